What follows belongs to an exercise in optimizing a design on an open flow for small area, a short achievable clock period and few clock cycles per item; a production flow would make more cautious choices. Where RTL was checked, it was by simulation tests only, not by an equivalence proof against the original. Runs are listed by start time; runs that overlapped did not see each other's results, and the first one shown may already differ from the original design. The series may have gaps, and a smaller design here may also do less where the tests do not look. Function not checked in runs 1 to 8, 15 to 18, 22, 28 to 31, 35 to 42, 46, 51, 56 to 58, 64, 69 and 70: the RTL went through the layout flow alone. Power and IR drop assume default switching activity.

$ cat flow/design.v
package bap_pkg;
   localparam logic [7:0] NameLimitReset = 8'd30;
   localparam int QueueDepth = 4;
   typedef enum logic [1:0] {PH_LEN, PH_TYPE, PH_DATA, PH_STOP} phase_type;
   localparam logic [4:0] K_FLAGS = 5'd0, K_UUID16 = 5'd1, K_UUID32 = 5'd2,
      K_U128LO = 5'd3, K_U128HI = 5'd4, K_SNAME = 5'd5, K_NAME = 5'd6,
      K_TXPWR = 5'd7, K_CLASS = 5'd8, K_DEVID = 5'd9, K_APPEAR = 5'd10,
      K_COMPANY = 5'd11, K_MANUF = 5'd12, K_HASH = 5'd13, K_RAND = 5'd14,
      K_UNKNOWN = 5'd15, K_BLKEND = 5'd16;
   localparam logic [3:0] C_NONE = 4'd0, C_FLAGS = 4'd1, C_TXPWR = 4'd2, C_UUID16 = 4'd3,
      C_UUID32 = 4'd4, C_U128 = 4'd5, C_SNAME = 4'd6, C_NAME = 4'd7, C_CLASS = 4'd8,
      C_HASH = 4'd9, C_RAND = 4'd10, C_DEVID = 4'd11, C_APPEAR = 4'd12, C_MANUF = 4'd13;
   typedef struct packed {
      logic       rec_valid;
      logic [3:0] kind;
      logic       half;
      logic [7:0] lo;
      logic       end_valid;
      logic [1:0] end_status;
      logic [6:0] num;
   } entry_type;
   localparam int EntryBits = 24;
   function automatic logic type_is_known(input logic [7:0] t);
      type_is_known = (t >= 8'h01 && t <= 8'h0A) || (t >= 8'h0D && t <= 8'h10) ||
             (t >= 8'h14 && t <= 8'h19) || (t >= 8'h1F && t <= 8'h21) ||
             (t == 8'hFF);
   endfunction
   function automatic logic [3:0] type_class(input logic [7:0] t);
      case (t)
         8'h01: type_class = C_FLAGS;
         8'h0A: type_class = C_TXPWR;
         8'h02, 8'h03: type_class = C_UUID16;
         8'h04, 8'h05: type_class = C_UUID32;
         8'h06, 8'h07: type_class = C_U128;
         8'h08: type_class = C_SNAME;
         8'h09: type_class = C_NAME;
         8'h0D: type_class = C_CLASS;
         8'h0E: type_class = C_HASH;
         8'h0F: type_class = C_RAND;
         8'h10: type_class = C_DEVID;
         8'h19: type_class = C_APPEAR;
         8'hFF: type_class = C_MANUF;
         default: type_class = C_NONE;
      endcase
   endfunction
   function automatic logic kind_lane1(input logic [3:0] k);
      kind_lane1 = (k == 4'd1) || (k == 4'd2) || (k == 4'd3) || (k == 4'd4) ||
                   (k == 4'd8) || (k == 4'd9) || (k == 4'd10) || (k == 4'd11) ||
                   (k == 4'd13) || (k == 4'd14);
   endfunction
   function automatic logic kind_lane2(input logic [3:0] k);
      kind_lane2 = (k == 4'd2) || (k == 4'd3) || (k == 4'd4) || (k == 4'd8) ||
                   (k == 4'd9) || (k == 4'd13) || (k == 4'd14);
   endfunction
   function automatic logic kind_lane3(input logic [3:0] k);
      kind_lane3 = (k == 4'd2) || (k == 4'd3) || (k == 4'd4) ||
                   (k == 4'd9) || (k == 4'd13) || (k == 4'd14);
   endfunction
   function automatic logic kind_lane4(input logic [3:0] k);
      kind_lane4 = (k == 4'd3) || (k == 4'd4) || (k == 4'd9) || (k == 4'd13) || (k == 4'd14);
   endfunction
endpackage
module bap_front (
   input  logic               clock,
   input  logic               reset,
   input  logic               req_valid,
   output logic               req_stall,
   input  logic [16:0]        req_data,
   output logic               csr_ready,
   input  logic [7:0]         name_limit,
   input  logic               full,
   input  logic               wide_pend,
   output logic               push,
   output logic               wide_push,
   output bap_pkg::entry_type ent,
   output logic [63:0]        acc
);
   logic       in_v, in_first, in_lz, in_l1, in_bz, in_dneg, in_known, in_pre, in_nm;
   logic [7:0] in_b, in_lm1, in_d;
   logic [3:0] in_cls;
   bap_pkg::phase_type phase_ff;
   logic [7:0] offs_ff, rem_ff, pos_ff;
   logic [6:0] cnt_ff;
   logic [1:0] stat_ff;
   logic [3:0] cls_ff;
   logic go, accept, wstall, name_ok;
   logic [2:0] lane;
   logic kw;
   always_comb begin
      if (cls_ff == bap_pkg::C_UUID16) lane = {2'b00, pos_ff[0]};
      else if (cls_ff == bap_pkg::C_UUID32) lane = {1'b0, pos_ff[1:0]};
      else lane = pos_ff[2:0];
      case (cls_ff)
         bap_pkg::C_UUID16, bap_pkg::C_UUID32, bap_pkg::C_U128: kw = 1'b1;
         bap_pkg::C_CLASS, bap_pkg::C_HASH, bap_pkg::C_RAND, bap_pkg::C_DEVID:
            kw = (pos_ff[7:4] == 4'd0);
         bap_pkg::C_APPEAR, bap_pkg::C_MANUF: kw = (pos_ff[7:1] == 7'd0);
         default: kw = 1'b0;
      endcase
   end
   assign wstall = wide_pend && !in_first && (phase_ff == bap_pkg::PH_DATA) && kw &&
                   (lane != 3'd0);
   assign go = in_v && !full && !wstall;
   assign req_stall = in_v && !go;
   assign accept = req_valid && !req_stall;
   assign csr_ready = !in_v;
   assign name_ok = (pos_ff < name_limit);
   logic [8:0] dfull;
   assign dfull = {1'b0, req_data[8:1]} - 9'd1 - {1'b0, req_data[16:9]};
   always_ff @(posedge clock) begin
      if (reset) in_v <= 1'b0;
      else if (accept) in_v <= 1'b1;
      else if (go) in_v <= 1'b0;
   end
   always_ff @(posedge clock) begin
      if (accept) begin
         in_first <= req_data[0];
         in_b <= req_data[16:9];
         in_lm1 <= req_data[8:1] - 8'd1;
         in_lz <= (req_data[8:1] == 8'd0);
         in_l1 <= (req_data[8:1] == 8'd1);
         in_bz <= (req_data[16:9] == 8'd0);
         in_d <= dfull[7:0];
         in_dneg <= dfull[8];
         in_known <= bap_pkg::type_is_known(req_data[16:9]);
         in_cls <= bap_pkg::type_class(req_data[16:9]);
         in_pre <= !in_v;
         in_nm <= name_ok;
      end
   end
   bap_pkg::phase_type ph;
   logic [7:0] rem, ps;
   logic [6:0] cn, cm1;
   logic [1:0] st;
   logic [3:0] cls;
   logic       act, endb, is_wide, nm, stop2;
   always_comb begin
      act = !in_lz && (in_first || offs_ff <= in_lm1);
      endb = !in_lz && (in_first ? in_l1 : (offs_ff == in_lm1));
      stop2 = in_dneg || (!in_first && offs_ff > in_d);
      nm = in_pre ? in_nm : name_ok;
      ph = in_first ? bap_pkg::PH_LEN : phase_ff;
      cn = in_first ? 7'd0 : cnt_ff;
      cm1 = cnt_ff - 7'd1;
      rem = rem_ff;
      ps = pos_ff;
      st = stat_ff;
      cls = cls_ff;
      ent = '0;
      is_wide = 1'b0;
      case (ph)
         bap_pkg::PH_LEN: begin
            if (in_bz) begin
               ph = bap_pkg::PH_STOP; st = 2'd1;
            end else if (stop2) begin
               ph = bap_pkg::PH_STOP; st = 2'd2;
            end else begin
               cn = cn + 7'd1;
               rem = in_b; ph = bap_pkg::PH_TYPE;
            end
         end
         bap_pkg::PH_TYPE: begin
            ps = 8'd0;
            rem = rem_ff - 8'd1;
            cls = in_cls;
            if ((in_cls == bap_pkg::C_HASH || in_cls == bap_pkg::C_RAND) && rem_ff < 8'd17)
               cls = bap_pkg::C_NONE;
            if (!in_known) begin
               ent.rec_valid = 1'b1;
               ent.kind = 4'(bap_pkg::K_UNKNOWN);
            end
            ph = (rem_ff != 8'd1) ? bap_pkg::PH_DATA : bap_pkg::PH_LEN;
         end
         bap_pkg::PH_DATA: begin
            case (cls_ff)
               bap_pkg::C_FLAGS: if (pos_ff == 8'd0) begin
                  ent.rec_valid = 1'b1; ent.kind = 4'(bap_pkg::K_FLAGS);
               end
               bap_pkg::C_TXPWR: if (pos_ff == 8'd0) begin
                  ent.rec_valid = 1'b1; ent.kind = 4'(bap_pkg::K_TXPWR);
               end
               bap_pkg::C_UUID16: if (pos_ff[0]) begin
                  ent.rec_valid = 1'b1; ent.kind = 4'(bap_pkg::K_UUID16); is_wide = 1'b1;
               end
               bap_pkg::C_UUID32: if (pos_ff[1:0] == 2'd3) begin
                  ent.rec_valid = 1'b1; ent.kind = 4'(bap_pkg::K_UUID32); is_wide = 1'b1;
               end
               bap_pkg::C_U128: if (pos_ff[2:0] == 3'd7) begin
                  is_wide = 1'b1;
                  if (!pos_ff[3]) begin
                     ent.rec_valid = (rem_ff >= 8'd9); ent.kind = 4'(bap_pkg::K_U128LO);
                  end else begin
                     ent.rec_valid = 1'b1; ent.kind = 4'(bap_pkg::K_U128HI);
                  end
               end
               bap_pkg::C_SNAME: if (nm) begin
                  ent.rec_valid = 1'b1; ent.kind = 4'(bap_pkg::K_SNAME);
               end
               bap_pkg::C_NAME: if (nm) begin
                  ent.rec_valid = 1'b1; ent.kind = 4'(bap_pkg::K_NAME);
               end
               bap_pkg::C_CLASS: if (pos_ff == 8'd2) begin
                  ent.rec_valid = 1'b1; ent.kind = 4'(bap_pkg::K_CLASS); is_wide = 1'b1;
               end
               bap_pkg::C_HASH, bap_pkg::C_RAND: if (pos_ff == 8'd7 || pos_ff == 8'd15) begin
                  ent.rec_valid = 1'b1; is_wide = 1'b1;
                  ent.kind = (cls_ff == bap_pkg::C_HASH) ? 4'(bap_pkg::K_HASH)
                                                        : 4'(bap_pkg::K_RAND);
                  ent.half = pos_ff[3];
               end
               bap_pkg::C_DEVID: if (pos_ff == 8'd7) begin
                  ent.rec_valid = 1'b1; ent.kind = 4'(bap_pkg::K_DEVID); is_wide = 1'b1;
               end
               bap_pkg::C_APPEAR: if (pos_ff == 8'd1) begin
                  ent.rec_valid = 1'b1; ent.kind = 4'(bap_pkg::K_APPEAR); is_wide = 1'b1;
               end
               bap_pkg::C_MANUF: if (pos_ff == 8'd1) begin
                  ent.rec_valid = 1'b1; ent.kind = 4'(bap_pkg::K_COMPANY); is_wide = 1'b1;
               end else if (pos_ff != 8'd0) begin
                  ent.rec_valid = 1'b1; ent.kind = 4'(bap_pkg::K_MANUF);
               end
               default: ;
            endcase
            ps = pos_ff + 8'd1;
            rem = rem_ff - 8'd1;
            if (rem_ff == 8'd1) ph = bap_pkg::PH_LEN;
         end
         default: ;
      endcase
      ent.lo = is_wide ? acc[7:0] : in_b;
      ent.end_valid = endb;
      ent.end_status = (ph == bap_pkg::PH_STOP) ? st :
                       ((ph == bap_pkg::PH_LEN) ? 2'd0 : 2'd2);
      ent.num = ent.rec_valid ? cm1 : cn;
      if (!act) ent.rec_valid = 1'b0;
   end
   assign push = go && (ent.rec_valid || ent.end_valid);
   assign wide_push = push && ent.rec_valid && is_wide;
   always_ff @(posedge clock) begin
      if (reset) begin
         phase_ff <= bap_pkg::PH_LEN; offs_ff <= '0; cnt_ff <= '0;
      end else if (go) begin
         if (act) begin
            phase_ff <= ph; offs_ff <= (in_first ? 8'd0 : offs_ff) + 8'd1; cnt_ff <= cn;
         end else if (in_first) begin
            phase_ff <= bap_pkg::PH_LEN; offs_ff <= '0; cnt_ff <= '0;
         end
      end
   end
   always_ff @(posedge clock) begin
      if (go && act) begin
         rem_ff <= rem; pos_ff <= ps; stat_ff <= st; cls_ff <= cls;
      end
   end
   logic in_data;
   assign in_data = !in_first && (phase_ff == bap_pkg::PH_DATA);
   for (genvar k = 0; k < 8; k++) begin : g_acc
      always_ff @(posedge clock) begin
         if (go && act && in_data && kw && lane == 3'(k)) acc[8*k +: 8] <= in_b;
      end
   end
endmodule
module bap_back (
   input  logic               clock,
   input  logic               reset,
   input  logic               push,
   input  logic               wide_push,
   input  bap_pkg::entry_type ent,
   input  logic [63:0]        acc,
   output logic               full,
   output logic               wide_pend,
   output logic               rsp_valid,
   input  logic               rsp_stall,
   output logic [78:0]       rsp_data
);
   localparam int D = bap_pkg::QueueDepth;
   logic [D-1:0][bap_pkg::EntryBits-1:0] q_ff;
   bap_pkg::entry_type h_next;
   logic [D-1:0] occ_ff;            
   logic pop, take, rec, wide_take;
   bap_pkg::entry_type h;
   logic [63:0] val;
   assign h = q_ff[0];
   assign full = occ_ff[D-1];
   assign rsp_valid = occ_ff[0];
   assign rec = h.rec_valid;
   assign take = occ_ff[0] && !rsp_stall;
   assign pop = take && !(h.rec_valid && h.end_valid);
   assign wide_take = take && rec && bap_pkg::kind_lane1(h.kind);
   always_comb begin
      h_next = h;
      h_next.rec_valid = 1'b0;
      h_next.num = h.num + 7'd1;
   end
   always_comb begin
      val = '0;
      val[7:0] = rec ? h.lo : {1'b0, h.num};
      if (rec && bap_pkg::kind_lane1(h.kind)) val[15:8] = acc[15:8];
      if (rec && bap_pkg::kind_lane2(h.kind)) val[23:16] = acc[23:16];
      if (rec && bap_pkg::kind_lane3(h.kind)) val[31:24] = acc[31:24];
      if (rec && bap_pkg::kind_lane4(h.kind)) val[63:32] = acc[63:32];
      rsp_data = {!rec, rec ? h.kind : 4'd0, val, rec && h.half, rec ? h.num : 7'd0,
                  rec ? 2'd0 : h.end_status};
   end
   always_ff @(posedge clock) begin
      if (reset) begin
         occ_ff <= '0; wide_pend <= 1'b0;
      end else begin
         if (push && !pop) occ_ff <= {occ_ff[D-2:0], 1'b1};
         else if (pop && !push) occ_ff <= {1'b0, occ_ff[D-1:1]};
         wide_pend <= wide_push || (wide_pend && !wide_take);
      end
   end
   logic [D-1:0] wr_here;
   always_comb begin
      for (int i = 0; i < D; i++) begin
         if (pop) wr_here[i] = push && ((i + 1 < D) ? occ_ff[i] && !occ_ff[(i + 1) % D] : 1'b0);
         else wr_here[i] = push && ((i == 0) ? !occ_ff[0] : occ_ff[(i + D - 1) % D] && !occ_ff[i]);
      end
   end
   always_ff @(posedge clock) begin
      for (int i = 0; i < D; i++) begin
         if (wr_here[i]) q_ff[i] <= ent;
         else if (pop) begin
            if (i + 1 < D) q_ff[i] <= q_ff[(i + 1) % D];
         end else if (i == 0 && take) begin
            q_ff[0] <= h_next;
         end
      end
   end
endmodule
module ble_ad_structure_parser (
   input  logic             clock,
   input  logic             reset,
   input  logic             req_valid,
   output logic             req_stall,
   input  logic [16:0]      req_data,    
   output logic             rsp_valid,
   input  logic             rsp_stall,
   output logic [78:0]      rsp_data,    
   input  logic             csr_valid,
   output logic             csr_ready,
   input  logic [7:0]       csr_data
);
   logic [7:0] limit_ff;
   logic full, push, wide_push, wide_pend;
   bap_pkg::entry_type ent;
   logic [63:0] acc;
   always_ff @(posedge clock) begin
      if (reset) limit_ff <= bap_pkg::NameLimitReset;
      else if (csr_valid && csr_ready) limit_ff <= csr_data;
   end
   bap_front u_front (.clock(clock), .reset(reset), .req_valid(req_valid),
                      .req_stall(req_stall), .req_data(req_data), .csr_ready(csr_ready),
                      .name_limit(limit_ff), .full(full), .wide_pend(wide_pend),
                      .push(push), .wide_push(wide_push), .ent(ent), .acc(acc));
   bap_back u_back (.clock(clock), .reset(reset), .push(push), .wide_push(wide_push),
                    .ent(ent), .acc(acc), .full(full), .wide_pend(wide_pend),
                    .rsp_valid(rsp_valid), .rsp_stall(rsp_stall), .rsp_data(rsp_data));
endmodule
$ cat flow/run.sh
#!/bin/bash
# synth_recipe.tcl (not shown) runs the flow's synth.tcl, then flattens the netlist and writes it again
# the make line also repeats each setting of config.mk as NAME=value (left out here)
make -C /OpenROAD-flow-scripts/flow DESIGN_CONFIG=/design/flow/config.mk WORK_HOME=/design/flow/orfs CLKGATE_MAP_FILE= SYNTH_SCRIPT=/design/flow/synth_recipe.tcl finish
$ cat flow/config.mk
export PLATFORM = sky130hd
export DESIGN_NAME = ble_ad_structure_parser
export DESIGN_NICKNAME = ble_ad_structure_parser
export VERILOG_FILES = /design/flow/design.v
export SDC_FILE = /design/flow/constraint.sdc
export NUM_CORES = 4
export LEC_CHECK = 0
export CAP_MARGIN = 20
export CORE_MARGIN = 2
export CORE_UTILIZATION = 40
export SETUP_SLACK_MARGIN = 0
export SLEW_MARGIN = 20
$ cat flow/constraint.sdc
create_clock -name core_clock -period 5.5 [get_ports {clock}]
set_input_delay 1.1000 -clock core_clock [delete_from_list [all_inputs] [get_ports {clock}]]
set_output_delay 1.1000 -clock core_clock [all_outputs]
set_load 0.01 [all_outputs]
==> results of run 1 <==
[worst paths after layout]
kind,startpoint,endpoint
hold reg to reg,u_front.in_cls[2],u_front.cls_ff[2]
setup reg to reg,u_front.pos_ff[3],u_back.q_ff[86]
hold / removal,u_front.in_cls[2],u_front.cls_ff[2]
setup / recovery,u_front.pos_ff[5],req_stall
[cells by family (layout without fill, tap and decap cells)]
| family | after synthesis | in the layout |
|---|---|---|
| AO/OA/AOI/OAI | 168 | 168 |
| XOR/XNOR | 39 | 39 |
| adder cells (fa/ha/maj) | 50 | 50 |
| buffers and inverters | 114 | 244 |
| flip-flops | 249 | 249 |
| multiplexers | 99 | 99 |
| AND/OR/NAND/NOR | 381 | 381 |
[cell usage in the layout, fill, tap and decap left out, types with 12 or more instances in the layout]
| cell type | n |
|---|---|
| sky130_fd_sc_hd__edfxtp_1 | 218 |
| sky130_fd_sc_hd__mux2_2 | 54 |
| sky130_fd_sc_hd__clkbuf_16 | 27 |
| sky130_fd_sc_hd__and2_1 | 79 |
| sky130_fd_sc_hd__buf_4 | 15 |
| sky130_fd_sc_hd__nand2b_1 | 12 |
| sky130_fd_sc_hd__xor2_1 | 22 |
| sky130_fd_sc_hd__o21ai_0 | 25 |
| sky130_fd_sc_hd__nand2_1 | 66 |
| sky130_fd_sc_hd__mux2i_1 | 25 |
| sky130_fd_sc_hd__nand4_1 | 14 |
| sky130_fd_sc_hd__nand3_1 | 29 |
| sky130_fd_sc_hd__xnor2_1 | 17 |
| sky130_fd_sc_hd__nor2b_1 | 16 |
| sky130_fd_sc_hd__a21oi_1 | 56 |
| sky130_fd_sc_hd__mux2_4 | 20 |
| sky130_fd_sc_hd__inv_1 | 66 |
| sky130_fd_sc_hd__dfxtp_1 | 31 |
| sky130_fd_sc_hd__nor2_1 | 98 |
| sky130_fd_sc_hd__nor3_1 | 20 |
| sky130_fd_sc_hd__ha_1 | 49 |
| sky130_fd_sc_hd__clkdlybuf4s50_1 | 111 |
[cell usage after synthesis, types with 8 or more instances]
cell type                  instances  area (µm²)
sky130_fd_sc_hd__nand3_1          29         145
sky130_fd_sc_hd__dfxtp_1          31         621
sky130_fd_sc_hd__o21ai_0          25         125
sky130_fd_sc_hd__inv_1            66         248
sky130_fd_sc_hd__nand4_1          14        87.6
sky130_fd_sc_hd__mux2_4           20         300
sky130_fd_sc_hd__o21bai_1          8        60.1
sky130_fd_sc_hd__mux2i_1          25         250
sky130_fd_sc_hd__nand2_1          66         248
sky130_fd_sc_hd__nor3_1           20         100
sky130_fd_sc_hd__and2_1           79         494
sky130_fd_sc_hd__xor2_1           22         193
sky130_fd_sc_hd__a21oi_1          56         280
sky130_fd_sc_hd__edfxtp_1        218        6550
sky130_fd_sc_hd__a31oi_1           8        50.1
sky130_fd_sc_hd__nor2b_1          16         100
sky130_fd_sc_hd__nand2b_1         12        75.1
sky130_fd_sc_hd__mux2_2           54         608
sky130_fd_sc_hd__xnor2_1          17         149
sky130_fd_sc_hd__ha_1             49         613
sky130_fd_sc_hd__nor2_1           98         368
sky130_fd_sc_hd__clkbuf_1         39         146
sky130_fd_sc_hd__or3_1             9        56.3
[worst max-delay path: stages, from the launching register on]
cell,delay [ns]
sky130_fd_sc_hd__edfxtp_1,0.49
sky130_fd_sc_hd__nor4_4,0.61
sky130_fd_sc_hd__a31o_2,0.25
sky130_fd_sc_hd__a2bb2oi_1,0.08
sky130_fd_sc_hd__o41ai_2,0.75
sky130_fd_sc_hd__nand2_1,0.15
sky130_fd_sc_hd__inv_1,0.10
sky130_fd_sc_hd__clkdlybuf4s50_1,0.54
[report_power, final]
| group | switching, µW | leakage, µW | internal (µW) | total, µW |
|---|---|---|---|---|
| sequential | 34.8 | 0.00225 | 2100 | 2130 |
| combinational | 168 | 0.00295 | 122 | 290 |
| clock | 717 | 0.000420 | 1090 | 1800 |
[per-stage QoR]
| step | total power (µW) | hold slack, ns | std cells | setup slack, ns |
|---|---|---|---|---|
| finish | 4220 | 0.492 | 1632 | 0.894 |
| global route | 4370 | 0.512 | 1632 | 0.637 |
| CTS | 4270 | 0.495 | 1631 | 0.859 |
| detailed placement | 2460 | 0.480 | 1583 | 1.13 |
| global placement | 2460 | 0.454 | 1582 | 1.18 |
| floorplan | 2340 | 0.454 | 1100 | 0.536 |
[metal layers]
layer  share of wire [%]  up-vias
li1                    -     4198
met1                  48     3925
met2                  46      199
met3                 4.0       37
met4                 2.0        0
met5                   0        -
[registers in the layout (all words and copies together) (netlist names), 8 cells and up]
register / count
u_back.q_ff: 96
u_front.acc: 64
limit_ff: 8
u_front.in_lm1: 8
u_front.offs_ff: 8
u_front.in_b: 8
u_front.pos_ff: 8
u_front.in_d: 8
u_front.rem_ff: 8
[final cells by class]
class | instances | area [µm²]
clock inverters | 14 | 174
inverters | 68 | 256
repair buffers | 128 | 1250
multi-input cells | 737 | 5270
well taps | 402 | 503
flip-flops and latches | 249 | 7170
clock buffers | 34 | 702
fillers | 2784 | 16200
==> flow_summary.yaml, run 1 <==
route:
  detail_route.iter0.violations: 562
  vias: 8359
  detail_route.drc_violations: 0
  drt_wl_total_um: 27700
  post_drt_via_cell_ratio: 5.12
  firstDrtPassIters: 5
  detail-route-antenna-nets: 0
  drt-wirelength-per-cell_um: 17.0
timing:
  timing.clock.skew_ns: 0.00906
  period_share_pct: 83.7
  worst_slew_margin_rel_pct: 28.3
  min_period_ns: 4.61
  worst_pin_slew_ns: 1.08
  fin_setup_tns_ns: 0
  final_setup_violating_endpoints: 0
  slew_violations: 0
  final-hold-violation-count: 0
  fmax_ghz: 0.217
  setup_repair_after_global_routing_missed_its_margin: "no"
power_and_ir_drop:
  power_per_standard_cell_area_mw_per_mm2: 276
  peak_vdd_ir_mv: 0.265
  p_leak_uw: 0.00563
synth:
  register_area_share_after_synthesis_pct: 55.8
  synth_comb_area_leader: "simple AND/OR/NAND/NOR gates"
  synth.lib_cells_used.distinct: 71
  synth_edf_count: 218
  synth_compound_area_share_pct: 8.69
  synthAdderAreaFrac_pct: 4.93
  synth-async-reset-ratio_pct: 0
  yosys_warnings: 3
  yosys_most_used_dff: "sky130_fd_sc_hd__edfxtp_1"
  avgSynthCellArea_um2: 11.7
  syn_nets: 1180
  synth_seq_cells: 249
  post_synth_mux_area_share_pct: 9.02
  xor_and_xnor_fraction_of_the_mapped_netlist_area_pct: 2.66
  mappedNetlistArea_mm2: 0.0128
  netlist_instances: 1100
  basic_gate_share_of_the_synthesized_area_counting_and_or_nand_and_nor_cells_pct: 15.3
die:
  dieArea_mm2: 0.0335
  die_width_um: 183
  placementRows: 65
  start_util_pct: 40.7
  io_pins: 112
  height_of_the_chip_um: 183
  design.core.area_mm2: 0.0316
run:
  maxCapViolCount: 0
setup_path:
  critPathArrivalTime_ns: 3.51
  worst_r2r_path_depth: 11
  critical_path.endpoint_type: "output port"
  reg2reg_setup_slack_ns: 1.29
  worst_setup_path_start_kind: "flip-flop"
  timing.critical_path.fanout_max: 10
  setup.worst_path.class: "reg -> out"
  timing.critical_path.required_ns: 4.40
cts:
  insertion_delay_ns: 0.53
  cts_tree: "built"
  cts_inserted_buffers: 27
  root_buffer: "sky130_fd_sc_hd__clkbuf_16"
  clk_transition_reported_paths_ns: 0.06
  cts.repair.resized: 0
  postCtsSetupRepairBufs: 0
  ctsLongestPathBuffers: 3
  tritoncts_num_sinks: 249
  cts_htree_levels: 1
  cts_hold_buffers: 0
finish:
  drive_gt1_share_pct: 12.0
  synthToLayoutAreaGrowth_pct: 19.4
  postLayoutCoreUtil_pct: 48.6
  final_cell_area_mm2: 0.0153
  final_nets: 1291
  antenna_cells: 0
global_route:
  gr_met2_demand_resource_pct: 26.8
  grt_pass1_vias: 8080
  gr-total-overflow: 0
  globalRouteTotalUtil_pct: 16.5
  global_route_wire_length_before_repair_um: 44500
  grt_util_met1_pct: 23.7
  gr-usage-met3_pct: 1.97
  globalRoute.busiestLayer: "met2"
  grt_antenna_before_repair: 0
  grt_start_max_net_pins: 36
placement:
  placed_area_mm2: 0.0144
  place_congestion: 0.907
  buffer_ports.inserted: 111
  detailedPlacementHpwl_um: 20100
worst_hold_path:
  worst_hold_path.num_cells: 0
  hold_class: "reg -> reg"
run_status:
  outcome: "timing/DRC/antenna clean"
==> run 2: changes to the inputs <==
--- a/flow/config.mk
+++ b/flow/config.mk
@@ -10,3 +10,3 @@
 export CORE_UTILIZATION = 40
-export SETUP_SLACK_MARGIN = 0
+export SETUP_SLACK_MARGIN = 2.5
 export SLEW_MARGIN = 20
==> run 2 against run 1 <==
Compared with the run above:
- still clean on timing, DRC and antenna
- maximum frequency increased by 30%
- utilization increased by 7.5 points
- sequential power about the same
- setup slack improved by 1.1 ns
- clock-buffer cell count increased by 2
- sequential share of layout area decreased by 6.2 points
- routed wire length increased by 17%
- synthesized cell count unchanged
- via count increased by 12%
- flip-flop and latch count unchanged
- largest cell class unchanged
- largest power group unchanged
==> flow_summary.yaml, run 2 <==
timing:
  worst_pin_slew_ns: 0.833
  slew_violations: 0
  period_share_pct: 64.6
  setup_repair_after_global_routing_missed_its_margin: "yes"
  final-hold-violation-count: 0
  timing.clock.skew_ns: 0.0217
synth:
  synth_edf_count: 218
  yosys_warnings: 3
  synth.lib_cells_used.distinct: 71
  yosys_most_used_dff: "sky130_fd_sc_hd__edfxtp_1"
  yosys.cell_count.top_type: "sky130_fd_sc_hd__edfxtp_1"
  synth_seq_cells: 249
  syn_nets: 1180
  post_synth_main_area_contributors: "sky130_fd_sc_hd__edfxtp_1 (51%), sky130_fd_sc_hd__dfxtp_1 (4.8%), sky130_fd_sc_hd__ha_1 (4.8%), sky130_fd_sc_hd__mux2_2 (4.7%), sky130_fd_sc_hd__and2_1 (3.8%)"
  synth-async-reset-ratio_pct: 0
cts:
  insertion_delay_ns: 0.54
  tritoncts_num_sinks: 249
  clk_transition_reported_paths_ns: 0.06
  cts_inserted_buffers: 28
route:
  route.met2.wl_um: 15800
  top_layer: "met4"
power_and_ir_drop:
  overall_power_uw: 4270
  pwr-share-seq_pct: 49.9
  p_sw_share_pct: 22.3
  maxPowerGroup: "sequential cells"
  combinationalPower_uw: 370
  cellInternalPower_uw: 3320
  peak_vdd_ir_mv: 0.205
setup_path:
  critPathTopFamily: "simple AND/OR/NAND/NOR gates"
  timing.critical_path.required_ns: 5.78
  reg2reg_setup_slack_ns: 1.94
  crit_path_cell_trace: "buf_4 -> ha_4 -> or4_4 -> a21oi_4 -> o31ai_4 -> o311a_4 -> a31oi_4 -> nand2_4 -> clkinv_4 -> nor2_4 -> or3_4 -> buf_6 -> buf_16 -> mux2_4"
global_route:
  gr-usage-met3_pct: 2.07
  gr_met2_demand_resource_pct: 32.9
  global_route_wire_length_before_repair_um: 50800
run_status:
  outcome: "timing/DRC/antenna clean"
die:
  start_util_pct: 40.7
  placementRows: 65
  io_pins: 112
finish:
  drive_gt1_share_pct: 35.8
  final-instance-count-excl-fill: 1760
  largestRegisters: "u_back.q_ff: 96 flops, u_front.acc: 64 flops"
  synthToLayoutAreaGrowth_pct: 37.8
placement:
  detailedPlacementHpwl_um: 20700
  place_congestion: 0.911
  dpl_worst_slack_ns: 1.29
  buffer_ports.inserted: 111
worst_hold_path:
  hold_class: "reg -> reg"
run:
  maxCapViolCount: 0
-- run 2: cell counts after synthesis --
Identical to the previous run, type by type.
-- run 2: final timing paths --
path	start	to	cells after the start
worst max-delay path	u_front.pos_ff[4]	u_back.q_ff[27]	14
worst min-delay path	u_front.in_cls[2]	u_front.cls_ff[2]	0
worst max register to register	u_front.pos_ff[4]	u_back.q_ff[27]	14
worst min register to register	u_front.in_cls[2]	u_front.cls_ff[2]	0
-- run 2: per-stage QoR --
step | cell area [µm²] | util (%)
final | 17700 | 56.1
after global routing | 17700 | 56.1
after CTS | 16800 | 53.3
after detailed placement | 14500 | 46.0
after global placement | 14500 | 46.0
after floorplan | 13100 | -
-- run 2: kinds of logic (layout without fill, tap and decap cells) --
logic type,after synthesis,count (layout),synth area share (%)
adders and majority gates,50,50,4.93
buffers and inverters,114,368,3.58
and+or+nand+nor,381,385,15.3
AOI/OAI and AO/OA,168,168,8.69
xor gates and xnor gates,39,39,2.66
DFF,249,249,55.8
muxes,99,99,9.02
-- run 2: repair_timing --
action	4_1_cts	5_1_grt
endpoints found under the setup margin	399	351
pin swaps	35	86
gates resized for setup	240	313
setup buffers	86	26
gates cloned	17	3
-- run 2: layout make-up --
type / count / area (µm²) / area share, %
repair buffers: 252 / 2770 / 15.7
well taps: 402 / 503 / 2.84
flip-flops and latches: 249 / 7170 / 40.5
inverters: 68 / 272 / 1.53
multi-input cells: 741 / 6110 / 34.5
clock inverters: 12 / 115 / 0.651
clock buffers: 36 / 752 / 4.25
==> run 3: changes to the inputs <==
--- a/flow/design.v
+++ b/flow/design.v
@@ -2,3 +2,3 @@
    localparam logic [7:0] NameLimitReset = 8'd30;
-   localparam int QueueDepth = 4;
+   localparam int QueueDepth = 2;
    typedef enum logic [1:0] {PH_LEN, PH_TYPE, PH_DATA, PH_STOP} phase_type;
@@ -71,2 +71,3 @@
    input  logic               full,
+   input  logic               pop,
    input  logic               wide_pend,
@@ -270,2 +271,3 @@
    output logic               full,
+   output logic               pop,
    output logic               wide_pend,
@@ -279,3 +281,3 @@
    logic [D-1:0] occ_ff;            
-   logic pop, take, rec, wide_take;
+   logic take, rec, wide_take;
    bap_pkg::entry_type h;
@@ -316,3 +318,3 @@
       for (int i = 0; i < D; i++) begin
-         if (pop) wr_here[i] = push && ((i + 1 < D) ? occ_ff[i] && !occ_ff[(i + 1) % D] : 1'b0);
+         if (pop) wr_here[i] = push && ((i + 1 < D) ? occ_ff[i] && !occ_ff[(i + 1) % D] : occ_ff[i]);
          else wr_here[i] = push && ((i == 0) ? !occ_ff[0] : occ_ff[(i + D - 1) % D] && !occ_ff[i]);
@@ -345,3 +347,3 @@
    logic [7:0] limit_ff;
-   logic full, push, wide_push, wide_pend;
+   logic full, pop, push, wide_push, wide_pend;
    bap_pkg::entry_type ent;
@@ -354,6 +356,6 @@
                       .req_stall(req_stall), .req_data(req_data), .csr_ready(csr_ready),
-                      .name_limit(limit_ff), .full(full), .wide_pend(wide_pend),
+                      .name_limit(limit_ff), .full(full), .pop(pop), .wide_pend(wide_pend),
                       .push(push), .wide_push(wide_push), .ent(ent), .acc(acc));
    bap_back u_back (.clock(clock), .reset(reset), .push(push), .wide_push(wide_push),
-                    .ent(ent), .acc(acc), .full(full), .wide_pend(wide_pend),
+                    .ent(ent), .acc(acc), .full(full), .pop(pop), .wide_pend(wide_pend),
                     .rsp_valid(rsp_valid), .rsp_stall(rsp_stall), .rsp_data(rsp_data));
==> run 3 against run 2 <==
Compared with the run above:
- register-to-register slack better by 0.55 ns
- utilization fell by 2.7 points
- cell count shrank 15%
- hold slack improved by 0.042 ns
- global-route usage is 0.91 points lower
- combinational power decreased by 18%
- clock skew shrank 0.0080 ns
- critical path type is now reg -> out
==> flow_summary.yaml, run 3 <==
finish:
  layout.filler_cells: 2286
  n_all_inverters: 57
  seqCellArea_mm2: 0.00569
  top_register: "u_front.acc"
  final_nets: 1231
  proportion_of_cell_area_occupied_by_multi_input_gates_pct: 35.9
  synthToLayoutAreaGrowth_pct: 30.8
  dominant_cells: "sequential cells"
synth:
  yosys_warnings: 3
  synth_top_area_cell: "sky130_fd_sc_hd__edfxtp_1"
  synth_largest_type_area_fraction_pct: 47.9
  synth.lib_cells_used.distinct: 75
  post_synth_mux_area_share_pct: 3.64
  synth_edf_count: 170
  synth_seq_cells: 199
  post_synth_main_area_contributors: "sky130_fd_sc_hd__edfxtp_1 (48%), sky130_fd_sc_hd__ha_1 (5.8%), sky130_fd_sc_hd__dfxtp_1 (5.4%), sky130_fd_sc_hd__and2_1 (4.6%), sky130_fd_sc_hd__nor2_1 (3.0%)"
  mappedNetlistArea_mm2: 0.0107
  yosys_most_used_dff: "sky130_fd_sc_hd__edfxtp_1"
timing:
  timing.clock.skew_ns: 0.0137
  worst_pin_slew_ns: 0.880
  setup_repair_after_global_routing_missed_its_margin: "yes"
cts:
  cts_inserted_buffers: 17
  cts_hold_buffers: 0
  clk_transition_reported_paths_ns: 0.08
  cts.repair.resized: 367
power_and_ir_drop:
  share_comb_of_total_power_pct: 9.3
  pg_seq_uw: 1700
  p_sw_share_pct: 25.4
  power.net_switching_uw: 825
setup_path:
  worst_path_largest_cell_delay_ns: 0.48
  critical_path.endpoint_type: "output port"
  setup.worst_path.class: "reg -> out"
  timing.critical_path.required_ns: 4.40
  critPathTopFamily: "compound AO/OA/AOI/OAI gates"
  critPathArrivalTime_ns: 2.25
  worst_setup_path_start_kind: "flip-flop"
die:
  taps: 335
  start_util_pct: 40.8
  height_of_the_chip_um: 167
route:
  post_drt_via_cell_ratio: 5.32
  detail_route.iter0.violations: 568
  detail-route-antenna-nets: 0
worst_hold_path:
  worst_hold_path.num_cells: 0
global_route:
  global_route_wire_length_before_repair_um: 40300
  grt_pass1_vias: 7505
run:
  maxCapViolCount: 0
placement:
  dp_cells: 1375
  buffer_ports.inserted: 111
run_status:
  outcome: "timing/DRC/antenna clean"
-- run 3: cell count changes in the layout (fill, tap and decap cells not counted), sizes merged, moves of 16 or more --
cell and delta:
mux2 -49, clkbuf -26, buf -40, a22o +18, mux2i -17, nand2 -16
edfxtp -48
-- run 3: worst max path at each step --
stage,from,to,cells past startpoint
global placement,u_front.cls_ff[1],req_stall,7
global route,u_front.cls_ff[2],req_stall,7
floorplan,u_front.pos_ff[5],req_stall,7
detailed placement,u_front.cls_ff[1],req_stall,7
CTS,u_front.cls_ff[2],req_stall,7
finish,u_front.cls_ff[2],req_stall,7
-- run 3: kinds of logic after synthesis --
| group | after synthesis |
|---|---|
| buffers and inverters | 102 |
| and+or+nand+nor | 344 |
| adders and majority gates | 50 |
| muxes | 33 |
| AOI/OAI and AO/OA | 209 |
| DFF | 199 |
| xor gates and xnor gates | 28 |
-- run 3: metal layers --
| metal | GRT usage (%) | vias to the layer above |
|---|---|---|
| li1 | - | 3929 |
| met5 | 0 | - |
| met4 | 6.12 | 0 |
| met1 | 24.9 | 3805 |
| met3 | 2.74 | 39 |
| met2 | 29.7 | 199 |
-- run 3: per-stage QoR --
stage / utilization [%] / instance area (µm²) / total power (µW) / hold slack [ns] / setup WS [ns]
finish: 53.3 / 13900 / 3250 / 0.503 / 2.15
global route: 53.3 / 13900 / 3380 / 0.533 / 2.05
CTS: 51.5 / 13500 / 3260 / 0.511 / 2.17
detailed placement: 46.1 / 12100 / 2000 / 0.476 / 1.48
global placement: 46.2 / 12100 / 1990 / 0.475 / 1.51
floorplan: - / 10700 / 1890 / 0.452 / 2.50
==> run 4: changes to the inputs <==
--- a/flow/design.v
+++ b/flow/design.v
@@ -89,16 +89,20 @@
    logic kw;
-   always_comb begin
-      if (cls_ff == bap_pkg::C_UUID16) lane = {2'b00, pos_ff[0]};
-      else if (cls_ff == bap_pkg::C_UUID32) lane = {1'b0, pos_ff[1:0]};
-      else lane = pos_ff[2:0];
-      case (cls_ff)
-         bap_pkg::C_UUID16, bap_pkg::C_UUID32, bap_pkg::C_U128: kw = 1'b1;
+   function automatic logic [2:0] lane_of(input logic [3:0] c, input logic [7:0] ps);
+      if (c == bap_pkg::C_UUID16) lane_of = {2'b00, ps[0]};
+      else if (c == bap_pkg::C_UUID32) lane_of = {1'b0, ps[1:0]};
+      else lane_of = ps[2:0];
+   endfunction
+   function automatic logic keep_of(input logic [3:0] c, input logic [7:0] ps);
+      case (c)
+         bap_pkg::C_UUID16, bap_pkg::C_UUID32, bap_pkg::C_U128: keep_of = 1'b1;
          bap_pkg::C_CLASS, bap_pkg::C_HASH, bap_pkg::C_RAND, bap_pkg::C_DEVID:
-            kw = (pos_ff[7:4] == 4'd0);
-         bap_pkg::C_APPEAR, bap_pkg::C_MANUF: kw = (pos_ff[7:1] == 7'd0);
-         default: kw = 1'b0;
+            keep_of = (ps[7:4] == 4'd0);
+         bap_pkg::C_APPEAR, bap_pkg::C_MANUF: keep_of = (ps[7:1] == 7'd0);
+         default: keep_of = 1'b0;
       endcase
-   end
-   assign wstall = wide_pend && !in_first && (phase_ff == bap_pkg::PH_DATA) && kw &&
-                   (lane != 3'd0);
+   endfunction
+   assign lane = lane_of(cls_ff, pos_ff);
+   assign kw = keep_of(cls_ff, pos_ff);
+   logic nz_ff;
+   assign wstall = wide_pend && !in_first && nz_ff;
    assign go = in_v && !full && !wstall;
@@ -241,3 +245,3 @@
       if (reset) begin
-         phase_ff <= bap_pkg::PH_LEN; offs_ff <= '0; cnt_ff <= '0;
+         phase_ff <= bap_pkg::PH_LEN; offs_ff <= '0; cnt_ff <= '0; nz_ff <= 1'b0;
       end else if (go) begin
@@ -245,4 +249,5 @@
             phase_ff <= ph; offs_ff <= (in_first ? 8'd0 : offs_ff) + 8'd1; cnt_ff <= cn;
+            nz_ff <= (ph == bap_pkg::PH_DATA) && keep_of(cls, ps) && (lane_of(cls, ps) != 3'd0);
          end else if (in_first) begin
-            phase_ff <= bap_pkg::PH_LEN; offs_ff <= '0; cnt_ff <= '0;
+            phase_ff <= bap_pkg::PH_LEN; offs_ff <= '0; cnt_ff <= '0; nz_ff <= 1'b0;
          end
@@ -259,3 +264,3 @@
       always_ff @(posedge clock) begin
-         if (go && act && in_data && kw && lane == 3'(k)) acc[8*k +: 8] <= in_b;
+         if (go && in_data && kw && lane == 3'(k)) acc[8*k +: 8] <= in_b;
       end
@@ -318,4 +323,4 @@
       for (int i = 0; i < D; i++) begin
-         if (pop) wr_here[i] = push && ((i + 1 < D) ? occ_ff[i] && !occ_ff[(i + 1) % D] : occ_ff[i]);
-         else wr_here[i] = push && ((i == 0) ? !occ_ff[0] : occ_ff[(i + D - 1) % D] && !occ_ff[i]);
+         if (pop) wr_here[i] = (i + 1 < D) ? occ_ff[i] && !occ_ff[(i + 1) % D] : occ_ff[i];
+         else wr_here[i] = (i == 0) ? !occ_ff[0] : occ_ff[(i + D - 1) % D] && !occ_ff[i];
       end
==> run 4 against run 3 <==
Compared with the run above:
- power grew 7.2%
- clock skew is 0.0036 ns higher
- first-iteration DRC count rose by 5.3%
- area after synthesis increased by 4.3%
- routed wire length up 11%
- via count rose by 11%
- critical endpoint is now rsp_data[27]
- largest cell class unchanged
==> flow_summary.yaml, run 4 <==
run_status:
  outcome: "timing/DRC/antenna clean"
die:
  design.core.area_mm2: 0.0276
  height_of_the_chip_um: 171
  dieArea_mm2: 0.0291
  io_pins: 112
  placementRows: 61
cts:
  cts_htree_levels: 4
  cts_inserted_buffers: 17
  ctsLongestPathBuffers: 2
  insertion_delay_ns: 0.45
  clk_transition_reported_paths_ns: 0.08
power_and_ir_drop:
  overall_power_uw: 3480
  cellInternalPower_uw: 2540
  pg_seq_uw: 1750
  pwr-share-seq_pct: 50.3
timing:
  fmax_ghz: 0.299
  worst_pin_slew_ns: 0.976
  final_setup_violating_endpoints: 0
  min_period_ns: 3.34
  timing.clock.skew_ns: 0.0173
  layout_setup_ws_ns: 2.16
  period_share_pct: 60.8
route:
  detail_route.iter0.violations: 598
  met3_wirelength_um: 1710
  met1_wire_length_um: 13400
  top_layer: "met4"
  drt-wirelength-per-cell_um: 17.8
  route.met2.wl_um: 13400
  firstDrtPassIters: 8
  post_drt_via_cell_ratio: 5.46
  vias: 8851
setup_path:
  cp_common_cell: "sky130_fd_sc_hd__buf_4"
  timing.critical_path.fanout_max: 4
  setup.worst_path.class: "reg -> out"
  critical_path.endpoint_type: "output port"
placement:
  dpl_worst_slack_ns: 1.41
  place_congestion: 0.848
finish:
  final_cell_area_mm2: 0.0142
  layout.filler_cells: 2495
  top_register: "u_front.acc"
  postLayoutCoreUtil_pct: 51.5
synth:
  synth_seq_cells: 200
  netlist_instances: 1078
  yosys_warnings: 3
  avgSynthCellArea_um2: 10.3
  mappedNetlistArea_mm2: 0.0111
global_route:
  globalRoute.busiestLayer: "met2"
  grt_start_max_net_pins: 37
worst_hold_path:
  hold_class: "reg -> reg"
## run 4: cell types whose count changed after synthesis, sizes merged, moves of 6 or more
cell	before	now
nor3	15	24
o21ai	39	59
nor2	86	92
nor4	10	18
clkbuf	32	40
nand2	51	78
nand3	24	36
nand4	9	19
inv	57	68
mux2	25	17
and3	19	7
## run 4: cell type report
cell class | instances | area (µm²) | area share, %
sequential | 200 | 5710 | 40.2
clock buffer | 17 | 425 | 3.00
inverter | 69 | 269 | 1.90
clock inverter | 15 | 236 | 1.67
timing repair buffer | 188 | 1820 | 12.8
tap | 378 | 473 | 3.33
multi-input combinational | 754 | 5270 | 37.1
## run 4: logic make-up (layout without fill, tap and decap cells)
group | count (synthesis) | after routing | synth area share [%]
adders and majority gates | 50 | 50 | 5.70
buffers and inverters | 124 | 289 | 4.32
and+or+nand+nor | 405 | 405 | 18.9
xor gates and xnor gates | 33 | 33 | 2.60
DFF | 200 | 200 | 51.4
muxes | 23 | 23 | 2.26
AOI/OAI and AO/OA | 243 | 243 | 14.9
## run 4: path summary, 6_finish.rpt
kind	from	to	slack (ns)	cells after the start
hold / removal	u_back.wide_pend	u_back.wide_pend	0.50	2
setup reg to reg	u_front.pos_ff[1]	u_back.occ_ff[1]	2.59	13
hold reg to reg	u_back.wide_pend	u_back.wide_pend	0.50	2
setup / recovery	u_back.q_ff[20]	rsp_data[27]	2.16	10
## run 4: critical path, delay by kind of cell, from the launching register on
family	cells	cell delay (ns)
xor+xnor	1	0.29
simple gates	4	0.38
buf+inv	5	0.62
flops	1	0.51
==> run 5: changes to the inputs <==
--- a/flow/design.v
+++ b/flow/design.v
@@ -17,2 +17,3 @@
       logic [7:0] lo;
+      logic [3:0] mask;      
       logic       end_valid;
@@ -21,3 +22,3 @@
    } entry_type;
-   localparam int EntryBits = 24;
+   localparam int EntryBits = 28;
    function automatic logic type_is_known(input logic [7:0] t);
@@ -45,18 +46,2 @@
    endfunction
-   function automatic logic kind_lane1(input logic [3:0] k);
-      kind_lane1 = (k == 4'd1) || (k == 4'd2) || (k == 4'd3) || (k == 4'd4) ||
-                   (k == 4'd8) || (k == 4'd9) || (k == 4'd10) || (k == 4'd11) ||
-                   (k == 4'd13) || (k == 4'd14);
-   endfunction
-   function automatic logic kind_lane2(input logic [3:0] k);
-      kind_lane2 = (k == 4'd2) || (k == 4'd3) || (k == 4'd4) || (k == 4'd8) ||
-                   (k == 4'd9) || (k == 4'd13) || (k == 4'd14);
-   endfunction
-   function automatic logic kind_lane3(input logic [3:0] k);
-      kind_lane3 = (k == 4'd2) || (k == 4'd3) || (k == 4'd4) ||
-                   (k == 4'd9) || (k == 4'd13) || (k == 4'd14);
-   endfunction
-   function automatic logic kind_lane4(input logic [3:0] k);
-      kind_lane4 = (k == 4'd3) || (k == 4'd4) || (k == 4'd9) || (k == 4'd13) || (k == 4'd14);
-   endfunction
 endpackage
@@ -71,3 +56,2 @@
    input  logic               full,
-   input  logic               pop,
    input  logic               wide_pend,
@@ -86,5 +70,4 @@
    logic [3:0] cls_ff;
+   logic nz_ff, drec_ff, nmn_ff;
    logic go, accept, wstall, name_ok;
-   logic [2:0] lane;
-   logic kw;
    function automatic logic [2:0] lane_of(input logic [3:0] c, input logic [7:0] ps);
@@ -103,5 +86,6 @@
    endfunction
+   logic [2:0] lane;
+   logic kw;
    assign lane = lane_of(cls_ff, pos_ff);
    assign kw = keep_of(cls_ff, pos_ff);
-   logic nz_ff;
    assign wstall = wide_pend && !in_first && nz_ff;
@@ -140,3 +124,4 @@
    logic [3:0] cls;
-   logic       act, endb, is_wide, nm, stop2;
+   logic       act, endb, nm, stop2, is_name, rec, wide, half, drec_n, nmn_n;
+   logic [3:0] kind, mask;
    always_comb begin
@@ -145,3 +130,4 @@
       stop2 = in_dneg || (!in_first && offs_ff > in_d);
-      nm = in_pre ? in_nm : name_ok;
+      nm = in_pre ? in_nm : nmn_ff;
+      is_name = (cls_ff == bap_pkg::C_SNAME) || (cls_ff == bap_pkg::C_NAME);
       ph = in_first ? bap_pkg::PH_LEN : phase_ff;
@@ -153,4 +139,8 @@
       cls = cls_ff;
-      ent = '0;
-      is_wide = 1'b0;
+      rec = 1'b0;
+      kind = 4'(bap_pkg::K_UNKNOWN);
+      wide = 1'b0;
+      half = 1'b0;
+      drec_n = 1'b0;
+      nmn_n = 1'b0;
       case (ph)
@@ -172,55 +162,28 @@
                cls = bap_pkg::C_NONE;
-            if (!in_known) begin
-               ent.rec_valid = 1'b1;
-               ent.kind = 4'(bap_pkg::K_UNKNOWN);
-            end
+            rec = !in_known;
             ph = (rem_ff != 8'd1) ? bap_pkg::PH_DATA : bap_pkg::PH_LEN;
+            drec_n = (in_cls == bap_pkg::C_FLAGS) || (in_cls == bap_pkg::C_TXPWR);
+            nmn_n = (name_limit != 8'd0);
          end
          bap_pkg::PH_DATA: begin
+            rec = drec_ff || (is_name && nm);
             case (cls_ff)
-               bap_pkg::C_FLAGS: if (pos_ff == 8'd0) begin
-                  ent.rec_valid = 1'b1; ent.kind = 4'(bap_pkg::K_FLAGS);
-               end
-               bap_pkg::C_TXPWR: if (pos_ff == 8'd0) begin
-                  ent.rec_valid = 1'b1; ent.kind = 4'(bap_pkg::K_TXPWR);
-               end
-               bap_pkg::C_UUID16: if (pos_ff[0]) begin
-                  ent.rec_valid = 1'b1; ent.kind = 4'(bap_pkg::K_UUID16); is_wide = 1'b1;
-               end
-               bap_pkg::C_UUID32: if (pos_ff[1:0] == 2'd3) begin
-                  ent.rec_valid = 1'b1; ent.kind = 4'(bap_pkg::K_UUID32); is_wide = 1'b1;
-               end
-               bap_pkg::C_U128: if (pos_ff[2:0] == 3'd7) begin
-                  is_wide = 1'b1;
-                  if (!pos_ff[3]) begin
-                     ent.rec_valid = (rem_ff >= 8'd9); ent.kind = 4'(bap_pkg::K_U128LO);
-                  end else begin
-                     ent.rec_valid = 1'b1; ent.kind = 4'(bap_pkg::K_U128HI);
-                  end
-               end
-               bap_pkg::C_SNAME: if (nm) begin
-                  ent.rec_valid = 1'b1; ent.kind = 4'(bap_pkg::K_SNAME);
-               end
-               bap_pkg::C_NAME: if (nm) begin
-                  ent.rec_valid = 1'b1; ent.kind = 4'(bap_pkg::K_NAME);
-               end
-               bap_pkg::C_CLASS: if (pos_ff == 8'd2) begin
-                  ent.rec_valid = 1'b1; ent.kind = 4'(bap_pkg::K_CLASS); is_wide = 1'b1;
-               end
-               bap_pkg::C_HASH, bap_pkg::C_RAND: if (pos_ff == 8'd7 || pos_ff == 8'd15) begin
-                  ent.rec_valid = 1'b1; is_wide = 1'b1;
-                  ent.kind = (cls_ff == bap_pkg::C_HASH) ? 4'(bap_pkg::K_HASH)
-                                                        : 4'(bap_pkg::K_RAND);
-                  ent.half = pos_ff[3];
-               end
-               bap_pkg::C_DEVID: if (pos_ff == 8'd7) begin
-                  ent.rec_valid = 1'b1; ent.kind = 4'(bap_pkg::K_DEVID); is_wide = 1'b1;
-               end
-               bap_pkg::C_APPEAR: if (pos_ff == 8'd1) begin
-                  ent.rec_valid = 1'b1; ent.kind = 4'(bap_pkg::K_APPEAR); is_wide = 1'b1;
-               end
-               bap_pkg::C_MANUF: if (pos_ff == 8'd1) begin
-                  ent.rec_valid = 1'b1; ent.kind = 4'(bap_pkg::K_COMPANY); is_wide = 1'b1;
-               end else if (pos_ff != 8'd0) begin
-                  ent.rec_valid = 1'b1; ent.kind = 4'(bap_pkg::K_MANUF);
+               bap_pkg::C_FLAGS: kind = 4'(bap_pkg::K_FLAGS);
+               bap_pkg::C_TXPWR: kind = 4'(bap_pkg::K_TXPWR);
+               bap_pkg::C_UUID16: begin kind = 4'(bap_pkg::K_UUID16); wide = 1'b1; end
+               bap_pkg::C_UUID32: begin kind = 4'(bap_pkg::K_UUID32); wide = 1'b1; end
+               bap_pkg::C_U128: begin
+                  kind = pos_ff[3] ? 4'(bap_pkg::K_U128HI) : 4'(bap_pkg::K_U128LO);
+                  wide = 1'b1;
+               end
+               bap_pkg::C_SNAME: kind = 4'(bap_pkg::K_SNAME);
+               bap_pkg::C_NAME: kind = 4'(bap_pkg::K_NAME);
+               bap_pkg::C_CLASS: begin kind = 4'(bap_pkg::K_CLASS); wide = 1'b1; end
+               bap_pkg::C_HASH: begin kind = 4'(bap_pkg::K_HASH); wide = 1'b1; half = pos_ff[3]; end
+               bap_pkg::C_RAND: begin kind = 4'(bap_pkg::K_RAND); wide = 1'b1; half = pos_ff[3]; end
+               bap_pkg::C_DEVID: begin kind = 4'(bap_pkg::K_DEVID); wide = 1'b1; end
+               bap_pkg::C_APPEAR: begin kind = 4'(bap_pkg::K_APPEAR); wide = 1'b1; end
+               bap_pkg::C_MANUF: begin
+                  wide = (pos_ff[7:1] == 7'd0);
+                  kind = wide ? 4'(bap_pkg::K_COMPANY) : 4'(bap_pkg::K_MANUF);
                end
@@ -228,2 +191,14 @@
             endcase
+            case (cls_ff)
+               bap_pkg::C_UUID16: drec_n = !pos_ff[0];
+               bap_pkg::C_UUID32: drec_n = (pos_ff[1:0] == 2'd2);
+               bap_pkg::C_U128: drec_n = (pos_ff[2:0] == 3'd6) && (pos_ff[3] || rem_ff >= 8'd10);
+               bap_pkg::C_CLASS: drec_n = (pos_ff == 8'd1);
+               bap_pkg::C_HASH, bap_pkg::C_RAND: drec_n = (pos_ff == 8'd6) || (pos_ff == 8'd14);
+               bap_pkg::C_DEVID: drec_n = (pos_ff == 8'd6);
+               bap_pkg::C_APPEAR: drec_n = (pos_ff == 8'd0);
+               bap_pkg::C_MANUF: drec_n = 1'b1;
+               default: drec_n = 1'b0;
+            endcase
+            nmn_n = ({1'b0, pos_ff} + 9'd1 < {1'b0, name_limit});
             ps = pos_ff + 8'd1;
@@ -234,3 +209,17 @@
       endcase
-      ent.lo = is_wide ? acc[7:0] : in_b;
+      if (!act) rec = 1'b0;
+      mask[0] = rec && wide;
+      mask[1] = rec && wide && (cls_ff == bap_pkg::C_UUID32 || cls_ff == bap_pkg::C_U128 ||
+                        cls_ff == bap_pkg::C_CLASS || cls_ff == bap_pkg::C_HASH ||
+                        cls_ff == bap_pkg::C_RAND || cls_ff == bap_pkg::C_DEVID);
+      mask[2] = rec && wide && (cls_ff == bap_pkg::C_UUID32 || cls_ff == bap_pkg::C_U128 ||
+                        cls_ff == bap_pkg::C_HASH || cls_ff == bap_pkg::C_RAND ||
+                        cls_ff == bap_pkg::C_DEVID);
+      mask[3] = rec && wide && (cls_ff == bap_pkg::C_U128 || cls_ff == bap_pkg::C_HASH ||
+                        cls_ff == bap_pkg::C_RAND || cls_ff == bap_pkg::C_DEVID);
+      ent.rec_valid = rec;
+      ent.kind = kind;
+      ent.half = half;
+      ent.lo = wide ? acc[7:0] : in_b;
+      ent.mask = mask;
       ent.end_valid = endb;
@@ -238,7 +227,6 @@
                        ((ph == bap_pkg::PH_LEN) ? 2'd0 : 2'd2);
-      ent.num = ent.rec_valid ? cm1 : cn;
-      if (!act) ent.rec_valid = 1'b0;
+      ent.num = rec ? cm1 : cn;
    end
-   assign push = go && (ent.rec_valid || ent.end_valid);
-   assign wide_push = push && ent.rec_valid && is_wide;
+   assign push = go && (rec || endb);
+   assign wide_push = go && rec && wide;
    always_ff @(posedge clock) begin
@@ -258,2 +246,3 @@
          rem_ff <= rem; pos_ff <= ps; stat_ff <= st; cls_ff <= cls;
+         drec_ff <= drec_n; nmn_ff <= nmn_n;
       end
@@ -276,3 +265,2 @@
    output logic               full,
-   output logic               pop,
    output logic               wide_pend,
@@ -280,3 +268,3 @@
    input  logic               rsp_stall,
-   output logic [78:0]       rsp_data
+   output logic [78:0]        rsp_data
 );
@@ -284,6 +272,5 @@
    logic [D-1:0][bap_pkg::EntryBits-1:0] q_ff;
-   bap_pkg::entry_type h_next;
    logic [D-1:0] occ_ff;            
-   logic take, rec, wide_take;
-   bap_pkg::entry_type h;
+   logic pop, take, rec, wide_take;
+   bap_pkg::entry_type h, h_next;
    logic [63:0] val;
@@ -295,3 +282,3 @@
    assign pop = take && !(h.rec_valid && h.end_valid);
-   assign wide_take = take && rec && bap_pkg::kind_lane1(h.kind);
+   assign wide_take = take && h.mask[0];
    always_comb begin
@@ -299,2 +286,3 @@
       h_next.rec_valid = 1'b0;
+      h_next.mask = '0;
       h_next.num = h.num + 7'd1;
@@ -302,8 +290,7 @@
    always_comb begin
-      val = '0;
       val[7:0] = rec ? h.lo : {1'b0, h.num};
-      if (rec && bap_pkg::kind_lane1(h.kind)) val[15:8] = acc[15:8];
-      if (rec && bap_pkg::kind_lane2(h.kind)) val[23:16] = acc[23:16];
-      if (rec && bap_pkg::kind_lane3(h.kind)) val[31:24] = acc[31:24];
-      if (rec && bap_pkg::kind_lane4(h.kind)) val[63:32] = acc[63:32];
+      val[15:8] = acc[15:8] & {8{h.mask[0]}};
+      val[23:16] = acc[23:16] & {8{h.mask[1]}};
+      val[31:24] = acc[31:24] & {8{h.mask[2]}};
+      val[63:32] = acc[63:32] & {32{h.mask[3]}};
       rsp_data = {!rec, rec ? h.kind : 4'd0, val, rec && h.half, rec ? h.num : 7'd0,
@@ -332,5 +319,3 @@
             if (i + 1 < D) q_ff[i] <= q_ff[(i + 1) % D];
-         end else if (i == 0 && take) begin
-            q_ff[0] <= h_next;
-         end
+         end else if (i == 0 && take) q_ff[0] <= h_next;
       end
@@ -352,3 +337,3 @@
    logic [7:0] limit_ff;
-   logic full, pop, push, wide_push, wide_pend;
+   logic full, push, wide_push, wide_pend;
    bap_pkg::entry_type ent;
@@ -361,6 +346,6 @@
                       .req_stall(req_stall), .req_data(req_data), .csr_ready(csr_ready),
-                      .name_limit(limit_ff), .full(full), .pop(pop), .wide_pend(wide_pend),
+                      .name_limit(limit_ff), .full(full), .wide_pend(wide_pend),
                       .push(push), .wide_push(wide_push), .ent(ent), .acc(acc));
    bap_back u_back (.clock(clock), .reset(reset), .push(push), .wide_push(wide_push),
-                    .ent(ent), .acc(acc), .full(full), .pop(pop), .wide_pend(wide_pend),
+                    .ent(ent), .acc(acc), .full(full), .wide_pend(wide_pend),
                     .rsp_valid(rsp_valid), .rsp_stall(rsp_stall), .rsp_data(rsp_data));
--- a/flow/config.mk
+++ b/flow/config.mk
@@ -10,3 +10,3 @@
 export CORE_UTILIZATION = 40
-export SETUP_SLACK_MARGIN = 2.5
+export SETUP_SLACK_MARGIN = 3.0
 export SLEW_MARGIN = 20
==> run 5 against run 4 <==
Compared with the run above:
- non-clock buffer count grew 44
- clock-buffer cell count is 15 higher
- power rose by 9.2%
- combinational power increased by 19%
- utilization is 4.2 points higher
- maximum frequency rose by 18%
- largest power group unchanged
- global-route usage fell by 0.69 points
- first-iteration DRC count rose by 13%
- cell count up 2.6%
- design area increased by 9.7%
- largest cell class unchanged
==> flow_summary.yaml, run 5 <==
route:
  drt_wl_total_um: 30000
  detail_route.drc_violations: 0
  detail_route.iter0.violations: 676
  vias: 8914
  met1_wire_length_um: 13800
  route.met2.wl_um: 14100
  firstDrtPassIters: 7
  drt-wirelength-per-cell_um: 18.1
power_and_ir_drop:
  share_comb_of_total_power_pct: 11.9
  clock_power_uw: 1510
  pwr-share-seq_pct: 48.4
  power.net_switching_uw: 937
synth:
  synth-async-reset-ratio_pct: 0
  mappedNetlistArea_mm2: 0.0114
  synth.cells.most_frequent: "sky130_fd_sc_hd__edfxtp_1 (180), sky130_fd_sc_hd__nand2_1 (83), sky130_fd_sc_hd__nor2_1 (83)"
  synth_top_area_cell: "sky130_fd_sc_hd__edfxtp_1"
  synth_largest_type_area_fraction_pct: 47.4
  post_synth_main_area_contributors: "sky130_fd_sc_hd__edfxtp_1 (47%), sky130_fd_sc_hd__ha_1 (6.1%), sky130_fd_sc_hd__dfxtp_1 (5.3%), sky130_fd_sc_hd__and2_1 (4.2%), sky130_fd_sc_hd__nand2_1 (2.7%)"
  netlist_instances: 1061
  avgSynthCellArea_um2: 10.8
timing:
  final_setup_violating_endpoints: 0
  final-hold-violation-count: 0
  slew_violations: 0
  min_period_ns: 2.83
cts:
  clk_transition_reported_paths_ns: 0.06
  cts_htree_levels: 1
  root_buffer: "sky130_fd_sc_hd__clkbuf_16"
  postCtsSetupRepairBufs: 77
setup_path:
  timing.critical_path.fanout_max: 6
  crit_path_cell_trace: "buf_12 -> inv_12 -> nand2_8 -> ha_4 -> clkinvlp_4 -> a221oi_2 -> inv_1 -> o41ai_2 -> or4b_1 -> and3_1 -> o31ai_2"
  worst_path_largest_cell_delay_ns: 0.45
  worst_setup_path_start_kind: "flip-flop"
  worst-path-stages: 11
  worst_r2r_path_depth: 11
finish:
  final_cell_mix: "sky130_fd_sc_hd__edfxtp_1 (180), sky130_fd_sc_hd__buf_6 (121), sky130_fd_sc_hd__nand2_1 (77)"
  final_nets: 1354
  top_register: "u_front.acc"
  drive_gt1_share_pct: 33.5
  largest_register_ffs: 64
  layout.filler_cells: 2413
global_route:
  grt_util_met1_pct: 26.8
  gr-usage-met3_pct: 2.44
  gr_met2_demand_resource_pct: 31.4
die:
  start_util_pct: 40.8
  placementRows: 61
run_status:
  outcome: "timing/DRC/antenna clean"
worst_hold_path:
  worst_hold_path.num_cells: 2
  hold_class: "reg -> reg"
placement:
  place_congestion: 0.843
-- run 5: cell count changes after synthesis, sizes merged, moves of 9 or more --
cell	delta
nor4	-11
edfxtp	+10
nand3	-10
nand4	-10
inv	-9
o21ai	-9
-- run 5: cells by family (layout without fill, tap and decap cells) --
logic type | after synthesis | in the layout | share of synthesized area [%]
buffers and inverters | 112 | 335 | 4.10
adders and majority gates | 57 | 57 | 6.32
DFF | 210 | 210 | 52.6
xor gates and xnor gates | 33 | 33 | 2.53
AOI/OAI and AO/OA | 234 | 235 | 14.2
muxes | 27 | 27 | 2.57
and+or+nand+nor | 388 | 388 | 17.7
-- run 5: final cells by class --
| type | count | area (µm²) | area share [%] |
|---|---|---|---|
| clock buffer | 32 | 652 | 4.19 |
| multi-input combinational | 740 | 5670 | 36.4 |
| timing repair buffer | 232 | 2390 | 15.4 |
| sequential | 210 | 6020 | 38.7 |
| clock inverter | 12 | 82.6 | 0.531 |
| inverter | 59 | 268 | 1.72 |
| tap | 378 | 473 | 3.04 |
-- run 5: worst paths after layout --
path,start,end,slack (ns)
min,u_front.nz_ff,u_front.nz_ff,0.53
max,u_front.in_first,u_front.nz_ff,2.67
max reg2reg,u_front.in_first,u_front.nz_ff,2.67
min reg2reg,u_front.nz_ff,u_front.nz_ff,0.53
-- run 5: through the flow --
stage          area, µm²  utilization (%)  cells  setup slack, ns  total power, µW
3_3_place_gp       13000             46.7   1505             2.15             2240
4_1_cts            14700             52.7   1631             2.72             3800
5_1_grt            15600             55.7   1663             2.52             3940
6_report           15600             55.7   1663             2.67             3800
2_1_floorplan      11700                -   1061             2.83             2120
3_5_place_dp       13000             46.7   1505             2.10             2250
==> run 6: changes to the inputs <==
--- a/flow/config.mk
+++ b/flow/config.mk
@@ -10,3 +10,3 @@
 export CORE_UTILIZATION = 40
-export SETUP_SLACK_MARGIN = 3.0
+export SETUP_SLACK_MARGIN = 2.5
 export SLEW_MARGIN = 20
==> run 6 against run 5 <==
Compared with the run above:
- still clean on timing, DRC and antenna
- register-to-register slack got worse by 0.08 ns
- area after synthesis unchanged
- non-clock buffer count decreased by 67
- highest routed layer unchanged
==> flow_summary.yaml, run 6 <==
finish:
  drive_gt1_share_pct: 12.5
  seq_area_share_pct: 42.2
  dominant_cells: "sequential cells"
  layout.filler_cells: 2528
  buffers_excl_clock: 165
  nClkBuffers: 30
  final_cell_mix: "sky130_fd_sc_hd__edfxtp_1 (180), sky130_fd_sc_hd__clkdlybuf4s50_1 (99), sky130_fd_sc_hd__nor2_1 (80)"
  n_all_inverters: 59
  final-clk-cell-share_pct: 5.00
  mostFrequentLayoutCell: "sky130_fd_sc_hd__edfxtp_1"
  largest_register_ffs: 64
  final-instance-count-excl-fill: 1594
  antenna_cells: 0
  top_register: "u_front.acc"
  multiInputGateArea_mm2: 0.00513
global_route:
  global_route_wire_length_before_repair_um: 43400
  grt_start_max_net_pins: 37
  gr-total-overflow: 0
  globalRoute.busiestLayer: "met2"
  grt_pass1_vias: 8063
  grt_util_met1_pct: 25.2
  globalRouteTotalUtil_pct: 17.8
  gr-usage-met3_pct: 2.35
cts:
  cts_tree: "built"
  cts_inserted_buffers: 23
  insertion_delay_ns: 0.51
  clk_transition_reported_paths_ns: 0.06
  cts_htree_levels: 1
run:
  maxCapViolCount: 0
synth:
  synth.cells.most_frequent: "sky130_fd_sc_hd__edfxtp_1 (180), sky130_fd_sc_hd__nand2_1 (83), sky130_fd_sc_hd__nor2_1 (83)"
  synth.lib_cells_used.distinct: 89
  synth_edf_count: 180
  synth_top_area_cell: "sky130_fd_sc_hd__edfxtp_1"
  avgSynthCellArea_um2: 10.8
  register_area_share_after_synthesis_pct: 52.6
  synthAdderAreaFrac_pct: 6.32
  post_synth_mux_area_share_pct: 2.57
  synth-async-reset-ratio_pct: 0
  yosys_most_used_dff: "sky130_fd_sc_hd__edfxtp_1"
  basic_gate_share_of_the_synthesized_area_counting_and_or_nand_and_nor_cells_pct: 17.7
  synth_compound_area_share_pct: 14.2
power_and_ir_drop:
  peak_vdd_ir_mv: 0.224
  p_leak_uw: 0.00543
placement:
  dp_cells: 1507
  buffer_ports.inserted: 111
  detailedPlacementHpwl_um: 18500
  place_congestion: 0.857
route:
  top_layer: "met4"
  detail_route.drc_violations: 0
  met1_wire_length_um: 12900
  firstDrtPassIters: 6
  post_drt_via_cell_ratio: 5.32
die:
  dieArea_mm2: 0.0299
  height_of_the_chip_um: 173
  design.core.area_mm2: 0.0279
  io_pins: 112
timing:
  worst_slew_margin_rel_pct: 35.6
  timing.clock.skew_ns: 0.0132
  fin_setup_tns_ns: 0
  final-hold-violation-count: 0
  final_setup_violating_endpoints: 0
  fmax_ghz: 0.339
  min_period_ns: 2.95
  slew_violations: 0
setup_path:
  critPathArrivalTime_ns: 1.85
  crit_path_cell_trace: "buf_12 -> mux2_2 -> clkdlybuf4s50_1"
  critical_path.endpoint_type: "output port"
  timing.critical_path.required_ns: 4.40
  crit_slowest_cell: "sky130_fd_sc_hd__clkdlybuf4s50_1"
  worst_setup_path_start_kind: "flip-flop"
run_status:
  outcome: "timing/DRC/antenna clean"
==> run 6: cell counts after synthesis <==
No cell type changed its count.
==> run 6: worst max-delay path, delay by kind of cell, from the launching register on <==
kind                   cells  cell delay (ns)
flip-flops                 1             0.39
multiplexers               1             0.32
buffers and inverters      2             0.62
==> run 6: report_power, final <==
| group | total (µW) | switching [µW] | internal (µW) |
|---|---|---|---|
| Combinational | 410 | 223 | 187 |
| Sequential | 1840 | 54.6 | 1790 |
| Clock | 1480 | 614 | 864 |
| Total | 3730 | 891 | 2840 |
==> run 6: metrics by stage <==
| step | total power, µW | setup slack (ns) | util (%) | instance area, µm² |
|---|---|---|---|---|
| finish | 3730 | 2.55 | 51.0 | 14200 |
| global route | 3890 | 2.44 | 51.0 | 14200 |
| CTS | 3740 | 2.40 | 49.9 | 13900 |
| detailed placement | 2230 | 1.61 | 46.0 | 12800 |
| global placement | 2220 | 1.65 | 46.0 | 12800 |
| floorplan | 2100 | 2.56 | - | 11400 |
==> run 6: timing repair <==
item | 4_1_cts | 5_1_grt
endpoints found under the setup margin | 155 | 70
setup buffers | 22 | 20
cloned | 3 | 0
gates resized for setup | 34 | 37
pin swaps | 5 | 9
hold buffers | 0 | 0
==> run 6: final timing paths <==
| check | start | end | slack (ns) | cells after the start |
|---|---|---|---|---|
| setup / recovery | u_back.q_ff[27] | rsp_data[10] | 2.55 | 3 |
| hold / removal | u_back.wide_pend | u_back.wide_pend | 0.52 | 2 |
| setup reg to reg | u_front.in_first | u_back.q_ff[6] | 2.59 | 13 |
| hold reg to reg | u_back.wide_pend | u_back.wide_pend | 0.52 | 2 |
==> run 7: changes to the inputs <==
--- a/flow/config.mk
+++ b/flow/config.mk
@@ -7,2 +7,3 @@
 export LEC_CHECK = 0
+export ABC_CLOCK_PERIOD_IN_PS = 2600
 export CAP_MARGIN = 20
==> run 7 against run 6 <==
Compared with the run above:
- setup slack unchanged
- still clean on timing, DRC and antenna
- critical endpoint unchanged
- clock-buffer cell count did not move
- design area unchanged
- first-iteration DRC count did not move
- highest routed layer unchanged
==> flow_summary.yaml, run 7 <==
cts:
  cts_tree: "built"
  cts.repair.resized: 34
  cts_inserted_buffers: 23
  postCtsSetupRepairBufs: 22
  insertion_delay_ns: 0.51
global_route:
  globalRoute.busiestLayer: "met2"
  grt_start_max_net_pins: 37
  grt_pass1_vias: 8063
  globalRouteTotalUtil_pct: 17.8
  gr-usage-met3_pct: 2.35
  global_route_wire_length_before_repair_um: 43400
synth:
  mappedNetlistArea_mm2: 0.0114
  synth_top_area_cell: "sky130_fd_sc_hd__edfxtp_1"
  yosys.cell_count.top_type: "sky130_fd_sc_hd__edfxtp_1"
  synth_seq_cells: 210
  register_area_share_after_synthesis_pct: 52.6
  synth.lib_cells_used.distinct: 89
  post_synth_main_area_contributors: "sky130_fd_sc_hd__edfxtp_1 (47%), sky130_fd_sc_hd__ha_1 (6.1%), sky130_fd_sc_hd__dfxtp_1 (5.3%), sky130_fd_sc_hd__and2_1 (4.2%), sky130_fd_sc_hd__nand2_1 (2.7%)"
  synth-async-reset-ratio_pct: 0
  avgSynthCellArea_um2: 10.8
  netlist_instances: 1061
die:
  height_of_the_chip_um: 173
  io_pins: 112
  start_util_pct: 40.8
  placementRows: 61
  die_width_um: 173
finish:
  drive_gt1_share_pct: 12.5
  mostFrequentLayoutCell: "sky130_fd_sc_hd__edfxtp_1"
  largest_register_ffs: 64
  final_cell_mix: "sky130_fd_sc_hd__edfxtp_1 (180), sky130_fd_sc_hd__clkdlybuf4s50_1 (99), sky130_fd_sc_hd__nor2_1 (80)"
  layout.filler_cells: 2528
  seqCellArea_mm2: 0.00601
  antenna_cells: 0
run_status:
  outcome: "timing/DRC/antenna clean"
setup_path:
  setup.worst_path.class: "reg -> out"
  timing.critical_path.required_ns: 4.40
  timing.critical_path.fanout_max: 10
  worst_r2r_path_depth: 13
  crit_path_cell_trace: "buf_12 -> mux2_2 -> clkdlybuf4s50_1"
  worst_path_largest_cell_delay_ns: 0.48
  critical_path.endpoint_type: "output port"
timing:
  fmax_ghz: 0.339
  setup_repair_after_global_routing_missed_its_margin: "yes"
  timing.clock.skew_ns: 0.0132
  worst_slew_margin_rel_pct: 35.6
  period_share_pct: 53.6
  final-hold-violation-count: 0
  fin_setup_tns_ns: 0
  final_setup_violating_endpoints: 0
power_and_ir_drop:
  p_leak_uw: 0.00543
  power_per_standard_cell_area_mw_per_mm2: 262
  pg_seq_uw: 1840
  p_sw_share_pct: 23.9
  clock_power_share_pct: 39.6
  maxPowerGroup: "sequential cells"
  power.net_switching_uw: 891
  combinationalPower_uw: 410
  peak_vdd_ir_mv: 0.224
placement:
  buffer_ports.inserted: 111
  dp_cells: 1507
  place_congestion: 0.857
  detailedPlacementHpwl_um: 18500
worst_hold_path:
  worst_hold_path.num_cells: 2
route:
  met3_wirelength_um: 1400
  met1_wire_length_um: 12900
  drt_wl_total_um: 27300
  detail_route.drc_violations: 0
  detail-route-antenna-nets: 0
  top_layer: "met4"
  post_drt_via_cell_ratio: 5.32
run:
  maxCapViolCount: 0
==> run 7: cell counts in the layout (fill, tap and decap cells not counted) <==
Identical to the previous run, type by type.
==> run 7: metrics by stage <==
stage / cell area (µm²) / power (µW) / setup WS, ns / hold slack [ns] / utilization [%]
after floorplan: 11400 / 2100 / 2.56 / 0.434 / -
after global placement: 12800 / 2220 / 1.65 / 0.451 / 46.0
after detailed placement: 12800 / 2230 / 1.61 / 0.448 / 46.0
after CTS: 13900 / 3740 / 2.40 / 0.494 / 49.9
after global routing: 14200 / 3890 / 2.44 / 0.556 / 51.0
final: 14200 / 3730 / 2.55 / 0.521 / 51.0
==> run 7: final timing paths <==
path / slack, ns / start / end
worst max-delay path: 2.55 / u_back.q_ff[27] / rsp_data[10]
worst min-delay path: 0.52 / u_back.wide_pend / u_back.wide_pend
worst max register to register: 2.59 / u_front.in_first / u_back.q_ff[6]
worst min register to register: 0.52 / u_back.wide_pend / u_back.wide_pend
==> run 7: cell type report <==
| type | count | share of cell area, % |
|---|---|---|
| flip-flops and latches | 210 | 42.2 |
| multi-input cells | 740 | 36.0 |
| repair buffers | 165 | 11.7 |
| clock buffers | 30 | 4.23 |
| well taps | 378 | 3.32 |
| inverters | 59 | 1.77 |
| clock inverters | 12 | 0.773 |
==> run 7: logic make-up after synthesis <==
kind of cell    synth area share [%]
compound gates                  14.2
flops                           52.6
fa+ha+maj                       6.32
mux                             2.57
xor+xnor                        2.53
simple gates                    17.7
buf+inv                         4.10
==> run 7: worst max-delay path, delay by kind of cell, from the launching register on <==
kind | cells | cell delay (ns)
buffers and inverters | 2 | 0.62
DFF | 1 | 0.39
muxes | 1 | 0.32
==> run 8: changes to the inputs <==
--- a/flow/config.mk
+++ b/flow/config.mk
@@ -7,3 +7,3 @@
 export LEC_CHECK = 0
-export ABC_CLOCK_PERIOD_IN_PS = 2600
+export ABC_AREA = 1
 export CAP_MARGIN = 20
==> run 8 against run 7 <==
Compared with the run above:
- still clean on timing, DRC and antenna
- area after synthesis increased by 1.1%
- cell count increased by 15%
- synthesized cell count increased by 23%
- flip-flop and latch count unchanged
- critical path depth increased by 3
- routed wire length increased by 1.0%
- clock-buffer cell count decreased by 3
- power increased by 14%
- critical path type unchanged
- largest power group unchanged
==> flow_summary.yaml, run 8 <==
run_status:
  outcome: "timing/DRC/antenna clean"
finish:
  postLayoutCoreUtil_pct: 49.9
die:
  design.core.area_mm2: 0.0285
  io_pins: 112
route:
  met1_wire_length_um: 12700
  detail_route.iter0.violations: 634
  drt-wirelength-per-cell_um: 15.0
  top_layer: "met4"
  vias: 8942
setup_path:
  worst-path-stages: 6
  reg2reg_setup_slack_ns: 2.71
  crit_slowest_cell: "sky130_fd_sc_hd__edfxtp_1"
  timing.critical_path.fanout_max: 11
  critical_path.endpoint_type: "output port"
  critical_r2r_capture: "u_back.occ_ff[0]"
  worst_path_largest_cell_delay_ns: 0.45
  critPathTopFamily: "buffers and inverters"
  critical_path.startpoint: "u_front.in_first"
  critPathArrivalTime_ns: 1.82
timing:
  slew_violations: 0
  worst_pin_slew_ns: 0.950
  min_period_ns: 2.92
  final_setup_violating_endpoints: 0
  period_share_pct: 53.0
global_route:
  gr-usage-met3_pct: 2.48
  global_route_wire_length_before_repair_um: 44600
  grt_start_max_net_pins: 37
  gr-total-overflow: 0
  grt_util_met1_pct: 24.9
  grt_antenna_before_repair: 0
run:
  maxCapViolCount: 0
synth:
  basic_gate_share_of_the_synthesized_area_counting_and_or_nand_and_nor_cells_pct: 21.4
  synth.cells.most_frequent: "sky130_fd_sc_hd__nand2_1 (345), sky130_fd_sc_hd__inv_1 (219), sky130_fd_sc_hd__edfxtp_1 (180)"
  yosys_warnings: 3
  synth.lib_cells_used.distinct: 56
  register_area_share_after_synthesis_pct: 52.1
  synth_top_area_cell: "sky130_fd_sc_hd__edfxtp_1"
  synth_edf_count: 180
  avgSynthCellArea_um2: 8.84
power_and_ir_drop:
  p_leak_uw: 0.00641
  pwr-share-seq_pct: 44.8
  power.net_switching_uw: 1050
  peak_vdd_ir_mv: 0.193
placement:
  placed_area_mm2: 0.0130
cts:
  cts_htree_levels: 1
  tritoncts_num_sinks: 210
  cts.repair.resized: 18
worst_hold_path:
  worst_hold_path.num_cells: 2
  holdCritStartpoint: "u_front.phase_ff[0]"
## run 8: cell count changes after synthesis, moves of 18 or more
cell | before | now
sky130_fd_sc_hd__and2_1 | 76 | 5
sky130_fd_sc_hd__clkbuf_1 | 41 | 20
sky130_fd_sc_hd__inv_1 | 48 | 219
sky130_fd_sc_hd__nand2_1 | 83 | 345
sky130_fd_sc_hd__nand3_1 | 26 | 66
sky130_fd_sc_hd__nor2_1 | 83 | 105
sky130_fd_sc_hd__nor2b_1 | 18 | 0
sky130_fd_sc_hd__nor3_1 | 30 | 7
sky130_fd_sc_hd__o21ai_0 | 28 | 55
## run 8: stage by stage
step / cells / hold WS, ns / setup WS, ns
CTS: 1828 / 0.466 / 2.20
finish: 1839 / 0.465 / 2.58
global placement: 1773 / 0.453 / 1.49
detailed placement: 1773 / 0.457 / 1.41
global route: 1839 / 0.495 / 2.48
floorplan: 1304 / 0.440 / 2.54
## run 8: power by group through the flow
| stage | Clock [µW] | Combinational, µW | Sequential [µW] |
|---|---|---|---|
| detailed placement | 0 | 514 | 1950 |
| CTS | 1840 | 540 | 1910 |
| finish | 1800 | 545 | 1900 |
| floorplan | 0 | 346 | 1910 |
| global route | 1900 | 616 | 1910 |
| global placement | 0 | 504 | 1940 |
## run 8: cell type report
| cell class | count | area, µm² |
|---|---|---|
| timing repair buffer | 138 | 1370 |
| fill | 2669 | 14300 |
| timing repair inverter | 1 | 5.00 |
| multi-input combinational | 833 | 4610 |
| inverter | 229 | 876 |
| clock buffer | 27 | 633 |
| tap | 384 | 480 |
| sequential | 210 | 6010 |
| clock inverter | 17 | 265 |
==> run 9: changes to the inputs <==
--- a/flow/design.v
+++ b/flow/design.v
@@ -124,3 +124,3 @@
    logic [3:0] cls;
-   logic       act, endb, nm, stop2, is_name, rec, wide, half, drec_n, nmn_n;
+   logic       act, endb, nm, stop2, is_name, rec, wide, half, drec_n, nmn_n, nz_n;
    logic [3:0] kind, mask;
@@ -145,2 +145,3 @@
       nmn_n = 1'b0;
+      nz_n = 1'b0;
       case (ph)
@@ -203,2 +204,12 @@
             nmn_n = ({1'b0, pos_ff} + 9'd1 < {1'b0, name_limit});
+            case (cls_ff)
+               bap_pkg::C_UUID16: nz_n = !pos_ff[0];
+               bap_pkg::C_UUID32: nz_n = (pos_ff[1:0] != 2'd3);
+               bap_pkg::C_U128: nz_n = (pos_ff[2:0] != 3'd7);
+               bap_pkg::C_CLASS, bap_pkg::C_HASH, bap_pkg::C_RAND, bap_pkg::C_DEVID:
+                  nz_n = (pos_ff < 8'd15) && (pos_ff[2:0] != 3'd7);
+               bap_pkg::C_APPEAR, bap_pkg::C_MANUF: nz_n = (pos_ff == 8'd0);
+               default: nz_n = 1'b0;
+            endcase
+            if (rem_ff == 8'd1) nz_n = 1'b0;
             ps = pos_ff + 8'd1;
@@ -237,3 +248,3 @@
             phase_ff <= ph; offs_ff <= (in_first ? 8'd0 : offs_ff) + 8'd1; cnt_ff <= cn;
-            nz_ff <= (ph == bap_pkg::PH_DATA) && keep_of(cls, ps) && (lane_of(cls, ps) != 3'd0);
+            nz_ff <= nz_n;
          end else if (in_first) begin
==> run 9 against run 8 <==
Compared with the run above:
- first-iteration DRC count is 9.5% lower
- power is 12% lower
- via count is 4.7% lower
- sequential power hardly changed
- clock-buffer cell count is 2 higher
- critical path type unchanged
- largest cell class unchanged
- largest power group unchanged
==> flow_summary.yaml, run 9 <==
die:
  height_of_the_chip_um: 171
  start_util_pct: 40.5
  placementRows: 61
setup_path:
  reg2reg_setup_slack_ns: 2.75
  timing.critical_path.required_ns: 4.40
  source_of_the_worst_register_to_register_timing_path: "u_front.in_first"
  crit_slowest_cell: "sky130_fd_sc_hd__clkdlybuf4s50_1"
  critical_path.startpoint: "u_back.q_ff[27]"
  critPathArrivalTime_ns: 1.85
  critical_r2r_capture: "u_back.occ_ff[0]"
global_route:
  grt_antenna_before_repair: 0
  global_route_wire_length_before_repair_um: 41900
power_and_ir_drop:
  pwr-share-seq_pct: 50.7
  power_per_standard_cell_area_mw_per_mm2: 272
  combinationalPower_uw: 487
  clock_power_uw: 1350
  p_sw_share_pct: 25.1
  maxPowerGroup: "sequential cells"
  cellInternalPower_uw: 2790
  peak_vdd_ir_mv: 0.217
  pg_seq_uw: 1890
finish:
  final_nets: 1466
  antenna_cells: 0
  final_cell_mix: "sky130_fd_sc_hd__nand2_1 (311), sky130_fd_sc_hd__inv_1 (213), sky130_fd_sc_hd__edfxtp_1 (180)"
  mostFrequentLayoutCell: "sky130_fd_sc_hd__nand2_1"
  postLayoutCoreUtil_pct: 49.4
run_status:
  outcome: "timing/DRC/antenna clean"
route:
  detail-route-antenna-nets: 0
  detail_route.iter0.violations: 574
  vias: 8526
  detail_route.drc_violations: 0
  post_drt_via_cell_ratio: 4.81
timing:
  timing.clock.skew_ns: 0.00476
  fmax_ghz: 0.339
  setup_repair_after_global_routing_missed_its_margin: "no"
synth:
  post_synth_mux_area_share_pct: 0.201
  basic_gate_share_of_the_synthesized_area_counting_and_or_nand_and_nor_cells_pct: 20.5
  synth.cells.most_frequent: "sky130_fd_sc_hd__nand2_1 (313), sky130_fd_sc_hd__inv_1 (216), sky130_fd_sc_hd__edfxtp_1 (180)"
  synthAdderAreaFrac_pct: 6.54
  synth_comb_area_leader: "simple AND/OR/NAND/NOR gates"
  post_synth_main_area_contributors: "sky130_fd_sc_hd__edfxtp_1 (48%), sky130_fd_sc_hd__nand2_1 (10%), sky130_fd_sc_hd__inv_1 (7.2%), sky130_fd_sc_hd__ha_1 (6.4%), sky130_fd_sc_hd__dfxtp_1 (5.4%)"
  avgSynthCellArea_um2: 9.01
  synth_edf_count: 180
cts:
  insertion_delay_ns: 0.50
  tritoncts_num_sinks: 210
  cts_hold_buffers: 0
  root_buffer: "sky130_fd_sc_hd__clkbuf_16"
  cts_tree: "built"
placement:
  buffer_ports.inserted: 111
[run 9: worst min-delay path by stage]
stage / startpoint / endpoint / slack (ns) / depth (start not counted)
2_1_floorplan: u_back.wide_pend / u_back.wide_pend / 0.44 / 2
3_3_place_gp: u_front.phase_ff[1] / u_front.phase_ff[1] / 0.46 / 2
3_5_place_dp: u_front.phase_ff[1] / u_front.phase_ff[1] / 0.47 / 2
4_1_cts: u_front.phase_ff[1] / u_front.phase_ff[1] / 0.48 / 2
5_1_grt: u_front.cnt_ff[5] / u_front.cnt_ff[5] / 0.51 / 2
6_report: u_front.cnt_ff[5] / u_front.cnt_ff[5] / 0.48 / 2
[run 9: final cells by class]
class / count / area (µm²)
inverter: 221 / 843
clock buffer: 29 / 598
timing repair buffer: 138 / 1370
timing repair inverter: 2 / 12.5
multi-input combinational: 783 / 4340
clock inverter: 11 / 52.6
fill: 2622 / 14000
sequential: 210 / 6010
tap: 378 / 473
[run 9: worst max-delay path, delay by kind of cell, from the launching register on]
kind                   cells  cell delay [ns]
buffers and inverters      2             0.74
flip-flops                 1             0.44
AO/OA/AOI/OAI              1             0.17
[run 9: layer usage]
layer	GRT usage, %	wire length [µm]	vias to the layer above
li1	-	-	4354
met1	25.3	12100	3894
met2	29.5	12100	245
met3	2.23	1370	33
met4	4.61	502	0
met5	0	0	-
[run 9: what timing repair did]
item                                    CTS  global route
resized for setup                        13            17
pin swaps                                 0             1
cloned                                    2             0
setup buffers                            11             6
endpoints found under the setup margin  258            62
Testbench counts for the RTL of run 9, summed over its fixed seeds: cycles 96,595, bytes 91,371.
==> run 10: changes to the inputs <==
--- a/flow/config.mk
+++ b/flow/config.mk
@@ -7,3 +7,2 @@
 export LEC_CHECK = 0
-export ABC_AREA = 1
 export CAP_MARGIN = 20
==> run 10 against run 9 <==
Compared with the run above:
- area after synthesis fell by 2.0%
- routed wire length fell by 0.53%
- clock skew rose by 0.0088 ns
- maximum frequency rose by 1.7%
- sequential power fell by 4%
- register-to-register slack got worse by 0.14 ns
- clock-buffer cell count fell by 2
- flip-flop and latch count did not move
- critical path depth fell by 1
- largest power group unchanged
==> flow_summary.yaml, run 10 <==
synth:
  synth.lib_cells_used.distinct: 77
  yosys_warnings: 3
  yosys_most_used_dff: "sky130_fd_sc_hd__edfxtp_1"
  yosys.cell_count.top_type: "sky130_fd_sc_hd__edfxtp_1"
  synth_edf_count: 180
  syn_nets: 1092
  synth_seq_cells: 210
timing:
  final-hold-violation-count: 0
  fin_setup_tns_ns: 0
  timing.clock.skew_ns: 0.0135
  fmax_ghz: 0.345
  setup_repair_after_global_routing_missed_its_margin: "yes"
  worst_pin_slew_ns: 1.06
  layout_setup_ws_ns: 2.60
  worst_slew_margin_rel_pct: 29.0
die:
  die_width_um: 170
  dieArea_mm2: 0.0288
  height_of_the_chip_um: 170
  design.core.area_mm2: 0.0270
  io_pins: 112
  start_util_pct: 40.8
setup_path:
  critPathTopFamily: "buffers and inverters"
  timing.critical_path.fanout_max: 9
  worst_path_largest_cell_delay_ns: 0.56
  crit_slowest_cell: "sky130_fd_sc_hd__clkdlybuf4s50_1"
  critPathArrivalTime_ns: 1.80
  crit_path_cell_trace: "and2_1 -> clkdlybuf4s50_1"
  worst_setup_path_start_kind: "flip-flop"
  critical_path.endpoint_type: "output port"
  cp.buffers_inverters: 1
cts:
  cts.repair.resized: 18
  tritoncts_num_sinks: 210
  cts_htree_levels: 1
  ctsLongestPathBuffers: 3
  cts_hold_buffers: 0
  cts_tree: "built"
global_route:
  globalRouteTotalUtil_pct: 18.1
  gr_met2_demand_resource_pct: 28.6
  grt_start_max_net_pins: 37
  gr-total-overflow: 0
  grt_pass1_vias: 7398
  gr-usage-met3_pct: 2.01
  globalRoute.busiestLayer: "met2"
  global_route_wire_length_before_repair_um: 41300
finish:
  top_register: "u_front.acc"
  synthToLayoutAreaGrowth_pct: 22.1
  final_cell_mix: "sky130_fd_sc_hd__edfxtp_1 (180), sky130_fd_sc_hd__clkdlybuf4s50_1 (100), sky130_fd_sc_hd__nor2_1 (89)"
  mostFrequentLayoutCell: "sky130_fd_sc_hd__edfxtp_1"
  largestRegisters: "u_front.acc: 64 flops, u_back.q_ff: 56 flops"
  drive_gt1_share_pct: 9.45
  antenna_cells: 0
placement:
  buffer_ports.inserted: 111
  place_congestion: 0.859
  detailedPlacementHpwl_um: 18100
power_and_ir_drop:
  power_per_standard_cell_area_mw_per_mm2: 273
  combinationalPower_uw: 289
  cellInternalPower_uw: 2810
  clock_power_share_pct: 42.2
  share_comb_of_total_power_pct: 7.9
  pwr-share-seq_pct: 49.9
  clock_power_uw: 1550
route:
  met1_wire_length_um: 12700
  detail_route.iter0.violations: 564
  detail_route.drc_violations: 0
  drt_wl_total_um: 26000
  vias: 7875
  post_drt_via_cell_ratio: 5.35
  detail-route-antenna-nets: 0
worst_hold_path:
  hold_class: "reg -> reg"
run_status:
  outcome: "timing/DRC/antenna clean"
run:
  maxCapViolCount: 0
-- run 10: cell count changes in the layout (fill, tap and decap cells not counted), sizes merged, moves of 20 or more --
cell / previous run / this run
nor2: 118 / 94
nand2: 319 / 83
o21ai: 57 / 37
and2: 6 / 78
inv: 218 / 60
-- run 10: logic make-up (layout without fill, tap and decap cells) --
kind of cell	count (synthesis)	after routing	share of synthesized area [%]
simple gates	368	368	17.1
flops	210	210	54.7
xor+xnor	40	40	3.19
compound gates	199	200	12.3
fa+ha+maj	58	58	6.67
buf+inv	105	232	3.66
mux	24	24	2.40
-- run 10: layout make-up --
class	instances	share of cell area [%]
flip-flops and latches	210	44.8
repair buffers	128	9.73
multi-input cells	690	34.8
inverters	61	1.74
clock inverters	16	1.08
well taps	341	3.18
clock buffers	27	4.64
-- run 10: stage by stage --
step	utilization [%]	power (µW)	hold slack, ns	cell area, µm²	std cells
after floorplan	-	2020	0.448	11000	1004
after global placement	46.1	2130	0.461	12400	1419
after detailed placement	46.1	2140	0.476	12400	1419
after CTS	49.4	3690	0.485	13300	1469
after global routing	49.8	3800	0.505	13400	1473
final	49.8	3660	0.489	13400	1473
-- run 10: final timing paths --
check	startpoint	to	slack, ns	cells past startpoint
setup / recovery	u_back.q_ff[10]	rsp_data[21]	2.60	2
hold / removal	u_front.nz_ff	u_front.nz_ff	0.49	2
setup reg to reg	u_front.in_first	u_front.acc[0]	2.61	8
hold reg to reg	u_front.nz_ff	u_front.nz_ff	0.49	2
==> run 11: changes to the inputs <==
==> flow/flow/run.sh (new file) <==
#!/bin/bash
# Standard layout, with the port buffers inserted before placement made of
# sky130_fd_sc_hd__buf_2 cells instead of the buffer buffer_ports picks by default.
set -euo pipefail
export BUFFER_PORTS_ARGS="-buffer_cell sky130_fd_sc_hd__buf_2"
bash standard.sh > standard_flow.log 2>&1
==> flow/standard.sh (new file) <==
#!/bin/bash
# synth_recipe.tcl (not shown) runs the flow's synth.tcl, then flattens the netlist and writes it again
# the make line also repeats each setting of config.mk as NAME=value (left out here)
make -C /OpenROAD-flow-scripts/flow DESIGN_CONFIG=/design/flow/config.mk WORK_HOME=/design/flow/orfs CLKGATE_MAP_FILE= SYNTH_SCRIPT=/design/flow/synth_recipe.tcl "${@:-finish}"
removed: flow/run.sh
==> run 11 against run 10 <==
Compared with the run above:
- still clean on timing, DRC and antenna
- first-iteration DRC count grew 0.89%
- combinational power down 5%
- setup slack worse by 0.014 ns
- non-clock buffer count shrank 4
- global-route usage decreased by 0.53 points
- die area unchanged
- critical endpoint is now u_front.acc[7]
==> flow_summary.yaml, run 11 <==
setup_path:
  reg2reg_setup_slack_ns: 2.59
  critPathTopFamily: "simple AND/OR/NAND/NOR gates"
  cp_common_cell: "sky130_fd_sc_hd__nand2_1"
  timing.critical_path.fanout_max: 24
  critPathArrivalTime_ns: 3.05
  worst_setup_path_start_kind: "flip-flop"
  crit_slowest_cell: "sky130_fd_sc_hd__nor2_1"
route:
  detail_route.drc_violations: 0
  firstDrtPassIters: 7
  drt-wirelength-per-cell_um: 17.6
synth:
  synth-async-reset-ratio_pct: 0
  yosys_most_used_dff: "sky130_fd_sc_hd__edfxtp_1"
  yosys.cell_count.top_type: "sky130_fd_sc_hd__edfxtp_1"
  synth_top_area_cell: "sky130_fd_sc_hd__edfxtp_1"
  post_synth_main_area_contributors: "sky130_fd_sc_hd__edfxtp_1 (49%), sky130_fd_sc_hd__ha_1 (6.5%), sky130_fd_sc_hd__dfxtp_1 (5.5%), sky130_fd_sc_hd__and2_1 (4.4%), sky130_fd_sc_hd__nor2_1 (3.1%)"
  synth.cells.most_frequent: "sky130_fd_sc_hd__edfxtp_1 (180), sky130_fd_sc_hd__nor2_1 (92), sky130_fd_sc_hd__nand2_1 (83)"
  synth.lib_cells_used.distinct: 77
  synth_seq_cells: 210
  avgSynthCellArea_um2: 10.9
die:
  placementRows: 60
  taps: 341
  design.core.area_mm2: 0.0270
  die_width_um: 170
  height_of_the_chip_um: 170
  start_util_pct: 40.8
finish:
  final_nets: 1199
  seqCellArea_mm2: 0.00601
  largest_register_ffs: 64
  buffers_excl_clock: 124
  drive_gt1_share_pct: 18.4
  area_share_nonclk_buffers_pct: 5.32
  final-clk-cell-share_pct: 6.18
  final_cell_mix: "sky130_fd_sc_hd__edfxtp_1 (180), sky130_fd_sc_hd__buf_2 (111), sky130_fd_sc_hd__nor2_1 (86)"
  postLayoutCoreUtil_pct: 47.5
cts:
  insertion_delay_ns: 0.51
  cts_inserted_buffers: 24
timing:
  fin_setup_tns_ns: 0
  worst_pin_slew_ns: 1.04
  setup_repair_after_global_routing_missed_its_margin: "yes"
  min_period_ns: 2.91
  timing.clock.skew_ns: 0.0109
  fmax_ghz: 0.343
  period_share_pct: 52.9
  final_setup_violating_endpoints: 0
placement:
  placed_area_mm2: 0.0119
  place_congestion: 0.857
global_route:
  grt_util_met1_pct: 26.0
  global_route_wire_length_before_repair_um: 39900
run_status:
  outcome: "timing/DRC/antenna clean"
run 11: cell counts after synthesis:
Identical to the previous run, type by type.
run 11: power breakdown:
group	switching (µW)	total (µW)	leakage, µW	internal, µW
combinational	164	275	0.00282	111
clock	623	1600	0.000383	974
sequential	43.7	1820	0.00196	1780
total	830	3700	0.00516	2870
run 11: timing repair:
action | in CTS | in global routing
cloned | 0 | 1
endpoints found under the setup margin | 74 | 107
pin swaps | 2 | 1
setup buffers | 3 | 4
resized for setup | 10 | 13
run 11: metal layers:
metal	wire [µm]	part of all wire (%)	vias to the layer above
met5	0	0	-
met4	480	1.9	0
met3	1290	5.0	42
met2	11400	44	226
met1	12600	49	3719
li1	-	-	3872
run 11: final timing paths:
| kind | from | end | cells after the start |
|---|---|---|---|
| hold reg to reg | u_front.nz_ff | u_front.nz_ff | 2 |
| setup / recovery | u_front.in_first | u_front.acc[7] | 8 |
| setup reg to reg | u_front.in_first | u_front.acc[7] | 8 |
| hold / removal | u_front.nz_ff | u_front.nz_ff | 2 |
run 11: cell families after synthesis:
family | Yosys count | share of synthesized area [%]
and+or+nand+nor | 368 | 17.1
DFF | 210 | 54.7
AOI/OAI and AO/OA | 199 | 12.3
buffers and inverters | 105 | 3.66
adders and majority gates | 58 | 6.67
xor gates and xnor gates | 40 | 3.19
muxes | 24 | 2.40
run 11: metrics by stage:
step                cells  hold slack, ns  setup slack, ns  power (µW)
finish               1470           0.496             2.59        3700
global route         1470           0.523             2.34        3830
CTS                  1465           0.485             2.50        3720
detailed placement   1418           0.473             2.04        2120
global placement     1418           0.481             2.11        2120
floorplan            1004           0.448             2.61        2020
==> run 12: changes to the inputs <==
==> flow/flow/run.sh (replaced) <==
#!/bin/bash
# Standard layout, with the port buffers inserted before placement made of
# sky130_fd_sc_hd__buf_1 cells instead of the buffer buffer_ports picks by default.
set -euo pipefail
export BUFFER_PORTS_ARGS="-buffer_cell sky130_fd_sc_hd__buf_1"
bash standard.sh > standard_flow.log 2>&1
==> run 12 against run 11 <==
Compared with the run above:
- flip-flop and latch count unchanged
- area after synthesis stayed put
- still clean
- sequential share of layout area is 0.33 points higher
- critical endpoint is now req_stall
- largest cell class unchanged
==> flow_summary.yaml, run 12 <==
synth:
  yosys_warnings: 3
  synth.cells.most_frequent: "sky130_fd_sc_hd__edfxtp_1 (180), sky130_fd_sc_hd__nor2_1 (92), sky130_fd_sc_hd__nand2_1 (83)"
  netlist_instances: 1004
  yosys.cell_count.top_type: "sky130_fd_sc_hd__edfxtp_1"
  synth_seq_cells: 210
  syn_nets: 1092
  mappedNetlistArea_mm2: 0.0110
  yosys_most_used_dff: "sky130_fd_sc_hd__edfxtp_1"
  post_synth_main_area_contributors: "sky130_fd_sc_hd__edfxtp_1 (49%), sky130_fd_sc_hd__ha_1 (6.5%), sky130_fd_sc_hd__dfxtp_1 (5.5%), sky130_fd_sc_hd__and2_1 (4.4%), sky130_fd_sc_hd__nor2_1 (3.1%)"
  synth_top_area_cell: "sky130_fd_sc_hd__edfxtp_1"
  xor_and_xnor_fraction_of_the_mapped_netlist_area_pct: 3.19
  avgSynthCellArea_um2: 10.9
finish:
  postLayoutCoreUtil_pct: 47.2
  antenna_cells: 0
  mostFrequentLayoutCell: "sky130_fd_sc_hd__edfxtp_1"
  final_cell_mix: "sky130_fd_sc_hd__edfxtp_1 (180), sky130_fd_sc_hd__buf_1 (111), sky130_fd_sc_hd__nor2_1 (84)"
  final-instance-count-excl-fill: 1473
  synthToLayoutAreaGrowth_pct: 15.8
route:
  detail-route-antenna-nets: 0
  met1_wire_length_um: 12800
  detail_route.drc_violations: 0
  vias: 7896
setup_path:
  cp.buffers_inverters: 2
  worst_path_largest_cell_delay_ns: 0.59
  critPathArrivalTime_ns: 1.91
  setup.worst_path.class: "reg -> out"
global_route:
  gr-usage-met3_pct: 2.24
  grt_start_max_net_pins: 37
  gr-total-overflow: 0
  gr_met2_demand_resource_pct: 27.7
  global_route_wire_length_before_repair_um: 40600
timing:
  worst_pin_slew_ns: 1.05
  setup_repair_after_global_routing_missed_its_margin: "yes"
  fin_setup_tns_ns: 0
  final-hold-violation-count: 0
  layout_setup_ws_ns: 2.49
run_status:
  outcome: "timing/DRC/antenna clean"
cts:
  ctsLongestPathBuffers: 3
  cts.repair.resized: 12
  insertion_delay_ns: 0.51
  clk_transition_reported_paths_ns: 0.06
  cts_hold_buffers: 0
worst_hold_path:
  hold_class: "reg -> reg"
  min_delay_worst_endpoint: "u_front.cls_ff[2]"
power_and_ir_drop:
  p_leak_uw: 0.00476
die:
  start_util_pct: 40.8
  placementRows: 60
  dieArea_mm2: 0.0288
  io_pins: 112
-- run 12: layout make-up --
cell class / instances / area, µm²
multi-input cells: 690 / 4670
clock inverters: 15 / 179
fillers: 2465 / 14200
well taps: 341 / 427
flip-flops and latches: 210 / 6010
clock buffers: 31 / 668
inverters: 61 / 234
repair buffers: 125 / 529
-- run 12: where the power goes --
| part | internal (µW) | switching (µW) |
|---|---|---|
| Clock | 1050 | 639 |
| Sequential | 1780 | 44.3 |
| Combinational | 104 | 162 |
-- run 12: worst reg2reg max path: cells and delay by family, from the launching register on --
| family | cells | cell delay [ns] |
|---|---|---|
| simple gates | 6 | 1.82 |
| compound gates | 1 | 0.21 |
| buf+inv | 1 | 0.21 |
| flops | 1 | 0.35 |
-- run 12: metrics by stage --
step,hold slack (ns),power (µW),area [µm²]
global route,0.530,3920,12700
detailed placement,0.488,2120,11700
floorplan,0.448,2020,11000
global placement,0.476,2110,11700
finish,0.499,3780,12700
CTS,0.502,3800,12600
-- run 12: worst max path at each step --
stage | endpoint | slack (ns) | cells after the start | startpoint
after global placement | u_back.occ_ff[0] | 2.07 | 16 | u_front.in_first
final | req_stall | 2.49 | 4 | u_back.occ_ff[1]
after detailed placement | u_back.occ_ff[1] | 1.90 | 16 | u_front.in_first
after global routing | u_front.acc[40] | 2.36 | 8 | u_front.in_first
after floorplan | u_front.in_d[7] | 2.61 | 9 | req_data[10]
after CTS | u_front.acc[16] | 2.51 | 8 | u_front.in_first
-- run 12: cell families after synthesis --
group | count (synthesis)
simple gates | 368
flops | 210
compound gates | 199
buf+inv | 105
fa+ha+maj | 58
xor+xnor | 40
mux | 24
==> run 13: changes to the inputs <==
==> flow/flow/run.sh (replaced) <==
#!/bin/bash
# Standard layout, with the port buffers inserted before placement made of
# sky130_fd_sc_hd__buf_2 cells instead of the buffer buffer_ports picks by default.
set -euo pipefail
export BUFFER_PORTS_ARGS="-buffer_cell sky130_fd_sc_hd__buf_2"
bash standard.sh > standard_flow.log 2>&1
--- a/flow/config.mk
+++ b/flow/config.mk
@@ -10,3 +10,3 @@
 export CORE_UTILIZATION = 40
-export SETUP_SLACK_MARGIN = 2.5
+export SETUP_SLACK_MARGIN = 3.0
 export SLEW_MARGIN = 20
==> run 13 against run 12 <==
Compared with the run above:
- clock skew increased by 0.0080 ns
- critical path depth is the same
- setup slack gained 0.29 ns
- die area stayed put
- largest power group unchanged
- power shrank 4.5%
- via count up 3.9%
- clock-buffer cell count shrank 5
- synthesized cell count is the same
- sequential share of layout area shrank 3.9 points
- sequential power hardly changed
==> flow_summary.yaml, run 13 <==
power_and_ir_drop:
  pwr-share-seq_pct: 50.2
  peak_vdd_ir_mv: 0.144
  maxPowerGroup: "sequential cells"
  p_leak_uw: 0.00559
  combinationalPower_uw: 338
  share_comb_of_total_power_pct: 9.4
  overall_power_uw: 3610
  pg_seq_uw: 1810
  cellInternalPower_uw: 2770
  p_sw_share_pct: 23.3
global_route:
  grt_start_max_net_pins: 37
  grt_util_met1_pct: 25.1
  gr_met2_demand_resource_pct: 29.6
  grt_pass1_vias: 7428
  gr-usage-met3_pct: 2.12
setup_path:
  reg2reg_setup_slack_ns: 2.86
  critPathArrivalTime_ns: 1.61
  critical_path.startpoint: "u_front.in_first"
  timing.critical_path.fanout_max: 3
  crit_slowest_cell: "sky130_fd_sc_hd__edfxtp_1"
  critPathTopFamily: "simple AND/OR/NAND/NOR gates"
placement:
  place_congestion: 0.869
  detailedPlacementHpwl_um: 18300
  buffer_ports.inserted: 111
die:
  height_of_the_chip_um: 170
  placementRows: 60
  dieArea_mm2: 0.0288
cts:
  cts_inserted_buffers: 22
  cts_htree_levels: 1
  ctsLongestPathBuffers: 3
  cts.repair.resized: 80
finish:
  final_cell_mix: "sky130_fd_sc_hd__edfxtp_1 (180), sky130_fd_sc_hd__buf_2 (101), sky130_fd_sc_hd__nor2_1 (76)"
  antenna_cells: 0
  largestRegisters: "u_front.acc: 64 flops, u_back.q_ff: 56 flops"
  largest_register_ffs: 64
worst_hold_path:
  hold_class: "reg -> reg"
synth:
  mappedNetlistArea_mm2: 0.0110
  avgSynthCellArea_um2: 10.9
  netlist_instances: 1004
  yosys_warnings: 3
  yosys.cell_count.top_type: "sky130_fd_sc_hd__edfxtp_1"
  synth.cells.most_frequent: "sky130_fd_sc_hd__edfxtp_1 (180), sky130_fd_sc_hd__nor2_1 (92), sky130_fd_sc_hd__nand2_1 (83)"
  synth_edf_count: 180
route:
  firstDrtPassIters: 5
  post_drt_via_cell_ratio: 5.37
  drt-wirelength-per-cell_um: 17.9
  detail_route.iter0.violations: 588
timing:
  min_period_ns: 2.71
run_status:
  outcome: "timing/DRC/antenna clean"
-- run 13: cell counts after synthesis --
Identical to the previous run, type by type.
-- run 13: path summary, 6_finish.rpt --
kind	to	cells past startpoint
worst min register to register	u_front.nz_ff	2
worst min-delay path	u_front.nz_ff	2
worst max-delay path	req_stall	4
worst max register to register	u_back.q_ff[6]	11
-- run 13: kinds of logic after synthesis --
kind of cell | Yosys count | share of synthesized area [%]
flip-flops | 210 | 54.7
multiplexers | 24 | 2.40
buffers and inverters | 105 | 3.66
adder cells (fa/ha/maj) | 58 | 6.67
AO/OA/AOI/OAI | 199 | 12.3
XOR/XNOR | 40 | 3.19
AND/OR/NAND/NOR | 368 | 17.1
-- run 13: layout make-up --
type | count | area, µm²
Sequential cell | 210 | 6030
Fill cell | 2336 | 13000
Tap cell | 341 | 427
Inverter | 61 | 258
Timing Repair Buffer | 186 | 1320
Multi-Input combinational cell | 690 | 5180
Clock inverter | 13 | 133
Clock buffer | 26 | 576
-- run 13: through the flow --
step / utilization [%] / setup WS [ns] / hold WS (ns) / std cells / instance area (µm²)
finish: 51.7 / 2.79 / 0.496 / 1527 / 13900
global route: 51.7 / 2.74 / 0.492 / 1527 / 13900
CTS: 49.2 / 2.76 / 0.497 / 1491 / 13300
detailed placement: 44.3 / 1.75 / 0.487 / 1418 / 11900
global placement: 44.3 / 1.90 / 0.459 / 1418 / 11900
floorplan: - / 2.98 / 0.448 / 1004 / 11100
-- run 13: per-layer routing --
layer,wire length (µm),vias up
met5,0,-
met4,506,0
met3,1170,44
met2,13000,204
met1,12600,3966
li1,-,3992
==> run 14: changes to the inputs <==
--- a/flow/config.mk
+++ b/flow/config.mk
@@ -10,3 +10,3 @@
 export CORE_UTILIZATION = 40
-export SETUP_SLACK_MARGIN = 3.0
+export SETUP_SLACK_MARGIN = 2.8
 export SLEW_MARGIN = 20
==> run 14 against run 13 <==
Compared with the run above:
- power up 5.3%
- first-iteration DRC count grew 5.4%
- hold slack improved by 0.0085 ns
- clock-buffer cell count up 6
==> flow_summary.yaml, run 14 <==
finish:
  largestRegisters: "u_front.acc: 64 flops, u_back.q_ff: 56 flops"
  n_all_inverters: 62
  seqCellArea_mm2: 0.00602
  antenna_cells: 0
  final_nets: 1225
  nClkBuffers: 32
  multiInputGateArea_mm2: 0.00491
  seq_area_share_pct: 44.9
  largest_register_ffs: 64
  proportion_of_cell_area_occupied_by_multi_input_gates_pct: 36.7
  top_register: "u_front.acc"
  final-instance-count-excl-fill: 1496
  layout.filler_cells: 2468
  final_cell_area_mm2: 0.0134
power_and_ir_drop:
  power_per_standard_cell_area_mw_per_mm2: 284
  p_leak_uw: 0.00539
die:
  taps: 341
  height_of_the_chip_um: 170
  io_pins: 112
  start_util_pct: 40.8
  dieArea_mm2: 0.0288
  die_width_um: 170
placement:
  detailedPlacementHpwl_um: 18400
  place_congestion: 0.830
  dp_cells: 1417
synth:
  synthAdderAreaFrac_pct: 6.67
  post_synth_main_area_contributors: "sky130_fd_sc_hd__edfxtp_1 (49%), sky130_fd_sc_hd__ha_1 (6.5%), sky130_fd_sc_hd__dfxtp_1 (5.5%), sky130_fd_sc_hd__and2_1 (4.4%), sky130_fd_sc_hd__nor2_1 (3.1%)"
  xor_and_xnor_fraction_of_the_mapped_netlist_area_pct: 3.19
  netlist_instances: 1004
  yosys_most_used_dff: "sky130_fd_sc_hd__edfxtp_1"
  synth.lib_cells_used.distinct: 77
  register_area_share_after_synthesis_pct: 54.7
  avgSynthCellArea_um2: 10.9
  mappedNetlistArea_mm2: 0.0110
  yosys.cell_count.top_type: "sky130_fd_sc_hd__edfxtp_1"
  synth_edf_count: 180
  basic_gate_share_of_the_synthesized_area_counting_and_or_nand_and_nor_cells_pct: 17.1
  synth_largest_type_area_fraction_pct: 49.2
  synth.cells.most_frequent: "sky130_fd_sc_hd__edfxtp_1 (180), sky130_fd_sc_hd__nor2_1 (92), sky130_fd_sc_hd__nand2_1 (83)"
  synth-async-reset-ratio_pct: 0
  yosys_warnings: 3
  synth_top_area_cell: "sky130_fd_sc_hd__edfxtp_1"
cts:
  postCtsSetupRepairBufs: 14
  cts_hold_buffers: 0
  cts_htree_levels: 1
  ctsLongestPathBuffers: 3
  root_buffer: "sky130_fd_sc_hd__clkbuf_16"
  cts.repair.resized: 35
timing:
  worst_pin_slew_ns: 1.08
  period_share_pct: 51.5
  final-hold-violation-count: 0
  timing.clock.skew_ns: 0.0103
  worst_slew_margin_rel_pct: 28.1
  layout_setup_ws_ns: 2.67
route:
  detail_route.iter0.violations: 620
  top_layer: "met4"
  drt_wl_total_um: 26900
  detail-route-antenna-nets: 0
  met3_wirelength_um: 1440
  route.met2.wl_um: 12300
  detail_route.drc_violations: 0
  met1_wire_length_um: 12600
run_status:
  outcome: "timing/DRC/antenna clean"
global_route:
  gr-total-overflow: 0
  grt_start_max_net_pins: 37
  grt_antenna_before_repair: 0
  global_route_wire_length_before_repair_um: 41600
worst_hold_path:
  holdCritStartpoint: "u_front.nz_ff"
setup_path:
  source_of_the_worst_register_to_register_timing_path: "u_front.in_lm1[5]"
  timing.critical_path.fanout_max: 4
  critical_path.startpoint: "u_front.in_first"
-- run 14: cell counts after synthesis --
No cell type changed its count.
-- run 14: where the power goes --
part	total, µW	switching (µW)	internal (µW)	leakage, µW
clock network	1670	617	1050	0.000405
logic	306	176	130	0.00302
registers	1830	44.5	1780	0.00197
total	3800	838	2960	0.00539
-- run 14: cells by family (layout without fill, tap and decap cells) --
| group | after synthesis | count (layout) |
|---|---|---|
| AND/OR/NAND/NOR | 368 | 368 |
| flip-flops | 210 | 210 |
| AO/OA/AOI/OAI | 199 | 199 |
| buffers and inverters | 105 | 256 |
| adder cells (fa/ha/maj) | 58 | 58 |
| XOR/XNOR | 40 | 40 |
| multiplexers | 24 | 24 |
-- run 14: path summary, 6_finish.rpt --
path	endpoint	cells past startpoint	slack [ns]
worst max-delay path	req_stall	5	2.67
worst min-delay path	u_front.nz_ff	2	0.50
worst max register to register	u_front.offs_ff[4]	10	2.86
worst min register to register	u_front.nz_ff	2	0.50
-- run 14: layer usage --
layer,global-route usage (%),vias up
li1,-,3921
met1,26.0,3815
met2,29.4,243
met3,3.08,32
met4,4.53,0
met5,0,-
-- run 14: worst max-delay path, stage by stage (launching register included) --
cell	delay, ns
sky130_fd_sc_hd__edfxtp_1	0.43
sky130_fd_sc_hd__buf_12	0.16
sky130_fd_sc_hd__nand3b_1	0.18
sky130_fd_sc_hd__and3_4	0.23
sky130_fd_sc_hd__nor2_4	0.11
sky130_fd_sc_hd__buf_6	0.11
==> run 15: changes to the inputs <==
--- a/flow/design.v
+++ b/flow/design.v
@@ -62,5 +62,9 @@
 );
-   logic       in_v, in_first, in_lz, in_l1, in_bz, in_dneg, in_known, in_pre, in_nm;
+   logic       in_v, in_first, in_lz, in_l1, in_dneg, in_pre, in_nm;
    logic [7:0] in_b, in_lm1, in_d;
    logic [3:0] in_cls;
+   logic       in_bz, in_known;
+   assign in_bz = (in_b == 8'd0);
+   assign in_known = bap_pkg::type_is_known(in_b);
+   assign in_cls = bap_pkg::type_class(in_b);
    bap_pkg::phase_type phase_ff;
@@ -110,7 +114,4 @@
          in_l1 <= (req_data[8:1] == 8'd1);
-         in_bz <= (req_data[16:9] == 8'd0);
          in_d <= dfull[7:0];
          in_dneg <= dfull[8];
-         in_known <= bap_pkg::type_is_known(req_data[16:9]);
-         in_cls <= bap_pkg::type_class(req_data[16:9]);
          in_pre <= !in_v;
@@ -203,3 +204,2 @@
             endcase
-            nmn_n = ({1'b0, pos_ff} + 9'd1 < {1'b0, name_limit});
             case (cls_ff)
@@ -215,2 +215,3 @@
             ps = pos_ff + 8'd1;
+            nmn_n = (ps < name_limit);
             rem = rem_ff - 8'd1;
==> run 15 against run 14 <==
Compared with the run above:
- utilization increased by 0.98 points
- register-to-register slack got worse by 0.17 ns
- non-clock buffer count grew 40
- routed wire length increased by 4.9%
- first-iteration DRC count is 2.3% higher
- clock skew hardly changed
- global-route usage is 0.73 points higher
- synthesized cell count rose by 4.0%
- area after synthesis grew 0.60%
- cell count grew 4.5%
- sequential power decreased by 4%
- flip-flop and latch count down 6
- critical path type is now reg -> reg
- largest power group unchanged
==> flow_summary.yaml, run 15 <==
synth:
  yosys_warnings: 3
  post_synth_mux_area_share_pct: 2.63
  synth_largest_type_area_fraction_pct: 47.3
  post_synth_main_area_contributors: "sky130_fd_sc_hd__edfxtp_1 (47%), sky130_fd_sc_hd__ha_1 (6.5%), sky130_fd_sc_hd__dfxtp_1 (5.4%), sky130_fd_sc_hd__and2_1 (4.8%), sky130_fd_sc_hd__a21oi_1 (3.4%)"
  synth.cells.most_frequent: "sky130_fd_sc_hd__edfxtp_1 (174), sky130_fd_sc_hd__nor2_1 (95), sky130_fd_sc_hd__and2_1 (85)"
  yosys_most_used_dff: "sky130_fd_sc_hd__edfxtp_1"
placement:
  detailedPlacementHpwl_um: 18200
  place_congestion: 0.859
power_and_ir_drop:
  pwr-share-seq_pct: 49.6
  p_leak_uw: 0.00552
  clock_power_uw: 1410
  power.net_switching_uw: 834
  share_comb_of_total_power_pct: 10.3
setup_path:
  source_of_the_worst_register_to_register_timing_path: "u_front.in_b[6]"
  crit_slowest_cell: "sky130_fd_sc_hd__edfxtp_1"
  worst_path_largest_cell_delay_ns: 0.50
  worst-path-stages: 10
  worst_r2r_path_depth: 10
  setup.worst_path.class: "reg -> reg"
  critPathArrivalTime_ns: 3.05
  cp-endpoint: "u_back.q_ff[30]"
  reg2reg_setup_slack_ns: 2.69
  crit_path_cell_trace: "or3_4 -> a311o_1 -> a21oi_2 -> o41ai_4 -> buf_4 -> nand3_4 -> clkinv_8 -> buf_6 -> o211ai_1 -> or3b_1"
  critical_path.startpoint: "u_front.in_b[6]"
  worst_setup_path_start_kind: "flip-flop"
die:
  design.core.area_mm2: 0.0270
  die_width_um: 170
timing:
  period_share_pct: 51.1
  fin_setup_tns_ns: 0
  worst_slew_margin_rel_pct: 37.7
  slew_violations: 0
  final-hold-violation-count: 0
  fmax_ghz: 0.356
  worst_pin_slew_ns: 0.934
finish:
  drive_gt1_share_pct: 26.2
  largestRegisters: "u_front.acc: 64 flops, u_back.q_ff: 56 flops"
  mostFrequentLayoutCell: "sky130_fd_sc_hd__edfxtp_1"
route:
  vias: 8541
  post_drt_via_cell_ratio: 5.46
global_route:
  globalRouteTotalUtil_pct: 19.0
  grt_start_max_net_pins: 32
  gr-total-overflow: 0
cts:
  cts_hold_buffers: 0
  clk_transition_reported_paths_ns: 0.06
  cts_htree_levels: 1
worst_hold_path:
  hold_class: "reg -> reg"
  min_delay_worst_endpoint: "u_front.nz_ff"
  worst_hold_path.num_cells: 2
run_status:
  outcome: "timing/DRC/antenna clean"
## run 15: cell types whose count changed in the layout (fill, tap and decap cells not counted), moves of 7 or more
cell,previous run,this run
sky130_fd_sc_hd__buf_4,29,66
sky130_fd_sc_hd__o21ai_0,30,41
sky130_fd_sc_hd__nor4_1,12,3
sky130_fd_sc_hd__xnor2_1,24,15
sky130_fd_sc_hd__a21oi_1,44,69
sky130_fd_sc_hd__nand2_1,75,61
sky130_fd_sc_hd__o31ai_1,8,1
## run 15: cell families after synthesis
family,after synthesis
simple gates,384
compound gates,224
flops,204
buf+inv,114
fa+ha+maj,58
xor+xnor,33
mux,27
## run 15: per-stage QoR
stage / worst slack (ns) / hold WS, ns / instances
final: 2.69 / 0.479 / 1564
after global routing: 2.61 / 0.501 / 1564
after global placement: 1.99 / 0.461 / 1449
after CTS: 2.77 / 0.485 / 1540
after detailed placement: 1.88 / 0.476 / 1449
after floorplan: 2.70 / 0.436 / 1044
## run 15: cell type report
type | instances | area, µm²
clock buffer | 29 | 598
clock inverter | 12 | 86.3
fill | 2432 | 13300
inverter | 60 | 243
multi-input combinational | 727 | 5220
sequential | 204 | 5840
tap | 341 | 427
timing repair buffer | 190 | 1270
timing repair inverter | 1 | 16.3
## run 15: routing by layer
metal  part of all wire [%]  vias up  global-route usage [%]  wire length (µm)
li1                       -     4125                       -                 -
met1                     47     4106                    27.9             13300
met2                     46      271                    30.7             12900
met3                    5.3       39                    2.35              1500
met4                    1.6        0                    3.34               456
met5                      0        -                       0                 0
==> run 16: changes to the inputs <==
--- a/flow/config.mk
+++ b/flow/config.mk
@@ -9,3 +9,3 @@
 export CORE_MARGIN = 2
-export CORE_UTILIZATION = 40
+export CORE_UTILIZATION = 65
 export SETUP_SLACK_MARGIN = 2.8
==> run 16 against run 15 <==
Compared with the run above:
- first-iteration DRC count grew 53%
- synthesized cell count did not move
- utilization up 32 points
- non-clock buffer count up 7
- via count is 5.3% higher
- clock skew rose by 0.021 ns
- flip-flop and latch count unchanged
==> flow_summary.yaml, run 16 <==
timing:
  final_setup_violating_endpoints: 0
  fmax_ghz: 0.359
  final-hold-violation-count: 0
  timing.clock.skew_ns: 0.0315
  setup_repair_after_global_routing_missed_its_margin: "yes"
  min_period_ns: 2.78
  period_share_pct: 50.6
  worst_pin_slew_ns: 0.908
  slew_violations: 0
  finalHoldWorstSlack_ns: 0.493
  worst_slew_margin_rel_pct: 39.5
setup_path:
  crit_path_cell_trace: "buf_6 -> nand2b_4 -> inv_4 -> ha_4 -> o41ai_4 -> o41ai_4 -> buf_4 -> nand3_4 -> buf_6 -> buf_8 -> mux2i_2 -> a21o_1"
  critPathTopFamily: "buffers and inverters"
  critical_path.endpoint_type: "flip-flop"
  timing.critical_path.required_ns: 5.77
power_and_ir_drop:
  power_per_standard_cell_area_mw_per_mm2: 269
  cellInternalPower_uw: 2820
  p_leak_uw: 0.00556
  p_sw_share_pct: 23.2
  overall_power_uw: 3670
  power.net_switching_uw: 850
finish:
  largestRegisters: "u_front.acc: 64 flops, u_back.q_ff: 56 flops"
  top_register: "u_front.acc"
  synthToLayoutAreaGrowth_pct: 23.6
  final-instance-count-excl-fill: 1449
  seqCellArea_mm2: 0.00584
  postLayoutCoreUtil_pct: 82.4
  mostFrequentLayoutCell: "sky130_fd_sc_hd__edfxtp_1"
  final_nets: 1301
  antenna_cells: 0
  layout.filler_cells: 992
die:
  io_pins: 112
  start_util_pct: 66.6
  placementRows: 47
cts:
  root_buffer: "sky130_fd_sc_hd__clkbuf_16"
  cts_htree_levels: 1
  cts_tree: "built"
  tritoncts_num_sinks: 204
  insertion_delay_ns: 0.52
worst_hold_path:
  hold_class: "reg -> reg"
  holdCritStartpoint: "u_front.nz_ff"
run:
  maxCapViolCount: 0
placement:
  place_congestion: 0.901
  buffer_ports.inserted: 111
  detailedPlacementHpwl_um: 17400
  dp_cells: 1327
global_route:
  global_route_wire_length_before_repair_um: 42300
  globalRouteTotalUtil_pct: 29.6
  grt_pass1_vias: 8138
  gr_met2_demand_resource_pct: 49.1
  grt_util_met1_pct: 40.9
  globalRoute.busiestLayer: "met2"
  grt_start_max_net_pins: 33
  grt_antenna_before_repair: 0
synth:
  register_area_share_after_synthesis_pct: 52.7
  yosys_warnings: 3
  synth_seq_cells: 204
  syn_nets: 1132
  avgSynthCellArea_um2: 10.6
  netlist_instances: 1044
  synth_largest_type_area_fraction_pct: 47.3
  post_synth_main_area_contributors: "sky130_fd_sc_hd__edfxtp_1 (47%), sky130_fd_sc_hd__ha_1 (6.5%), sky130_fd_sc_hd__dfxtp_1 (5.4%), sky130_fd_sc_hd__and2_1 (4.8%), sky130_fd_sc_hd__a21oi_1 (3.4%)"
  synth_top_area_cell: "sky130_fd_sc_hd__edfxtp_1"
  synth.lib_cells_used.distinct: 74
route:
  met1_wire_length_um: 11500
  drt-wirelength-per-cell_um: 19.9
  route.met2.wl_um: 13800
  met3_wirelength_um: 2610
  top_layer: "met4"
  firstDrtPassIters: 5
run_status:
  outcome: "timing/DRC/antenna clean"
## run 16: cell counts after synthesis
No cell type changed its count.
## run 16: power groups by stage
stage | logic, µW | registers (µW) | clock network (µW)
floorplan | 201 | 1780 | 0
CTS | 314 | 1750 | 1560
finish | 361 | 1750 | 1560
global placement | 258 | 1800 | 0
global route | 391 | 1750 | 1610
detailed placement | 264 | 1800 | 0
## run 16: cell families after synthesis
family / count (synthesis) / synth area share [%]
fa+ha+maj: 58 / 6.63
simple gates: 384 / 18.1
flops: 204 / 52.7
xor+xnor: 33 / 2.62
mux: 27 / 2.63
compound gates: 224 / 13.2
buf+inv: 114 / 4.06
## run 16: timing repair
item,in CTS,in global routing
endpoints found under the hold margin,0,0
pin swaps,4,22
gates cloned,3,2
resized for setup,35,85
endpoints found under the setup margin,212,133
setup buffers,37,40
## run 16: path summary, 6_finish.rpt
kind	slack (ns)	cells after the start	end
hold / removal	0.49	2	u_front.nz_ff
setup / recovery	2.72	12	u_back.q_ff[1]
hold reg to reg	0.49	2	u_front.nz_ff
setup reg to reg	2.72	12	u_back.q_ff[1]
## run 16: metrics by stage
step                      instance area, µm²  setup WS [ns]
after detailed placement               11800           1.94
after global routing                   13700           2.66
final                                  13700           2.72
after floorplan                        11200           2.70
after global placement                 11800           2.10
after CTS                              13000           2.62
## run 16: layout make-up
class | count | area share [%]
sequential | 204 | 42.8
multi-input combinational | 727 | 38.8
timing repair buffer | 197 | 9.01
clock buffer | 25 | 4.27
tap | 220 | 2.02
inverter | 60 | 1.78
clock inverter | 15 | 1.29
timing repair inverter | 1 | 0.0641
==> run 17: changes to the inputs <==
--- a/flow/design.v
+++ b/flow/design.v
@@ -56,3 +56,8 @@
    input  logic               full,
+   input  logic               pop,
    input  logic               wide_pend,
+   input  logic               wide_take,
+   input  logic               pop_ok,
+   input  logic               wide_ok,
+   input  logic               rsp_stall,
    output logic               push,
@@ -62,9 +67,5 @@
 );
-   logic       in_v, in_first, in_lz, in_l1, in_dneg, in_pre, in_nm;
+   logic       in_v, in_first, in_lz, in_l1, in_bz, in_dneg, in_known, in_pre, in_nm;
    logic [7:0] in_b, in_lm1, in_d;
    logic [3:0] in_cls;
-   logic       in_bz, in_known;
-   assign in_bz = (in_b == 8'd0);
-   assign in_known = bap_pkg::type_is_known(in_b);
-   assign in_cls = bap_pkg::type_class(in_b);
    bap_pkg::phase_type phase_ff;
@@ -94,5 +95,9 @@
    assign kw = keep_of(cls_ff, pos_ff);
-   assign wstall = wide_pend && !in_first && nz_ff;
-   assign go = in_v && !full && !wstall;
-   assign req_stall = in_v && !go;
+   logic wblock, st_reg, st_if;
+   assign wblock = wide_pend && !in_first && nz_ff;
+   assign wstall = wblock && !wide_take;
+   assign go = in_v && !wstall && (!full || pop);
+   assign st_reg = in_v && ((wblock && !wide_ok) || (full && !pop_ok));
+   assign st_if = in_v && (wblock || full);
+   assign req_stall = st_reg || (rsp_stall && st_if);
    assign accept = req_valid && !req_stall;
@@ -114,4 +119,7 @@
          in_l1 <= (req_data[8:1] == 8'd1);
+         in_bz <= (req_data[16:9] == 8'd0);
          in_d <= dfull[7:0];
          in_dneg <= dfull[8];
+         in_known <= bap_pkg::type_is_known(req_data[16:9]);
+         in_cls <= bap_pkg::type_class(req_data[16:9]);
          in_pre <= !in_v;
@@ -277,3 +285,7 @@
    output logic               full,
+   output logic               pop,
    output logic               wide_pend,
+   output logic               wide_take,
+   output logic               pop_ok,
+   output logic               wide_ok,
    output logic               rsp_valid,
@@ -285,3 +297,3 @@
    logic [D-1:0] occ_ff;            
-   logic pop, take, rec, wide_take;
+   logic take, rec;
    bap_pkg::entry_type h, h_next;
@@ -292,5 +304,7 @@
    assign rec = h.rec_valid;
+   assign pop_ok = occ_ff[0] && !(h.rec_valid && h.end_valid);
+   assign wide_ok = occ_ff[0] && h.mask[0];
    assign take = occ_ff[0] && !rsp_stall;
-   assign pop = take && !(h.rec_valid && h.end_valid);
-   assign wide_take = take && h.mask[0];
+   assign pop = pop_ok && !rsp_stall;
+   assign wide_take = wide_ok && !rsp_stall;
    always_comb begin
@@ -349,3 +363,3 @@
    logic [7:0] limit_ff;
-   logic full, push, wide_push, wide_pend;
+   logic full, pop, wide_take, pop_ok, wide_ok, push, wide_push, wide_pend;
    bap_pkg::entry_type ent;
@@ -356,8 +370,10 @@
    end
-   bap_front u_front (.clock(clock), .reset(reset), .req_valid(req_valid),
+   bap_front u_front (.clock(clock), .reset(reset), .req_valid(req_valid), .rsp_stall(rsp_stall),
+                      .pop_ok(pop_ok), .wide_ok(wide_ok),
                       .req_stall(req_stall), .req_data(req_data), .csr_ready(csr_ready),
-                      .name_limit(limit_ff), .full(full), .wide_pend(wide_pend),
+                      .name_limit(limit_ff), .full(full), .pop(pop), .wide_pend(wide_pend), .wide_take(wide_take),
                       .push(push), .wide_push(wide_push), .ent(ent), .acc(acc));
    bap_back u_back (.clock(clock), .reset(reset), .push(push), .wide_push(wide_push),
-                    .ent(ent), .acc(acc), .full(full), .wide_pend(wide_pend),
+                    .pop_ok(pop_ok), .wide_ok(wide_ok),
+                    .ent(ent), .acc(acc), .full(full), .pop(pop), .wide_pend(wide_pend), .wide_take(wide_take),
                     .rsp_valid(rsp_valid), .rsp_stall(rsp_stall), .rsp_data(rsp_data));
--- a/flow/config.mk
+++ b/flow/config.mk
@@ -9,3 +9,3 @@
 export CORE_MARGIN = 2
-export CORE_UTILIZATION = 65
+export CORE_UTILIZATION = 40
 export SETUP_SLACK_MARGIN = 2.8
==> run 17 against run 16 <==
Compared with the run above:
- clock skew is 0.018 ns lower
- register-to-register slack better by 0.10 ns
- flip-flop and latch count is 6 higher
- first-iteration DRC count is 37% lower
- critical path depth is 5 lower
- critical endpoint is now req_stall
==> flow_summary.yaml, run 17 <==
synth:
  synth_compound_area_share_pct: 14.1
  syn_nets: 1112
  synth_edf_count: 180
  synthAdderAreaFrac_pct: 6.66
  synth.cells.most_frequent: "sky130_fd_sc_hd__edfxtp_1 (180), sky130_fd_sc_hd__and2_1 (87), sky130_fd_sc_hd__nor2_1 (81)"
  synth_comb_area_leader: "simple AND/OR/NAND/NOR gates"
  yosys_warnings: 3
  synth_top_area_cell: "sky130_fd_sc_hd__edfxtp_1"
  synth-async-reset-ratio_pct: 0
  basic_gate_share_of_the_synthesized_area_counting_and_or_nand_and_nor_cells_pct: 17.2
  mappedNetlistArea_mm2: 0.0112
  avgSynthCellArea_um2: 11.0
  yosys_most_used_dff: "sky130_fd_sc_hd__edfxtp_1"
  synth_seq_cells: 210
  synth_largest_type_area_fraction_pct: 48.3
finish:
  seqCellArea_mm2: 0.00602
  final_cell_area_mm2: 0.0139
  top_register: "u_front.acc"
  antenna_cells: 0
  multiInputGateArea_mm2: 0.00530
  synthToLayoutAreaGrowth_pct: 24.4
setup_path:
  reg2reg_setup_slack_ns: 2.82
  cp.buffers_inverters: 2
  source_of_the_worst_register_to_register_timing_path: "u_front.in_lm1[4]"
  critPathArrivalTime_ns: 1.98
  critical_r2r_capture: "u_back.q_ff[6]"
  timing.critical_path.required_ns: 4.40
  crit_slowest_cell: "sky130_fd_sc_hd__a21oi_4"
  worst_path_largest_cell_delay_ns: 0.21
  timing.critical_path.fanout_max: 2
worst_hold_path:
  holdCritStartpoint: "u_front.nz_ff"
  worst_hold_path.num_cells: 2
global_route:
  global_route_wire_length_before_repair_um: 43300
  gr-total-overflow: 0
  globalRouteTotalUtil_pct: 18.6
  grt_util_met1_pct: 26.6
  gr-usage-met3_pct: 2.19
  grt_start_max_net_pins: 41
power_and_ir_drop:
  peak_vdd_ir_mv: 0.292
  clock_power_share_pct: 43.0
  maxPowerGroup: "sequential cells"
  pwr-share-seq_pct: 48.9
  clock_power_uw: 1610
  combinationalPower_uw: 303
  power.net_switching_uw: 844
  p_sw_share_pct: 22.6
  cellInternalPower_uw: 2890
route:
  route.met2.wl_um: 13000
  met1_wire_length_um: 12900
  vias: 8322
  detail_route.iter0.violations: 611
  drt-wirelength-per-cell_um: 17.6
  detail-route-antenna-nets: 0
placement:
  buffer_ports.inserted: 111
  placed_area_mm2: 0.0122
die:
  die_width_um: 171
  design.core.area_mm2: 0.0277
  dieArea_mm2: 0.0294
  placementRows: 61
  height_of_the_chip_um: 171
cts:
  cts_tree: "built"
  insertion_delay_ns: 0.51
  cts.repair.resized: 36
  ctsLongestPathBuffers: 3
  cts_hold_buffers: 0
  cts_htree_levels: 1
timing:
  fmax_ghz: 0.325
  final-hold-violation-count: 0
  timing.clock.skew_ns: 0.0135
  setup_repair_after_global_routing_missed_its_margin: "yes"
run_status:
  outcome: "timing/DRC/antenna clean"
## run 17: cell types whose count changed after synthesis, sizes merged, moves of 5 or more
cell    previous run  this run
a211oi             4        11
a21oi             74        56
edfxtp           174       180
nand2             66        57
nand3             31        26
nor2              95        81
nor2b             12        17
o211ai             8         3
o21ai             46        53
o31ai              3         9
## run 17: how the worst max path moves through the flow
stage / startpoint / endpoint / slack (ns)
finish: rsp_stall / req_stall / 2.42
global route: rsp_stall / req_stall / 2.41
CTS: rsp_stall / req_stall / 2.42
detailed placement: rsp_stall / req_stall / 1.99
global placement: rsp_stall / req_stall / 1.99
floorplan: rsp_stall / req_stall / 2.68
## run 17: cells by family after synthesis
logic type      after synthesis
fa+ha+maj                    59
xor+xnor                     31
buf+inv                     109
simple gates                362
mux                          23
flops                       210
compound gates              229
## run 17: layout make-up
type / count / area share, %
sequential: 210 / 43.2
inverter: 58 / 1.72
tap: 378 / 3.39
timing repair buffer: 163 / 7.73
timing repair inverter: 1 / 0.117
clock buffer: 33 / 5.00
multi-input combinational: 705 / 38.0
clock inverter: 11 / 0.790
## run 17: per-stage QoR
| stage | setup slack, ns | total power (µW) | hold slack (ns) | utilization (%) |
|---|---|---|---|---|
| 2_1_floorplan | 2.68 | 2030 | 0.432 | - |
| 3_3_place_gp | 1.99 | 2120 | 0.454 | 44.2 |
| 3_5_place_dp | 1.99 | 2130 | 0.462 | 44.2 |
| 4_1_cts | 2.42 | 3740 | 0.472 | 48.9 |
| 5_1_grt | 2.41 | 3870 | 0.513 | 50.3 |
| 6_report | 2.42 | 3740 | 0.469 | 50.3 |
==> run 18: changes to the inputs <==
--- a/flow/design.v
+++ b/flow/design.v
@@ -101,3 +101,4 @@
    assign st_if = in_v && (wblock || full);
-   assign req_stall = st_reg || (rsp_stall && st_if);
+   bap_stall u_stall (.st_reg(st_reg), .st_if(st_if), .rsp_stall(rsp_stall),
+                      .req_stall(req_stall));
    assign accept = req_valid && !req_stall;
@@ -349,2 +350,10 @@
 endmodule
+module bap_stall (
+   input  logic st_reg,
+   input  logic st_if,
+   input  logic rsp_stall,
+   output logic req_stall
+);
+   assign req_stall = st_reg || (rsp_stall && st_if);
+endmodule
 module ble_ad_structure_parser (
--- a/flow/config.mk
+++ b/flow/config.mk
@@ -12 +12,3 @@
 export SLEW_MARGIN = 20
+export SYNTH_HIERARCHICAL = 1
+export SYNTH_MINIMUM_KEEP_SIZE = 0
==> run 18 against run 17 <==
Compared with the run above:
- cell count increased by 1.9%
- hold slack got worse by 0.0055 ns
- clock-buffer cell count decreased by 6
- non-clock buffer count increased by 23
- clock skew increased by 0.0043 ns
- global-route usage increased by 0.21 points
- sequential share of layout area decreased by 1.7 points
- setup slack improved by 0.12 ns
- synthesized cell count increased by 0.68%
- critical path type is now reg -> out
- largest cell class unchanged
- highest routed layer unchanged
==> flow_summary.yaml, run 18 <==
route:
  met3_wirelength_um: 1510
  route.met2.wl_um: 13500
  vias: 8542
  post_drt_via_cell_ratio: 5.38
  top_layer: "met4"
  met1_wire_length_um: 13300
  detail_route.iter0.violations: 727
placement:
  place_congestion: 0.884
  dp_cells: 1473
  dpl_worst_slack_ns: 1.72
  detailedPlacementHpwl_um: 18300
cts:
  cts_htree_levels: 1
  cts_tree: "built"
  cts_inserted_buffers: 24
  insertion_delay_ns: 0.52
  cts_hold_buffers: 0
global_route:
  globalRoute.busiestLayer: "met2"
  gr-total-overflow: 0
  grt_antenna_before_repair: 1
  grt_pass1_vias: 8056
synth:
  synth_seq_cells: 210
  synth.lib_cells_used.distinct: 85
  yosys_warnings: 9
  yosys_most_used_dff: "sky130_fd_sc_hd__edfxtp_1"
  xor_and_xnor_fraction_of_the_mapped_netlist_area_pct: 2.32
  netlist_instances: 1030
  synth-async-reset-ratio_pct: 0
  synthAdderAreaFrac_pct: 6.49
  register_area_share_after_synthesis_pct: 53.1
  syn_nets: 1118
  synth_comb_area_leader: "simple AND/OR/NAND/NOR gates"
  synth_top_area_cell: "sky130_fd_sc_hd__edfxtp_1"
timing:
  slew_violations: 0
  setup_repair_after_global_routing_missed_its_margin: "yes"
  final-hold-violation-count: 0
  finalHoldWorstSlack_ns: 0.463
  final_setup_violating_endpoints: 0
setup_path:
  setup.worst_path.class: "reg -> out"
  timing.critical_path.required_ns: 4.40
  crit_path_cell_trace: "a21boi_1 -> o22ai_2 -> and2_1 -> a21o_1 -> buf_2"
finish:
  largest_register_ffs: 64
  drive_gt1_share_pct: 29.9
  final_nets: 1280
  final-instance-count-excl-fill: 1588
  mostFrequentLayoutCell: "sky130_fd_sc_hd__edfxtp_1"
  layout.filler_cells: 2431
  final_cell_area_mm2: 0.0145
run_status:
  outcome: "timing/DRC/antenna clean"
die:
  die_width_um: 172
## run 18: cell types whose count changed in the layout (fill, tap and decap cells not counted), sizes merged, moves of 8 or more
cell,before,now
and3,6,14
buf,163,185
nand2,57,87
nor2,81,68
nor3,25,16
## run 18: final cells by class
type / count / area (µm²) / share of cell area (%)
flip-flops and latches: 210 / 6020 / 41.5
inverters: 63 / 280 / 1.93
repair buffers: 186 / 1500 / 10.4
well taps: 378 / 473 / 3.27
clock buffers: 27 / 633 / 4.37
multi-input cells: 707 / 5320 / 36.7
clock inverters: 17 / 264 / 1.82
## run 18: path summary, 6_finish.rpt
check	slack [ns]	end	cells after the start
worst max-delay path	2.54	req_stall	5
worst min-delay path	0.46	limit_ff[4]	1
worst max register to register	2.57	u_back.q_ff[2]	17
worst min register to register	0.46	limit_ff[4]	1
## run 18: worst max-delay path, delay by kind of cell, from the launching register on
family,cells,cell delay [ns]
AO/OA/AOI/OAI,3,0.55
flip-flops,1,0.51
AND/OR/NAND/NOR,1,0.16
buffers and inverters,1,0.14
## run 18: per-module statistics from Yosys, one instance, submodules excluded
module	times used	cells	area [µm²]	flip-flops and latches
bap_front	1	766	8050	143
ble_ad_structure_parser	1	32	333	8
bap_back	1	231	2920	59
bap_stall	1	1	7.51	0
## run 18: what timing repair did
| item | CTS | global route |
|---|---|---|
| gates resized for setup | 115 | 71 |
| pin swaps | 24 | 25 |
| endpoints found under the setup margin | 240 | 135 |
| cloned | 5 | 1 |
| setup buffers | 40 | 25 |
## run 18: report_power, final
part / switching [µW] / internal, µW
Combinational: 200 / 160
Sequential: 50.0 / 1790
Clock: 631 / 1150
==> run 19: changes to the inputs <==
==> flow/design.v: back to that of run 9 <==
--- a/flow/config.mk
+++ b/flow/config.mk
@@ -10,5 +10,4 @@
 export CORE_UTILIZATION = 40
+export CTS_BUF_LIST = sky130_fd_sc_hd__clkbuf_4 sky130_fd_sc_hd__clkbuf_8
 export SETUP_SLACK_MARGIN = 2.8
 export SLEW_MARGIN = 20
-export SYNTH_HIERARCHICAL = 1
-export SYNTH_MINIMUM_KEEP_SIZE = 0
==> run 19 against run 18 <==
Compared with the run above:
- die area decreased by 2.7%
- first-iteration DRC count decreased by 20%
- register-to-register slack improved by 0.21 ns
- flip-flop and latch count unchanged
- via count decreased by 5.9%
==> flow_summary.yaml, run 19 <==
run_status:
  outcome: "timing/DRC/antenna clean"
timing:
  worst_pin_slew_ns: 1.06
  slew_violations: 0
  timing.clock.skew_ns: 0.0165
  final-hold-violation-count: 0
  min_period_ns: 2.85
  worst_slew_margin_rel_pct: 29.4
  period_share_pct: 51.8
  fmax_ghz: 0.351
  final_setup_violating_endpoints: 0
run:
  maxCapViolCount: 0
global_route:
  grt_start_max_net_pins: 37
  gr-total-overflow: 0
  grt_pass1_vias: 7662
synth:
  yosys.cell_count.top_type: "sky130_fd_sc_hd__edfxtp_1"
  synth_edf_count: 180
  xor_and_xnor_fraction_of_the_mapped_netlist_area_pct: 3.19
  yosys_most_used_dff: "sky130_fd_sc_hd__edfxtp_1"
  register_area_share_after_synthesis_pct: 54.7
  synth_top_area_cell: "sky130_fd_sc_hd__edfxtp_1"
  synth.lib_cells_used.distinct: 77
  netlist_instances: 1004
  synth_compound_area_share_pct: 12.3
  basic_gate_share_of_the_synthesized_area_counting_and_or_nand_and_nor_cells_pct: 17.1
  synth_comb_area_leader: "simple AND/OR/NAND/NOR gates"
  synth.cells.most_frequent: "sky130_fd_sc_hd__edfxtp_1 (180), sky130_fd_sc_hd__nor2_1 (92), sky130_fd_sc_hd__nand2_1 (83)"
  yosys_warnings: 3
  mappedNetlistArea_mm2: 0.0110
  synth_largest_type_area_fraction_pct: 49.2
  synth-async-reset-ratio_pct: 0
die:
  start_util_pct: 40.8
  dieArea_mm2: 0.0288
  placementRows: 60
  height_of_the_chip_um: 170
route:
  firstDrtPassIters: 6
  detail-route-antenna-nets: 0
  drt-wirelength-per-cell_um: 17.7
  post_drt_via_cell_ratio: 5.30
  detail_route.iter0.violations: 583
  detail_route.drc_violations: 0
  drt_wl_total_um: 26900
setup_path:
  critPathArrivalTime_ns: 1.75
  cp.buffers_inverters: 2
  setup.worst_path.class: "reg -> out"
  timing.critical_path.fanout_max: 3
  timing.critical_path.required_ns: 4.40
  worst_path_largest_cell_delay_ns: 0.43
cts:
  postCtsSetupRepairBufs: 13
  cts.repair.resized: 32
  cts_tree: "built"
  cts_hold_buffers: 0
  cts_inserted_buffers: 37
power_and_ir_drop:
  pg_seq_uw: 1830
  maxPowerGroup: "sequential cells"
  power_per_standard_cell_area_mw_per_mm2: 270
  cellInternalPower_uw: 2720
  share_comb_of_total_power_pct: 8.4
  pwr-share-seq_pct: 51.3
  p_leak_uw: 0.00535
finish:
  drive_gt1_share_pct: 24.9
  postLayoutCoreUtil_pct: 49.0
  final_cell_mix: "sky130_fd_sc_hd__edfxtp_1 (180), sky130_fd_sc_hd__buf_2 (111), sky130_fd_sc_hd__nor2_1 (79)"
  top_register: "u_front.acc"
  largest_register_ffs: 64
  largestRegisters: "u_front.acc: 64 flops, u_back.q_ff: 56 flops"
  final_nets: 1236
  layout.filler_cells: 2489
placement:
  detailedPlacementHpwl_um: 18400
  place_congestion: 0.830
  buffer_ports.inserted: 111
worst_hold_path:
  hold_class: "reg -> reg"
## run 19: cell count changes after synthesis, moves of 10 or more
cell | before | now
sky130_fd_sc_hd__clkbuf_1 | 23 | 39
sky130_fd_sc_hd__a21oi_1 | 59 | 48
sky130_fd_sc_hd__a22o_2 | 10 | 0
sky130_fd_sc_hd__mux2_2 | 9 | 19
sky130_fd_sc_hd__nor2_1 | 65 | 92
## run 19: per-layer routing
layer / GRT usage, % / share of wire [%] / up-vias
li1: - / - / 3938
met1: 26.0 / 47 / 3816
met2: 29.3 / 46 / 244
met3: 3.40 / 5.5 / 38
met4: 5.09 / 1.7 / 0
met5: 0 / 0 / -
## run 19: cell type report
cell class	count	area [µm²]	area share [%]
clock buffers	53	648	4.91
clock inverters	14	96.3	0.730
inverters	61	240	1.82
multi-input cells	689	4840	36.7
flip-flops and latches	210	6020	45.6
well taps	341	427	3.23
repair buffers	148	925	7.01
repair inverters	1	6.26	0.0474
## run 19: stage by stage
stage,hold slack [ns],total power [µW],worst slack [ns],std cells
2_1_floorplan,0.448,2020,2.80,1004
3_3_place_gp,0.483,2120,2.20,1417
3_5_place_dp,0.488,2120,2.04,1417
4_1_cts,0.498,3590,2.65,1498
5_1_grt,0.526,3710,2.60,1517
6_report,0.504,3560,2.65,1517
## run 19: final timing paths
| check | startpoint | end | slack, ns | cells after the start |
|---|---|---|---|---|
| max | u_front.in_first | req_stall | 2.65 | 5 |
| min | u_front.nz_ff | u_front.nz_ff | 0.50 | 2 |
| max reg2reg | u_front.in_first | u_back.q_ff[4] | 2.78 | 15 |
| min reg2reg | u_front.nz_ff | u_front.nz_ff | 0.50 | 2 |
Testbench counts for the RTL of run 19, summed over its fixed seeds: cycles 96,595, bytes 91,371.
==> run 20: changes to the inputs <==
--- a/flow/design.v
+++ b/flow/design.v
@@ -55,9 +55,9 @@
    input  logic [7:0]         name_limit,
-   input  logic               full,
-   input  logic               wide_pend,
-   output logic               push,
-   output logic               wide_push,
-   output bap_pkg::entry_type ent,
-   output logic [63:0]        acc
+   output logic               rsp_valid,
+   input  logic               rsp_stall,
+   output logic [78:0]        rsp_data
 );
+   logic full, pop, wide_pend, wide_take, pop_ok, wide_ok, push, wide_push, h_recend;
+   bap_pkg::entry_type ent;
+   logic [63:0] acc;
    logic       in_v, in_first, in_lz, in_l1, in_bz, in_dneg, in_known, in_pre, in_nm;
@@ -90,5 +90,10 @@
    assign kw = keep_of(cls_ff, pos_ff);
-   assign wstall = wide_pend && !in_first && nz_ff;
-   assign go = in_v && !full && !wstall;
-   assign req_stall = in_v && !go;
+   logic wblock, st_reg, st_if;
+   assign wblock = wide_pend && !in_first && nz_ff;
+   assign wstall = wblock && !wide_take;
+   assign go = in_v && !wstall && (!full || pop);
+   assign st_reg = in_v && (wblock || (full && h_recend));
+   assign st_if = in_v && full;
+   bap_stall u_stall (.st_reg(st_reg), .st_if(st_if), .rsp_stall(rsp_stall),
+                      .req_stall(req_stall));
    assign accept = req_valid && !req_stall;
@@ -203,3 +208,2 @@
             endcase
-            nmn_n = ({1'b0, pos_ff} + 9'd1 < {1'b0, name_limit});
             case (cls_ff)
@@ -215,2 +219,3 @@
             ps = pos_ff + 8'd1;
+            nmn_n = (ps < name_limit);
             rem = rem_ff - 8'd1;
@@ -267,16 +272,2 @@
    end
-endmodule
-module bap_back (
-   input  logic               clock,
-   input  logic               reset,
-   input  logic               push,
-   input  logic               wide_push,
-   input  bap_pkg::entry_type ent,
-   input  logic [63:0]        acc,
-   output logic               full,
-   output logic               wide_pend,
-   output logic               rsp_valid,
-   input  logic               rsp_stall,
-   output logic [78:0]        rsp_data
-);
    localparam int D = bap_pkg::QueueDepth;
@@ -284,3 +275,3 @@
    logic [D-1:0] occ_ff;            
-   logic pop, take, rec, wide_take;
+   logic take, hrec;
    bap_pkg::entry_type h, h_next;
@@ -290,6 +281,9 @@
    assign rsp_valid = occ_ff[0];
-   assign rec = h.rec_valid;
+   assign hrec = h.rec_valid;
+   assign h_recend = h.rec_valid && h.end_valid;
+   assign pop_ok = occ_ff[0] && !h_recend;
+   assign wide_ok = occ_ff[0] && h.mask[0];
    assign take = occ_ff[0] && !rsp_stall;
-   assign pop = take && !(h.rec_valid && h.end_valid);
-   assign wide_take = take && h.mask[0];
+   assign pop = pop_ok && !rsp_stall;
+   assign wide_take = wide_ok && !rsp_stall;
    always_comb begin
@@ -301,3 +295,3 @@
    always_comb begin
-      val[7:0] = rec ? h.lo : {1'b0, h.num};
+      val[7:0] = hrec ? h.lo : {1'b0, h.num};
       val[15:8] = acc[15:8] & {8{h.mask[0]}};
@@ -306,4 +300,4 @@
       val[63:32] = acc[63:32] & {32{h.mask[3]}};
-      rsp_data = {!rec, rec ? h.kind : 4'd0, val, rec && h.half, rec ? h.num : 7'd0,
-                  rec ? 2'd0 : h.end_status};
+      rsp_data = {!hrec, hrec ? h.kind : 4'd0, val, hrec && h.half, hrec ? h.num : 7'd0,
+                  hrec ? 2'd0 : h.end_status};
    end
@@ -334,2 +328,10 @@
 endmodule
+module bap_stall (
+   input  logic st_reg,
+   input  logic st_if,
+   input  logic rsp_stall,
+   output logic req_stall
+);
+   assign req_stall = st_reg || (rsp_stall && st_if);
+endmodule
 module ble_ad_structure_parser (
@@ -348,5 +350,2 @@
    logic [7:0] limit_ff;
-   logic full, push, wide_push, wide_pend;
-   bap_pkg::entry_type ent;
-   logic [63:0] acc;
    always_ff @(posedge clock) begin
@@ -357,7 +356,4 @@
                       .req_stall(req_stall), .req_data(req_data), .csr_ready(csr_ready),
-                      .name_limit(limit_ff), .full(full), .wide_pend(wide_pend),
-                      .push(push), .wide_push(wide_push), .ent(ent), .acc(acc));
-   bap_back u_back (.clock(clock), .reset(reset), .push(push), .wide_push(wide_push),
-                    .ent(ent), .acc(acc), .full(full), .wide_pend(wide_pend),
-                    .rsp_valid(rsp_valid), .rsp_stall(rsp_stall), .rsp_data(rsp_data));
+                      .name_limit(limit_ff), .rsp_valid(rsp_valid), .rsp_stall(rsp_stall),
+                      .rsp_data(rsp_data));
 endmodule
==> run 20 against run 19 <==
Compared with the run above:
- clock power is 5% lower
- register-to-register slack better by 0.03 ns
- critical path depth is 1 higher
- setup slack worse by 0.11 ns
- power is 0.16% higher
- clock skew is 0.0021 ns higher
- highest routed layer unchanged
- cell count is 5.1% higher
- maximum frequency is 3.9% lower
- critical endpoint unchanged
- global-route usage is 0.30 points lower
- critical path type is now in -> out
==> flow_summary.yaml, run 20 <==
run_status:
  outcome: "timing/DRC/antenna clean"
global_route:
  grt_pass1_vias: 7798
  global_route_wire_length_before_repair_um: 42100
  globalRoute.busiestLayer: "met2"
finish:
  largest_register_ffs: 64
  seqCellArea_mm2: 0.00603
  synthToLayoutAreaGrowth_pct: 23.2
  multiInputGateArea_mm2: 0.00533
  final_cell_area_mm2: 0.0140
  layout.filler_cells: 2510
  final_nets: 1276
  final-instance-count-excl-fill: 1595
  postLayoutCoreUtil_pct: 50.2
  drive_gt1_share_pct: 29.2
synth:
  synth_top_area_cell: "sky130_fd_sc_hd__edfxtp_1"
  synth-async-reset-ratio_pct: 0
  post_synth_main_area_contributors: "sky130_fd_sc_hd__edfxtp_1 (48%), sky130_fd_sc_hd__ha_1 (6.3%), sky130_fd_sc_hd__dfxtp_1 (5.3%), sky130_fd_sc_hd__and2_1 (4.6%), sky130_fd_sc_hd__nor2_1 (2.9%)"
  yosys_most_used_dff: "sky130_fd_sc_hd__edfxtp_1"
  avgSynthCellArea_um2: 11.1
  post_synth_mux_area_share_pct: 2.47
  synth_edf_count: 180
timing:
  layout_setup_ws_ns: 2.54
  worst_pin_slew_ns: 0.971
  fmax_ghz: 0.338
  worst_slew_margin_rel_pct: 35.1
  finalHoldWorstSlack_ns: 0.523
  slew_violations: 0
  final_setup_violating_endpoints: 0
power_and_ir_drop:
  pg_seq_uw: 1830
  peak_vdd_ir_mv: 0.133
  share_comb_of_total_power_pct: 10.4
  power.net_switching_uw: 868
  p_sw_share_pct: 24.3
  pwr-share-seq_pct: 51.2
  power_per_standard_cell_area_mw_per_mm2: 255
placement:
  dpl_worst_slack_ns: 2.07
  place_congestion: 0.851
  dp_cells: 1471
  buffer_ports.inserted: 111
cts:
  postCtsSetupRepairBufs: 20
  cts_inserted_buffers: 37
  root_buffer: "sky130_fd_sc_hd__clkbuf_8"
route:
  met1_wire_length_um: 13300
  detail-route-antenna-nets: 0
  drt-wirelength-per-cell_um: 17.6
setup_path:
  setup.worst_path.class: "in -> out"
  critical_r2r_capture: "u_front.q_ff[6]"
die:
  start_util_pct: 40.7
worst_hold_path:
  min_delay_worst_endpoint: "u_front.wide_pend"
-- run 20: changes by cell type after synthesis, moves of 6 or more --
cell,before,now
sky130_fd_sc_hd__a221oi_1,1,8
sky130_fd_sc_hd__and2_1,77,83
sky130_fd_sc_hd__mux2_2,19,8
sky130_fd_sc_hd__mux2_4,0,8
sky130_fd_sc_hd__nand2_1,83,61
sky130_fd_sc_hd__nand3_1,31,22
sky130_fd_sc_hd__nor3_1,12,21
sky130_fd_sc_hd__o21ai_0,34,40
sky130_fd_sc_hd__xnor2_1,24,18
-- run 20: final cells by class --
cell class,instances,share of cell area [%]
Timing Repair Buffer,175,8.53
Sequential cell,210,43.1
Clock buffer,53,4.55
Inverter,59,1.69
Tap cell,378,3.38
Multi-Input combinational cell,705,38.2
Clock inverter,15,0.546
-- run 20: worst max path at each step --
stage | endpoint | start | cells after the start
2_1_floorplan | u_front.acc[24] | rsp_stall | 6
3_5_place_dp | u_front.acc[55] | rsp_stall | 6
5_1_grt | req_stall | rsp_stall | 6
4_1_cts | req_stall | rsp_stall | 6
6_report | req_stall | rsp_stall | 6
3_3_place_gp | u_front.acc[56] | rsp_stall | 6
-- run 20: critical path, cell delays in order --
cell	delay (ns)
sky130_fd_sc_hd__buf_6	0.09
sky130_fd_sc_hd__or2_4	0.25
sky130_fd_sc_hd__a21oi_4	0.13
sky130_fd_sc_hd__nand2b_4	0.14
sky130_fd_sc_hd__inv_2	0.04
sky130_fd_sc_hd__buf_6	0.11
-- run 20: logic make-up after synthesis --
family          after synthesis
compound gates              227
xor+xnor                     33
flops                       210
fa+ha+maj                    58
buf+inv                     109
mux                          23
simple gates                363
Testbench counts for the RTL of run 20, summed over its fixed seeds: cycles 94,479, bytes 91,371.
==> run 21: changes to the inputs <==
--- a/flow/config.mk
+++ b/flow/config.mk
@@ -13 +13,3 @@
 export SLEW_MARGIN = 20
+export SYNTH_HIERARCHICAL = 1
+export SYNTH_MINIMUM_KEEP_SIZE = 0
==> run 21 against run 20 <==
Compared with the run above:
- area after synthesis barely moved
- cell count decreased by 1.2%
- sequential power is essentially flat
- clock power is 4% higher
- clock-buffer cell count fell by 3
- register-to-register slack worse by 0.04 ns
- sequential share of layout area is 0.64 points higher
- power rose by 0.36%
- die area hardly changed
- non-clock buffer count down 19
- combinational power shrank 12%
==> flow_summary.yaml, run 21 <==
route:
  detail_route.drc_violations: 0
  drt-wirelength-per-cell_um: 17.5
  drt_wl_total_um: 27600
  detail_route.iter0.violations: 504
  detail-route-antenna-nets: 0
power_and_ir_drop:
  p_leak_uw: 0.00548
  clock_power_uw: 1420
  maxPowerGroup: "sequential cells"
  power_per_standard_cell_area_mw_per_mm2: 260
  peak_vdd_ir_mv: 0.142
  pg_seq_uw: 1830
  combinationalPower_uw: 328
synth:
  mappedNetlistArea_mm2: 0.0113
  yosys_warnings: 8
  syn_nets: 1110
  synth_comb_area_leader: "simple AND/OR/NAND/NOR gates"
  yosys_most_used_dff: "sky130_fd_sc_hd__edfxtp_1"
  xor_and_xnor_fraction_of_the_mapped_netlist_area_pct: 2.63
  synth.cells.most_frequent: "sky130_fd_sc_hd__edfxtp_1 (180), sky130_fd_sc_hd__and2_1 (81), sky130_fd_sc_hd__nor2_1 (69)"
  synth_compound_area_share_pct: 13.8
  synthAdderAreaFrac_pct: 6.47
global_route:
  gr-total-overflow: 0
  gr_met2_demand_resource_pct: 30.2
  gr-usage-met3_pct: 2.68
  global_route_wire_length_before_repair_um: 43100
  grt_util_met1_pct: 26.2
  grt_antenna_before_repair: 0
  grt_pass1_vias: 8034
cts:
  cts_htree_levels: 2
  ctsLongestPathBuffers: 3
  cts_hold_buffers: 0
  insertion_delay_ns: 0.54
  clk_transition_reported_paths_ns: 0.05
  cts_tree: "built"
placement:
  place_congestion: 0.868
  placed_area_mm2: 0.0123
  dpl_worst_slack_ns: 1.95
  buffer_ports.inserted: 111
  dp_cells: 1470
worst_hold_path:
  holdCritStartpoint: "limit_ff[3]"
  hold_class: "reg -> reg"
  min_delay_worst_endpoint: "limit_ff[3]"
timing:
  worst_pin_slew_ns: 0.871
  final-hold-violation-count: 0
  slew_violations: 0
  fmax_ghz: 0.362
  min_period_ns: 2.77
  setup_repair_after_global_routing_missed_its_margin: "yes"
setup_path:
  worst_setup_path_start_kind: "flip-flop"
  worst-path-stages: 5
  reg2reg_setup_slack_ns: 2.77
  timing.critical_path.required_ns: 4.40
  cp-endpoint: "req_stall"
  setup.worst_path.class: "reg -> out"
  critPathTopFamily: "flip-flops"
  worst_r2r_path_depth: 10
  crit_path_cell_trace: "clkinv_4 -> nand3_4 -> a21oi_2 -> a21o_1 -> buf_6"
  critical_path.endpoint_type: "output port"
  source_of_the_worst_register_to_register_timing_path: "u_front.in_first"
  cp.buffers_inverters: 2
  timing.critical_path.fanout_max: 7
finish:
  final_nets: 1260
  mostFrequentLayoutCell: "sky130_fd_sc_hd__edfxtp_1"
  largest_register_ffs: 64
  drive_gt1_share_pct: 26.8
  largestRegisters: "u_front.acc: 64 flops, u_front.q_ff: 56 flops"
die:
  start_util_pct: 40.7
  io_pins: 112
  placementRows: 61
run:
  maxCapViolCount: 0
run_status:
  outcome: "timing/DRC/antenna clean"
[run 21: cell count changes in the layout (fill, tap and decap cells not counted), moves of 6 or more]
cell / delta
sky130_fd_sc_hd__nor3_1: -6
sky130_fd_sc_hd__and3_1: +13
sky130_fd_sc_hd__a21oi_1: +16
sky130_fd_sc_hd__o21ai_0: -6
sky130_fd_sc_hd__buf_4: -15
sky130_fd_sc_hd__a22oi_1: -7
sky130_fd_sc_hd__clkbuf_4: -6
sky130_fd_sc_hd__nor2_1: -13
sky130_fd_sc_hd__nand3_1: +9
[run 21: through the flow]
step           hold slack (ns)  util, %
2_1_floorplan            0.435        -
3_3_place_gp             0.448     44.2
3_5_place_dp             0.458     44.2
4_1_cts                  0.471     48.1
5_1_grt                  0.487     49.3
6_report                 0.469     49.3
[run 21: area by class of cell]
type / instances / area, µm²
repair buffers: 156 / 1060
clock inverters: 16 / 104
flip-flops and latches: 210 / 6020
inverters: 61 / 254
well taps: 378 / 473
fillers: 2586 / 14100
clock buffers: 50 / 632
multi-input cells: 705 / 5200
[run 21: what timing repair did]
action | in CTS | in global routing
setup endpoints to repair | 175 | 95
cloned | 3 | 0
pin swaps | 5 | 17
resized for setup | 35 | 44
setup buffers | 20 | 16
[run 21: layer usage]
metal  wire, µm  share of wire (%)  vias to the layer above
li1           -                  -                     4049
met1      13000                 47                     4028
met2      12800                 47                      206
met3       1260                4.6                       35
met4        452                1.6                        0
met5          0                  0                        -
[run 21: cell families after synthesis]
group | after synthesis
muxes | 24
xor gates and xnor gates | 34
DFF | 210
buffers and inverters | 108
AOI/OAI and AO/OA | 222
and+or+nand+nor | 366
adders and majority gates | 58
==> run 22: changes to the inputs <==
--- a/flow/design.v
+++ b/flow/design.v
@@ -225,3 +225,2 @@
       endcase
-      if (!act) rec = 1'b0;
       mask[0] = rec && wide;
@@ -245,4 +244,4 @@
    end
-   assign push = go && (rec || endb);
-   assign wide_push = go && rec && wide;
+   assign push = go && ((act && rec) || endb);
+   assign wide_push = go && act && rec && wide;
    always_ff @(posedge clock) begin
==> run 22 against run 21 <==
Compared with the run above:
- still clean
- critical path depth is the same
- register-to-register slack got worse by 0.04 ns
- hold slack lost 0.0066 ns
- clock power barely moved
- sequential share of layout area about the same
- global-route usage is 0.27 points lower
- setup slack got worse by 0.017 ns
- maximum frequency decreased by 0.60%
- clock-buffer cell count down 3
- combinational power increased by 5%
- non-clock buffer count fell by 1
- area after synthesis up 0.89%
- highest routed layer unchanged
==> flow_summary.yaml, run 22 <==
setup_path:
  critPathTopFamily: "flip-flops"
  critical_path.startpoint: "u_front.in_first"
  worst-path-stages: 5
  timing.critical_path.required_ns: 4.40
route:
  detail_route.drc_violations: 0
  detail-route-antenna-nets: 0
  detail_route.iter0.violations: 748
  post_drt_via_cell_ratio: 5.42
  met3_wirelength_um: 1410
power_and_ir_drop:
  peak_vdd_ir_mv: 0.134
  p_leak_uw: 0.00545
  power_per_standard_cell_area_mw_per_mm2: 264
timing:
  worst_slew_margin_rel_pct: 41.2
  slew_violations: 0
  final-hold-violation-count: 0
  final_setup_violating_endpoints: 0
  min_period_ns: 2.78
  period_share_pct: 50.6
synth:
  yosys_warnings: 8
  synth_seq_cells: 210
  mappedNetlistArea_mm2: 0.0114
  synth-async-reset-ratio_pct: 0
  synth_largest_type_area_fraction_pct: 47.3
  netlist_instances: 1035
  yosys_most_used_dff: "sky130_fd_sc_hd__edfxtp_1"
  avgSynthCellArea_um2: 11.0
  synthAdderAreaFrac_pct: 6.52
  post_synth_main_area_contributors: "sky130_fd_sc_hd__edfxtp_1 (47%), sky130_fd_sc_hd__ha_1 (6.3%), sky130_fd_sc_hd__dfxtp_1 (5.3%), sky130_fd_sc_hd__and2_1 (4.5%), sky130_fd_sc_hd__inv_1 (2.1%)"
global_route:
  globalRouteTotalUtil_pct: 18.4
  globalRoute.busiestLayer: "met2"
  grt_start_max_net_pins: 38
  grt_pass1_vias: 8160
  gr-usage-met3_pct: 3.19
  grt_antenna_before_repair: 0
  global_route_wire_length_before_repair_um: 44700
  grt_util_met1_pct: 25.9
run_status:
  outcome: "timing/DRC/antenna clean"
finish:
  largest_register_ffs: 64
  final_nets: 1268
  top_register: "u_front.acc"
  drive_gt1_share_pct: 25.6
  layout.filler_cells: 2572
run:
  maxCapViolCount: 0
cts:
  clk_transition_reported_paths_ns: 0.06
die:
  dieArea_mm2: 0.0300
  io_pins: 112
placement:
  dp_cells: 1478
  place_congestion: 0.842
  buffer_ports.inserted: 111
-- run 22: path summary, 6_finish.rpt --
| kind | slack [ns] | to |
|---|---|---|
| worst max-delay path | 2.72 | req_stall |
| worst min-delay path | 0.46 | limit_ff[4] |
| worst max register to register | 2.73 | u_front.acc[44] |
| worst min register to register | 0.46 | limit_ff[4] |
-- run 22: power breakdown --
part,leakage [µW],internal [µW],switching [µW]
sequential,0.00196,1790,50.3
clock,0.000388,799,638
combinational,0.00310,146,200
total,0.00545,2740,888
-- run 22: per-module statistics from Yosys, one instance, submodules excluded --
| module | cells inside | area (µm²) | flip-flops and latches | copies in the design |
|---|---|---|---|---|
| ble_ad_structure_parser | 32 | 333 | 8 | 1 |
| bap_front | 1002 | 11100 | 202 | 1 |
| bap_stall | 1 | 7.51 | 0 | 1 |
-- run 22: what timing repair did --
action | in CTS | in global routing
pin swaps | 3 | 13
cloned | 1 | 1
endpoints found under the setup margin | 215 | 146
setup buffers | 26 | 11
gates resized for setup | 45 | 36
-- run 22: through the flow --
step / hold WS, ns / util [%]
final: 0.462 / 49.2
after global routing: 0.478 / 49.2
after CTS: 0.465 / 48.3
after detailed placement: 0.452 / 44.1
after global placement: 0.446 / 44.1
after floorplan: 0.435 / -
-- run 22: area by class of cell --
class / count / area, µm² / share of cell area, %
sequential: 210 / 6010 / 43.7
multi-input combinational: 708 / 5260 / 38.3
timing repair buffer: 155 / 992 / 7.22
clock buffer: 47 / 584 / 4.25
tap: 378 / 473 / 3.44
inverter: 67 / 272 / 1.98
clock inverter: 17 / 148 / 1.07
antenna: 1 / 2.50 / 0.0182
==> run 23: changes to the inputs <==
--- a/flow/design.v
+++ b/flow/design.v
@@ -46,2 +46,24 @@
    endfunction
+   function automatic logic lt8(input logic [7:0] a, input logic [7:0] b);
+      logic r;
+      r = 1'b0;
+      for (int i = 0; i < 8; i++) r = (!a[i] && b[i]) || (!(a[i] ^ b[i]) && r);
+      lt8 = r;
+   endfunction
+   function automatic logic [7:0] inc8(input logic [7:0] a);
+      logic c;
+      c = 1'b1;
+      for (int i = 0; i < 8; i++) begin
+         inc8[i] = a[i] ^ c;
+         c = c && a[i];
+      end
+   endfunction
+   function automatic logic [7:0] dec8(input logic [7:0] a);
+      logic c;
+      c = 1'b1;
+      for (int i = 0; i < 8; i++) begin
+         dec8[i] = a[i] ^ c;
+         c = c && !a[i];
+      end
+   endfunction
 endpackage
@@ -100,3 +122,3 @@
    assign csr_ready = !in_v;
-   assign name_ok = (pos_ff < name_limit);
+   assign name_ok = bap_pkg::lt8(pos_ff, name_limit);
    logic [8:0] dfull;
@@ -112,3 +134,3 @@
          in_b <= req_data[16:9];
-         in_lm1 <= req_data[8:1] - 8'd1;
+         in_lm1 <= bap_pkg::dec8(req_data[8:1]);
          in_lz <= (req_data[8:1] == 8'd0);
@@ -132,5 +154,5 @@
    always_comb begin
-      act = !in_lz && (in_first || offs_ff <= in_lm1);
+      act = !in_lz && (in_first || !bap_pkg::lt8(in_lm1, offs_ff));
       endb = !in_lz && (in_first ? in_l1 : (offs_ff == in_lm1));
-      stop2 = in_dneg || (!in_first && offs_ff > in_d);
+      stop2 = in_dneg || (!in_first && bap_pkg::lt8(in_d, offs_ff));
       nm = in_pre ? in_nm : nmn_ff;
@@ -139,3 +161,3 @@
       cn = in_first ? 7'd0 : cnt_ff;
-      cm1 = cnt_ff - 7'd1;
+      cm1 = 7'(bap_pkg::dec8({1'b0, cnt_ff}));
       rem = rem_ff;
@@ -158,3 +180,3 @@
             end else begin
-               cn = cn + 7'd1;
+               cn = 7'(bap_pkg::inc8({1'b0, cn}));
                rem = in_b; ph = bap_pkg::PH_TYPE;
@@ -164,5 +186,5 @@
             ps = 8'd0;
-            rem = rem_ff - 8'd1;
+            rem = bap_pkg::dec8(rem_ff);
             cls = in_cls;
-            if ((in_cls == bap_pkg::C_HASH || in_cls == bap_pkg::C_RAND) && rem_ff < 8'd17)
+            if ((in_cls == bap_pkg::C_HASH || in_cls == bap_pkg::C_RAND) && (rem_ff[7:5] == 3'd0) && (!rem_ff[4] || rem_ff[3:0] == 4'd0))
                cls = bap_pkg::C_NONE;
@@ -200,3 +222,3 @@
                bap_pkg::C_UUID32: drec_n = (pos_ff[1:0] == 2'd2);
-               bap_pkg::C_U128: drec_n = (pos_ff[2:0] == 3'd6) && (pos_ff[3] || rem_ff >= 8'd10);
+               bap_pkg::C_U128: drec_n = (pos_ff[2:0] == 3'd6) && (pos_ff[3] || rem_ff[7:4] != 4'd0 || (rem_ff[3] && rem_ff[2:1] != 2'd0));
                bap_pkg::C_CLASS: drec_n = (pos_ff == 8'd1);
@@ -213,3 +235,3 @@
                bap_pkg::C_CLASS, bap_pkg::C_HASH, bap_pkg::C_RAND, bap_pkg::C_DEVID:
-                  nz_n = (pos_ff < 8'd15) && (pos_ff[2:0] != 3'd7);
+                  nz_n = (pos_ff[7:4] == 4'd0) && (pos_ff[3:0] != 4'd15) && (pos_ff[2:0] != 3'd7);
                bap_pkg::C_APPEAR, bap_pkg::C_MANUF: nz_n = (pos_ff == 8'd0);
@@ -218,5 +240,5 @@
             if (rem_ff == 8'd1) nz_n = 1'b0;
-            ps = pos_ff + 8'd1;
-            nmn_n = (ps < name_limit);
-            rem = rem_ff - 8'd1;
+            ps = bap_pkg::inc8(pos_ff);
+            nmn_n = bap_pkg::lt8(ps, name_limit);
+            rem = bap_pkg::dec8(rem_ff);
             if (rem_ff == 8'd1) ph = bap_pkg::PH_LEN;
@@ -251,3 +273,3 @@
          if (act) begin
-            phase_ff <= ph; offs_ff <= (in_first ? 8'd0 : offs_ff) + 8'd1; cnt_ff <= cn;
+            phase_ff <= ph; offs_ff <= in_first ? 8'd1 : bap_pkg::inc8(offs_ff); cnt_ff <= cn;
             nz_ff <= nz_n;
@@ -291,3 +313,3 @@
       h_next.mask = '0;
-      h_next.num = h.num + 7'd1;
+      h_next.num = 7'(bap_pkg::inc8({1'b0, h.num}));
    end
==> run 23 against run 22 <==
Compared with the run above:
- critical endpoint unchanged
- critical path type unchanged
- die area is 2.3% lower
- first-iteration DRC count is 23% lower
- still clean
- clock skew is 0.024 ns lower
- via count is 7.5% lower
- clock-buffer cell count is 7 higher
- routed wire length is 5.5% lower
- register-to-register slack better by 0.06 ns
- sequential share of layout area is 0.52 points higher
==> flow_summary.yaml, run 23 <==
run_status:
  outcome: "timing/DRC/antenna clean"
timing:
  slew_violations: 0
  timing.clock.skew_ns: 0.0147
  final-hold-violation-count: 0
  worst_pin_slew_ns: 0.712
  final_setup_violating_endpoints: 0
  fin_setup_tns_ns: 0
  worst_slew_margin_rel_pct: 52.0
finish:
  layout.filler_cells: 2544
  largestRegisters: "u_front.acc: 64 flops, u_front.q_ff: 56 flops"
  n_all_inverters: 82
  num-multi-input-gates: 646
  seqCellArea_mm2: 0.00601
  drive_gt1_share_pct: 26.9
  antenna_cells: 0
  nClkBuffers: 54
placement:
  detailedPlacementHpwl_um: 18200
  dpl_worst_slack_ns: 1.92
synth:
  syn_nets: 1097
  avgSynthCellArea_um2: 11.4
  synth.lib_cells_used.distinct: 76
  basic_gate_share_of_the_synthesized_area_counting_and_or_nand_and_nor_cells_pct: 14.7
  synth_top_area_cell: "sky130_fd_sc_hd__edfxtp_1"
  synth_largest_type_area_fraction_pct: 48.4
  synthAdderAreaFrac_pct: 9.81
  yosys_most_used_dff: "sky130_fd_sc_hd__edfxtp_1"
  synth_seq_cells: 210
  synth_edf_count: 180
  synth_compound_area_share_pct: 13.5
  mappedNetlistArea_mm2: 0.0112
  yosys_warnings: 8
setup_path:
  timing.critical_path.required_ns: 4.40
  setup.worst_path.class: "reg -> out"
  worst_setup_path_start_kind: "flip-flop"
  worst_path_largest_cell_delay_ns: 0.43
route:
  drt_wl_total_um: 26700
  vias: 7931
power_and_ir_drop:
  power_per_standard_cell_area_mw_per_mm2: 261
  peak_vdd_ir_mv: 0.128
global_route:
  gr-total-overflow: 0
  grt_util_met1_pct: 25.0
  gr_met2_demand_resource_pct: 30.2
  globalRouteTotalUtil_pct: 18.4
cts:
  cts_inserted_buffers: 36
  ctsLongestPathBuffers: 3
  cts.repair.resized: 36
  cts_htree_levels: 2
die:
  dieArea_mm2: 0.0293
  design.core.area_mm2: 0.0276
[run 23: cell types whose count changed after synthesis, moves of 12 or more]
cell	change
sky130_fd_sc_hd__ha_1	+28
sky130_fd_sc_hd__inv_1	+14
sky130_fd_sc_hd__nand3_1	-20
sky130_fd_sc_hd__nor2_1	+13
sky130_fd_sc_hd__xnor2_1	-12
[run 23: stage by stage]
| stage | instance area [µm²] | hold slack (ns) |
|---|---|---|
| final | 13600 | 0.474 |
| after global routing | 13600 | 0.487 |
| after CTS | 13200 | 0.478 |
| after detailed placement | 12100 | 0.466 |
| after global placement | 12100 | 0.482 |
| after floorplan | 11300 | 0.442 |
[run 23: where the power goes]
part	total [µW]	internal [µW]	switching (µW)
combinational	303	133	170
clock	1410	796	618
sequential	1830	1790	44.8
total	3550	2710	833
[run 23: kinds of logic (layout without fill, tap and decap cells)]
group / count (synthesis) / count (layout)
buffers and inverters: 126 / 309
AND/OR/NAND/NOR: 308 / 309
multiplexers: 25 / 25
AO/OA/AOI/OAI: 211 / 212
XOR/XNOR: 13 / 13
adder cells (fa/ha/maj): 87 / 87
flip-flops: 210 / 210
[run 23: path summary, 6_finish.rpt]
path                            depth (start not counted)         startpoint                 to
worst max-delay path                                    5   u_front.in_first          req_stall
worst min-delay path                                    0  u_front.in_cls[2]  u_front.cls_ff[2]
worst max register to register                          5  u_front.cls_ff[1]    u_front.acc[54]
worst min register to register                          0  u_front.in_cls[2]  u_front.cls_ff[2]
[run 23: routing by layer]
metal | up-vias | share of wire, %
met1 | 3787 | 47
li1 | 3903 | -
met3 | 42 | 4.5
met4 | 0 | 2.0
met5 | - | 0
met2 | 199 | 47
Testbench counts for the RTL of run 23, summed over its fixed seeds: cycles 94,479, bytes 91,371.
==> run 24: changes to the inputs <==
==> flow/flow/run.sh (replaced) <==
#!/bin/bash
# Standard layout, with the port buffers inserted before placement made of
# sky130_fd_sc_hd__buf_2 cells instead of the buffer buffer_ports picks by
# default, and without the adder-extraction step in synthesis (ABC maps the
# arithmetic as plain gates).
set -euo pipefail
export BUFFER_PORTS_ARGS="-buffer_cell sky130_fd_sc_hd__buf_2"
export ADDER_MAP_FILE=
bash standard.sh > standard_flow.log 2>&1
==> run 24 against run 23 <==
Compared with the run above:
- still clean on timing, DRC and antenna
- register-to-register slack better by 0.09 ns
- via count is 5.5% higher
- utilization is 1.4 points lower
- critical endpoint unchanged
- highest routed layer unchanged
==> flow_summary.yaml, run 24 <==
run_status:
  outcome: "timing/DRC/antenna clean"
timing:
  slew_violations: 0
  fin_setup_tns_ns: 0
  min_period_ns: 2.75
  period_share_pct: 49.9
  fmax_ghz: 0.364
  worst_pin_slew_ns: 1.02
  worst_slew_margin_rel_pct: 32.2
die:
  taps: 341
  start_util_pct: 40.8
  die_width_um: 170
  height_of_the_chip_um: 170
  design.core.area_mm2: 0.0270
synth:
  syn_nets: 1058
  netlist_instances: 1028
  synth.lib_cells_used.distinct: 87
  synth_seq_cells: 210
  avgSynthCellArea_um2: 10.7
  yosys_most_used_dff: "sky130_fd_sc_hd__edfxtp_1"
  synth.cells.most_frequent: "sky130_fd_sc_hd__edfxtp_1 (180), sky130_fd_sc_hd__nand2_1 (81), sky130_fd_sc_hd__and2_1 (75)"
  yosys.cell_count.top_type: "sky130_fd_sc_hd__edfxtp_1"
  synth_top_area_cell: "sky130_fd_sc_hd__edfxtp_1"
  synth_edf_count: 180
finish:
  seqCellArea_mm2: 0.00601
  mostFrequentLayoutCell: "sky130_fd_sc_hd__edfxtp_1"
  area_share_nonclk_buffers_pct: 6.35
  dominant_cells: "sequential cells"
  final_nets: 1184
  antenna_cells: 0
  seq_area_share_pct: 46.6
  num-multi-input-gates: 721
  buffers_excl_clock: 145
  final-clk-cell-share_pct: 5.22
power_and_ir_drop:
  share_comb_of_total_power_pct: 9.0
  power_per_standard_cell_area_mw_per_mm2: 272
  p_sw_share_pct: 24.1
  p_leak_uw: 0.00479
  cellInternalPower_uw: 2660
setup_path:
  worst_setup_path_start_kind: "flip-flop"
  cp-endpoint: "req_stall"
  critPathArrivalTime_ns: 1.65
  cp.buffers_inverters: 2
  source_of_the_worst_register_to_register_timing_path: "u_front.in_first"
  reg2reg_setup_slack_ns: 2.88
  critical_path.endpoint_type: "output port"
  crit_slowest_cell: "sky130_fd_sc_hd__edfxtp_1"
placement:
  place_congestion: 0.857
  buffer_ports.inserted: 111
route:
  met3_wirelength_um: 1740
  vias: 8365
  post_drt_via_cell_ratio: 5.51
  detail_route.drc_violations: 0
  drt-wirelength-per-cell_um: 17.6
  met1_wire_length_um: 12400
  detail_route.iter0.violations: 702
  firstDrtPassIters: 5
  top_layer: "met4"
  route.met2.wl_um: 11900
worst_hold_path:
  worst_hold_path.num_cells: 2
  min_delay_worst_endpoint: "u_front.wide_pend"
cts:
  cts_hold_buffers: 0
  root_buffer: "sky130_fd_sc_hd__clkbuf_8"
  insertion_delay_ns: 0.52
  cts_inserted_buffers: 36
  cts_htree_levels: 2
global_route:
  grt_antenna_before_repair: 0
  grt_pass1_vias: 7581
  gr-total-overflow: 0
  globalRouteTotalUtil_pct: 18.2
  gr_met2_demand_resource_pct: 28.0
  grt_start_max_net_pins: 38
run 24: cell count changes in the layout (fill, tap and decap cells not counted), moves of 17 or more:
cell                       delta
sky130_fd_sc_hd__nor2b_1     +17
sky130_fd_sc_hd__xnor2_1     +20
sky130_fd_sc_hd__nand2b_1    +18
sky130_fd_sc_hd__nand2_1     +29
sky130_fd_sc_hd__inv_1       -41
sky130_fd_sc_hd__ha_1        -75
run 24: cell families (layout without fill, tap and decap cells):
group,count (synthesis),after routing,share of synthesized area [%]
and+or+nand+nor,406,406,19.5
AOI/OAI and AO/OA,249,249,16.4
DFF,210,210,54.5
buffers and inverters,97,245,3.71
xor gates and xnor gates,35,35,2.78
muxes,22,22,2.18
adders and majority gates,9,9,0.897
run 24: repair_timing:
action,in CTS,in global routing
setup buffers,12,15
endpoints found under the setup margin,193,104
resized for setup,10,10
pin swaps,0,2
gates cloned,0,0
run 24: worst min-delay path, cell delays in order (launching register included):
cell                      delay, ns
sky130_fd_sc_hd__dfxtp_1       0.31
sky130_fd_sc_hd__nand2_1       0.05
sky130_fd_sc_hd__a21oi_1       0.05
run 24: through the flow:
stage	instances	area, µm²	hold WS [ns]	total power, µW	setup slack [ns]
after floorplan	1028	11200	0.432	2080	2.68
after global placement	1430	11900	0.451	2190	2.46
after detailed placement	1430	11900	0.453	2190	2.40
after CTS	1502	12700	0.461	3540	2.64
after global routing	1517	12900	0.480	3650	2.67
final	1517	12900	0.456	3500	2.75
run 24: power by group through the flow:
stage	registers, µW	clock network (µW)	logic (µW)
CTS	1860	1370	310
detailed placement	1900	0	294
floorplan	1860	0	221
global placement	1900	0	291
global route	1870	1430	349
finish	1860	1330	314
==> run 25: changes to the inputs <==
--- a/flow/config.mk
+++ b/flow/config.mk
@@ -11,3 +11,3 @@
 export CTS_BUF_LIST = sky130_fd_sc_hd__clkbuf_4 sky130_fd_sc_hd__clkbuf_8
-export SETUP_SLACK_MARGIN = 2.8
+export SETUP_SLACK_MARGIN = 3.0
 export SLEW_MARGIN = 20
==> run 25 against run 24 <==
Compared with the run above:
- combinational power is 9.2% higher
- sequential power barely moved
- die area unchanged
- routed wire length up 4.9%
- design area up 5.3%
- first-iteration DRC count increased by 7.8%
- via count up 0.65%
- highest routed layer unchanged
- clock skew is 0.0013 ns higher
- still clean
- sequential share of layout area shrank 2.3 points
- global-route usage up 0.73 points
- critical path type unchanged
- flip-flop and latch count stayed put
==> flow_summary.yaml, run 25 <==
power_and_ir_drop:
  share_comb_of_total_power_pct: 9.4
  combinationalPower_uw: 343
  cellInternalPower_uw: 2760
  power_per_standard_cell_area_mw_per_mm2: 269
  maxPowerGroup: "sequential cells"
  clock_power_share_pct: 39.5
  p_sw_share_pct: 24.5
  pg_seq_uw: 1870
  overall_power_uw: 3650
  pwr-share-seq_pct: 51.1
  peak_vdd_ir_mv: 0.122
timing:
  finalHoldWorstSlack_ns: 0.477
  final_setup_violating_endpoints: 0
  timing.clock.skew_ns: 0.0193
  fmax_ghz: 0.350
  fin_setup_tns_ns: 0
placement:
  dpl_worst_slack_ns: 2.26
  place_congestion: 0.880
  detailedPlacementHpwl_um: 18200
  dp_cells: 1429
  placed_area_mm2: 0.0120
setup_path:
  critPathTopFamily: "flip-flops"
  worst_setup_path_start_kind: "flip-flop"
  worst-path-stages: 5
  setup.worst_path.class: "reg -> out"
  cp.buffers_inverters: 2
  timing.critical_path.fanout_max: 4
  source_of_the_worst_register_to_register_timing_path: "u_front.phase_ff[1]"
  cp-endpoint: "req_stall"
  crit_path_cell_trace: "buf_12 -> nand3b_1 -> a21oi_2 -> a21o_1 -> buf_2"
  reg2reg_setup_slack_ns: 2.75
  critical_path.startpoint: "u_front.in_first"
  critical_path.endpoint_type: "output port"
finish:
  synthToLayoutAreaGrowth_pct: 23.2
  drive_gt1_share_pct: 29.9
  mostFrequentLayoutCell: "sky130_fd_sc_hd__edfxtp_1"
  dominant_cells: "sequential cells"
  multiInputGateArea_mm2: 0.00499
  seq_cell_count: 210
  n_all_inverters: 40
  final-instance-count-excl-fill: 1541
  largest_register_ffs: 64
  proportion_of_cell_area_occupied_by_multi_input_gates_pct: 36.8
  postLayoutCoreUtil_pct: 50.2
  final-clk-cell-share_pct: 5.46
synth:
  synth.lib_cells_used.distinct: 87
  synth_largest_type_area_fraction_pct: 49.1
  synth.cells.most_frequent: "sky130_fd_sc_hd__edfxtp_1 (180), sky130_fd_sc_hd__nand2_1 (81), sky130_fd_sc_hd__and2_1 (75)"
  yosys_most_used_dff: "sky130_fd_sc_hd__edfxtp_1"
  synth-async-reset-ratio_pct: 0
  synth_seq_cells: 210
  syn_nets: 1058
  netlist_instances: 1028
  yosys_warnings: 8
  mappedNetlistArea_mm2: 0.0110
global_route:
  grt_start_max_net_pins: 38
worst_hold_path:
  hold_class: "reg -> reg"
  worst_hold_path.num_cells: 2
cts:
  cts_tree: "built"
  cts_hold_buffers: 0
  tritoncts_num_sinks: 210
  insertion_delay_ns: 0.54
  cts_inserted_buffers: 37
  root_buffer: "sky130_fd_sc_hd__clkbuf_8"
die:
  io_pins: 112
  height_of_the_chip_um: 170
  design.core.area_mm2: 0.0270
route:
  post_drt_via_cell_ratio: 5.46
  vias: 8419
run:
  maxCapViolCount: 0
run_status:
  outcome: "timing/DRC/antenna clean"
## run 25: routing by layer
metal  up-vias  share of wire, %  global-route usage [%]
met5         -                 0                       0
met4         0               2.3                    6.87
met3        44               5.1                    2.98
met2       251                45                    29.4
met1      4013                47                    26.8
li1       4111                 -                       -
## run 25: cell families (layout without fill, tap and decap cells)
family	Yosys count	count (layout)	synth area share [%]
buffers and inverters	97	269	3.71
adder cells (fa/ha/maj)	9	9	0.897
AO/OA/AOI/OAI	249	249	16.4
multiplexers	22	22	2.18
flip-flops	210	210	54.5
XOR/XNOR	35	35	2.78
AND/OR/NAND/NOR	406	406	19.5
## run 25: worst reg2reg max path, stage by stage, from the launching register on
cell	delay, ns
sky130_fd_sc_hd__dfxtp_1	0.45
sky130_fd_sc_hd__inv_2	0.13
sky130_fd_sc_hd__or3_1	0.65
sky130_fd_sc_hd__o22a_2	0.42
sky130_fd_sc_hd__or4_4	0.51
sky130_fd_sc_hd__o211ai_2	0.11
sky130_fd_sc_hd__a22o_1	0.17
sky130_fd_sc_hd__a21oi_1	0.04
## run 25: worst min path at each step
stage / end / startpoint
6_report: u_front.wide_pend / u_front.wide_pend
3_3_place_gp: u_front.wide_pend / u_front.wide_pend
5_1_grt: u_front.cls_ff[2] / u_front.in_cls[2]
2_1_floorplan: u_front.wide_pend / u_front.wide_pend
4_1_cts: u_front.wide_pend / u_front.wide_pend
3_5_place_dp: u_front.wide_pend / u_front.wide_pend
## run 25: timing repair
item	4_1_cts	5_1_grt
setup buffers	25	19
gates resized for setup	22	104
gates cloned	1	2
setup endpoints to repair	243	189
pin swaps	1	14
==> run 26: changes to the inputs <==
--- a/flow/config.mk
+++ b/flow/config.mk
@@ -11,3 +11,3 @@
 export CTS_BUF_LIST = sky130_fd_sc_hd__clkbuf_4 sky130_fd_sc_hd__clkbuf_8
-export SETUP_SLACK_MARGIN = 3.0
+export SETUP_SLACK_MARGIN = 2.6
 export SLEW_MARGIN = 20
==> run 26 against run 25 <==
Compared with the run above:
- still clean
- cell count is 2.3% lower
- power is 3.6% lower
- global-route usage is 0.38 points lower
- maximum frequency is 3.0% higher
- critical path type unchanged
- critical endpoint unchanged
==> flow_summary.yaml, run 26 <==
synth:
  syn_nets: 1058
  synth_edf_count: 180
  synth.lib_cells_used.distinct: 87
  synth-async-reset-ratio_pct: 0
  netlist_instances: 1028
  yosys_most_used_dff: "sky130_fd_sc_hd__edfxtp_1"
  mappedNetlistArea_mm2: 0.0110
  synth.cells.most_frequent: "sky130_fd_sc_hd__edfxtp_1 (180), sky130_fd_sc_hd__nand2_1 (81), sky130_fd_sc_hd__and2_1 (75)"
  yosys_warnings: 8
  post_synth_mux_area_share_pct: 2.18
  register_area_share_after_synthesis_pct: 54.5
finish:
  final_nets: 1169
  mostFrequentLayoutCell: "sky130_fd_sc_hd__edfxtp_1"
  largest_register_ffs: 64
  final-instance-count-excl-fill: 1506
  drive_gt1_share_pct: 23.4
  synthToLayoutAreaGrowth_pct: 15.5
  final_cell_mix: "sky130_fd_sc_hd__edfxtp_1 (180), sky130_fd_sc_hd__buf_2 (112), sky130_fd_sc_hd__nand2_1 (81)"
  top_register: "u_front.acc"
  final_cell_area_mm2: 0.0127
  largestRegisters: "u_front.acc: 64 flops, u_front.q_ff: 56 flops"
  postLayoutCoreUtil_pct: 47.1
route:
  detail_route.iter0.violations: 690
  detail-route-antenna-nets: 0
  vias: 8203
  drt-wirelength-per-cell_um: 18.0
  firstDrtPassIters: 5
  drt_wl_total_um: 27100
setup_path:
  critPathTopFamily: "flip-flops"
  crit_slowest_cell: "sky130_fd_sc_hd__edfxtp_1"
  worst_path_largest_cell_delay_ns: 0.38
  timing.critical_path.fanout_max: 4
  timing.critical_path.required_ns: 4.40
  crit_path_cell_trace: "buf_4 -> nand3b_1 -> a21oi_1 -> a21o_1 -> buf_2"
  setup.worst_path.class: "reg -> out"
  cp.buffers_inverters: 2
  worst_setup_path_start_kind: "flip-flop"
placement:
  place_congestion: 0.847
  dp_cells: 1427
  detailedPlacementHpwl_um: 18600
  dpl_worst_slack_ns: 1.67
  placed_area_mm2: 0.0118
cts:
  cts_tree: "built"
  tritoncts_num_sinks: 210
  cts_hold_buffers: 0
  root_buffer: "sky130_fd_sc_hd__clkbuf_8"
  clk_transition_reported_paths_ns: 0.06
  cts_htree_levels: 2
  insertion_delay_ns: 0.54
power_and_ir_drop:
  p_leak_uw: 0.00471
  peak_vdd_ir_mv: 0.124
  overall_power_uw: 3520
die:
  io_pins: 112
  dieArea_mm2: 0.0289
  die_width_um: 170
  height_of_the_chip_um: 170
  placementRows: 60
worst_hold_path:
  hold_class: "reg -> reg"
timing:
  timing.clock.skew_ns: 0.0257
  worst_pin_slew_ns: 1.06
  final_setup_violating_endpoints: 0
  period_share_pct: 50.4
  layout_setup_ws_ns: 2.73
  slew_violations: 0
  final-hold-violation-count: 0
  fin_setup_tns_ns: 0
global_route:
  global_route_wire_length_before_repair_um: 42100
  grt_antenna_before_repair: 0
  grt_pass1_vias: 7694
run:
  maxCapViolCount: 0
run_status:
  outcome: "timing/DRC/antenna clean"
[run 26: power breakdown]
group | internal [µW] | switching (µW) | leakage [µW]
registers | 1800 | 64.8 | 0.00194
clock network | 716 | 643 | 0.000358
logic | 121 | 179 | 0.00241
[run 26: final timing paths]
path	from	end	slack, ns	cells after the start
max	u_front.in_first	req_stall	2.73	5
min	u_front.wide_pend	u_front.wide_pend	0.46	2
max reg2reg	u_front.pos_ff[5]	u_front.acc[47]	2.75	7
min reg2reg	u_front.wide_pend	u_front.wide_pend	0.46	2
[run 26: cell families after synthesis]
logic type	Yosys count
AND/OR/NAND/NOR	406
multiplexers	22
buffers and inverters	97
flip-flops	210
XOR/XNOR	35
AO/OA/AOI/OAI	249
adder cells (fa/ha/maj)	9
[run 26: per-layer routing]
layer  part of all wire, %  global-route usage [%]  wire (µm)
met1                    48                    26.3      12900
met2                    45                    29.2      12200
met3                   5.0                    2.95       1370
met4                   2.2                    5.80        591
met5                     0                       0          0
[run 26: cell type report]
cell class	count	area [µm²]	share of cell area [%]
timing repair buffer	129	694	5.46
sequential	210	6010	47.2
multi-input combinational	722	4750	37.4
tap	341	427	3.35
clock buffer	43	548	4.31
clock inverter	21	134	1.05
inverter	40	158	1.24
[run 26: repair_timing]
action                                 4_1_cts  5_1_grt
gates resized for setup                     13       10
setup endpoints to repair                  142      128
pin swaps                                    0        3
endpoints found under the hold margin        0        0
gates cloned                                 0        1
setup buffers                                5        9
==> run 27: changes to the inputs <==
--- a/flow/config.mk
+++ b/flow/config.mk
@@ -10,4 +10,6 @@
 export CORE_UTILIZATION = 40
-export CTS_BUF_LIST = sky130_fd_sc_hd__clkbuf_4 sky130_fd_sc_hd__clkbuf_8
-export SETUP_SLACK_MARGIN = 2.6
+export CTS_BUF_LIST = sky130_fd_sc_hd__clkbuf_8 sky130_fd_sc_hd__clkbuf_16
+export CTS_CLUSTER_DIAMETER = 80
+export CTS_CLUSTER_SIZE = 20
+export SETUP_SLACK_MARGIN = 2.8
 export SLEW_MARGIN = 20
==> run 27 against run 26 <==
Compared with the run above:
- combinational power grew 6%
- routed wire length shrank 1.2%
- non-clock buffer count grew 18
- power shrank 7.0%
- hold slack lost 0.0027 ns
- register-to-register slack gained 0.16 ns
- via count grew 1.1%
- utilization shrank 0.13 points
- sequential share of layout area grew 0.14 points
- maximum frequency grew 0.11%
- sequential power is essentially flat
- die area is the same
- critical path type unchanged
==> flow_summary.yaml, run 27 <==
cts:
  cts_inserted_buffers: 15
  cts_hold_buffers: 0
  clk_transition_reported_paths_ns: 0.09
  insertion_delay_ns: 0.49
  tritoncts_num_sinks: 210
run_status:
  outcome: "timing/DRC/antenna clean"
timing:
  setup_repair_after_global_routing_missed_its_margin: "yes"
  slew_violations: 0
  final-hold-violation-count: 0
  finalHoldWorstSlack_ns: 0.460
  worst_pin_slew_ns: 1.02
run:
  maxCapViolCount: 0
global_route:
  gr_met2_demand_resource_pct: 27.9
  global_route_wire_length_before_repair_um: 41200
  gr-total-overflow: 0
setup_path:
  crit_slowest_cell: "sky130_fd_sc_hd__edfxtp_1"
  critPathArrivalTime_ns: 1.67
  source_of_the_worst_register_to_register_timing_path: "u_front.pos_ff[4]"
  critPathTopFamily: "flip-flops"
  cp.buffers_inverters: 2
  setup.worst_path.class: "reg -> out"
synth:
  synth-async-reset-ratio_pct: 0
  yosys_most_used_dff: "sky130_fd_sc_hd__edfxtp_1"
  mappedNetlistArea_mm2: 0.0110
  synth_largest_type_area_fraction_pct: 49.1
  syn_nets: 1058
  synthAdderAreaFrac_pct: 0.897
die:
  io_pins: 112
  die_width_um: 170
finish:
  final_cell_area_mm2: 0.0127
  multiInputGateArea_mm2: 0.00480
  final_nets: 1165
  largestRegisters: "u_front.acc: 64 flops, u_front.q_ff: 56 flops"
  buffers_excl_clock: 147
route:
  detail_route.iter0.violations: 657
  met1_wire_length_um: 12500
  drt_wl_total_um: 26700
  met3_wirelength_um: 1540
  firstDrtPassIters: 5
worst_hold_path:
  min_delay_worst_endpoint: "u_front.wide_pend"
  hold_class: "reg -> reg"
  holdCritStartpoint: "u_front.wide_pend"
power_and_ir_drop:
  share_comb_of_total_power_pct: 9.7
  p_leak_uw: 0.00468
  power_per_standard_cell_area_mw_per_mm2: 258
  pwr-share-seq_pct: 56.7
  peak_vdd_ir_mv: 0.189
placement:
  buffer_ports.inserted: 111
  place_congestion: 0.857
-- run 27: cell counts after synthesis --
Identical to the previous run, type by type.
-- run 27: what timing repair did --
| action | in CTS | in global routing |
|---|---|---|
| endpoints found under the setup margin | 223 | 100 |
| setup buffers | 11 | 18 |
| resized for setup | 8 | 16 |
| pin swaps | 0 | 2 |
-- run 27: power groups by stage --
stage | logic, µW | registers, µW | clock network, µW
6_report | 317 | 1860 | 1100
5_1_grt | 350 | 1870 | 1180
4_1_cts | 308 | 1860 | 1130
3_5_place_dp | 294 | 1900 | 0
3_3_place_gp | 291 | 1900 | 0
2_1_floorplan | 221 | 1860 | 0
-- run 27: how the worst max path moves through the flow --
stage | slack, ns | from | end | cells past startpoint
finish | 2.73 | u_front.in_first | req_stall | 5
global route | 2.65 | u_front.in_first | req_stall | 5
floorplan | 2.68 | req_data[9] | u_front.in_d[7] | 8
global placement | 2.46 | rsp_stall | u_front.rem_ff[0] | 6
CTS | 2.58 | u_front.in_first | req_stall | 5
detailed placement | 2.40 | rsp_stall | u_front.rem_ff[0] | 6
-- run 27: worst min-delay path, stage by stage, from the launching register on --
cell	delay, ns
sky130_fd_sc_hd__dfxtp_1	0.32
sky130_fd_sc_hd__nand2_1	0.05
sky130_fd_sc_hd__a21oi_1	0.05
-- run 27: metrics by stage --
| stage | instances | power, µW |
|---|---|---|
| finish | 1481 | 3280 |
| CTS | 1463 | 3300 |
| detailed placement | 1430 | 2190 |
| global placement | 1430 | 2190 |
| global route | 1481 | 3400 |
| floorplan | 1028 | 2080 |
==> run 28: changes to the inputs <==
--- a/flow/design.v
+++ b/flow/design.v
@@ -112,4 +112,4 @@
    assign kw = keep_of(cls_ff, pos_ff);
-   logic wblock, st_reg, st_if;
-   assign wblock = wide_pend && !in_first && nz_ff;
+   logic wblock, st_reg, st_if, vnf_ff;
+   assign wblock = wide_pend && vnf_ff && nz_ff;
    assign wstall = wblock && !wide_take;
@@ -126,5 +126,9 @@
    always_ff @(posedge clock) begin
-      if (reset) in_v <= 1'b0;
-      else if (accept) in_v <= 1'b1;
-      else if (go) in_v <= 1'b0;
+      if (reset) begin
+         in_v <= 1'b0; vnf_ff <= 1'b0;
+      end else if (accept) begin
+         in_v <= 1'b1; vnf_ff <= !req_data[0];
+      end else if (go) begin
+         in_v <= 1'b0; vnf_ff <= 1'b0;
+      end
    end
@@ -259,3 +263,3 @@
       ent.half = half;
-      ent.lo = wide ? acc[7:0] : in_b;
+      ent.lo = !rec ? {1'b0, cn} : (wide ? acc[7:0] : in_b);
       ent.mask = mask;
@@ -314,5 +318,6 @@
       h_next.num = 7'(bap_pkg::inc8({1'b0, h.num}));
+      h_next.lo = {1'b0, h_next.num};
    end
    always_comb begin
-      val[7:0] = hrec ? h.lo : {1'b0, h.num};
+      val[7:0] = h.lo;
       val[15:8] = acc[15:8] & {8{h.mask[0]}};
--- a/flow/config.mk
+++ b/flow/config.mk
@@ -10,5 +10,5 @@
 export CORE_UTILIZATION = 40
-export CTS_BUF_LIST = sky130_fd_sc_hd__clkbuf_8 sky130_fd_sc_hd__clkbuf_16
-export CTS_CLUSTER_DIAMETER = 80
-export CTS_CLUSTER_SIZE = 20
+export CTS_BUF_LIST = sky130_fd_sc_hd__clkbuf_16
+export CTS_CLUSTER_DIAMETER = 100
+export CTS_CLUSTER_SIZE = 25
 export SETUP_SLACK_MARGIN = 2.8
==> run 28 against run 27 <==
Compared with the run above:
- still clean
- clock skew down 0.0093 ns
- sequential share of layout area down 0.98 points
- flip-flop and latch count up 1
- non-clock buffer count grew 38
- combinational power rose by 2%
- clock power fell by 13%
- cell count grew 1.4%
- utilization is 1.7 points higher
- sequential power about the same
- critical path type is now in -> reg
- critical endpoint is now u_front.in_dneg
- largest cell class unchanged
- highest routed layer unchanged
==> flow_summary.yaml, run 28 <==
timing:
  worst_slew_margin_rel_pct: 40.2
  min_period_ns: 2.95
  layout_setup_ws_ns: 2.55
  period_share_pct: 53.6
power_and_ir_drop:
  overall_power_uw: 3130
  p_leak_uw: 0.00485
  share_comb_of_total_power_pct: 10.3
  power_per_standard_cell_area_mw_per_mm2: 241
die:
  height_of_the_chip_um: 168
  design.core.area_mm2: 0.0267
  start_util_pct: 40.4
setup_path:
  reg2reg_setup_slack_ns: 2.70
  critical_path.endpoint_type: "flip-flop"
  critPathArrivalTime_ns: 3.18
  cp_common_cell: "sky130_fd_sc_hd__maj3_2"
  source_of_the_worst_register_to_register_timing_path: "u_front.pos_ff[1]"
  timing.critical_path.fanout_max: 4
placement:
  dp_cells: 1412
synth:
  synth_top_area_cell: "sky130_fd_sc_hd__edfxtp_1"
  mappedNetlistArea_mm2: 0.0108
  yosys.cell_count.top_type: "sky130_fd_sc_hd__edfxtp_1"
  register_area_share_after_synthesis_pct: 55.8
  synth-async-reset-ratio_pct: 0
  synth_edf_count: 180
  synth_largest_type_area_fraction_pct: 50.1
finish:
  dominant_cells: "sequential cells"
  seq_cell_count: 211
  largest_register_ffs: 64
  drive_gt1_share_pct: 26.6
  layout.filler_cells: 2460
  top_register: "u_front.acc"
  seqCellArea_mm2: 0.00603
  synthToLayoutAreaGrowth_pct: 20.5
  n_all_inverters: 38
  final-clk-cell-share_pct: 2.80
  buffers_excl_clock: 185
global_route:
  grt_antenna_before_repair: 0
  gr-total-overflow: 0
  globalRouteTotalUtil_pct: 18.4
route:
  vias: 8304
  detail_route.iter0.violations: 635
  detail-route-antenna-nets: 0
  post_drt_via_cell_ratio: 5.53
cts:
  cts_hold_buffers: 0
  ctsLongestPathBuffers: 3
  tritoncts_num_sinks: 211
  cts_htree_levels: 1
run_status:
  outcome: "timing/DRC/antenna clean"
worst_hold_path:
  worst_hold_path.num_cells: 2
[run 28: cells by family (layout without fill, tap and decap cells)]
logic type / after synthesis / after routing / synth area share (%)
AND/OR/NAND/NOR: 364 / 364 / 17.2
AO/OA/AOI/OAI: 267 / 269 / 16.5
flip-flops: 211 / 211 / 55.8
buffers and inverters: 101 / 243 / 4.04
XOR/XNOR: 48 / 48 / 3.89
multiplexers: 14 / 14 / 1.32
adder cells (fa/ha/maj): 12 / 12 / 1.22
[run 28: how the worst max path moves through the flow]
| stage | start | endpoint | slack, ns | cells after the start |
|---|---|---|---|---|
| after floorplan | req_data[1] | u_front.in_dneg | 2.05 | 10 |
| after global placement | req_data[1] | u_front.in_dneg | 1.89 | 10 |
| after detailed placement | req_data[1] | u_front.in_dneg | 1.85 | 10 |
| after CTS | req_data[1] | u_front.in_dneg | 2.54 | 10 |
| after global routing | req_data[1] | u_front.in_dneg | 2.47 | 10 |
| final | req_data[1] | u_front.in_dneg | 2.55 | 10 |
[run 28: power by group through the flow]
stage	sequential [µW]	combinational [µW]	clock [µW]
floorplan	1860	199	0
global placement	1890	257	0
detailed placement	1890	260	0
CTS	1850	293	973
global route	1860	355	1030
finish	1860	324	953
[run 28: tightest hold or removal path: stages, from the launching register on]
cell and delay, ns:
sky130_fd_sc_hd__dfxtp_1 0.34, sky130_fd_sc_hd__o21ai_0 0.07, sky130_fd_sc_hd__a21oi_1 0.06
[run 28: layer usage]
metal  global-route usage, %  vias up  share of wire [%]
met5                       0        -                  0
met4                    3.86        0                1.9
met3                    2.21       35                4.9
met2                    29.1      251                 46
met1                    27.3     4025                 47
li1                        -     3993                  -
==> run 29: changes to the inputs <==
--- a/flow/config.mk
+++ b/flow/config.mk
@@ -10,5 +10,3 @@
 export CORE_UTILIZATION = 40
-export CTS_BUF_LIST = sky130_fd_sc_hd__clkbuf_16
-export CTS_CLUSTER_DIAMETER = 100
-export CTS_CLUSTER_SIZE = 25
+export CTS_BUF_LIST = sky130_fd_sc_hd__clkbuf_4 sky130_fd_sc_hd__clkbuf_8
 export SETUP_SLACK_MARGIN = 2.8
==> run 29 against run 28 <==
Compared with the run above:
- power grew 15%
- setup slack gained 0.035 ns
- sequential share of layout area shrank 1.4 points
- global-route usage grew 0.45 points
- synthesized cell count is the same
- maximum frequency grew 1.2%
- combinational power is essentially flat
- die area is the same
- design area grew 3.0%
- critical path depth is the same
- largest power group unchanged
==> flow_summary.yaml, run 29 <==
die:
  io_pins: 112
  design.core.area_mm2: 0.0267
timing:
  fin_setup_tns_ns: 0
  worst_pin_slew_ns: 0.910
  slew_violations: 0
  min_period_ns: 2.91
  worst_slew_margin_rel_pct: 39.2
  timing.clock.skew_ns: 0.0173
route:
  detail_route.drc_violations: 0
  detail_route.iter0.violations: 624
  met3_wirelength_um: 1670
  firstDrtPassIters: 5
  drt_wl_total_um: 27800
global_route:
  gr-usage-met3_pct: 3.13
  gr-total-overflow: 0
  global_route_wire_length_before_repair_um: 42600
  globalRouteTotalUtil_pct: 18.8
  grt_start_max_net_pins: 38
cts:
  root_buffer: "sky130_fd_sc_hd__clkbuf_8"
  cts_htree_levels: 2
synth:
  synth_largest_type_area_fraction_pct: 50.1
  yosys_warnings: 8
  synth_edf_count: 180
  yosys_most_used_dff: "sky130_fd_sc_hd__edfxtp_1"
power_and_ir_drop:
  power.net_switching_uw: 877
  share_comb_of_total_power_pct: 9.0
  pwr-share-seq_pct: 51.7
  p_sw_share_pct: 24.4
  overall_power_uw: 3600
run_status:
  outcome: "timing/DRC/antenna clean"
setup_path:
  timing.critical_path.fanout_max: 4
  critical_path.endpoint_type: "flip-flop"
  timing.critical_path.required_ns: 5.77
  cp_common_cell: "sky130_fd_sc_hd__maj3_2"
  critPathArrivalTime_ns: 3.19
  critPathTopFamily: "adder cells"
  worst_path_largest_cell_delay_ns: 0.33
finish:
  largest_register_ffs: 64
  final-instance-count-excl-fill: 1548
  final_cell_area_mm2: 0.0134
  final_cell_mix: "sky130_fd_sc_hd__edfxtp_1 (180), sky130_fd_sc_hd__buf_2 (109), sky130_fd_sc_hd__nor2_1 (86)"
  layout.filler_cells: 2447
  final_nets: 1210
  mostFrequentLayoutCell: "sky130_fd_sc_hd__edfxtp_1"
placement:
  dpl_worst_slack_ns: 1.85
  placed_area_mm2: 0.0116
  detailedPlacementHpwl_um: 18100
  place_congestion: 0.842
run:
  maxCapViolCount: 0
-- run 29: repair_timing --
item                       CTS  global route
gates resized for setup     48            60
setup buffers               35            33
setup endpoints to repair  168           135
cloned                       1             1
pin swaps                   18            44
-- run 29: power by group through the flow --
stage          Combinational (µW)  Sequential, µW  Clock, µW
2_1_floorplan                 199            1860          0
3_3_place_gp                  257            1890          0
3_5_place_dp                  260            1890          0
4_1_cts                       292            1860       1450
5_1_grt                       355            1870       1520
6_report                      323            1860       1420
-- run 29: cells by family after synthesis --
family | Yosys count | share of synthesized area (%)
compound gates | 267 | 16.5
simple gates | 364 | 17.2
buf+inv | 101 | 4.04
xor+xnor | 48 | 3.89
mux | 14 | 1.32
flops | 211 | 55.8
fa+ha+maj | 12 | 1.22
-- run 29: final cells by class --
type	instances	area, µm²	area share, %
inverters	38	150	1.12
well taps	341	427	3.18
flip-flops and latches	211	6030	45.0
clock buffers	55	669	5.00
repair buffers	185	1220	9.10
multi-input cells	707	4850	36.2
clock inverters	11	58.8	0.439
-- run 29: Yosys stat by module, one instance, submodules excluded --
module,times used,cells inside,flops+latches,cell area [µm²]
bap_front,1,984,203,10500
bap_stall,1,1,0,7.51
ble_ad_structure_parser,1,32,8,333
-- run 29: final timing paths --
check / start / to / slack, ns / cells past startpoint
setup / recovery: req_data[1] / u_front.in_dneg / 2.59 / 10
hold reg to reg: u_front.offs_ff[5] / u_front.offs_ff[5] / 0.49 / 2
hold / removal: u_front.offs_ff[5] / u_front.offs_ff[5] / 0.49 / 2
setup reg to reg: u_front.pos_ff[1] / u_front.in_nm / 2.69 / 10
==> run 30: changes to the inputs <==
--- a/flow/design.v
+++ b/flow/design.v
@@ -68,2 +68,11 @@
    endfunction
+   function automatic logic [8:0] add8(input logic [7:0] a, input logic [7:0] b);
+      logic c;
+      c = 1'b0;
+      for (int i = 0; i < 8; i++) begin
+         add8[i] = a[i] ^ b[i] ^ c;
+         c = (a[i] && b[i]) || (c && (a[i] ^ b[i]));
+      end
+      add8[8] = c;
+   endfunction
 endpackage
@@ -124,3 +133,5 @@
    logic [8:0] dfull;
-   assign dfull = {1'b0, req_data[8:1]} - 9'd1 - {1'b0, req_data[16:9]};
+   logic [8:0] dsum;
+   assign dsum = bap_pkg::add8(req_data[8:1], ~req_data[16:9]);
+   assign dfull = {!dsum[8], dsum[7:0]};
    always_ff @(posedge clock) begin
--- a/flow/config.mk
+++ b/flow/config.mk
@@ -10,3 +10,5 @@
 export CORE_UTILIZATION = 40
-export CTS_BUF_LIST = sky130_fd_sc_hd__clkbuf_4 sky130_fd_sc_hd__clkbuf_8
+export CTS_BUF_LIST = sky130_fd_sc_hd__clkbuf_16
+export CTS_CLUSTER_DIAMETER = 100
+export CTS_CLUSTER_SIZE = 25
 export SETUP_SLACK_MARGIN = 2.8
==> run 30 against run 29 <==
Compared with the run above:
- via count fell by 3.5%
- die area rose by 2.5%
- routed wire length fell by 3.3%
- hold slack improved by 0.034 ns
- utilization fell by 3.0 points
- design area fell by 4.8%
- combinational power rose by 9.0%
- cell count fell by 1.3%
- critical path depth fell by 5
- register-to-register slack improved by 0.20 ns
- synthesized cell count rose by 2.3%
- maximum frequency rose by 5.5%
- largest cell class unchanged
==> flow_summary.yaml, run 30 <==
route:
  detail_route.iter0.violations: 720
  route.met2.wl_um: 12200
  detail-route-antenna-nets: 0
  post_drt_via_cell_ratio: 5.35
timing:
  fin_setup_tns_ns: 0
  final-hold-violation-count: 0
  timing.clock.skew_ns: 0.0106
  final_setup_violating_endpoints: 0
  worst_slew_margin_rel_pct: 39.5
worst_hold_path:
  hold_class: "reg -> reg"
synth:
  synthAdderAreaFrac_pct: 1.30
  basic_gate_share_of_the_synthesized_area_counting_and_or_nand_and_nor_cells_pct: 19.5
  avgSynthCellArea_um2: 10.7
  synth.cells.most_frequent: "sky130_fd_sc_hd__edfxtp_1 (180), sky130_fd_sc_hd__nor2_1 (84), sky130_fd_sc_hd__nand2_1 (79)"
  xor_and_xnor_fraction_of_the_mapped_netlist_area_pct: 3.72
  post_synth_mux_area_share_pct: 1.65
  netlist_instances: 1040
  register_area_share_after_synthesis_pct: 54.4
  synth_largest_type_area_fraction_pct: 48.8
finish:
  final_cell_mix: "sky130_fd_sc_hd__edfxtp_1 (180), sky130_fd_sc_hd__buf_2 (111), sky130_fd_sc_hd__nand2_1 (79)"
  synthToLayoutAreaGrowth_pct: 15.2
  antenna_cells: 0
  largestRegisters: "u_front.acc: 64 flops, u_front.q_ff: 56 flops"
  final_cell_area_mm2: 0.0128
  final-instance-count-excl-fill: 1528
global_route:
  gr-total-overflow: 0
  globalRouteTotalUtil_pct: 18.6
  global_route_wire_length_before_repair_um: 42400
  gr-usage-met3_pct: 2.07
cts:
  ctsLongestPathBuffers: 3
  postCtsSetupRepairBufs: 15
  cts_inserted_buffers: 12
  cts.repair.resized: 15
  cts_hold_buffers: 0
  clk_transition_reported_paths_ns: 0.10
die:
  start_util_pct: 40.9
  dieArea_mm2: 0.0290
  placementRows: 60
  design.core.area_mm2: 0.0271
setup_path:
  critPathTopFamily: "flip-flops"
  critPathArrivalTime_ns: 1.66
  critical_path.endpoint_type: "output port"
  crit_path_cell_trace: "and2_4 -> a32oi_1 -> nor2_1 -> a21o_1 -> buf_2"
  worst_setup_path_start_kind: "flip-flop"
power_and_ir_drop:
  overall_power_uw: 3180
  peak_vdd_ir_mv: 0.137
run_status:
  outcome: "timing/DRC/antenna clean"
placement:
  dpl_worst_slack_ns: 1.96
  place_congestion: 0.896
[run 30: changes by cell type after synthesis, moves of 7 or more]
cell | before | now
sky130_fd_sc_hd__o21ai_0 | 56 | 40
sky130_fd_sc_hd__nand2b_1 | 20 | 33
sky130_fd_sc_hd__nand2_1 | 68 | 79
sky130_fd_sc_hd__nor2_1 | 93 | 84
sky130_fd_sc_hd__maj3_1 | 3 | 11
sky130_fd_sc_hd__nor2b_1 | 18 | 26
sky130_fd_sc_hd__a31oi_1 | 17 | 10
[run 30: report_power, final]
part           internal (µW)  switching [µW]  leakage [µW]
Sequential              1810            69.1       0.00197
Clock                    435             518      0.000188
Combinational            150             202       0.00257
Total                   2390             789       0.00472
[run 30: cell families after synthesis]
logic type      after synthesis
mux                          18
buf+inv                     101
simple gates                401
fa+ha+maj                    14
xor+xnor                     47
flops                       211
compound gates              248
[run 30: final cells by class]
| type | count | area [µm²] | area share (%) |
|---|---|---|---|
| inverter | 38 | 150 | 1.18 |
| sequential | 211 | 6030 | 47.2 |
| clock inverter | 6 | 36.3 | 0.284 |
| clock buffer | 13 | 325 | 2.55 |
| multi-input combinational | 729 | 4830 | 37.8 |
| tap | 372 | 465 | 3.65 |
| timing repair buffer | 159 | 932 | 7.30 |
[run 30: path summary, 6_finish.rpt]
kind / startpoint / endpoint / cells after the start
worst min register to register: u_front.in_cls[2] / u_front.cls_ff[2] / 0
worst min-delay path: u_front.in_cls[2] / u_front.cls_ff[2] / 0
worst max-delay path: u_front.q_ff[27] / req_stall / 5
worst max register to register: u_front.cls_ff[1] / u_front.q_ff[16] / 6
==> run 31: changes to the inputs <==
--- a/flow/config.mk
+++ b/flow/config.mk
@@ -10,5 +10,3 @@
 export CORE_UTILIZATION = 40
-export CTS_BUF_LIST = sky130_fd_sc_hd__clkbuf_16
-export CTS_CLUSTER_DIAMETER = 100
-export CTS_CLUSTER_SIZE = 25
+export CTS_BUF_LIST = sky130_fd_sc_hd__clkbuf_4 sky130_fd_sc_hd__clkbuf_8
 export SETUP_SLACK_MARGIN = 2.8
==> run 31 against run 30 <==
Compared with the run above:
- cell count rose by 2.8%
- design area rose by 2.1%
- clock-buffer cell count rose by 36
- largest cell class unchanged
- critical path depth did not move
- hold slack got worse by 0.029 ns
- flip-flop and latch count did not move
- synthesized cell count did not move
==> flow_summary.yaml, run 31 <==
timing:
  worst_slew_margin_rel_pct: 39.6
  slew_violations: 0
  final-hold-violation-count: 0
  setup_repair_after_global_routing_missed_its_margin: "yes"
  fin_setup_tns_ns: 0
  min_period_ns: 2.79
power_and_ir_drop:
  power_per_standard_cell_area_mw_per_mm2: 275
  power.net_switching_uw: 919
  cellInternalPower_uw: 2670
  clock_power_uw: 1360
  share_comb_of_total_power_pct: 9.7
  pg_seq_uw: 1880
  clock_power_share_pct: 37.9
  p_sw_share_pct: 25.6
route:
  drt-wirelength-per-cell_um: 17.5
  detail_route.drc_violations: 0
  detail_route.iter0.violations: 683
  firstDrtPassIters: 5
  top_layer: "met4"
  vias: 8330
  detail-route-antenna-nets: 0
  drt_wl_total_um: 27500
  post_drt_via_cell_ratio: 5.30
cts:
  ctsLongestPathBuffers: 3
  tritoncts_num_sinks: 211
  clk_transition_reported_paths_ns: 0.06
  root_buffer: "sky130_fd_sc_hd__clkbuf_8"
setup_path:
  crit_path_cell_trace: "and2_4 -> a32oi_1 -> nor2_1 -> a21o_1 -> buf_2"
  crit_slowest_cell: "sky130_fd_sc_hd__edfxtp_1"
  critical_path.endpoint_type: "output port"
  setup.worst_path.class: "reg -> out"
  critical_r2r_capture: "u_front.q_ff[16]"
  timing.critical_path.fanout_max: 2
  reg2reg_setup_slack_ns: 2.90
  cp.buffers_inverters: 1
synth:
  synth.lib_cells_used.distinct: 87
  mappedNetlistArea_mm2: 0.0111
  register_area_share_after_synthesis_pct: 54.4
  synth_seq_cells: 211
  avgSynthCellArea_um2: 10.7
  yosys_warnings: 8
  syn_nets: 1070
  synth_edf_count: 180
  synth_largest_type_area_fraction_pct: 48.8
  synth.cells.most_frequent: "sky130_fd_sc_hd__edfxtp_1 (180), sky130_fd_sc_hd__nor2_1 (84), sky130_fd_sc_hd__nand2_1 (79)"
die:
  height_of_the_chip_um: 170
  placementRows: 60
  io_pins: 112
  die_width_um: 170
  dieArea_mm2: 0.0290
finish:
  synthToLayoutAreaGrowth_pct: 17.7
  antenna_cells: 0
  final_cell_mix: "sky130_fd_sc_hd__edfxtp_1 (180), sky130_fd_sc_hd__buf_2 (111), sky130_fd_sc_hd__nand2_1 (79)"
  drive_gt1_share_pct: 23.3
  multiInputGateArea_mm2: 0.00482
  postLayoutCoreUtil_pct: 48.1
  largestRegisters: "u_front.acc: 64 flops, u_front.q_ff: 56 flops"
  layout.filler_cells: 2535
global_route:
  gr-usage-met3_pct: 3.40
  gr_met2_demand_resource_pct: 30.1
  grt_antenna_before_repair: 0
  grt_util_met1_pct: 27.1
  gr-total-overflow: 0
  grt_pass1_vias: 7838
  globalRouteTotalUtil_pct: 19.1
placement:
  detailedPlacementHpwl_um: 18900
  buffer_ports.inserted: 111
worst_hold_path:
  hold_class: "reg -> reg"
  worst_hold_path.num_cells: 0
  min_delay_worst_endpoint: "u_front.cls_ff[2]"
run_status:
  outcome: "timing/DRC/antenna clean"
## run 31: cell families (layout without fill, tap and decap cells)
logic type,count (synthesis),in the layout,share of synthesized area [%]
fa+ha+maj,14,14,1.30
xor+xnor,47,47,3.72
compound gates,248,249,15.4
buf+inv,101,259,4.04
mux,18,18,1.65
flops,211,211,54.4
simple gates,401,401,19.5
## run 31: cell type report
type	instances	area share (%)
clock buffer	49	4.55
clock inverter	17	0.672
inverter	38	1.15
multi-input combinational	729	37.0
sequential	211	46.2
tap	372	3.57
timing repair buffer	155	6.82
## run 31: per-stage QoR
step / instance area (µm²) / std cells
after global routing: 13000 / 1571
after detailed placement: 11900 / 1465
after CTS: 12800 / 1545
after global placement: 11900 / 1465
after floorplan: 11200 / 1040
final: 13000 / 1571
## run 31: worst max path at each step
| stage | cells past startpoint | to | start |
|---|---|---|---|
| floorplan | 5 | u_front.q_ff[28] | rsp_stall |
| global placement | 9 | u_front.q_ff[5] | u_front.in_first |
| detailed placement | 9 | u_front.q_ff[5] | u_front.in_first |
| CTS | 5 | req_stall | u_front.q_ff[27] |
| global route | 5 | req_stall | u_front.q_ff[27] |
| finish | 5 | req_stall | u_front.q_ff[27] |
## run 31: repair_timing
item | 4_1_cts | 5_1_grt
endpoints found under the setup margin | 203 | 109
pin swaps | 4 | 3
cloned | 1 | 0
gates resized for setup | 19 | 16
setup buffers | 13 | 26
hold buffers | 0 | 0
hold endpoints to repair | 0 | 0
## run 31: per-module statistics from Yosys (local to each module, per instance)
module,cells,times used,cell area [µm²],flops+latches
bap_front,1007,1,10700,203
ble_ad_structure_parser,32,1,333,8
bap_stall,1,1,7.51,0
==> run 32: changes to the inputs <==
--- a/flow/design.v
+++ b/flow/design.v
@@ -68,11 +68,2 @@
    endfunction
-   function automatic logic [8:0] add8(input logic [7:0] a, input logic [7:0] b);
-      logic c;
-      c = 1'b0;
-      for (int i = 0; i < 8; i++) begin
-         add8[i] = a[i] ^ b[i] ^ c;
-         c = (a[i] && b[i]) || (c && (a[i] ^ b[i]));
-      end
-      add8[8] = c;
-   endfunction
 endpackage
@@ -121,4 +112,4 @@
    assign kw = keep_of(cls_ff, pos_ff);
-   logic wblock, st_reg, st_if, vnf_ff;
-   assign wblock = wide_pend && vnf_ff && nz_ff;
+   logic wblock, st_reg, st_if;
+   assign wblock = wide_pend && !in_first && nz_ff;
    assign wstall = wblock && !wide_take;
@@ -133,13 +124,7 @@
    logic [8:0] dfull;
-   logic [8:0] dsum;
-   assign dsum = bap_pkg::add8(req_data[8:1], ~req_data[16:9]);
-   assign dfull = {!dsum[8], dsum[7:0]};
+   assign dfull = {1'b0, req_data[8:1]} - 9'd1 - {1'b0, req_data[16:9]};
    always_ff @(posedge clock) begin
-      if (reset) begin
-         in_v <= 1'b0; vnf_ff <= 1'b0;
-      end else if (accept) begin
-         in_v <= 1'b1; vnf_ff <= !req_data[0];
-      end else if (go) begin
-         in_v <= 1'b0; vnf_ff <= 1'b0;
-      end
+      if (reset) in_v <= 1'b0;
+      else if (accept) in_v <= 1'b1;
+      else if (go) in_v <= 1'b0;
    end
@@ -274,3 +259,3 @@
       ent.half = half;
-      ent.lo = !rec ? {1'b0, cn} : (wide ? acc[7:0] : in_b);
+      ent.lo = wide ? acc[7:0] : in_b;
       ent.mask = mask;
@@ -329,6 +314,5 @@
       h_next.num = 7'(bap_pkg::inc8({1'b0, h.num}));
-      h_next.lo = {1'b0, h_next.num};
    end
    always_comb begin
-      val[7:0] = h.lo;
+      val[7:0] = hrec ? h.lo : {1'b0, h.num};
       val[15:8] = acc[15:8] & {8{h.mask[0]}};
--- a/flow/config.mk
+++ b/flow/config.mk
@@ -10,3 +10,5 @@
 export CORE_UTILIZATION = 40
-export CTS_BUF_LIST = sky130_fd_sc_hd__clkbuf_4 sky130_fd_sc_hd__clkbuf_8
+export CTS_BUF_LIST = sky130_fd_sc_hd__clkbuf_16
+export CTS_CLUSTER_DIAMETER = 100
+export CTS_CLUSTER_SIZE = 25
 export SETUP_SLACK_MARGIN = 2.8
==> run 32 against run 31 <==
Compared with the run above:
- critical path type unchanged
- power down 13%
- via count is 1.4% lower
- sequential share of layout area increased by 1.5 points
- critical path depth unchanged
- hold slack got worse by 0.034 ns
- maximum frequency is 2.3% higher
- critical endpoint unchanged
- die area shrank 0.55%
- design area shrank 3.5%
==> flow_summary.yaml, run 32 <==
setup_path:
  critical_path.endpoint_type: "output port"
  timing.critical_path.fanout_max: 2
  cp.buffers_inverters: 2
  worst_setup_path_start_kind: "flip-flop"
  crit_slowest_cell: "sky130_fd_sc_hd__edfxtp_1"
  setup.worst_path.class: "reg -> out"
  critPathTopFamily: "flip-flops"
  worst_r2r_path_depth: 7
  critPathArrivalTime_ns: 1.63
  source_of_the_worst_register_to_register_timing_path: "u_front.pos_ff[4]"
cts:
  cts_tree: "built"
  cts_hold_buffers: 0
  cts.repair.resized: 10
  insertion_delay_ns: 0.49
  postCtsSetupRepairBufs: 14
  tritoncts_num_sinks: 210
  clk_transition_reported_paths_ns: 0.11
  cts_inserted_buffers: 12
  cts_htree_levels: 1
  root_buffer: "sky130_fd_sc_hd__clkbuf_16"
  ctsLongestPathBuffers: 3
route:
  detail-route-antenna-nets: 0
  detail_route.iter0.violations: 665
  vias: 8215
synth:
  syn_nets: 1058
  synth.cells.most_frequent: "sky130_fd_sc_hd__edfxtp_1 (180), sky130_fd_sc_hd__nand2_1 (81), sky130_fd_sc_hd__and2_1 (75)"
  synth_seq_cells: 210
  yosys_most_used_dff: "sky130_fd_sc_hd__edfxtp_1"
  netlist_instances: 1028
  synth_largest_type_area_fraction_pct: 49.1
  synth_top_area_cell: "sky130_fd_sc_hd__edfxtp_1"
global_route:
  globalRouteTotalUtil_pct: 17.9
  grt_start_max_net_pins: 38
  global_route_wire_length_before_repair_um: 41000
  grt_antenna_before_repair: 0
  gr-total-overflow: 0
placement:
  buffer_ports.inserted: 111
  placed_area_mm2: 0.0119
  place_congestion: 0.857
  detailedPlacementHpwl_um: 18300
  dp_cells: 1430
finish:
  postLayoutCoreUtil_pct: 46.5
  layout.filler_cells: 2530
  mostFrequentLayoutCell: "sky130_fd_sc_hd__edfxtp_1"
  final_cell_mix: "sky130_fd_sc_hd__edfxtp_1 (180), sky130_fd_sc_hd__buf_2 (112), sky130_fd_sc_hd__nand2_1 (80)"
  antenna_cells: 0
  top_register: "u_front.acc"
  largest_register_ffs: 64
  multiInputGateArea_mm2: 0.00481
  seqCellArea_mm2: 0.00601
  drive_gt1_share_pct: 22.5
  final_cell_area_mm2: 0.0126
  largestRegisters: "u_front.acc: 64 flops, u_front.q_ff: 56 flops"
power_and_ir_drop:
  overall_power_uw: 3120
  peak_vdd_ir_mv: 0.166
timing:
  timing.clock.skew_ns: 0.0311
  worst_slew_margin_rel_pct: 30.5
  period_share_pct: 49.6
  fmax_ghz: 0.366
  finalHoldWorstSlack_ns: 0.465
  setup_repair_after_global_routing_missed_its_margin: "yes"
  final-hold-violation-count: 0
  final_setup_violating_endpoints: 0
worst_hold_path:
  holdCritStartpoint: "u_front.wide_pend"
  min_delay_worst_endpoint: "u_front.wide_pend"
die:
  start_util_pct: 40.8
  height_of_the_chip_um: 170
  die_width_um: 170
  placementRows: 60
  io_pins: 112
run_status:
  outcome: "timing/DRC/antenna clean"
## run 32: layout make-up
type,instances,area share (%)
clock buffer,13,2.59
clock inverter,4,0.219
inverter,40,1.25
multi-input combinational,721,38.2
sequential,210,47.8
tap,341,3.39
timing repair buffer,146,6.55
## run 32: power by group
| part | switching, µW | internal, µW |
|---|---|---|
| registers | 60.4 | 1800 |
| clock network | 510 | 435 |
| logic | 188 | 128 |
## run 32: routing by layer
metal | vias up | track usage (%) | part of all wire (%)
met4 | 0 | 4.68 | 2.3
met1 | 3918 | 26.0 | 47
met5 | - | 0 | 0
met3 | 32 | 2.67 | 5.7
met2 | 255 | 28.1 | 45
li1 | 4010 | - | -
## run 32: kinds of logic (layout without fill, tap and decap cells)
family | after synthesis | after routing | share of synthesized area [%]
AO/OA/AOI/OAI | 249 | 249 | 16.4
XOR/XNOR | 35 | 35 | 2.78
buffers and inverters | 97 | 203 | 3.71
flip-flops | 210 | 210 | 54.5
adder cells (fa/ha/maj) | 9 | 9 | 0.897
multiplexers | 22 | 22 | 2.18
AND/OR/NAND/NOR | 406 | 406 | 19.5
## run 32: how the worst max path moves through the flow
| stage | cells past startpoint | slack, ns | endpoint | from |
|---|---|---|---|---|
| 2_1_floorplan | 8 | 2.68 | u_front.in_d[7] | req_data[9] |
| 3_3_place_gp | 6 | 2.46 | u_front.rem_ff[0] | rsp_stall |
| 3_5_place_dp | 6 | 2.40 | u_front.rem_ff[0] | rsp_stall |
| 4_1_cts | 5 | 2.68 | req_stall | u_front.in_first |
| 5_1_grt | 5 | 2.68 | req_stall | u_front.in_first |
| 6_report | 5 | 2.77 | req_stall | u_front.in_first |
Testbench counts for the RTL of run 32, summed over its fixed seeds: cycles 94,479, bytes 91,371.
==> run 33: changes to the inputs <==
--- a/flow/config.mk
+++ b/flow/config.mk
@@ -17 +17,2 @@
 export SYNTH_MINIMUM_KEEP_SIZE = 0
+export TNS_END_PERCENT = 20
==> run 33 against run 32 <==
Compared with the run above:
- still clean
- area after synthesis stayed put
- hold slack worse by 0.0025 ns
- routed wire length is 0.63% higher
- first-iteration DRC count is 5.7% lower
- sequential power hardly changed
- die area stayed put
- largest power group unchanged
==> flow_summary.yaml, run 33 <==
placement:
  detailedPlacementHpwl_um: 18600
setup_path:
  worst_r2r_path_depth: 6
  cp-endpoint: "req_stall"
  setup.worst_path.class: "reg -> out"
  worst_setup_path_start_kind: "flip-flop"
  reg2reg_setup_slack_ns: 2.85
  crit_slowest_cell: "sky130_fd_sc_hd__edfxtp_1"
  crit_path_cell_trace: "buf_4 -> nand3b_1 -> a21oi_1 -> a21o_1 -> buf_2"
synth:
  synth-async-reset-ratio_pct: 0
  xor_and_xnor_fraction_of_the_mapped_netlist_area_pct: 2.78
  syn_nets: 1058
  post_synth_main_area_contributors: "sky130_fd_sc_hd__edfxtp_1 (49%), sky130_fd_sc_hd__dfxtp_1 (5.5%), sky130_fd_sc_hd__and2_1 (4.3%), sky130_fd_sc_hd__nand2_1 (2.8%), sky130_fd_sc_hd__nor2_1 (2.5%)"
  synth_edf_count: 180
  synth_seq_cells: 210
  synth.lib_cells_used.distinct: 87
  netlist_instances: 1028
  avgSynthCellArea_um2: 10.7
  yosys_most_used_dff: "sky130_fd_sc_hd__edfxtp_1"
  yosys_warnings: 8
global_route:
  globalRouteTotalUtil_pct: 18.0
  grt_antenna_before_repair: 0
  global_route_wire_length_before_repair_um: 41400
  gr-total-overflow: 0
die:
  placementRows: 60
  design.core.area_mm2: 0.0270
  height_of_the_chip_um: 170
finish:
  largest_register_ffs: 64
  top_register: "u_front.acc"
  layout.filler_cells: 2564
  mostFrequentLayoutCell: "sky130_fd_sc_hd__edfxtp_1"
  antenna_cells: 0
route:
  drt-wirelength-per-cell_um: 18.1
  vias: 8260
timing:
  slew_violations: 0
  timing.clock.skew_ns: 0.0213
  worst_pin_slew_ns: 1.05
  setup_repair_after_global_routing_missed_its_margin: "yes"
  final-hold-violation-count: 0
  worst_slew_margin_rel_pct: 30.2
  finalHoldWorstSlack_ns: 0.462
  period_share_pct: 50.9
worst_hold_path:
  min_delay_worst_endpoint: "u_front.wide_pend"
  holdCritStartpoint: "u_front.wide_pend"
cts:
  insertion_delay_ns: 0.48
  cts_hold_buffers: 0
  tritoncts_num_sinks: 210
  cts_htree_levels: 1
  clk_transition_reported_paths_ns: 0.11
run_status:
  outcome: "timing/DRC/antenna clean"
## run 33: cell types whose count changed in the layout (fill, tap and decap cells not counted), sizes merged
cell and delta:
clkinv +2, buf +5, inv -2
## run 33: area by class of cell
class / instances / area, µm² / share of cell area, %
flip-flops and latches: 210 / 6010 / 47.8
multi-input cells: 721 / 4760 / 37.9
repair buffers: 151 / 853 / 6.80
well taps: 341 / 427 / 3.40
clock buffers: 13 / 325 / 2.59
inverters: 40 / 158 / 1.26
clock inverters: 4 / 27.5 / 0.219
## run 33: where the power goes
| group | total, µW | internal (µW) | switching [µW] | leakage, µW |
|---|---|---|---|---|
| sequential | 1860 | 1800 | 60.4 | 0.00194 |
| clock | 935 | 433 | 502 | 0.000179 |
| combinational | 312 | 126 | 185 | 0.00252 |
| total | 3100 | 2360 | 748 | 0.00464 |
## run 33: what timing repair did
item	in CTS	in global routing
pin swaps	1	4
resized for setup	9	11
endpoints found under the setup margin	188	186
setup buffers	8	26
## run 33: metrics by stage
step | cell area [µm²] | utilization, % | instances
after global routing | 12600 | 46.5 | 1480
after global placement | 11900 | 43.9 | 1429
final | 12600 | 46.5 | 1480
after CTS | 12300 | 45.6 | 1454
after detailed placement | 11900 | 43.9 | 1429
after floorplan | 11100 | - | 1028
## run 33: modules after synthesis (local to each module, per instance)
module,copies in the design,cells,flip-flops and latches
ble_ad_structure_parser,1,32,8
bap_stall,1,1,0
bap_front,1,995,202
## run 33: routing by layer
metal,vias to the layer above,global-route usage [%],part of all wire [%]
met5,-,0,0
met2,234,28.4,45
met1,3974,27.1,49
met4,0,3.16,1.2
li1,4026,-,-
met3,26,2.16,4.9
==> run 34: changes to the inputs <==
--- a/flow/config.mk
+++ b/flow/config.mk
@@ -13,3 +13,3 @@
 export CTS_CLUSTER_SIZE = 25
-export SETUP_SLACK_MARGIN = 2.8
+export SETUP_SLACK_MARGIN = 3.0
 export SLEW_MARGIN = 20
@@ -17,2 +17 @@
 export SYNTH_MINIMUM_KEEP_SIZE = 0
-export TNS_END_PERCENT = 20
==> run 34 against run 33 <==
Compared with the run above:
- routed wire length rose by 4.6%
- clock power increased by about 10%
- non-clock buffer count increased by 34
- synthesized cell count unchanged
- critical path type unchanged
- largest cell class unchanged
- largest power group unchanged
==> flow_summary.yaml, run 34 <==
cts:
  cts_tree: "built"
  cts_hold_buffers: 0
  insertion_delay_ns: 0.50
  cts.repair.resized: 18
  postCtsSetupRepairBufs: 25
  cts_inserted_buffers: 13
  clk_transition_reported_paths_ns: 0.11
  tritoncts_num_sinks: 210
  root_buffer: "sky130_fd_sc_hd__clkbuf_16"
finish:
  drive_gt1_share_pct: 29.0
  largest_register_ffs: 64
  antenna_cells: 0
  mostFrequentLayoutCell: "sky130_fd_sc_hd__edfxtp_1"
  synthToLayoutAreaGrowth_pct: 22.3
  final-instance-count-excl-fill: 1515
route:
  detail_route.drc_violations: 0
  detail_route.iter0.violations: 673
  vias: 8362
  met1_wire_length_um: 13300
  met3_wirelength_um: 1270
  post_drt_via_cell_ratio: 5.52
timing:
  slew_violations: 0
  timing.clock.skew_ns: 0.0449
  setup_repair_after_global_routing_missed_its_margin: "yes"
  period_share_pct: 51.0
  worst_pin_slew_ns: 1.04
  fmax_ghz: 0.357
  worst_slew_margin_rel_pct: 30.2
  min_period_ns: 2.80
  layout_setup_ws_ns: 2.70
setup_path:
  setup.worst_path.class: "reg -> out"
  timing.critical_path.required_ns: 4.40
  critical_path.endpoint_type: "output port"
  critPathArrivalTime_ns: 1.70
power_and_ir_drop:
  combinationalPower_uw: 365
  share_comb_of_total_power_pct: 11.2
  pwr-share-seq_pct: 57.2
  power_per_standard_cell_area_mw_per_mm2: 242
  overall_power_uw: 3260
  peak_vdd_ir_mv: 0.206
  p_sw_share_pct: 24.5
  cellInternalPower_uw: 2460
synth:
  yosys.cell_count.top_type: "sky130_fd_sc_hd__edfxtp_1"
  synth_seq_cells: 210
  synth_comb_area_leader: "simple AND/OR/NAND/NOR gates"
  register_area_share_after_synthesis_pct: 54.5
  synth.lib_cells_used.distinct: 87
  xor_and_xnor_fraction_of_the_mapped_netlist_area_pct: 2.78
  yosys_warnings: 8
  synth_compound_area_share_pct: 16.4
  synth_largest_type_area_fraction_pct: 49.1
  netlist_instances: 1028
  avgSynthCellArea_um2: 10.7
  basic_gate_share_of_the_synthesized_area_counting_and_or_nand_and_nor_cells_pct: 19.5
  post_synth_main_area_contributors: "sky130_fd_sc_hd__edfxtp_1 (49%), sky130_fd_sc_hd__dfxtp_1 (5.5%), sky130_fd_sc_hd__and2_1 (4.3%), sky130_fd_sc_hd__nand2_1 (2.8%), sky130_fd_sc_hd__nor2_1 (2.5%)"
  synth_edf_count: 180
die:
  height_of_the_chip_um: 170
  start_util_pct: 40.8
  io_pins: 112
placement:
  dp_cells: 1429
  dpl_worst_slack_ns: 2.26
  buffer_ports.inserted: 111
  place_congestion: 0.880
  placed_area_mm2: 0.0120
run_status:
  outcome: "timing/DRC/antenna clean"
global_route:
  gr_met2_demand_resource_pct: 29.4
  grt_util_met1_pct: 26.9
  gr-usage-met3_pct: 2.30
  grt_start_max_net_pins: 38
  gr-total-overflow: 0
worst_hold_path:
  hold_class: "reg -> reg"
==> run 34: changes by cell type in the layout (fill, tap and decap cells not counted), moves of 4 or more <==
| cell | delta |
|---|---|
| sky130_fd_sc_hd__buf_6 | +46 |
| sky130_fd_sc_hd__buf_2 | -41 |
| sky130_fd_sc_hd__and2_4 | +32 |
| sky130_fd_sc_hd__and2_1 | -31 |
| sky130_fd_sc_hd__buf_4 | +22 |
| sky130_fd_sc_hd__mux2_2 | -6 |
| sky130_fd_sc_hd__mux2_4 | +6 |
| sky130_fd_sc_hd__buf_12 | +4 |
==> run 34: cell type report <==
| type | instances | area [µm²] |
|---|---|---|
| clock inverters | 5 | 78.8 |
| inverters | 40 | 158 |
| clock buffers | 13 | 325 |
| repair buffers | 185 | 1460 |
| flip-flops and latches | 210 | 6010 |
| well taps | 341 | 427 |
| multi-input cells | 721 | 5010 |
| fillers | 2431 | 13600 |
==> run 34: path summary, 6_finish.rpt <==
check,from,endpoint,cells past startpoint
hold / removal,u_front.wide_pend,u_front.wide_pend,2
setup reg to reg,u_front.phase_ff[1],u_front.q_ff[5],7
setup / recovery,u_front.q_ff[27],req_stall,5
hold reg to reg,u_front.wide_pend,u_front.wide_pend,2
==> run 34: worst max-delay path, stage by stage (launching register included) <==
cell and delay (ns):
sky130_fd_sc_hd__edfxtp_1 0.46, sky130_fd_sc_hd__and2_2 0.27, sky130_fd_sc_hd__nand2_1 0.09, sky130_fd_sc_hd__a21oi_2 0.05, sky130_fd_sc_hd__a21o_1 0.19, sky130_fd_sc_hd__buf_2 0.15
==> run 35: changes to the inputs <==
--- a/flow/design.v
+++ b/flow/design.v
@@ -68,2 +68,11 @@
    endfunction
+   function automatic logic [8:0] add8(input logic [7:0] a, input logic [7:0] b);
+      logic c;
+      c = 1'b0;
+      for (int i = 0; i < 8; i++) begin
+         add8[i] = a[i] ^ b[i] ^ c;
+         c = (a[i] && b[i]) || (c && (a[i] ^ b[i]));
+      end
+      add8[8] = c;
+   endfunction
 endpackage
@@ -84,4 +93,4 @@
    logic [63:0] acc;
-   logic       in_v, in_first, in_lz, in_l1, in_bz, in_dneg, in_known, in_pre, in_nm;
-   logic [7:0] in_b, in_lm1, in_d;
+   logic       in_v, in_first, in_act, in_end, in_bz, in_dneg, in_known, in_pre, in_nm;
+   logic [7:0] in_b, in_d;
    logic [3:0] in_cls;
@@ -112,4 +121,4 @@
    assign kw = keep_of(cls_ff, pos_ff);
-   logic wblock, st_reg, st_if;
-   assign wblock = wide_pend && !in_first && nz_ff;
+   logic wblock, st_reg, st_if, vnf_ff;
+   assign wblock = wide_pend && vnf_ff && nz_ff;
    assign wstall = wblock && !wide_take;
@@ -124,7 +133,24 @@
    logic [8:0] dfull;
-   assign dfull = {1'b0, req_data[8:1]} - 9'd1 - {1'b0, req_data[16:9]};
+   logic [8:0] dsum;
+   assign dsum = bap_pkg::add8(req_data[8:1], ~req_data[16:9]);
+   assign dfull = {!dsum[8], dsum[7:0]};
+   logic [7:0] onext, lin, lm1in;
+   logic act_in, end_in;
+   always_comb begin
+      lin = req_data[8:1];
+      lm1in = bap_pkg::dec8(lin);
+      if (!in_v) onext = offs_ff;
+      else if (in_first) onext = {7'd0, in_act};
+      else onext = in_act ? bap_pkg::inc8(offs_ff) : offs_ff;
+      act_in = (lin != 8'd0) && (req_data[0] || bap_pkg::lt8(onext, lin));
+      end_in = (lin != 8'd0) && (req_data[0] ? (lin == 8'd1) : (onext == lm1in));
+   end
    always_ff @(posedge clock) begin
-      if (reset) in_v <= 1'b0;
-      else if (accept) in_v <= 1'b1;
-      else if (go) in_v <= 1'b0;
+      if (reset) begin
+         in_v <= 1'b0; vnf_ff <= 1'b0;
+      end else if (accept) begin
+         in_v <= 1'b1; vnf_ff <= !req_data[0];
+      end else if (go) begin
+         in_v <= 1'b0; vnf_ff <= 1'b0;
+      end
    end
@@ -134,5 +160,4 @@
          in_b <= req_data[16:9];
-         in_lm1 <= bap_pkg::dec8(req_data[8:1]);
-         in_lz <= (req_data[8:1] == 8'd0);
-         in_l1 <= (req_data[8:1] == 8'd1);
+         in_act <= act_in;
+         in_end <= end_in;
          in_bz <= (req_data[16:9] == 8'd0);
@@ -154,4 +179,4 @@
    always_comb begin
-      act = !in_lz && (in_first || !bap_pkg::lt8(in_lm1, offs_ff));
-      endb = !in_lz && (in_first ? in_l1 : (offs_ff == in_lm1));
+      act = in_act;
+      endb = in_end;
       stop2 = in_dneg || (!in_first && bap_pkg::lt8(in_d, offs_ff));
@@ -259,3 +284,3 @@
       ent.half = half;
-      ent.lo = wide ? acc[7:0] : in_b;
+      ent.lo = !rec ? {1'b0, cn} : (wide ? acc[7:0] : in_b);
       ent.mask = mask;
@@ -314,5 +339,6 @@
       h_next.num = 7'(bap_pkg::inc8({1'b0, h.num}));
+      h_next.lo = {1'b0, h_next.num};
    end
    always_comb begin
-      val[7:0] = hrec ? h.lo : {1'b0, h.num};
+      val[7:0] = h.lo;
       val[15:8] = acc[15:8] & {8{h.mask[0]}};
--- a/flow/config.mk
+++ b/flow/config.mk
@@ -13,3 +13,3 @@
 export CTS_CLUSTER_SIZE = 25
-export SETUP_SLACK_MARGIN = 3.0
+export SETUP_SLACK_MARGIN = 2.8
 export SLEW_MARGIN = 20
==> run 35 against run 34 <==
Compared with the run above:
- via count fell by 1.3%
- routed wire length fell by 3.2%
- combinational power barely moved
- clock-buffer cell count did not move
- setup slack got worse by 0.23 ns
- sequential share of layout area rose by 1.1 points
- sequential power fell by 3%
- critical path type is now in -> reg
- largest power group unchanged
==> flow_summary.yaml, run 35 <==
timing:
  final_setup_violating_endpoints: 0
  worst_pin_slew_ns: 0.914
  fin_setup_tns_ns: 0
  min_period_ns: 3.03
route:
  detail-route-antenna-nets: 0
  route.met2.wl_um: 12400
  detail_route.iter0.violations: 669
  drt_wl_total_um: 27100
  met1_wire_length_um: 12900
run:
  maxCapViolCount: 0
power_and_ir_drop:
  p_leak_uw: 0.00477
  overall_power_uw: 3120
  clock_power_share_pct: 30.5
  pg_seq_uw: 1800
  maxPowerGroup: "sequential cells"
  power.net_switching_uw: 792
finish:
  layout.filler_cells: 2443
  drive_gt1_share_pct: 25.2
  largestRegisters: "u_front.acc: 64 flops, u_front.q_ff: 56 flops"
  mostFrequentLayoutCell: "sky130_fd_sc_hd__edfxtp_1"
  antenna_cells: 0
cts:
  cts_tree: "built"
  cts_hold_buffers: 0
  clk_transition_reported_paths_ns: 0.11
  ctsLongestPathBuffers: 3
setup_path:
  setup.worst_path.class: "in -> reg"
  timing.critical_path.fanout_max: 2
  critical_r2r_capture: "u_front.in_act"
  reg2reg_setup_slack_ns: 2.70
  worst_setup_path_start_kind: "primary input"
  crit_path_cell_trace: "buf_12 -> nand2b_4 -> maj3_2 -> maj3_2 -> maj3_2 -> maj3_2 -> maj3_2 -> a21oi_2 -> o21ai_1 -> a21boi_2"
  worst_r2r_path_depth: 10
  critical_path.endpoint_type: "flip-flop"
  worst_path_largest_cell_delay_ns: 0.32
  cp-endpoint: "u_front.in_dneg"
synth:
  synth_largest_type_area_fraction_pct: 48.4
  synthAdderAreaFrac_pct: 0.902
  synth_seq_cells: 203
  synth-async-reset-ratio_pct: 0
  synth_top_area_cell: "sky130_fd_sc_hd__edfxtp_1"
worst_hold_path:
  worst_hold_path.num_cells: 0
  min_delay_worst_endpoint: "u_front.cls_ff[2]"
  holdCritStartpoint: "u_front.in_cls[2]"
placement:
  place_congestion: 0.882
global_route:
  gr_met2_demand_resource_pct: 28.9
  grt_util_met1_pct: 28.4
  grt_start_max_net_pins: 32
die:
  die_width_um: 167
run_status:
  outcome: "timing/DRC/antenna clean"
==> run 35: cell count changes after synthesis, moves of 8 or more <==
cell / change
sky130_fd_sc_hd__a21oi_1: +12
sky130_fd_sc_hd__a2bb2oi_1: +9
sky130_fd_sc_hd__and3_1: -8
sky130_fd_sc_hd__buf_4: +8
sky130_fd_sc_hd__clkbuf_1: +14
sky130_fd_sc_hd__edfxtp_1: -8
sky130_fd_sc_hd__mux2_2: -12
sky130_fd_sc_hd__mux2i_1: +8
sky130_fd_sc_hd__nor2_1: +14
sky130_fd_sc_hd__nor2b_1: -18
sky130_fd_sc_hd__o21ai_0: +31
==> run 35: per-module statistics from Yosys, one instance, submodules excluded <==
module | flops+latches | copies in the design | cells | area (µm²)
ble_ad_structure_parser | 8 | 1 | 32 | 333
bap_front | 195 | 1 | 1003 | 10300
bap_stall | 0 | 1 | 1 | 7.51
==> run 35: metrics by stage <==
step | setup WS (ns) | instance area (µm²) | util [%]
finish | 2.47 | 12700 | 48.5
global route | 2.38 | 12700 | 48.5
CTS | 2.49 | 12300 | 47.0
detailed placement | 1.78 | 11400 | 43.8
global placement | 1.82 | 11400 | 43.8
floorplan | 2.03 | 10800 | -
==> run 35: layout make-up <==
class | count | area (µm²) | share of cell area (%)
clock inverter | 7 | 43.8 | 0.346
inverter | 32 | 128 | 1.01
tap | 335 | 419 | 3.31
clock buffer | 13 | 325 | 2.57
sequential | 203 | 5790 | 45.7
timing repair buffer | 175 | 1090 | 8.59
multi-input combinational | 729 | 4870 | 38.4
==> run 36: changes to the inputs <==
--- a/flow/design.v
+++ b/flow/design.v
@@ -93,4 +93,4 @@
    logic [63:0] acc;
-   logic       in_v, in_first, in_act, in_end, in_bz, in_dneg, in_known, in_pre, in_nm;
-   logic [7:0] in_b, in_d;
+   logic       in_v, in_first, in_act, in_end, in_s2, in_bz, in_known, in_pre, in_nm;
+   logic [7:0] in_b;
    logic [3:0] in_cls;
@@ -137,3 +137,3 @@
    logic [7:0] onext, lin, lm1in;
-   logic act_in, end_in;
+   logic act_in, end_in, s2_in;
    always_comb begin
@@ -146,2 +146,3 @@
       end_in = (lin != 8'd0) && (req_data[0] ? (lin == 8'd1) : (onext == lm1in));
+      s2_in = dfull[8] || (!req_data[0] && bap_pkg::lt8(dfull[7:0], onext));
    end
@@ -163,4 +164,3 @@
          in_bz <= (req_data[16:9] == 8'd0);
-         in_d <= dfull[7:0];
-         in_dneg <= dfull[8];
+         in_s2 <= s2_in;
          in_known <= bap_pkg::type_is_known(req_data[16:9]);
@@ -181,3 +181,3 @@
       endb = in_end;
-      stop2 = in_dneg || (!in_first && bap_pkg::lt8(in_d, offs_ff));
+      stop2 = in_s2;
       nm = in_pre ? in_nm : nmn_ff;
==> run 36 against run 35 <==
Compared with the run above:
- sequential power fell by 4%
- area after synthesis fell by 2.3%
- power up 11%
- highest routed layer unchanged
- flip-flop and latch count decreased by 8
- hold slack lost 0.011 ns
- cell count is 1.1% higher
- still clean
- non-clock buffer count decreased by 8
- combinational power is 12% higher
- design area is 2.4% higher
- critical endpoint is now u_front.in_nm
- die area decreased by 2.2%
- critical path depth shrank 2
==> flow_summary.yaml, run 36 <==
finish:
  num-multi-input-gates: 748
  buffers_excl_clock: 167
  postLayoutCoreUtil_pct: 50.2
  largestRegisters: "u_front.acc: 64 flops, u_front.q_ff: 56 flops"
  layout.filler_cells: 2325
  synthToLayoutAreaGrowth_pct: 24.4
  final-instance-count-excl-fill: 1510
  top_register: "u_front.acc"
  antenna_cells: 0
  multiInputGateArea_mm2: 0.00511
  final_cell_mix: "sky130_fd_sc_hd__edfxtp_1 (164), sky130_fd_sc_hd__buf_2 (105), sky130_fd_sc_hd__nor2_1 (96)"
die:
  dieArea_mm2: 0.0274
  die_width_um: 166
  io_pins: 112
  start_util_pct: 40.4
timing:
  fmax_ghz: 0.346
  timing.clock.skew_ns: 0.0127
  layout_setup_ws_ns: 2.61
  final-hold-violation-count: 0
  fin_setup_tns_ns: 0
  final_setup_violating_endpoints: 0
route:
  vias: 8225
  post_drt_via_cell_ratio: 5.45
  drt-wirelength-per-cell_um: 17.4
setup_path:
  timing.critical_path.required_ns: 5.69
  setup.worst_path.class: "reg -> reg"
  critPathArrivalTime_ns: 3.08
  critPathTopFamily: "adder cells"
synth:
  synth_largest_type_area_fraction_pct: 47.2
  synth_seq_cells: 195
  basic_gate_share_of_the_synthesized_area_counting_and_or_nand_and_nor_cells_pct: 20.0
  yosys_warnings: 8
  post_synth_mux_area_share_pct: 1.38
  post_synth_main_area_contributors: "sky130_fd_sc_hd__edfxtp_1 (47%), sky130_fd_sc_hd__dfxtp_1 (5.9%), sky130_fd_sc_hd__and2_1 (4.6%), sky130_fd_sc_hd__nor2_1 (4.0%), sky130_fd_sc_hd__a21oi_1 (3.7%)"
  synth_top_area_cell: "sky130_fd_sc_hd__edfxtp_1"
  synth_comb_area_leader: "simple AND/OR/NAND/NOR gates"
  register_area_share_after_synthesis_pct: 53.1
cts:
  tritoncts_num_sinks: 195
  cts_htree_levels: 4
  cts_tree: "built"
  ctsLongestPathBuffers: 2
global_route:
  grt_antenna_before_repair: 0
  global_route_wire_length_before_repair_um: 39900
run_status:
  outcome: "timing/DRC/antenna clean"
placement:
  dp_cells: 1424
  dpl_worst_slack_ns: 1.98
  detailedPlacementHpwl_um: 17500
power_and_ir_drop:
  peak_vdd_ir_mv: 0.227
  p_leak_uw: 0.00487
==> run 36: changes by cell type in the layout (fill, tap and decap cells not counted), moves of 9 or more <==
cell,previous run,this run
sky130_fd_sc_hd__o21ai_0,71,50
sky130_fd_sc_hd__nor2_1,76,96
sky130_fd_sc_hd__buf_4,62,45
sky130_fd_sc_hd__a21oi_1,59,69
sky130_fd_sc_hd__buf_6,2,11
sky130_fd_sc_hd__nand2b_1,19,10
==> run 36: cell families after synthesis <==
family	count (synthesis)
simple gates	414
compound gates	265
flops	195
buf+inv	100
xor+xnor	43
mux	14
fa+ha+maj	12
==> run 36: power breakdown <==
group	internal [µW]	switching [µW]
clock network	645	667
logic	171	240
registers	1660	61.9
total	2480	969
==> run 36: what timing repair did <==
| action | 4_1_cts | 5_1_grt |
|---|---|---|
| setup buffers | 28 | 25 |
| gates cloned | 0 | 1 |
| endpoints found under the setup margin | 205 | 101 |
| pin swaps | 21 | 39 |
| resized for setup | 69 | 81 |
==> run 36: worst paths after layout <==
kind / depth (start not counted) / endpoint
hold reg to reg: 2 / u_front.nz_ff
setup / recovery: 8 / u_front.in_nm
hold / removal: 2 / u_front.nz_ff
setup reg to reg: 8 / u_front.in_nm
==> run 36: per-module statistics from Yosys, one instance, submodules excluded <==
module / cells inside / flip-flops and latches / area (µm²) / times used
bap_stall: 1 / 0 / 7.51 / 1
bap_front: 1010 / 187 / 10100 / 1
ble_ad_structure_parser: 32 / 8 / 333 / 1
==> run 36: metal layers <==
metal	global-route usage (%)	vias to the layer above	share of wire (%)
li1	-	4041	-
met1	27.5	3892	47
met2	29.7	266	46
met3	2.47	26	5.6
met4	4.82	0	1.5
met5	0	-	0
==> run 37: changes to the inputs <==
--- a/flow/design.v
+++ b/flow/design.v
@@ -47,31 +47,24 @@
    function automatic logic lt8(input logic [7:0] a, input logic [7:0] b);
-      logic r;
-      r = 1'b0;
-      for (int i = 0; i < 8; i++) r = (!a[i] && b[i]) || (!(a[i] ^ b[i]) && r);
-      lt8 = r;
+      logic [7:0] g, e;
+      logic [3:0] g2, e2;
+      logic [1:0] g4, e4;
+      g = ~a & b;
+      e = ~(a ^ b);
+      for (int i = 0; i < 4; i++) begin
+         g2[i] = g[2*i+1] | (e[2*i+1] & g[2*i]);
+         e2[i] = e[2*i+1] & e[2*i];
+      end
+      for (int i = 0; i < 2; i++) begin
+         g4[i] = g2[2*i+1] | (e2[2*i+1] & g2[2*i]);
+         e4[i] = e2[2*i+1] & e2[2*i];
+      end
+      lt8 = g4[1] | (e4[1] & g4[0]);
    endfunction
    function automatic logic [7:0] inc8(input logic [7:0] a);
-      logic c;
-      c = 1'b1;
-      for (int i = 0; i < 8; i++) begin
-         inc8[i] = a[i] ^ c;
-         c = c && a[i];
-      end
+      inc8[0] = ~a[0];
+      for (int i = 1; i < 8; i++) inc8[i] = a[i] ^ (&(a | ~((8'd1 << i) - 8'd1)));
    endfunction
    function automatic logic [7:0] dec8(input logic [7:0] a);
-      logic c;
-      c = 1'b1;
-      for (int i = 0; i < 8; i++) begin
-         dec8[i] = a[i] ^ c;
-         c = c && !a[i];
-      end
-   endfunction
-   function automatic logic [8:0] add8(input logic [7:0] a, input logic [7:0] b);
-      logic c;
-      c = 1'b0;
-      for (int i = 0; i < 8; i++) begin
-         add8[i] = a[i] ^ b[i] ^ c;
-         c = (a[i] && b[i]) || (c && (a[i] ^ b[i]));
-      end
-      add8[8] = c;
+      dec8[0] = ~a[0];
+      for (int i = 1; i < 8; i++) dec8[i] = a[i] ^ ~(|(a & ((8'd1 << i) - 8'd1)));
    endfunction
@@ -134,3 +127,3 @@
    logic [8:0] dsum;
-   assign dsum = bap_pkg::add8(req_data[8:1], ~req_data[16:9]);
+   assign dsum = {1'b0, req_data[8:1]} + {1'b0, ~req_data[16:9]};
    assign dfull = {!dsum[8], dsum[7:0]};
==> run 37 against run 36 <==
Compared with the run above:
- critical path depth rose by 2
- die area rose by 1.8%
- critical endpoint is now u_front.in_s2
- non-clock buffer count fell by 4
- via count rose by 1.6%
- register-to-register slack improved by 0.14 ns
- clock-buffer cell count did not move
- utilization fell by 1.5 points
- cell count rose by 0.86%
==> flow_summary.yaml, run 37 <==
die:
  design.core.area_mm2: 0.0261
  height_of_the_chip_um: 167
  start_util_pct: 40.8
  io_pins: 112
  dieArea_mm2: 0.0279
finish:
  largestRegisters: "u_front.acc: 64 flops, u_front.q_ff: 56 flops"
  layout.filler_cells: 2419
  final_cell_mix: "sky130_fd_sc_hd__edfxtp_1 (164), sky130_fd_sc_hd__buf_2 (108), sky130_fd_sc_hd__nor2_1 (95)"
  final_nets: 1205
  top_register: "u_front.acc"
  mostFrequentLayoutCell: "sky130_fd_sc_hd__edfxtp_1"
power_and_ir_drop:
  peak_vdd_ir_mv: 0.218
  combinationalPower_uw: 327
  p_sw_share_pct: 26.9
  maxPowerGroup: "sequential cells"
  power.net_switching_uw: 885
  p_leak_uw: 0.00483
  clock_power_share_pct: 38.7
synth:
  synth_seq_cells: 195
  synthAdderAreaFrac_pct: 1.09
  register_area_share_after_synthesis_pct: 52.2
  yosys.cell_count.top_type: "sky130_fd_sc_hd__edfxtp_1"
  post_synth_main_area_contributors: "sky130_fd_sc_hd__edfxtp_1 (46%), sky130_fd_sc_hd__dfxtp_1 (5.8%), sky130_fd_sc_hd__and2_1 (4.7%), sky130_fd_sc_hd__a21oi_1 (3.9%), sky130_fd_sc_hd__nor2_1 (3.6%)"
  synth-async-reset-ratio_pct: 0
  synth_compound_area_share_pct: 17.0
  post_synth_mux_area_share_pct: 1.26
timing:
  finalHoldWorstSlack_ns: 0.497
  worst_pin_slew_ns: 0.969
  timing.clock.skew_ns: 0.0131
placement:
  dpl_worst_slack_ns: 1.75
  detailedPlacementHpwl_um: 17600
  placed_area_mm2: 0.0114
setup_path:
  worst_setup_path_start_kind: "primary input"
  worst_path_largest_cell_delay_ns: 0.36
  timing.critical_path.required_ns: 5.69
  cp.buffers_inverters: 1
run:
  maxCapViolCount: 0
global_route:
  globalRouteTotalUtil_pct: 18.6
  global_route_wire_length_before_repair_um: 41400
  gr-total-overflow: 0
  grt_start_max_net_pins: 32
run_status:
  outcome: "timing/DRC/antenna clean"
cts:
  clk_transition_reported_paths_ns: 0.07
  ctsLongestPathBuffers: 2
  insertion_delay_ns: 0.44
route:
  post_drt_via_cell_ratio: 5.49
  drt-wirelength-per-cell_um: 17.4
  detail-route-antenna-nets: 0
worst_hold_path:
  hold_class: "reg -> reg"
-- run 37: area by class of cell --
cell class | instances | area (µm²) | share of cell area [%]
clock buffers | 17 | 425 | 3.35
clock inverters | 15 | 201 | 1.59
inverters | 25 | 105 | 0.828
multi-input cells | 772 | 4980 | 39.2
flip-flops and latches | 195 | 5550 | 43.7
well taps | 335 | 419 | 3.30
repair buffers | 163 | 1010 | 7.95
repair inverters | 1 | 5.00 | 0.0394
-- run 37: routing by layer --
metal | wire, µm | part of all wire, % | global-route usage [%] | vias to the layer above
met4 | 461 | 1.7 | 5.43 | 0
li1 | - | - | - | 4098
met1 | 12900 | 48 | 27.7 | 4001
met3 | 1210 | 4.5 | 2.42 | 29
met2 | 12000 | 45 | 28.4 | 226
met5 | 0 | 0 | 0 | -
-- run 37: repair_timing --
action                     4_1_cts  5_1_grt
setup endpoints to repair      180      103
gates cloned                     1        1
setup buffers                   33       16
pin swaps                       17       22
resized for setup               34       43
-- run 37: cells by family (layout without fill, tap and decap cells) --
group,after synthesis,count (layout)
AOI/OAI and AO/OA,281,282
xor gates and xnor gates,40,40
adders and majority gates,11,11
buffers and inverters,97,221
DFF,195,195
muxes,13,13
and+or+nand+nor,426,426
-- run 37: worst paths after layout --
| check | from | end | slack (ns) | cells after the start |
|---|---|---|---|---|
| min reg2reg | u_front.wide_pend | u_front.wide_pend | 0.50 | 2 |
| min | u_front.wide_pend | u_front.wide_pend | 0.50 | 2 |
| max reg2reg | u_front.in_act | u_front.in_act | 2.75 | 9 |
| max | req_data[9] | u_front.in_s2 | 2.59 | 10 |
==> run 38: changes to the inputs <==
--- a/flow/config.mk
+++ b/flow/config.mk
@@ -10,5 +10,5 @@
 export CORE_UTILIZATION = 40
-export CTS_BUF_LIST = sky130_fd_sc_hd__clkbuf_16
-export CTS_CLUSTER_DIAMETER = 100
-export CTS_CLUSTER_SIZE = 25
+export CTS_BUF_LIST = sky130_fd_sc_hd__clkbuf_8 sky130_fd_sc_hd__clkbuf_16
+export CTS_CLUSTER_DIAMETER = 80
+export CTS_CLUSTER_SIZE = 20
 export SETUP_SLACK_MARGIN = 2.8
==> run 38 against run 37 <==
Compared with the run above:
- hold slack is the same
- power is the same
- synthesized cell count is the same
- die area is the same
- design area is the same
- area after synthesis is the same
- cell count is the same
- routed wire length is the same
- sequential share of layout area is the same
- largest cell class unchanged
==> flow_summary.yaml, run 38 <==
setup_path:
  cp_common_cell: "sky130_fd_sc_hd__a221o_1"
  critPathArrivalTime_ns: 3.10
  timing.critical_path.required_ns: 5.69
  worst_path_largest_cell_delay_ns: 0.36
  critPathTopFamily: "compound AO/OA/AOI/OAI gates"
  timing.critical_path.fanout_max: 4
  crit_path_cell_trace: "buf_12 -> nand2b_4 -> maj3_2 -> a221o_1 -> a221o_1 -> and3_1 -> a211oi_2 -> o211ai_1 -> nand3_1 -> nand2_1"
  critical_path.endpoint_type: "flip-flop"
global_route:
  global_route_wire_length_before_repair_um: 41400
  globalRouteTotalUtil_pct: 18.6
timing:
  slew_violations: 0
  worst_slew_margin_rel_pct: 35.2
  fin_setup_tns_ns: 0
  timing.clock.skew_ns: 0.0131
  layout_setup_ws_ns: 2.59
synth:
  yosys_most_used_dff: "sky130_fd_sc_hd__edfxtp_1"
  synth_seq_cells: 195
  yosys.cell_count.top_type: "sky130_fd_sc_hd__edfxtp_1"
  register_area_share_after_synthesis_pct: 52.2
  synth.cells.most_frequent: "sky130_fd_sc_hd__edfxtp_1 (164), sky130_fd_sc_hd__nor2_1 (102), sky130_fd_sc_hd__nand2_1 (84)"
  synth_largest_type_area_fraction_pct: 46.3
cts:
  root_buffer: "sky130_fd_sc_hd__clkbuf_16"
  cts_tree: "built"
  insertion_delay_ns: 0.44
  cts_inserted_buffers: 17
run_status:
  outcome: "timing/DRC/antenna clean"
placement:
  dpl_worst_slack_ns: 1.75
  detailedPlacementHpwl_um: 17600
  dp_cells: 1440
  placed_area_mm2: 0.0114
  buffer_ports.inserted: 111
finish:
  layout.filler_cells: 2419
  final_cell_mix: "sky130_fd_sc_hd__edfxtp_1 (164), sky130_fd_sc_hd__buf_2 (108), sky130_fd_sc_hd__nor2_1 (95)"
  synthToLayoutAreaGrowth_pct: 19.4
  final-instance-count-excl-fill: 1523
  final_nets: 1205
power_and_ir_drop:
  power_per_standard_cell_area_mw_per_mm2: 259
  p_leak_uw: 0.00483
  combinationalPower_uw: 327
  pg_seq_uw: 1690
  share_comb_of_total_power_pct: 10.0
  peak_vdd_ir_mv: 0.218
  power.net_switching_uw: 885
  pwr-share-seq_pct: 51.4
worst_hold_path:
  hold_class: "reg -> reg"
run:
  maxCapViolCount: 0
route:
  detail_route.drc_violations: 0
die:
  placementRows: 59
  height_of_the_chip_um: 167
[run 38: cell counts after synthesis]
Identical to the previous run, type by type.
[run 38: what timing repair did]
action                                 in CTS  in global routing
gates cloned                                1                  1
pin swaps                                  17                 22
setup endpoints to repair                 180                103
resized for setup                          34                 43
hold buffers                                0                  0
setup buffers                              33                 16
endpoints found under the hold margin       0                  0
[run 38: worst paths after layout]
check                                        from                end  slack, ns  depth (start not counted)
worst max-delay path                  req_data[9]      u_front.in_s2       2.59                         10
worst min-delay path            u_front.wide_pend  u_front.wide_pend       0.50                          2
worst max register to register     u_front.in_act     u_front.in_act       2.75                          9
worst min register to register  u_front.wide_pend  u_front.wide_pend       0.50                          2
[run 38: area by class of cell]
type	count	area, µm²	area share (%)
clock buffer	17	425	3.35
clock inverter	15	201	1.59
inverter	25	105	0.828
multi-input combinational	772	4980	39.2
sequential	195	5550	43.7
tap	335	419	3.30
timing repair buffer	163	1010	7.95
timing repair inverter	1	5.00	0.0394
[run 38: metal layers]
| layer | vias to the layer above | part of all wire [%] | global-route usage, % |
|---|---|---|---|
| met5 | - | 0 | 0 |
| met4 | 0 | 1.7 | 5.43 |
| met3 | 29 | 4.5 | 2.42 |
| met2 | 226 | 45 | 28.4 |
| met1 | 4001 | 48 | 27.7 |
| li1 | 4098 | - | - |
[run 38: cell families after synthesis]
logic type / after synthesis / share of synthesized area (%)
simple gates: 426 / 21.0
fa+ha+maj: 11 / 1.09
xor+xnor: 40 / 3.30
mux: 13 / 1.26
compound gates: 281 / 17.0
buf+inv: 97 / 4.19
flops: 195 / 52.2
==> run 39: changes to the inputs <==
--- a/flow/design.v
+++ b/flow/design.v
@@ -110,6 +110,4 @@
    endfunction
-   logic [2:0] lane;
-   logic kw;
-   assign lane = lane_of(cls_ff, pos_ff);
-   assign kw = keep_of(cls_ff, pos_ff);
+   logic [2:0] lane_ff;
+   logic kw_ff;
    logic wblock, st_reg, st_if, vnf_ff;
@@ -301,2 +299,3 @@
          rem_ff <= rem; pos_ff <= ps; stat_ff <= st; cls_ff <= cls;
+         lane_ff <= lane_of(cls, ps); kw_ff <= keep_of(cls, ps);
          drec_ff <= drec_n; nmn_ff <= nmn_n;
@@ -308,3 +307,3 @@
       always_ff @(posedge clock) begin
-         if (go && in_data && kw && lane == 3'(k)) acc[8*k +: 8] <= in_b;
+         if (go && in_data && kw_ff && lane_ff == 3'(k)) acc[8*k +: 8] <= in_b;
       end
--- a/flow/flow/run.sh
+++ b/flow/flow/run.sh
@@ -8,2 +8,3 @@
 export ADDER_MAP_FILE=
+export DONT_USE_CELLS="sky130_fd_sc_hd__maj3_1 sky130_fd_sc_hd__maj3_2 sky130_fd_sc_hd__maj3_4"
 bash standard.sh > standard_flow.log 2>&1
--- a/flow/config.mk
+++ b/flow/config.mk
@@ -10,5 +10,5 @@
 export CORE_UTILIZATION = 40
-export CTS_BUF_LIST = sky130_fd_sc_hd__clkbuf_8 sky130_fd_sc_hd__clkbuf_16
-export CTS_CLUSTER_DIAMETER = 80
-export CTS_CLUSTER_SIZE = 20
+export CTS_BUF_LIST = sky130_fd_sc_hd__clkbuf_16
+export CTS_CLUSTER_DIAMETER = 100
+export CTS_CLUSTER_SIZE = 25
 export SETUP_SLACK_MARGIN = 2.8
==> run 39 against run 38 <==
Compared with the run above:
- die area grew 2.4%
- critical endpoint is now u_front.in_act
- sequential power grew 5%
- clock-buffer cell count is the same
- maximum frequency shrank 1.7%
- still clean on timing, DRC and antenna
- non-clock buffer count grew 17
- hold slack gained 0.014 ns
- flip-flop and latch count grew 3
- combinational power grew 52%
- area after synthesis grew 2.5%
==> flow_summary.yaml, run 39 <==
run_status:
  outcome: "timing/DRC/antenna clean"
die:
  dieArea_mm2: 0.0286
  design.core.area_mm2: 0.0269
  io_pins: 112
synth:
  mappedNetlistArea_mm2: 0.0109
  syn_nets: 1132
  post_synth_mux_area_share_pct: 1.21
  synth_largest_type_area_fraction_pct: 46.0
  yosys_warnings: 8
  yosys_most_used_dff: "sky130_fd_sc_hd__edfxtp_1"
  avgSynthCellArea_um2: 9.88
  synth.lib_cells_used.distinct: 87
  xor_and_xnor_fraction_of_the_mapped_netlist_area_pct: 2.81
timing:
  fin_setup_tns_ns: 0
  timing.clock.skew_ns: 0.0201
  fmax_ghz: 0.338
setup_path:
  critical_path.endpoint_type: "flip-flop"
  critPathTopFamily: "adder cells"
  crit_path_cell_trace: "buf_6 -> and3b_1 -> nor3_4 -> o32ai_4 -> a311oi_2 -> a211oi_2 -> maj3_2 -> maj3_2 -> maj3_2 -> a2bb2oi_2"
  worst_setup_path_start_kind: "flip-flop"
  timing.critical_path.required_ns: 5.67
  critPathArrivalTime_ns: 3.13
  worst_path_largest_cell_delay_ns: 0.45
  crit_slowest_cell: "sky130_fd_sc_hd__edfxtp_1"
power_and_ir_drop:
  clock_power_share_pct: 36.3
  p_leak_uw: 0.00501
  clock_power_uw: 1300
  share_comb_of_total_power_pct: 13.9
  power.net_switching_uw: 1040
  p_sw_share_pct: 29.0
cts:
  clk_transition_reported_paths_ns: 0.08
  tritoncts_num_sinks: 198
  cts_htree_levels: 4
finish:
  final_cell_area_mm2: 0.0133
  synthToLayoutAreaGrowth_pct: 22.4
  final_cell_mix: "sky130_fd_sc_hd__edfxtp_1 (167), sky130_fd_sc_hd__buf_2 (110), sky130_fd_sc_hd__nand2_1 (96)"
  layout.filler_cells: 2469
  drive_gt1_share_pct: 26.7
  largestRegisters: "u_front.acc: 64 flops, u_front.q_ff: 56 flops"
  final_nets: 1261
  antenna_cells: 0
  largest_register_ffs: 64
global_route:
  grt_pass1_vias: 8010
  globalRouteTotalUtil_pct: 20.0
route:
  post_drt_via_cell_ratio: 5.67
  drt_wl_total_um: 29200
  vias: 8985
  detail_route.drc_violations: 0
worst_hold_path:
  hold_class: "reg -> reg"
-- run 39: metrics by stage --
step / setup WS [ns] / instances / util [%] / power (µW) / hold slack, ns
5_1_grt: 2.43 / 1585 / 49.6 / 3730 / 0.537
2_1_floorplan: 2.33 / 1102 / - / 2100 / 0.451
3_3_place_gp: 1.97 / 1486 / 43.4 / 2220 / 0.483
3_5_place_dp: 1.90 / 1486 / 43.4 / 2230 / 0.482
4_1_cts: 2.58 / 1558 / 47.9 / 3560 / 0.495
6_report: 2.54 / 1585 / 49.6 / 3580 / 0.511
-- run 39: timing repair --
action	CTS	global route
setup buffers	38	25
resized for setup	54	65
endpoints found under the setup margin	229	57
gates cloned	2	2
pin swaps	11	9
-- run 39: path summary, 6_finish.rpt --
path	from	end	slack (ns)	depth (start not counted)
max	u_front.in_first	u_front.in_act	2.54	10
min	u_front.offs_ff[7]	u_front.offs_ff[7]	0.51	2
max reg2reg	u_front.in_first	u_front.in_act	2.54	10
min reg2reg	u_front.offs_ff[7]	u_front.offs_ff[7]	0.51	2
-- run 39: layout make-up --
class / count / area, µm² / share of cell area, %
tap: 341 / 427 / 3.20
clock inverter: 15 / 206 / 1.55
timing repair inverter: 2 / 12.5 / 0.0938
timing repair buffer: 180 / 1180 / 8.87
multi-input combinational: 792 / 5270 / 39.5
sequential: 198 / 5640 / 42.3
inverter: 40 / 168 / 1.26
clock buffer: 17 / 425 / 3.19
-- run 39: metal layers --
layer / vias up / track usage (%) / wire (µm)
met5: - / 0 / 0
met4: 0 / 5.80 / 536
met3: 35 / 2.31 / 1480
met2: 310 / 32.0 / 13700
met1: 4314 / 28.7 / 13600
li1: 4326 / - / -
==> run 40: changes to the inputs <==
--- a/flow/flow/run.sh
+++ b/flow/flow/run.sh
@@ -8,3 +8,2 @@
 export ADDER_MAP_FILE=
-export DONT_USE_CELLS="sky130_fd_sc_hd__maj3_1 sky130_fd_sc_hd__maj3_2 sky130_fd_sc_hd__maj3_4"
 bash standard.sh > standard_flow.log 2>&1
==> run 40 against run 39 <==
Compared with the run above:
- power did not move
- non-clock buffer count stayed put
- design area stayed put
- first-iteration DRC count did not move
- setup slack unchanged
- register-to-register slack is essentially flat
- sequential share of layout area did not move
- highest routed layer unchanged
==> flow_summary.yaml, run 40 <==
power_and_ir_drop:
  pwr-share-seq_pct: 49.8
  peak_vdd_ir_mv: 0.160
  power.net_switching_uw: 1040
  cellInternalPower_uw: 2540
  share_comb_of_total_power_pct: 13.9
  p_sw_share_pct: 29.0
  clock_power_share_pct: 36.3
run_status:
  outcome: "timing/DRC/antenna clean"
placement:
  detailedPlacementHpwl_um: 19200
  place_congestion: 0.903
  buffer_ports.inserted: 111
  dpl_worst_slack_ns: 1.90
synth:
  synth_comb_area_leader: "simple AND/OR/NAND/NOR gates"
  synth_top_area_cell: "sky130_fd_sc_hd__edfxtp_1"
  synth.lib_cells_used.distinct: 87
  register_area_share_after_synthesis_pct: 51.7
  yosys_most_used_dff: "sky130_fd_sc_hd__edfxtp_1"
  synth_edf_count: 167
  avgSynthCellArea_um2: 9.88
  yosys.cell_count.top_type: "sky130_fd_sc_hd__edfxtp_1"
  post_synth_mux_area_share_pct: 1.21
  synth.cells.most_frequent: "sky130_fd_sc_hd__edfxtp_1 (167), sky130_fd_sc_hd__nand2_1 (100), sky130_fd_sc_hd__nor2_1 (98)"
  synth-async-reset-ratio_pct: 0
  xor_and_xnor_fraction_of_the_mapped_netlist_area_pct: 2.81
  synth_compound_area_share_pct: 18.4
  mappedNetlistArea_mm2: 0.0109
  synth_largest_type_area_fraction_pct: 46.0
  synth_seq_cells: 198
global_route:
  globalRoute.busiestLayer: "met2"
  global_route_wire_length_before_repair_um: 44600
  gr-total-overflow: 0
  grt_start_max_net_pins: 32
  grt_pass1_vias: 8010
  gr_met2_demand_resource_pct: 32.0
timing:
  slew_violations: 0
  fin_setup_tns_ns: 0
  period_share_pct: 53.8
  min_period_ns: 2.96
  final-hold-violation-count: 0
  setup_repair_after_global_routing_missed_its_margin: "yes"
  layout_setup_ws_ns: 2.54
  fmax_ghz: 0.338
finish:
  antenna_cells: 0
  final_cell_mix: "sky130_fd_sc_hd__edfxtp_1 (167), sky130_fd_sc_hd__buf_2 (110), sky130_fd_sc_hd__nand2_1 (96)"
  final_cell_area_mm2: 0.0133
  drive_gt1_share_pct: 26.7
  final_nets: 1261
  mostFrequentLayoutCell: "sky130_fd_sc_hd__edfxtp_1"
  postLayoutCoreUtil_pct: 49.6
  synthToLayoutAreaGrowth_pct: 22.4
  largestRegisters: "u_front.acc: 64 flops, u_front.q_ff: 56 flops"
run:
  maxCapViolCount: 0
route:
  detail_route.drc_violations: 0
  vias: 8985
  post_drt_via_cell_ratio: 5.67
  detail_route.iter0.violations: 777
  detail-route-antenna-nets: 0
die:
  die_width_um: 169
  design.core.area_mm2: 0.0269
  placementRows: 60
cts:
  cts_htree_levels: 4
  root_buffer: "sky130_fd_sc_hd__clkbuf_16"
  insertion_delay_ns: 0.44
  tritoncts_num_sinks: 198
  ctsLongestPathBuffers: 2
setup_path:
  timing.critical_path.fanout_max: 8
  critical_path.endpoint_type: "flip-flop"
  critPathTopFamily: "adder cells"
  timing.critical_path.required_ns: 5.67
  worst_path_largest_cell_delay_ns: 0.45
worst_hold_path:
  hold_class: "reg -> reg"
[run 40: cell counts in the layout (fill, tap and decap cells not counted)]
Identical to the previous run, type by type.
[run 40: cell type report]
cell class / instances / area [µm²]
Fill cell: 2469 / 13500
Clock buffer: 17 / 425
Sequential cell: 198 / 5640
Multi-Input combinational cell: 792 / 5270
Inverter: 40 / 168
Timing Repair Buffer: 180 / 1180
Timing Repair inverter: 2 / 12.5
Clock inverter: 15 / 206
Tap cell: 341 / 427
[run 40: path summary, 6_finish.rpt]
path | startpoint | endpoint | cells after the start | slack (ns)
setup / recovery | u_front.in_first | u_front.in_act | 10 | 2.54
hold / removal | u_front.offs_ff[7] | u_front.offs_ff[7] | 2 | 0.51
setup reg to reg | u_front.in_first | u_front.in_act | 10 | 2.54
hold reg to reg | u_front.offs_ff[7] | u_front.offs_ff[7] | 2 | 0.51
[run 40: cell families (layout without fill, tap and decap cells)]
| logic type | Yosys count | in the layout |
|---|---|---|
| flip-flops | 198 | 198 |
| adder cells (fa/ha/maj) | 9 | 9 |
| AO/OA/AOI/OAI | 306 | 307 |
| buffers and inverters | 113 | 254 |
| XOR/XNOR | 35 | 35 |
| AND/OR/NAND/NOR | 428 | 428 |
| multiplexers | 13 | 13 |
[run 40: timing repair]
item / CTS / global route
cloned: 2 / 2
pin swaps: 11 / 9
hold buffers: 0 / 0
endpoints found under the setup margin: 229 / 57
gates resized for setup: 54 / 65
setup buffers: 38 / 25
[run 40: layer usage]
metal / wire length (µm) / vias up
met5: 0 / -
met4: 536 / 0
met3: 1480 / 35
met2: 13700 / 310
met1: 13600 / 4314
li1: - / 4326
==> run 41: changes to the inputs <==
--- a/flow/design.v
+++ b/flow/design.v
@@ -47,24 +47,9 @@
    function automatic logic lt8(input logic [7:0] a, input logic [7:0] b);
-      logic [7:0] g, e;
-      logic [3:0] g2, e2;
-      logic [1:0] g4, e4;
-      g = ~a & b;
-      e = ~(a ^ b);
-      for (int i = 0; i < 4; i++) begin
-         g2[i] = g[2*i+1] | (e[2*i+1] & g[2*i]);
-         e2[i] = e[2*i+1] & e[2*i];
-      end
-      for (int i = 0; i < 2; i++) begin
-         g4[i] = g2[2*i+1] | (e2[2*i+1] & g2[2*i]);
-         e4[i] = e2[2*i+1] & e2[2*i];
-      end
-      lt8 = g4[1] | (e4[1] & g4[0]);
+      lt8 = a < b;
    endfunction
    function automatic logic [7:0] inc8(input logic [7:0] a);
-      inc8[0] = ~a[0];
-      for (int i = 1; i < 8; i++) inc8[i] = a[i] ^ (&(a | ~((8'd1 << i) - 8'd1)));
+      inc8 = a + 8'd1;
    endfunction
    function automatic logic [7:0] dec8(input logic [7:0] a);
-      dec8[0] = ~a[0];
-      for (int i = 1; i < 8; i++) dec8[i] = a[i] ^ ~(|(a & ((8'd1 << i) - 8'd1)));
+      dec8 = a - 8'd1;
    endfunction
==> run 41 against run 40 <==
Compared with the run above:
- design area shrank 4.8%
- clock power up 5%
- combinational power fell by 24%
- hold slack gained 0.0075 ns
- maximum frequency fell by 13%
- non-clock buffer count shrank 16
- clock skew shrank 0.0055 ns
- routed wire length down 9.6%
- setup slack worse by 0.44 ns
==> flow_summary.yaml, run 41 <==
timing:
  worst_pin_slew_ns: 0.904
  setup_repair_after_global_routing_missed_its_margin: "yes"
  slew_violations: 0
  final-hold-violation-count: 0
  period_share_pct: 61.8
  fin_setup_tns_ns: 0
  timing.clock.skew_ns: 0.0146
die:
  dieArea_mm2: 0.0276
  design.core.area_mm2: 0.0259
  io_pins: 112
  taps: 335
run_status:
  outcome: "timing/DRC/antenna clean"
power_and_ir_drop:
  share_comb_of_total_power_pct: 10.8
  peak_vdd_ir_mv: 0.198
  combinationalPower_uw: 377
global_route:
  gr-total-overflow: 0
  globalRouteTotalUtil_pct: 18.8
  grt_util_met1_pct: 27.5
  grt_pass1_vias: 7559
cts:
  ctsLongestPathBuffers: 2
  tritoncts_num_sinks: 198
  cts_inserted_buffers: 17
synth:
  synth_top_area_cell: "sky130_fd_sc_hd__edfxtp_1"
  synth_comb_area_leader: "simple AND/OR/NAND/NOR gates"
  register_area_share_after_synthesis_pct: 53.7
  syn_nets: 1082
  synthAdderAreaFrac_pct: 1.82
  mappedNetlistArea_mm2: 0.0105
  avgSynthCellArea_um2: 9.98
finish:
  n_all_inverters: 29
  final_cell_mix: "sky130_fd_sc_hd__edfxtp_1 (167), sky130_fd_sc_hd__buf_2 (107), sky130_fd_sc_hd__nor2_1 (97)"
  multiInputGateArea_mm2: 0.00478
  area_share_nonclk_buffers_pct: 8.39
  largest_register_ffs: 64
  nClkBuffers: 17
  dominant_cells: "sequential cells"
placement:
  detailedPlacementHpwl_um: 17600
  buffer_ports.inserted: 111
worst_hold_path:
  min_delay_worst_endpoint: "u_front.q_ff[37]"
setup_path:
  setup.worst_path.class: "reg -> reg"
  critical_path.endpoint_type: "flip-flop"
  reg2reg_setup_slack_ns: 2.10
route:
  top_layer: "met4"
  detail-route-antenna-nets: 0
  met3_wirelength_um: 1190
  drt_wl_total_um: 26400
  post_drt_via_cell_ratio: 5.46
  met1_wire_length_um: 12700
run:
  maxCapViolCount: 0
-- run 41: changes by cell type after synthesis, moves of 7 or more --
cell,previous run,this run
sky130_fd_sc_hd__inv_1,38,22
sky130_fd_sc_hd__nor2b_1,20,13
sky130_fd_sc_hd__nor4_1,13,6
sky130_fd_sc_hd__nor2_1,98,106
-- run 41: timing repair --
action,4_1_cts,5_1_grt
gates cloned,2,0
setup endpoints to repair,202,120
gates resized for setup,53,27
pin swaps,22,9
setup buffers,34,13
-- run 41: critical path, stage by stage (launching register included) --
cell and delay, ns:
sky130_fd_sc_hd__edfxtp_1 0.44, sky130_fd_sc_hd__buf_6 0.18, sky130_fd_sc_hd__buf_12 0.16, sky130_fd_sc_hd__nor4_4 0.24, sky130_fd_sc_hd__a311oi_2 0.13, sky130_fd_sc_hd__maj3_2 0.35, sky130_fd_sc_hd__maj3_2 0.31, sky130_fd_sc_hd__maj3_2 0.31
sky130_fd_sc_hd__maj3_2 0.30, sky130_fd_sc_hd__maj3_2 0.30, sky130_fd_sc_hd__maj3_2 0.29, sky130_fd_sc_hd__a2bb2oi_1 0.12
-- run 41: metrics by stage --
step	hold slack [ns]	std cells	instance area, µm²	setup slack (ns)	util [%]
3_5_place_dp	0.506	1437	11300	1.50	43.7
5_1_grt	0.541	1518	12700	2.00	49.0
6_report	0.519	1518	12700	2.10	49.0
2_1_floorplan	0.451	1052	10600	1.82	-
4_1_cts	0.523	1505	12500	2.12	48.1
3_3_place_gp	0.499	1437	11300	1.56	43.7
==> run 42: changes to the inputs <==
--- a/flow/design.v
+++ b/flow/design.v
@@ -71,4 +71,4 @@
    logic [63:0] acc;
-   logic       in_v, in_first, in_act, in_end, in_s2, in_bz, in_known, in_pre, in_nm;
-   logic [7:0] in_b;
+   logic       in_v, in_first, in_lz, in_l1, in_bz, in_dneg, in_known, in_pre, in_nm;
+   logic [7:0] in_b, in_lm1, in_d;
    logic [3:0] in_cls;
@@ -95,6 +95,8 @@
    endfunction
-   logic [2:0] lane_ff;
-   logic kw_ff;
-   logic wblock, st_reg, st_if, vnf_ff;
-   assign wblock = wide_pend && vnf_ff && nz_ff;
+   logic [2:0] lane;
+   logic kw;
+   assign lane = lane_of(cls_ff, pos_ff);
+   assign kw = keep_of(cls_ff, pos_ff);
+   logic wblock, st_reg, st_if;
+   assign wblock = wide_pend && !in_first && nz_ff;
    assign wstall = wblock && !wide_take;
@@ -109,25 +111,7 @@
    logic [8:0] dfull;
-   logic [8:0] dsum;
-   assign dsum = {1'b0, req_data[8:1]} + {1'b0, ~req_data[16:9]};
-   assign dfull = {!dsum[8], dsum[7:0]};
-   logic [7:0] onext, lin, lm1in;
-   logic act_in, end_in, s2_in;
-   always_comb begin
-      lin = req_data[8:1];
-      lm1in = bap_pkg::dec8(lin);
-      if (!in_v) onext = offs_ff;
-      else if (in_first) onext = {7'd0, in_act};
-      else onext = in_act ? bap_pkg::inc8(offs_ff) : offs_ff;
-      act_in = (lin != 8'd0) && (req_data[0] || bap_pkg::lt8(onext, lin));
-      end_in = (lin != 8'd0) && (req_data[0] ? (lin == 8'd1) : (onext == lm1in));
-      s2_in = dfull[8] || (!req_data[0] && bap_pkg::lt8(dfull[7:0], onext));
-   end
+   assign dfull = {1'b0, req_data[8:1]} - 9'd1 - {1'b0, req_data[16:9]};
    always_ff @(posedge clock) begin
-      if (reset) begin
-         in_v <= 1'b0; vnf_ff <= 1'b0;
-      end else if (accept) begin
-         in_v <= 1'b1; vnf_ff <= !req_data[0];
-      end else if (go) begin
-         in_v <= 1'b0; vnf_ff <= 1'b0;
-      end
+      if (reset) in_v <= 1'b0;
+      else if (accept) in_v <= 1'b1;
+      else if (go) in_v <= 1'b0;
    end
@@ -137,6 +121,8 @@
          in_b <= req_data[16:9];
-         in_act <= act_in;
-         in_end <= end_in;
+         in_lm1 <= bap_pkg::dec8(req_data[8:1]);
+         in_lz <= (req_data[8:1] == 8'd0);
+         in_l1 <= (req_data[8:1] == 8'd1);
          in_bz <= (req_data[16:9] == 8'd0);
-         in_s2 <= s2_in;
+         in_d <= dfull[7:0];
+         in_dneg <= dfull[8];
          in_known <= bap_pkg::type_is_known(req_data[16:9]);
@@ -155,5 +141,5 @@
    always_comb begin
-      act = in_act;
-      endb = in_end;
-      stop2 = in_s2;
+      act = !in_lz && (in_first || !bap_pkg::lt8(in_lm1, offs_ff));
+      endb = !in_lz && (in_first ? in_l1 : (offs_ff == in_lm1));
+      stop2 = in_dneg || (!in_first && bap_pkg::lt8(in_d, offs_ff));
       nm = in_pre ? in_nm : nmn_ff;
@@ -260,3 +246,3 @@
       ent.half = half;
-      ent.lo = !rec ? {1'b0, cn} : (wide ? acc[7:0] : in_b);
+      ent.lo = wide ? acc[7:0] : in_b;
       ent.mask = mask;
@@ -284,3 +270,2 @@
          rem_ff <= rem; pos_ff <= ps; stat_ff <= st; cls_ff <= cls;
-         lane_ff <= lane_of(cls, ps); kw_ff <= keep_of(cls, ps);
          drec_ff <= drec_n; nmn_ff <= nmn_n;
@@ -292,3 +277,3 @@
       always_ff @(posedge clock) begin
-         if (go && in_data && kw_ff && lane_ff == 3'(k)) acc[8*k +: 8] <= in_b;
+         if (go && in_data && kw && lane == 3'(k)) acc[8*k +: 8] <= in_b;
       end
@@ -316,6 +301,5 @@
       h_next.num = 7'(bap_pkg::inc8({1'b0, h.num}));
-      h_next.lo = {1'b0, h_next.num};
    end
    always_comb begin
-      val[7:0] = h.lo;
+      val[7:0] = hrec ? h.lo : {1'b0, h.num};
       val[15:8] = acc[15:8] & {8{h.mask[0]}};
==> run 42 against run 41 <==
Compared with the run above:
- global-route usage shrank 0.93 points
- critical path type unchanged
- critical path depth down 3
- non-clock buffer count down 12
- first-iteration DRC count fell by 11%
- highest routed layer unchanged
- maximum frequency rose by 18%
- die area grew 1.9%
- combinational power fell by 9.5%
- register-to-register slack improved by 0.53 ns
- clock-buffer cell count decreased by 4
- cell count is 5.2% lower
- still clean on timing, DRC and antenna
- via count fell by 4.6%
- clock power shrank 31%
==> flow_summary.yaml, run 42 <==
run_status:
  outcome: "timing/DRC/antenna clean"
power_and_ir_drop:
  clock_power_uw: 942
  peak_vdd_ir_mv: 0.147
  overall_power_uw: 3140
  pg_seq_uw: 1860
  combinationalPower_uw: 341
  power_per_standard_cell_area_mw_per_mm2: 250
  p_sw_share_pct: 24.1
timing:
  fin_setup_tns_ns: 0
  setup_repair_after_global_routing_missed_its_margin: "yes"
  period_share_pct: 52.1
  min_period_ns: 2.87
  slew_violations: 0
  worst_slew_margin_rel_pct: 31.6
  timing.clock.skew_ns: 0.0208
finish:
  drive_gt1_share_pct: 24.9
  synthToLayoutAreaGrowth_pct: 17.4
  proportion_of_cell_area_occupied_by_multi_input_gates_pct: 37.4
  largestRegisters: "u_front.acc: 64 flops, u_front.q_ff: 56 flops"
  area_share_nonclk_buffers_pct: 7.40
  buffers_excl_clock: 152
  postLayoutCoreUtil_pct: 48.1
  final_cell_area_mm2: 0.0126
  n_all_inverters: 33
  dominant_cells: "sequential cells"
setup_path:
  worst_path_largest_cell_delay_ns: 0.36
  critPathArrivalTime_ns: 3.10
  setup.worst_path.class: "reg -> reg"
  worst_r2r_path_depth: 8
  crit_path_cell_trace: "nor2b_1 -> maj3_2 -> maj3_2 -> maj3_2 -> maj3_2 -> maj3_2 -> maj3_2 -> maj3_2"
  timing.critical_path.required_ns: 5.74
die:
  die_width_um: 168
  design.core.area_mm2: 0.0261
  placementRows: 59
synth:
  synth.cells.most_frequent: "sky130_fd_sc_hd__edfxtp_1 (180), sky130_fd_sc_hd__nor2_1 (81), sky130_fd_sc_hd__and2_1 (76)"
  synth_top_area_cell: "sky130_fd_sc_hd__edfxtp_1"
  post_synth_main_area_contributors: "sky130_fd_sc_hd__edfxtp_1 (51%), sky130_fd_sc_hd__dfxtp_1 (5.6%), sky130_fd_sc_hd__and2_1 (4.4%), sky130_fd_sc_hd__a21oi_1 (3.0%), sky130_fd_sc_hd__nor2_1 (2.8%)"
  syn_nets: 1025
  avgSynthCellArea_um2: 10.8
placement:
  placed_area_mm2: 0.0116
route:
  post_drt_via_cell_ratio: 5.50
  detail-route-antenna-nets: 0
  drt_wl_total_um: 25500
run:
  maxCapViolCount: 0
cts:
  root_buffer: "sky130_fd_sc_hd__clkbuf_16"
  cts_inserted_buffers: 12
  tritoncts_num_sinks: 210
  clk_transition_reported_paths_ns: 0.10
  insertion_delay_ns: 0.48
-- run 42: changes by cell type after synthesis, moves of 14 or more --
cell and delta:
sky130_fd_sc_hd__nor2_1 -25, sky130_fd_sc_hd__nand3_1 -16, sky130_fd_sc_hd__nand2_1 -37, sky130_fd_sc_hd__a21oi_1 -17, sky130_fd_sc_hd__mux2_2 +19, sky130_fd_sc_hd__nor2b_1 +14
-- run 42: layer usage --
| layer | share of wire, % | GRT usage, % | routed length (µm) |
|---|---|---|---|
| met1 | 48 | 26.4 | 12200 |
| met3 | 4.3 | 1.89 | 1100 |
| met2 | 46 | 28.4 | 11700 |
| met5 | 0 | 0 | 0 |
| met4 | 1.7 | 4.23 | 440 |
-- run 42: cells by family after synthesis --
| family | synth area share [%] |
|---|---|
| and+or+nand+nor | 17.9 |
| AOI/OAI and AO/OA | 14.7 |
| DFF | 56.1 |
| buffers and inverters | 3.54 |
| xor gates and xnor gates | 3.93 |
| muxes | 2.19 |
| adders and majority gates | 1.58 |
-- run 42: worst reg2reg max path, delay by kind of cell, from the launching register on --
kind | cells | cell delay [ns]
fa+ha+maj | 7 | 2.15
flops | 1 | 0.36
simple gates | 1 | 0.13
-- run 42: path summary, 6_finish.rpt --
check	startpoint	end	slack, ns
setup / recovery	limit_ff[0]	u_front.in_nm	2.63
hold / removal	u_front.nz_ff	u_front.nz_ff	0.53
setup reg to reg	limit_ff[0]	u_front.in_nm	2.63
hold reg to reg	u_front.nz_ff	u_front.nz_ff	0.53
-- run 42: repair_timing --
item,in CTS,in global routing
setup buffers,24,12
pin swaps,8,9
gates resized for setup,38,31
endpoints found under the setup margin,210,126
gates cloned,2,0
==> run 43: changes to the inputs <==
--- a/flow/design.v
+++ b/flow/design.v
@@ -47,9 +47,22 @@
    function automatic logic lt8(input logic [7:0] a, input logic [7:0] b);
-      lt8 = a < b;
+      logic r;
+      r = 1'b0;
+      for (int i = 0; i < 8; i++) r = (!a[i] && b[i]) || (!(a[i] ^ b[i]) && r);
+      lt8 = r;
    endfunction
    function automatic logic [7:0] inc8(input logic [7:0] a);
-      inc8 = a + 8'd1;
+      logic c;
+      c = 1'b1;
+      for (int i = 0; i < 8; i++) begin
+         inc8[i] = a[i] ^ c;
+         c = c && a[i];
+      end
    endfunction
    function automatic logic [7:0] dec8(input logic [7:0] a);
-      dec8 = a - 8'd1;
+      logic c;
+      c = 1'b1;
+      for (int i = 0; i < 8; i++) begin
+         dec8[i] = a[i] ^ c;
+         c = c && !a[i];
+      end
    endfunction
@@ -99,4 +112,4 @@
    assign kw = keep_of(cls_ff, pos_ff);
-   logic wblock, st_reg, st_if;
-   assign wblock = wide_pend && !in_first && nz_ff;
+   logic wblock, st_reg, st_if, vnf_ff;
+   assign wblock = wide_pend && vnf_ff && nz_ff;
    assign wstall = wblock && !wide_take;
@@ -113,5 +126,9 @@
    always_ff @(posedge clock) begin
-      if (reset) in_v <= 1'b0;
-      else if (accept) in_v <= 1'b1;
-      else if (go) in_v <= 1'b0;
+      if (reset) begin
+         in_v <= 1'b0; vnf_ff <= 1'b0;
+      end else if (accept) begin
+         in_v <= 1'b1; vnf_ff <= !req_data[0];
+      end else if (go) begin
+         in_v <= 1'b0; vnf_ff <= 1'b0;
+      end
    end
==> run 43 against run 42 <==
Compared with the run above:
- still clean on timing, DRC and antenna
- clock power is essentially flat
- register-to-register slack gained 0.32 ns
- synthesized cell count grew 2.0%
- first-iteration DRC count shrank 14%
- combinational power grew 4%
- sequential power is essentially flat
- flip-flop and latch count grew 1
- hold slack lost 0.025 ns
- largest cell class unchanged
==> flow_summary.yaml, run 43 <==
run_status:
  outcome: "timing/DRC/antenna clean"
synth:
  yosys_most_used_dff: "sky130_fd_sc_hd__edfxtp_1"
  synth-async-reset-ratio_pct: 0
  synth_top_area_cell: "sky130_fd_sc_hd__edfxtp_1"
  syn_nets: 1045
  netlist_instances: 1015
  yosys.cell_count.top_type: "sky130_fd_sc_hd__edfxtp_1"
  synth_seq_cells: 211
  register_area_share_after_synthesis_pct: 54.8
  post_synth_main_area_contributors: "sky130_fd_sc_hd__edfxtp_1 (49%), sky130_fd_sc_hd__dfxtp_1 (5.6%), sky130_fd_sc_hd__and2_1 (4.2%), sky130_fd_sc_hd__nand2_1 (2.9%), sky130_fd_sc_hd__a21oi_1 (2.3%)"
  avgSynthCellArea_um2: 10.8
  yosys_warnings: 8
cts:
  insertion_delay_ns: 0.48
  tritoncts_num_sinks: 211
  root_buffer: "sky130_fd_sc_hd__clkbuf_16"
  cts_tree: "built"
  clk_transition_reported_paths_ns: 0.10
  cts_htree_levels: 1
  postCtsSetupRepairBufs: 7
finish:
  largestRegisters: "u_front.acc: 64 flops, u_front.q_ff: 56 flops"
  final_cell_area_mm2: 0.0125
  synthToLayoutAreaGrowth_pct: 13.7
  dominant_cells: "sequential cells"
  area_share_nonclk_buffers_pct: 6.73
  num-multi-input-gates: 706
  mostFrequentLayoutCell: "sky130_fd_sc_hd__edfxtp_1"
  top_register: "u_front.acc"
  seq_cell_count: 211
  seq_area_share_pct: 48.2
  buffers_excl_clock: 145
  n_all_inverters: 37
  final_nets: 1143
  nClkBuffers: 13
setup_path:
  cp.buffers_inverters: 1
  worst_path_largest_cell_delay_ns: 0.43
  critPathTopFamily: "flip-flops"
  critPathArrivalTime_ns: 1.58
  timing.critical_path.fanout_max: 3
  worst_setup_path_start_kind: "flip-flop"
  crit_slowest_cell: "sky130_fd_sc_hd__edfxtp_1"
placement:
  placed_area_mm2: 0.0118
  buffer_ports.inserted: 111
  detailedPlacementHpwl_um: 18000
  place_congestion: 0.865
route:
  post_drt_via_cell_ratio: 5.48
  detail_route.iter0.violations: 475
  drt-wirelength-per-cell_um: 17.9
  detail-route-antenna-nets: 0
  firstDrtPassIters: 5
  route.met2.wl_um: 12000
  top_layer: "met4"
timing:
  setup_repair_after_global_routing_missed_its_margin: "yes"
  timing.clock.skew_ns: 0.0196
  final_setup_violating_endpoints: 0
  worst_slew_margin_rel_pct: 44.5
  final-hold-violation-count: 0
global_route:
  globalRouteTotalUtil_pct: 17.9
  gr_met2_demand_resource_pct: 28.5
  grt_start_max_net_pins: 38
  grt_util_met1_pct: 26.8
  global_route_wire_length_before_repair_um: 41100
  globalRoute.busiestLayer: "met2"
  gr-total-overflow: 0
die:
  taps: 341
  placementRows: 60
  dieArea_mm2: 0.0288
  design.core.area_mm2: 0.0270
  io_pins: 112
  height_of_the_chip_um: 170
worst_hold_path:
  hold_class: "reg -> reg"
power_and_ir_drop:
  p_leak_uw: 0.00463
run 43: per-module statistics from Yosys (local to each module, per instance):
module                   cell area, µm²  cells
ble_ad_structure_parser             333     32
bap_front                         10700    982
bap_stall                          7.51      1
run 43: through the flow:
stage | power, µW | hold WS, ns | setup WS (ns) | instances | utilization, %
floorplan | 2150 | 0.433 | 2.67 | 1015 | -
global placement | 2250 | 0.477 | 2.14 | 1411 | 43.8
detailed placement | 2260 | 0.479 | 2.07 | 1411 | 43.8
CTS | 3200 | 0.502 | 2.59 | 1439 | 45.6
global route | 3310 | 0.525 | 2.71 | 1460 | 46.4
finish | 3180 | 0.501 | 2.82 | 1460 | 46.4
run 43: path summary, 6_finish.rpt:
kind	start	to	slack (ns)	cells past startpoint
worst max-delay path	u_front.q_ff[27]	req_stall	2.82	5
worst min-delay path	u_front.in_cls[2]	u_front.cls_ff[2]	0.50	0
worst max register to register	u_front.in_first	u_front.q_ff[2]	2.95	8
worst min register to register	u_front.in_cls[2]	u_front.cls_ff[2]	0.50	0
run 43: kinds of logic (layout without fill, tap and decap cells):
group | after synthesis | after routing | synth area share (%)
AOI/OAI and AO/OA | 253 | 253 | 16.6
buffers and inverters | 99 | 202 | 4.22
xor gates and xnor gates | 38 | 38 | 3.03
DFF | 211 | 211 | 54.8
muxes | 23 | 23 | 2.28
and+or+nand+nor | 386 | 387 | 18.6
adders and majority gates | 5 | 5 | 0.489
run 43: report_power, final:
part           total (µW)  internal, µW  switching, µW
Clock                 945           438            507
Combinational         355           148            207
Sequential           1880          1810           67.3
Total                3180          2400            781
Testbench counts for the RTL of run 43, summed over its fixed seeds: cycles 94,479, bytes 91,371.
==> run 44: changes to the inputs <==
--- a/flow/config.mk
+++ b/flow/config.mk
@@ -13,3 +13,3 @@
 export CTS_CLUSTER_SIZE = 25
-export SETUP_SLACK_MARGIN = 2.8
+export SETUP_SLACK_MARGIN = 2.9
 export SLEW_MARGIN = 20
==> run 44 against run 43 <==
Compared with the run above:
- still clean on timing, DRC and antenna
- via count grew 1.4%
- sequential share of layout area shrank 0.54 points
- sequential power is essentially flat
- synthesized cell count is the same
- utilization grew 0.53 points
==> flow_summary.yaml, run 44 <==
cts:
  ctsLongestPathBuffers: 3
  cts.repair.resized: 18
  insertion_delay_ns: 0.47
  root_buffer: "sky130_fd_sc_hd__clkbuf_16"
  tritoncts_num_sinks: 211
  clk_transition_reported_paths_ns: 0.10
  cts_hold_buffers: 0
  cts_inserted_buffers: 12
route:
  detail_route.iter0.violations: 682
  drt-wirelength-per-cell_um: 18.2
  top_layer: "met4"
  drt_wl_total_um: 26800
  met1_wire_length_um: 13200
  met3_wirelength_um: 1050
  vias: 8120
  route.met2.wl_um: 12200
  detail_route.drc_violations: 0
synth:
  post_synth_main_area_contributors: "sky130_fd_sc_hd__edfxtp_1 (49%), sky130_fd_sc_hd__dfxtp_1 (5.6%), sky130_fd_sc_hd__and2_1 (4.2%), sky130_fd_sc_hd__nand2_1 (2.9%), sky130_fd_sc_hd__a21oi_1 (2.3%)"
  netlist_instances: 1015
  mappedNetlistArea_mm2: 0.0110
  synth_edf_count: 180
  avgSynthCellArea_um2: 10.8
  synth.lib_cells_used.distinct: 90
  synth-async-reset-ratio_pct: 0
  register_area_share_after_synthesis_pct: 54.8
setup_path:
  timing.critical_path.fanout_max: 3
  critical_path.startpoint: "rsp_stall"
  timing.critical_path.required_ns: 4.40
  critPathArrivalTime_ns: 1.59
global_route:
  grt_antenna_before_repair: 1
  grt_start_max_net_pins: 38
  grt_util_met1_pct: 28.0
  global_route_wire_length_before_repair_um: 41400
  gr-total-overflow: 0
  globalRoute.busiestLayer: "met2"
  gr_met2_demand_resource_pct: 28.1
  gr-usage-met3_pct: 1.77
power_and_ir_drop:
  p_sw_share_pct: 24.3
  clock_power_share_pct: 30.5
  p_leak_uw: 0.00468
  cellInternalPower_uw: 2450
  pwr-share-seq_pct: 58.4
  power.net_switching_uw: 785
finish:
  seqCellArea_mm2: 0.00603
  buffers_excl_clock: 151
  nClkBuffers: 13
  dominant_cells: "sequential cells"
  seq_cell_count: 211
  mostFrequentLayoutCell: "sky130_fd_sc_hd__edfxtp_1"
  final-instance-count-excl-fill: 1467
  layout.filler_cells: 2498
  final-clk-cell-share_pct: 3.05
  final_nets: 1150
  antenna_cells: 0
  num-multi-input-gates: 706
  proportion_of_cell_area_occupied_by_multi_input_gates_pct: 37.5
worst_hold_path:
  hold_class: "reg -> reg"
die:
  dieArea_mm2: 0.0288
  io_pins: 112
  start_util_pct: 40.8
placement:
  place_congestion: 0.873
timing:
  slew_violations: 0
  fmax_ghz: 0.371
  worst_pin_slew_ns: 0.828
  setup_repair_after_global_routing_missed_its_margin: "yes"
  timing.clock.skew_ns: 0.0191
  fin_setup_tns_ns: 0
  final_setup_violating_endpoints: 0
  period_share_pct: 49.0
run_status:
  outcome: "timing/DRC/antenna clean"
run:
  maxCapViolCount: 0
-- run 44: modules after synthesis, one instance, submodules excluded --
module,cells,area (µm²),times used,flip-flops and latches
bap_front,982,10700,1,203
bap_stall,1,7.51,1,0
ble_ad_structure_parser,32,333,1,8
-- run 44: kinds of logic after synthesis --
logic type / synth area share [%]
xor+xnor: 3.03
flops: 54.8
buf+inv: 4.22
fa+ha+maj: 0.489
simple gates: 18.6
compound gates: 16.6
mux: 2.28
-- run 44: worst paths after layout --
check | endpoint | cells past startpoint
min | u_front.cls_ff[2] | 0
max | req_stall | 3
max reg2reg | u_front.acc[37] | 8
min reg2reg | u_front.cls_ff[2] | 0
-- run 44: power groups by stage --
| stage | combinational [µW] | sequential (µW) | clock, µW |
|---|---|---|---|
| after global routing | 397 | 1900 | 1060 |
| after floorplan | 261 | 1880 | 0 |
| final | 362 | 1890 | 985 |
| after CTS | 347 | 1890 | 1010 |
| after detailed placement | 328 | 1930 | 0 |
| after global placement | 325 | 1930 | 0 |
-- run 44: critical path, cell delays in order --
cell and delay (ns):
sky130_fd_sc_hd__buf_2 0.13, sky130_fd_sc_hd__a21o_1 0.22, sky130_fd_sc_hd__buf_2 0.15
-- run 44: per-stage QoR --
stage | hold slack [ns] | area (µm²) | power [µW] | utilization (%) | setup slack, ns
after detailed placement | 0.483 | 11800 | 2260 | 43.8 | 1.98
final | 0.504 | 12600 | 3240 | 46.9 | 2.81
after CTS | 0.509 | 12400 | 3240 | 46.0 | 2.73
after floorplan | 0.433 | 11200 | 2150 | - | 2.67
after global placement | 0.498 | 11800 | 2250 | 43.8 | 2.11
after global routing | 0.514 | 12600 | 3360 | 46.9 | 2.74
==> run 45: changes to the inputs <==
--- a/flow/config.mk
+++ b/flow/config.mk
@@ -13,3 +13,3 @@
 export CTS_CLUSTER_SIZE = 25
-export SETUP_SLACK_MARGIN = 2.9
+export SETUP_SLACK_MARGIN = 2.7
 export SLEW_MARGIN = 20
==> run 45 against run 44 <==
Compared with the run above:
- sequential share of layout area up 0.78 points
- first-iteration DRC count down 4.7%
- largest power group unchanged
- power down 0.43%
- flip-flop and latch count unchanged
- hold slack better by 0.022 ns
- design area down 1.6%
- cell count down 0.75%
- critical path type unchanged
==> flow_summary.yaml, run 45 <==
worst_hold_path:
  hold_class: "reg -> reg"
  worst_hold_path.num_cells: 2
finish:
  final-instance-count-excl-fill: 1456
  postLayoutCoreUtil_pct: 46.2
  largestRegisters: "u_front.acc: 64 flops, u_front.q_ff: 56 flops"
  largest_register_ffs: 64
  final_nets: 1139
  final_cell_area_mm2: 0.0124
  final_cell_mix: "sky130_fd_sc_hd__edfxtp_1 (180), sky130_fd_sc_hd__buf_2 (112), sky130_fd_sc_hd__nand2_1 (83)"
  multiInputGateArea_mm2: 0.00467
  top_register: "u_front.acc"
  layout.filler_cells: 2469
  seqCellArea_mm2: 0.00603
placement:
  dp_cells: 1411
  placed_area_mm2: 0.0118
  detailedPlacementHpwl_um: 18100
  dpl_worst_slack_ns: 1.77
  place_congestion: 0.851
global_route:
  grt_antenna_before_repair: 0
  grt_pass1_vias: 7363
  gr-total-overflow: 0
  global_route_wire_length_before_repair_um: 40900
  globalRouteTotalUtil_pct: 17.8
power_and_ir_drop:
  maxPowerGroup: "sequential cells"
  overall_power_uw: 3220
  p_sw_share_pct: 25.2
  pwr-share-seq_pct: 58.6
  p_leak_uw: 0.00460
  cellInternalPower_uw: 2410
  clock_power_uw: 987
  pg_seq_uw: 1890
timing:
  min_period_ns: 2.69
  final-hold-violation-count: 0
  worst_slew_margin_rel_pct: 51.0
  worst_pin_slew_ns: 0.735
  fmax_ghz: 0.371
  period_share_pct: 49.0
  fin_setup_tns_ns: 0
  finalHoldWorstSlack_ns: 0.526
setup_path:
  cp_common_cell: "sky130_fd_sc_hd__buf_2"
  critPathArrivalTime_ns: 1.59
  worst_setup_path_start_kind: "primary input"
  crit_slowest_cell: "sky130_fd_sc_hd__a21o_1"
  worst_r2r_path_depth: 8
  timing.critical_path.required_ns: 4.40
synth:
  synth_seq_cells: 211
  avgSynthCellArea_um2: 10.8
  synth_edf_count: 180
  synth.lib_cells_used.distinct: 90
  register_area_share_after_synthesis_pct: 54.8
  netlist_instances: 1015
  synth_largest_type_area_fraction_pct: 49.2
  post_synth_main_area_contributors: "sky130_fd_sc_hd__edfxtp_1 (49%), sky130_fd_sc_hd__dfxtp_1 (5.6%), sky130_fd_sc_hd__and2_1 (4.2%), sky130_fd_sc_hd__nand2_1 (2.9%), sky130_fd_sc_hd__a21oi_1 (2.3%)"
  syn_nets: 1045
  synth_top_area_cell: "sky130_fd_sc_hd__edfxtp_1"
  synth-async-reset-ratio_pct: 0
  yosys_most_used_dff: "sky130_fd_sc_hd__edfxtp_1"
die:
  height_of_the_chip_um: 170
  die_width_um: 170
  placementRows: 60
  io_pins: 112
cts:
  cts_htree_levels: 1
  insertion_delay_ns: 0.48
  cts_hold_buffers: 0
  cts_tree: "built"
route:
  firstDrtPassIters: 5
  detail_route.iter0.violations: 650
  vias: 8062
  drt-wirelength-per-cell_um: 18.0
run:
  maxCapViolCount: 0
run_status:
  outcome: "timing/DRC/antenna clean"
==> run 45: worst max-delay path: cells and delay by family <==
| kind | cells | cell delay (ns) |
|---|---|---|
| AOI/OAI and AO/OA | 1 | 0.22 |
| buffers and inverters | 2 | 0.27 |
==> run 45: metal layers <==
layer,track usage (%),share of wire [%]
met2,27.6,45
met4,4.27,1.8
met5,0,0
met3,1.82,4.1
met1,26.8,49
==> run 45: timing repair <==
action / in CTS / in global routing
pin swaps: 3 / 3
gates resized for setup: 18 / 6
gates cloned: 0 / 1
setup buffers: 8 / 15
setup endpoints to repair: 125 / 127
==> run 45: worst paths after layout <==
kind / slack, ns / to / startpoint
worst min-delay path: 0.53 / u_front.cnt_ff[6] / u_front.cnt_ff[6]
worst min register to register: 0.53 / u_front.cnt_ff[6] / u_front.cnt_ff[6]
worst max register to register: 2.88 / u_front.acc[33] / u_front.pos_ff[5]
worst max-delay path: 2.81 / req_stall / rsp_stall
==> run 45: logic make-up (layout without fill, tap and decap cells) <==
| group | count (synthesis) | in the layout | share of synthesized area [%] |
|---|---|---|---|
| AO/OA/AOI/OAI | 253 | 254 | 16.6 |
| multiplexers | 23 | 23 | 2.28 |
| AND/OR/NAND/NOR | 386 | 386 | 18.6 |
| buffers and inverters | 99 | 198 | 4.22 |
| flip-flops | 211 | 211 | 54.8 |
| XOR/XNOR | 38 | 38 | 3.03 |
| adder cells (fa/ha/maj) | 5 | 5 | 0.489 |
==> run 45: area by class of cell <==
type	instances	area share [%]
inverters	37	1.17
well taps	341	3.43
clock inverters	8	0.513
multi-input cells	706	37.6
repair buffers	140	6.29
flip-flops and latches	211	48.4
clock buffers	13	2.61
==> run 46: changes to the inputs <==
--- a/flow/design.v
+++ b/flow/design.v
@@ -81,3 +81,3 @@
 );
-   logic full, pop, wide_pend, wide_take, pop_ok, wide_ok, push, wide_push, h_recend;
+   logic full, pop, wide_pend, wide_take, pop_ok, wide_ok, push, wide_push, h_recend, recend_ff;
    bap_pkg::entry_type ent;
@@ -307,3 +307,3 @@
    assign hrec = h.rec_valid;
-   assign h_recend = h.rec_valid && h.end_valid;
+   assign h_recend = recend_ff;
    assign pop_ok = occ_ff[0] && !h_recend;
@@ -352,2 +352,9 @@
    end
+   bap_pkg::entry_type s1;
+   assign s1 = q_ff[1];
+   always_ff @(posedge clock) begin
+      if (wr_here[0]) recend_ff <= ent.rec_valid && ent.end_valid;
+      else if (pop) recend_ff <= s1.rec_valid && s1.end_valid;
+      else if (take) recend_ff <= 1'b0;
+   end
 endmodule
--- a/flow/config.mk
+++ b/flow/config.mk
@@ -13,3 +13,3 @@
 export CTS_CLUSTER_SIZE = 25
-export SETUP_SLACK_MARGIN = 2.7
+export SETUP_SLACK_MARGIN = 2.8
 export SLEW_MARGIN = 20
==> run 46 against run 45 <==
Compared with the run above:
- power shrank 3.3%
- critical endpoint is now u_front.in_d[7]
- routed wire length shrank 4.3%
- critical path type is now in -> reg
- design area grew 0.25%
- utilization grew 1.7 points
- critical path depth grew 6
- combinational power shrank 9.5%
- flip-flop and latch count is the same
==> flow_summary.yaml, run 46 <==
timing:
  timing.clock.skew_ns: 0.0267
  final_setup_violating_endpoints: 0
  finalHoldWorstSlack_ns: 0.511
  final-hold-violation-count: 0
  slew_violations: 0
  min_period_ns: 2.98
  worst_slew_margin_rel_pct: 36.1
finish:
  final-clk-cell-share_pct: 2.93
  n_all_inverters: 42
  buffers_excl_clock: 173
  proportion_of_cell_area_occupied_by_multi_input_gates_pct: 35.2
  nClkBuffers: 13
  antenna_cells: 0
  dominant_cells: "sequential cells"
  num-multi-input-gates: 664
  final_cell_area_mm2: 0.0125
  final-instance-count-excl-fill: 1445
  seq_cell_count: 211
  layout.filler_cells: 2411
  seqCellArea_mm2: 0.00603
  multiInputGateArea_mm2: 0.00440
  postLayoutCoreUtil_pct: 47.9
  largest_register_ffs: 64
power_and_ir_drop:
  pg_seq_uw: 1860
  maxPowerGroup: "sequential cells"
  clock_power_uw: 944
  peak_vdd_ir_mv: 0.150
  power.net_switching_uw: 741
  pwr-share-seq_pct: 59.6
setup_path:
  timing.critical_path.fanout_max: 2
  critPathTopFamily: "adder cells"
  reg2reg_setup_slack_ns: 2.86
  worst_path_largest_cell_delay_ns: 0.33
  crit_slowest_cell: "sky130_fd_sc_hd__maj3_2"
  critical_r2r_capture: "u_front.q_ff[25]"
die:
  die_width_um: 167
  dieArea_mm2: 0.0278
  taps: 335
  placementRows: 59
  io_pins: 112
  design.core.area_mm2: 0.0261
synth:
  synth_largest_type_area_fraction_pct: 51.0
  synth.lib_cells_used.distinct: 71
  yosys_most_used_dff: "sky130_fd_sc_hd__edfxtp_1"
  yosys.cell_count.top_type: "sky130_fd_sc_hd__edfxtp_1"
  synth.cells.most_frequent: "sky130_fd_sc_hd__edfxtp_1 (180), sky130_fd_sc_hd__and2_1 (72), sky130_fd_sc_hd__nor2_1 (72)"
  synth-async-reset-ratio_pct: 0
  mappedNetlistArea_mm2: 0.0106
  register_area_share_after_synthesis_pct: 56.9
  netlist_instances: 976
  synth_edf_count: 180
  synth_seq_cells: 211
  syn_nets: 1006
  avgSynthCellArea_um2: 10.9
placement:
  dp_cells: 1371
  placed_area_mm2: 0.0115
  dpl_worst_slack_ns: 1.84
route:
  drt_wl_total_um: 25100
  route.met2.wl_um: 11600
  met3_wirelength_um: 1030
  detail-route-antenna-nets: 0
worst_hold_path:
  holdCritStartpoint: "u_front.offs_ff[6]"
  worst_hold_path.num_cells: 2
run_status:
  outcome: "timing/DRC/antenna clean"
global_route:
  globalRouteTotalUtil_pct: 17.4
  grt_antenna_before_repair: 0
  gr-total-overflow: 0
  global_route_wire_length_before_repair_um: 39400
cts:
  cts_inserted_buffers: 12
  cts_htree_levels: 1
  cts_tree: "built"
-- run 46: cell types whose count changed after synthesis, moves of 7 or more --
cell and delta:
sky130_fd_sc_hd__nand2_1 -24, sky130_fd_sc_hd__inv_1 +8, sky130_fd_sc_hd__clkbuf_1 +9, sky130_fd_sc_hd__maj3_1 +7, sky130_fd_sc_hd__o21ai_0 +19, sky130_fd_sc_hd__nand2b_1 -9
sky130_fd_sc_hd__a21oi_1 +10, sky130_fd_sc_hd__buf_2 -9
-- run 46: worst max-delay path by stage --
stage / start / to / depth (start not counted)
2_1_floorplan: req_data[1] / u_front.in_dneg / 9
3_3_place_gp: req_data[9] / u_front.in_dneg / 9
3_5_place_dp: req_data[9] / u_front.in_d[7] / 9
4_1_cts: req_data[9] / u_front.in_d[7] / 9
5_1_grt: req_data[9] / u_front.in_d[7] / 9
6_report: req_data[9] / u_front.in_d[7] / 9
-- run 46: metal layers --
metal,vias to the layer above,track usage [%]
met5,-,0
met2,180,28.0
li1,3845,-
met3,17,1.97
met4,0,2.47
met1,3708,25.9
-- run 46: kinds of logic (layout without fill, tap and decap cells) --
family          after synthesis  after routing  share of synthesized area, %
fa+ha+maj                    14             14                          1.38
xor+xnor                     40             40                          3.31
simple gates                351            351                          17.7
buf+inv                     101            235                          3.79
flops                       211            211                          56.9
compound gates              239            239                          14.8
mux                          20             20                          2.09
-- run 46: modules after synthesis (local to each module, per instance) --
module | times used | cells inside | cell area [µm²] | flip-flops and latches
bap_front | 1 | 943 | 10200 | 203
bap_stall | 1 | 1 | 7.51 | 0
ble_ad_structure_parser | 1 | 32 | 333 | 8
==> run 47: changes to the inputs <==
--- a/flow/design.v
+++ b/flow/design.v
@@ -81,3 +81,3 @@
 );
-   logic full, pop, wide_pend, wide_take, pop_ok, wide_ok, push, wide_push, h_recend, recend_ff;
+   logic full, pop, wide_pend, wide_take, pop_ok, wide_ok, push, wide_push, h_recend;
    bap_pkg::entry_type ent;
@@ -307,3 +307,3 @@
    assign hrec = h.rec_valid;
-   assign h_recend = recend_ff;
+   assign h_recend = h.rec_valid && h.end_valid;
    assign pop_ok = occ_ff[0] && !h_recend;
@@ -352,9 +352,2 @@
    end
-   bap_pkg::entry_type s1;
-   assign s1 = q_ff[1];
-   always_ff @(posedge clock) begin
-      if (wr_here[0]) recend_ff <= ent.rec_valid && ent.end_valid;
-      else if (pop) recend_ff <= s1.rec_valid && s1.end_valid;
-      else if (take) recend_ff <= 1'b0;
-   end
 endmodule
--- a/flow/config.mk
+++ b/flow/config.mk
@@ -13,2 +13,3 @@
 export CTS_CLUSTER_SIZE = 25
+export PLACE_DENSITY = 0.75
 export SETUP_SLACK_MARGIN = 2.8
==> run 47 against run 46 <==
Compared with the run above:
- still clean
- area after synthesis is 3.8% higher
- register-to-register slack better by 0.06 ns
- combinational power is 13% higher
- largest cell class unchanged
==> flow_summary.yaml, run 47 <==
run_status:
  outcome: "timing/DRC/antenna clean"
synth:
  netlist_instances: 1015
  synth_compound_area_share_pct: 16.6
  synth.lib_cells_used.distinct: 90
  yosys_warnings: 8
  synth_top_area_cell: "sky130_fd_sc_hd__edfxtp_1"
  synth.cells.most_frequent: "sky130_fd_sc_hd__edfxtp_1 (180), sky130_fd_sc_hd__nand2_1 (84), sky130_fd_sc_hd__and2_1 (73)"
  mappedNetlistArea_mm2: 0.0110
  yosys.cell_count.top_type: "sky130_fd_sc_hd__edfxtp_1"
  register_area_share_after_synthesis_pct: 54.8
  synth_largest_type_area_fraction_pct: 49.2
  avgSynthCellArea_um2: 10.8
  basic_gate_share_of_the_synthesized_area_counting_and_or_nand_and_nor_cells_pct: 18.6
  synthAdderAreaFrac_pct: 0.489
  synth_comb_area_leader: "simple AND/OR/NAND/NOR gates"
finish:
  postLayoutCoreUtil_pct: 46.3
  largestRegisters: "u_front.acc: 64 flops, u_front.q_ff: 56 flops"
  synthToLayoutAreaGrowth_pct: 13.5
  mostFrequentLayoutCell: "sky130_fd_sc_hd__edfxtp_1"
  layout.filler_cells: 2390
  final_cell_mix: "sky130_fd_sc_hd__edfxtp_1 (180), sky130_fd_sc_hd__buf_2 (111), sky130_fd_sc_hd__nand2_1 (81)"
  final_nets: 1138
route:
  route.met2.wl_um: 12100
  detail_route.iter0.violations: 799
  drt_wl_total_um: 25900
  detail_route.drc_violations: 0
  vias: 8202
  met3_wirelength_um: 1800
  detail-route-antenna-nets: 0
placement:
  placed_area_mm2: 0.0118
  dpl_worst_slack_ns: 2.04
  place_congestion: 0.854
cts:
  cts_htree_levels: 1
  ctsLongestPathBuffers: 3
  tritoncts_num_sinks: 211
  insertion_delay_ns: 0.47
  cts_inserted_buffers: 12
  cts_tree: "built"
  postCtsSetupRepairBufs: 9
  cts.repair.resized: 11
setup_path:
  worst_r2r_path_depth: 8
  timing.critical_path.required_ns: 4.40
  worst_setup_path_start_kind: "flip-flop"
  setup.worst_path.class: "reg -> out"
  timing.critical_path.fanout_max: 8
timing:
  layout_setup_ws_ns: 2.79
  period_share_pct: 49.3
  fmax_ghz: 0.368
  slew_violations: 0
  worst_pin_slew_ns: 0.840
  finalHoldWorstSlack_ns: 0.503
  timing.clock.skew_ns: 0.0213
  fin_setup_tns_ns: 0
  setup_repair_after_global_routing_missed_its_margin: "yes"
global_route:
  globalRouteTotalUtil_pct: 17.4
  grt_antenna_before_repair: 0
  global_route_wire_length_before_repair_um: 40500
  gr-usage-met3_pct: 2.33
  globalRoute.busiestLayer: "met2"
  grt_pass1_vias: 7511
power_and_ir_drop:
  combinationalPower_uw: 353
  pg_seq_uw: 1890
  clock_power_share_pct: 29.5
  maxPowerGroup: "sequential cells"
  pwr-share-seq_pct: 59.4
  share_comb_of_total_power_pct: 11.1
die:
  placementRows: 60
  design.core.area_mm2: 0.0270
  start_util_pct: 40.8
  io_pins: 112
worst_hold_path:
  hold_class: "reg -> reg"
run 47: area by class of cell:
type                            count  area, µm²  share of cell area (%)
Inverter                           37        148                    1.18
Clock inverter                      7       38.8                   0.311
Timing Repair Buffer              140        806                    6.45
Sequential cell                   211       6030                    48.3
Clock buffer                       13        325                    2.61
Tap cell                          341        427                    3.42
Multi-Input combinational cell    706       4710                    37.7
run 47: cells by family (layout without fill, tap and decap cells):
kind of cell / count (synthesis) / after routing
AO/OA/AOI/OAI: 253 / 253
flip-flops: 211 / 211
buffers and inverters: 99 / 197
AND/OR/NAND/NOR: 386 / 387
adder cells (fa/ha/maj): 5 / 5
XOR/XNOR: 38 / 38
multiplexers: 23 / 23
run 47: worst paths after layout:
check / startpoint / to / slack (ns)
hold reg to reg: u_front.in_cls[2] / u_front.cls_ff[2] / 0.50
hold / removal: u_front.in_cls[2] / u_front.cls_ff[2] / 0.50
setup / recovery: u_front.occ_ff[1] / req_stall / 2.79
setup reg to reg: u_front.offs_ff[6] / u_front.rem_ff[7] / 2.92
run 47: Yosys stat by module, one instance, submodules excluded:
module / cells inside / area (µm²) / times used / flip-flops and latches
bap_stall: 1 / 7.51 / 1 / 0
ble_ad_structure_parser: 32 / 333 / 1 / 8
bap_front: 982 / 10700 / 1 / 203
run 47: critical path, stage by stage (launching register included):
cell and delay, ns:
sky130_fd_sc_hd__dfxtp_2 0.48, sky130_fd_sc_hd__inv_1 0.17, sky130_fd_sc_hd__nor2_1 0.13, sky130_fd_sc_hd__a21o_1 0.21, sky130_fd_sc_hd__buf_2 0.16
Testbench counts for the RTL of run 47, summed over its fixed seeds: cycles 94,479, bytes 91,371.
==> run 48: changes to the inputs <==
--- a/flow/config.mk
+++ b/flow/config.mk
@@ -13,3 +13,3 @@
 export CTS_CLUSTER_SIZE = 25
-export PLACE_DENSITY = 0.75
+export GPL_TIMING_DRIVEN = 0
 export SETUP_SLACK_MARGIN = 2.8
==> run 48 against run 47 <==
Compared with the run above:
- clock skew grew 0.0042 ns
- synthesized cell count is the same
- utilization grew 1.5 points
- via count grew 1.4%
- non-clock buffer count grew 54
- design area grew 3.3%
- maximum frequency grew 1.4%
- sequential share of layout area shrank 1.6 points
- cell count grew 3.6%
- first-iteration DRC count shrank 21%
- sequential power is essentially flat
- power grew 1.7%
==> flow_summary.yaml, run 48 <==
setup_path:
  timing.critical_path.required_ns: 4.40
  critPathTopFamily: "flip-flops"
  worst-path-stages: 4
  timing.critical_path.fanout_max: 6
  worst_setup_path_start_kind: "flip-flop"
  cp_common_cell: "sky130_fd_sc_hd__buf_6"
  setup.worst_path.class: "reg -> out"
  cp.buffers_inverters: 3
  crit_slowest_cell: "sky130_fd_sc_hd__edfxtp_1"
timing:
  setup_repair_after_global_routing_missed_its_margin: "yes"
  min_period_ns: 2.68
  final_setup_violating_endpoints: 0
  worst_pin_slew_ns: 0.868
  period_share_pct: 48.7
  slew_violations: 0
  final-hold-violation-count: 0
  fin_setup_tns_ns: 0
  timing.clock.skew_ns: 0.0255
  fmax_ghz: 0.374
finish:
  layout.filler_cells: 2482
  drive_gt1_share_pct: 22.3
  multiInputGateArea_mm2: 0.00472
  final_cell_mix: "sky130_fd_sc_hd__edfxtp_1 (180), sky130_fd_sc_hd__buf_2 (110), sky130_fd_sc_hd__nand2_1 (83)"
  synthToLayoutAreaGrowth_pct: 17.3
  antenna_cells: 0
  final_nets: 1191
  postLayoutCoreUtil_pct: 47.9
  largestRegisters: "u_front.acc: 64 flops, u_front.q_ff: 56 flops"
  seqCellArea_mm2: 0.00603
cts:
  ctsLongestPathBuffers: 3
  cts_inserted_buffers: 12
  root_buffer: "sky130_fd_sc_hd__clkbuf_16"
  tritoncts_num_sinks: 211
  cts_htree_levels: 1
  cts_tree: "built"
power_and_ir_drop:
  maxPowerGroup: "sequential cells"
  pg_seq_uw: 1880
  overall_power_uw: 3230
  peak_vdd_ir_mv: 0.164
  clock_power_share_pct: 29.3
  pwr-share-seq_pct: 58.3
  share_comb_of_total_power_pct: 12.4
  power_per_standard_cell_area_mw_per_mm2: 250
synth:
  synth.lib_cells_used.distinct: 90
  yosys_most_used_dff: "sky130_fd_sc_hd__edfxtp_1"
  yosys_warnings: 8
  synth_edf_count: 180
  synth.cells.most_frequent: "sky130_fd_sc_hd__edfxtp_1 (180), sky130_fd_sc_hd__nand2_1 (84), sky130_fd_sc_hd__and2_1 (73)"
  synth_largest_type_area_fraction_pct: 49.2
  avgSynthCellArea_um2: 10.8
route:
  drt-wirelength-per-cell_um: 18.2
  drt_wl_total_um: 27500
  detail-route-antenna-nets: 0
  post_drt_via_cell_ratio: 5.52
  detail_route.drc_violations: 0
  firstDrtPassIters: 5
run_status:
  outcome: "timing/DRC/antenna clean"
placement:
  buffer_ports.inserted: 110
  detailedPlacementHpwl_um: 19500
die:
  die_width_um: 170
  placementRows: 60
  io_pins: 112
  dieArea_mm2: 0.0288
  height_of_the_chip_um: 170
  design.core.area_mm2: 0.0270
worst_hold_path:
  worst_hold_path.num_cells: 1
  hold_class: "reg -> reg"
run:
  maxCapViolCount: 0
global_route:
  globalRouteTotalUtil_pct: 18.8
  grt_antenna_before_repair: 0
  grt_pass1_vias: 7601
[run 48: cell counts after synthesis]
No cell type changed its count.
[run 48: cell families after synthesis]
group           share of synthesized area (%)
flops                                    54.8
mux                                      2.28
buf+inv                                  4.22
simple gates                             18.6
compound gates                           16.6
xor+xnor                                 3.03
fa+ha+maj                               0.489
[run 48: routing by layer]
layer / share of wire [%] / wire [µm] / up-vias / track usage, %
li1: - / - / 4052 / -
met1: 48 / 13100 / 3965 / 28.3
met2: 45 / 12500 / 268 / 29.2
met3: 5.0 / 1380 / 35 / 2.03
met4: 1.9 / 532 / 0 / 4.09
met5: 0 / 0 / - / 0
[run 48: final timing paths]
check        slack (ns)                to
min reg2reg        0.48       limit_ff[4]
max reg2reg        2.88  u_front.q_ff[18]
min                0.48       limit_ff[4]
max                2.82      rsp_data[10]
[run 48: final cells by class]
class                   instances  share of cell area (%)
inverters                      37                    1.11
clock buffers                  13                    2.52
flip-flops and latches        211                    46.7
clock inverters                 7                   0.301
plain buffers                  62                    3.19
well taps                     341                    3.31
multi-input cells             705                    36.6
repair buffers                132                    6.24
[run 48: repair_timing]
item / CTS / global route
cloned: 1 / 0
setup endpoints to repair: 112 / 148
setup buffers: 6 / 14
pin swaps: 4 / 9
endpoints found under the hold margin: 0 / 0
resized for setup: 21 / 35
[run 48: per-stage QoR]
stage                     hold WS [ns]  cells  area (µm²)  setup slack (ns)
after floorplan                  0.433   1015       11200              2.67
after global placement           0.444   1466       12100              2.01
after detailed placement         0.457   1467       12200              2.20
after CTS                        0.483   1494       12700              2.72
after global routing             0.498   1508       12900              2.73
final                            0.475   1508       12900              2.82
==> run 49: changes to the inputs <==
--- a/flow/config.mk
+++ b/flow/config.mk
@@ -9,3 +9,3 @@
 export CORE_MARGIN = 2
-export CORE_UTILIZATION = 40
+export CORE_UTILIZATION = 70
 export CTS_BUF_LIST = sky130_fd_sc_hd__clkbuf_16
@@ -13,3 +13,2 @@
 export CTS_CLUSTER_SIZE = 25
-export GPL_TIMING_DRIVEN = 0
 export SETUP_SLACK_MARGIN = 2.8
==> run 49 against run 48 <==
Compared with the run above:
- non-clock buffer count is 44 lower
- critical endpoint is now rsp_data[15]
- combinational power is about 10% lower
- sequential power hardly changed
- die area is 42% lower
- first-iteration DRC count is 51% higher
- still clean
- clock power is 2% lower
- via count is 2.1% higher
- largest power group unchanged
- utilization is 33 points higher
==> flow_summary.yaml, run 49 <==
global_route:
  grt_start_max_net_pins: 38
  global_route_wire_length_before_repair_um: 38300
setup_path:
  timing.critical_path.fanout_max: 6
  critPathArrivalTime_ns: 1.57
  critPathTopFamily: "flip-flops"
  cp_common_cell: "sky130_fd_sc_hd__buf_2"
  worst_setup_path_start_kind: "flip-flop"
  reg2reg_setup_slack_ns: 2.89
  crit_slowest_cell: "sky130_fd_sc_hd__edfxtp_1"
  source_of_the_worst_register_to_register_timing_path: "u_front.in_first"
timing:
  worst_pin_slew_ns: 0.797
  setup_repair_after_global_routing_missed_its_margin: "yes"
  min_period_ns: 2.67
  layout_setup_ws_ns: 2.83
  slew_violations: 0
  fin_setup_tns_ns: 0
synth:
  xor_and_xnor_fraction_of_the_mapped_netlist_area_pct: 3.03
  synth_compound_area_share_pct: 16.6
  basic_gate_share_of_the_synthesized_area_counting_and_or_nand_and_nor_cells_pct: 18.6
  synth-async-reset-ratio_pct: 0
  synth.lib_cells_used.distinct: 90
  mappedNetlistArea_mm2: 0.0110
  post_synth_main_area_contributors: "sky130_fd_sc_hd__edfxtp_1 (49%), sky130_fd_sc_hd__dfxtp_1 (5.6%), sky130_fd_sc_hd__and2_1 (4.2%), sky130_fd_sc_hd__nand2_1 (2.9%), sky130_fd_sc_hd__a21oi_1 (2.3%)"
  post_synth_mux_area_share_pct: 2.28
  netlist_instances: 1015
power_and_ir_drop:
  power_per_standard_cell_area_mw_per_mm2: 256
  power.net_switching_uw: 772
  share_comb_of_total_power_pct: 11.4
  overall_power_uw: 3180
route:
  vias: 8498
  detail_route.iter0.violations: 948
  post_drt_via_cell_ratio: 6.37
cts:
  clk_transition_reported_paths_ns: 0.10
  cts_inserted_buffers: 12
  cts_hold_buffers: 0
  tritoncts_num_sinks: 211
die:
  height_of_the_chip_um: 129
  design.core.area_mm2: 0.0153
finish:
  largest_register_ffs: 64
  postLayoutCoreUtil_pct: 81.3
  final_nets: 1148
  mostFrequentLayoutCell: "sky130_fd_sc_hd__edfxtp_1"
  antenna_cells: 0
  final_cell_mix: "sky130_fd_sc_hd__edfxtp_1 (180), sky130_fd_sc_hd__buf_2 (108), sky130_fd_sc_hd__nand2_1 (83)"
  final-instance-count-excl-fill: 1335
  top_register: "u_front.acc"
  drive_gt1_share_pct: 21.8
  layout.filler_cells: 926
run_status:
  outcome: "timing/DRC/antenna clean"
run 49: worst reg2reg max path, stage by stage, from the launching register on:
cell                       delay [ns]
sky130_fd_sc_hd__edfxtp_1        0.39
sky130_fd_sc_hd__buf_6           0.30
sky130_fd_sc_hd__o21bai_1        0.28
sky130_fd_sc_hd__and2b_2         0.24
sky130_fd_sc_hd__and4_2          0.26
sky130_fd_sc_hd__nand3_2         0.18
sky130_fd_sc_hd__mux2i_1         0.17
sky130_fd_sc_hd__a211o_1         0.32
sky130_fd_sc_hd__a22o_1          0.24
run 49: routing by layer:
metal | global-route usage (%) | vias up | routed length (µm)
met4 | 10.2 | 0 | 676
met5 | 0 | - | 0
met3 | 3.22 | 62 | 1950
met1 | 41.5 | 4029 | 10600
li1 | - | 3970 | -
met2 | 46.7 | 437 | 12100
run 49: power groups by stage:
stage / Clock [µW] / Sequential (µW) / Combinational, µW
finish: 929 / 1890 / 361
detailed placement: 0 / 1920 / 323
global placement: 0 / 1920 / 315
CTS: 937 / 1880 / 337
floorplan: 0 / 1890 / 260
global route: 995 / 1890 / 396
run 49: cell type report:
class,count,share of cell area [%]
multi-input combinational,706,37.9
timing repair buffer,150,7.28
inverter,37,1.21
sequential,211,48.6
clock inverter,7,0.313
tap,211,2.13
clock buffer,13,2.62
run 49: repair_timing:
item / 4_1_cts / 5_1_grt
setup buffers: 13 / 21
setup endpoints to repair: 159 / 118
gates resized for setup: 11 / 30
pin swaps: 2 / 11
cloned: 0 / 2
==> run 50: changes to the inputs <==
--- a/flow/config.mk
+++ b/flow/config.mk
@@ -9,3 +9,3 @@
 export CORE_MARGIN = 2
-export CORE_UTILIZATION = 70
+export CORE_UTILIZATION = 60
 export CTS_BUF_LIST = sky130_fd_sc_hd__clkbuf_16
==> run 50 against run 49 <==
Compared with the run above:
- non-clock buffer count decreased by 8
- via count decreased by 4.4%
- clock skew decreased by 0.0022 ns
- die area increased by 16%
- global-route usage decreased by 4.5 points
- sequential share of layout area increased by 0.23 points
- hold slack improved by 0.0070 ns
- utilization decreased by 13 points
- largest power group unchanged
==> flow_summary.yaml, run 50 <==
power_and_ir_drop:
  p_leak_uw: 0.00461
  power_per_standard_cell_area_mw_per_mm2: 257
  cellInternalPower_uw: 2400
  peak_vdd_ir_mv: 0.258
  p_sw_share_pct: 24.3
  clock_power_share_pct: 29.5
  overall_power_uw: 3170
  pwr-share-seq_pct: 59.6
  power.net_switching_uw: 771
setup_path:
  reg2reg_setup_slack_ns: 2.88
  source_of_the_worst_register_to_register_timing_path: "u_front.cls_ff[3]"
  setup.worst_path.class: "in -> out"
  worst_r2r_path_depth: 8
  worst_setup_path_start_kind: "primary input"
  timing.critical_path.fanout_max: 3
  critical_path.startpoint: "rsp_stall"
  cp-endpoint: "req_stall"
synth:
  synth_edf_count: 180
  post_synth_main_area_contributors: "sky130_fd_sc_hd__edfxtp_1 (49%), sky130_fd_sc_hd__dfxtp_1 (5.6%), sky130_fd_sc_hd__and2_1 (4.2%), sky130_fd_sc_hd__nand2_1 (2.9%), sky130_fd_sc_hd__a21oi_1 (2.3%)"
  synth_seq_cells: 211
  netlist_instances: 1015
  mappedNetlistArea_mm2: 0.0110
  yosys.cell_count.top_type: "sky130_fd_sc_hd__edfxtp_1"
  synth_largest_type_area_fraction_pct: 49.2
  syn_nets: 1045
  yosys_warnings: 8
  register_area_share_after_synthesis_pct: 54.8
timing:
  worst_pin_slew_ns: 0.826
  layout_setup_ws_ns: 2.81
  min_period_ns: 2.69
  timing.clock.skew_ns: 0.0150
  final-hold-violation-count: 0
finish:
  final-instance-count-excl-fill: 1345
  postLayoutCoreUtil_pct: 68.7
  antenna_cells: 0
  final_cell_mix: "sky130_fd_sc_hd__edfxtp_1 (180), sky130_fd_sc_hd__buf_2 (111), sky130_fd_sc_hd__nand2_1 (83)"
  largestRegisters: "u_front.acc: 64 flops, u_front.q_ff: 56 flops"
  layout.filler_cells: 1371
  seqCellArea_mm2: 0.00603
  top_register: "u_front.acc"
  multiInputGateArea_mm2: 0.00470
  synthToLayoutAreaGrowth_pct: 12.3
  final_cell_area_mm2: 0.0123
  final_nets: 1140
cts:
  clk_transition_reported_paths_ns: 0.09
  cts_htree_levels: 1
  root_buffer: "sky130_fd_sc_hd__clkbuf_16"
  cts_hold_buffers: 0
  insertion_delay_ns: 0.47
  cts_inserted_buffers: 12
placement:
  detailedPlacementHpwl_um: 16900
  dp_cells: 1297
route:
  drt-wirelength-per-cell_um: 18.4
  detail-route-antenna-nets: 0
  drt_wl_total_um: 24700
  detail_route.iter0.violations: 698
  detail_route.drc_violations: 0
die:
  height_of_the_chip_um: 139
  placementRows: 49
  design.core.area_mm2: 0.0180
  io_pins: 112
  die_width_um: 139
worst_hold_path:
  min_delay_worst_endpoint: "u_front.cls_ff[2]"
  holdCritStartpoint: "u_front.in_cls[2]"
global_route:
  grt_util_met1_pct: 36.4
  grt_start_max_net_pins: 38
  globalRouteTotalUtil_pct: 24.5
  gr-total-overflow: 0
  grt_pass1_vias: 7147
run:
  maxCapViolCount: 0
run_status:
  outcome: "timing/DRC/antenna clean"
## run 50: repair_timing
action                     4_1_cts  5_1_grt
hold endpoints to repair         0        0
setup buffers                    8       19
pin swaps                        3        3
setup endpoints to repair      167       91
cloned                           1        0
resized for setup                9       15
## run 50: logic make-up (layout without fill, tap and decap cells)
kind of cell	Yosys count	after routing	share of synthesized area, %
multiplexers	23	23	2.28
AO/OA/AOI/OAI	253	253	16.6
buffers and inverters	99	199	4.22
adder cells (fa/ha/maj)	5	5	0.489
flip-flops	211	211	54.8
AND/OR/NAND/NOR	386	387	18.6
XOR/XNOR	38	38	3.03
## run 50: critical path, stage by stage
cell	delay, ns
sky130_fd_sc_hd__buf_2	0.12
sky130_fd_sc_hd__a21o_1	0.21
sky130_fd_sc_hd__buf_2	0.15
## run 50: per-layer routing
layer / vias to the layer above / wire length, µm
met2: 309 / 11600
met5: - / 0
met1: 3835 / 11300
met3: 28 / 1490
li1: 3956 / -
met4: 0 / 337
## run 50: power by group through the flow
stage          combinational, µW  clock [µW]  sequential [µW]
2_1_floorplan                260           0             1890
3_3_place_gp                 320           0             1920
3_5_place_dp                 323           0             1930
4_1_cts                      335         949             1890
5_1_grt                      380        1000             1900
6_report                     345         936             1890
## run 50: area by class of cell
class / instances / area share, %
Tap cell: 229 / 2.32
Multi-Input combinational cell: 706 / 38.1
Sequential cell: 211 / 48.8
Timing Repair Buffer: 142 / 6.62
Inverter: 37 / 1.18
Clock buffer: 13 / 2.64
Clock inverter: 7 / 0.314
==> run 51: changes to the inputs <==
--- a/flow/design.v
+++ b/flow/design.v
@@ -108,6 +108,4 @@
    endfunction
-   logic [2:0] lane;
-   logic kw;
-   assign lane = lane_of(cls_ff, pos_ff);
-   assign kw = keep_of(cls_ff, pos_ff);
+   logic [2:0] lane_ff;
+   logic kw_ff;
    logic wblock, st_reg, st_if, vnf_ff;
@@ -287,2 +285,3 @@
          rem_ff <= rem; pos_ff <= ps; stat_ff <= st; cls_ff <= cls;
+         lane_ff <= lane_of(cls, ps); kw_ff <= keep_of(cls, ps);
          drec_ff <= drec_n; nmn_ff <= nmn_n;
@@ -294,3 +293,3 @@
       always_ff @(posedge clock) begin
-         if (go && in_data && kw && lane == 3'(k)) acc[8*k +: 8] <= in_b;
+         if (go && in_data && kw_ff && lane_ff == 3'(k)) acc[8*k +: 8] <= in_b;
       end
--- a/flow/config.mk
+++ b/flow/config.mk
@@ -9,3 +9,3 @@
 export CORE_MARGIN = 2
-export CORE_UTILIZATION = 60
+export CORE_UTILIZATION = 40
 export CTS_BUF_LIST = sky130_fd_sc_hd__clkbuf_16
==> run 51 against run 50 <==
Compared with the run above:
- critical path depth stayed put
- sequential power barely moved
- non-clock buffer count unchanged
- clock skew up 0.026 ns
- clock power rose by 9%
- largest power group unchanged
- maximum frequency decreased by 0.78%
- global-route usage fell by 5.9 points
- power is 3.6% higher
- hold slack got worse by 0.016 ns
==> flow_summary.yaml, run 51 <==
placement:
  dpl_worst_slack_ns: 2.06
  place_congestion: 0.856
global_route:
  gr-total-overflow: 0
  grt_start_max_net_pins: 38
  gr-usage-met3_pct: 2.12
  gr_met2_demand_resource_pct: 29.2
  grt_antenna_before_repair: 1
  grt_pass1_vias: 7651
  global_route_wire_length_before_repair_um: 43200
  globalRouteTotalUtil_pct: 18.6
worst_hold_path:
  hold_class: "reg -> reg"
synth:
  synthAdderAreaFrac_pct: 0.813
  synth_top_area_cell: "sky130_fd_sc_hd__edfxtp_1"
  xor_and_xnor_fraction_of_the_mapped_netlist_area_pct: 2.65
  post_synth_mux_area_share_pct: 1.98
  mappedNetlistArea_mm2: 0.0112
  basic_gate_share_of_the_synthesized_area_counting_and_or_nand_and_nor_cells_pct: 19.3
  avgSynthCellArea_um2: 10.5
  synth_comb_area_leader: "simple AND/OR/NAND/NOR gates"
  synth_edf_count: 183
  register_area_share_after_synthesis_pct: 54.5
  synth.lib_cells_used.distinct: 85
  netlist_instances: 1067
  yosys.cell_count.top_type: "sky130_fd_sc_hd__edfxtp_1"
  synth_largest_type_area_fraction_pct: 48.9
  synth_compound_area_share_pct: 16.4
  syn_nets: 1097
setup_path:
  worst-path-stages: 3
  worst_setup_path_start_kind: "flip-flop"
  critical_path.startpoint: "u_front.q_ff[27]"
  source_of_the_worst_register_to_register_timing_path: "u_front.in_first"
  cp.buffers_inverters: 2
  setup.worst_path.class: "reg -> out"
  timing.critical_path.fanout_max: 11
  critPathTopFamily: "flip-flops"
  critPathArrivalTime_ns: 1.61
  timing.critical_path.required_ns: 4.40
  critical_path.endpoint_type: "output port"
cts:
  cts_tree: "built"
  insertion_delay_ns: 0.50
  root_buffer: "sky130_fd_sc_hd__clkbuf_16"
  clk_transition_reported_paths_ns: 0.11
die:
  start_util_pct: 40.5
  height_of_the_chip_um: 172
  placementRows: 61
  io_pins: 112
timing:
  worst_pin_slew_ns: 0.850
  layout_setup_ws_ns: 2.79
  slew_violations: 0
  timing.clock.skew_ns: 0.0410
  setup_repair_after_global_routing_missed_its_margin: "yes"
  final_setup_violating_endpoints: 0
  min_period_ns: 2.71
run_status:
  outcome: "timing/DRC/antenna clean"
route:
  met3_wirelength_um: 1530
  met1_wire_length_um: 13300
  detail_route.iter0.violations: 985
  firstDrtPassIters: 6
  detail-route-antenna-nets: 0
  detail_route.drc_violations: 0
  route.met2.wl_um: 12600
  drt-wirelength-per-cell_um: 18.1
  vias: 8564
finish:
  final-instance-count-excl-fill: 1538
  antenna_cells: 0
  final_nets: 1183
  final_cell_area_mm2: 0.0129
  postLayoutCoreUtil_pct: 46.4
  layout.filler_cells: 2605
  largest_register_ffs: 64
  top_register: "u_front.acc"
-- run 51: cells by family (layout without fill, tap and decap cells) --
kind of cell             after synthesis  in the layout
multiplexers                          20             20
AO/OA/AOI/OAI                        263            264
XOR/XNOR                              34             34
adder cells (fa/ha/maj)                9              9
buffers and inverters                114            206
AND/OR/NAND/NOR                      413            413
flip-flops                           214            214
-- run 51: worst min-delay path by stage --
stage / end / startpoint / depth (start not counted) / slack [ns]
2_1_floorplan: u_front.nz_ff / u_front.nz_ff / 2 / 0.44
3_3_place_gp: u_front.nz_ff / u_front.nz_ff / 2 / 0.46
3_5_place_dp: u_front.nz_ff / u_front.nz_ff / 2 / 0.47
4_1_cts: u_front.nz_ff / u_front.nz_ff / 2 / 0.49
5_1_grt: u_front.nz_ff / u_front.nz_ff / 2 / 0.54
6_report: u_front.nz_ff / u_front.nz_ff / 2 / 0.48
-- run 51: power by group --
part / internal, µW / switching (µW) / total (µW)
clock network: 455 / 563 / 1020
registers: 1840 / 80.0 / 1920
logic: 143 / 207 / 350
total: 2430 / 850 / 3280
-- run 51: final cells by class --
class | instances | area (µm²) | share of cell area, %
flip-flops and latches | 214 | 6120 | 47.6
multi-input cells | 740 | 4890 | 38.0
inverters | 42 | 169 | 1.31
clock buffers | 13 | 325 | 2.53
repair buffers | 142 | 817 | 6.35
well taps | 378 | 473 | 3.68
clock inverters | 9 | 67.6 | 0.525
-- run 51: timing repair --
| item | CTS | global route |
|---|---|---|
| endpoints found under the setup margin | 200 | 130 |
| resized for setup | 15 | 22 |
| cloned | 1 | 0 |
| setup buffers | 11 | 14 |
| pin swaps | 3 | 6 |
==> run 52: changes to the inputs <==
--- a/flow/design.v
+++ b/flow/design.v
@@ -108,4 +108,6 @@
    endfunction
-   logic [2:0] lane_ff;
-   logic kw_ff;
+   logic [2:0] lane;
+   logic kw;
+   assign lane = lane_of(cls_ff, pos_ff);
+   assign kw = keep_of(cls_ff, pos_ff);
    logic wblock, st_reg, st_if, vnf_ff;
@@ -285,3 +287,2 @@
          rem_ff <= rem; pos_ff <= ps; stat_ff <= st; cls_ff <= cls;
-         lane_ff <= lane_of(cls, ps); kw_ff <= keep_of(cls, ps);
          drec_ff <= drec_n; nmn_ff <= nmn_n;
@@ -293,3 +294,3 @@
       always_ff @(posedge clock) begin
-         if (go && in_data && kw_ff && lane_ff == 3'(k)) acc[8*k +: 8] <= in_b;
+         if (go && in_data && kw && lane == 3'(k)) acc[8*k +: 8] <= in_b;
       end
--- a/flow/config.mk
+++ b/flow/config.mk
@@ -7,2 +7,3 @@
 export LEC_CHECK = 0
+export ABC_AREA = 1
 export CAP_MARGIN = 20
==> run 52 against run 51 <==
Compared with the run above:
- synthesized cell count is 14% higher
- critical path depth rose by 1
- design area down 3.5%
- critical path type is now in -> out
- via count down 3.3%
- register-to-register slack improved by 0.13 ns
- setup slack improved by 0.062 ns
- highest routed layer unchanged
- first-iteration DRC count decreased by 36%
- routed wire length fell by 11%
- flip-flop and latch count fell by 3
==> flow_summary.yaml, run 52 <==
finish:
  drive_gt1_share_pct: 18.7
  final_cell_mix: "sky130_fd_sc_hd__nand2_1 (324), sky130_fd_sc_hd__inv_1 (208), sky130_fd_sc_hd__edfxtp_1 (180)"
  layout.filler_cells: 2540
  largestRegisters: "u_front.acc: 64 flops, u_front.q_ff: 56 flops"
  synthToLayoutAreaGrowth_pct: 15.1
  top_register: "u_front.acc"
route:
  vias: 8279
  route.met2.wl_um: 11700
  met3_wirelength_um: 950
  top_layer: "met4"
  post_drt_via_cell_ratio: 4.90
worst_hold_path:
  worst_hold_path.num_cells: 2
global_route:
  grt_pass1_vias: 7494
  globalRouteTotalUtil_pct: 16.9
  grt_start_max_net_pins: 40
  global_route_wire_length_before_repair_um: 38600
  gr_met2_demand_resource_pct: 28.4
  grt_antenna_before_repair: 1
die:
  die_width_um: 168
  dieArea_mm2: 0.0283
  height_of_the_chip_um: 168
timing:
  final-hold-violation-count: 0
  period_share_pct: 48.1
  worst_pin_slew_ns: 0.691
  fin_setup_tns_ns: 0
  min_period_ns: 2.64
  fmax_ghz: 0.378
  slew_violations: 0
placement:
  detailedPlacementHpwl_um: 18000
synth:
  yosys.cell_count.top_type: "sky130_fd_sc_hd__nand2_1"
  syn_nets: 1251
  netlist_instances: 1221
  mappedNetlistArea_mm2: 0.0108
  post_synth_main_area_contributors: "sky130_fd_sc_hd__edfxtp_1 (50%), sky130_fd_sc_hd__nand2_1 (11%), sky130_fd_sc_hd__inv_1 (7.3%), sky130_fd_sc_hd__dfxtp_1 (5.8%), sky130_fd_sc_hd__nor2_1 (4.1%)"
  synth-async-reset-ratio_pct: 0
setup_path:
  cp_common_cell: "sky130_fd_sc_hd__buf_2"
  critical_r2r_capture: "u_front.acc[41]"
power_and_ir_drop:
  cellInternalPower_uw: 2420
  clock_power_uw: 974
  p_sw_share_pct: 24.4
  power_per_standard_cell_area_mw_per_mm2: 257
  pwr-share-seq_pct: 58.3
  clock_power_share_pct: 30.5
  p_leak_uw: 0.00573
cts:
  clk_transition_reported_paths_ns: 0.10
  cts_htree_levels: 1
  cts_inserted_buffers: 12
  insertion_delay_ns: 0.47
run_status:
  outcome: "timing/DRC/antenna clean"
run 52: what timing repair did:
action / CTS / global route
pin swaps: 4 / 2
setup endpoints to repair: 202 / 60
setup buffers: 10 / 11
gates resized for setup: 15 / 6
hold buffers: 0 / 0
run 52: per-stage QoR:
stage | area, µm² | instances | worst slack, ns
after floorplan | 10800 | 1221 | 2.43
after global placement | 11700 | 1651 | 1.69
after detailed placement | 11700 | 1651 | 1.60
after CTS | 12300 | 1678 | 2.70
after global routing | 12400 | 1690 | 2.80
final | 12400 | 1690 | 2.86
run 52: how the worst max path moves through the flow:
stage | cells past startpoint | startpoint | endpoint | slack, ns
finish | 4 | rsp_stall | req_stall | 2.86
global route | 5 | u_front.q_ff[27] | rsp_data[2] | 2.80
CTS | 10 | rsp_stall | u_front.q_ff[2] | 2.70
detailed placement | 10 | rsp_stall | u_front.acc[56] | 1.60
global placement | 10 | rsp_stall | u_front.acc[59] | 1.69
floorplan | 9 | rsp_stall | u_front.acc[40] | 2.43
run 52: kinds of logic (layout without fill, tap and decap cells):
family          count (synthesis)  count (layout)  synth area share (%)
flops                         211             211                  55.9
buf+inv                       255             383                  9.22
xor+xnor                       20              20                  1.62
simple gates                  561             561                  23.0
mux                             1               1                 0.104
compound gates                173             173                  10.2
run 52: layout make-up:
cell class | instances | area (µm²) | share of cell area [%]
Sequential cell | 211 | 6030 | 48.5
Multi-Input combinational cell | 755 | 3900 | 31.4
Inverter | 228 | 877 | 7.06
Timing Repair Buffer | 138 | 820 | 6.60
Tap cell | 341 | 427 | 3.44
Clock buffer | 13 | 325 | 2.62
Clock inverter | 4 | 48.8 | 0.393
Testbench counts for the RTL of run 52, summed over its fixed seeds: cycles 94,479, bytes 91,371.
==> run 53: changes to the inputs <==
--- a/flow/config.mk
+++ b/flow/config.mk
@@ -14,3 +14,3 @@
 export CTS_CLUSTER_SIZE = 25
-export SETUP_SLACK_MARGIN = 2.8
+export SETUP_SLACK_MARGIN = 3.4
 export SLEW_MARGIN = 20
==> run 53 against run 52 <==
Compared with the run above:
- via count is 7.7% higher
- combinational power is 33% higher
- highest routed layer unchanged
- critical endpoint unchanged
- first-iteration DRC count is 0.16% lower
- global-route usage is 1.7 points higher
==> flow_summary.yaml, run 53 <==
power_and_ir_drop:
  p_sw_share_pct: 25.8
  power_per_standard_cell_area_mw_per_mm2: 233
  combinationalPower_uw: 478
  maxPowerGroup: "sequential cells"
  p_leak_uw: 0.00641
  peak_vdd_ir_mv: 0.145
  clock_power_share_pct: 28.6
timing:
  worst_slew_margin_rel_pct: 55.3
  timing.clock.skew_ns: 0.0211
  final-hold-violation-count: 0
  slew_violations: 0
  setup_repair_after_global_routing_missed_its_margin: "yes"
  final_setup_violating_endpoints: 0
  worst_pin_slew_ns: 0.668
  period_share_pct: 46.8
  min_period_ns: 2.57
finish:
  final_cell_mix: "sky130_fd_sc_hd__nand2_1 (274), sky130_fd_sc_hd__inv_1 (194), sky130_fd_sc_hd__edfxtp_1 (180)"
  top_register: "u_front.acc"
  final-instance-count-excl-fill: 1791
  final_nets: 1474
  seqCellArea_mm2: 0.00604
  antenna_cells: 0
  synthToLayoutAreaGrowth_pct: 31.1
  largestRegisters: "u_front.acc: 64 flops, u_front.q_ff: 56 flops"
  layout.filler_cells: 2401
synth:
  synth_edf_count: 180
  yosys.cell_count.top_type: "sky130_fd_sc_hd__nand2_1"
  synth.cells.most_frequent: "sky130_fd_sc_hd__nand2_1 (325), sky130_fd_sc_hd__inv_1 (209), sky130_fd_sc_hd__edfxtp_1 (180)"
  synth.lib_cells_used.distinct: 57
  yosys_warnings: 8
  avgSynthCellArea_um2: 8.83
  register_area_share_after_synthesis_pct: 55.9
  syn_nets: 1251
  synth_top_area_cell: "sky130_fd_sc_hd__edfxtp_1"
  netlist_instances: 1221
  synth-async-reset-ratio_pct: 0
  synth_seq_cells: 211
  mappedNetlistArea_mm2: 0.0108
cts:
  cts.repair.resized: 78
  cts_tree: "built"
  postCtsSetupRepairBufs: 60
  insertion_delay_ns: 0.48
  clk_transition_reported_paths_ns: 0.11
  cts_inserted_buffers: 12
die:
  height_of_the_chip_um: 168
  die_width_um: 168
  dieArea_mm2: 0.0283
  io_pins: 112
  placementRows: 60
setup_path:
  cp-endpoint: "req_stall"
  timing.critical_path.required_ns: 4.40
  setup.worst_path.class: "reg -> out"
  critPathArrivalTime_ns: 1.47
  crit_path_cell_trace: "nand2_2 -> o22ai_4 -> inv_2 -> nand2_4 -> buf_6"
  worst_path_largest_cell_delay_ns: 0.45
  critical_path.startpoint: "u_front.q_ff[27]"
  critical_path.endpoint_type: "output port"
  critical_r2r_capture: "u_front.acc[40]"
  source_of_the_worst_register_to_register_timing_path: "u_front.pos_ff[5]"
  worst_r2r_path_depth: 8
placement:
  buffer_ports.inserted: 111
  detailedPlacementHpwl_um: 18100
  dp_cells: 1647
route:
  vias: 8915
  firstDrtPassIters: 5
  drt-wirelength-per-cell_um: 15.9
  detail_route.drc_violations: 0
global_route:
  grt_pass1_vias: 8105
  grt_start_max_net_pins: 27
  grt_antenna_before_repair: 0
run_status:
  outcome: "timing/DRC/antenna clean"
## run 53: cell counts after synthesis
No cell type changed its count.
## run 53: final cells by class
type                       instances  share of cell area (%)
sequential                       211                    42.7
multi-input combinational        761                    32.9
timing repair buffer             229                    12.1
inverter                         228                    6.66
tap                              341                    3.02
clock buffer                      13                    2.30
clock inverter                     7                   0.248
timing repair inverter             1                  0.0443
## run 53: metrics by stage
| stage | hold WS (ns) | power [µW] | cell area (µm²) | utilization [%] | worst slack [ns] |
|---|---|---|---|---|---|
| 2_1_floorplan | 0.444 | 2130 | 11000 | - | 2.75 |
| 3_3_place_gp | 0.451 | 2240 | 11900 | 44.4 | 2.06 |
| 3_5_place_dp | 0.459 | 2250 | 11900 | 44.4 | 1.97 |
| 4_1_cts | 0.472 | 3240 | 13100 | 48.9 | 2.91 |
| 5_1_grt | 0.508 | 3430 | 14100 | 52.9 | 2.85 |
| 6_report | 0.473 | 3290 | 14100 | 52.9 | 2.93 |
## run 53: cell families (layout without fill, tap and decap cells)
logic type / Yosys count / in the layout / synth area share [%]
buf+inv: 255 / 478 / 9.22
xor+xnor: 20 / 20 / 1.62
compound gates: 173 / 175 / 10.2
simple gates: 561 / 565 / 23.0
mux: 1 / 1 / 0.104
flops: 211 / 211 / 55.9
## run 53: metal layers
metal	track usage (%)	wire, µm
met3	2.37	1310
met1	25.8	12700
met5	0	0
met2	31.1	13700
met4	4.95	741
## run 53: per-module statistics from Yosys, one instance, submodules excluded
module,flip-flops and latches,cells,copies in the design,cell area (µm²)
bap_stall,0,3,1,11.3
ble_ad_structure_parser,8,43,1,312
bap_front,203,1175,1,10500
==> run 54: changes to the inputs <==
--- a/flow/config.mk
+++ b/flow/config.mk
@@ -14,3 +14,3 @@
 export CTS_CLUSTER_SIZE = 25
-export SETUP_SLACK_MARGIN = 3.4
+export SETUP_SLACK_MARGIN = 3.2
 export SLEW_MARGIN = 20
==> run 54 against run 53 <==
Compared with the run above:
- sequential share of layout area up 3.5 points
- power fell by 2.7%
- register-to-register slack lost 0.05 ns
- hold slack improved by 0.0087 ns
- synthesized cell count did not move
- via count is 5.5% lower
- clock-buffer cell count did not move
- highest routed layer unchanged
- still clean
- combinational power fell by 16%
- design area down 7.8%
- setup slack better by 0.019 ns
==> flow_summary.yaml, run 54 <==
run_status:
  outcome: "timing/DRC/antenna clean"
synth:
  synth.lib_cells_used.distinct: 57
  synth_comb_area_leader: "simple AND/OR/NAND/NOR gates"
  synth_seq_cells: 211
  netlist_instances: 1221
  avgSynthCellArea_um2: 8.83
  synth.cells.most_frequent: "sky130_fd_sc_hd__nand2_1 (325), sky130_fd_sc_hd__inv_1 (209), sky130_fd_sc_hd__edfxtp_1 (180)"
  xor_and_xnor_fraction_of_the_mapped_netlist_area_pct: 1.62
  synth-async-reset-ratio_pct: 0
  synth_edf_count: 180
  synth_largest_type_area_fraction_pct: 50.1
  mappedNetlistArea_mm2: 0.0108
  register_area_share_after_synthesis_pct: 55.9
cts:
  clk_transition_reported_paths_ns: 0.10
  cts_htree_levels: 1
  tritoncts_num_sinks: 211
  postCtsSetupRepairBufs: 38
  ctsLongestPathBuffers: 3
  cts_tree: "built"
  cts_hold_buffers: 0
timing:
  slew_violations: 0
  final-hold-violation-count: 0
  worst_slew_margin_rel_pct: 54.4
  timing.clock.skew_ns: 0.0237
  final_setup_violating_endpoints: 0
  worst_pin_slew_ns: 0.683
  setup_repair_after_global_routing_missed_its_margin: "yes"
  fin_setup_tns_ns: 0
  period_share_pct: 46.4
  fmax_ghz: 0.392
setup_path:
  worst_path_largest_cell_delay_ns: 0.12
  critical_r2r_capture: "u_front.acc[56]"
  worst_r2r_path_depth: 8
  critical_path.endpoint_type: "output port"
  crit_slowest_cell: "sky130_fd_sc_hd__buf_6"
  critPathTopFamily: "buffers and inverters"
  cp_common_cell: "sky130_fd_sc_hd__nand2_4"
  source_of_the_worst_register_to_register_timing_path: "u_front.pos_ff[6]"
  setup.worst_path.class: "in -> out"
  worst_setup_path_start_kind: "primary input"
finish:
  final_nets: 1412
  drive_gt1_share_pct: 23.8
  final-instance-count-excl-fill: 1728
  top_register: "u_front.acc"
  final_cell_area_mm2: 0.0130
  synthToLayoutAreaGrowth_pct: 20.9
global_route:
  gr-total-overflow: 0
  globalRoute.busiestLayer: "met2"
  global_route_wire_length_before_repair_um: 41200
  grt_antenna_before_repair: 0
  gr_met2_demand_resource_pct: 28.6
  gr-usage-met3_pct: 2.42
  grt_pass1_vias: 7812
route:
  met3_wirelength_um: 1270
  firstDrtPassIters: 5
  drt-wirelength-per-cell_um: 15.0
  vias: 8428
  detail_route.iter0.violations: 533
  post_drt_via_cell_ratio: 4.88
  top_layer: "met4"
  detail_route.drc_violations: 0
power_and_ir_drop:
  peak_vdd_ir_mv: 0.171
  p_leak_uw: 0.00598
  clock_power_share_pct: 29.3
  clock_power_uw: 938
worst_hold_path:
  worst_hold_path.num_cells: 2
die:
  io_pins: 112
  die_width_um: 168
  placementRows: 60
placement:
  buffer_ports.inserted: 111
  place_congestion: 0.883
-- run 54: cell count changes in the layout (fill, tap and decap cells not counted), sizes merged --
cell / change
inv: -2
nor2: -3
nand2: -1
o21a: -1
buf: -57
clkinvlp: +1
-- run 54: cells by family (layout without fill, tap and decap cells) --
family	after synthesis	in the layout
AO/OA/AOI/OAI	173	174
AND/OR/NAND/NOR	561	561
flip-flops	211	211
XOR/XNOR	20	20
buffers and inverters	255	420
multiplexers	1	1
-- run 54: area by class of cell --
class	instances	area [µm²]	share of cell area, %
timing repair buffer	172	1220	9.36
clock buffer	13	325	2.50
multi-input combinational	756	4090	31.4
sequential	211	6030	46.3
tap	341	427	3.27
inverter	228	900	6.90
clock inverter	6	35.0	0.269
timing repair inverter	1	7.51	0.0576
-- run 54: through the flow --
stage / total power, µW / hold WS, ns / setup slack [ns] / utilization (%)
2_1_floorplan: 2120 / 0.440 / 2.71 / -
4_1_cts: 3200 / 0.478 / 2.95 / 47.5
3_3_place_gp: 2240 / 0.450 / 2.10 / 44.3
6_report: 3200 / 0.482 / 2.95 / 48.8
5_1_grt: 3330 / 0.502 / 2.90 / 48.8
3_5_place_dp: 2250 / 0.463 / 2.02 / 44.3
-- run 54: worst max-delay path by stage --
stage	start	endpoint	slack, ns	cells past startpoint
finish	rsp_stall	req_stall	2.95	4
global placement	rsp_stall	u_front.acc[25]	2.10	10
floorplan	rsp_stall	u_front.acc[24]	2.71	9
detailed placement	rsp_stall	u_front.acc[27]	2.02	10
global route	u_front.q_ff[27]	req_stall	2.90	5
CTS	u_front.q_ff[27]	rsp_data[10]	2.95	4
==> run 55: changes to the inputs <==
--- a/flow/config.mk
+++ b/flow/config.mk
@@ -14,3 +14,3 @@
 export CTS_CLUSTER_SIZE = 25
-export SETUP_SLACK_MARGIN = 3.2
+export SETUP_SLACK_MARGIN = 3.0
 export SLEW_MARGIN = 20
==> run 55 against run 54 <==
Compared with the run above:
- combinational power fell by 7.7%
- first-iteration DRC count rose by 16%
- die area did not move
- area after synthesis did not move
- sequential share of layout area rose by 1.5 points
- global-route usage fell by 0.92 points
- clock-buffer cell count did not move
- clock skew rose by 0.0067 ns
- register-to-register slack got worse by 0.04 ns
- utilization fell by 1.6 points
- critical path type is now reg -> out
- largest power group unchanged
==> flow_summary.yaml, run 55 <==
run_status:
  outcome: "timing/DRC/antenna clean"
die:
  design.core.area_mm2: 0.0267
  placementRows: 60
  die_width_um: 168
  dieArea_mm2: 0.0283
synth:
  yosys.cell_count.top_type: "sky130_fd_sc_hd__nand2_1"
  yosys_most_used_dff: "sky130_fd_sc_hd__edfxtp_1"
  netlist_instances: 1221
  synth_comb_area_leader: "simple AND/OR/NAND/NOR gates"
  register_area_share_after_synthesis_pct: 55.9
  post_synth_mux_area_share_pct: 0.104
  synthAdderAreaFrac_pct: 0
  synth-async-reset-ratio_pct: 0
  synth_top_area_cell: "sky130_fd_sc_hd__edfxtp_1"
cts:
  tritoncts_num_sinks: 211
  ctsLongestPathBuffers: 3
  root_buffer: "sky130_fd_sc_hd__clkbuf_16"
  cts_inserted_buffers: 12
  insertion_delay_ns: 0.48
  cts_tree: "built"
  clk_transition_reported_paths_ns: 0.09
setup_path:
  setup.worst_path.class: "reg -> out"
  source_of_the_worst_register_to_register_timing_path: "u_front.in_first"
  timing.critical_path.fanout_max: 3
  timing.critical_path.required_ns: 4.40
  critical_r2r_capture: "u_front.acc[62]"
  crit_path_cell_trace: "nand2_1 -> o22ai_1 -> inv_1 -> nand2_4 -> buf_6"
  critPathArrivalTime_ns: 1.49
route:
  detail_route.drc_violations: 0
  drt_wl_total_um: 24600
  detail_route.iter0.violations: 616
  drt-wirelength-per-cell_um: 14.5
  post_drt_via_cell_ratio: 4.89
  firstDrtPassIters: 5
  detail-route-antenna-nets: 0
global_route:
  global_route_wire_length_before_repair_um: 39400
placement:
  dp_cells: 1649
  buffer_ports.inserted: 111
power_and_ir_drop:
  p_leak_uw: 0.00582
  cellInternalPower_uw: 2380
  peak_vdd_ir_mv: 0.146
timing:
  fin_setup_tns_ns: 0
  final_setup_violating_endpoints: 0
  layout_setup_ws_ns: 2.91
  period_share_pct: 47.0
finish:
  largestRegisters: "u_front.acc: 64 flops, u_front.q_ff: 56 flops"
  top_register: "u_front.acc"
  antenna_cells: 0
run:
  maxCapViolCount: 0
## run 55: cell types whose count changed in the layout (fill, tap and decap cells not counted), sizes merged
cell,previous run,this run
clkbuf,14,13
clkinvlp,5,3
clkinv,4,3
inv,226,229
buf,171,145
## run 55: metal layers
layer	vias to the layer above	part of all wire, %	routed length (µm)	GRT usage (%)
met5	-	0	0	0
met4	0	2.2	547	4.80
met3	39	5.0	1230	2.14
met2	224	45	11000	27.5
met1	3809	48	11800	25.1
li1	4243	-	-	-
## run 55: through the flow
stage | instance area (µm²) | hold slack, ns
detailed placement | 11800 | 0.455
finish | 12600 | 0.471
global route | 12600 | 0.487
floorplan | 10900 | 0.440
global placement | 11800 | 0.449
CTS | 12500 | 0.470
## run 55: cell type report
cell class	instances	area, µm²
Fill cell	2569	14100
Sequential cell	211	6030
Multi-Input combinational cell	756	3960
Timing Repair Buffer	145	942
Inverter	228	888
Tap cell	341	427
Clock buffer	13	325
Clock inverter	7	38.8
## run 55: cells by family (layout without fill, tap and decap cells)
| logic type | Yosys count | after routing |
|---|---|---|
| compound gates | 173 | 174 |
| flops | 211 | 211 |
| simple gates | 561 | 561 |
| mux | 1 | 1 |
| buf+inv | 255 | 393 |
| xor+xnor | 20 | 20 |
## run 55: modules after synthesis (local to each module, per instance)
module                   times used  flip-flops and latches  cells inside
bap_front                         1                     203          1175
bap_stall                         1                       0             3
ble_ad_structure_parser           1                       8            43
## run 55: what timing repair did
action,4_1_cts,5_1_grt
pin swaps,8,10
setup buffers,19,11
hold buffers,0,0
gates resized for setup,14,20
setup endpoints to repair,252,113
gates cloned,1,0
==> run 56: changes to the inputs <==
--- a/flow/design.v
+++ b/flow/design.v
@@ -108,6 +108,4 @@
    endfunction
-   logic [2:0] lane;
-   logic kw;
-   assign lane = lane_of(cls_ff, pos_ff);
-   assign kw = keep_of(cls_ff, pos_ff);
+   logic [2:0] lane_ff;
+   logic kw_ff;
    logic wblock, st_reg, st_if, vnf_ff;
@@ -287,2 +285,3 @@
          rem_ff <= rem; pos_ff <= ps; stat_ff <= st; cls_ff <= cls;
+         lane_ff <= lane_of(cls, ps); kw_ff <= keep_of(cls, ps);
          drec_ff <= drec_n; nmn_ff <= nmn_n;
@@ -294,3 +293,3 @@
       always_ff @(posedge clock) begin
-         if (go && in_data && kw && lane == 3'(k)) acc[8*k +: 8] <= in_b;
+         if (go && in_data && kw_ff && lane_ff == 3'(k)) acc[8*k +: 8] <= in_b;
       end
==> run 56 against run 55 <==
Compared with the run above:
- synthesized cell count increased by 4.0%
- largest cell class unchanged
- critical path depth unchanged
- clock skew decreased by 0.0065 ns
- highest routed layer unchanged
- still clean
==> flow_summary.yaml, run 56 <==
run_status:
  outcome: "timing/DRC/antenna clean"
cts:
  tritoncts_num_sinks: 214
  cts_inserted_buffers: 12
  ctsLongestPathBuffers: 3
  cts_htree_levels: 1
  cts_tree: "built"
  cts_hold_buffers: 0
  clk_transition_reported_paths_ns: 0.09
die:
  die_width_um: 170
  dieArea_mm2: 0.0287
  height_of_the_chip_um: 170
run:
  maxCapViolCount: 0
placement:
  buffer_ports.inserted: 111
  dpl_worst_slack_ns: 1.65
  place_congestion: 0.854
timing:
  worst_pin_slew_ns: 0.910
  final-hold-violation-count: 0
  slew_violations: 0
  timing.clock.skew_ns: 0.0239
  fin_setup_tns_ns: 0
  setup_repair_after_global_routing_missed_its_margin: "yes"
finish:
  postLayoutCoreUtil_pct: 49.1
  largest_register_ffs: 64
  antenna_cells: 0
  top_register: "u_front.acc"
  synthToLayoutAreaGrowth_pct: 20.7
  layout.filler_cells: 2529
  largestRegisters: "u_front.acc: 64 flops, u_front.q_ff: 56 flops"
  mostFrequentLayoutCell: "sky130_fd_sc_hd__nand2_1"
synth:
  synth.lib_cells_used.distinct: 54
  synth_compound_area_share_pct: 9.36
  synth_largest_type_area_fraction_pct: 50.1
  basic_gate_share_of_the_synthesized_area_counting_and_or_nand_and_nor_cells_pct: 24.0
  xor_and_xnor_fraction_of_the_mapped_netlist_area_pct: 1.36
  synth_comb_area_leader: "simple AND/OR/NAND/NOR gates"
  yosys_most_used_dff: "sky130_fd_sc_hd__edfxtp_1"
  synth_edf_count: 183
  synth_seq_cells: 214
power_and_ir_drop:
  power_per_standard_cell_area_mw_per_mm2: 247
global_route:
  grt_antenna_before_repair: 1
  global_route_wire_length_before_repair_um: 42200
  globalRouteTotalUtil_pct: 18.5
setup_path:
  worst_setup_path_start_kind: "primary input"
  timing.critical_path.required_ns: 4.40
  source_of_the_worst_register_to_register_timing_path: "u_front.in_first"
  critical_r2r_capture: "u_front.kw_ff"
route:
  drt-wirelength-per-cell_um: 15.3
  post_drt_via_cell_ratio: 5.01
  firstDrtPassIters: 5
==> run 56: critical path: stages <==
cell and delay [ns]:
sky130_fd_sc_hd__buf_8 0.11, sky130_fd_sc_hd__buf_6 0.11, sky130_fd_sc_hd__nand2_4 0.05, sky130_fd_sc_hd__nand2_4 0.06, sky130_fd_sc_hd__buf_6 0.12
==> run 56: where the power goes <==
part / switching [µW] / total [µW] / internal, µW / leakage (µW)
combinational: 259 / 408 / 149 / 0.00394
clock: 516 / 952 / 436 / 0.000199
sequential: 65.2 / 1900 / 1840 / 0.00199
total: 840 / 3260 / 2420 / 0.00612
==> run 56: repair_timing <==
item,CTS,global route
pin swaps,15,8
setup buffers,30,11
gates resized for setup,65,89
cloned,3,1
setup endpoints to repair,239,112
==> run 56: metal layers <==
layer	share of wire [%]	GRT usage [%]
met2	47	30.5
met3	4.4	2.26
met5	0	0
met1	47	26.4
met4	1.5	3.64
==> run 56: final cells by class <==
| type | count | area (µm²) | area share, % |
|---|---|---|---|
| repair buffers | 160 | 1210 | 9.13 |
| multi-input cells | 793 | 4200 | 31.8 |
| flip-flops and latches | 214 | 6120 | 46.3 |
| clock buffers | 13 | 325 | 2.46 |
| well taps | 341 | 427 | 3.23 |
| repair inverters | 1 | 6.26 | 0.0473 |
| inverters | 232 | 902 | 6.82 |
| clock inverters | 7 | 38.8 | 0.293 |
==> run 56: per-stage QoR <==
stage | cells | cell area, µm²
3_5_place_dp | 1695 | 11900
6_report | 1761 | 13200
2_1_floorplan | 1270 | 11100
4_1_cts | 1748 | 12800
3_3_place_gp | 1695 | 11900
5_1_grt | 1761 | 13200
==> run 57: changes to the inputs <==
==> flow/design.v: back to that of run 37 <==
==> run 57 against run 56 <==
Compared with the run above:
- non-clock buffer count fell by 17
- flip-flop and latch count fell by 19
- highest routed layer unchanged
- largest cell class unchanged
- setup slack improved by 0.12 ns
- via count up 2.3%
- utilization is 0.96 points lower
- cell count up 1.7%
- first-iteration DRC count is 6.8% higher
- synthesized cell count rose by 3.7%
==> flow_summary.yaml, run 57 <==
timing:
  min_period_ns: 2.53
  timing.clock.skew_ns: 0.0131
  worst_slew_margin_rel_pct: 40.7
  final_setup_violating_endpoints: 0
  fin_setup_tns_ns: 0
finish:
  final_cell_mix: "sky130_fd_sc_hd__nand2_1 (373), sky130_fd_sc_hd__inv_1 (203), sky130_fd_sc_hd__edfxtp_1 (164)"
  postLayoutCoreUtil_pct: 48.1
  multiInputGateArea_mm2: 0.00418
  mostFrequentLayoutCell: "sky130_fd_sc_hd__nand2_1"
  layout.filler_cells: 2521
  seqCellArea_mm2: 0.00555
  largest_register_ffs: 64
cts:
  cts_hold_buffers: 0
  ctsLongestPathBuffers: 2
  cts_inserted_buffers: 17
  tritoncts_num_sinks: 195
  postCtsSetupRepairBufs: 19
  insertion_delay_ns: 0.44
  root_buffer: "sky130_fd_sc_hd__clkbuf_16"
setup_path:
  critPathArrivalTime_ns: 1.43
  timing.critical_path.required_ns: 4.40
  setup.worst_path.class: "in -> out"
  worst_setup_path_start_kind: "primary input"
  reg2reg_setup_slack_ns: 3.15
  critical_path.endpoint_type: "output port"
synth:
  synth_edf_count: 164
  xor_and_xnor_fraction_of_the_mapped_netlist_area_pct: 1.34
  synth_comb_area_leader: "simple AND/OR/NAND/NOR gates"
  yosys_warnings: 8
  synth.cells.most_frequent: "sky130_fd_sc_hd__nand2_1 (381), sky130_fd_sc_hd__inv_1 (212), sky130_fd_sc_hd__nor2_1 (173)"
  netlist_instances: 1317
  basic_gate_share_of_the_synthesized_area_counting_and_or_nand_and_nor_cells_pct: 26.1
  synth_compound_area_share_pct: 9.85
power_and_ir_drop:
  clock_power_uw: 1310
  peak_vdd_ir_mv: 0.166
  combinationalPower_uw: 433
  pg_seq_uw: 1740
route:
  drt-wirelength-per-cell_um: 15.3
  post_drt_via_cell_ratio: 5.04
  drt_wl_total_um: 27400
global_route:
  grt_start_max_net_pins: 29
  gr-total-overflow: 0
run_status:
  outcome: "timing/DRC/antenna clean"
die:
  design.core.area_mm2: 0.0259
  io_pins: 112
  placementRows: 59
run:
  maxCapViolCount: 0
worst_hold_path:
  hold_class: "reg -> reg"
placement:
  buffer_ports.inserted: 111
## run 57: per-stage QoR
step                hold WS (ns)  instance area [µm²]  total power [µW]  instances
floorplan                  0.426                10600              2050       1317
detailed placement         0.459                11400              2180       1725
global route               0.482                12500              3640       1791
CTS                        0.470                12300              3500       1777
global placement           0.459                11400              2170       1725
finish                     0.469                12500              3490       1791
## run 57: critical path, stage by stage
cell	delay (ns)
sky130_fd_sc_hd__buf_8	0.10
sky130_fd_sc_hd__nand2_2	0.05
sky130_fd_sc_hd__nand2_2	0.06
sky130_fd_sc_hd__buf_6	0.12
## run 57: modules after synthesis, one instance, submodules excluded
module / times used / cell area, µm²
bap_stall: 1 / 11.3
ble_ad_structure_parser: 1 / 312
bap_front: 1 / 10200
## run 57: cell type report
class                           instances  share of cell area [%]
Sequential cell                       195                    44.5
Timing Repair Buffer                  143                    6.57
Clock buffer                           17                    3.41
Clock inverter                         15                    1.72
Timing Repair inverter                  2                   0.110
Inverter                              220                    6.81
Tap cell                              335                    3.36
Multi-Input combinational cell        864                    33.5
## run 57: path summary, 6_finish.rpt
path	from	end	depth (start not counted)
worst min-delay path	u_front.wide_pend	u_front.wide_pend	2
worst min register to register	u_front.wide_pend	u_front.wide_pend	2
worst max-delay path	rsp_stall	req_stall	4
worst max register to register	u_front.in_first	u_front.q_ff[17]	11
## run 57: routing by layer
metal	track usage (%)	vias up	wire length, µm
met5	0	-	0
li1	-	4522	-
met4	5.03	0	446
met3	3.57	26	1490
met2	31.1	268	12700
met1	27.9	4204	12800
==> run 58: changes to the inputs <==
--- a/flow/config.mk
+++ b/flow/config.mk
@@ -14,3 +14,3 @@
 export CTS_CLUSTER_SIZE = 25
-export SETUP_SLACK_MARGIN = 3.0
+export SETUP_SLACK_MARGIN = 3.2
 export SLEW_MARGIN = 20
==> run 58 against run 57 <==
Compared with the run above:
- setup slack improved by 0.0086 ns
- global-route usage fell by 0.12 points
- sequential power barely moved
- maximum frequency rose by 0.34%
- via count rose by 3.5%
- utilization rose by 4.7 points
- critical path depth did not move
- clock power fell by 8%
- highest routed layer unchanged
- critical path type unchanged
- register-to-register slack improved by 0.04 ns
- power rose by 0.14%
==> flow_summary.yaml, run 58 <==
synth:
  netlist_instances: 1317
  synth_comb_area_leader: "simple AND/OR/NAND/NOR gates"
  synth_edf_count: 164
  yosys.cell_count.top_type: "sky130_fd_sc_hd__nand2_1"
  synth.cells.most_frequent: "sky130_fd_sc_hd__nand2_1 (381), sky130_fd_sc_hd__inv_1 (212), sky130_fd_sc_hd__nor2_1 (173)"
  syn_nets: 1347
  yosys_most_used_dff: "sky130_fd_sc_hd__edfxtp_1"
  yosys_warnings: 8
finish:
  final-instance-count-excl-fill: 1848
  final_nets: 1530
  drive_gt1_share_pct: 28.2
  antenna_cells: 0
  layout.filler_cells: 2336
  final_cell_mix: "sky130_fd_sc_hd__nand2_1 (330), sky130_fd_sc_hd__inv_1 (179), sky130_fd_sc_hd__edfxtp_1 (164)"
timing:
  fmax_ghz: 0.397
  final-hold-violation-count: 0
  setup_repair_after_global_routing_missed_its_margin: "yes"
  worst_slew_margin_rel_pct: 40.6
worst_hold_path:
  worst_hold_path.num_cells: 0
setup_path:
  worst_setup_path_start_kind: "primary input"
  worst_r2r_path_depth: 12
  critPathArrivalTime_ns: 1.42
  critPathTopFamily: "buffers and inverters"
  crit_path_cell_trace: "buf_8 -> nand2_4 -> nand2_4 -> buf_6"
  reg2reg_setup_slack_ns: 3.19
  cp-endpoint: "req_stall"
  cp.buffers_inverters: 2
  crit_slowest_cell: "sky130_fd_sc_hd__buf_8"
  setup.worst_path.class: "in -> out"
global_route:
  grt_start_max_net_pins: 26
  globalRoute.busiestLayer: "met2"
  gr_met2_demand_resource_pct: 30.6
  gr-total-overflow: 0
power_and_ir_drop:
  power.net_switching_uw: 991
  pg_seq_uw: 1740
  maxPowerGroup: "sequential cells"
  clock_power_uw: 1200
placement:
  buffer_ports.inserted: 111
  detailedPlacementHpwl_um: 19400
  placed_area_mm2: 0.0114
cts:
  cts_inserted_buffers: 17
  ctsLongestPathBuffers: 2
die:
  die_width_um: 166
  start_util_pct: 40.5
  io_pins: 112
route:
  vias: 9337
  drt-wirelength-per-cell_um: 15.4
  route.met2.wl_um: 13300
run_status:
  outcome: "timing/DRC/antenna clean"
-- run 58: cell counts after synthesis --
No cell type changed its count.
-- run 58: worst register-to-register path, cell delays in order (launching register included) --
cell                       delay, ns
sky130_fd_sc_hd__edfxtp_1       0.45
sky130_fd_sc_hd__nor2_1         0.13
sky130_fd_sc_hd__inv_1          0.09
sky130_fd_sc_hd__nor2_2         0.20
sky130_fd_sc_hd__inv_2          0.12
sky130_fd_sc_hd__nand2_1        0.07
sky130_fd_sc_hd__inv_1          0.05
sky130_fd_sc_hd__nand2_1        0.09
sky130_fd_sc_hd__nand4_1        0.12
sky130_fd_sc_hd__buf_6          0.16
sky130_fd_sc_hd__inv_6          0.07
sky130_fd_sc_hd__o211ai_1       0.18
sky130_fd_sc_hd__nor2_4         0.27
-- run 58: stage by stage --
step / setup WS (ns) / util (%) / total power [µW]
after CTS: 2.97 / 48.9 / 3410
final: 2.98 / 52.8 / 3490
after global placement: 1.94 / 44.1 / 2180
after detailed placement: 1.83 / 44.1 / 2180
after floorplan: 2.78 / - / 2050
after global routing: 2.94 / 52.8 / 3630
-- run 58: final cells by class --
class | instances | area (µm²) | area share [%]
repair buffers | 200 | 1560 | 11.4
repair inverters | 1 | 6.26 | 0.0457
inverters | 220 | 908 | 6.64
clock buffers | 17 | 425 | 3.11
flip-flops and latches | 195 | 5550 | 40.6
well taps | 335 | 419 | 3.06
multi-input cells | 865 | 4670 | 34.1
clock inverters | 15 | 145 | 1.06
-- run 58: Yosys stat by module, one instance, submodules excluded --
module | times used | cells inside | flip-flops and latches
ble_ad_structure_parser | 1 | 43 | 8
bap_front | 1 | 1271 | 187
bap_stall | 1 | 3 | 0
==> run 59: changes to the inputs <==
--- a/flow/design.v
+++ b/flow/design.v
@@ -302,2 +302,4 @@
          drec_ff <= drec_n; nmn_ff <= nmn_n;
+      end else if (go) begin
+         nmn_ff <= name_ok;
       end
--- a/flow/config.mk
+++ b/flow/config.mk
@@ -14,3 +14,3 @@
 export CTS_CLUSTER_SIZE = 25
-export SETUP_SLACK_MARGIN = 3.2
+export SETUP_SLACK_MARGIN = 3.0
 export SLEW_MARGIN = 20
==> run 59 against run 58 <==
Compared with the run above:
- sequential share of layout area rose by 3.2 points
- register-to-register slack got worse by 0.08 ns
- critical endpoint unchanged
- global-route usage fell by 0.22 points
- clock skew decreased by 0.0027 ns
- still clean
- design area is 7.3% lower
==> flow_summary.yaml, run 59 <==
setup_path:
  critical_path.endpoint_type: "output port"
  timing.critical_path.fanout_max: 2
  timing.critical_path.required_ns: 4.40
  setup.worst_path.class: "in -> out"
  crit_path_cell_trace: "buf_8 -> buf_6 -> nand2_4 -> nand2_4 -> buf_6"
  worst_setup_path_start_kind: "primary input"
  critical_r2r_capture: "u_front.acc[49]"
placement:
  dpl_worst_slack_ns: 1.83
  placed_area_mm2: 0.0116
  detailedPlacementHpwl_um: 19500
  dp_cells: 1758
global_route:
  grt_start_max_net_pins: 29
  globalRoute.busiestLayer: "met2"
  gr-total-overflow: 0
  grt_util_met1_pct: 27.1
  gr-usage-met3_pct: 2.55
  globalRouteTotalUtil_pct: 19.3
  global_route_wire_length_before_repair_um: 42800
  gr_met2_demand_resource_pct: 31.3
  grt_antenna_before_repair: 0
route:
  route.met2.wl_um: 12400
  post_drt_via_cell_ratio: 4.95
  vias: 9023
  detail_route.iter0.violations: 618
  met1_wire_length_um: 13000
finish:
  dominant_cells: "sequential cells"
  largestRegisters: "u_front.acc: 64 flops, u_front.q_ff: 56 flops"
  seq_cell_count: 195
  top_register: "u_front.acc"
  seq_area_share_pct: 43.7
  synthToLayoutAreaGrowth_pct: 18.5
  num-multi-input-gates: 887
  nClkBuffers: 17
  multiInputGateArea_mm2: 0.00435
  n_all_inverters: 229
  antenna_cells: 0
  layout.filler_cells: 2591
  buffers_excl_clock: 145
  largest_register_ffs: 64
  mostFrequentLayoutCell: "sky130_fd_sc_hd__nand2_1"
  area_share_nonclk_buffers_pct: 7.14
timing:
  setup_repair_after_global_routing_missed_its_margin: "yes"
  fin_setup_tns_ns: 0
  layout_setup_ws_ns: 2.88
  fmax_ghz: 0.382
  final_setup_violating_endpoints: 0
  finalHoldWorstSlack_ns: 0.468
synth:
  yosys_warnings: 8
  register_area_share_after_synthesis_pct: 51.8
  netlist_instances: 1348
  syn_nets: 1378
  synth_seq_cells: 195
  synth_top_area_cell: "sky130_fd_sc_hd__edfxtp_1"
  avgSynthCellArea_um2: 7.94
  synth-async-reset-ratio_pct: 0
  synth.lib_cells_used.distinct: 54
  synth_largest_type_area_fraction_pct: 46.0
  mappedNetlistArea_mm2: 0.0107
cts:
  tritoncts_num_sinks: 195
  cts_inserted_buffers: 17
  ctsLongestPathBuffers: 2
worst_hold_path:
  min_delay_worst_endpoint: "u_front.nz_ff"
  worst_hold_path.num_cells: 2
  holdCritStartpoint: "u_front.nz_ff"
die:
  start_util_pct: 41.0
  taps: 335
  die_width_um: 168
  height_of_the_chip_um: 168
  design.core.area_mm2: 0.0261
  dieArea_mm2: 0.0281
run_status:
  outcome: "timing/DRC/antenna clean"
==> run 59: cell count changes in the layout (fill, tap and decap cells not counted), moves of 9 or more <==
cell | before | now
sky130_fd_sc_hd__buf_6 | 29 | 10
sky130_fd_sc_hd__nor2_4 | 21 | 10
sky130_fd_sc_hd__buf_4 | 68 | 24
sky130_fd_sc_hd__inv_4 | 15 | 3
sky130_fd_sc_hd__o21ai_0 | 50 | 41
sky130_fd_sc_hd__nand2_2 | 30 | 11
sky130_fd_sc_hd__nand2_1 | 330 | 394
sky130_fd_sc_hd__nand2_4 | 22 | 7
sky130_fd_sc_hd__buf_2 | 87 | 106
sky130_fd_sc_hd__inv_1 | 179 | 211
sky130_fd_sc_hd__nor2_1 | 141 | 161
==> run 59: report_power, final <==
group	internal (µW)	switching [µW]
Sequential	1680	61.4
Combinational	156	295
Clock	610	614
==> run 59: cell families after synthesis <==
logic type | share of synthesized area, %
xor+xnor | 1.56
mux | 0.105
buf+inv | 10.1
simple gates | 27.6
flops | 51.8
compound gates | 8.89
==> run 59: timing repair <==
action,4_1_cts,5_1_grt
setup buffers,19,13
pin swaps,11,12
cloned,0,1
resized for setup,27,46
setup endpoints to repair,213,148
==> run 59: worst max path at each step <==
stage	to	slack [ns]	cells after the start
3_5_place_dp	u_front.q_ff[24]	1.83	9
6_report	req_stall	2.88	5
4_1_cts	req_stall	2.82	5
5_1_grt	req_stall	2.86	5
2_1_floorplan	u_front.acc[10]	2.70	7
3_3_place_gp	u_front.q_ff[25]	1.93	9
==> run 59: worst max-delay path: cells and delay by family <==
kind / cells / cell delay, ns
and+or+nand+nor: 2 / 0.10
buffers and inverters: 3 / 0.32
Testbench counts for the RTL of run 59, summed over its fixed seeds: cycles 94,479, bytes 91,371.
==> run 60: changes to the inputs <==
--- a/flow/design.v
+++ b/flow/design.v
@@ -47,24 +47,22 @@
    function automatic logic lt8(input logic [7:0] a, input logic [7:0] b);
-      logic [7:0] g, e;
-      logic [3:0] g2, e2;
-      logic [1:0] g4, e4;
-      g = ~a & b;
-      e = ~(a ^ b);
-      for (int i = 0; i < 4; i++) begin
-         g2[i] = g[2*i+1] | (e[2*i+1] & g[2*i]);
-         e2[i] = e[2*i+1] & e[2*i];
-      end
-      for (int i = 0; i < 2; i++) begin
-         g4[i] = g2[2*i+1] | (e2[2*i+1] & g2[2*i]);
-         e4[i] = e2[2*i+1] & e2[2*i];
-      end
-      lt8 = g4[1] | (e4[1] & g4[0]);
+      logic r;
+      r = 1'b0;
+      for (int i = 0; i < 8; i++) r = (!a[i] && b[i]) || (!(a[i] ^ b[i]) && r);
+      lt8 = r;
    endfunction
    function automatic logic [7:0] inc8(input logic [7:0] a);
-      inc8[0] = ~a[0];
-      for (int i = 1; i < 8; i++) inc8[i] = a[i] ^ (&(a | ~((8'd1 << i) - 8'd1)));
+      logic c;
+      c = 1'b1;
+      for (int i = 0; i < 8; i++) begin
+         inc8[i] = a[i] ^ c;
+         c = c && a[i];
+      end
    endfunction
    function automatic logic [7:0] dec8(input logic [7:0] a);
-      dec8[0] = ~a[0];
-      for (int i = 1; i < 8; i++) dec8[i] = a[i] ^ ~(|(a & ((8'd1 << i) - 8'd1)));
+      logic c;
+      c = 1'b1;
+      for (int i = 0; i < 8; i++) begin
+         dec8[i] = a[i] ^ c;
+         c = c && !a[i];
+      end
    endfunction
@@ -86,4 +84,4 @@
    logic [63:0] acc;
-   logic       in_v, in_first, in_act, in_end, in_s2, in_bz, in_known, in_pre, in_nm;
-   logic [7:0] in_b;
+   logic       in_v, in_first, in_lz, in_l1, in_bz, in_dneg, in_known, in_pre, in_nm;
+   logic [7:0] in_b, in_lm1, in_d;
    logic [3:0] in_cls;
@@ -126,17 +124,3 @@
    logic [8:0] dfull;
-   logic [8:0] dsum;
-   assign dsum = {1'b0, req_data[8:1]} + {1'b0, ~req_data[16:9]};
-   assign dfull = {!dsum[8], dsum[7:0]};
-   logic [7:0] onext, lin, lm1in;
-   logic act_in, end_in, s2_in;
-   always_comb begin
-      lin = req_data[8:1];
-      lm1in = bap_pkg::dec8(lin);
-      if (!in_v) onext = offs_ff;
-      else if (in_first) onext = {7'd0, in_act};
-      else onext = in_act ? bap_pkg::inc8(offs_ff) : offs_ff;
-      act_in = (lin != 8'd0) && (req_data[0] || bap_pkg::lt8(onext, lin));
-      end_in = (lin != 8'd0) && (req_data[0] ? (lin == 8'd1) : (onext == lm1in));
-      s2_in = dfull[8] || (!req_data[0] && bap_pkg::lt8(dfull[7:0], onext));
-   end
+   assign dfull = {1'b0, req_data[8:1]} - 9'd1 - {1'b0, req_data[16:9]};
    always_ff @(posedge clock) begin
@@ -154,6 +138,8 @@
          in_b <= req_data[16:9];
-         in_act <= act_in;
-         in_end <= end_in;
+         in_lm1 <= bap_pkg::dec8(req_data[8:1]);
+         in_lz <= (req_data[8:1] == 8'd0);
+         in_l1 <= (req_data[8:1] == 8'd1);
          in_bz <= (req_data[16:9] == 8'd0);
-         in_s2 <= s2_in;
+         in_d <= dfull[7:0];
+         in_dneg <= dfull[8];
          in_known <= bap_pkg::type_is_known(req_data[16:9]);
@@ -172,5 +158,5 @@
    always_comb begin
-      act = in_act;
-      endb = in_end;
-      stop2 = in_s2;
+      act = !in_lz && (in_first || !bap_pkg::lt8(in_lm1, offs_ff));
+      endb = !in_lz && (in_first ? in_l1 : (offs_ff == in_lm1));
+      stop2 = in_dneg || (!in_first && bap_pkg::lt8(in_d, offs_ff));
       nm = in_pre ? in_nm : nmn_ff;
@@ -277,3 +263,3 @@
       ent.half = half;
-      ent.lo = !rec ? {1'b0, cn} : (wide ? acc[7:0] : in_b);
+      ent.lo = wide ? acc[7:0] : in_b;
       ent.mask = mask;
@@ -334,6 +320,5 @@
       h_next.num = 7'(bap_pkg::inc8({1'b0, h.num}));
-      h_next.lo = {1'b0, h_next.num};
    end
    always_comb begin
-      val[7:0] = h.lo;
+      val[7:0] = hrec ? h.lo : {1'b0, h.num};
       val[15:8] = acc[15:8] & {8{h.mask[0]}};
==> run 60 against run 59 <==
Compared with the run above:
- global-route usage shrank 1.5 points
- area after synthesis up 0.95%
- via count is 6.9% lower
- routed wire length is 5.5% lower
- critical path type unchanged
==> flow_summary.yaml, run 60 <==
run_status:
  outcome: "timing/DRC/antenna clean"
power_and_ir_drop:
  peak_vdd_ir_mv: 0.163
  clock_power_uw: 938
  maxPowerGroup: "sequential cells"
  share_comb_of_total_power_pct: 11.5
  cellInternalPower_uw: 2380
  pg_seq_uw: 1870
  pwr-share-seq_pct: 58.9
  p_sw_share_pct: 25.0
  combinationalPower_uw: 364
cts:
  cts_hold_buffers: 0
  insertion_delay_ns: 0.48
  postCtsSetupRepairBufs: 21
  ctsLongestPathBuffers: 3
finish:
  largest_register_ffs: 64
  layout.filler_cells: 2559
  largestRegisters: "u_front.acc: 64 flops, u_front.q_ff: 56 flops"
  mostFrequentLayoutCell: "sky130_fd_sc_hd__nand2_1"
  synthToLayoutAreaGrowth_pct: 18.2
  postLayoutCoreUtil_pct: 47.8
  antenna_cells: 0
  top_register: "u_front.acc"
die:
  start_util_pct: 40.4
  io_pins: 112
  design.core.area_mm2: 0.0267
route:
  detail-route-antenna-nets: 0
  met1_wire_length_um: 12100
  drt_wl_total_um: 25600
  firstDrtPassIters: 5
  post_drt_via_cell_ratio: 4.92
  met3_wirelength_um: 1240
timing:
  layout_setup_ws_ns: 2.91
  fin_setup_tns_ns: 0
  worst_slew_margin_rel_pct: 55.7
  slew_violations: 0
  setup_repair_after_global_routing_missed_its_margin: "yes"
  fmax_ghz: 0.386
  final_setup_violating_endpoints: 0
  period_share_pct: 47.1
global_route:
  globalRouteTotalUtil_pct: 17.8
  gr-total-overflow: 0
  globalRoute.busiestLayer: "met2"
  gr_met2_demand_resource_pct: 29.3
  grt_util_met1_pct: 25.5
  global_route_wire_length_before_repair_um: 40500
  gr-usage-met3_pct: 2.02
synth:
  post_synth_main_area_contributors: "sky130_fd_sc_hd__edfxtp_1 (50%), sky130_fd_sc_hd__nand2_1 (11%), sky130_fd_sc_hd__inv_1 (7.3%), sky130_fd_sc_hd__dfxtp_1 (5.7%), sky130_fd_sc_hd__nor2_1 (4.2%)"
  synth-async-reset-ratio_pct: 0
  avgSynthCellArea_um2: 8.83
  syn_nets: 1254
  synth.lib_cells_used.distinct: 65
  xor_and_xnor_fraction_of_the_mapped_netlist_area_pct: 1.54
  post_synth_mux_area_share_pct: 0.104
  synthAdderAreaFrac_pct: 0
  yosys.cell_count.top_type: "sky130_fd_sc_hd__nand2_1"
  yosys_most_used_dff: "sky130_fd_sc_hd__edfxtp_1"
  synth_largest_type_area_fraction_pct: 50.0
  mappedNetlistArea_mm2: 0.0108
  register_area_share_after_synthesis_pct: 55.8
setup_path:
  crit_path_cell_trace: "buf_8 -> nand2_1 -> nand2_2 -> buf_2"
  worst_setup_path_start_kind: "primary input"
  critPathTopFamily: "buffers and inverters"
  cp-endpoint: "req_stall"
  crit_slowest_cell: "sky130_fd_sc_hd__buf_2"
  source_of_the_worst_register_to_register_timing_path: "u_front.pos_ff[7]"
  critical_path.endpoint_type: "output port"
  timing.critical_path.fanout_max: 3
placement:
  buffer_ports.inserted: 111
  detailedPlacementHpwl_um: 18200
  place_congestion: 0.875
  dpl_worst_slack_ns: 2.05
## run 60: cell count changes after synthesis, moves of 9 or more
cell	change
sky130_fd_sc_hd__o211ai_1	+9
sky130_fd_sc_hd__inv_2	+9
sky130_fd_sc_hd__nor2_1	-57
sky130_fd_sc_hd__inv_1	-14
sky130_fd_sc_hd__a31oi_1	-9
sky130_fd_sc_hd__nand3_1	-14
sky130_fd_sc_hd__nand2_1	-80
sky130_fd_sc_hd__edfxtp_1	+16
## run 60: through the flow
stage,hold WS [ns],power (µW)
after floorplan,0.444,2120
after global placement,0.453,2240
after detailed placement,0.461,2240
after CTS,0.476,3180
after global routing,0.496,3310
final,0.474,3170
## run 60: worst min path at each step
| stage | from | endpoint | slack [ns] | depth (start not counted) |
|---|---|---|---|---|
| after floorplan | u_front.wide_pend | u_front.wide_pend | 0.44 | 2 |
| after global routing | u_front.offs_ff[5] | u_front.offs_ff[5] | 0.50 | 2 |
| after detailed placement | u_front.offs_ff[4] | u_front.offs_ff[4] | 0.46 | 2 |
| final | u_front.offs_ff[5] | u_front.offs_ff[5] | 0.47 | 2 |
| after global placement | u_front.cnt_ff[6] | u_front.cnt_ff[6] | 0.45 | 2 |
| after CTS | u_front.offs_ff[5] | u_front.offs_ff[5] | 0.48 | 2 |
## run 60: layout make-up
cell class / instances / share of cell area [%]
clock inverters: 4 / 0.206
inverters: 226 / 6.88
clock buffers: 13 / 2.55
flip-flops and latches: 211 / 47.2
well taps: 341 / 3.34
repair buffers: 153 / 8.18
multi-input cells: 761 / 31.6
Testbench counts for the RTL of run 60, summed over its fixed seeds: cycles 94,479, bytes 91,371.
==> run 61: changes to the inputs <==
==> flow/design.v: back to that of run 59 <==
--- a/flow/config.mk
+++ b/flow/config.mk
@@ -14,3 +14,3 @@
 export CTS_CLUSTER_SIZE = 25
-export SETUP_SLACK_MARGIN = 3.0
+export SETUP_SLACK_MARGIN = 2.8
 export SLEW_MARGIN = 20
==> run 61 against run 60 <==
Compared with the run above:
- still clean on timing, DRC and antenna
- area after synthesis decreased by 0.94%
- cell count increased by 6.0%
- maximum frequency decreased by 1.0%
- clock power increased by 33%
- largest cell class unchanged
- highest routed layer unchanged
==> flow_summary.yaml, run 61 <==
global_route:
  gr-usage-met3_pct: 2.79
  globalRouteTotalUtil_pct: 19.0
  globalRoute.busiestLayer: "met2"
  grt_start_max_net_pins: 29
  gr_met2_demand_resource_pct: 30.8
  grt_antenna_before_repair: 0
route:
  detail-route-antenna-nets: 0
  post_drt_via_cell_ratio: 4.96
  met1_wire_length_um: 13100
power_and_ir_drop:
  share_comb_of_total_power_pct: 12.5
  p_sw_share_pct: 27.7
  power_per_standard_cell_area_mw_per_mm2: 276
  p_leak_uw: 0.00603
  cellInternalPower_uw: 2480
setup_path:
  reg2reg_setup_slack_ns: 3.05
  crit_slowest_cell: "sky130_fd_sc_hd__buf_2"
  timing.critical_path.fanout_max: 3
  cp_common_cell: "sky130_fd_sc_hd__buf_2"
  timing.critical_path.required_ns: 4.40
  critical_path.endpoint_type: "output port"
  critical_path.startpoint: "rsp_stall"
synth:
  synth_largest_type_area_fraction_pct: 46.0
  yosys_warnings: 8
  post_synth_main_area_contributors: "sky130_fd_sc_hd__edfxtp_1 (46%), sky130_fd_sc_hd__nand2_1 (14%), sky130_fd_sc_hd__inv_1 (7.9%), sky130_fd_sc_hd__nor2_1 (6.2%), sky130_fd_sc_hd__dfxtp_1 (5.8%)"
  synth_top_area_cell: "sky130_fd_sc_hd__edfxtp_1"
  register_area_share_after_synthesis_pct: 51.8
finish:
  top_register: "u_front.acc"
  seqCellArea_mm2: 0.00555
  postLayoutCoreUtil_pct: 47.5
  antenna_cells: 0
  largestRegisters: "u_front.acc: 64 flops, u_front.q_ff: 56 flops"
  drive_gt1_share_pct: 15.3
  proportion_of_cell_area_occupied_by_multi_input_gates_pct: 34.1
  seq_area_share_pct: 44.7
  final_nets: 1493
placement:
  place_congestion: 0.912
worst_hold_path:
  worst_hold_path.num_cells: 2
timing:
  fin_setup_tns_ns: 0
  final-hold-violation-count: 0
  timing.clock.skew_ns: 0.0205
die:
  placementRows: 59
  design.core.area_mm2: 0.0261
  start_util_pct: 41.0
  dieArea_mm2: 0.0281
cts:
  root_buffer: "sky130_fd_sc_hd__clkbuf_16"
  cts_inserted_buffers: 17
  cts_htree_levels: 4
  insertion_delay_ns: 0.44
run_status:
  outcome: "timing/DRC/antenna clean"
[run 61: cell types whose count changed after synthesis, sizes merged, moves of 4 or more]
cell | before | now
a211oi | 2 | 6
a21oi | 50 | 45
a22o | 16 | 8
a31oi | 7 | 16
buf | 10 | 18
clkbuf | 16 | 20
edfxtp | 180 | 164
inv | 223 | 228
nand2 | 338 | 413
nand3 | 43 | 57
nor2 | 135 | 187
o211ai | 10 | 1
o21ai | 65 | 56
or2 | 5 | 9
[run 61: power by group through the flow]
stage / Combinational [µW] / Sequential [µW] / Clock (µW)
5_1_grt: 486 / 1750 / 1310
3_3_place_gp: 403 / 1780 / 0
2_1_floorplan: 310 / 1750 / 0
6_report: 428 / 1750 / 1250
3_5_place_dp: 406 / 1790 / 0
4_1_cts: 423 / 1750 / 1270
[run 61: through the flow]
step	hold slack, ns	cell area [µm²]
floorplan	0.426	10800
global placement	0.456	11600
detailed placement	0.462	11600
CTS	0.475	12300
global route	0.501	12400
finish	0.477	12400
[run 61: worst register-to-register path: cells and delay by family (launching register included)]
family                 cells  cell delay (ns)
AOI/OAI and AO/OA          1             0.11
buffers and inverters      1             0.26
and+or+nand+nor            9             1.38
DFF                        1             0.45
[run 61: what timing repair did]
item,4_1_cts,5_1_grt
hold buffers,0,0
resized for setup,18,10
cloned,0,1
pin swaps,7,3
setup buffers,14,5
endpoints found under the setup margin,158,102
[run 61: kinds of logic after synthesis]
| family | count (synthesis) | share of synthesized area [%] |
|---|---|---|
| simple gates | 710 | 27.6 |
| buf+inv | 267 | 10.1 |
| flops | 195 | 51.8 |
| compound gates | 156 | 8.89 |
| xor+xnor | 19 | 1.56 |
| mux | 1 | 0.105 |
Testbench counts for the RTL of run 61, summed over its fixed seeds: cycles 94,479, bytes 91,371.
==> run 62: changes to the inputs <==
--- a/flow/config.mk
+++ b/flow/config.mk
@@ -14,3 +14,3 @@
 export CTS_CLUSTER_SIZE = 25
-export SETUP_SLACK_MARGIN = 2.8
+export SETUP_SLACK_MARGIN = 2.9
 export SLEW_MARGIN = 20
==> run 62 against run 61 <==
Compared with the run above:
- still clean on timing, DRC and antenna
- cell count decreased by 0.28%
- clock skew decreased by 0.0081 ns
- utilization increased by 0.14 points
- flip-flop and latch count unchanged
- hold slack got worse by 0.00058 ns
- routed wire length decreased by 0.54%
- design area increased by 0.29%
- power increased by 0.55%
- clock-buffer cell count unchanged
==> flow_summary.yaml, run 62 <==
run_status:
  outcome: "timing/DRC/antenna clean"
timing:
  fin_setup_tns_ns: 0
  period_share_pct: 46.3
  min_period_ns: 2.55
  worst_slew_margin_rel_pct: 32.8
  setup_repair_after_global_routing_missed_its_margin: "yes"
  final_setup_violating_endpoints: 0
synth:
  post_synth_mux_area_share_pct: 0.105
  syn_nets: 1378
  synth_compound_area_share_pct: 8.89
  netlist_instances: 1348
  yosys_warnings: 8
  synth_largest_type_area_fraction_pct: 46.0
  synthAdderAreaFrac_pct: 0
  synth-async-reset-ratio_pct: 0
die:
  die_width_um: 168
  placementRows: 59
  height_of_the_chip_um: 168
power_and_ir_drop:
  clock_power_share_pct: 36.8
  share_comb_of_total_power_pct: 12.5
setup_path:
  cp-endpoint: "req_stall"
  source_of_the_worst_register_to_register_timing_path: "u_front.cls_ff[2]"
  critical_path.endpoint_type: "output port"
  worst_r2r_path_depth: 11
  timing.critical_path.required_ns: 4.40
  crit_slowest_cell: "sky130_fd_sc_hd__buf_6"
  crit_path_cell_trace: "buf_6 -> nand2_2 -> nand2_2 -> buf_6"
placement:
  place_congestion: 0.931
  detailedPlacementHpwl_um: 19400
cts:
  root_buffer: "sky130_fd_sc_hd__clkbuf_16"
  cts_hold_buffers: 0
  cts_htree_levels: 4
  clk_transition_reported_paths_ns: 0.07
  ctsLongestPathBuffers: 2
  cts_tree: "built"
global_route:
  grt_antenna_before_repair: 0
  global_route_wire_length_before_repair_um: 42500
  gr-total-overflow: 0
route:
  detail_route.iter0.violations: 518
  met1_wire_length_um: 13000
  detail-route-antenna-nets: 0
  vias: 8952
worst_hold_path:
  worst_hold_path.num_cells: 2
  holdCritStartpoint: "u_front.nz_ff"
finish:
  final_nets: 1488
  synthToLayoutAreaGrowth_pct: 16.4
  drive_gt1_share_pct: 15.5
  largest_register_ffs: 64
run:
  maxCapViolCount: 0
## run 62: cell counts after synthesis
Identical to the previous run, type by type.
## run 62: metrics by stage
stage | cell area [µm²] | instances | setup slack [ns]
detailed placement | 11600 | 1759 | 2.01
CTS | 12400 | 1803 | 2.83
floorplan | 10800 | 1348 | 2.70
global route | 12500 | 1806 | 2.76
finish | 12500 | 1806 | 2.95
global placement | 11600 | 1759 | 2.07
## run 62: power groups by stage
stage               Clock [µW]  Sequential, µW  Combinational, µW
finish                    1270            1750                430
global route              1350            1750                487
CTS                       1290            1740                425
detailed placement           0            1790                405
global placement             0            1780                402
floorplan                    0            1750                310
## run 62: cell families (layout without fill, tap and decap cells)
logic type / Yosys count / in the layout
mux: 1 / 1
simple gates: 710 / 710
buf+inv: 267 / 389
flops: 195 / 195
xor+xnor: 19 / 19
compound gates: 156 / 157
## run 62: layout make-up
cell class	count	area [µm²]	area share, %
flip-flops and latches	195	5550	44.5
inverters	229	883	7.09
clock buffers	17	425	3.42
multi-input cells	887	4250	34.1
well taps	335	419	3.37
repair buffers	128	742	5.96
clock inverters	15	189	1.52
## run 62: metal layers
layer | vias up | global-route usage [%]
li1 | 4573 | -
met5 | - | 0
met1 | 4095 | 27.2
met3 | 31 | 2.74
met4 | 0 | 5.63
met2 | 253 | 30.6
## run 62: per-module statistics from Yosys (local to each module, per instance)
module	cells	flip-flops and latches	copies in the design	area, µm²
bap_stall	3	0	1	11.3
bap_front	1302	187	1	10400
ble_ad_structure_parser	43	8	1	312
## run 62: timing repair
action,4_1_cts,5_1_grt
resized for setup,15,18
setup buffers,12,2
pin swaps,6,6
cloned,0,1
endpoints found under the setup margin,179,112
==> run 63: changes to the inputs <==
--- a/flow/config.mk
+++ b/flow/config.mk
@@ -14,3 +14,3 @@
 export CTS_CLUSTER_SIZE = 25
-export SETUP_SLACK_MARGIN = 2.9
+export SETUP_SLACK_MARGIN = 3.1
 export SLEW_MARGIN = 20
==> run 63 against run 62 <==
Compared with the run above:
- first-iteration DRC count is 5.4% higher
- routed wire length increased by 2.1%
- non-clock buffer count rose by 31
- maximum frequency rose by 0.69%
- critical path type unchanged
- critical endpoint unchanged
==> flow_summary.yaml, run 63 <==
run_status:
  outcome: "timing/DRC/antenna clean"
synth:
  mappedNetlistArea_mm2: 0.0107
  synth_top_area_cell: "sky130_fd_sc_hd__edfxtp_1"
  yosys.cell_count.top_type: "sky130_fd_sc_hd__nand2_1"
  syn_nets: 1378
  synth_edf_count: 164
  post_synth_main_area_contributors: "sky130_fd_sc_hd__edfxtp_1 (46%), sky130_fd_sc_hd__nand2_1 (14%), sky130_fd_sc_hd__inv_1 (7.9%), sky130_fd_sc_hd__nor2_1 (6.2%), sky130_fd_sc_hd__dfxtp_1 (5.8%)"
  avgSynthCellArea_um2: 7.94
  synth_seq_cells: 195
  synth-async-reset-ratio_pct: 0
  synth.lib_cells_used.distinct: 54
  netlist_instances: 1348
finish:
  largest_register_ffs: 64
  postLayoutCoreUtil_pct: 49.7
  final_cell_area_mm2: 0.0130
  synthToLayoutAreaGrowth_pct: 21.3
  final_cell_mix: "sky130_fd_sc_hd__nand2_1 (370), sky130_fd_sc_hd__inv_1 (199), sky130_fd_sc_hd__edfxtp_1 (164)"
  largestRegisters: "u_front.acc: 64 flops, u_front.q_ff: 56 flops"
  mostFrequentLayoutCell: "sky130_fd_sc_hd__nand2_1"
  final-instance-count-excl-fill: 1837
  antenna_cells: 0
route:
  detail_route.iter0.violations: 546
  met3_wirelength_um: 1150
  met1_wire_length_um: 13100
  post_drt_via_cell_ratio: 4.93
  drt-wirelength-per-cell_um: 14.8
  top_layer: "met4"
  route.met2.wl_um: 12700
  vias: 9048
  firstDrtPassIters: 5
setup_path:
  timing.critical_path.fanout_max: 3
  crit_slowest_cell: "sky130_fd_sc_hd__buf_8"
  cp_common_cell: "sky130_fd_sc_hd__nand2_4"
  timing.critical_path.required_ns: 4.40
  critPathArrivalTime_ns: 1.43
  critPathTopFamily: "buffers and inverters"
  worst_setup_path_start_kind: "primary input"
power_and_ir_drop:
  pg_seq_uw: 1740
  combinationalPower_uw: 470
  maxPowerGroup: "sequential cells"
  pwr-share-seq_pct: 50.8
  share_comb_of_total_power_pct: 13.7
  clock_power_share_pct: 35.5
  cellInternalPower_uw: 2460
  p_sw_share_pct: 28.2
timing:
  min_period_ns: 2.53
  period_share_pct: 46.0
  slew_violations: 0
  final_setup_violating_endpoints: 0
  fmax_ghz: 0.395
  timing.clock.skew_ns: 0.0133
  fin_setup_tns_ns: 0
  finalHoldWorstSlack_ns: 0.470
  final-hold-violation-count: 0
die:
  dieArea_mm2: 0.0281
  io_pins: 112
  die_width_um: 168
  placementRows: 59
  design.core.area_mm2: 0.0261
cts:
  cts_hold_buffers: 0
  ctsLongestPathBuffers: 2
  tritoncts_num_sinks: 195
  cts_inserted_buffers: 17
global_route:
  grt_start_max_net_pins: 25
  grt_antenna_before_repair: 0
  global_route_wire_length_before_repair_um: 42700
  grt_pass1_vias: 8284
placement:
  dp_cells: 1757
  detailedPlacementHpwl_um: 19700
  placed_area_mm2: 0.0116
worst_hold_path:
  hold_class: "reg -> reg"
run 63: cell counts after synthesis:
Identical to the previous run, type by type.
run 63: worst paths after layout:
check / slack [ns] / start / endpoint / cells past startpoint
worst max-delay path: 2.97 / rsp_stall / req_stall / 4
worst min-delay path: 0.47 / u_front.nz_ff / u_front.nz_ff / 2
worst max register to register: 3.22 / u_front.pos_ff[0] / u_front.nmn_ff / 12
worst min register to register: 0.47 / u_front.nz_ff / u_front.nz_ff / 2
run 63: modules after synthesis (local to each module, per instance):
module / cells / times used / flops+latches / area (µm²)
bap_front: 1302 / 1 / 187 / 10400
bap_stall: 3 / 1 / 0 / 11.3
ble_ad_structure_parser: 43 / 1 / 8 / 312
run 63: what timing repair did:
action / CTS / global route
setup endpoints to repair: 241 / 167
gates resized for setup: 41 / 98
gates cloned: 1 / 2
setup buffers: 29 / 16
pin swaps: 13 / 22
run 63: metrics by stage:
step           setup slack, ns  power [µW]
2_1_floorplan             2.70        2070
3_3_place_gp              1.99        2190
3_5_place_dp              1.92        2200
4_1_cts                   2.96        3420
5_1_grt                   2.96        3570
6_report                  2.97        3430
run 63: logic make-up after synthesis:
kind of cell	after synthesis	synth area share (%)
and+or+nand+nor	710	27.6
buffers and inverters	267	10.1
DFF	195	51.8
AOI/OAI and AO/OA	156	8.89
xor gates and xnor gates	19	1.56
muxes	1	0.105
run 63: final cells by class:
type,count,area (µm²)
flip-flops and latches,195,5550
multi-input cells,887,4470
clock buffers,17,425
clock inverters,15,155
well taps,335,419
fillers,2594,13200
inverters,229,896
repair buffers,159,1070
==> run 64: changes to the inputs <==
--- a/flow/design.v
+++ b/flow/design.v
@@ -110,6 +110,4 @@
    endfunction
-   logic [2:0] lane;
-   logic kw;
-   assign lane = lane_of(cls_ff, pos_ff);
-   assign kw = keep_of(cls_ff, pos_ff);
+   logic [2:0] lane_ff;
+   logic kw_ff;
    logic wblock, st_reg, st_if, vnf_ff;
@@ -301,2 +299,3 @@
          rem_ff <= rem; pos_ff <= ps; stat_ff <= st; cls_ff <= cls;
+         lane_ff <= lane_of(cls, ps); kw_ff <= keep_of(cls, ps);
          drec_ff <= drec_n; nmn_ff <= nmn_n;
@@ -310,3 +309,3 @@
       always_ff @(posedge clock) begin
-         if (go && in_data && kw && lane == 3'(k)) acc[8*k +: 8] <= in_b;
+         if (go && in_data && kw_ff && lane_ff == 3'(k)) acc[8*k +: 8] <= in_b;
       end
--- a/flow/config.mk
+++ b/flow/config.mk
@@ -14,3 +14,3 @@
 export CTS_CLUSTER_SIZE = 25
-export SETUP_SLACK_MARGIN = 3.1
+export SETUP_SLACK_MARGIN = 2.9
 export SLEW_MARGIN = 20
==> run 64 against run 63 <==
Compared with the run above:
- largest power group unchanged
- largest cell class unchanged
- non-clock buffer count decreased by 13
- routed wire length grew 3.9%
- clock skew up 0.0045 ns
- critical path depth stayed put
- flip-flop and latch count is 3 higher
- clock-buffer cell count is the same
- still clean on timing, DRC and antenna
- maximum frequency decreased by 2.0%
- hold slack lost 0.0017 ns
==> flow_summary.yaml, run 64 <==
power_and_ir_drop:
  share_comb_of_total_power_pct: 14.0
  p_leak_uw: 0.00604
  pwr-share-seq_pct: 49.4
  cellInternalPower_uw: 2560
  clock_power_uw: 1320
  power_per_standard_cell_area_mw_per_mm2: 280
  peak_vdd_ir_mv: 0.175
  overall_power_uw: 3620
synth:
  synth_largest_type_area_fraction_pct: 46.0
  synth.lib_cells_used.distinct: 50
  synth_edf_count: 167
  mappedNetlistArea_mm2: 0.0109
  post_synth_main_area_contributors: "sky130_fd_sc_hd__edfxtp_1 (46%), sky130_fd_sc_hd__nand2_1 (13%), sky130_fd_sc_hd__inv_1 (7.1%), sky130_fd_sc_hd__dfxtp_1 (5.7%), sky130_fd_sc_hd__nor2_1 (5.5%)"
  netlist_instances: 1350
  yosys_most_used_dff: "sky130_fd_sc_hd__edfxtp_1"
  avgSynthCellArea_um2: 8.07
  synth_seq_cells: 198
  syn_nets: 1380
  synth_top_area_cell: "sky130_fd_sc_hd__edfxtp_1"
route:
  route.met2.wl_um: 13000
  detail-route-antenna-nets: 0
  met3_wirelength_um: 1440
  firstDrtPassIters: 5
  vias: 9264
  top_layer: "met4"
  post_drt_via_cell_ratio: 5.05
  detail_route.drc_violations: 0
timing:
  fmax_ghz: 0.388
  worst_pin_slew_ns: 0.892
  final_setup_violating_endpoints: 0
  slew_violations: 0
  finalHoldWorstSlack_ns: 0.469
  layout_setup_ws_ns: 2.92
  timing.clock.skew_ns: 0.0177
  period_share_pct: 46.9
global_route:
  gr-usage-met3_pct: 2.43
  grt_start_max_net_pins: 24
  globalRouteTotalUtil_pct: 19.9
  gr_met2_demand_resource_pct: 31.6
  gr-total-overflow: 0
  grt_pass1_vias: 8324
die:
  die_width_um: 169
  height_of_the_chip_um: 169
  start_util_pct: 40.6
  dieArea_mm2: 0.0286
  design.core.area_mm2: 0.0269
setup_path:
  crit_slowest_cell: "sky130_fd_sc_hd__buf_4"
  setup.worst_path.class: "in -> out"
  timing.critical_path.required_ns: 4.40
  worst_path_largest_cell_delay_ns: 0.13
  critPathTopFamily: "buffers and inverters"
  timing.critical_path.fanout_max: 3
  cp.buffers_inverters: 2
  crit_path_cell_trace: "buf_4 -> nand2_2 -> nand2_2 -> buf_6"
cts:
  clk_transition_reported_paths_ns: 0.09
  cts_inserted_buffers: 17
  cts_htree_levels: 4
finish:
  postLayoutCoreUtil_pct: 48.2
  top_register: "u_front.acc"
  final-instance-count-excl-fill: 1833
  synthToLayoutAreaGrowth_pct: 18.8
  mostFrequentLayoutCell: "sky130_fd_sc_hd__nand2_1"
  largestRegisters: "u_front.acc: 64 flops, u_front.q_ff: 56 flops"
  antenna_cells: 0
placement:
  dp_cells: 1764
  place_congestion: 0.918
  detailedPlacementHpwl_um: 20400
  placed_area_mm2: 0.0118
  dpl_worst_slack_ns: 1.83
worst_hold_path:
  hold_class: "reg -> reg"
run_status:
  outcome: "timing/DRC/antenna clean"
[run 64: cells by family (layout without fill, tap and decap cells)]
kind of cell	Yosys count	count (layout)	share of synthesized area, %
AO/OA/AOI/OAI	188	189	10.5
flip-flops	198	198	51.7
buffers and inverters	257	397	9.47
XOR/XNOR	20	20	1.61
AND/OR/NAND/NOR	687	688	26.7
[run 64: per-module statistics from Yosys (local to each module, per instance)]
| module | cells | cell area, µm² | flops+latches |
|---|---|---|---|
| bap_front | 1304 | 10600 | 190 |
| ble_ad_structure_parser | 43 | 312 | 8 |
| bap_stall | 3 | 11.3 | 0 |
[run 64: path summary, 6_finish.rpt]
path                 endpoint  cells after the start  slack [ns]        startpoint
min          u_front.q_ff[37]                      0        0.47    u_front.in_end
min reg2reg  u_front.q_ff[37]                      0        0.47    u_front.in_end
max reg2reg     u_front.kw_ff                     10        3.07  u_front.in_first
max                 req_stall                      4        2.92         rsp_stall
[run 64: layout make-up]
| type | count | area, µm² |
|---|---|---|
| flip-flops and latches | 198 | 5640 |
| inverters | 217 | 853 |
| repair inverters | 2 | 12.5 |
| clock buffers | 17 | 425 |
| multi-input cells | 897 | 4450 |
| clock inverters | 15 | 218 |
| fillers | 2666 | 13900 |
| repair buffers | 146 | 925 |
| well taps | 341 | 427 |
[run 64: what timing repair did]
item / 4_1_cts / 5_1_grt
pin swaps: 12 / 10
cloned: 3 / 1
setup endpoints to repair: 207 / 131
setup buffers: 19 / 14
gates resized for setup: 12 / 18
==> run 65: changes to the inputs <==
--- a/flow/design.v
+++ b/flow/design.v
@@ -110,4 +110,6 @@
    endfunction
-   logic [2:0] lane_ff;
-   logic kw_ff;
+   logic [2:0] lane;
+   logic kw;
+   assign lane = lane_of(cls_ff, pos_ff);
+   assign kw = keep_of(cls_ff, pos_ff);
    logic wblock, st_reg, st_if, vnf_ff;
@@ -299,3 +301,2 @@
          rem_ff <= rem; pos_ff <= ps; stat_ff <= st; cls_ff <= cls;
-         lane_ff <= lane_of(cls, ps); kw_ff <= keep_of(cls, ps);
          drec_ff <= drec_n; nmn_ff <= nmn_n;
@@ -309,3 +310,3 @@
       always_ff @(posedge clock) begin
-         if (go && in_data && kw_ff && lane_ff == 3'(k)) acc[8*k +: 8] <= in_b;
+         if (go && in_data && kw && lane == 3'(k)) acc[8*k +: 8] <= in_b;
       end
--- a/flow/config.mk
+++ b/flow/config.mk
@@ -14,3 +14,3 @@
 export CTS_CLUSTER_SIZE = 25
-export SETUP_SLACK_MARGIN = 2.9
+export SETUP_SLACK_MARGIN = 2.95
 export SLEW_MARGIN = 20
==> run 65 against run 64 <==
Compared with the run above:
- utilization is 0.32 points lower
- critical path depth up 1
- still clean on timing, DRC and antenna
- largest cell class unchanged
- global-route usage down 0.64 points
- highest routed layer unchanged
- maximum frequency is 1.9% lower
- hold slack better by 0.0061 ns
- flip-flop and latch count shrank 3
==> flow_summary.yaml, run 65 <==
power_and_ir_drop:
  share_comb_of_total_power_pct: 12.9
  cellInternalPower_uw: 2440
  clock_power_share_pct: 35.7
  p_leak_uw: 0.00606
  power_per_standard_cell_area_mw_per_mm2: 271
  p_sw_share_pct: 28.0
  overall_power_uw: 3390
finish:
  final-instance-count-excl-fill: 1815
  drive_gt1_share_pct: 16.3
  final_cell_mix: "sky130_fd_sc_hd__nand2_1 (400), sky130_fd_sc_hd__inv_1 (220), sky130_fd_sc_hd__nor2_1 (166)"
  final_nets: 1497
  antenna_cells: 0
  layout.filler_cells: 2564
timing:
  worst_pin_slew_ns: 0.943
  layout_setup_ws_ns: 2.87
  timing.clock.skew_ns: 0.0124
  period_share_pct: 47.8
  min_period_ns: 2.63
  setup_repair_after_global_routing_missed_its_margin: "yes"
  fmax_ghz: 0.380
  finalHoldWorstSlack_ns: 0.475
route:
  met3_wirelength_um: 1350
  firstDrtPassIters: 7
  route.met2.wl_um: 12200
  drt-wirelength-per-cell_um: 14.7
  top_layer: "met4"
  drt_wl_total_um: 26700
  met1_wire_length_um: 12800
  detail_route.iter0.violations: 509
  vias: 8879
  post_drt_via_cell_ratio: 4.89
run_status:
  outcome: "timing/DRC/antenna clean"
synth:
  syn_nets: 1378
  yosys.cell_count.top_type: "sky130_fd_sc_hd__nand2_1"
  synth_edf_count: 164
  avgSynthCellArea_um2: 7.94
  synth-async-reset-ratio_pct: 0
  register_area_share_after_synthesis_pct: 51.8
  post_synth_main_area_contributors: "sky130_fd_sc_hd__edfxtp_1 (46%), sky130_fd_sc_hd__nand2_1 (14%), sky130_fd_sc_hd__inv_1 (7.9%), sky130_fd_sc_hd__nor2_1 (6.2%), sky130_fd_sc_hd__dfxtp_1 (5.8%)"
  synth_largest_type_area_fraction_pct: 46.0
  synth_seq_cells: 195
  mappedNetlistArea_mm2: 0.0107
  synth.lib_cells_used.distinct: 54
setup_path:
  timing.critical_path.fanout_max: 2
  critical_path.endpoint_type: "output port"
  critPathArrivalTime_ns: 1.53
  critPathTopFamily: "buffers and inverters"
  setup.worst_path.class: "in -> out"
  worst_path_largest_cell_delay_ns: 0.11
  worst_setup_path_start_kind: "primary input"
  cp.buffers_inverters: 3
global_route:
  grt_antenna_before_repair: 0
  grt_start_max_net_pins: 29
  globalRoute.busiestLayer: "met2"
  globalRouteTotalUtil_pct: 19.2
  grt_util_met1_pct: 26.9
cts:
  postCtsSetupRepairBufs: 13
  cts_tree: "built"
  cts_inserted_buffers: 17
  cts_hold_buffers: 0
  insertion_delay_ns: 0.44
  clk_transition_reported_paths_ns: 0.07
placement:
  place_congestion: 0.904
  dpl_worst_slack_ns: 1.85
  detailedPlacementHpwl_um: 19700
  buffer_ports.inserted: 111
die:
  io_pins: 112
  die_width_um: 168
  placementRows: 59
worst_hold_path:
  hold_class: "reg -> reg"
run:
  maxCapViolCount: 0
[run 65: changes by cell type in the layout (fill, tap and decap cells not counted), sizes merged, moves of 4 or more]
cell	previous run	this run
a21oi	49	45
buf	145	137
clkinv	11	5
clkinvlp	6	2
inv	216	237
nand2	392	413
nand3	67	57
nor2	176	187
nor3	23	13
o21ai	73	56
[run 65: path summary, 6_finish.rpt]
check | start | end | depth (start not counted)
min | u_front.nz_ff | u_front.nz_ff | 2
max reg2reg | u_front.in_first | u_front.q_ff[6] | 10
max | rsp_stall | req_stall | 5
min reg2reg | u_front.nz_ff | u_front.nz_ff | 2
[run 65: logic make-up after synthesis]
family	count (synthesis)	share of synthesized area (%)
buf+inv	267	10.1
flops	195	51.8
xor+xnor	19	1.56
simple gates	710	27.6
compound gates	156	8.89
mux	1	0.105
[run 65: per-module statistics from Yosys, one instance, submodules excluded]
module	flops+latches	area, µm²	times used
bap_stall	0	11.3	1
bap_front	187	10400	1
ble_ad_structure_parser	8	312	1
[run 65: final cells by class]
type | count | share of cell area, %
Clock buffer | 17 | 3.40
Clock inverter | 15 | 1.25
Inverter | 229 | 7.01
Multi-Input combinational cell | 886 | 34.0
Sequential cell | 195 | 44.3
Tap cell | 335 | 3.35
Timing Repair Buffer | 138 | 6.59
[run 65: power by group through the flow]
| stage | registers (µW) | clock network, µW | logic [µW] |
|---|---|---|---|
| global route | 1750 | 1290 | 495 |
| finish | 1740 | 1210 | 436 |
| floorplan | 1750 | 0 | 311 |
| CTS | 1750 | 1230 | 428 |
| detailed placement | 1790 | 0 | 407 |
| global placement | 1780 | 0 | 403 |
Testbench counts for the RTL of run 65, summed over its fixed seeds: cycles 94,479, bytes 91,371.
==> run 66: changes to the inputs <==
--- a/flow/config.mk
+++ b/flow/config.mk
@@ -10,3 +10,3 @@
 export CORE_MARGIN = 2
-export CORE_UTILIZATION = 40
+export CORE_UTILIZATION = 55
 export CTS_BUF_LIST = sky130_fd_sc_hd__clkbuf_16
@@ -14,3 +14,3 @@
 export CTS_CLUSTER_SIZE = 25
-export SETUP_SLACK_MARGIN = 2.95
+export SETUP_SLACK_MARGIN = 2.9
 export SLEW_MARGIN = 20
==> run 66 against run 65 <==
Compared with the run above:
- still clean on timing, DRC and antenna
- die area fell by 27%
- utilization increased by 16 points
- routed wire length fell by 3.2%
- sequential share of layout area is 0.46 points higher
- critical path type unchanged
- largest cell class unchanged
- highest routed layer unchanged
==> flow_summary.yaml, run 66 <==
timing:
  finalHoldWorstSlack_ns: 0.473
  fin_setup_tns_ns: 0
  worst_pin_slew_ns: 0.928
  min_period_ns: 2.57
  worst_slew_margin_rel_pct: 38.0
  period_share_pct: 46.7
  slew_violations: 0
  timing.clock.skew_ns: 0.0158
placement:
  detailedPlacementHpwl_um: 18700
  placed_area_mm2: 0.0115
  place_congestion: 0.985
global_route:
  grt_pass1_vias: 8009
  global_route_wire_length_before_repair_um: 40300
  gr_met2_demand_resource_pct: 41.4
  gr-usage-met3_pct: 3.50
run_status:
  outcome: "timing/DRC/antenna clean"
finish:
  nClkBuffers: 17
  largestRegisters: "u_front.acc: 64 flops, u_front.q_ff: 56 flops"
  n_all_inverters: 229
  layout.filler_cells: 1732
  antenna_cells: 0
  final_cell_area_mm2: 0.0124
  mostFrequentLayoutCell: "sky130_fd_sc_hd__nand2_1"
  largest_register_ffs: 64
  seqCellArea_mm2: 0.00555
power_and_ir_drop:
  overall_power_uw: 3380
setup_path:
  worst_path_largest_cell_delay_ns: 0.13
  critPathArrivalTime_ns: 1.47
  worst_setup_path_start_kind: "primary input"
  cp_common_cell: "sky130_fd_sc_hd__nand2_2"
  crit_path_cell_trace: "buf_4 -> nand2_2 -> nand2_2 -> buf_6"
  setup.worst_path.class: "in -> out"
  timing.critical_path.required_ns: 4.40
  critical_path.endpoint_type: "output port"
route:
  drt-wirelength-per-cell_um: 14.9
  met1_wire_length_um: 11900
  met3_wirelength_um: 1320
  firstDrtPassIters: 5
die:
  die_width_um: 143
  height_of_the_chip_um: 143
cts:
  cts_inserted_buffers: 17
  insertion_delay_ns: 0.43
  cts_tree: "built"
synth:
  avgSynthCellArea_um2: 7.94
  synth_largest_type_area_fraction_pct: 46.0
  yosys.cell_count.top_type: "sky130_fd_sc_hd__nand2_1"
  synth-async-reset-ratio_pct: 0
  mappedNetlistArea_mm2: 0.0107
run:
  maxCapViolCount: 0
## run 66: kinds of logic after synthesis
| group | count (synthesis) | share of synthesized area (%) |
|---|---|---|
| AOI/OAI and AO/OA | 156 | 8.89 |
| xor gates and xnor gates | 19 | 1.56 |
| buffers and inverters | 267 | 10.1 |
| DFF | 195 | 51.8 |
| muxes | 1 | 0.105 |
| and+or+nand+nor | 710 | 27.6 |
## run 66: stage by stage
step                      util, %  setup WS, ns
after floorplan                 -          2.70
after global placement       59.6          1.83
after detailed placement     59.6          1.78
after CTS                    63.7          2.90
after global routing         64.3          2.88
final                        64.3          2.93
## run 66: Yosys stat by module (local to each module, per instance)
module	times used	cells inside	flip-flops and latches
bap_front	1	1302	187
ble_ad_structure_parser	1	43	8
bap_stall	1	3	0
## run 66: worst paths after layout
path,depth (start not counted),to,start
worst min-delay path,2,u_front.nz_ff,u_front.nz_ff
worst min register to register,2,u_front.nz_ff,u_front.nz_ff
worst max register to register,6,u_front.acc[49],u_front.cls_ff[1]
worst max-delay path,4,req_stall,rsp_stall
## run 66: where the power goes
group / internal (µW) / leakage (µW) / total, µW / switching (µW)
logic: 147 / 0.00392 / 435 / 287
registers: 1680 / 0.00182 / 1750 / 60.5
clock network: 639 / 0.000281 / 1200 / 564
total: 2470 / 0.00602 / 3380 / 911
## run 66: what timing repair did
action	in CTS	in global routing
pin swaps	8	4
setup endpoints to repair	177	105
resized for setup	20	21
gates cloned	0	1
setup buffers	15	5
## run 66: tightest hold or removal path: stages (launching register included)
cell	delay [ns]
sky130_fd_sc_hd__dfxtp_1	0.32
sky130_fd_sc_hd__nand2_1	0.06
sky130_fd_sc_hd__a21oi_1	0.05
==> run 67: changes to the inputs <==
--- a/flow/config.mk
+++ b/flow/config.mk
@@ -10,6 +10,6 @@
 export CORE_MARGIN = 2
-export CORE_UTILIZATION = 55
+export CORE_UTILIZATION = 40
 export CTS_BUF_LIST = sky130_fd_sc_hd__clkbuf_16
 export CTS_CLUSTER_DIAMETER = 100
-export CTS_CLUSTER_SIZE = 25
+export CTS_CLUSTER_SIZE = 30
 export SETUP_SLACK_MARGIN = 2.9
==> run 67 against run 66 <==
Compared with the run above:
- flip-flop and latch count is the same
- global-route usage down 6.2 points
- clock-buffer cell count is the same
- critical endpoint unchanged
- clock skew fell by 0.0034 ns
- via count shrank 0.48%
- still clean on timing, DRC and antenna
- highest routed layer unchanged
- sequential share of layout area is 0.27 points lower
==> flow_summary.yaml, run 67 <==
placement:
  detailedPlacementHpwl_um: 19400
  place_congestion: 0.931
  dpl_worst_slack_ns: 2.01
  dp_cells: 1759
  buffer_ports.inserted: 111
finish:
  num-multi-input-gates: 887
  largest_register_ffs: 64
  nClkBuffers: 17
  postLayoutCoreUtil_pct: 47.7
  final_nets: 1488
  dominant_cells: "sequential cells"
  antenna_cells: 0
  drive_gt1_share_pct: 15.5
  n_all_inverters: 229
  synthToLayoutAreaGrowth_pct: 16.4
  final-instance-count-excl-fill: 1806
  final_cell_area_mm2: 0.0125
  largestRegisters: "u_front.acc: 64 flops, u_front.q_ff: 56 flops"
  seqCellArea_mm2: 0.00555
  multiInputGateArea_mm2: 0.00425
cts:
  ctsLongestPathBuffers: 2
  cts_tree: "built"
  cts_inserted_buffers: 17
  root_buffer: "sky130_fd_sc_hd__clkbuf_16"
  clk_transition_reported_paths_ns: 0.07
setup_path:
  crit_path_cell_trace: "buf_6 -> nand2_2 -> nand2_2 -> buf_6"
  timing.critical_path.fanout_max: 3
  critical_path.endpoint_type: "output port"
  critical_path.startpoint: "rsp_stall"
  crit_slowest_cell: "sky130_fd_sc_hd__buf_6"
  worst_path_largest_cell_delay_ns: 0.12
  source_of_the_worst_register_to_register_timing_path: "u_front.cls_ff[2]"
route:
  detail_route.drc_violations: 0
  vias: 8952
  drt_wl_total_um: 26600
  detail-route-antenna-nets: 0
  detail_route.iter0.violations: 518
power_and_ir_drop:
  power_per_standard_cell_area_mw_per_mm2: 276
  overall_power_uw: 3440
synth:
  synth_seq_cells: 195
  synth.cells.most_frequent: "sky130_fd_sc_hd__nand2_1 (407), sky130_fd_sc_hd__inv_1 (224), sky130_fd_sc_hd__nor2_1 (178)"
  register_area_share_after_synthesis_pct: 51.8
  yosys_most_used_dff: "sky130_fd_sc_hd__edfxtp_1"
  netlist_instances: 1348
  synth_largest_type_area_fraction_pct: 46.0
  synth_edf_count: 164
  synth.lib_cells_used.distinct: 54
  post_synth_main_area_contributors: "sky130_fd_sc_hd__edfxtp_1 (46%), sky130_fd_sc_hd__nand2_1 (14%), sky130_fd_sc_hd__inv_1 (7.9%), sky130_fd_sc_hd__nor2_1 (6.2%), sky130_fd_sc_hd__dfxtp_1 (5.8%)"
  synth-async-reset-ratio_pct: 0
  syn_nets: 1378
global_route:
  grt_start_max_net_pins: 29
  global_route_wire_length_before_repair_um: 42500
  grt_pass1_vias: 8260
  gr-total-overflow: 0
  grt_antenna_before_repair: 0
run_status:
  outcome: "timing/DRC/antenna clean"
die:
  height_of_the_chip_um: 168
  die_width_um: 168
  dieArea_mm2: 0.0281
  taps: 335
  design.core.area_mm2: 0.0261
  io_pins: 112
timing:
  worst_slew_margin_rel_pct: 32.8
  final_setup_violating_endpoints: 0
  period_share_pct: 46.3
  layout_setup_ws_ns: 2.95
  worst_pin_slew_ns: 1.00
  fin_setup_tns_ns: 0
  setup_repair_after_global_routing_missed_its_margin: "yes"
  min_period_ns: 2.55
worst_hold_path:
  holdCritStartpoint: "u_front.nz_ff"
-- run 67: critical path, delay by kind of cell --
| family | cells | cell delay [ns] |
|---|---|---|
| buffers and inverters | 2 | 0.22 |
| and+or+nand+nor | 2 | 0.12 |
-- run 67: cell families after synthesis --
kind of cell	synth area share [%]
and+or+nand+nor	27.6
buffers and inverters	10.1
DFF	51.8
AOI/OAI and AO/OA	8.89
xor gates and xnor gates	1.56
muxes	0.105
-- run 67: repair_timing --
action                                  4_1_cts  5_1_grt
setup buffers                                12        2
resized for setup                            15       18
pin swaps                                     6        6
gates cloned                                  0        1
endpoints found under the setup margin      179      112
-- run 67: per-layer routing --
metal,up-vias,GRT usage [%],part of all wire (%)
li1,4573,-,-
met1,4095,27.2,49
met2,253,30.6,44
met3,31,2.74,4.7
met4,0,5.63,2.0
met5,-,0,0
-- run 67: Yosys stat by module, one instance, submodules excluded --
module,flip-flops and latches,times used,area [µm²],cells
ble_ad_structure_parser,8,1,312,43
bap_stall,0,1,11.3,3
bap_front,187,1,10400,1302
-- run 67: worst paths after layout --
check,end,slack [ns],cells past startpoint
worst max register to register,u_front.acc[8],3.10,11
worst min register to register,u_front.nz_ff,0.48,2
worst min-delay path,u_front.nz_ff,0.48,2
worst max-delay path,req_stall,2.95,4
-- run 67: where the power goes --
group	leakage (µW)	total (µW)	internal, µW	switching [µW]
clock network	0.000304	1270	658	608
registers	0.00182	1750	1680	61.3
logic	0.00390	430	145	285
==> run 68: changes to the inputs <==
--- a/flow/config.mk
+++ b/flow/config.mk
@@ -11,5 +11,5 @@
 export CORE_UTILIZATION = 40
-export CTS_BUF_LIST = sky130_fd_sc_hd__clkbuf_16
-export CTS_CLUSTER_DIAMETER = 100
-export CTS_CLUSTER_SIZE = 30
+export CTS_BUF_LIST = sky130_fd_sc_hd__clkbuf_8 sky130_fd_sc_hd__clkbuf_16
+export CTS_CLUSTER_DIAMETER = 80
+export CTS_CLUSTER_SIZE = 20
 export SETUP_SLACK_MARGIN = 2.9
==> run 68 against run 67 <==
Compared with the run above:
- critical endpoint unchanged
- sequential share of layout area stayed put
- design area unchanged
- non-clock buffer count is the same
- still clean
- die area unchanged
==> flow_summary.yaml, run 68 <==
run_status:
  outcome: "timing/DRC/antenna clean"
route:
  post_drt_via_cell_ratio: 4.96
  met1_wire_length_um: 13000
  drt_wl_total_um: 26600
  firstDrtPassIters: 5
  top_layer: "met4"
  detail-route-antenna-nets: 0
  detail_route.iter0.violations: 518
placement:
  placed_area_mm2: 0.0116
  dp_cells: 1759
  place_congestion: 0.931
  dpl_worst_slack_ns: 2.01
setup_path:
  reg2reg_setup_slack_ns: 3.10
  worst_r2r_path_depth: 11
  critPathArrivalTime_ns: 1.45
  critical_r2r_capture: "u_front.acc[8]"
  source_of_the_worst_register_to_register_timing_path: "u_front.cls_ff[2]"
  cp-endpoint: "req_stall"
  critical_path.startpoint: "rsp_stall"
  worst_path_largest_cell_delay_ns: 0.12
  critPathTopFamily: "buffers and inverters"
  critical_path.endpoint_type: "output port"
  worst_setup_path_start_kind: "primary input"
  timing.critical_path.required_ns: 4.40
  setup.worst_path.class: "in -> out"
  cp.buffers_inverters: 2
finish:
  largestRegisters: "u_front.acc: 64 flops, u_front.q_ff: 56 flops"
  final_cell_area_mm2: 0.0125
  top_register: "u_front.acc"
  final_cell_mix: "sky130_fd_sc_hd__nand2_1 (400), sky130_fd_sc_hd__inv_1 (220), sky130_fd_sc_hd__nor2_1 (169)"
  synthToLayoutAreaGrowth_pct: 16.4
  mostFrequentLayoutCell: "sky130_fd_sc_hd__nand2_1"
  antenna_cells: 0
  postLayoutCoreUtil_pct: 47.7
  final_nets: 1488
worst_hold_path:
  holdCritStartpoint: "u_front.nz_ff"
  min_delay_worst_endpoint: "u_front.nz_ff"
synth:
  synth_top_area_cell: "sky130_fd_sc_hd__edfxtp_1"
  yosys_most_used_dff: "sky130_fd_sc_hd__edfxtp_1"
  syn_nets: 1378
  synth.cells.most_frequent: "sky130_fd_sc_hd__nand2_1 (407), sky130_fd_sc_hd__inv_1 (224), sky130_fd_sc_hd__nor2_1 (178)"
  synth_largest_type_area_fraction_pct: 46.0
  avgSynthCellArea_um2: 7.94
  yosys_warnings: 8
  synth_edf_count: 164
  yosys.cell_count.top_type: "sky130_fd_sc_hd__nand2_1"
  mappedNetlistArea_mm2: 0.0107
  synth-async-reset-ratio_pct: 0
timing:
  fmax_ghz: 0.393
  final-hold-violation-count: 0
  min_period_ns: 2.55
  slew_violations: 0
  worst_pin_slew_ns: 1.00
  worst_slew_margin_rel_pct: 32.8
  fin_setup_tns_ns: 0
power_and_ir_drop:
  combinationalPower_uw: 430
  share_comb_of_total_power_pct: 12.5
  pwr-share-seq_pct: 50.7
  cellInternalPower_uw: 2490
  overall_power_uw: 3440
cts:
  cts_htree_levels: 4
  root_buffer: "sky130_fd_sc_hd__clkbuf_16"
  ctsLongestPathBuffers: 2
  clk_transition_reported_paths_ns: 0.07
global_route:
  grt_pass1_vias: 8260
  gr-usage-met3_pct: 2.74
  global_route_wire_length_before_repair_um: 42500
  globalRouteTotalUtil_pct: 19.2
die:
  io_pins: 112
  dieArea_mm2: 0.0281
run:
  maxCapViolCount: 0
==> run 68: timing repair <==
| item | in CTS | in global routing |
|---|---|---|
| gates resized for setup | 15 | 18 |
| gates cloned | 0 | 1 |
| setup buffers | 12 | 2 |
| pin swaps | 6 | 6 |
| hold buffers | 0 | 0 |
| endpoints found under the setup margin | 179 | 112 |
==> run 68: Yosys stat by module (local to each module, per instance) <==
module / cells inside / copies in the design / flip-flops and latches
bap_stall: 3 / 1 / 0
ble_ad_structure_parser: 43 / 1 / 8
bap_front: 1302 / 1 / 187
==> run 68: final cells by class <==
class	count	area [µm²]
clock buffers	17	425
fillers	2570	13700
repair buffers	128	742
clock inverters	15	189
well taps	335	419
multi-input cells	887	4250
inverters	229	883
flip-flops and latches	195	5550
==> run 68: logic make-up after synthesis <==
group | count (synthesis) | synth area share, %
DFF | 195 | 51.8
buffers and inverters | 267 | 10.1
AOI/OAI and AO/OA | 156 | 8.89
xor gates and xnor gates | 19 | 1.56
muxes | 1 | 0.105
and+or+nand+nor | 710 | 27.6
==> run 68: worst register-to-register path, cell delays in order (launching register included) <==
cell                       delay [ns]
sky130_fd_sc_hd__edfxtp_1        0.42
sky130_fd_sc_hd__nor2_1          0.12
sky130_fd_sc_hd__inv_1           0.11
sky130_fd_sc_hd__nor2_4          0.30
sky130_fd_sc_hd__inv_1           0.13
sky130_fd_sc_hd__nand2_1         0.08
sky130_fd_sc_hd__inv_1           0.05
sky130_fd_sc_hd__nand2_1         0.09
sky130_fd_sc_hd__nand4_1         0.16
sky130_fd_sc_hd__buf_6           0.19
sky130_fd_sc_hd__nor4_4          0.29
sky130_fd_sc_hd__buf_6           0.17
==> run 69: changes to the inputs <==
--- a/flow/design.v
+++ b/flow/design.v
@@ -70,2 +70,11 @@
    endfunction
+   function automatic logic [3:0] kind_mask(input logic [3:0] k);
+      kind_mask[0] = (k == 4'd1) || (k == 4'd2) || (k == 4'd3) || (k == 4'd4) || (k == 4'd8) ||
+                     (k == 4'd9) || (k == 4'd10) || (k == 4'd11) || (k == 4'd13) || (k == 4'd14);
+      kind_mask[1] = (k == 4'd2) || (k == 4'd3) || (k == 4'd4) || (k == 4'd8) ||
+                     (k == 4'd9) || (k == 4'd13) || (k == 4'd14);
+      kind_mask[2] = (k == 4'd2) || (k == 4'd3) || (k == 4'd4) ||
+                     (k == 4'd9) || (k == 4'd13) || (k == 4'd14);
+      kind_mask[3] = (k == 4'd3) || (k == 4'd4) || (k == 4'd9) || (k == 4'd13) || (k == 4'd14);
+   endfunction
 endpackage
@@ -317,3 +326,3 @@
    logic take, hrec;
-   bap_pkg::entry_type h, h_next;
+   bap_pkg::entry_type h, h_next, s_next;
    logic [63:0] val;
@@ -330,2 +339,4 @@
    always_comb begin
+      s_next = q_ff[(D > 1) ? 1 : 0];
+      s_next.mask = s_next.rec_valid ? bap_pkg::kind_mask(s_next.kind) : 4'd0;
       h_next = h;
@@ -365,3 +376,3 @@
          else if (pop) begin
-            if (i + 1 < D) q_ff[i] <= q_ff[(i + 1) % D];
+            if (i + 1 < D) q_ff[i] <= (i == 0) ? s_next : q_ff[(i + 1) % D];
          end else if (i == 0 && take) q_ff[0] <= h_next;
--- a/flow/config.mk
+++ b/flow/config.mk
@@ -11,6 +11,6 @@
 export CORE_UTILIZATION = 40
-export CTS_BUF_LIST = sky130_fd_sc_hd__clkbuf_8 sky130_fd_sc_hd__clkbuf_16
-export CTS_CLUSTER_DIAMETER = 80
-export CTS_CLUSTER_SIZE = 20
-export SETUP_SLACK_MARGIN = 2.9
+export CTS_BUF_LIST = sky130_fd_sc_hd__clkbuf_16
+export CTS_CLUSTER_DIAMETER = 100
+export CTS_CLUSTER_SIZE = 25
+export SETUP_SLACK_MARGIN = 3.0
 export SLEW_MARGIN = 20
==> run 69 against run 68 <==
Compared with the run above:
- via count rose by 3.0%
- cell count rose by 1.6%
- flip-flop and latch count fell by 4
- sequential power fell by 2%
- hold slack got worse by 0.011 ns
- critical endpoint unchanged
- power rose by 1.3%
- clock power rose by 4%
- setup slack got worse by 0.087 ns
- largest cell class unchanged
- still clean
- utilization rose by 0.70 points
==> flow_summary.yaml, run 69 <==
global_route:
  globalRoute.busiestLayer: "met2"
  gr-total-overflow: 0
  grt_util_met1_pct: 27.9
  globalRouteTotalUtil_pct: 19.5
  global_route_wire_length_before_repair_um: 43400
  gr-usage-met3_pct: 3.14
  grt_pass1_vias: 8413
  grt_antenna_before_repair: 1
route:
  drt-wirelength-per-cell_um: 15.0
  vias: 9219
  detail_route.drc_violations: 0
  met3_wirelength_um: 1660
  detail-route-antenna-nets: 0
finish:
  top_register: "u_front.acc"
  final_nets: 1516
  final_cell_area_mm2: 0.0126
  final-instance-count-excl-fill: 1834
  largestRegisters: "u_front.acc: 64 flops, u_front.q_ff: 52 flops"
run_status:
  outcome: "timing/DRC/antenna clean"
die:
  height_of_the_chip_um: 167
  die_width_um: 167
  dieArea_mm2: 0.0279
  start_util_pct: 40.7
setup_path:
  source_of_the_worst_register_to_register_timing_path: "u_front.cls_ff[3]"
  critical_path.startpoint: "rsp_stall"
  critical_path.endpoint_type: "output port"
timing:
  fin_setup_tns_ns: 0
  timing.clock.skew_ns: 0.0157
  fmax_ghz: 0.380
  slew_violations: 0
  layout_setup_ws_ns: 2.87
synth:
  syn_nets: 1388
  synth_largest_type_area_fraction_pct: 45.1
  synth.cells.most_frequent: "sky130_fd_sc_hd__nand2_1 (417), sky130_fd_sc_hd__inv_1 (222), sky130_fd_sc_hd__edfxtp_1 (160)"
  yosys.cell_count.top_type: "sky130_fd_sc_hd__nand2_1"
  avgSynthCellArea_um2: 7.84
  synth.lib_cells_used.distinct: 55
placement:
  dp_cells: 1768
power_and_ir_drop:
  p_leak_uw: 0.00614
  cellInternalPower_uw: 2510
  p_sw_share_pct: 28.0
  share_comb_of_total_power_pct: 13.0
  pwr-share-seq_pct: 49.0
cts:
  cts_hold_buffers: 0
  cts_inserted_buffers: 17
  insertion_delay_ns: 0.45
  ctsLongestPathBuffers: 2
run:
  maxCapViolCount: 0
worst_hold_path:
  hold_class: "reg -> reg"
-- run 69: cell types whose count changed after synthesis, sizes merged, moves of 3 or more --
cell and delta:
a21oi +14, a22o -5, buf +3, clkbuf -4, nor4 -7, a221oi +3, nand3b +3, nand3 +16
nor3 +6, edfxtp -4, nand2 +7, nor2 -23
-- run 69: final timing paths --
kind	to	slack (ns)	cells after the start
setup / recovery	req_stall	2.87	5
hold / removal	u_front.q_ff[37]	0.47	0
setup reg to reg	u_front.acc[44]	3.19	11
hold reg to reg	u_front.q_ff[37]	0.47	0
-- run 69: worst max-delay path, delay by kind of cell --
| kind | cells | cell delay, ns |
|---|---|---|
| and+or+nand+nor | 2 | 0.10 |
| buffers and inverters | 3 | 0.33 |
-- run 69: final cells by class --
class	instances	area [µm²]
fill	2565	13500
sequential	191	5430
multi-input combinational	902	4400
inverter	229	881
timing repair buffer	145	863
clock buffer	17	425
tap	335	419
clock inverter	15	220
-- run 69: power by group through the flow --
stage / clock (µW) / sequential (µW) / combinational (µW)
global route: 1390 / 1720 / 508
global placement: 0 / 1750 / 406
CTS: 1340 / 1710 / 438
detailed placement: 0 / 1750 / 409
floorplan: 0 / 1710 / 316
finish: 1320 / 1710 / 453
-- run 69: cells by family after synthesis --
family | Yosys count | share of synthesized area, %
AOI/OAI and AO/OA | 170 | 9.67
xor gates and xnor gates | 21 | 1.73
buffers and inverters | 266 | 10.1
DFF | 191 | 51.0
and+or+nand+nor | 710 | 27.5
-- run 69: Yosys stat by module (local to each module, per instance) --
module,cell area (µm²),copies in the design,cells
bap_front,10300,1,1312
ble_ad_structure_parser,312,1,43
bap_stall,11.3,1,3
==> run 70: changes to the inputs <==
--- a/flow/config.mk
+++ b/flow/config.mk
@@ -14,3 +14,3 @@
 export CTS_CLUSTER_SIZE = 25
-export SETUP_SLACK_MARGIN = 3.0
+export SETUP_SLACK_MARGIN = 2.9
 export SLEW_MARGIN = 20
==> run 70 against run 69 <==
Compared with the run above:
- still clean
- via count barely moved
- area after synthesis stayed put
- combinational power down 2%
- routed wire length is 0.49% lower
- critical path type unchanged
==> flow_summary.yaml, run 70 <==
synth:
  syn_nets: 1388
  post_synth_mux_area_share_pct: 0
  synth.lib_cells_used.distinct: 55
  avgSynthCellArea_um2: 7.84
  synthAdderAreaFrac_pct: 0
  post_synth_main_area_contributors: "sky130_fd_sc_hd__edfxtp_1 (45%), sky130_fd_sc_hd__nand2_1 (15%), sky130_fd_sc_hd__inv_1 (7.8%), sky130_fd_sc_hd__dfxtp_1 (5.8%), sky130_fd_sc_hd__nor2_1 (5.6%)"
  synth_seq_cells: 191
  synth_compound_area_share_pct: 9.67
  basic_gate_share_of_the_synthesized_area_counting_and_or_nand_and_nor_cells_pct: 27.5
  mappedNetlistArea_mm2: 0.0106
  xor_and_xnor_fraction_of_the_mapped_netlist_area_pct: 1.73
  yosys_most_used_dff: "sky130_fd_sc_hd__edfxtp_1"
  synth_largest_type_area_fraction_pct: 45.1
  netlist_instances: 1358
setup_path:
  cp.buffers_inverters: 2
  worst_path_largest_cell_delay_ns: 0.13
  reg2reg_setup_slack_ns: 3.11
  critPathTopFamily: "buffers and inverters"
  timing.critical_path.fanout_max: 3
  critPathArrivalTime_ns: 1.48
  cp-endpoint: "req_stall"
  critical_path.startpoint: "rsp_stall"
  source_of_the_worst_register_to_register_timing_path: "u_front.pos_ff[5]"
  setup.worst_path.class: "in -> out"
  timing.critical_path.required_ns: 4.40
die:
  height_of_the_chip_um: 167
  start_util_pct: 40.7
  design.core.area_mm2: 0.0261
  placementRows: 59
  io_pins: 112
cts:
  root_buffer: "sky130_fd_sc_hd__clkbuf_16"
  cts_tree: "built"
  clk_transition_reported_paths_ns: 0.08
  insertion_delay_ns: 0.44
  tritoncts_num_sinks: 191
global_route:
  grt_pass1_vias: 8435
  globalRouteTotalUtil_pct: 19.9
  grt_antenna_before_repair: 0
  global_route_wire_length_before_repair_um: 44200
  gr-total-overflow: 0
  grt_start_max_net_pins: 25
power_and_ir_drop:
  overall_power_uw: 3370
  peak_vdd_ir_mv: 0.158
finish:
  final-instance-count-excl-fill: 1821
  mostFrequentLayoutCell: "sky130_fd_sc_hd__nand2_1"
  final_nets: 1503
  antenna_cells: 0
  synthToLayoutAreaGrowth_pct: 16.9
  top_register: "u_front.acc"
  final_cell_area_mm2: 0.0124
  largest_register_ffs: 64
placement:
  detailedPlacementHpwl_um: 19900
  dpl_worst_slack_ns: 1.50
  placed_area_mm2: 0.0115
  place_congestion: 0.901
route:
  firstDrtPassIters: 16
  detail_route.iter0.violations: 834
  drt-wirelength-per-cell_um: 15.1
  detail-route-antenna-nets: 0
timing:
  min_period_ns: 2.58
  finalHoldWorstSlack_ns: 0.471
  worst_pin_slew_ns: 0.913
  final_setup_violating_endpoints: 0
  period_share_pct: 46.9
  final-hold-violation-count: 0
  slew_violations: 0
  fmax_ghz: 0.387
  worst_slew_margin_rel_pct: 39.0
run:
  maxCapViolCount: 0
worst_hold_path:
  hold_class: "reg -> reg"
run_status:
  outcome: "timing/DRC/antenna clean"
## run 70: Yosys stat by module (local to each module, per instance)
module | cells inside | flops+latches
bap_front | 1312 | 183
bap_stall | 3 | 0
ble_ad_structure_parser | 43 | 8
## run 70: routing by layer
metal / track usage, % / routed length [µm] / up-vias
met1: 29.0 / 13200 / 4272
li1: - / - / 4624
met3: 3.07 / 1350 / 33
met2: 31.0 / 12500 / 293
met5: 0 / 0 / -
met4: 5.82 / 422 / 0
## run 70: area by class of cell
class,instances,area (µm²)
clock buffers,17,425
clock inverters,15,166
fillers,2592,13700
inverters,229,880
multi-input cells,901,4370
flip-flops and latches,191,5430
well taps,335,419
repair buffers,133,761
## run 70: how the worst min path moves through the flow
stage | slack (ns) | cells after the start | start | to
final | 0.47 | 2 | u_front.wide_pend | u_front.wide_pend
after detailed placement | 0.46 | 2 | u_front.wide_pend | u_front.wide_pend
after floorplan | 0.43 | 0 | u_front.in_end | u_front.q_ff[37]
after global routing | 0.50 | 0 | u_front.in_end | u_front.q_ff[37]
after global placement | 0.46 | 2 | u_front.wide_pend | u_front.wide_pend
after CTS | 0.47 | 2 | u_front.wide_pend | u_front.wide_pend
## run 70: power breakdown
| part | leakage (µW) | internal, µW | switching (µW) |
|---|---|---|---|
| Clock | 0.000287 | 611 | 612 |
| Combinational | 0.00398 | 147 | 296 |
| Sequential | 0.00178 | 1650 | 58.2 |
## run 70: timing repair
action	in CTS	in global routing
gates cloned	0	0
setup buffers	9	12
hold buffers	0	0
pin swaps	5	3
gates resized for setup	19	22
endpoints found under the setup margin	182	101

## re-timing with driven ports
No port has a modelled driver above. Below, the same layouts with a new extraction and two added sets of constraints. Step 1: set_driving_cell puts a clkbuf_16 on clock and a buf_2 on each other input, an assumption about the parent block. Step 2 times the ports against the registers' clock, not the clock port: input delays grow and output delays shrink by t, the midpoint of the rising clock arrivals with the driver on. Slacks: no drivers / after step 1 / after step 2; pairs: no drivers / after step 1.
| run | t (ns) | slack for setup (ns) | hold WS [ns] | clock arrival spread, ns | pins driven straight from the clock port |
|---|---|---|---|---|---|
| run 1 | 0.574 | 0.894 / 0.849 / 1.287 | 0.492 / 0.492 / 0.492 | 0.009 / 0.010 | 1 |
| run 2 | 0.580 | 1.944 / 1.944 / 1.475 | 0.460 / 0.460 / 0.460 | 0.021 / 0.022 | 1 |
| run 3 | 0.484 | 2.149 / 2.102 / 2.067 | 0.503 / 0.503 / 0.503 | 0.015 / 0.014 | 1 |
| run 4 | 0.483 | 2.157 / 2.114 / 2.147 | 0.495 / 0.495 / 0.495 | 0.017 / 0.018 | 1 |
| run 5 | 0.565 | 2.671 / 2.630 / 2.555 | 0.526 / 0.526 / 0.526 | 0.010 / 0.011 | 1 |
| run 6 | 0.554 | 2.554 / 2.506 / 2.071 | 0.521 / 0.521 / 0.521 | 0.013 / 0.013 | 1 |
| run 7 | 0.554 | 2.554 / 2.506 / 2.071 | 0.521 / 0.521 / 0.521 | 0.013 / 0.013 | 1 |
| run 8 | 0.557 | 2.584 / 2.540 / 2.146 | 0.465 / 0.465 / 0.465 | 0.014 / 0.015 | 1 |
| run 9 | 0.544 | 2.554 / 2.510 / 2.173 | 0.479 / 0.479 / 0.479 | 0.005 / 0.005 | 1 |
| run 10 | 0.560 | 2.602 / 2.557 / 2.120 | 0.489 / 0.489 / 0.489 | 0.014 / 0.014 | 1 |
| run 11 | 0.550 | 2.588 / 2.563 / 2.392 | 0.496 / 0.496 / 0.496 | 0.011 / 0.011 | 1 |
| run 12 | 0.552 | 2.492 / 2.451 / 2.228 | 0.499 / 0.499 / 0.499 | 0.011 / 0.011 | 1 |
| run 13 | 0.548 | 2.787 / 2.740 / 2.551 | 0.496 / 0.496 / 0.496 | 0.019 / 0.019 | 1 |
| run 14 | 0.559 | 2.667 / 2.620 / 2.469 | 0.505 / 0.505 / 0.505 | 0.011 / 0.011 | 1 |
| run 15 | 0.540 | 2.691 / 2.691 / 2.425 | 0.479 / 0.479 / 0.479 | 0.011 / 0.011 | 1 |
| run 16 | 0.550 | 2.715 / 2.715 / 2.503 | 0.493 / 0.493 / 0.493 | 0.031 / 0.031 | 1 |
| run 17 | 0.550 | 2.423 / 2.383 / 2.340 | 0.469 / 0.469 / 0.469 | 0.013 / 0.014 | 1 |
| run 18 | 0.552 | 2.538 / 2.494 / 2.427 | 0.463 / 0.463 / 0.463 | 0.018 / 0.018 | 1 |
| run 19 | 0.563 | 2.653 / 2.609 / 2.470 | 0.504 / 0.504 / 0.504 | 0.018 / 0.018 | 1 |
| run 20 | 0.564 | 2.538 / 2.480 / 2.130 | 0.523 / 0.523 / 0.523 | 0.019 / 0.019 | 1 |
| run 21 | 0.566 | 2.734 / 2.694 / 2.313 | 0.469 / 0.469 / 0.469 | 0.022 / 0.022 | 1 |
| run 22 | 0.577 | 2.717 / 2.677 / 2.366 | 0.462 / 0.462 / 0.462 | 0.039 / 0.039 | 1 |
| run 23 | 0.562 | 2.699 / 2.660 / 2.168 | 0.474 / 0.474 / 0.474 | 0.017 / 0.017 | 1 |
| run 24 | 0.549 | 2.755 / 2.714 / 2.422 | 0.456 / 0.456 / 0.456 | 0.018 / 0.018 | 1 |
| run 25 | 0.569 | 2.644 / 2.603 / 2.513 | 0.477 / 0.477 / 0.477 | 0.025 / 0.024 | 1 |
| run 26 | 0.569 | 2.726 / 2.682 / 2.233 | 0.463 / 0.463 / 0.463 | 0.026 / 0.025 | 1 |
| run 27 | 0.524 | 2.729 / 2.686 / 2.412 | 0.460 / 0.460 / 0.460 | 0.027 / 0.028 | 1 |
| run 28 | 0.514 | 2.553 / 2.546 / 2.033 | 0.508 / 0.508 / 0.508 | 0.019 / 0.019 | 1 |
| run 29 | 0.563 | 2.588 / 2.577 / 2.014 | 0.494 / 0.494 / 0.494 | 0.017 / 0.018 | 1 |
| run 30 | 0.524 | 2.740 / 2.692 / 2.403 | 0.528 / 0.528 / 0.528 | 0.011 / 0.011 | 1 |
| run 31 | 0.575 | 2.706 / 2.664 / 2.382 | 0.499 / 0.499 / 0.499 | 0.020 / 0.020 | 1 |
| run 32 | 0.518 | 2.770 / 2.728 / 2.431 | 0.465 / 0.465 / 0.465 | 0.032 / 0.032 | 1 |
| run 33 | 0.514 | 2.702 / 2.657 / 2.349 | 0.462 / 0.462 / 0.462 | 0.022 / 0.021 | 1 |
| run 34 | 0.518 | 2.696 / 2.655 / 2.532 | 0.479 / 0.479 / 0.479 | 0.046 / 0.046 | 1 |
| run 35 | 0.510 | 2.470 / 2.469 / 1.960 | 0.519 / 0.519 / 0.519 | 0.025 / 0.025 | 1 |
| run 36 | 0.486 | 2.610 / 2.610 / 2.313 | 0.508 / 0.508 / 0.508 | 0.013 / 0.014 | 1 |
| run 37 | 0.475 | 2.592 / 2.585 / 2.110 | 0.497 / 0.497 / 0.497 | 0.013 / 0.013 | 1 |
| run 38 | 0.475 | 2.592 / 2.585 / 2.110 | 0.497 / 0.497 / 0.497 | 0.013 / 0.013 | 1 |
| run 39 | 0.484 | 2.543 / 2.543 / 2.171 | 0.511 / 0.511 / 0.511 | 0.021 / 0.021 | 1 |
| run 40 | 0.484 | 2.543 / 2.543 / 2.171 | 0.511 / 0.511 / 0.511 | 0.021 / 0.021 | 1 |
| run 41 | 0.487 | 2.103 / 2.103 / 1.644 | 0.519 / 0.519 / 0.519 | 0.014 / 0.015 | 1 |
| run 42 | 0.518 | 2.633 / 2.633 / 2.280 | 0.526 / 0.526 / 0.526 | 0.021 / 0.021 | 1 |
| run 43 | 0.513 | 2.816 / 2.771 / 2.389 | 0.501 / 0.501 / 0.501 | 0.020 / 0.020 | 1 |
| run 44 | 0.510 | 2.807 / 2.787 / 2.431 | 0.504 / 0.504 / 0.504 | 0.020 / 0.019 | 1 |
| run 45 | 0.513 | 2.805 / 2.766 / 2.332 | 0.526 / 0.526 / 0.526 | 0.028 / 0.028 | 1 |
| run 46 | 0.512 | 2.524 / 2.519 / 2.007 | 0.511 / 0.511 / 0.511 | 0.027 / 0.027 | 1 |
| run 47 | 0.508 | 2.786 / 2.741 / 2.383 | 0.503 / 0.503 / 0.503 | 0.022 / 0.022 | 1 |
| run 48 | 0.504 | 2.824 / 2.780 / 2.346 | 0.475 / 0.475 / 0.475 | 0.026 / 0.025 | 1 |
| run 49 | 0.510 | 2.831 / 2.786 / 2.384 | 0.490 / 0.490 / 0.490 | 0.018 / 0.017 | 1 |
| run 50 | 0.512 | 2.815 / 2.791 / 2.340 | 0.497 / 0.497 / 0.497 | 0.015 / 0.015 | 1 |
| run 51 | 0.529 | 2.794 / 2.742 / 2.374 | 0.480 / 0.480 / 0.480 | 0.045 / 0.044 | 1 |
| run 52 | 0.512 | 2.856 / 2.807 / 2.402 | 0.473 / 0.473 / 0.473 | 0.017 / 0.017 | 1 |
| run 53 | 0.516 | 2.927 / 2.879 / 2.629 | 0.473 / 0.473 / 0.473 | 0.022 / 0.021 | 1 |
| run 54 | 0.510 | 2.946 / 2.901 / 2.524 | 0.482 / 0.482 / 0.482 | 0.024 / 0.025 | 1 |
| run 55 | 0.512 | 2.914 / 2.870 / 2.559 | 0.471 / 0.471 / 0.471 | 0.030 / 0.030 | 1 |
| run 56 | 0.521 | 2.854 / 2.811 / 2.564 | 0.472 / 0.472 / 0.472 | 0.024 / 0.024 | 1 |
| run 57 | 0.474 | 2.971 / 2.925 / 2.546 | 0.469 / 0.469 / 0.469 | 0.013 / 0.014 | 1 |
| run 58 | 0.480 | 2.980 / 2.936 / 2.538 | 0.461 / 0.461 / 0.461 | 0.015 / 0.015 | 1 |
| run 59 | 0.469 | 2.880 / 2.829 / 2.489 | 0.468 / 0.468 / 0.468 | 0.012 / 0.012 | 1 |
| run 60 | 0.513 | 2.907 / 2.863 / 2.538 | 0.474 / 0.474 / 0.474 | 0.020 / 0.020 | 1 |
| run 61 | 0.473 | 2.880 / 2.852 / 2.427 | 0.477 / 0.477 / 0.477 | 0.021 / 0.021 | 1 |
| run 62 | 0.476 | 2.953 / 2.916 / 2.541 | 0.476 / 0.476 / 0.476 | 0.012 / 0.012 | 1 |
| run 63 | 0.475 | 2.971 / 2.917 / 2.577 | 0.470 / 0.470 / 0.470 | 0.013 / 0.014 | 1 |
| run 64 | 0.486 | 2.920 / 2.881 / 2.483 | 0.469 / 0.469 / 0.469 | 0.019 / 0.019 | 1 |
| run 65 | 0.476 | 2.871 / 2.825 / 2.534 | 0.475 / 0.475 / 0.475 | 0.013 / 0.013 | 1 |
| run 66 | 0.476 | 2.929 / 2.907 / 2.522 | 0.473 / 0.473 / 0.473 | 0.016 / 0.017 | 1 |
| run 67 | 0.476 | 2.953 / 2.916 / 2.541 | 0.476 / 0.476 / 0.476 | 0.012 / 0.012 | 1 |
| run 68 | 0.476 | 2.953 / 2.916 / 2.541 | 0.476 / 0.476 / 0.476 | 0.012 / 0.012 | 1 |
| run 69 | 0.482 | 2.866 / 2.823 / 2.619 | 0.465 / 0.465 / 0.465 | 0.016 / 0.015 | 1 |
| run 70 | 0.479 | 2.919 / 2.888 / 2.508 | 0.471 / 0.471 / 0.471 | 0.012 / 0.012 | 1 |
After both steps setup and hold are still met in every run listed. The setup slack of run 29, which loses most, moves by -0.011 ns with the drivers and by -0.574 ns with both steps.
